What follows belongs to an exercise in optimizing a design on an open flow for small area; a production flow would make more cautious choices. RTL that was checked went through simulation tests only; none was proved equivalent to the original. The runs stand in the order in which they began. Some may have run side by side, so a run need not build on the results above it, and the first need not be the original design. Some runs may be left out. An edit can pass the tests and still lose a function that they never use. For runs 9, 12, 17 and 27, only the layout was checked, not whether the RTL still works. Power is estimated from default activity; no workload was simulated. No driver is modelled on the clock port, so clocking that relies on it looks cheaper here than on a real chip.

===== flow/design.v =====
module keyed_dirty_point_store_top (
  input  logic        clk,
  input  logic        rst,
  input  logic        in_valid,
  output logic        in_stall,
  input  logic [2:0]  op,
  input  logic [31:0] key,
  input  logic [3:0]  byte_count,
  input  logic [63:0] value,
  output logic        out_valid,
  input  logic        out_stall,
  output logic [1:0]  status,
  output logic [63:0] read_value,
  output logic [3:0]  read_size,
  output logic [31:0] dirty_key,
  input  logic        cfg_valid,
  output logic        cfg_ready,
  input  logic [8:0]  buffer_bytes_in_use
);
  localparam int SW = 100;
  logic [16*SW-1:0] ring;
  logic [SW-1:0]    tl;
  logic [SW-1:0]    hd;
  logic [31:0]      t_key;
  logic [63:0]      t_val;
  logic [2:0]       t_sz;
  logic             t_dt;
  logic [3:0]  ph;
  logic        run;
  logic        fin;
  logic        f;
  logic [4:0]  pt_count;
  logic [7:0]  used;
  logic [7:0]  lim;
  logic [63:0] res;
  logic [2:0]  res_sz;
  logic        vsel;
  logic        dsel;
  logic [1:0]  st;
  logic op_def, op_set, op_get, op_clr1, op_clra, op_fd, op_lk;
  logic start, act, f_in, sv, at_end, eq, gt;
  logic def_room, def_ok, wr_def, hit, wr_set, get_ld, fd_hit, clr_dt, f_next;
  logic [8:0] need;
  assign cfg_ready = 1'b1;
  assign tl    = ring[16*SW-1 -: SW];
  assign t_key = tl[31:0];
  assign t_val = tl[95:32];
  assign t_sz  = tl[98:96];
  assign t_dt  = tl[99];
  assign op_def  = (op == 3'd0);
  assign op_set  = (op == 3'd1);
  assign op_get  = (op == 3'd2);
  assign op_clr1 = (op == 3'd3);
  assign op_clra = (op == 3'd4);
  assign op_fd   = (op == 3'd5);
  assign op_lk   = op_set | op_get | op_clr1 | op_fd;
  assign start = in_valid & ~out_valid & ~fin & ~run & (ph == 4'd0);
  assign act   = start | run;
  assign f_in  = run & f;
  assign sv    = ({1'b0, ph} < pt_count);
  assign eq    = (key == t_key);
  assign gt    = (key > t_key);
  assign at_end   = act & op_def & ({1'b0, ph} == pt_count);
  assign need     = {1'b0, used} + {5'd0, byte_count};
  assign def_room = (need <= {1'b0, lim});
  assign def_ok   = at_end & ~f_in & (key != 32'hFFFF_FFFF)
                  & (byte_count != 4'd0) & (byte_count <= 4'd8) & def_room;
  assign wr_def   = def_ok;
  assign hit    = act & sv & eq & (op_set | op_get | op_clr1);
  assign wr_set = hit & op_set;
  assign get_ld = hit & op_get;
  assign fd_hit = act & op_fd & sv & t_dt & ~f_in;
  assign clr_dt = (hit & op_clr1) | (act & op_clra);
  always_comb begin
    f_next = f_in | hit | fd_hit;
    if (op_def) begin
      f_next = f_in | (act & sv & ~gt) | (at_end & ~def_ok)
             | (act & (ph == 4'd15) & pt_count[4]);
    end
  end
  always_comb begin
    hd[31:0] = wr_def ? key : t_key;
    for (int b = 0; b < 8; b++) begin
      if (wr_set && (3'(b) <= t_sz)) begin
        hd[32+8*b +: 8] = value[8*b +: 8];
      end else if (wr_def) begin
        hd[32+8*b +: 8] = 8'd0;
      end else begin
        hd[32+8*b +: 8] = t_val[8*b +: 8];
      end
    end
    hd[98:96] = wr_def ? 3'(byte_count - 4'd1) : t_sz;
    hd[99]    = wr_set | (t_dt & ~wr_def & ~clr_dt);
  end
  always_ff @(posedge clk) begin
    ring <= {ring[15*SW-1:0], hd};
  end
  always_ff @(posedge clk) begin
    if (rst) begin
      ph       <= 4'd0;
      run      <= 1'b0;
      fin      <= 1'b0;
      pt_count <= 5'd0;
      used     <= 8'd0;
      lim      <= 8'd128;
      out_valid <= 1'b0;
    end else begin
      ph  <= ph + 4'd1;
      run <= act & (ph != 4'd15);
      fin <= act & (ph == 4'd15);
      if (wr_def) begin
        used <= need[7:0];
      end
      if (fin && op_def && !f) begin
        pt_count <= pt_count + 5'd1;
      end
      if (cfg_valid) begin
        lim <= (buffer_bytes_in_use[8:7] != 2'd0) ? 8'd128
                                                   : {1'b0, buffer_bytes_in_use[6:0]};
      end
      if (fin) begin
        out_valid <= 1'b1;
      end else if (!out_stall) begin
        out_valid <= 1'b0;
      end
    end
  end
  always_ff @(posedge clk) begin
    if (act) begin
      f <= f_next;
    end
    if (get_ld) begin
      res    <= t_val;
      res_sz <= t_sz;
    end else if (fd_hit) begin
      res[31:0] <= t_key;
    end
    if (fin) begin
      vsel <= op_get & f;
      dsel <= op_fd & f;
      st   <= {op_def & f, op_lk & ~f};
    end
  end
  assign in_stall   = ~fin;
  assign status     = st;
  assign read_value = vsel ? res : 64'd0;
  assign read_size  = vsel ? {1'b0, res_sz} + 4'd1 : 4'd0;
  assign dirty_key  = dsel ? res[31:0] : 32'hFFFF_FFFF;
endmodule

===== flow/config.mk =====
export PLATFORM = sky130hd
export DESIGN_NAME = keyed_dirty_point_store_top
export DESIGN_NICKNAME = keyed_dirty_point_store_top
export VERILOG_FILES = /design/flow/design.v
export SDC_FILE = /design/flow/constraint.sdc
export NUM_CORES = 4
export LEC_CHECK = 0
export CAP_MARGIN = 20
export CORE_MARGIN = 2
export CORE_UTILIZATION = 40
export SLEW_MARGIN = 20

===== flow/constraint.sdc =====
create_clock -name core_clock -period 10.0 [get_ports {clk}]
set_input_delay 2.0000 -clock core_clock [delete_from_list [all_inputs] [get_ports {clk}]]
set_output_delay 2.0000 -clock core_clock [all_outputs]
set_load 0.01 [all_outputs]

===== flow/run.sh =====
#!/bin/bash
# synth_recipe.tcl (not shown) runs the flow's synth.tcl, then flattens the netlist and writes it again
# the make line also repeats each setting of config.mk as NAME=value (left out here)
make -C /OpenROAD-flow-scripts/flow DESIGN_CONFIG=/design/flow/config.mk WORK_HOME=/design/flow/orfs CLKGATE_MAP_FILE= SYNTH_SCRIPT=/design/flow/synth_recipe.tcl finish

==> results of run 1 <==
## registers in the layout (all words and copies together), names as in the netlist, 2 cells and up
signal and flops:
lim 8, st 2, ring 1600, res_sz 3, used 8, pt_count 5
res 64, ph 4
## power breakdown
part	internal [mW]	leakage (nW)	switching (mW)
Combinational	0.0655	2.80	0.0587
Clock	3.36	2.53	2.42
Sequential	6.90	13.8	0.0253
## cell type report
type	instances	area [um^2]	area share (%)
Sequential cell	1700	34800	72.4
Tap cell	1276	1600	3.33
Clock buffer	227	4580	9.54
Inverter	51	191	0.399
Clock inverter	56	576	1.20
Timing Repair Buffer	231	2280	4.76
Antenna cell	3	7.51	0.0156
Multi-Input combinational cell	553	4020	8.37
## through the flow
stage	setup WS (ns)	total power [mW]	util, %	area [um^2]
global route	3.35	13.3	49.6	48000
CTS	3.41	13.0	49.6	48000
floorplan	4.49	7.11	-	39200
detailed placement	2.62	7.20	44.2	42800
global placement	2.87	7.20	44.2	42800
finish	3.68	12.8	49.6	48000
## cell families (layout without fill, tap and decap cells)
| group | count (synthesis) | in the layout |
|---|---|---|
| flip-flops | 1700 | 1700 |
| AND/OR/NAND/NOR | 274 | 274 |
| AO/OA/AOI/OAI | 175 | 175 |
| buffers and inverters | 90 | 565 |
| adder cells (fa/ha/maj) | 54 | 54 |
| multiplexers | 34 | 34 |
| XOR/XNOR | 15 | 15 |
| other | 1 | 4 |
## cell usage in the layout, fill, tap and decap left out, types with 11 or more instances in the layout
cell type                         instances
sky130_fd_sc_hd__a22o_1                  64
sky130_fd_sc_hd__clkbuf_16              163
sky130_fd_sc_hd__clkdlybuf4s50_1        220
sky130_fd_sc_hd__inv_1                   51
sky130_fd_sc_hd__o21ai_0                 41
sky130_fd_sc_hd__nand3_1                 16
sky130_fd_sc_hd__clkbuf_8                26
sky130_fd_sc_hd__nand2b_1                40
sky130_fd_sc_hd__dfxtp_1               1628
sky130_fd_sc_hd__buf_4                   11
sky130_fd_sc_hd__and2_1                  71
sky130_fd_sc_hd__clkinv_2                23
sky130_fd_sc_hd__mux2_2                  32
sky130_fd_sc_hd__nor2_1                  25
sky130_fd_sc_hd__edfxtp_1                72
sky130_fd_sc_hd__clkbuf_1                38
sky130_fd_sc_hd__nand2_1                 51
sky130_fd_sc_hd__ha_1                    53
sky130_fd_sc_hd__nand4_1                 17
sky130_fd_sc_hd__a21oi_1                 29
## final timing paths
path	start	endpoint	cells after the start
setup / recovery	byte_count[0]	ring[71]	15
hold reg to reg	ring[525]	ring[625]	0
setup reg to reg	used[0]	ring[71]	14
hold / removal	ring[525]	ring[625]	0
## routing by layer
| metal | global-route usage, % | vias up |
|---|---|---|
| met5 | 0 | - |
| met4 | 6.04 | 14 |
| met3 | 4.19 | 170 |
| met2 | 19.2 | 367 |
| met1 | 17.6 | 8136 |
| li1 | - | 8360 |
## worst max-delay path, stage by stage
cell and delay, ns:
sky130_fd_sc_hd__clkdlybuf4s50_1 0.47, sky130_fd_sc_hd__ha_1 0.26, sky130_fd_sc_hd__fa_1 0.41, sky130_fd_sc_hd__a21o_1 0.20, sky130_fd_sc_hd__a21oi_1 0.37, sky130_fd_sc_hd__nand3b_1 0.23
sky130_fd_sc_hd__xnor2_1 0.14, sky130_fd_sc_hd__ha_1 0.26, sky130_fd_sc_hd__and4_1 0.19, sky130_fd_sc_hd__a21boi_0 0.12, sky130_fd_sc_hd__o41ai_1 0.57, sky130_fd_sc_hd__and4_4 0.77
sky130_fd_sc_hd__buf_4 0.40, sky130_fd_sc_hd__a31oi_2 0.18, sky130_fd_sc_hd__a22o_1 0.31
==> flow_metrics.env, run 1 <==
export IMPL_run_status="timing/DRC/antenna clean"
export IMPL_initial_core_util_pct=40.4
export IMPL_cts_buffers_inserted=157
export IMPL_grt_first_pass_wirelength_um=98000
export IMPL_post_synth_instance_area_um2=39200
export IMPL_dp_cells=3811
export IMPL_postCtsHoldBufs=0
export IMPL_dr_total_vias=17000
export IMPL_via_count_of_the_first_global_routing_pass=17300
export IMPL_clock_fmax_mhz=158
export IMPL_combinational_family_with_the_most_area_after_synthesis="simple AND/OR/NAND/NOR gates"
export IMPL_synth_warn=1
export IMPL_route_final_wire_length_um=64400
export IMPL_yosys_cell_count_top_type="sky130_fd_sc_hd__dfxtp_1"
export IMPL_yosysTopAreaCellShare_pct=83.2
export IMPL_clock_tree_from_tritoncts="done"
export IMPL_initial_antenna_violation_count=17
export IMPL_globalRoute_totalOverflow=0
export IMPL_yosys_mux_area_fraction_pct=0.971
export IMPL_worstSkewPairLatency_ns=0.74
export IMPL_met2_length_um=27300
export IMPL_detail_route_iter0_violations=862
export IMPL_ys_types=55
export IMPL_synth_yosys_seq_area_share_pct=88.8
export IMPL_grt_setup_unrepaired="false"
export IMPL_finalCriticalPeriod_ns=6.32
export IMPL_yosys_register_bits=1700
export IMPL_fp_dieH_um=317
export IMPL_worstPathMaxFanout=54
export IMPL_numClockSinks=1700
export IMPL_hold_worst_slack_ns=0.305
export IMPL_postRouteAntennaNets=0
export IMPL_critical_path_arrival_ns=6.94
export IMPL_post_route_period_util_pct=63.2
export IMPL_setup_worst_path_class="input port to flip-flop"
export IMPL_power_leakage_nw=19.2
export IMPL_num_fill_cells=7969
export IMPL_syn2layout_area_growth_pct=22.6
export IMPL_min_delay_path_class="flip-flop to flip-flop"
export IMPL_async_reset_ff_share_pct=0
export IMPL_met3RoutedLength_um=3860
export IMPL_synthSimpleGateAreaFrac_pct=3.96
export IMPL_port_buffer_count=220
export IMPL_cp_end_kind="flip-flop"
export IMPL_most_area_consuming_cells_after_synthesis="sky130_fd_sc_hd__dfxtp_1 (83%), sky130_fd_sc_hd__edfxtp_1 (5.5%), sky130_fd_sc_hd__ha_1 (1.7%), sky130_fd_sc_hd__a22o_1 (1.4%), sky130_fd_sc_hd__and2_1 (1.1%)"
export IMPL_placementRows=114
export IMPL_post_cts_repair_setup_buffers=0
export IMPL_synth_edff_count=72
export IMPL_core_area_um2=96900
export IMPL_clock_tree_buffer_depth=3
export IMPL_drc=0
export IMPL_maximum_number_of_pins_on_one_net_before_global_route_repair=55
export IMPL_via_per_inst=4.16
export IMPL_ys_flop_type="sky130_fd_sc_hd__dfxtp_1"
export IMPL_startpoint_types="input port"
export IMPL_postSynthCellCount=2343
export IMPL_clock_tree_root_cell="sky130_fd_sc_hd__clkbuf_16"
export IMPL_place_hpwl_um=41100
export IMPL_syn_avg_cell_area_um2=16.7
export IMPL_final_hold_violation_count=0
export IMPL_cts_htree_levels=4
export IMPL_worst_slew_pin_slew_ns=1.07
export IMPL_layout_drive_gt1_share_pct=10.8
export IMPL_replace_congestion=0.794
export IMPL_yosys_area_share_xor_xnor_pct=0.336
export IMPL_final_nets=2865
export IMPL_cellPowerDensity_nw_per_um2=267
export IMPL_cts_clk_slew_worst_paths_ns=0.06
export IMPL_yosys_area_share_adder_pct=1.74
export IMPL_layout_cells_non_filler=4097
export IMPL_power_ir_vdd_worst_uv=147
export IMPL_ioPinCount=222
export IMPL_die_width_um=317
export IMPL_timing_slew_headroom_pct=28.7
export IMPL_cp_data_required_time_ns=10.62
export IMPL_slew_viol_final=0
export IMPL_reg2reg_setup_slack_ns=5.14
export IMPL_timing_setup_tns_ns=0
export IMPL_synthTopCellsByCount="sky130_fd_sc_hd__dfxtp_1 (1,628), sky130_fd_sc_hd__edfxtp_1 (72), sky130_fd_sc_hd__and2_1 (71), sky130_fd_sc_hd__a22o_1 (64), sky130_fd_sc_hd__ha_1 (53)"
export IMPL_track_usage_pct=13.1
export IMPL_setup_viol=0
export IMPL_detailedRoute_firstPassIterationCount=5
export IMPL_met1_length_um=30900
export IMPL_top_layer="met5"
export IMPL_drv_max_cap_violation_count=0
export IMPL_cts_repair_resize_count=0
export IMPL_dieArea_um2=100000
export IMPL_synth_largest_area_cell="sky130_fd_sc_hd__dfxtp_1"
export IMPL_synth_compound_area_share_pct=3.20
export IMPL_clock_skew_ns=0.0379
export IMPL_wl_per_cell_um=15.7
==> inputs of run 2 (changes only) <==
--- a/flow/config.mk
+++ b/flow/config.mk
@@ -8,4 +8,6 @@
 export CAP_MARGIN = 20
 export CORE_MARGIN = 2
 export CORE_UTILIZATION = 40
+export CTS_CLUSTER_DIAMETER = 100
+export CTS_CLUSTER_SIZE = 30
 export SLEW_MARGIN = 20
==> run 2 against run 1 <==
Count of clock-buffer cells in the layout is 128 lower. Die area unchanged. Sequential power hardly changed. Hold slack gained 0.0066 ns. Sequential cell count unchanged. Global-route usage down 0.67 points. Register-to-register slack got worse by 0.09 ns. Routed wire length fell by 3.5%. Critical endpoint is now ring[83].
==> flow_metrics.env, run 2 <==
export IMPL_clock_tree_from_tritoncts="done"
export IMPL_syn2layout_area_growth_pct=14.4
export IMPL_startpoint_types="input port"
export IMPL_finalCriticalPeriod_ns=6.48
export IMPL_replace_congestion=0.794
export IMPL_most_area_consuming_cells_after_synthesis="sky130_fd_sc_hd__dfxtp_1 (83%), sky130_fd_sc_hd__edfxtp_1 (5.5%), sky130_fd_sc_hd__ha_1 (1.7%), sky130_fd_sc_hd__a22o_1 (1.4%), sky130_fd_sc_hd__and2_1 (1.1%)"
export IMPL_final_cell_mix="sky130_fd_sc_hd__dfxtp_1 (1,628), sky130_fd_sc_hd__clkdlybuf4s50_1 (219), sky130_fd_sc_hd__edfxtp_1 (72)"
export IMPL_clock_fmax_mhz=154
export IMPL_max_reg_flops=1600
export IMPL_async_reset_ff_share_pct=0
export IMPL_power_frac_comb_pct=1.2
export IMPL_groute_layer_met3_usage_pct=2.80
export IMPL_via_count_of_the_first_global_routing_pass=16200
export IMPL_setup_worst_path_class="input port to flip-flop"
export IMPL_yosys_cell_count_top_type="sky130_fd_sc_hd__dfxtp_1"
export IMPL_synth_edff_count=72
export IMPL_cp_end_kind="flip-flop"
export IMPL_max_flop_register="ring"
export IMPL_die_width_um=317
export IMPL_final_core_utilization_pct=46.3
export IMPL_via_per_inst=4.16
export IMPL_swShare_pct=19.4
export IMPL_dieArea_um2=100000
export IMPL_portion_of_total_power_attributed_to_sequential_cells_pct=67.3
export IMPL_drc=0
export IMPL_fp_dieH_um=317
export IMPL_post_synth_instance_area_um2=39200
export IMPL_drv_max_cap_violation_count=0
export IMPL_groute_layer_met1_usage_pct=17.5
export IMPL_detail_route_iter0_violations=956
export IMPL_core_area_um2=96900
export IMPL_post_route_period_util_pct=64.8
export IMPL_cts_clk_slew_worst_paths_ns=0.10
export IMPL_grt_setup_unrepaired="false"
export IMPL_grt_first_pass_wirelength_um=93700
export IMPL_cp_data_required_time_ns=10.53
export IMPL_critical_path_arrival_ns=7.01
export IMPL_yosys_register_bits=1700
export IMPL_power_net_switching_mw=1.99
export IMPL_final_nets=2775
export IMPL_setup_viol=0
export IMPL_total_power_mw=10.3
export IMPL_synthTopCellsByCount="sky130_fd_sc_hd__dfxtp_1 (1,628), sky130_fd_sc_hd__edfxtp_1 (72), sky130_fd_sc_hd__and2_1 (71), sky130_fd_sc_hd__a22o_1 (64), sky130_fd_sc_hd__ha_1 (53)"
export IMPL_r2r_start="used[0]"
export IMPL_clock_tree_root_cell="sky130_fd_sc_hd__clkbuf_16"
export IMPL_globalRouteMet2Util_pct=18.8
export IMPL_largest_registers_ranked_by_flip_flop_count="ring x1600, res x64"
export IMPL_timing_setup_tns_ns=0
export IMPL_worstSkewPairLatency_ns=0.65
export IMPL_run_status="timing/DRC/antenna clean"
export IMPL_track_usage_pct=12.4
export IMPL_cellPowerDensity_nw_per_um2=230
export IMPL_min_delay_path_class="flip-flop to flip-flop"
export IMPL_crit_path_start="byte_count[0]"
export IMPL_placementRows=114
export IMPL_dr_total_vias=16300
export IMPL_place_hpwl_um=41100
export IMPL_route_final_wire_length_um=62100
export IMPL_ys_flop_type="sky130_fd_sc_hd__dfxtp_1"
export IMPL_timing_slew_headroom_pct=35.8
export IMPL_worstPathMaxFanout=54
export IMPL_clock_skew_ns=0.0257
export IMPL_synth_largest_area_cell="sky130_fd_sc_hd__dfxtp_1"
export IMPL_wl_per_cell_um=15.8
export IMPL_numClockSinks=1700
export IMPL_layout_drive_gt1_share_pct=5.30
export IMPL_power_ir_vdd_worst_uv=143
export IMPL_synth_yosys_seq_area_share_pct=88.8
export IMPL_cts_htree_levels=3
export IMPL_layout_cells_most_common="sky130_fd_sc_hd__dfxtp_1"
export IMPL_detailedRoute_firstPassIterationCount=5
export IMPL_post_cts_repair_setup_buffers=0
export IMPL_worst_slew_pin_slew_ns=0.963
export IMPL_globalRoute_totalOverflow=0
export IMPL_power_share_clock_pct=31.5
export IMPL_cts_repair_resize_count=0
export IMPL_maximum_number_of_pins_on_one_net_before_global_route_repair=55
export IMPL_ioPinCount=222
export IMPL_ys_types=55
export IMPL_p_int_mw=8.29
export IMPL_synth_warn=1
export IMPL_postRouteAntennaNets=0
export IMPL_postCtsHoldBufs=0
export IMPL_initial_antenna_violation_count=17
export IMPL_clock_tree_buffer_depth=3
export IMPL_yosysTopAreaCellShare_pct=83.2
export IMPL_initial_core_util_pct=40.4
export IMPL_grt_most_used_layer="met2"
export IMPL_postSynthCellCount=2343
export IMPL_power_leakage_nw=17.6
export IMPL_hold_path_startpoint="ring[633]"
export IMPL_port_buffer_count=220
export IMPL_final_hold_violation_count=0
export IMPL_cts_buffers_inserted=67
export IMPL_slew_viol_final=0
export IMPL_syn_avg_cell_area_um2=16.7
==> run 2: cell counts after synthesis <==
Identical to the previous run, type by type.
==> run 2: area by class of cell <==
class,count,area [um^2]
clock inverter,7,104
sequential,1700,34800
clock buffer,99,1860
fill,8221,52000
inverter,51,191
antenna,4,10.0
multi-input combinational,553,4020
timing repair buffer,231,2280
tap,1276,1600
==> run 2: kinds of logic (layout without fill, tap and decap cells) <==
group	count (synthesis)	in the layout	share of synthesized area, %
adder cells (fa/ha/maj)	54	54	1.74
AND/OR/NAND/NOR	274	274	3.96
flip-flops	1700	1700	88.8
other	1	5	0.00958
XOR/XNOR	15	15	0.336
AO/OA/AOI/OAI	175	175	3.20
buffers and inverters	90	388	1.02
multiplexers	34	34	0.971
==> run 2: final timing paths <==
check / to / slack, ns / cells after the start
min reg2reg: ring[733] / 0.31 / 0
max reg2reg: ring[83] / 5.05 / 14
min: ring[733] / 0.31 / 0
max: ring[83] / 3.52 / 15
==> run 2: power by group through the flow <==
stage / clock [mW] / combinational, mW / sequential (mW)
final: 3.24 / 0.124 / 6.92
after global routing: 3.60 / 0.136 / 6.93
after CTS: 3.36 / 0.126 / 6.92
after detailed placement: 0 / 0.124 / 7.08
after global placement: 0 / 0.121 / 7.08
after floorplan: 0 / 0.0475 / 7.07
==> run 2: worst max-delay path, stage by stage <==
cell and delay, ns:
sky130_fd_sc_hd__clkdlybuf4s50_1 0.47, sky130_fd_sc_hd__ha_1 0.26, sky130_fd_sc_hd__fa_1 0.41, sky130_fd_sc_hd__a21o_1 0.20, sky130_fd_sc_hd__a21oi_1 0.36, sky130_fd_sc_hd__nand3b_1 0.23
sky130_fd_sc_hd__xnor2_1 0.14, sky130_fd_sc_hd__ha_1 0.26, sky130_fd_sc_hd__and4_1 0.20, sky130_fd_sc_hd__a21boi_0 0.14, sky130_fd_sc_hd__o41ai_1 0.60, sky130_fd_sc_hd__and4_4 0.77
sky130_fd_sc_hd__buf_4 0.40, sky130_fd_sc_hd__a41oi_2 0.17, sky130_fd_sc_hd__a22o_1 0.32
==> run 2: stage by stage <==
step	worst slack, ns	hold slack (ns)	cell area [um^2]	cells
2_1_floorplan	4.49	0.310	39200	2343
5_1_grt	3.21	0.324	44800	3919
3_3_place_gp	2.87	0.310	42800	3811
4_1_cts	3.28	0.314	44800	3917
3_5_place_dp	2.62	0.312	42800	3811
6_report	3.52	0.312	44800	3921
==> run 2: routing by layer <==
layer	up-vias	share of wire, %
met5	-	0.15
met4	14	2.5
met3	103	4.9
met2	288	43
met1	7826	50
li1	8087	-
==> inputs of run 3 (changes only) <==
==> flow/flow/run.sh (new file) <==
#!/bin/bash
# standard layout, logging to this folder
bash standard.sh > standard.log 2>&1
==> flow/standard.sh (new file) <==
#!/bin/bash
# synth_recipe.tcl (not shown) runs the flow's synth.tcl, then flattens the netlist and writes it again
# the make line also repeats each setting of config.mk as NAME=value (left out here)
make -C /OpenROAD-flow-scripts/flow DESIGN_CONFIG=/design/flow/config.mk WORK_HOME=/design/flow/orfs CLKGATE_MAP_FILE= SYNTH_SCRIPT=/design/flow/synth_recipe.tcl "${@:-finish}"
--- a/flow/config.mk
+++ b/flow/config.mk
@@ -8,6 +8,4 @@
 export CAP_MARGIN = 20
 export CORE_MARGIN = 2
 export CORE_UTILIZATION = 40
-export CTS_CLUSTER_DIAMETER = 100
-export CTS_CLUSTER_SIZE = 30
 export SLEW_MARGIN = 20
removed: flow/run.sh
==> run 3 against run 2 <==
Final cell count grew 4.5%. Hold slack lost 0.0066 ns. Clock skew grew 0.012 ns. Total power grew 25%. Still clean on timing, DRC and antenna. Non-clock buffer count is the same. Highest routed layer unchanged. Final area grew 7.1%. Largest cell class unchanged. Area after synthesis is the same. Maximum frequency grew 2.4%.
==> flow_metrics.env, run 3 <==
export IMPL_finalCriticalPeriod_ns=6.32
export IMPL_setup_viol=0
export IMPL_cp_max_stage_cell="sky130_fd_sc_hd__and4_4"
export IMPL_dieArea_um2=100000
export IMPL_power_ir_vdd_worst_uv=147
export IMPL_ioPinCount=222
export IMPL_drc=0
export IMPL_postSynthCellCount=2343
export IMPL_cp_end_kind="flip-flop"
export IMPL_yosysTopAreaCellShare_pct=83.2
export IMPL_syn_avg_cell_area_um2=16.7
export IMPL_startpoint_types="input port"
export IMPL_place_hpwl_um=41100
export IMPL_initial_core_util_pct=40.4
export IMPL_clock_tree_root_cell="sky130_fd_sc_hd__clkbuf_16"
export IMPL_die_width_um=317
export IMPL_hold_path_startpoint="ring[525]"
export IMPL_final_nets=2865
export IMPL_crit_buf_inv=2
export IMPL_critical_path_arrival_ns=6.94
export IMPL_route_final_wire_length_um=64400
export IMPL_worst_slew_pin_slew_ns=1.07
export IMPL_worst_path_most_repeated_cell="sky130_fd_sc_hd__ha_1"
export IMPL_r2r_end="ring[71]"
export IMPL_timing_critical_path_cells="clkdlybuf4s50_1 > ha_1 > fa_1 > a21o_1 > a21oi_1 > nand3b_1 > xnor2_1 > ha_1 > and4_1 > a21boi_0 > o41ai_1 > and4_4 > buf_4 > a31oi_2 > a22o_1"
export IMPL_via_per_inst=4.16
export IMPL_placementRows=114
export IMPL_power_leakage_nw=19.2
export IMPL_postCtsHoldBufs=0
export IMPL_power_net_switching_mw=2.50
export IMPL_r2r_start="used[0]"
export IMPL_clock_tree_from_tritoncts="done"
export IMPL_synth_largest_area_cell="sky130_fd_sc_hd__dfxtp_1"
export IMPL_ys_types=55
export IMPL_holdPathStages=0
export IMPL_post_synth_instance_area_um2=39200
export IMPL_detailedRoute_firstPassIterationCount=5
export IMPL_track_usage_pct=13.1
export IMPL_cts_buffers_inserted=157
export IMPL_cp_slowest_stage_delay_ns=0.77
export IMPL_grt_setup_unrepaired="false"
export IMPL_cts_repair_resize_count=0
export IMPL_post_route_period_util_pct=63.2
export IMPL_max_reg_flops=1600
export IMPL_fp_dieH_um=317
export IMPL_swShare_pct=19.5
export IMPL_final_hold_violation_count=0
export IMPL_post_cts_repair_setup_buffers=0
export IMPL_largest_registers_ranked_by_flip_flop_count="ring x1600, res x64"
export IMPL_cellPowerDensity_nw_per_um2=267
export IMPL_replace_congestion=0.794
export IMPL_via_count_of_the_first_global_routing_pass=17300
export IMPL_reg2reg_setup_slack_ns=5.14
export IMPL_synth_yosys_seq_area_share_pct=88.8
export IMPL_async_reset_ff_share_pct=0
export IMPL_synth_edff_count=72
export IMPL_worstSkewPairLatency_ns=0.74
export IMPL_min_to="ring[625]"
export IMPL_p_int_mw=10.3
export IMPL_maximum_number_of_pins_on_one_net_before_global_route_repair=55
export IMPL_max_flop_register="ring"
export IMPL_portion_of_total_power_attributed_to_sequential_cells_pct=54.0
export IMPL_r2r_worst_path_cells=14
export IMPL_clock_tree_buffer_depth=3
export IMPL_clock_skew_ns=0.0379
export IMPL_setup_worst_path_class="input port to flip-flop"
export IMPL_run_status="timing/DRC/antenna clean"
export IMPL_power_frac_comb_pct=1.0
export IMPL_port_buffer_count=220
export IMPL_postRouteAntennaNets=0
export IMPL_timing_setup_tns_ns=0
export IMPL_syn2layout_area_growth_pct=22.6
export IMPL_yosys_cell_count_top_type="sky130_fd_sc_hd__dfxtp_1"
export IMPL_cts_clk_slew_worst_paths_ns=0.06
export IMPL_cp_data_required_time_ns=10.62
export IMPL_most_area_consuming_cells_after_synthesis="sky130_fd_sc_hd__dfxtp_1 (83%), sky130_fd_sc_hd__edfxtp_1 (5.5%), sky130_fd_sc_hd__ha_1 (1.7%), sky130_fd_sc_hd__a22o_1 (1.4%), sky130_fd_sc_hd__and2_1 (1.1%)"
export IMPL_timing_slew_headroom_pct=28.7
export IMPL_clock_fmax_mhz=158
export IMPL_hold_worst_slack_ns=0.305
export IMPL_worstPathMaxFanout=54
export IMPL_synthTopCellsByCount="sky130_fd_sc_hd__dfxtp_1 (1,628), sky130_fd_sc_hd__edfxtp_1 (72), sky130_fd_sc_hd__and2_1 (71), sky130_fd_sc_hd__a22o_1 (64), sky130_fd_sc_hd__ha_1 (53)"
export IMPL_detail_route_iter0_violations=862
export IMPL_cts_htree_levels=4
export IMPL_numClockSinks=1700
export IMPL_yosys_register_bits=1700
export IMPL_initial_antenna_violation_count=17
export IMPL_layout_drive_gt1_share_pct=10.8
export IMPL_crit_family="compound AO/OA/AOI/OAI gates"
export IMPL_final_cell_mix="sky130_fd_sc_hd__dfxtp_1 (1,628), sky130_fd_sc_hd__clkdlybuf4s50_1 (220), sky130_fd_sc_hd__clkbuf_16 (163)"
export IMPL_synth_warn=1
export IMPL_globalRoute_totalOverflow=0
export IMPL_core_area_um2=96900
export IMPL_power_share_clock_pct=45.0
export IMPL_grt_first_pass_wirelength_um=98000
export IMPL_dr_total_vias=17000
export IMPL_min_delay_path_class="flip-flop to flip-flop"
export IMPL_wl_per_cell_um=15.7
export IMPL_drv_max_cap_violation_count=0
export IMPL_slew_viol_final=0
export IMPL_ys_flop_type="sky130_fd_sc_hd__dfxtp_1"
export IMPL_layout_cells_most_common="sky130_fd_sc_hd__dfxtp_1"
==> run 3: cell counts after synthesis <==
Identical to the previous run, type by type.
==> run 3: final cells by class <==
class	count	area [um^2]
Timing Repair Buffer	231	2280
Inverter	51	191
Clock inverter	56	576
Fill cell	7969	48800
Antenna cell	3	7.51
Clock buffer	227	4580
Sequential cell	1700	34800
Multi-Input combinational cell	553	4020
Tap cell	1276	1600
==> run 3: kinds of logic (layout without fill, tap and decap cells) <==
kind of cell    after synthesis  count (layout)  synth area share (%)
xor+xnor                     15              15                 0.336
buf+inv                      90             565                  1.02
simple gates                274             274                  3.96
flops                      1700            1700                  88.8
other cells                   1               4               0.00958
compound gates              175             175                  3.20
fa+ha+maj                    54              54                  1.74
mux                          34              34                 0.971
==> run 3: worst max path at each step <==
stage,slack (ns),end,cells after the start,startpoint
finish,3.68,ring[71],15,byte_count[0]
global route,3.35,ring[71],15,byte_count[0]
CTS,3.41,ring[83],15,byte_count[0]
detailed placement,2.62,ring[83],15,byte_count[0]
global placement,2.87,ring[81],15,byte_count[0]
floorplan,4.49,res[0],4,in_valid
==> run 3: worst reg2reg max path, stage by stage (launching register included) <==
cell and delay [ns]:
sky130_fd_sc_hd__dfxtp_1 0.32, sky130_fd_sc_hd__ha_1 0.21, sky130_fd_sc_hd__fa_1 0.41, sky130_fd_sc_hd__a21o_1 0.20, sky130_fd_sc_hd__a21oi_1 0.37, sky130_fd_sc_hd__nand3b_1 0.23
sky130_fd_sc_hd__xnor2_1 0.14, sky130_fd_sc_hd__ha_1 0.26, sky130_fd_sc_hd__and4_1 0.19, sky130_fd_sc_hd__a21boi_0 0.12, sky130_fd_sc_hd__o41ai_1 0.57, sky130_fd_sc_hd__and4_4 0.77
sky130_fd_sc_hd__buf_4 0.44, sky130_fd_sc_hd__a31oi_2 0.18, sky130_fd_sc_hd__a22o_1 0.31
==> run 3: routing by layer <==
layer | global-route usage, % | routed length (um) | up-vias
li1 | - | - | 8360
met1 | 17.6 | 30900 | 8136
met2 | 19.2 | 27300 | 367
met3 | 4.19 | 3860 | 170
met4 | 6.04 | 2190 | 14
met5 | 0 | 94 | -
==> run 3: power by group through the flow <==
stage	Combinational, mW	Clock (mW)	Sequential, mW
final	0.124	5.77	6.93
after global routing	0.136	6.23	6.93
after CTS	0.125	5.95	6.93
after detailed placement	0.124	0	7.08
after global placement	0.121	0	7.08
after floorplan	0.0475	0	7.07
==> run 3: stage by stage <==
stage          util (%)  total power [mW]  std cells  cell area [um^2]  worst slack, ns
6_report           49.6              12.8       4097             48000             3.68
5_1_grt            49.6              13.3       4096             48000             3.35
4_1_cts            49.6              13.0       4094             48000             3.41
3_5_place_dp       44.2              7.20       3811             42800             2.62
3_3_place_gp       44.2              7.20       3811             42800             2.87
2_1_floorplan         -              7.11       2343             39200             4.49
==> inputs of run 4 (changes only) <==
==> flow/run.sh (new file) <==
#!/bin/bash
# synth_recipe.tcl (not shown) runs the flow's synth.tcl, then flattens the netlist and writes it again
# the make line also repeats each setting of config.mk as NAME=value (left out here)
make -C /OpenROAD-flow-scripts/flow DESIGN_CONFIG=/design/flow/config.mk WORK_HOME=/design/flow/orfs CLKGATE_MAP_FILE= SYNTH_SCRIPT=/design/flow/synth_recipe.tcl finish
--- a/flow/config.mk
+++ b/flow/config.mk
@@ -8,4 +8,6 @@
 export CAP_MARGIN = 20
 export CORE_MARGIN = 2
 export CORE_UTILIZATION = 40
+export CTS_CLUSTER_DIAMETER = 60
+export CTS_CLUSTER_SIZE = 44
 export SLEW_MARGIN = 20
removed: flow/flow/run.sh
removed: flow/standard.sh
==> run 4 against run 3 <==
Utilization down 1.4 points. Area after synthesis did not move. Setup slack got worse by 0.042 ns. Hold slack got worse by 0.012 ns. Sequential power about the same. Maximum frequency decreased by 0.67%.
==> flow_metrics.env, run 4 <==
export IMPL_critical_path_arrival_ns=6.94
export IMPL_syn2layout_area_growth_pct=19.0
export IMPL_core_area_um2=96900
export IMPL_top_layer="met5"
export IMPL_swShare_pct=22.8
export IMPL_layout_cells_most_common="sky130_fd_sc_hd__dfxtp_1"
export IMPL_num_fill_cells=8050
export IMPL_final_cell_mix="sky130_fd_sc_hd__dfxtp_1 (1,628), sky130_fd_sc_hd__clkdlybuf4s50_1 (220), sky130_fd_sc_hd__clkbuf_16 (94)"
export IMPL_postRouteAntennaNets=0
export IMPL_clock_skew_ns=0.0470
export IMPL_synth_warn=1
export IMPL_yosysTopAreaCellShare_pct=83.2
export IMPL_slew_viol_final=0
export IMPL_wl_per_cell_um=15.7
export IMPL_final_hold_violation_count=0
export IMPL_power_ir_vdd_worst_uv=148
export IMPL_met1_length_um=30700
export IMPL_max_flop_register="ring"
export IMPL_yosys_cell_count_top_type="sky130_fd_sc_hd__dfxtp_1"
export IMPL_clock_tree_from_tritoncts="done"
export IMPL_clock_tree_buffer_depth=3
export IMPL_ys_flop_type="sky130_fd_sc_hd__dfxtp_1"
export IMPL_final_seq_area_um2=34800
export IMPL_die_width_um=317
export IMPL_cts_clk_slew_worst_paths_ns=0.12
export IMPL_synthTopCellsByCount="sky130_fd_sc_hd__dfxtp_1 (1,628), sky130_fd_sc_hd__edfxtp_1 (72), sky130_fd_sc_hd__and2_1 (71), sky130_fd_sc_hd__a22o_1 (64), sky130_fd_sc_hd__ha_1 (53)"
export IMPL_final_setup_worst_slack_ns=3.64
export IMPL_fp_dieH_um=317
export IMPL_placementRows=114
export IMPL_grt_first_pass_wirelength_um=95300
export IMPL_p_int_mw=8.99
export IMPL_cp_data_required_time_ns=10.58
export IMPL_synth_edff_count=72
export IMPL_dieArea_um2=100000
export IMPL_cts_repair_resize_count=0
export IMPL_globalRoute_totalOverflow=0
export IMPL_post_route_period_util_pct=63.6
export IMPL_setup_worst_path_class="input port to flip-flop"
export IMPL_grt_setup_unrepaired="false"
export IMPL_portion_of_total_power_attributed_to_sequential_cells_pct=59.4
export IMPL_postSynthCellCount=2343
export IMPL_route_final_wire_length_um=62700
export IMPL_setup_viol=0
export IMPL_run_status="timing/DRC/antenna clean"
export IMPL_timing_slew_headroom_pct=27.3
export IMPL_power_frac_comb_pct=1.1
export IMPL_power_leakage_nw=18.4
export IMPL_initial_antenna_violation_count=17
export IMPL_worstPathMaxFanout=54
export IMPL_post_synth_instance_area_um2=39200
export IMPL_post_cts_repair_setup_buffers=0
export IMPL_power_net_switching_mw=2.65
export IMPL_multi_input_comb_area_um2=4020
export IMPL_clock_fmax_mhz=157
export IMPL_most_area_consuming_cells_after_synthesis="sky130_fd_sc_hd__dfxtp_1 (83%), sky130_fd_sc_hd__edfxtp_1 (5.5%), sky130_fd_sc_hd__ha_1 (1.7%), sky130_fd_sc_hd__a22o_1 (1.4%), sky130_fd_sc_hd__and2_1 (1.1%)"
export IMPL_startpoint_types="input port"
export IMPL_min_delay_path_class="flip-flop to flip-flop"
export IMPL_finalCriticalPeriod_ns=6.36
export IMPL_dr_total_vias=16600
export IMPL_timing_setup_tns_ns=0
export IMPL_ys_types=55
export IMPL_worst_slew_pin_slew_ns=1.09
export IMPL_max_reg_flops=1600
export IMPL_detail_route_iter0_violations=915
export IMPL_worstSkewPairLatency_ns=0.71
export IMPL_yosys_register_bits=1700
export IMPL_cts_htree_levels=3
export IMPL_synth_largest_area_cell="sky130_fd_sc_hd__dfxtp_1"
export IMPL_met2_length_um=26700
export IMPL_cts_buffers_inserted=92
export IMPL_port_buffer_count=220
export IMPL_detailedRoute_firstPassIterationCount=4
export IMPL_async_reset_ff_share_pct=0
export IMPL_maximum_number_of_pins_on_one_net_before_global_route_repair=55
export IMPL_cp_end_kind="flip-flop"
export IMPL_replace_congestion=0.794
export IMPL_clock_tree_root_cell="sky130_fd_sc_hd__clkbuf_16"
export IMPL_via_per_inst=4.15
export IMPL_final_nets=2800
export IMPL_numClockSinks=1700
export IMPL_largest_registers_ranked_by_flip_flop_count="ring x1600, res x64"
export IMPL_place_hpwl_um=41100
export IMPL_via_count_of_the_first_global_routing_pass=16600
export IMPL_layout_drive_gt1_share_pct=8.49
export IMPL_ioPinCount=222
export IMPL_drc=0
export IMPL_track_usage_pct=12.6
export IMPL_synth_yosys_seq_area_share_pct=88.8
export IMPL_drv_max_cap_violation_count=0
export IMPL_power_share_clock_pct=39.5
export IMPL_cellPowerDensity_nw_per_um2=250
export IMPL_initial_core_util_pct=40.4
export IMPL_placement_setup_worst_slack_ns=2.62
export IMPL_syn_avg_cell_area_um2=16.7
export IMPL_met3RoutedLength_um=3320
export IMPL_postCtsHoldBufs=0
[run 4: cell count changes in the layout (fill, tap and decap cells not counted), moves of 4 or more]
| cell | change |
|---|---|
| sky130_fd_sc_hd__bufinv_16 | -5 |
| sky130_fd_sc_hd__clkbuf_1 | -34 |
| sky130_fd_sc_hd__clkbuf_16 | -69 |
| sky130_fd_sc_hd__clkbuf_8 | -26 |
| sky130_fd_sc_hd__clkinv_16 | +16 |
| sky130_fd_sc_hd__clkinv_2 | -23 |
| sky130_fd_sc_hd__clkinv_8 | +9 |
| sky130_fd_sc_hd__clkinvlp_4 | -4 |
| sky130_fd_sc_hd__diode_2 | +4 |
| sky130_fd_sc_hd__inv_12 | +7 |
| sky130_fd_sc_hd__inv_16 | +13 |
| sky130_fd_sc_hd__inv_4 | -5 |
| sky130_fd_sc_hd__inv_8 | +8 |
[run 4: through the flow]
stage,instance area [um^2],hold WS [ns],total power [mW],utilization (%),cells
final,46600,0.293,11.6,48.1,3991
after global routing,46600,0.289,12.1,48.1,3986
after CTS,46600,0.288,11.8,48.1,3984
after detailed placement,42800,0.312,7.20,44.2,3811
after global placement,42800,0.310,7.20,44.2,3811
after floorplan,39200,0.310,7.11,-,2343
[run 4: final cells by class]
class | count | area share [%]
diodes | 7 | 0.0376
clock buffers | 98 | 5.08
repair buffers | 231 | 4.90
multi-input cells | 553 | 8.62
clock inverters | 75 | 2.96
flip-flops and latches | 1700 | 74.6
well taps | 1276 | 3.43
inverters | 51 | 0.411
[run 4: worst paths after layout]
check | startpoint | endpoint | slack, ns | depth (start not counted)
setup / recovery | byte_count[0] | ring[71] | 3.64 | 15
hold / removal | ring[24] | ring[124] | 0.29 | 0
setup reg to reg | used[0] | ring[71] | 5.15 | 14
hold reg to reg | ring[24] | ring[124] | 0.29 | 0
[run 4: routing by layer]
| metal | vias up | track usage [%] |
|---|---|---|
| met5 | - | 0 |
| met4 | 12 | 4.91 |
| met3 | 134 | 3.20 |
| met2 | 319 | 18.9 |
| met1 | 7926 | 17.5 |
| li1 | 8180 | - |
[run 4: logic make-up after synthesis]
logic type / count (synthesis) / synth area share (%)
xor gates and xnor gates: 15 / 0.336
AOI/OAI and AO/OA: 175 / 3.20
DFF: 1700 / 88.8
buffers and inverters: 90 / 1.02
adders and majority gates: 54 / 1.74
other: 1 / 0.00958
muxes: 34 / 0.971
and+or+nand+nor: 274 / 3.96
[run 4: critical path, stage by stage]
cell	delay, ns
sky130_fd_sc_hd__clkdlybuf4s50_1	0.47
sky130_fd_sc_hd__ha_1	0.26
sky130_fd_sc_hd__fa_1	0.41
sky130_fd_sc_hd__a21o_1	0.20
sky130_fd_sc_hd__a21oi_1	0.36
sky130_fd_sc_hd__nand3b_1	0.23
sky130_fd_sc_hd__xnor2_1	0.14
sky130_fd_sc_hd__ha_1	0.26
sky130_fd_sc_hd__and4_1	0.19
sky130_fd_sc_hd__a21boi_0	0.12
sky130_fd_sc_hd__o41ai_1	0.58
sky130_fd_sc_hd__and4_4	0.77
sky130_fd_sc_hd__buf_4	0.40
sky130_fd_sc_hd__a31oi_2	0.18
sky130_fd_sc_hd__a22o_1	0.30
[run 4: power by group through the flow]
| stage | sequential (mW) | clock [mW] | combinational (mW) |
|---|---|---|---|
| 2_1_floorplan | 7.07 | 0 | 0.0475 |
| 3_3_place_gp | 7.08 | 0 | 0.121 |
| 3_5_place_dp | 7.08 | 0 | 0.124 |
| 4_1_cts | 6.92 | 4.74 | 0.125 |
| 5_1_grt | 6.93 | 5.00 | 0.136 |
| 6_report | 6.92 | 4.60 | 0.124 |
==> inputs of run 5 (changes only) <==
--- a/flow/config.mk
+++ b/flow/config.mk
@@ -8,6 +8,7 @@
 export CAP_MARGIN = 20
 export CORE_MARGIN = 2
 export CORE_UTILIZATION = 40
-export CTS_CLUSTER_DIAMETER = 60
-export CTS_CLUSTER_SIZE = 44
+export CTS_BUF_LIST = sky130_fd_sc_hd__clkbuf_8 sky130_fd_sc_hd__clkbuf_16
+export CTS_CLUSTER_DIAMETER = 100
+export CTS_CLUSTER_SIZE = 30
 export SLEW_MARGIN = 20
==> run 5 against run 4 <==
Area after synthesis did not move. Largest cell class unchanged. Non-clock buffer count stayed put. Hold slack better by 0.018 ns. Die area stayed put.
==> flow_metrics.env, run 5 <==
export IMPL_run_status="timing/DRC/antenna clean"
export IMPL_wl_per_cell_um=15.8
export IMPL_min_delay_path_class="flip-flop to flip-flop"
export IMPL_cp_data_required_time_ns=10.54
export IMPL_syn_avg_cell_area_um2=16.7
export IMPL_setup_worst_path_class="input port to flip-flop"
export IMPL_cts_buffers_inserted=67
export IMPL_synth_warn=1
export IMPL_synthTopCellsByCount="sky130_fd_sc_hd__dfxtp_1 (1,628), sky130_fd_sc_hd__edfxtp_1 (72), sky130_fd_sc_hd__and2_1 (71), sky130_fd_sc_hd__a22o_1 (64), sky130_fd_sc_hd__ha_1 (53)"
export IMPL_ys_flop_type="sky130_fd_sc_hd__dfxtp_1"
export IMPL_r2r_end="ring[71]"
export IMPL_min_to="ring[733]"
export IMPL_max_flop_register="ring"
export IMPL_reg2reg_setup_slack_ns=5.05
export IMPL_place_hpwl_um=41100
export IMPL_maximum_number_of_pins_on_one_net_before_global_route_repair=55
export IMPL_post_route_period_util_pct=64.8
export IMPL_port_buffer_count=220
export IMPL_detailedRoute_firstPassIterationCount=5
export IMPL_ys_types=55
export IMPL_via_per_inst=4.16
export IMPL_placementRows=114
export IMPL_numClockSinks=1700
export IMPL_initial_core_util_pct=40.4
export IMPL_replace_congestion=0.794
export IMPL_dr_total_vias=16300
export IMPL_layout_drive_gt1_share_pct=5.30
export IMPL_detail_route_iter0_violations=980
export IMPL_die_width_um=317
export IMPL_cts_htree_levels=3
export IMPL_initial_antenna_violation_count=17
export IMPL_startpoint_types="input port"
export IMPL_final_hold_violation_count=0
export IMPL_syn2layout_area_growth_pct=14.4
export IMPL_setup_viol=0
export IMPL_yosysTopAreaCellShare_pct=83.2
export IMPL_synth_edff_count=72
export IMPL_slew_viol_final=0
export IMPL_layout_cells_most_common="sky130_fd_sc_hd__dfxtp_1"
export IMPL_clock_tree_root_cell="sky130_fd_sc_hd__clkbuf_16"
export IMPL_r2r_start="used[0]"
export IMPL_grt_setup_unrepaired="false"
export IMPL_drc=0
export IMPL_dp_cells=3811
export IMPL_cellPowerDensity_nw_per_um2=229
export IMPL_clock_tree_buffer_depth=3
export IMPL_ioPinCount=222
export IMPL_placement_setup_worst_slack_ns=2.62
export IMPL_worst_slew_pin_slew_ns=0.949
export IMPL_largest_registers_ranked_by_flip_flop_count="ring x1600, res x64"
export IMPL_layout_cells_non_filler=3921
export IMPL_track_usage_pct=12.4
export IMPL_hold_path_startpoint="ring[633]"
export IMPL_clock_skew_ns=0.0251
export IMPL_cp_end_kind="flip-flop"
export IMPL_max_reg_flops=1600
export IMPL_synth_yosys_seq_area_share_pct=88.8
export IMPL_cts_clk_slew_worst_paths_ns=0.10
export IMPL_grt_first_pass_wirelength_um=93700
export IMPL_holdPathStages=0
export IMPL_worstSkewPairLatency_ns=0.65
export IMPL_globalRoute_totalOverflow=0
export IMPL_power_ir_vdd_worst_uv=143
export IMPL_yosys_register_bits=1700
export IMPL_route_final_wire_length_um=62100
export IMPL_final_nets=2775
export IMPL_most_area_consuming_cells_after_synthesis="sky130_fd_sc_hd__dfxtp_1 (83%), sky130_fd_sc_hd__edfxtp_1 (5.5%), sky130_fd_sc_hd__ha_1 (1.7%), sky130_fd_sc_hd__a22o_1 (1.4%), sky130_fd_sc_hd__and2_1 (1.1%)"
export IMPL_yosys_cell_count_top_type="sky130_fd_sc_hd__dfxtp_1"
export IMPL_r2r_worst_path_cells=14
export IMPL_synth_largest_area_cell="sky130_fd_sc_hd__dfxtp_1"
export IMPL_final_seq_area_um2=34800
export IMPL_timing_setup_tns_ns=0
export IMPL_postSynthCellCount=2343
export IMPL_critical_path_arrival_ns=7.02
export IMPL_cts_repair_resize_count=0
export IMPL_final_cell_mix="sky130_fd_sc_hd__dfxtp_1 (1,628), sky130_fd_sc_hd__clkdlybuf4s50_1 (219), sky130_fd_sc_hd__inv_1 (79)"
export IMPL_clock_tree_from_tritoncts="done"
export IMPL_post_synth_instance_area_um2=39200
export IMPL_timing_slew_headroom_pct=36.8
export IMPL_final_setup_worst_slack_ns=3.52
export IMPL_worstPathMaxFanout=54
export IMPL_async_reset_ff_share_pct=0
export IMPL_via_count_of_the_first_global_routing_pass=16200
export IMPL_num_fill_cells=8220
export IMPL_finalCriticalPeriod_ns=6.48
export IMPL_fp_dieH_um=317
export IMPL_clock_fmax_mhz=154
export IMPL_multi_input_comb_area_um2=4020
export IMPL_finalInstanceArea_um2=44800
export IMPL_core_area_um2=96900
export IMPL_postRouteAntennaNets=0
export IMPL_drv_max_cap_violation_count=0
export IMPL_postPlaceCellArea_um2=42800
export IMPL_dieArea_um2=100000
export IMPL_post_cts_repair_setup_buffers=0
export IMPL_postCtsHoldBufs=0
export IMPL_power_leakage_nw=17.7
run 5: power by group:
part           leakage [nW]  total [mW]  switching, mW  internal, mW
Combinational          2.80       0.124         0.0588        0.0653
Sequential             13.8        6.92         0.0252          6.90
Clock                  1.06        3.21           1.91          1.30
Total                  17.7        10.3           1.99          8.26
run 5: kinds of logic after synthesis:
logic type,synth area share (%)
AO/OA/AOI/OAI,3.20
multiplexers,0.971
other,0.00958
XOR/XNOR,0.336
buffers and inverters,1.02
adder cells (fa/ha/maj),1.74
flip-flops,88.8
AND/OR/NAND/NOR,3.96
run 5: worst max-delay path, cell delays in order:
cell and delay, ns:
sky130_fd_sc_hd__clkdlybuf4s50_1 0.47, sky130_fd_sc_hd__ha_1 0.26, sky130_fd_sc_hd__fa_1 0.41, sky130_fd_sc_hd__a21o_1 0.20, sky130_fd_sc_hd__a21oi_1 0.35, sky130_fd_sc_hd__nand3b_1 0.23
sky130_fd_sc_hd__xnor2_1 0.14, sky130_fd_sc_hd__ha_1 0.26, sky130_fd_sc_hd__and4_1 0.20, sky130_fd_sc_hd__a21boi_0 0.15, sky130_fd_sc_hd__o41ai_1 0.62, sky130_fd_sc_hd__and4_4 0.77
sky130_fd_sc_hd__buf_4 0.40, sky130_fd_sc_hd__a31oi_2 0.19, sky130_fd_sc_hd__a22o_1 0.31
run 5: how the worst max path moves through the flow:
stage	startpoint	endpoint	slack [ns]	depth (start not counted)
after floorplan	in_valid	res[0]	4.49	4
after global placement	byte_count[0]	ring[81]	2.87	15
after detailed placement	byte_count[0]	ring[83]	2.62	15
after CTS	byte_count[0]	ring[83]	3.28	15
after global routing	byte_count[0]	ring[82]	3.21	15
final	byte_count[0]	ring[71]	3.52	15
run 5: layout make-up:
class,count,share of cell area [%]
clock buffers,71,3.91
flip-flops and latches,1700,77.6
well taps,1276,3.56
multi-input cells,553,8.97
inverters,51,0.427
repair buffers,231,5.09
diodes,4,0.0223
clock inverters,35,0.466
run 5: stage by stage:
step,utilization (%),hold slack (ns),power (mW)
5_1_grt,46.3,0.324,10.6
2_1_floorplan,-,0.310,7.11
3_3_place_gp,44.2,0.310,7.20
4_1_cts,46.3,0.314,10.4
3_5_place_dp,44.2,0.312,7.20
6_report,46.3,0.312,10.3
run 5: layer usage:
metal	global-route usage [%]	share of wire (%)
met1	17.5	50
met3	2.80	5.0
met5	0	0.15
met4	4.30	2.5
met2	18.8	43
==> inputs of run 6 (changes only) <==
==> flow/flow/run.sh (new file) <==
#!/bin/bash
# standard layout with the smallest buffer on the ports, logging to this folder
export BUFFER_PORTS_ARGS="-buffer_cell sky130_fd_sc_hd__buf_1"
bash standard.sh > standard.log 2>&1
==> flow/standard.sh (new file) <==
#!/bin/bash
# synth_recipe.tcl (not shown) runs the flow's synth.tcl, then flattens the netlist and writes it again
# the make line also repeats each setting of config.mk as NAME=value (left out here)
make -C /OpenROAD-flow-scripts/flow DESIGN_CONFIG=/design/flow/config.mk WORK_HOME=/design/flow/orfs CLKGATE_MAP_FILE= SYNTH_SCRIPT=/design/flow/synth_recipe.tcl "${@:-finish}"
--- a/flow/config.mk
+++ b/flow/config.mk
@@ -8,7 +8,6 @@
 export CAP_MARGIN = 20
 export CORE_MARGIN = 2
 export CORE_UTILIZATION = 40
-export CTS_BUF_LIST = sky130_fd_sc_hd__clkbuf_8 sky130_fd_sc_hd__clkbuf_16
 export CTS_CLUSTER_DIAMETER = 100
 export CTS_CLUSTER_SIZE = 30
 export SLEW_MARGIN = 20
removed: flow/run.sh
==> run 6 against run 5 <==
Count of clock-buffer cells in the layout grew 24. Die area unchanged. Sequential power is essentially flat. Maximum frequency rose by 4.5%. Critical endpoint is now ring[66]. First-iteration DRC count fell by 14%. Clock power grew 2%. Area after synthesis did not move. Via count grew 0.28%. Non-clock buffer count unchanged. Highest routed layer unchanged. Final cell count is essentially flat.
==> flow_metrics.env, run 6 <==
export IMPL_run_status="timing/DRC/antenna clean"
export IMPL_cellPowerDensity_nw_per_um2=237
export IMPL_yosys_register_bits=1700
export IMPL_startpoint_types="input port"
export IMPL_worstPathMaxFanout=38
export IMPL_cp_data_required_time_ns=10.54
export IMPL_layout_drive_gt1_share_pct=5.45
export IMPL_port_buffer_count=220
export IMPL_finalCriticalPeriod_ns=6.20
export IMPL_synth_largest_area_cell="sky130_fd_sc_hd__dfxtp_1"
export IMPL_replace_congestion=0.787
export IMPL_yosys_cell_count_top_type="sky130_fd_sc_hd__dfxtp_1"
export IMPL_async_reset_ff_share_pct=0
export IMPL_finalInstanceArea_um2=43500
export IMPL_synth_warn=1
export IMPL_timing_setup_tns_ns=0
export IMPL_detail_route_iter0_violations=843
export IMPL_portion_of_total_power_attributed_to_sequential_cells_pct=67.2
export IMPL_post_route_period_util_pct=62.0
export IMPL_syn2layout_area_growth_pct=11.1
export IMPL_wl_per_cell_um=15.8
export IMPL_initial_antenna_violation_count=18
export IMPL_timing_slew_headroom_pct=37.9
export IMPL_worst_slew_pin_slew_ns=0.932
export IMPL_p_int_mw=8.29
export IMPL_ys_flop_type="sky130_fd_sc_hd__dfxtp_1"
export IMPL_fp_dieH_um=317
export IMPL_dieArea_um2=100000
export IMPL_cts_htree_levels=3
export IMPL_core_area_um2=96900
export IMPL_power_ir_vdd_worst_uv=157
export IMPL_syn_avg_cell_area_um2=16.7
export IMPL_detailedRoute_firstPassIterationCount=7
export IMPL_dr_total_vias=16400
export IMPL_cts_clk_slew_worst_paths_ns=0.11
export IMPL_hold_worst_slack_ns=0.321
export IMPL_initial_core_util_pct=40.4
export IMPL_setup_worst_path_class="input port to flip-flop"
export IMPL_final_hold_violation_count=0
export IMPL_maximum_number_of_pins_on_one_net_before_global_route_repair=51
export IMPL_post_cts_repair_setup_buffers=0
export IMPL_ioPinCount=222
export IMPL_globalRoute_totalOverflow=0
export IMPL_postCtsHoldBufs=0
export IMPL_power_leakage_nw=17.0
export IMPL_power_frac_comb_pct=0.9
export IMPL_min_delay_path_class="flip-flop to flip-flop"
export IMPL_place_hpwl_um=41200
export IMPL_swShare_pct=19.5
export IMPL_drv_max_cap_violation_count=0
export IMPL_power_net_switching_mw=2.01
export IMPL_postRouteAntennaNets=0
export IMPL_cts_repair_resize_count=0
export IMPL_via_count_of_the_first_global_routing_pass=16000
export IMPL_power_share_clock_pct=31.9
export IMPL_ys_types=55
export IMPL_clock_fmax_mhz=161
export IMPL_synth_yosys_seq_area_share_pct=88.8
export IMPL_critical_path_arrival_ns=6.73
export IMPL_synth_edff_count=72
export IMPL_layout_cells_most_common="sky130_fd_sc_hd__dfxtp_1"
export IMPL_grt_setup_unrepaired="false"
export IMPL_clock_skew_ns=0.0310
export IMPL_setup_viol=0
export IMPL_max_reg_flops=1600
export IMPL_most_area_consuming_cells_after_synthesis="sky130_fd_sc_hd__dfxtp_1 (83%), sky130_fd_sc_hd__edfxtp_1 (5.5%), sky130_fd_sc_hd__ha_1 (1.7%), sky130_fd_sc_hd__a22o_1 (1.4%), sky130_fd_sc_hd__and2_1 (1.1%)"
export IMPL_via_per_inst=4.18
export IMPL_postSynthCellCount=2343
export IMPL_clock_tree_root_cell="sky130_fd_sc_hd__clkbuf_16"
export IMPL_post_synth_instance_area_um2=39200
export IMPL_max_flop_register="ring"
export IMPL_yosysTopAreaCellShare_pct=83.2
export IMPL_final_cell_mix="sky130_fd_sc_hd__dfxtp_1 (1,628), sky130_fd_sc_hd__buf_1 (219), sky130_fd_sc_hd__edfxtp_1 (72)"
export IMPL_cts_buffers_inserted=68
export IMPL_final_nets=2776
export IMPL_die_width_um=317
export IMPL_drc=0
export IMPL_num_fill_cells=8441
export IMPL_postPlaceCellArea_um2=41500
export IMPL_cp_end_kind="flip-flop"
export IMPL_synthTopCellsByCount="sky130_fd_sc_hd__dfxtp_1 (1,628), sky130_fd_sc_hd__edfxtp_1 (72), sky130_fd_sc_hd__and2_1 (71), sky130_fd_sc_hd__a22o_1 (64), sky130_fd_sc_hd__ha_1 (53)"
export IMPL_largest_registers_ranked_by_flip_flop_count="ring x1600, res x64"
export IMPL_clock_tree_from_tritoncts="done"
export IMPL_worstSkewPairLatency_ns=0.66
export IMPL_route_final_wire_length_um=61800
export IMPL_numClockSinks=1700
export IMPL_slew_viol_final=0
export IMPL_grt_first_pass_wirelength_um=92400
export IMPL_clock_tree_buffer_depth=3
export IMPL_placementRows=114
export IMPL_track_usage_pct=12.2
run 6: cell counts after synthesis:
No cell type changed its count.
run 6: worst max-delay path, cell delays in order:
cell	delay, ns
sky130_fd_sc_hd__buf_1	0.10
sky130_fd_sc_hd__ha_1	0.23
sky130_fd_sc_hd__fa_1	0.40
sky130_fd_sc_hd__a21o_1	0.20
sky130_fd_sc_hd__a21oi_1	0.35
sky130_fd_sc_hd__nand3b_1	0.23
sky130_fd_sc_hd__xnor2_1	0.17
sky130_fd_sc_hd__ha_1	0.29
sky130_fd_sc_hd__and4_1	0.21
sky130_fd_sc_hd__a21boi_0	0.13
sky130_fd_sc_hd__o41ai_1	0.52
sky130_fd_sc_hd__and4_2	0.79
sky130_fd_sc_hd__buf_4	0.55
sky130_fd_sc_hd__a31oi_2	0.23
sky130_fd_sc_hd__a22o_1	0.30
run 6: cell type report:
type | count | area [um^2] | area share [%]
sequential | 1700 | 34800 | 79.9
multi-input combinational | 553 | 4020 | 9.24
clock buffer | 95 | 1880 | 4.32
tap | 1276 | 1600 | 3.67
timing repair buffer | 231 | 910 | 2.09
inverter | 51 | 191 | 0.440
clock inverter | 10 | 128 | 0.294
antenna | 4 | 10.0 | 0.0230
run 6: power by group through the flow:
stage	clock (mW)	combinational [mW]	sequential, mW
2_1_floorplan	0	0.0475	7.07
3_3_place_gp	0	0.0904	7.08
3_5_place_dp	0	0.0934	7.08
4_1_cts	3.42	0.0942	6.92
5_1_grt	3.65	0.105	6.93
6_report	3.28	0.0934	6.92
run 6: kinds of logic (layout without fill, tap and decap cells):
kind of cell / after synthesis / in the layout / share of synthesized area, %
multiplexers: 34 / 34 / 0.971
buffers and inverters: 90 / 387 / 1.02
other: 1 / 5 / 0.00958
adder cells (fa/ha/maj): 54 / 54 / 1.74
flip-flops: 1700 / 1700 / 88.8
AND/OR/NAND/NOR: 274 / 274 / 3.96
AO/OA/AOI/OAI: 175 / 175 / 3.20
XOR/XNOR: 15 / 15 / 0.336
run 6: per-layer routing:
| layer | track usage [%] | routed length [um] |
|---|---|---|
| met5 | 0 | 85 |
| met4 | 4.73 | 2140 |
| met3 | 2.81 | 2750 |
| met2 | 18.3 | 26100 |
| met1 | 17.2 | 30800 |
run 6: worst paths after layout:
check                startpoint          to  slack (ns)  cells past startpoint
setup / recovery  byte_count[0]    ring[66]        3.80                     15
hold reg to reg      ring[1439]  ring[1539]        0.32                      0
hold / removal       ring[1439]  ring[1539]        0.32                      0
setup reg to reg        used[0]    ring[66]        4.93                     14
run 6: through the flow:
stage | cells | utilization [%] | total power, mW | worst slack, ns
final | 3920 | 44.9 | 10.3 | 3.80
after global routing | 3917 | 44.9 | 10.7 | 3.51
after CTS | 3916 | 44.9 | 10.4 | 3.82
after global placement | 3811 | 42.8 | 7.17 | 3.42
after detailed placement | 3811 | 42.8 | 7.17 | 3.14
after floorplan | 2343 | - | 7.11 | 4.49
==> inputs of run 7 (changes only) <==
==> flow/flow/run.sh (replaced) <==
#!/bin/bash
# standard layout with the smallest buffer on the ports and tuned clock tree; logs to this folder
export BUFFER_PORTS_ARGS="-buffer_cell sky130_fd_sc_hd__buf_1"
export CTS_ARGS="-sink_clustering_enable -sink_clustering_size 32 -sink_clustering_max_diameter 60 -buf_list sky130_fd_sc_hd__clkbuf_16 -repair_clock_nets -dont_use_dummy_load"
bash standard.sh > standard.log 2>&1
--- a/flow/config.mk
+++ b/flow/config.mk
@@ -8,6 +8,4 @@
 export CAP_MARGIN = 20
 export CORE_MARGIN = 2
 export CORE_UTILIZATION = 40
-export CTS_CLUSTER_DIAMETER = 100
-export CTS_CLUSTER_SIZE = 30
 export SLEW_MARGIN = 20
==> run 7 against run 6 <==
Still clean on timing, DRC and antenna. Clock power up 9.8%. Utilization up 0.39 points. Final area up 0.86%. Final cell count down 0.26%. Sequential cell count unchanged. Total power up 3.1%. Maximum frequency about the same. Setup slack better by 0.0040 ns. Sequential power about the same. Via count up 0.56%. Register-to-register slack better by 0.07 ns. Critical path type unchanged. Largest cell class unchanged.
==> flow_metrics.env, run 7 <==
export IMPL_fp_dieH_um=317
export IMPL_ys_types=55
export IMPL_power_share_clock_pct=33.9
export IMPL_yosysTopAreaCellShare_pct=83.2
export IMPL_yosys_register_bits=1700
export IMPL_postSynthCellCount=2343
export IMPL_clock_skew_ns=0.104
export IMPL_async_reset_ff_share_pct=0
export IMPL_min_delay_path_class="flip-flop to flip-flop"
export IMPL_critical_path_endpoint="ring[71]"
export IMPL_yosys_area_share_xor_xnor_pct=0.336
export IMPL_worstSkewPairLatency_ns=0.69
export IMPL_cts_clk_slew_worst_paths_ns=0.10
export IMPL_via_count_of_the_first_global_routing_pass=16300
export IMPL_syn2layout_area_growth_pct=12.0
export IMPL_timing_slew_headroom_pct=37.8
export IMPL_portion_of_total_power_attributed_to_sequential_cells_pct=65.2
export IMPL_yosys_mux_area_fraction_pct=0.971
export IMPL_synth_largest_area_cell="sky130_fd_sc_hd__dfxtp_1"
export IMPL_power_ir_vdd_worst_uv=146
export IMPL_power_frac_comb_pct=0.9
export IMPL_final_cell_mix="sky130_fd_sc_hd__dfxtp_1 (1,628), sky130_fd_sc_hd__buf_1 (219), sky130_fd_sc_hd__clkbuf_16 (95)"
export IMPL_multi_input_comb_area_um2=4020
export IMPL_timing_setup_tns_ns=0
export IMPL_postRouteAntennaNets=0
export IMPL_ioPinCount=222
export IMPL_globalRoute_totalOverflow=0
export IMPL_postPlaceCellArea_um2=41500
export IMPL_die_width_um=317
export IMPL_worstPathMaxFanout=38
export IMPL_final_nets=2803
export IMPL_ys_flop_type="sky130_fd_sc_hd__dfxtp_1"
export IMPL_finalInstanceArea_um2=43900
export IMPL_grt_most_used_layer="met2"
export IMPL_reg2reg_setup_slack_ns=5.00
export IMPL_cellPowerDensity_nw_per_um2=242
export IMPL_yosys_area_share_adder_pct=1.74
export IMPL_placementRows=114
export IMPL_via_per_inst=4.21
export IMPL_initial_antenna_violation_count=17
export IMPL_largest_registers_ranked_by_flip_flop_count="ring x1600, res x64"
export IMPL_swShare_pct=18.8
export IMPL_startpoint_types="input port"
export IMPL_cts_htree_levels=3
export IMPL_clock_tree_from_tritoncts="done"
export IMPL_cp_data_required_time_ns=10.53
export IMPL_grt_first_pass_wirelength_um=93400
export IMPL_r2r_start="used[0]"
export IMPL_postCtsHoldBufs=0
export IMPL_drc=0
export IMPL_clock_fmax_mhz=162
export IMPL_route_final_wire_length_um=62100
export IMPL_core_area_um2=96900
export IMPL_synthTopCellsByCount="sky130_fd_sc_hd__dfxtp_1 (1,628), sky130_fd_sc_hd__edfxtp_1 (72), sky130_fd_sc_hd__and2_1 (71), sky130_fd_sc_hd__a22o_1 (64), sky130_fd_sc_hd__ha_1 (53)"
export IMPL_synth_warn=1
export IMPL_groute_layer_met1_usage_pct=17.3
export IMPL_cp_end_kind="flip-flop"
export IMPL_synth_edff_count=72
export IMPL_slew_viol_final=0
export IMPL_clock_tree_buffer_depth=3
export IMPL_track_usage_pct=12.3
export IMPL_groute_layer_met3_usage_pct=2.92
export IMPL_grt_setup_unrepaired="false"
export IMPL_globalRouteMet2Util_pct=18.3
export IMPL_final_hold_violation_count=0
export IMPL_setup_viol=0
export IMPL_most_area_consuming_cells_after_synthesis="sky130_fd_sc_hd__dfxtp_1 (83%), sky130_fd_sc_hd__edfxtp_1 (5.5%), sky130_fd_sc_hd__ha_1 (1.7%), sky130_fd_sc_hd__a22o_1 (1.4%), sky130_fd_sc_hd__and2_1 (1.1%)"
export IMPL_numClockSinks=1700
export IMPL_combinational_family_with_the_most_area_after_synthesis="simple AND/OR/NAND/NOR gates"
export IMPL_synth_yosys_seq_area_share_pct=88.8
export IMPL_post_cts_repair_setup_buffers=0
export IMPL_clock_tree_root_cell="sky130_fd_sc_hd__clkbuf_16"
export IMPL_post_synth_instance_area_um2=39200
export IMPL_layout_cells_most_common="sky130_fd_sc_hd__dfxtp_1"
export IMPL_critical_path_arrival_ns=6.73
export IMPL_cts_repair_resize_count=0
export IMPL_initial_core_util_pct=40.4
export IMPL_detail_route_iter0_violations=873
export IMPL_crit_path_start="byte_count[0]"
export IMPL_max_flop_register="ring"
export IMPL_port_buffer_count=220
export IMPL_drv_max_cap_violation_count=0
export IMPL_worst_slew_pin_slew_ns=0.934
export IMPL_num_fill_cells=8382
export IMPL_r2r_worst_path_cells=14
export IMPL_wl_per_cell_um=15.9
export IMPL_synth_compound_area_share_pct=3.20
export IMPL_detailedRoute_firstPassIterationCount=6
export IMPL_p_int_mw=8.61
export IMPL_final_setup_worst_slack_ns=3.81
export IMPL_setup_worst_path_class="input port to flip-flop"
export IMPL_dr_total_vias=16500
export IMPL_power_net_switching_mw=2.00
export IMPL_layout_drive_gt1_share_pct=5.97
export IMPL_post_route_period_util_pct=61.9
export IMPL_final_seq_area_um2=34800
export IMPL_dieArea_um2=100000
export IMPL_placement_setup_worst_slack_ns=3.14
export IMPL_run_status="timing/DRC/antenna clean"
export IMPL_syn_avg_cell_area_um2=16.7
export IMPL_finalCriticalPeriod_ns=6.19
export IMPL_maximum_number_of_pins_on_one_net_before_global_route_repair=51
export IMPL_place_hpwl_um=41200
export IMPL_max_reg_flops=1600
export IMPL_r2r_end="ring[71]"
export IMPL_synthSimpleGateAreaFrac_pct=3.96
export IMPL_yosys_cell_count_top_type="sky130_fd_sc_hd__dfxtp_1"
export IMPL_replace_congestion=0.787
export IMPL_cts_buffers_inserted=95
export IMPL_power_leakage_nw=17.2
[run 7: kinds of logic (layout without fill, tap and decap cells)]
| group | Yosys count | after routing |
|---|---|---|
| flops | 1700 | 1700 |
| simple gates | 274 | 274 |
| compound gates | 175 | 175 |
| buf+inv | 90 | 377 |
| fa+ha+maj | 54 | 54 |
| mux | 34 | 34 |
| xor+xnor | 15 | 15 |
| other cells | 1 | 5 |
[run 7: area by class of cell]
cell class	instances	area share (%)
inverters	51	0.437
multi-input cells	553	9.16
flip-flops and latches	1700	79.2
diodes	4	0.0228
repair buffers	231	2.07
well taps	1276	3.64
clock buffers	95	5.42
[run 7: power groups by stage]
| stage | Combinational (mW) | Sequential [mW] | Clock (mW) |
|---|---|---|---|
| 6_report | 0.0938 | 6.92 | 3.60 |
| 5_1_grt | 0.105 | 6.93 | 3.98 |
| 3_5_place_dp | 0.0934 | 7.08 | 0 |
| 3_3_place_gp | 0.0904 | 7.08 | 0 |
| 2_1_floorplan | 0.0475 | 7.07 | 0 |
| 4_1_cts | 0.0942 | 6.92 | 3.72 |
[run 7: how the worst min path moves through the flow]
stage | startpoint | endpoint | slack (ns) | cells after the start
6_report | ring[114] | ring[214] | 0.26 | 0
5_1_grt | ring[114] | ring[214] | 0.26 | 0
4_1_cts | ring[114] | ring[214] | 0.26 | 0
3_5_place_dp | ring[979] | ring[1079] | 0.31 | 0
3_3_place_gp | ring[387] | ring[487] | 0.31 | 0
2_1_floorplan | ring[900] | ring[1000] | 0.31 | 0
[run 7: worst max-delay path, cell delays in order]
cell	delay, ns
sky130_fd_sc_hd__buf_1	0.10
sky130_fd_sc_hd__ha_1	0.23
sky130_fd_sc_hd__fa_1	0.41
sky130_fd_sc_hd__a21o_1	0.20
sky130_fd_sc_hd__a21oi_1	0.36
sky130_fd_sc_hd__nand3b_1	0.23
sky130_fd_sc_hd__xnor2_1	0.17
sky130_fd_sc_hd__ha_1	0.29
sky130_fd_sc_hd__and4_1	0.21
sky130_fd_sc_hd__a21boi_0	0.13
sky130_fd_sc_hd__o41ai_1	0.51
sky130_fd_sc_hd__and4_2	0.79
sky130_fd_sc_hd__buf_4	0.56
sky130_fd_sc_hd__a31oi_2	0.23
sky130_fd_sc_hd__a22o_1	0.29
[run 7: metrics by stage]
step | power [mW] | util [%] | hold WS, ns | std cells
finish | 10.6 | 45.3 | 0.256 | 3910
global route | 11.0 | 45.3 | 0.257 | 3907
CTS | 10.7 | 45.3 | 0.258 | 3906
detailed placement | 7.17 | 42.8 | 0.312 | 3811
global placement | 7.17 | 42.8 | 0.310 | 3811
floorplan | 7.11 | - | 0.310 | 2343
[run 7: metal layers]
metal  routed length (um)  part of all wire (%)
met1                30700                    49
met2                26300                    42
met3                 2910                   4.7
met4                 2150                   3.5
met5                   85                  0.14
==> inputs of run 8 (changes only) <==
==> flow/flow/run.sh (replaced) <==
#!/bin/bash
# standard layout with the smallest buffer on the ports and tuned clock tree; logs to this folder
export BUFFER_PORTS_ARGS="-buffer_cell sky130_fd_sc_hd__buf_1"
export CTS_ARGS="-sink_clustering_enable -sink_clustering_size 30 -sink_clustering_max_diameter 100 -buf_list sky130_fd_sc_hd__clkbuf_16 -repair_clock_nets -dont_use_dummy_load"
bash standard.sh > standard.log 2>&1
==> run 8 against run 7 <==
Still clean. Setup slack lost 0.033 ns. Final cell count decreased by 0.74%. Via count fell by 1.5%. Synthesized cell count is the same. Clock power fell by 15%. Maximum frequency is 0.53% lower. Highest routed layer unchanged.
==> flow_metrics.env, run 8 <==
export IMPL_maximum_number_of_pins_on_one_net_before_global_route_repair=51
export IMPL_globalRoute_totalOverflow=0
export IMPL_min_delay_path_class="flip-flop to flip-flop"
export IMPL_syn2layout_area_growth_pct=10.3
export IMPL_die_width_um=317
export IMPL_cp_slowest_stage_delay_ns=0.80
export IMPL_worstSkewPairLatency_ns=0.66
export IMPL_power_leakage_nw=16.9
export IMPL_via_per_inst=4.18
export IMPL_clock_skew_ns=0.0833
export IMPL_finalInstanceArea_um2=43200
export IMPL_numClockSinks=1700
export IMPL_layout_cells_non_filler=3881
export IMPL_cellPowerDensity_nw_per_um2=233
export IMPL_critical_path_arrival_ns=6.75
export IMPL_async_reset_ff_share_pct=0
export IMPL_yosys_cell_count_top_type="sky130_fd_sc_hd__dfxtp_1"
export IMPL_initial_core_util_pct=40.4
export IMPL_setup_viol=0
export IMPL_slew_viol_final=0
export IMPL_final_hold_violation_count=0
export IMPL_route_final_wire_length_um=61700
export IMPL_post_cts_repair_setup_buffers=0
export IMPL_combinational_family_with_the_most_area_after_synthesis="simple AND/OR/NAND/NOR gates"
export IMPL_power_ir_vdd_worst_uv=154
export IMPL_cp_data_required_time_ns=10.52
export IMPL_cts_htree_levels=3
export IMPL_postSynthCellCount=2343
export IMPL_crit_family="compound AO/OA/AOI/OAI gates"
export IMPL_ys_flop_type="sky130_fd_sc_hd__dfxtp_1"
export IMPL_drc=0
export IMPL_final_cell_mix="sky130_fd_sc_hd__dfxtp_1 (1,628), sky130_fd_sc_hd__buf_1 (219), sky130_fd_sc_hd__edfxtp_1 (72)"
export IMPL_startpoint_types="input port"
export IMPL_synth_largest_area_cell="sky130_fd_sc_hd__dfxtp_1"
export IMPL_timing_slew_headroom_pct=34.8
export IMPL_post_route_period_util_pct=62.2
export IMPL_yosys_area_share_xor_xnor_pct=0.336
export IMPL_setup_worst_path_class="input port to flip-flop"
export IMPL_track_usage_pct=12.2
export IMPL_largest_registers_ranked_by_flip_flop_count="ring x1600, res x64"
export IMPL_cts_repair_resize_count=0
export IMPL_syn_avg_cell_area_um2=16.7
export IMPL_grt_setup_unrepaired="false"
export IMPL_cts_buffers_inserted=68
export IMPL_synth_warn=1
export IMPL_worstPathMaxFanout=38
export IMPL_clock_tree_from_tritoncts="done"
export IMPL_final_nets=2776
export IMPL_layout_drive_gt1_share_pct=4.99
export IMPL_cts_clk_slew_worst_paths_ns=0.10
export IMPL_dieArea_um2=100000
export IMPL_wl_per_cell_um=15.9
export IMPL_dr_total_vias=16200
export IMPL_hold_worst_slack_ns=0.266
export IMPL_fp_dieH_um=317
export IMPL_place_hpwl_um=41200
export IMPL_port_buffer_count=220
export IMPL_clock_fmax_mhz=161
export IMPL_ys_types=55
export IMPL_yosys_mux_area_fraction_pct=0.971
export IMPL_worst_path_most_repeated_cell="sky130_fd_sc_hd__ha_1"
export IMPL_postCtsHoldBufs=0
export IMPL_most_area_consuming_cells_after_synthesis="sky130_fd_sc_hd__dfxtp_1 (83%), sky130_fd_sc_hd__edfxtp_1 (5.5%), sky130_fd_sc_hd__ha_1 (1.7%), sky130_fd_sc_hd__a22o_1 (1.4%), sky130_fd_sc_hd__and2_1 (1.1%)"
export IMPL_grt_first_pass_wirelength_um=92000
export IMPL_core_area_um2=96900
export IMPL_synthSimpleGateAreaFrac_pct=3.96
export IMPL_max_flop_register="ring"
export IMPL_run_status="timing/DRC/antenna clean"
export IMPL_yosysTopAreaCellShare_pct=83.2
export IMPL_clock_tree_buffer_depth=3
export IMPL_timing_critical_path_cells="buf_1 > ha_1 > fa_1 > a21o_1 > a21oi_1 > nand3b_1 > xnor2_1 > ha_1 > and4_1 > a21boi_0 > o41ai_1 > and4_2 > buf_4 > a31oi_2 > a22o_1"
export IMPL_layout_cells_most_common="sky130_fd_sc_hd__dfxtp_1"
export IMPL_clock_tree_root_cell="sky130_fd_sc_hd__clkbuf_16"
export IMPL_finalCriticalPeriod_ns=6.22
export IMPL_ioPinCount=222
export IMPL_worst_slew_pin_slew_ns=0.978
export IMPL_post_synth_instance_area_um2=39200
export IMPL_postRouteAntennaNets=0
export IMPL_cp_end_kind="flip-flop"
export IMPL_cp_max_stage_cell="sky130_fd_sc_hd__and4_2"
export IMPL_initial_antenna_violation_count=17
export IMPL_placementRows=114
export IMPL_replace_congestion=0.787
export IMPL_detail_route_iter0_violations=893
export IMPL_yosys_register_bits=1700
export IMPL_synth_edff_count=72
export IMPL_postPlaceCellArea_um2=41500
export IMPL_drv_max_cap_violation_count=0
export IMPL_synthTopCellsByCount="sky130_fd_sc_hd__dfxtp_1 (1,628), sky130_fd_sc_hd__edfxtp_1 (72), sky130_fd_sc_hd__and2_1 (71), sky130_fd_sc_hd__a22o_1 (64), sky130_fd_sc_hd__ha_1 (53)"
export IMPL_dp_cells=3811
export IMPL_crit_buf_inv=2
export IMPL_synth_compound_area_share_pct=3.20
export IMPL_detailedRoute_firstPassIterationCount=5
export IMPL_synth_yosys_seq_area_share_pct=88.8
export IMPL_max_reg_flops=1600
export IMPL_yosys_area_share_adder_pct=1.74
export IMPL_via_count_of_the_first_global_routing_pass=15900
export IMPL_timing_setup_tns_ns=0
==> run 8: layout make-up <==
type,count,area [um^2]
clock buffers,68,1700
multi-input cells,553,4020
repair buffers,231,910
inverters,51,191
diodes,2,5.00
fillers,8441,53700
flip-flops and latches,1700,34800
well taps,1276,1600
==> run 8: final timing paths <==
check                startpoint   endpoint  slack, ns  cells past startpoint
setup / recovery  byte_count[0]   ring[66]       3.78                     15
hold / removal        ring[330]  ring[430]       0.27                      0
setup reg to reg        used[0]   ring[66]       4.94                     14
hold reg to reg       ring[330]  ring[430]       0.27                      0
==> run 8: kinds of logic after synthesis <==
family | after synthesis
DFF | 1700
AOI/OAI and AO/OA | 175
xor gates and xnor gates | 15
other | 1
and+or+nand+nor | 274
buffers and inverters | 90
muxes | 34
adders and majority gates | 54
==> run 8: where the power goes <==
| group | leakage [nW] | internal (mW) | switching (mW) |
|---|---|---|---|
| clock network | 0.838 | 1.23 | 1.84 |
| registers | 13.8 | 6.90 | 0.0256 |
| logic | 2.22 | 0.0356 | 0.0578 |
| total | 16.9 | 8.16 | 1.92 |
==> run 8: per-layer routing <==
| metal | global-route usage, % | share of wire (%) |
|---|---|---|
| met1 | 17.2 | 50 |
| met2 | 18.2 | 42 |
| met3 | 2.73 | 4.3 |
| met4 | 4.85 | 3.5 |
| met5 | 0 | 0.13 |
==> run 8: per-stage QoR <==
| stage | total power [mW] | utilization [%] | worst slack [ns] |
|---|---|---|---|
| floorplan | 7.11 | - | 4.49 |
| global placement | 7.17 | 42.8 | 3.42 |
| detailed placement | 7.17 | 42.8 | 3.14 |
| CTS | 10.2 | 44.6 | 3.82 |
| global route | 10.5 | 44.6 | 3.51 |
| finish | 10.1 | 44.6 | 3.78 |
==> inputs of run 9 (changes only) <==
--- a/flow/design.v
+++ b/flow/design.v
@@ -79,7 +79,7 @@
     end
   end
   always_comb begin
-    hd[31:0] = wr_def ? key : t_key;
+    hd[31:0] = ({32{sv}} & t_key) | ({32{wr_def}} & key);
     for (int b = 0; b < 8; b++) begin
       if (wr_set && (3'(b) <= t_sz)) begin
         hd[32+8*b +: 8] = value[8*b +: 8];
==> flow/flow/run.sh (replaced) <==
#!/bin/bash
# standard layout with the smallest buffer on the ports and tuned clock tree; logs to this folder
export BUFFER_PORTS_ARGS="-buffer_cell sky130_fd_sc_hd__buf_1"
export CTS_ARGS="-sink_clustering_enable -sink_clustering_size 34 -sink_clustering_max_diameter 300 -buf_list sky130_fd_sc_hd__clkbuf_16 -repair_clock_nets -dont_use_dummy_load"
bash standard.sh > standard.log 2>&1
--- a/flow/config.mk
+++ b/flow/config.mk
@@ -7,5 +7,5 @@
 export LEC_CHECK = 0
 export CAP_MARGIN = 20
 export CORE_MARGIN = 2
-export CORE_UTILIZATION = 40
+export CORE_UTILIZATION = 65
 export SLEW_MARGIN = 20
==> run 9 against run 8 <==
Routed wire length decreased by 8.3%. Still clean on timing, DRC and antenna. Sequential share of layout area increased by 1.9 points. Maximum frequency increased by 15%. Largest cell class unchanged.
==> flow_metrics.env, run 9 <==
export IMPL_run_status="timing/DRC/antenna clean"
export IMPL_initial_antenna_violation_count=9
export IMPL_cp_slowest_stage_delay_ns=0.79
export IMPL_cts_repair_resize_count=0
export IMPL_cp_data_required_time_ns=10.51
export IMPL_async_reset_ff_share_pct=0
export IMPL_postRouteAntennaNets=0
export IMPL_clock_skew_ns=0.0583
export IMPL_yosysTopAreaCellShare_pct=83.3
export IMPL_final_seq_area_um2=34800
export IMPL_placement_setup_worst_slack_ns=3.87
export IMPL_startpoint_types="input port"
export IMPL_worstSkewPairLatency_ns=0.66
export IMPL_yosys_cell_count_top_type="sky130_fd_sc_hd__dfxtp_1"
export IMPL_final_core_utilization_pct=71.2
export IMPL_finalCriticalPeriod_ns=5.42
export IMPL_fp_dieH_um=249
export IMPL_synth_warn=1
export IMPL_synth_largest_area_cell="sky130_fd_sc_hd__dfxtp_1"
export IMPL_dieArea_um2=62200
export IMPL_final_hold_violation_count=0
export IMPL_globalRoute_totalOverflow=0
export IMPL_min_delay_path_class="flip-flop to flip-flop"
export IMPL_cellPowerDensity_nw_per_um2=232
export IMPL_postSynthCellCount=2400
export IMPL_track_usage_pct=18.3
export IMPL_dp_cells=3360
export IMPL_via_per_inst=4.78
export IMPL_final_nets=2816
export IMPL_maximum_number_of_pins_on_one_net_before_global_route_repair=64
export IMPL_final_cell_mix="sky130_fd_sc_hd__dfxtp_1 (1,628), sky130_fd_sc_hd__buf_1 (220), sky130_fd_sc_hd__nand2_1 (101)"
export IMPL_clock_tree_buffer_depth=3
export IMPL_yosys_register_bits=1700
export IMPL_grt_setup_unrepaired="false"
export IMPL_crit_path_start="byte_count[1]"
export IMPL_final_setup_worst_slack_ns=4.58
export IMPL_synth_edff_count=72
export IMPL_layout_cells_non_filler=3417
export IMPL_worst_slew_pin_slew_ns=1.14
export IMPL_total_power_mw=9.78
export IMPL_num_fill_cells=3900
export IMPL_dr_total_vias=16300
export IMPL_setup_viol=0
export IMPL_via_count_of_the_first_global_routing_pass=16300
export IMPL_most_area_consuming_cells_after_synthesis="sky130_fd_sc_hd__dfxtp_1 (83%), sky130_fd_sc_hd__edfxtp_1 (5.5%), sky130_fd_sc_hd__ha_1 (1.7%), sky130_fd_sc_hd__a22o_1 (1.3%), sky130_fd_sc_hd__and2_1 (1.1%)"
export IMPL_hold_worst_slack_ns=0.292
export IMPL_layout_cells_most_common="sky130_fd_sc_hd__dfxtp_1"
export IMPL_post_cts_repair_setup_buffers=0
export IMPL_hold_path_startpoint="ring[1049]"
export IMPL_postPlaceCellArea_um2=40800
export IMPL_slew_viol_final=0
export IMPL_crit_family="compound AO/OA/AOI/OAI gates"
export IMPL_critical_path_arrival_ns=5.93
export IMPL_yosys_area_share_xor_xnor_pct=0.313
export IMPL_core_area_um2=59200
export IMPL_yosys_area_share_adder_pct=1.75
export IMPL_finalInstanceArea_um2=42200
export IMPL_synthTopCellsByCount="sky130_fd_sc_hd__dfxtp_1 (1,628), sky130_fd_sc_hd__nand2_1 (101), sky130_fd_sc_hd__o21ai_0 (79), sky130_fd_sc_hd__edfxtp_1 (72), sky130_fd_sc_hd__and2_1 (69)"
export IMPL_route_final_wire_length_um=56600
export IMPL_numClockSinks=1700
export IMPL_post_synth_instance_area_um2=39100
export IMPL_wl_per_cell_um=16.6
export IMPL_worstPathMaxFanout=8
export IMPL_synth_compound_area_share_pct=3.39
export IMPL_postCtsHoldBufs=0
export IMPL_cts_clk_slew_worst_paths_ns=0.11
export IMPL_cp_end_kind="flip-flop"
export IMPL_grt_first_pass_wirelength_um=88100
export IMPL_place_hpwl_um=37000
export IMPL_syn2layout_area_growth_pct=7.87
export IMPL_cts_buffers_inserted=55
export IMPL_crit_buf_inv=1
export IMPL_placementRows=89
export IMPL_power_leakage_nw=16.3
export IMPL_synthSimpleGateAreaFrac_pct=4.67
export IMPL_ioPinCount=222
export IMPL_largest_registers_ranked_by_flip_flop_count="ring x1600, res x64"
export IMPL_timing_setup_tns_ns=0
export IMPL_clock_tree_from_tritoncts="done"
export IMPL_power_ir_vdd_worst_uv=200
export IMPL_die_width_um=249
export IMPL_clock_fmax_mhz=184
export IMPL_port_buffer_count=220
export IMPL_clock_tree_root_cell="sky130_fd_sc_hd__clkbuf_16"
export IMPL_syn_avg_cell_area_um2=16.3
export IMPL_cp_max_stage_cell="sky130_fd_sc_hd__and4_1"
export IMPL_initial_core_util_pct=66.0
export IMPL_drv_max_cap_violation_count=0
export IMPL_synth_yosys_seq_area_share_pct=88.8
export IMPL_timing_critical_path_cells="buf_1 > ha_1 > a21o_1 > a21oi_1 > nor2b_1 > o21ai_1 > nor2_1 > xor2_1 > ha_1 > a211oi_1 > o21ai_0 > o21ai_0 > and4_1 > nor2_1 > a22o_1"
export IMPL_replace_congestion=0.856
export IMPL_combinational_family_with_the_most_area_after_synthesis="simple AND/OR/NAND/NOR gates"
export IMPL_ys_types=58
export IMPL_layout_drive_gt1_share_pct=3.29
export IMPL_timing_slew_headroom_pct=23.2
export IMPL_drc=0
export IMPL_setup_worst_path_class="input port to flip-flop"
export IMPL_yosys_mux_area_fraction_pct=0.0800
export IMPL_r2r_start="used[1]"
export IMPL_multi_input_comb_area_um2=4010
export IMPL_detailedRoute_firstPassIterationCount=5
export IMPL_cts_htree_levels=2
export IMPL_max_reg_flops=1600
export IMPL_post_route_period_util_pct=54.2
export IMPL_detail_route_iter0_violations=787
export IMPL_max_flop_register="ring"
export IMPL_ys_flop_type="sky130_fd_sc_hd__dfxtp_1"
==> run 9: cell types whose count changed in the layout (fill, tap and decap cells not counted), moves of 6 or more <==
cell	previous run	this run
sky130_fd_sc_hd__nand2_1	51	101
sky130_fd_sc_hd__nor2_1	25	17
sky130_fd_sc_hd__nand2b_1	40	46
sky130_fd_sc_hd__mux2_2	32	1
sky130_fd_sc_hd__clkbuf_16	68	55
sky130_fd_sc_hd__a21oi_1	29	43
sky130_fd_sc_hd__o21ai_0	41	79
sky130_fd_sc_hd__a22o_1	64	56
==> run 9: cell families after synthesis <==
| kind of cell | after synthesis |
|---|---|
| AO/OA/AOI/OAI | 208 |
| AND/OR/NAND/NOR | 327 |
| flip-flops | 1700 |
| adder cells (fa/ha/maj) | 54 |
| XOR/XNOR | 14 |
| multiplexers | 3 |
| buffers and inverters | 93 |
| other | 1 |
==> run 9: path summary, 6_finish.rpt <==
kind,cells past startpoint,endpoint,slack (ns)
worst max-delay path,15,ring[49],4.58
worst min-delay path,0,ring[1149],0.29
worst max register to register,14,ring[49],5.75
worst min register to register,0,ring[1149],0.29
==> run 9: layer usage <==
layer	wire, um	part of all wire [%]	global-route usage (%)
met1	27200	48	25.5
met5	124	0.22	0
met3	2040	3.6	3.41
met2	25400	45	29.1
met4	1760	3.1	6.56
==> run 9: layout make-up <==
type | count | area share [%]
diodes | 1 | 0.00593
clock buffers | 55 | 3.26
inverters | 52 | 0.463
multi-input cells | 607 | 9.50
flip-flops and latches | 1700 | 82.4
well taps | 773 | 2.29
repair buffers | 229 | 2.13
==> run 9: power by group <==
| part | switching [mW] | internal, mW |
|---|---|---|
| sequential | 0.0212 | 6.88 |
| clock | 1.76 | 0.998 |
| combinational | 0.0758 | 0.0414 |
| total | 1.85 | 7.92 |
==> inputs of run 10 (changes only) <==
--- a/flow/design.v
+++ b/flow/design.v
@@ -79,7 +79,7 @@
     end
   end
   always_comb begin
-    hd[31:0] = ({32{sv}} & t_key) | ({32{wr_def}} & key);
+    hd[31:0] = wr_def ? key : t_key;
     for (int b = 0; b < 8; b++) begin
       if (wr_set && (3'(b) <= t_sz)) begin
         hd[32+8*b +: 8] = value[8*b +: 8];
==> flow/flow/run.sh (replaced) <==
#!/bin/bash
# standard layout with the smallest buffer on the ports and tuned clock tree; logs to this folder
export BUFFER_PORTS_ARGS="-buffer_cell sky130_fd_sc_hd__buf_1"
export CTS_ARGS="-sink_clustering_enable -sink_clustering_size 30 -sink_clustering_max_diameter 300 -buf_list sky130_fd_sc_hd__clkbuf_16 -repair_clock_nets -dont_use_dummy_load"
bash standard.sh > standard.log 2>&1
--- a/flow/config.mk
+++ b/flow/config.mk
@@ -7,5 +7,5 @@
 export LEC_CHECK = 0
 export CAP_MARGIN = 20
 export CORE_MARGIN = 2
-export CORE_UTILIZATION = 65
+export CORE_UTILIZATION = 40
 export SLEW_MARGIN = 20
==> run 10 against run 9 <==
Area after synthesis barely moved. Clock power rose by 9.4%. Critical path type unchanged. Maximum frequency down 13%. Sequential share of layout area decreased by 1.8 points.
==> flow_metrics.env, run 10 <==
export IMPL_run_status="timing/DRC/antenna clean"
export IMPL_replace_congestion=0.787
export IMPL_core_area_um2=96900
export IMPL_cp_data_required_time_ns=10.51
export IMPL_clock_tree_root_cell="sky130_fd_sc_hd__clkbuf_16"
export IMPL_cp_end_kind="flip-flop"
export IMPL_final_hold_violation_count=0
export IMPL_via_per_inst=4.17
export IMPL_clock_fmax_mhz=161
export IMPL_grt_setup_unrepaired="false"
export IMPL_layout_cells_most_common="sky130_fd_sc_hd__dfxtp_1"
export IMPL_syn2layout_area_growth_pct=10.1
export IMPL_placementRows=114
export IMPL_ys_types=55
export IMPL_wl_per_cell_um=15.9
export IMPL_postRouteAntennaNets=0
export IMPL_die_width_um=317
export IMPL_most_area_consuming_cells_after_synthesis="sky130_fd_sc_hd__dfxtp_1 (83%), sky130_fd_sc_hd__edfxtp_1 (5.5%), sky130_fd_sc_hd__ha_1 (1.7%), sky130_fd_sc_hd__a22o_1 (1.4%), sky130_fd_sc_hd__and2_1 (1.1%)"
export IMPL_grt_first_pass_wirelength_um=92200
export IMPL_critical_path_arrival_ns=6.71
export IMPL_post_cts_repair_setup_buffers=0
export IMPL_cts_repair_resize_count=0
export IMPL_slew_viol_final=0
export IMPL_yosys_cell_count_top_type="sky130_fd_sc_hd__dfxtp_1"
export IMPL_power_ir_vdd_worst_uv=146
export IMPL_syn_avg_cell_area_um2=16.7
export IMPL_hold_path_startpoint="ring[307]"
export IMPL_hold_worst_slack_ns=0.304
export IMPL_final_setup_worst_slack_ns=3.80
export IMPL_cts_buffers_inserted=66
export IMPL_r2r_start="used[0]"
export IMPL_placement_setup_worst_slack_ns=3.14
export IMPL_route_final_wire_length_um=61700
export IMPL_power_leakage_nw=16.9
export IMPL_synth_edff_count=72
export IMPL_via_count_of_the_first_global_routing_pass=15900
export IMPL_track_usage_pct=12.2
export IMPL_num_fill_cells=8461
export IMPL_total_power_mw=10.0
export IMPL_timing_slew_headroom_pct=37.7
export IMPL_fp_dieH_um=317
export IMPL_postSynthCellCount=2343
export IMPL_maximum_number_of_pins_on_one_net_before_global_route_repair=51
export IMPL_synth_yosys_seq_area_share_pct=88.8
export IMPL_largest_registers_ranked_by_flip_flop_count="ring x1600, res x64"
export IMPL_place_hpwl_um=41200
export IMPL_startpoint_types="input port"
export IMPL_yosys_register_bits=1700
export IMPL_cts_clk_slew_worst_paths_ns=0.10
export IMPL_synth_largest_area_cell="sky130_fd_sc_hd__dfxtp_1"
export IMPL_timing_setup_tns_ns=0
export IMPL_cts_htree_levels=3
export IMPL_port_buffer_count=220
export IMPL_ys_flop_type="sky130_fd_sc_hd__dfxtp_1"
export IMPL_async_reset_ff_share_pct=0
export IMPL_crit_path_start="byte_count[0]"
export IMPL_worstPathMaxFanout=38
export IMPL_synthTopCellsByCount="sky130_fd_sc_hd__dfxtp_1 (1,628), sky130_fd_sc_hd__edfxtp_1 (72), sky130_fd_sc_hd__and2_1 (71), sky130_fd_sc_hd__a22o_1 (64), sky130_fd_sc_hd__ha_1 (53)"
export IMPL_setup_worst_path_class="input port to flip-flop"
export IMPL_dr_total_vias=16200
export IMPL_ioPinCount=222
export IMPL_initial_core_util_pct=40.4
export IMPL_postCtsHoldBufs=0
export IMPL_max_reg_flops=1600
export IMPL_yosysTopAreaCellShare_pct=83.2
export IMPL_dieArea_um2=100000
export IMPL_detailedRoute_firstPassIterationCount=5
export IMPL_final_core_utilization_pct=44.5
export IMPL_clock_tree_from_tritoncts="done"
export IMPL_synth_warn=1
export IMPL_post_synth_instance_area_um2=39200
export IMPL_drv_max_cap_violation_count=0
export IMPL_numClockSinks=1700
export IMPL_min_delay_path_class="flip-flop to flip-flop"
export IMPL_setup_viol=0
export IMPL_detail_route_iter0_violations=944
export IMPL_globalRoute_totalOverflow=0
export IMPL_clock_skew_ns=0.0603
export IMPL_worstSkewPairLatency_ns=0.65
export IMPL_post_route_period_util_pct=62.0
export IMPL_initial_antenna_violation_count=18
export IMPL_max_flop_register="ring"
export IMPL_cellPowerDensity_nw_per_um2=233
export IMPL_drc=0
export IMPL_layout_drive_gt1_share_pct=4.92
export IMPL_final_nets=2774
export IMPL_final_cell_mix="sky130_fd_sc_hd__dfxtp_1 (1,628), sky130_fd_sc_hd__buf_1 (219), sky130_fd_sc_hd__edfxtp_1 (72)"
export IMPL_clock_tree_buffer_depth=3
export IMPL_finalCriticalPeriod_ns=6.20
export IMPL_worst_slew_pin_slew_ns=0.934
run 10: cell count changes after synthesis, sizes merged, moves of 4 or more:
cell / before / now
nand2: 101 / 51
a211oi: 3 / 8
mux2: 1 / 32
o21ai: 85 / 46
nand2b: 46 / 40
a21oi: 46 / 32
nor2: 20 / 26
nor4: 8 / 2
a22o: 56 / 64
and3: 3 / 8
a31oi: 3 / 7
buf: 13 / 21
clkbuf: 28 / 18
run 10: where the power goes:
group	switching [mW]	total (mW)	internal, mW	leakage (nW)
clock	1.83	3.02	1.20	0.813
sequential	0.0257	6.92	6.90	13.8
combinational	0.0578	0.0934	0.0356	2.22
total	1.91	10.0	8.13	16.9
run 10: layout make-up:
class	instances	area [um^2]	share of cell area (%)
sequential	1700	34800	80.6
multi-input combinational	553	4020	9.31
clock buffer	66	1650	3.83
tap	1276	1600	3.70
timing repair buffer	231	910	2.11
inverter	51	191	0.444
antenna	2	5.00	0.0116
run 10: worst paths after layout:
| path | to | slack, ns | cells after the start |
|---|---|---|---|
| hold reg to reg | ring[407] | 0.30 | 0 |
| setup / recovery | ring[66] | 3.80 | 15 |
| setup reg to reg | ring[66] | 4.95 | 14 |
| hold / removal | ring[407] | 0.30 | 0 |
run 10: routing by layer:
layer | wire length, um | global-route usage, % | share of wire [%] | vias to the layer above
li1 | - | - | - | 8046
met2 | 25900 | 18.3 | 42 | 302
met4 | 2020 | 4.61 | 3.3 | 14
met1 | 30900 | 17.3 | 50 | 7681
met5 | 85 | 0 | 0.14 | -
met3 | 2840 | 2.71 | 4.6 | 137
run 10: cell families (layout without fill, tap and decap cells):
| logic type | count (synthesis) | in the layout | synth area share [%] |
|---|---|---|---|
| AO/OA/AOI/OAI | 175 | 175 | 3.20 |
| XOR/XNOR | 15 | 15 | 0.336 |
| adder cells (fa/ha/maj) | 54 | 54 | 1.74 |
| buffers and inverters | 90 | 348 | 1.02 |
| flip-flops | 1700 | 1700 | 88.8 |
| multiplexers | 34 | 34 | 0.971 |
| other | 1 | 3 | 0.00958 |
| AND/OR/NAND/NOR | 274 | 274 | 3.96 |
run 10: worst max-delay path: stages:
cell and delay, ns:
sky130_fd_sc_hd__buf_1 0.10, sky130_fd_sc_hd__ha_1 0.23, sky130_fd_sc_hd__fa_1 0.40, sky130_fd_sc_hd__a21o_1 0.20, sky130_fd_sc_hd__a21oi_1 0.36, sky130_fd_sc_hd__nand3b_1 0.23
sky130_fd_sc_hd__xnor2_1 0.17, sky130_fd_sc_hd__ha_1 0.29, sky130_fd_sc_hd__and4_1 0.20, sky130_fd_sc_hd__a21boi_0 0.12, sky130_fd_sc_hd__o41ai_1 0.51, sky130_fd_sc_hd__and4_2 0.79
sky130_fd_sc_hd__buf_4 0.56, sky130_fd_sc_hd__a31oi_2 0.22, sky130_fd_sc_hd__a22o_1 0.30
run 10: metrics by stage:
step	cell area (um^2)	std cells
floorplan	39200	2343
global placement	41500	3811
detailed placement	41500	3811
CTS	43100	3877
global route	43100	3878
finish	43100	3879
==> inputs of run 11 (changes only) <==
==> flow/flow/run.sh (replaced) <==
#!/bin/bash
# standard layout with the smallest buffer on the ports and tuned clock tree; logs to this folder
export BUFFER_PORTS_ARGS="-buffer_cell sky130_fd_sc_hd__buf_1"
export CTS_ARGS="-sink_clustering_enable -sink_clustering_size 34 -sink_clustering_max_diameter 300 -buf_list sky130_fd_sc_hd__clkbuf_16 -repair_clock_nets -dont_use_dummy_load"
bash standard.sh > standard.log 2>&1
--- a/flow/config.mk
+++ b/flow/config.mk
@@ -7,5 +7,5 @@
 export LEC_CHECK = 0
 export CAP_MARGIN = 20
 export CORE_MARGIN = 2
-export CORE_UTILIZATION = 40
+export CORE_UTILIZATION = 65
 export SLEW_MARGIN = 20
==> run 11 against run 10 <==
Final area fell by 2.1%. Clock skew fell by 0.024 ns. Sequential share of layout area rose by 1.7 points. Hold slack improved by 0.014 ns. Via count fell by 1.1%. Utilization rose by 27 points. Critical path type unchanged. Critical path depth did not move. Sequential cell count did not move. Register-to-register slack improved by 0.33 ns. Area after synthesis did not move. Non-clock buffer count fell by 2. Critical endpoint is now ring[48]. Routed wire length fell by 7.0%.
==> flow_metrics.env, run 11 <==
export IMPL_run_status="timing/DRC/antenna clean"
export IMPL_setup_viol=0
export IMPL_clock_fmax_mhz=170
export IMPL_via_count_of_the_first_global_routing_pass=15900
export IMPL_power_ir_vdd_worst_uv=183
export IMPL_post_route_period_util_pct=58.8
export IMPL_wl_per_cell_um=17.1
export IMPL_cts_clk_slew_worst_paths_ns=0.11
export IMPL_syn2layout_area_growth_pct=7.80
export IMPL_ioPinCount=222
export IMPL_max_reg_flops=1600
export IMPL_cts_buffers_inserted=55
export IMPL_slew_viol_final=0
export IMPL_route_final_wire_length_um=57400
export IMPL_ys_flop_type="sky130_fd_sc_hd__dfxtp_1"
export IMPL_place_hpwl_um=37400
export IMPL_cp_data_required_time_ns=10.55
export IMPL_detailedRoute_firstPassIterationCount=5
export IMPL_port_buffer_count=220
export IMPL_timing_slew_headroom_pct=26.5
export IMPL_num_fill_cells=3949
export IMPL_synth_edff_count=72
export IMPL_layout_drive_gt1_share_pct=4.40
export IMPL_yosys_area_share_adder_pct=1.74
export IMPL_numClockSinks=1700
export IMPL_fp_dieH_um=249
export IMPL_grt_first_pass_wirelength_um=88700
export IMPL_synth_largest_area_cell="sky130_fd_sc_hd__dfxtp_1"
export IMPL_initial_core_util_pct=66.1
export IMPL_worst_slew_pin_slew_ns=1.10
export IMPL_final_hold_violation_count=0
export IMPL_drv_max_cap_violation_count=0
export IMPL_hold_path_startpoint="ring[570]"
export IMPL_via_per_inst=4.76
export IMPL_layout_cells_most_common="sky130_fd_sc_hd__dfxtp_1"
export IMPL_finalCriticalPeriod_ns=5.88
export IMPL_maximum_number_of_pins_on_one_net_before_global_route_repair=67
export IMPL_cp_end_kind="flip-flop"
export IMPL_drc=0
export IMPL_critical_path_arrival_ns=6.43
export IMPL_ys_types=55
export IMPL_clock_skew_ns=0.0359
export IMPL_synthTopCellsByCount="sky130_fd_sc_hd__dfxtp_1 (1,628), sky130_fd_sc_hd__edfxtp_1 (72), sky130_fd_sc_hd__and2_1 (71), sky130_fd_sc_hd__a22o_1 (64), sky130_fd_sc_hd__ha_1 (53)"
export IMPL_timing_setup_tns_ns=0
export IMPL_initial_antenna_violation_count=5
export IMPL_yosys_cell_count_top_type="sky130_fd_sc_hd__dfxtp_1"
export IMPL_postPlaceCellArea_um2=40800
export IMPL_syn_avg_cell_area_um2=16.7
export IMPL_worstPathMaxFanout=66
export IMPL_die_width_um=249
export IMPL_r2r_start="used[0]"
export IMPL_crit_path_start="byte_count[0]"
export IMPL_clock_tree_buffer_depth=3
export IMPL_grt_setup_unrepaired="false"
export IMPL_async_reset_ff_share_pct=0
export IMPL_synth_yosys_seq_area_share_pct=88.8
export IMPL_met2_length_um=24900
export IMPL_dr_total_vias=16000
export IMPL_most_area_consuming_cells_after_synthesis="sky130_fd_sc_hd__dfxtp_1 (83%), sky130_fd_sc_hd__edfxtp_1 (5.5%), sky130_fd_sc_hd__ha_1 (1.7%), sky130_fd_sc_hd__a22o_1 (1.4%), sky130_fd_sc_hd__and2_1 (1.1%)"
export IMPL_final_nets=2761
export IMPL_worstSkewPairLatency_ns=0.65
export IMPL_largest_registers_ranked_by_flip_flop_count="ring x1600, res x64"
export IMPL_top_layer="met5"
export IMPL_combinational_family_with_the_most_area_after_synthesis="simple AND/OR/NAND/NOR gates"
export IMPL_startpoint_types="input port"
export IMPL_synth_compound_area_share_pct=3.20
export IMPL_min_delay_path_class="flip-flop to flip-flop"
export IMPL_track_usage_pct=18.6
export IMPL_core_area_um2=59200
export IMPL_max_flop_register="ring"
export IMPL_replace_congestion=0.831
export IMPL_cts_repair_resize_count=0
export IMPL_synthSimpleGateAreaFrac_pct=3.96
export IMPL_power_leakage_nw=16.7
export IMPL_synth_warn=1
export IMPL_post_cts_repair_setup_buffers=0
export IMPL_postSynthCellCount=2343
export IMPL_post_synth_instance_area_um2=39200
export IMPL_yosys_area_share_xor_xnor_pct=0.336
export IMPL_finalInstanceArea_um2=42200
export IMPL_yosysTopAreaCellShare_pct=83.2
export IMPL_clock_tree_root_cell="sky130_fd_sc_hd__clkbuf_16"
export IMPL_met1_length_um=28800
export IMPL_yosys_mux_area_fraction_pct=0.971
export IMPL_postRouteAntennaNets=0
export IMPL_met3RoutedLength_um=2300
export IMPL_placementRows=89
export IMPL_cellPowerDensity_nw_per_um2=232
export IMPL_final_cell_mix="sky130_fd_sc_hd__dfxtp_1 (1,628), sky130_fd_sc_hd__buf_1 (219), sky130_fd_sc_hd__edfxtp_1 (72)"
export IMPL_postCtsHoldBufs=0
export IMPL_yosys_register_bits=1700
export IMPL_detail_route_iter0_violations=891
export IMPL_dieArea_um2=62200
export IMPL_setup_worst_path_class="input port to flip-flop"
export IMPL_clock_tree_from_tritoncts="done"
export IMPL_cts_htree_levels=2
export IMPL_globalRoute_totalOverflow=0
run 11: cell types whose count changed in the layout (fill, tap and decap cells not counted), sizes merged:
cell    before  now
buf        230  229
clkbuf      67   55
diode        2    5
run 11: worst max-delay path, stage by stage:
cell                       delay, ns
sky130_fd_sc_hd__buf_1          0.10
sky130_fd_sc_hd__ha_1           0.23
sky130_fd_sc_hd__fa_1           0.40
sky130_fd_sc_hd__a21o_1         0.20
sky130_fd_sc_hd__a21oi_1        0.31
sky130_fd_sc_hd__nand3b_1       0.22
sky130_fd_sc_hd__xnor2_1        0.15
sky130_fd_sc_hd__ha_1           0.27
sky130_fd_sc_hd__and4_1         0.20
sky130_fd_sc_hd__a21boi_0       0.13
sky130_fd_sc_hd__o41ai_1        0.54
sky130_fd_sc_hd__and4_2         0.56
sky130_fd_sc_hd__buf_4          0.60
sky130_fd_sc_hd__a31oi_2        0.21
sky130_fd_sc_hd__a22o_1         0.29
run 11: worst paths after layout:
check         endpoint  cells past startpoint  slack [ns]
min          ring[670]                      0        0.32
min reg2reg  ring[670]                      0        0.32
max reg2reg   ring[48]                     14        5.28
max           ring[48]                     15        4.12
run 11: stage by stage:
stage | util [%] | setup WS (ns) | hold WS [ns] | power (mW) | instances
final | 71.2 | 4.12 | 0.317 | 9.78 | 3366
after global routing | 71.2 | 3.90 | 0.329 | 10.1 | 3361
after CTS | 71.2 | 4.17 | 0.307 | 9.86 | 3361
after detailed placement | 68.9 | 3.50 | 0.312 | 7.17 | 3306
after global placement | 68.9 | 3.65 | 0.309 | 7.16 | 3306
after floorplan | - | 4.49 | 0.310 | 7.11 | 2343
run 11: area by class of cell:
class | count | area [um^2] | share of cell area [%]
multi-input combinational | 553 | 4010 | 9.51
sequential | 1700 | 34800 | 82.3
timing repair buffer | 229 | 895 | 2.12
antenna | 5 | 12.5 | 0.0296
inverter | 51 | 191 | 0.454
tap | 773 | 967 | 2.29
clock buffer | 55 | 1380 | 3.26
run 11: where the power goes:
group          switching [mW]  leakage, nW  internal [mW]
registers              0.0275         13.8           6.90
clock network            1.76        0.678          0.998
logic                  0.0549         2.21         0.0353
run 11: per-layer routing:
| metal | global-route usage (%) | vias to the layer above |
|---|---|---|
| met5 | 0 | - |
| met4 | 5.63 | 4 |
| met3 | 3.14 | 89 |
| met2 | 28.3 | 256 |
| met1 | 27.6 | 7647 |
| li1 | - | 8012 |
run 11: kinds of logic (layout without fill, tap and decap cells):
logic type      after synthesis  count (layout)
xor+xnor                     15              15
other cells                   1               6
buf+inv                      90             335
compound gates              175             175
fa+ha+maj                    54              54
mux                          34              34
flops                      1700            1700
simple gates                274             274
==> inputs of run 12 (changes only) <==
--- a/flow/design.v
+++ b/flow/design.v
@@ -1,3 +1,30 @@
+module kdps_cmp (
+  input  logic [31:0] a,
+  input  logic [31:0] b,
+  output logic        eq,
+  output logic        gt
+);
+  logic [31:0] e;
+  always_comb begin
+    e  = a ~^ b;
+    eq = &e;
+    gt = 1'b0;
+    for (int i = 0; i < 32; i++) begin
+      gt = e[i] ? gt : a[i];
+    end
+  end
+endmodule
+module kdps_lane #(
+  parameter int W = 8
+) (
+  input  logic         s,
+  input  logic         k,
+  input  logic [W-1:0] v,
+  input  logic [W-1:0] t,
+  output logic [W-1:0] h
+);
+  assign h = ({W{s}} & v) | ({W{k}} & t);
+endmodule
 module keyed_dirty_point_store_top (
   input  logic        clk,
   input  logic        rst,
@@ -58,8 +85,7 @@
   assign act   = start | run;
   assign f_in  = run & f;
   assign sv    = ({1'b0, ph} < pt_count);
-  assign eq    = (key == t_key);
-  assign gt    = (key > t_key);
+  kdps_cmp u_cmp (.a(key), .b(t_key), .eq(eq), .gt(gt));
   assign at_end   = act & op_def & ({1'b0, ph} == pt_count);
   assign need     = {1'b0, used} + {5'd0, byte_count};
   assign def_room = (need <= {1'b0, lim});
@@ -78,20 +104,25 @@
              | (act & (ph == 4'd15) & pt_count[4]);
     end
   end
+  logic [7:0] byte_wr;
+  logic [7:0] byte_keep;
   always_comb begin
-    hd[31:0] = wr_def ? key : t_key;
     for (int b = 0; b < 8; b++) begin
-      if (wr_set && (3'(b) <= t_sz)) begin
-        hd[32+8*b +: 8] = value[8*b +: 8];
-      end else if (wr_def) begin
-        hd[32+8*b +: 8] = 8'd0;
-      end else begin
-        hd[32+8*b +: 8] = t_val[8*b +: 8];
-      end
+      byte_wr[b]   = wr_set & (3'(b) <= t_sz);
+      byte_keep[b] = ~wr_def & ~byte_wr[b];
     end
-    hd[98:96] = wr_def ? 3'(byte_count - 4'd1) : t_sz;
-    hd[99]    = wr_set | (t_dt & ~wr_def & ~clr_dt);
   end
+  kdps_lane #(.W(32)) u_lane_key (
+    .s(wr_def), .k(~wr_def), .v(key), .t(t_key), .h(hd[31:0])
+  );
+  for (genvar b = 0; b < 8; b++) begin : g_lane
+    kdps_lane #(.W(8)) u_lane (
+      .s(byte_wr[b]), .k(byte_keep[b]), .v(value[8*b +: 8]),
+      .t(t_val[8*b +: 8]), .h(hd[32+8*b +: 8])
+    );
+  end
+  assign hd[98:96] = wr_def ? 3'(byte_count - 4'd1) : t_sz;
+  assign hd[99]    = wr_set | (t_dt & ~wr_def & ~clr_dt);
   always_ff @(posedge clk) begin
     ring <= {ring[15*SW-1:0], hd};
   end
--- a/flow/config.mk
+++ b/flow/config.mk
@@ -9,3 +9,4 @@
 export CORE_MARGIN = 2
 export CORE_UTILIZATION = 65
 export SLEW_MARGIN = 20
+export SYNTH_HIERARCHICAL = 1
==> run 12 against run 11 <==
Still clean on timing, DRC and antenna. Sequential power decreased by 0.7%. First-iteration DRC count decreased by 8.9%. Hold slack got worse by 0.014 ns. Maximum frequency up 8.0%. Sequential share of layout area increased by 0.20 points. Highest routed layer unchanged.
==> flow_metrics.env, run 12 <==
export IMPL_largest_registers_ranked_by_flip_flop_count="ring x1600, res x64"
export IMPL_yosys_cell_count_top_type="sky130_fd_sc_hd__dfxtp_1"
export IMPL_cts_clk_slew_worst_paths_ns=0.11
export IMPL_worstPathMaxFanout=38
export IMPL_placement_setup_worst_slack_ns=3.99
export IMPL_postCtsHoldBufs=0
export IMPL_timing_slew_headroom_pct=26.1
export IMPL_finalCriticalPeriod_ns=5.44
export IMPL_syn2layout_area_growth_pct=7.70
export IMPL_worstSkewPairLatency_ns=0.64
export IMPL_yosys_mux_area_fraction_pct=1.02
export IMPL_min_delay_path_class="flip-flop to flip-flop"
export IMPL_port_buffer_count=220
export IMPL_fp_dieH_um=249
export IMPL_portion_of_total_power_attributed_to_sequential_cells_pct=70.9
export IMPL_clock_tree_buffer_depth=3
export IMPL_layout_cells_most_common="sky130_fd_sc_hd__dfxtp_1"
export IMPL_synth_edff_count=72
export IMPL_final_nets=2700
export IMPL_syn_avg_cell_area_um2=16.9
export IMPL_setup_viol=0
export IMPL_max_flop_register="ring"
export IMPL_cp_slowest_stage_delay_ns=0.56
export IMPL_crit_buf_inv=3
export IMPL_cp_max_stage_cell="sky130_fd_sc_hd__inv_1"
export IMPL_post_synth_instance_area_um2=39100
export IMPL_ys_types=73
export IMPL_p_int_mw=7.89
export IMPL_maximum_number_of_pins_on_one_net_before_global_route_repair=69
export IMPL_ioPinCount=222
export IMPL_timing_setup_tns_ns=0
export IMPL_dr_total_vias=15900
export IMPL_yosys_area_share_xor_xnor_pct=0.358
export IMPL_cts_buffers_inserted=55
export IMPL_cellPowerDensity_nw_per_um2=231
export IMPL_synthTopCellsByCount="sky130_fd_sc_hd__dfxtp_1 (1,628), sky130_fd_sc_hd__a22o_1 (94), sky130_fd_sc_hd__edfxtp_1 (72), sky130_fd_sc_hd__and2_1 (67), sky130_fd_sc_hd__nand2b_1 (50)"
export IMPL_setup_worst_path_class="input port to flip-flop"
export IMPL_clock_fmax_mhz=184
export IMPL_core_area_um2=59200
export IMPL_drv_max_cap_violation_count=0
export IMPL_async_reset_ff_share_pct=0
export IMPL_initial_core_util_pct=66.0
export IMPL_power_leakage_nw=16.2
export IMPL_run_status="timing/DRC/antenna clean"
export IMPL_power_share_clock_pct=28.3
export IMPL_synth_compound_area_share_pct=3.78
export IMPL_combinational_family_with_the_most_area_after_synthesis="simple AND/OR/NAND/NOR gates"
export IMPL_cts_htree_levels=2
export IMPL_wl_per_cell_um=17.0
export IMPL_cts_repair_resize_count=0
export IMPL_yosysTopAreaCellShare_pct=83.4
export IMPL_most_area_consuming_cells_after_synthesis="sky130_fd_sc_hd__dfxtp_1 (83%), sky130_fd_sc_hd__edfxtp_1 (5.5%), sky130_fd_sc_hd__a22o_1 (2.1%), sky130_fd_sc_hd__and2_1 (1.1%), sky130_fd_sc_hd__mux2_2 (0.92%)"
export IMPL_synth_largest_area_cell="sky130_fd_sc_hd__dfxtp_1"
export IMPL_post_route_period_util_pct=54.4
export IMPL_slew_viol_final=0
export IMPL_finalInstanceArea_um2=42100
export IMPL_yosys_register_bits=1700
export IMPL_crit_family="buffers and inverters"
export IMPL_final_cell_mix="sky130_fd_sc_hd__dfxtp_1 (1,628), sky130_fd_sc_hd__buf_1 (220), sky130_fd_sc_hd__a22o_1 (94)"
export IMPL_route_final_wire_length_um=56800
export IMPL_swShare_pct=18.7
export IMPL_clock_tree_from_tritoncts="done"
export IMPL_final_hold_violation_count=0
export IMPL_power_ir_vdd_worst_uv=197
export IMPL_dieArea_um2=62100
export IMPL_cp_end_kind="flip-flop"
export IMPL_detail_route_iter0_violations=812
export IMPL_placementRows=89
export IMPL_synth_yosys_seq_area_share_pct=88.9
export IMPL_grt_setup_unrepaired="false"
export IMPL_synthSimpleGateAreaFrac_pct=3.93
export IMPL_replace_congestion=0.847
export IMPL_critical_path_arrival_ns=5.95
export IMPL_yosys_area_share_adder_pct=0.755
export IMPL_ys_flop_type="sky130_fd_sc_hd__dfxtp_1"
export IMPL_track_usage_pct=18.2
export IMPL_power_frac_comb_pct=0.9
export IMPL_numClockSinks=1700
export IMPL_postPlaceCellArea_um2=40700
export IMPL_postSynthCellCount=2314
export IMPL_clock_skew_ns=0.0424
export IMPL_place_hpwl_um=37500
export IMPL_globalRoute_totalOverflow=0
export IMPL_power_net_switching_mw=1.82
export IMPL_synth_warn=8
export IMPL_via_per_inst=4.76
export IMPL_final_setup_worst_slack_ns=4.56
export IMPL_startpoint_types="input port"
export IMPL_via_count_of_the_first_global_routing_pass=15300
export IMPL_layout_drive_gt1_share_pct=4.81
export IMPL_cp_data_required_time_ns=10.51
export IMPL_postRouteAntennaNets=0
export IMPL_initial_antenna_violation_count=2
export IMPL_detailedRoute_firstPassIterationCount=5
export IMPL_die_width_um=249
export IMPL_worst_slew_pin_slew_ns=1.10
export IMPL_timing_critical_path_cells="buf_1 > ha_1 > fa_1 > nand2_1 > nand2b_1 > a21oi_1 > xnor2_1 > ha_1 > and4_1 > nand2_1 > a32oi_1 > and4_2 > buf_4 > inv_1 > a22o_2"
export IMPL_post_cts_repair_setup_buffers=0
export IMPL_drc=0
export IMPL_grt_first_pass_wirelength_um=86300
export IMPL_clock_tree_root_cell="sky130_fd_sc_hd__clkbuf_16"
export IMPL_max_reg_flops=1600
run 12: cell count changes after synthesis, sizes merged, moves of 7 or more:
cell,delta
o21ai,-30
a22o,+32
buf,+7
nand2,-30
nor2b,+11
nand2b,+10
nor2,+9
o22ai,+7
ha,-31
run 12: power by group through the flow:
stage                     registers, mW  clock network, mW  logic, mW
after floorplan                    7.03                  0     0.0431
after global placement             7.03                  0     0.0813
after detailed placement           7.03                  0     0.0833
after CTS                          6.88               2.83     0.0837
after global routing               6.89               3.05     0.0921
final                              6.88               2.74     0.0836
run 12: cell families (layout without fill, tap and decap cells):
kind of cell | count (synthesis) | count (layout)
simple gates | 256 | 256
mux | 36 | 36
compound gates | 190 | 190
flops | 1700 | 1700
xor+xnor | 16 | 16
buf+inv | 92 | 336
fa+ha+maj | 23 | 23
other cells | 1 | 3
run 12: path summary, 6_finish.rpt:
kind / slack [ns] / cells past startpoint / to / startpoint
worst max-delay path: 4.56 / 15 / ring[31] / byte_count[0]
worst min-delay path: 0.30 / 0 / ring[200] / ring[100]
worst max register to register: 5.68 / 14 / ring[31] / used[0]
worst min register to register: 0.30 / 0 / ring[200] / ring[100]
run 12: layout make-up:
| cell class | instances | area [um^2] |
|---|---|---|
| flip-flops and latches | 1700 | 34800 |
| fillers | 3925 | 17100 |
| multi-input cells | 522 | 3890 |
| clock buffers | 55 | 1380 |
| well taps | 773 | 967 |
| repair buffers | 231 | 928 |
| inverters | 50 | 188 |
| diodes | 2 | 5.00 |
run 12: per-layer routing:
metal / vias to the layer above / wire length (um) / global-route usage, %
li1: 7939 / - / -
met1: 7585 / 28800 / 27.4
met2: 259 / 24500 / 27.5
met3: 77 / 2070 / 2.70
met4: 2 / 1380 / 5.39
met5: - / 14 / 0
run 12: metrics by stage:
stage          std cells  hold WS, ns  total power, mW  util [%]
3_5_place_dp        3275        0.312             7.12      68.7
5_1_grt             3331        0.301             10.0      71.1
6_report            3333        0.304             9.71      71.1
4_1_cts             3330        0.302             9.79      71.0
2_1_floorplan       2314        0.310             7.07         -
3_3_place_gp        3275        0.310             7.11      68.7
run 12: per-module statistics from Yosys, one instance, submodules excluded, a selection:
module | flops+latches | times used
kdps_cmp | 0 | 1
keyed_dirty_point_store_top | 1700 | 1
==> inputs of run 13 (changes only) <==
--- a/flow/design.v
+++ b/flow/design.v
@@ -24,6 +24,26 @@
   output logic [W-1:0] h
 );
   assign h = ({W{s}} & v) | ({W{k}} & t);
+endmodule
+module kdps_pick_n #(
+  parameter int W = 32
+) (
+  input  logic         s,
+  input  logic [W-1:0] a,
+  input  logic [W-1:0] b,
+  output logic [W-1:0] y
+);
+  assign y = ~(s ? a : b);
+endmodule
+module kdps_out_lo (
+  input  logic [31:0] rn,
+  input  logic        vsel_n,
+  input  logic        dsel,
+  output logic [31:0] rv,
+  output logic [31:0] dk
+);
+  assign rv = ~(rn | {32{vsel_n}});
+  assign dk = ~(rn & {32{dsel}});
 endmodule
 module keyed_dirty_point_store_top (
   input  logic        clk,
@@ -57,9 +77,11 @@
   logic        fin;
   logic        f;
   logic [4:0]  pt_count;
-  logic [7:0]  used;
-  logic [7:0]  lim;
-  logic [63:0] res;
+  logic [7:0]  rm;
+  logic        sub;
+  logic [63:32] res;
+  logic [31:0] res_n;
+  logic [31:0] res_n_d;
   logic [2:0]  res_sz;
   logic        vsel;
   logic        dsel;
@@ -67,7 +89,8 @@
   logic op_def, op_set, op_get, op_clr1, op_clra, op_fd, op_lk;
   logic start, act, f_in, sv, at_end, eq, gt;
   logic def_room, def_ok, wr_def, hit, wr_set, get_ld, fd_hit, clr_dt, f_next;
-  logic [8:0] need;
+  logic [3:0] take;
+  logic [8:0] rm_d;
   assign cfg_ready = 1'b1;
   assign tl    = ring[16*SW-1 -: SW];
   assign t_key = tl[31:0];
@@ -87,8 +110,9 @@
   assign sv    = ({1'b0, ph} < pt_count);
   kdps_cmp u_cmp (.a(key), .b(t_key), .eq(eq), .gt(gt));
   assign at_end   = act & op_def & ({1'b0, ph} == pt_count);
-  assign need     = {1'b0, used} + {5'd0, byte_count};
-  assign def_room = (need <= {1'b0, lim});
+  assign take     = (act & sv) ? {1'b0, t_sz} + 4'd1 : byte_count;
+  assign rm_d     = {1'b0, rm} - {5'd0, take};
+  assign def_room = ~rm_d[8];
   assign def_ok   = at_end & ~f_in & (key != 32'hFFFF_FFFF)
                   & (byte_count != 4'd0) & (byte_count <= 4'd8) & def_room;
   assign wr_def   = def_ok;
@@ -132,22 +156,27 @@
       run      <= 1'b0;
       fin      <= 1'b0;
       pt_count <= 5'd0;
-      used     <= 8'd0;
-      lim      <= 8'd128;
+      rm       <= 8'd128;
+      sub      <= 1'b0;
       out_valid <= 1'b0;
     end else begin
       ph  <= ph + 4'd1;
       run <= act & (ph != 4'd15);
       fin <= act & (ph == 4'd15);
-      if (wr_def) begin
-        used <= need[7:0];
+      if (cfg_valid) begin
+        rm  <= (buffer_bytes_in_use[8:7] != 2'd0) ? 8'd128
+                                                   : {1'b0, buffer_bytes_in_use[6:0]};
+        sub <= 1'b1;
+      end else if (act && sv && sub) begin
+        rm <= rm_d[8] ? 8'd0 : rm_d[7:0];
+      end else if (wr_def) begin
+        rm <= rm_d[7:0];
+      end
+      if (fin) begin
+        sub <= 1'b0;
       end
       if (fin && op_def && !f) begin
         pt_count <= pt_count + 5'd1;
-      end
-      if (cfg_valid) begin
-        lim <= (buffer_bytes_in_use[8:7] != 2'd0) ? 8'd128
-                                                   : {1'b0, buffer_bytes_in_use[6:0]};
       end
       if (fin) begin
         out_valid <= 1'b1;
@@ -161,10 +190,11 @@
       f <= f_next;
     end
     if (get_ld) begin
-      res    <= t_val;
+      res    <= t_val[63:32];
       res_sz <= t_sz;
-    end else if (fd_hit) begin
-      res[31:0] <= t_key;
+    end
+    if (get_ld || fd_hit) begin
+      res_n <= res_n_d;
     end
     if (fin) begin
       vsel <= op_get & f;
@@ -174,7 +204,10 @@
   end
   assign in_stall   = ~fin;
   assign status     = st;
-  assign read_value = vsel ? res : 64'd0;
+  kdps_pick_n #(.W(32)) u_pick (.s(get_ld), .a(t_val[31:0]), .b(t_key), .y(res_n_d));
+  kdps_out_lo u_out_lo (
+    .rn(res_n), .vsel_n(~vsel), .dsel(dsel), .rv(read_value[31:0]), .dk(dirty_key)
+  );
+  assign read_value[63:32] = vsel ? res : 32'd0;
   assign read_size  = vsel ? {1'b0, res_sz} + 4'd1 : 4'd0;
-  assign dirty_key  = dsel ? res[31:0] : 32'hFFFF_FFFF;
-endmodule
+endmodule
==> run 13 against run 12 <==
Area after synthesis fell by 0.83%. Sequential share of layout area rose by 0.48 points. Final cell count fell by 0.48%. Routed wire length fell by 0.37%. Synthesized cell count fell by 0.61%. Critical endpoint is now res_n[31]. Highest routed layer is now met4. Largest cell class unchanged. Clock skew rose by 0.0024 ns. Die area fell by 0.82%. Count of clock-buffer cells in the layout did not move. Final area fell by 0.98%. Maximum frequency fell by 4.5%. First-iteration DRC count rose by 13%.
==> flow_metrics.env, run 13 <==
export IMPL_synthTopCellsByCount="sky130_fd_sc_hd__dfxtp_1 (1,621), sky130_fd_sc_hd__a22o_1 (94), sky130_fd_sc_hd__edfxtp_1 (72), sky130_fd_sc_hd__nor2_1 (72), sky130_fd_sc_hd__nand2_1 (57)"
export IMPL_multi_input_comb_area_um2=3650
export IMPL_clock_tree_root_cell="sky130_fd_sc_hd__clkbuf_16"
export IMPL_power_leakage_nw=16.1
export IMPL_setup_viol=0
export IMPL_timing_slew_headroom_pct=24.4
export IMPL_postCtsHoldBufs=0
export IMPL_run_status="timing/DRC/antenna clean"
export IMPL_cellPowerDensity_nw_per_um2=233
export IMPL_postRouteAntennaNets=0
export IMPL_worst_slew_pin_slew_ns=1.12
export IMPL_layout_cells_most_common="sky130_fd_sc_hd__dfxtp_1"
export IMPL_drc=0
export IMPL_met1_length_um=27800
export IMPL_swShare_pct=18.9
export IMPL_cts_htree_levels=2
export IMPL_fp_dieH_um=248
export IMPL_maximum_number_of_pins_on_one_net_before_global_route_repair=45
export IMPL_via_per_inst=4.83
export IMPL_grt_setup_unrepaired="false"
export IMPL_final_nets=2680
export IMPL_min_delay_path_class="flip-flop to flip-flop"
export IMPL_track_usage_pct=18.1
export IMPL_die_width_um=248
export IMPL_clock_tree_buffer_depth=3
export IMPL_via_count_of_the_first_global_routing_pass=15100
export IMPL_postSynthCellCount=2300
export IMPL_globalRoute_totalOverflow=0
export IMPL_worstSkewPairLatency_ns=0.65
export IMPL_met2_length_um=25100
export IMPL_post_cts_repair_setup_buffers=0
export IMPL_dr_total_vias=16000
export IMPL_grt_first_pass_wirelength_um=84200
export IMPL_numClockSinks=1693
export IMPL_post_synth_instance_area_um2=38800
export IMPL_synth_largest_area_cell="sky130_fd_sc_hd__dfxtp_1"
export IMPL_synth_edff_count=72
export IMPL_syn_avg_cell_area_um2=16.9
export IMPL_cts_clk_slew_worst_paths_ns=0.11
export IMPL_critical_path_arrival_ns=6.03
export IMPL_synth_yosys_seq_area_share_pct=89.3
export IMPL_max_flop_register="ring"
export IMPL_max_reg_flops=1600
export IMPL_portion_of_total_power_attributed_to_sequential_cells_pct=70.6
export IMPL_drv_max_cap_violation_count=0
export IMPL_wl_per_cell_um=17.1
export IMPL_timing_setup_tns_ns=0
export IMPL_detailedRoute_firstPassIterationCount=4
export IMPL_syn2layout_area_growth_pct=7.54
export IMPL_initial_antenna_violation_count=0
export IMPL_async_reset_ff_share_pct=0
export IMPL_clock_fmax_mhz=175
export IMPL_power_net_switching_mw=1.84
export IMPL_synth_warn=8
export IMPL_slew_viol_final=0
export IMPL_yosysTopAreaCellShare_pct=83.7
export IMPL_largest_registers_ranked_by_flip_flop_count="ring x1600, res x32, res_n x32"
export IMPL_post_route_period_util_pct=57.0
export IMPL_final_hold_violation_count=0
export IMPL_placementRows=89
export IMPL_layout_drive_gt1_share_pct=3.70
export IMPL_postPlaceCellArea_um2=40300
export IMPL_power_ir_vdd_worst_uv=244
export IMPL_total_power_mw=9.72
export IMPL_route_final_wire_length_um=56600
export IMPL_ioPinCount=222
export IMPL_initial_core_util_pct=65.7
export IMPL_yosys_cell_count_top_type="sky130_fd_sc_hd__dfxtp_1"
export IMPL_cts_repair_resize_count=0
export IMPL_ys_flop_type="sky130_fd_sc_hd__dfxtp_1"
export IMPL_cts_buffers_inserted=55
export IMPL_worstPathMaxFanout=43
export IMPL_detail_route_iter0_violations=919
export IMPL_clock_skew_ns=0.0448
export IMPL_power_share_clock_pct=28.2
export IMPL_cp_data_required_time_ns=10.33
export IMPL_power_frac_comb_pct=1.2
export IMPL_finalInstanceArea_um2=41700
export IMPL_core_area_um2=59000
export IMPL_num_fill_cells=3868
export IMPL_most_area_consuming_cells_after_synthesis="sky130_fd_sc_hd__dfxtp_1 (84%), sky130_fd_sc_hd__edfxtp_1 (5.6%), sky130_fd_sc_hd__a22o_1 (2.1%), sky130_fd_sc_hd__mux2i_1 (0.88%), sky130_fd_sc_hd__nor2_1 (0.70%)"
export IMPL_place_hpwl_um=37400
export IMPL_replace_congestion=0.873
export IMPL_hold_worst_slack_ns=0.309
export IMPL_dieArea_um2=61600
export IMPL_yosys_register_bits=1693
export IMPL_startpoint_types="input port"
export IMPL_setup_worst_path_class="input port to flip-flop"
export IMPL_ys_types=77
export IMPL_finalCriticalPeriod_ns=5.70
export IMPL_cp_end_kind="flip-flop"
export IMPL_top_layer="met4"
export IMPL_clock_tree_from_tritoncts="done"
export IMPL_port_buffer_count=220
export IMPL_final_seq_area_um2=34600
export IMPL_p_int_mw=7.88
export IMPL_final_cell_mix="sky130_fd_sc_hd__dfxtp_1 (1,621), sky130_fd_sc_hd__buf_1 (220), sky130_fd_sc_hd__a22o_1 (94)"
export IMPL_met3RoutedLength_um=2130
export IMPL_reg2reg_setup_slack_ns=5.21
-- run 13: cells by family (layout without fill, tap and decap cells) --
family                   Yosys count  count (layout)  share of synthesized area [%]
AND/OR/NAND/NOR                  267             267                           3.66
AO/OA/AOI/OAI                    188             188                           3.89
XOR/XNOR                          12              12                          0.271
flip-flops                      1693            1693                           89.3
buffers and inverters             86             328                           1.39
multiplexers                      34              34                          0.878
other                              1               3                        0.00967
adder cells (fa/ha/maj)           19              19                          0.633
-- run 13: power groups by stage --
stage	sequential [mW]	combinational, mW	clock [mW]
after floorplan	7.00	0.0744	0
after global placement	7.01	0.115	0
after detailed placement	7.01	0.119	0
after CTS	6.86	0.120	2.82
after global routing	6.87	0.134	3.05
final	6.86	0.121	2.74
-- run 13: through the flow --
step	std cells	util (%)	setup WS (ns)
after floorplan	2300	-	4.09
after global placement	3258	68.2	3.49
after detailed placement	3258	68.2	3.68
after CTS	3313	70.6	4.37
after global routing	3315	70.6	4.07
final	3317	70.6	4.30
-- run 13: worst max-delay path, cell delays in order --
cell                        delay [ns]
sky130_fd_sc_hd__buf_1            0.27
sky130_fd_sc_hd__inv_2            0.10
sky130_fd_sc_hd__a2111oi_4        0.34
sky130_fd_sc_hd__nand4_1          0.14
sky130_fd_sc_hd__nor4b_2          0.27
sky130_fd_sc_hd__nand4_1          0.14
sky130_fd_sc_hd__nor3_2           0.36
sky130_fd_sc_hd__nand2b_1         0.15
sky130_fd_sc_hd__or3_2            0.48
sky130_fd_sc_hd__nor2_4           0.77
sky130_fd_sc_hd__buf_4            0.77
sky130_fd_sc_hd__mux2i_1          0.18
-- run 13: path summary, 6_finish.rpt --
path          startpoint         end  cells after the start
max reg2reg  pt_count[2]    ring[31]                     14
max              key[12]   res_n[31]                     12
min reg2reg   ring[1131]  ring[1231]                      0
min           ring[1131]  ring[1231]                      0
-- run 13: layout make-up --
| cell class | instances | share of cell area [%] |
|---|---|---|
| multi-input combinational | 521 | 8.74 |
| antenna | 2 | 0.0120 |
| clock buffer | 55 | 3.30 |
| sequential | 1693 | 83.0 |
| tap | 773 | 2.32 |
| timing repair buffer | 229 | 2.21 |
| inverter | 44 | 0.396 |
-- run 13: per-module statistics from Yosys (local to each module, per instance), a selection --
module | cell area [um^2] | flops+latches
kdps_out_lo | 308 | 0
keyed_dirty_point_store_top | 36300 | 1693
kdps_cmp | 726 | 0
-- run 13: per-layer routing --
layer | global-route usage (%) | vias to the layer above
met5 | 0 | -
met4 | 5.78 | 0
met3 | 2.47 | 105
met2 | 28.2 | 287
met1 | 26.6 | 7716
li1 | - | 7922
==> inputs of run 14 (changes only) <==
==> flow/flow/run.sh (replaced) <==
#!/bin/bash
# standard layout with the smallest buffer on the ports and tuned clock tree; logs to this folder
export BUFFER_PORTS_ARGS="-buffer_cell sky130_fd_sc_hd__buf_1"
export CTS_ARGS="-sink_clustering_enable -sink_clustering_size 32 -sink_clustering_max_diameter 300 -buf_list sky130_fd_sc_hd__clkbuf_16 -repair_clock_nets -dont_use_dummy_load"
bash standard.sh > standard.log 2>&1
==> run 14 against run 13 <==
Critical path depth stayed put. Hold slack better by 0.0060 ns. Critical path type unchanged. Sequential power hardly changed. Total power is 0.65% higher. Routed wire length is 0.85% higher. Final cell count hardly changed. Clock skew is 0.0047 ns lower. Still clean on timing, DRC and antenna. Critical endpoint unchanged. Setup slack better by 0.0055 ns.
==> flow_metrics.env, run 14 <==
export IMPL_wl_per_cell_um=17.2
export IMPL_post_route_period_util_pct=56.9
export IMPL_timing_slew_headroom_pct=28.2
export IMPL_postCtsHoldBufs=0
export IMPL_clock_tree_from_tritoncts="done"
export IMPL_final_nets=2683
export IMPL_max_reg_flops=1600
export IMPL_initial_antenna_violation_count=2
export IMPL_startpoint_types="input port"
export IMPL_setup_viol=0
export IMPL_min_delay_path_class="flip-flop to flip-flop"
export IMPL_timing_critical_path_cells="buf_1 > inv_2 > a2111oi_4 > nand4_1 > nor4b_2 > nand4_1 > nor3_2 > nand2b_1 > or3_2 > nor2_4 > buf_4 > mux2i_1"
export IMPL_detailedRoute_firstPassIterationCount=5
export IMPL_synthTopCellsByCount="sky130_fd_sc_hd__dfxtp_1 (1,621), sky130_fd_sc_hd__a22o_1 (94), sky130_fd_sc_hd__edfxtp_1 (72), sky130_fd_sc_hd__nor2_1 (72), sky130_fd_sc_hd__nand2_1 (57)"
export IMPL_core_area_um2=59000
export IMPL_syn_avg_cell_area_um2=16.9
export IMPL_detail_route_iter0_violations=840
export IMPL_placementRows=89
export IMPL_ys_types=77
export IMPL_clock_tree_root_cell="sky130_fd_sc_hd__clkbuf_16"
export IMPL_cellPowerDensity_nw_per_um2=234
export IMPL_fp_dieH_um=248
export IMPL_cts_repair_resize_count=0
export IMPL_layout_cells_most_common="sky130_fd_sc_hd__dfxtp_1"
export IMPL_slew_viol_final=0
export IMPL_drc=0
export IMPL_replace_congestion=0.873
export IMPL_syn2layout_area_growth_pct=7.76
export IMPL_final_core_utilization_pct=70.8
export IMPL_synth_edff_count=72
export IMPL_critical_path_arrival_ns=6.05
export IMPL_worstPathMaxFanout=43
export IMPL_port_buffer_count=220
export IMPL_cp_end_kind="flip-flop"
export IMPL_clock_skew_ns=0.0401
export IMPL_post_synth_instance_area_um2=38800
export IMPL_finalCriticalPeriod_ns=5.69
export IMPL_timing_setup_tns_ns=0
export IMPL_cts_buffers_inserted=58
export IMPL_track_usage_pct=18.3
export IMPL_cp_slowest_stage_delay_ns=0.78
export IMPL_numClockSinks=1693
export IMPL_layout_drive_gt1_share_pct=3.81
export IMPL_place_hpwl_um=37400
export IMPL_synth_largest_area_cell="sky130_fd_sc_hd__dfxtp_1"
export IMPL_total_power_mw=9.78
export IMPL_postSynthCellCount=2300
export IMPL_dr_total_vias=16000
export IMPL_initial_core_util_pct=65.7
export IMPL_cts_clk_slew_worst_paths_ns=0.11
export IMPL_most_area_consuming_cells_after_synthesis="sky130_fd_sc_hd__dfxtp_1 (84%), sky130_fd_sc_hd__edfxtp_1 (5.6%), sky130_fd_sc_hd__a22o_1 (2.1%), sky130_fd_sc_hd__mux2i_1 (0.88%), sky130_fd_sc_hd__nor2_1 (0.70%)"
export IMPL_dp_cells=3258
export IMPL_async_reset_ff_share_pct=0
export IMPL_via_count_of_the_first_global_routing_pass=15300
export IMPL_via_per_inst=4.83
export IMPL_cp_data_required_time_ns=10.36
export IMPL_yosysTopAreaCellShare_pct=83.7
export IMPL_worst_path_most_repeated_cell="sky130_fd_sc_hd__nand4_1"
export IMPL_post_cts_repair_setup_buffers=0
export IMPL_yosys_register_bits=1693
export IMPL_cts_htree_levels=2
export IMPL_run_status="timing/DRC/antenna clean"
export IMPL_maximum_number_of_pins_on_one_net_before_global_route_repair=45
export IMPL_die_width_um=248
export IMPL_grt_first_pass_wirelength_um=84900
export IMPL_worst_slew_pin_slew_ns=1.07
export IMPL_max_flop_register="ring"
export IMPL_final_hold_violation_count=0
export IMPL_synth_yosys_seq_area_share_pct=89.3
export IMPL_cp_max_stage_cell="sky130_fd_sc_hd__nor2_4"
export IMPL_final_cell_mix="sky130_fd_sc_hd__dfxtp_1 (1,621), sky130_fd_sc_hd__buf_1 (220), sky130_fd_sc_hd__a22o_1 (94)"
export IMPL_postRouteAntennaNets=0
export IMPL_clock_tree_buffer_depth=3
export IMPL_worstSkewPairLatency_ns=0.66
export IMPL_power_leakage_nw=16.1
export IMPL_synth_warn=8
export IMPL_largest_registers_ranked_by_flip_flop_count="ring x1600, res x32, res_n x32"
export IMPL_layout_cells_non_filler=3320
export IMPL_ioPinCount=222
export IMPL_drv_max_cap_violation_count=0
export IMPL_power_ir_vdd_worst_uv=249
export IMPL_yosys_cell_count_top_type="sky130_fd_sc_hd__dfxtp_1"
export IMPL_clock_fmax_mhz=176
export IMPL_globalRoute_totalOverflow=0
export IMPL_dieArea_um2=61600
export IMPL_setup_worst_path_class="input port to flip-flop"
export IMPL_grt_setup_unrepaired="false"
export IMPL_route_final_wire_length_um=57100
export IMPL_ys_flop_type="sky130_fd_sc_hd__dfxtp_1"
==> run 14: cell counts after synthesis <==
Identical to the previous run, type by type.
==> run 14: per-layer routing <==
| metal | vias up | wire length (um) | GRT usage, % |
|---|---|---|---|
| met5 | - | 13 | 0 |
| met4 | 2 | 1500 | 5.95 |
| met3 | 108 | 2200 | 2.80 |
| met2 | 282 | 25600 | 28.6 |
| met1 | 7718 | 27800 | 26.4 |
| li1 | 7938 | - | - |
==> run 14: final timing paths <==
path,to,slack [ns],cells after the start,start
max,res_n[31],4.31,12,key[12]
min,ring[1519],0.31,0,ring[1419]
max reg2reg,ring[31],5.19,14,pt_count[2]
min reg2reg,ring[1519],0.31,0,ring[1419]
==> run 14: cell families (layout without fill, tap and decap cells) <==
family | after synthesis | in the layout | synth area share, %
DFF | 1693 | 1693 | 89.3
muxes | 34 | 34 | 0.878
buffers and inverters | 86 | 331 | 1.39
xor gates and xnor gates | 12 | 12 | 0.271
adders and majority gates | 19 | 19 | 0.633
and+or+nand+nor | 267 | 267 | 3.66
AOI/OAI and AO/OA | 188 | 188 | 3.89
other | 1 | 3 | 0.00967
==> run 14: report_power, final <==
part | switching [mW] | total, mW | internal [mW]
clock network | 1.75 | 2.80 | 1.05
registers | 0.0231 | 6.86 | 6.84
logic | 0.0734 | 0.122 | 0.0483
==> run 14: critical path, delay by kind of cell <==
| kind | cells | cell delay [ns] |
|---|---|---|
| compound gates | 1 | 0.34 |
| buf+inv | 3 | 1.13 |
| mux | 1 | 0.18 |
| simple gates | 7 | 2.33 |
==> run 14: final cells by class <==
class	count	area, um^2
Clock buffer	58	1450
Multi-Input combinational cell	521	3650
Antenna cell	2	5.00
Fill cell	3864	17200
Timing Repair Buffer	229	933
Tap cell	773	967
Sequential cell	1693	34600
Inverter	44	165
==> run 14: stage by stage <==
step,hold slack (ns),setup WS (ns),instance area (um^2)
floorplan,0.310,4.09,38800
global placement,0.310,3.49,40300
detailed placement,0.312,3.68,40300
CTS,0.306,4.38,41700
global route,0.309,4.08,41800
finish,0.315,4.31,41800
==> run 14: Yosys stat by module (local to each module, per instance), a selection <==
| module | flip-flops and latches | cells |
|---|---|---|
| keyed_dirty_point_store_top | 1693 | 1958 |
| kdps_cmp | 0 | 118 |
| kdps_out_lo | 0 | 70 |
==> inputs of run 15 (changes only) <==
==> flow/flow/run.sh (replaced) <==
#!/bin/bash
# standard layout with the smallest buffer on the ports and tuned clock tree; logs to this folder
export BUFFER_PORTS_ARGS="-buffer_cell sky130_fd_sc_hd__buf_1"
export CTS_ARGS="-sink_clustering_enable -sink_clustering_size 33 -sink_clustering_max_diameter 300 -buf_list sky130_fd_sc_hd__clkbuf_16 -repair_clock_nets -dont_use_dummy_load"
bash standard.sh > standard.log 2>&1
==> run 15 against run 14 <==
Critical endpoint is now res_n[17]. Still clean on timing, DRC and antenna. Largest cell class unchanged. Routed wire length fell by 0.49%. Combinational power barely moved. Critical path type unchanged. Hold slack got worse by 0.041 ns.
==> flow_metrics.env, run 15 <==
export IMPL_run_status="timing/DRC/antenna clean"
export IMPL_portion_of_total_power_attributed_to_sequential_cells_pct=70.3
export IMPL_initial_core_util_pct=65.7
export IMPL_power_share_clock_pct=28.4
export IMPL_setup_viol=0
export IMPL_timing_slew_headroom_pct=28.3
export IMPL_ys_flop_type="sky130_fd_sc_hd__dfxtp_1"
export IMPL_cellPowerDensity_nw_per_um2=234
export IMPL_power_leakage_nw=16.1
export IMPL_crit_family="simple AND/OR/NAND/NOR gates"
export IMPL_p_int_mw=7.92
export IMPL_min_delay_path_class="flip-flop to flip-flop"
export IMPL_holdPathStages=0
export IMPL_replace_congestion=0.873
export IMPL_drc=0
export IMPL_final_nets=2682
export IMPL_dieArea_um2=61600
export IMPL_synth_largest_area_cell="sky130_fd_sc_hd__dfxtp_1"
export IMPL_yosysTopAreaCellShare_pct=83.7
export IMPL_yosys_register_bits=1693
export IMPL_timing_critical_path_cells="buf_1 > inv_2 > a2111oi_4 > nand4_1 > nor4b_2 > nand4_1 > nor3_2 > nand2b_1 > or3_2 > nor2_4 > buf_4 > mux2i_1"
export IMPL_cp_data_required_time_ns=10.35
export IMPL_maximum_number_of_pins_on_one_net_before_global_route_repair=45
export IMPL_critical_path_arrival_ns=6.04
export IMPL_cts_clk_slew_worst_paths_ns=0.11
export IMPL_async_reset_ff_share_pct=0
export IMPL_reg2reg_setup_slack_ns=5.25
export IMPL_post_cts_repair_setup_buffers=0
export IMPL_worstSkewPairLatency_ns=0.63
export IMPL_clock_skew_ns=0.0506
export IMPL_via_per_inst=4.84
export IMPL_cts_htree_levels=2
export IMPL_finalInstanceArea_um2=41800
export IMPL_via_count_of_the_first_global_routing_pass=15300
export IMPL_port_buffer_count=220
export IMPL_ioPinCount=222
export IMPL_ys_types=77
export IMPL_yosys_cell_count_top_type="sky130_fd_sc_hd__dfxtp_1"
export IMPL_layout_drive_gt1_share_pct=3.77
export IMPL_placementRows=89
export IMPL_core_area_um2=59000
export IMPL_dr_total_vias=16100
export IMPL_max_reg_flops=1600
export IMPL_timing_setup_tns_ns=0
export IMPL_clock_fmax_mhz=176
export IMPL_startpoint_types="input port"
export IMPL_swShare_pct=18.9
export IMPL_syn2layout_area_growth_pct=7.68
export IMPL_postSynthCellCount=2300
export IMPL_crit_buf_inv=3
export IMPL_detail_route_iter0_violations=880
export IMPL_most_area_consuming_cells_after_synthesis="sky130_fd_sc_hd__dfxtp_1 (84%), sky130_fd_sc_hd__edfxtp_1 (5.6%), sky130_fd_sc_hd__a22o_1 (2.1%), sky130_fd_sc_hd__mux2i_1 (0.88%), sky130_fd_sc_hd__nor2_1 (0.70%)"
export IMPL_wl_per_cell_um=17.1
export IMPL_place_hpwl_um=37400
export IMPL_postRouteAntennaNets=0
export IMPL_num_antenna_cells=0
export IMPL_r2r_worst_path_cells=14
export IMPL_fp_dieH_um=248
export IMPL_worstPathMaxFanout=43
export IMPL_grt_first_pass_wirelength_um=84900
export IMPL_numClockSinks=1693
export IMPL_postCtsHoldBufs=0
export IMPL_worst_slew_pin_slew_ns=1.07
export IMPL_drv_max_cap_violation_count=0
export IMPL_power_frac_comb_pct=1.2
export IMPL_final_core_utilization_pct=70.7
export IMPL_route_final_wire_length_um=56800
export IMPL_slew_viol_final=0
export IMPL_die_width_um=248
export IMPL_layout_cells_most_common="sky130_fd_sc_hd__dfxtp_1"
export IMPL_clock_tree_buffer_depth=3
export IMPL_post_synth_instance_area_um2=38800
export IMPL_worst_path_stages=12
export IMPL_cts_buffers_inserted=57
export IMPL_final_cell_mix="sky130_fd_sc_hd__dfxtp_1 (1,621), sky130_fd_sc_hd__buf_1 (220), sky130_fd_sc_hd__a22o_1 (94)"
export IMPL_final_hold_violation_count=0
export IMPL_initial_antenna_violation_count=1
export IMPL_track_usage_pct=18.3
export IMPL_postPlaceCellArea_um2=40300
export IMPL_setup_worst_path_class="input port to flip-flop"
export IMPL_finalCriticalPeriod_ns=5.69
export IMPL_synth_yosys_seq_area_share_pct=89.3
export IMPL_synthTopCellsByCount="sky130_fd_sc_hd__dfxtp_1 (1,621), sky130_fd_sc_hd__a22o_1 (94), sky130_fd_sc_hd__edfxtp_1 (72), sky130_fd_sc_hd__nor2_1 (72), sky130_fd_sc_hd__nand2_1 (57)"
export IMPL_synth_edff_count=72
export IMPL_cp_max_stage_cell="sky130_fd_sc_hd__nor2_4"
export IMPL_detailedRoute_firstPassIterationCount=5
export IMPL_cts_repair_resize_count=0
export IMPL_clock_tree_root_cell="sky130_fd_sc_hd__clkbuf_16"
export IMPL_cp_end_kind="flip-flop"
export IMPL_largest_registers_ranked_by_flip_flop_count="ring x1600, res x32, res_n x32"
export IMPL_clock_tree_from_tritoncts="done"
export IMPL_power_ir_vdd_worst_uv=233
export IMPL_globalRoute_totalOverflow=0
export IMPL_grt_setup_unrepaired="false"
export IMPL_synth_warn=8
export IMPL_post_route_period_util_pct=56.9
export IMPL_power_net_switching_mw=1.84
export IMPL_syn_avg_cell_area_um2=16.9
export IMPL_worst_path_most_repeated_cell="sky130_fd_sc_hd__nand4_1"
export IMPL_max_flop_register="ring"
export IMPL_cp_slowest_stage_delay_ns=0.77
run 15: cell counts after synthesis:
No cell type changed its count.
run 15: worst reg2reg max path, cell delays in order (launching register included):
cell and delay, ns:
sky130_fd_sc_hd__dfxtp_1 0.37, sky130_fd_sc_hd__inv_1 0.09, sky130_fd_sc_hd__ha_1 0.36, sky130_fd_sc_hd__nand3_1 0.10, sky130_fd_sc_hd__a31oi_1 0.49, sky130_fd_sc_hd__or2_2 0.32, sky130_fd_sc_hd__o21ai_0 0.11, sky130_fd_sc_hd__ha_1 0.26
sky130_fd_sc_hd__fa_1 0.43, sky130_fd_sc_hd__nor2b_1 0.16, sky130_fd_sc_hd__o21ai_0 0.20, sky130_fd_sc_hd__nand3b_1 0.21, sky130_fd_sc_hd__and3_4 0.69, sky130_fd_sc_hd__inv_2 0.48, sky130_fd_sc_hd__a22o_2 0.38
run 15: layout make-up:
class / count / area (um^2)
sequential: 1693 / 34600
fill: 3880 / 17300
timing repair buffer: 229 / 933
multi-input combinational: 521 / 3650
inverter: 44 / 165
tap: 773 / 967
clock buffer: 57 / 1430
run 15: worst paths after layout:
check | start | endpoint
worst max-delay path | key[12] | res_n[17]
worst min-delay path | ring[523] | ring[623]
worst max register to register | pt_count[3] | ring[31]
worst min register to register | ring[523] | ring[623]
run 15: power by group through the flow:
stage / clock (mW) / combinational (mW) / sequential, mW
3_3_place_gp: 0 / 0.115 / 7.01
6_report: 2.77 / 0.122 / 6.86
4_1_cts: 2.86 / 0.121 / 6.86
2_1_floorplan: 0 / 0.0744 / 7.00
3_5_place_dp: 0 / 0.119 / 7.01
5_1_grt: 3.09 / 0.134 / 6.87
run 15: through the flow:
stage / cells / setup WS [ns] / hold WS, ns / power, mW
final: 3317 / 4.31 / 0.274 / 9.76
after global routing: 3317 / 4.09 / 0.273 / 10.1
after CTS: 3315 / 4.38 / 0.269 / 9.85
after detailed placement: 3258 / 3.68 / 0.312 / 7.13
after global placement: 3258 / 3.49 / 0.310 / 7.13
after floorplan: 2300 / 4.09 / 0.310 / 7.08
run 15: cells by family after synthesis:
kind of cell / after synthesis / share of synthesized area (%)
DFF: 1693 / 89.3
and+or+nand+nor: 267 / 3.66
AOI/OAI and AO/OA: 188 / 3.89
buffers and inverters: 86 / 1.39
muxes: 34 / 0.878
adders and majority gates: 19 / 0.633
xor gates and xnor gates: 12 / 0.271
other: 1 / 0.00967
run 15: Yosys stat by module, one instance, submodules excluded, excerpt:
module	flip-flops and latches	times used	cells inside
kdps_cmp	0	1	118
kdps_out_lo	0	1	70
keyed_dirty_point_store_top	1693	1	1958
run 15: metal layers:
metal	wire length, um	up-vias	global-route usage (%)
met2	25700	281	28.9
met3	2170	106	2.70
met4	1420	2	5.81
met1	27500	7753	26.3
met5	13	-	0
li1	-	7923	-
==> inputs of run 16 (changes only) <==
--- a/flow/design.v
+++ b/flow/design.v
@@ -71,13 +71,14 @@
   logic [31:0]      t_key;
   logic [63:0]      t_val;
   logic [2:0]       t_sz;
+  logic [3:0]       t_size;
   logic             t_dt;
   logic [3:0]  ph;
   logic        run;
   logic        fin;
   logic        f;
   logic [4:0]  pt_count;
-  logic [7:0]  rm;
+  logic [8:0]  rm;
   logic        sub;
   logic [63:32] res;
   logic [31:0] res_n;
@@ -96,6 +97,7 @@
   assign t_key = tl[31:0];
   assign t_val = tl[95:32];
   assign t_sz  = tl[98:96];
+  assign t_size = {t_sz == 3'd0, t_sz};
   assign t_dt  = tl[99];
   assign op_def  = (op == 3'd0);
   assign op_set  = (op == 3'd1);
@@ -110,8 +112,8 @@
   assign sv    = ({1'b0, ph} < pt_count);
   kdps_cmp u_cmp (.a(key), .b(t_key), .eq(eq), .gt(gt));
   assign at_end   = act & op_def & ({1'b0, ph} == pt_count);
-  assign take     = (act & sv) ? {1'b0, t_sz} + 4'd1 : byte_count;
-  assign rm_d     = {1'b0, rm} - {5'd0, take};
+  assign take     = (act & sv) ? t_size : byte_count;
+  assign rm_d     = rm - {5'd0, take};
   assign def_room = ~rm_d[8];
   assign def_ok   = at_end & ~f_in & (key != 32'hFFFF_FFFF)
                   & (byte_count != 4'd0) & (byte_count <= 4'd8) & def_room;
@@ -132,7 +134,7 @@
   logic [7:0] byte_keep;
   always_comb begin
     for (int b = 0; b < 8; b++) begin
-      byte_wr[b]   = wr_set & (3'(b) <= t_sz);
+      byte_wr[b]   = wr_set & (4'(b) < t_size);
       byte_keep[b] = ~wr_def & ~byte_wr[b];
     end
   end
@@ -145,7 +147,7 @@
       .t(t_val[8*b +: 8]), .h(hd[32+8*b +: 8])
     );
   end
-  assign hd[98:96] = wr_def ? 3'(byte_count - 4'd1) : t_sz;
+  assign hd[98:96] = wr_def ? byte_count[2:0] : t_sz;
   assign hd[99]    = wr_set | (t_dt & ~wr_def & ~clr_dt);
   always_ff @(posedge clk) begin
     ring <= {ring[15*SW-1:0], hd};
@@ -156,7 +158,7 @@
       run      <= 1'b0;
       fin      <= 1'b0;
       pt_count <= 5'd0;
-      rm       <= 8'd128;
+      rm       <= 9'd128;
       sub      <= 1'b0;
       out_valid <= 1'b0;
     end else begin
@@ -164,13 +166,11 @@
       run <= act & (ph != 4'd15);
       fin <= act & (ph == 4'd15);
       if (cfg_valid) begin
-        rm  <= (buffer_bytes_in_use[8:7] != 2'd0) ? 8'd128
-                                                   : {1'b0, buffer_bytes_in_use[6:0]};
+        rm  <= {1'b0, buffer_bytes_in_use[8] | buffer_bytes_in_use[7],
+                buffer_bytes_in_use[6:0] & {7{~buffer_bytes_in_use[8]}}};
         sub <= 1'b1;
-      end else if (act && sv && sub) begin
-        rm <= rm_d[8] ? 8'd0 : rm_d[7:0];
-      end else if (wr_def) begin
-        rm <= rm_d[7:0];
+      end else if ((act && sv && sub) || wr_def) begin
+        rm <= rm_d;
       end
       if (fin) begin
         sub <= 1'b0;
@@ -209,5 +209,5 @@
     .rn(res_n), .vsel_n(~vsel), .dsel(dsel), .rv(read_value[31:0]), .dk(dirty_key)
   );
   assign read_value[63:32] = vsel ? res : 32'd0;
-  assign read_size  = vsel ? {1'b0, res_sz} + 4'd1 : 4'd0;
-endmodule
+  assign read_size  = vsel ? {res_sz == 3'd0, res_sz} : 4'd0;
+endmodule
==> run 16 against run 15 <==
Global-route usage rose by 0.35 points. Largest power group unchanged. Maximum frequency is 0.75% higher. Count of clock-buffer cells in the layout unchanged. Final area is 0.49% lower. Highest routed layer unchanged. Critical path type unchanged. Sequential power barely moved. Non-clock buffer count fell by 2. Critical path depth up 3. Sequential cell count up 1. Still clean. First-iteration DRC count up 2.4%.
==> flow_metrics.env, run 16 <==
export IMPL_num_fill_cells=3904
export IMPL_max_reg_flops=1600
export IMPL_postPlaceCellArea_um2=40100
export IMPL_detail_route_iter0_violations=901
export IMPL_cts_buffers_inserted=57
export IMPL_crit_buf_inv=3
export IMPL_ioPinCount=222
export IMPL_ys_types=73
export IMPL_max_flop_register="ring"
export IMPL_power_net_switching_mw=1.85
export IMPL_setup_worst_path_class="input port to flip-flop"
export IMPL_finalCriticalPeriod_ns=5.65
export IMPL_port_buffer_count=220
export IMPL_timing_setup_tns_ns=0
export IMPL_wl_per_cell_um=17.5
export IMPL_route_final_wire_length_um=57700
export IMPL_globalRoute_totalOverflow=0
export IMPL_replace_congestion=0.835
export IMPL_r2r_end="rm[8]"
export IMPL_clock_fmax_mhz=177
export IMPL_multi_input_comb_area_um2=3470
export IMPL_initial_antenna_violation_count=8
export IMPL_portion_of_total_power_attributed_to_sequential_cells_pct=70.3
export IMPL_r2r_worst_path_cells=16
export IMPL_track_usage_pct=18.6
export IMPL_total_power_mw=9.76
export IMPL_synth_largest_area_cell="sky130_fd_sc_hd__dfxtp_1"
export IMPL_most_area_consuming_cells_after_synthesis="sky130_fd_sc_hd__dfxtp_1 (84%), sky130_fd_sc_hd__edfxtp_1 (5.6%), sky130_fd_sc_hd__a22o_1 (2.1%), sky130_fd_sc_hd__mux2i_1 (0.98%), sky130_fd_sc_hd__nor2_1 (0.66%)"
export IMPL_power_leakage_nw=16.0
export IMPL_reg2reg_setup_slack_ns=4.90
export IMPL_dieArea_um2=61400
export IMPL_worstSkewPairLatency_ns=0.64
export IMPL_p_int_mw=7.91
export IMPL_post_cts_repair_setup_buffers=0
export IMPL_post_synth_instance_area_um2=38600
export IMPL_final_hold_violation_count=0
export IMPL_finalInstanceArea_um2=41500
export IMPL_critical_path_endpoint="rm[8]"
export IMPL_layout_cells_non_filler=3295
export IMPL_swShare_pct=18.9
export IMPL_fp_dieH_um=248
export IMPL_clock_tree_buffer_depth=3
export IMPL_worst_slew_pin_slew_ns=0.782
export IMPL_cp_data_required_time_ns=10.51
export IMPL_synth_yosys_seq_area_share_pct=89.7
export IMPL_final_core_utilization_pct=70.5
export IMPL_postCtsHoldBufs=0
export IMPL_core_area_um2=58900
export IMPL_via_per_inst=4.76
export IMPL_ys_flop_type="sky130_fd_sc_hd__dfxtp_1"
export IMPL_syn2layout_area_growth_pct=7.56
export IMPL_place_hpwl_um=38300
export IMPL_final_cell_mix="sky130_fd_sc_hd__dfxtp_1 (1,622), sky130_fd_sc_hd__buf_1 (219), sky130_fd_sc_hd__a22o_1 (94)"
export IMPL_timing_slew_headroom_pct=47.7
export IMPL_detailedRoute_firstPassIterationCount=5
export IMPL_worstPathMaxFanout=34
export IMPL_synth_edff_count=72
export IMPL_power_share_clock_pct=28.6
export IMPL_yosys_cell_count_top_type="sky130_fd_sc_hd__dfxtp_1"
export IMPL_numClockSinks=1694
export IMPL_clock_skew_ns=0.0485
export IMPL_cp_slowest_stage_delay_ns=0.59
export IMPL_cts_clk_slew_worst_paths_ns=0.11
export IMPL_yosys_register_bits=1694
export IMPL_crit_path_start="in_valid"
export IMPL_cts_repair_resize_count=0
export IMPL_via_count_of_the_first_global_routing_pass=14900
export IMPL_min_delay_path_class="flip-flop to flip-flop"
export IMPL_critical_path_arrival_ns=6.16
export IMPL_cp_end_kind="flip-flop"
export IMPL_final_nets=2654
export IMPL_drc=0
export IMPL_cts_htree_levels=2
export IMPL_slew_viol_final=0
export IMPL_layout_cells_most_common="sky130_fd_sc_hd__dfxtp_1"
export IMPL_r2r_start="pt_count[2]"
export IMPL_run_status="timing/DRC/antenna clean"
export IMPL_die_width_um=248
export IMPL_largest_registers_ranked_by_flip_flop_count="ring x1600, res x32, res_n x32"
export IMPL_maximum_number_of_pins_on_one_net_before_global_route_repair=37
export IMPL_cellPowerDensity_nw_per_um2=235
export IMPL_startpoint_types="input port"
export IMPL_synthTopCellsByCount="sky130_fd_sc_hd__dfxtp_1 (1,622), sky130_fd_sc_hd__a22o_1 (94), sky130_fd_sc_hd__edfxtp_1 (72), sky130_fd_sc_hd__nor2_1 (68), sky130_fd_sc_hd__nand2_1 (55)"
export IMPL_clock_tree_root_cell="sky130_fd_sc_hd__clkbuf_16"
export IMPL_timing_critical_path_cells="buf_1 > nor2b_1 > a31oi_2 > nor2_1 > mux2_2 > ha_1 > inv_1 > fa_1 > a21o_2 > a211oi_2 > xnor2_1 > and3_4 > inv_2 > a21oi_1 > a2111oi_1"
export IMPL_cp_max_stage_cell="sky130_fd_sc_hd__nor2_1"
export IMPL_layout_drive_gt1_share_pct=3.41
export IMPL_worst_path_stages=15
export IMPL_clock_tree_from_tritoncts="done"
export IMPL_power_ir_vdd_worst_uv=259
export IMPL_dp_cells=3236
export IMPL_post_route_period_util_pct=56.5
export IMPL_setup_viol=0
export IMPL_grt_first_pass_wirelength_um=85200
export IMPL_grt_setup_unrepaired="false"
export IMPL_initial_core_util_pct=65.6
export IMPL_drv_max_cap_violation_count=0
export IMPL_syn_avg_cell_area_um2=17.0
export IMPL_yosysTopAreaCellShare_pct=84.1
export IMPL_final_seq_area_um2=34600
export IMPL_power_frac_comb_pct=1.1
export IMPL_crit_family="compound AO/OA/AOI/OAI gates"
export IMPL_dr_total_vias=15700
export IMPL_placementRows=89
export IMPL_postSynthCellCount=2278
export IMPL_async_reset_ff_share_pct=0
export IMPL_postRouteAntennaNets=0
export IMPL_synth_warn=8
-- run 16: changes by cell type in the layout (fill, tap and decap cells not counted), sizes merged, moves of 4 or more --
cell | previous run | this run
nand2b | 17 | 10
a22oi | 8 | 4
ha | 18 | 14
nand3 | 11 | 6
a21oi | 27 | 20
nor2 | 74 | 68
a211oi | 2 | 7
mux2i | 34 | 38
-- run 16: metrics by stage --
stage,setup slack (ns),hold WS [ns]
finish,4.35,0.272
detailed placement,3.68,0.312
global placement,3.94,0.310
CTS,4.39,0.274
global route,4.15,0.267
floorplan,2.82,0.310
-- run 16: how the worst min path moves through the flow --
stage	startpoint	endpoint	slack [ns]	depth (start not counted)
2_1_floorplan	ring[900]	ring[1000]	0.31	0
3_3_place_gp	ring[1398]	ring[1498]	0.31	0
3_5_place_dp	ring[994]	ring[1094]	0.31	0
4_1_cts	ring[825]	ring[925]	0.27	0
5_1_grt	ring[825]	ring[925]	0.27	0
6_report	ring[825]	ring[925]	0.27	0
-- run 16: logic make-up after synthesis --
kind of cell / after synthesis / synth area share [%]
XOR/XNOR: 11 / 0.249
multiplexers: 40 / 1.04
flip-flops: 1694 / 89.7
other: 1 / 0.00971
buffers and inverters: 85 / 1.36
AO/OA/AOI/OAI: 182 / 3.82
adder cells (fa/ha/maj): 15 / 0.505
AND/OR/NAND/NOR: 250 / 3.36
-- run 16: layout make-up --
| cell class | count | share of cell area (%) |
|---|---|---|
| inverter | 43 | 0.388 |
| multi-input combinational | 499 | 8.36 |
| antenna | 2 | 0.0120 |
| sequential | 1694 | 83.4 |
| timing repair buffer | 227 | 2.12 |
| clock buffer | 57 | 3.43 |
| tap | 773 | 2.33 |
-- run 16: power groups by stage --
stage               Clock, mW  Sequential, mW  Combinational [mW]
floorplan                   0            7.01              0.0608
global placement            0            7.02               0.102
detailed placement          0            7.02               0.104
CTS                      2.86            6.87               0.105
global route             3.09            6.87               0.117
finish                   2.79            6.86               0.106
-- run 16: layer usage --
| layer | track usage (%) | vias up | routed length, um |
|---|---|---|---|
| met5 | 0 | - | 74 |
| met4 | 6.71 | 12 | 1870 |
| met3 | 3.40 | 107 | 2340 |
| met2 | 28.1 | 275 | 24700 |
| met1 | 27.3 | 7442 | 28700 |
| li1 | - | 7834 | - |
-- run 16: per-module statistics from Yosys, one instance, submodules excluded, excerpt --
module	times used	cell area [um^2]	cells inside
keyed_dirty_point_store_top	1	36200	1936
kdps_out_lo	1	308	70
kdps_cmp	1	726	118
==> inputs of run 17 (changes only) <==
--- a/flow/design.v
+++ b/flow/design.v
@@ -1,3 +1,77 @@
+module kdps_ctrl (
+  input  logic        in_valid,
+  input  logic [2:0]  op,
+  input  logic [31:0] key,
+  input  logic [3:0]  byte_count,
+  input  logic        out_valid,
+  input  logic [3:0]  ph,
+  input  logic        run,
+  input  logic        fin,
+  input  logic        f,
+  input  logic [4:0]  pt_count,
+  input  logic [8:0]  rm,
+  input  logic [2:0]  t_sz,
+  input  logic        t_dt,
+  input  logic        eq,
+  input  logic        gt,
+  output logic        act,
+  output logic        sv,
+  output logic [8:0]  rm_d,
+  output logic        wr_def,
+  output logic        wr_set,
+  output logic        get_ld,
+  output logic        fd_hit,
+  output logic        clr_dt,
+  output logic        f_next,
+  output logic [7:0]  byte_wr,
+  output logic [7:0]  byte_keep,
+  output logic        op_def,
+  output logic        op_get,
+  output logic        op_fd,
+  output logic        op_lk
+);
+  logic op_set, op_clr1, op_clra;
+  logic start, f_in, at_end, def_room, def_ok, hit;
+  logic [3:0] t_size;
+  logic [3:0] take;
+  assign t_size = {t_sz == 3'd0, t_sz};
+  assign op_def  = (op == 3'd0);
+  assign op_set  = (op == 3'd1);
+  assign op_get  = (op == 3'd2);
+  assign op_clr1 = (op == 3'd3);
+  assign op_clra = (op == 3'd4);
+  assign op_fd   = (op == 3'd5);
+  assign op_lk   = op_set | op_get | op_clr1 | op_fd;
+  assign start = in_valid & ~out_valid & ~fin & ~run & (ph == 4'd0);
+  assign act   = start | run;
+  assign f_in  = run & f;
+  assign sv    = ({1'b0, ph} < pt_count);
+  assign at_end   = act & op_def & ({1'b0, ph} == pt_count);
+  assign take     = (act & sv) ? t_size : byte_count;
+  assign rm_d     = rm - {5'd0, take};
+  assign def_room = ~rm_d[8];
+  assign def_ok   = at_end & ~f_in & (key != 32'hFFFF_FFFF)
+                  & (byte_count != 4'd0) & (byte_count <= 4'd8) & def_room;
+  assign wr_def   = def_ok;
+  assign hit    = act & sv & eq & (op_set | op_get | op_clr1);
+  assign wr_set = hit & op_set;
+  assign get_ld = hit & op_get;
+  assign fd_hit = act & op_fd & sv & t_dt & ~f_in;
+  assign clr_dt = (hit & op_clr1) | (act & op_clra);
+  always_comb begin
+    f_next = f_in | hit | fd_hit;
+    if (op_def) begin
+      f_next = f_in | (act & sv & ~gt) | (at_end & ~def_ok)
+             | (act & (ph == 4'd15) & pt_count[4]);
+    end
+  end
+  always_comb begin
+    for (int b = 0; b < 8; b++) begin
+      byte_wr[b]   = wr_set & (4'(b) < t_size);
+      byte_keep[b] = ~wr_def & ~byte_wr[b];
+    end
+  end
+endmodule
 module kdps_cmp (
   input  logic [31:0] a,
   input  logic [31:0] b,
@@ -71,7 +145,6 @@
   logic [31:0]      t_key;
   logic [63:0]      t_val;
   logic [2:0]       t_sz;
-  logic [3:0]       t_size;
   logic             t_dt;
   logic [3:0]  ph;
   logic        run;
@@ -87,57 +160,28 @@
   logic        vsel;
   logic        dsel;
   logic [1:0]  st;
-  logic op_def, op_set, op_get, op_clr1, op_clra, op_fd, op_lk;
-  logic start, act, f_in, sv, at_end, eq, gt;
-  logic def_room, def_ok, wr_def, hit, wr_set, get_ld, fd_hit, clr_dt, f_next;
-  logic [3:0] take;
+  logic op_def, op_get, op_fd, op_lk;
+  logic act, sv, eq, gt;
+  logic wr_def, wr_set, get_ld, fd_hit, clr_dt, f_next;
   logic [8:0] rm_d;
+  logic [7:0] byte_wr;
+  logic [7:0] byte_keep;
   assign cfg_ready = 1'b1;
   assign tl    = ring[16*SW-1 -: SW];
   assign t_key = tl[31:0];
   assign t_val = tl[95:32];
   assign t_sz  = tl[98:96];
-  assign t_size = {t_sz == 3'd0, t_sz};
   assign t_dt  = tl[99];
-  assign op_def  = (op == 3'd0);
-  assign op_set  = (op == 3'd1);
-  assign op_get  = (op == 3'd2);
-  assign op_clr1 = (op == 3'd3);
-  assign op_clra = (op == 3'd4);
-  assign op_fd   = (op == 3'd5);
-  assign op_lk   = op_set | op_get | op_clr1 | op_fd;
-  assign start = in_valid & ~out_valid & ~fin & ~run & (ph == 4'd0);
-  assign act   = start | run;
-  assign f_in  = run & f;
-  assign sv    = ({1'b0, ph} < pt_count);
   kdps_cmp u_cmp (.a(key), .b(t_key), .eq(eq), .gt(gt));
-  assign at_end   = act & op_def & ({1'b0, ph} == pt_count);
-  assign take     = (act & sv) ? t_size : byte_count;
-  assign rm_d     = rm - {5'd0, take};
-  assign def_room = ~rm_d[8];
-  assign def_ok   = at_end & ~f_in & (key != 32'hFFFF_FFFF)
-                  & (byte_count != 4'd0) & (byte_count <= 4'd8) & def_room;
-  assign wr_def   = def_ok;
-  assign hit    = act & sv & eq & (op_set | op_get | op_clr1);
-  assign wr_set = hit & op_set;
-  assign get_ld = hit & op_get;
-  assign fd_hit = act & op_fd & sv & t_dt & ~f_in;
-  assign clr_dt = (hit & op_clr1) | (act & op_clra);
-  always_comb begin
-    f_next = f_in | hit | fd_hit;
-    if (op_def) begin
-      f_next = f_in | (act & sv & ~gt) | (at_end & ~def_ok)
-             | (act & (ph == 4'd15) & pt_count[4]);
-    end
-  end
-  logic [7:0] byte_wr;
-  logic [7:0] byte_keep;
-  always_comb begin
-    for (int b = 0; b < 8; b++) begin
-      byte_wr[b]   = wr_set & (4'(b) < t_size);
-      byte_keep[b] = ~wr_def & ~byte_wr[b];
-    end
-  end
+  kdps_ctrl u_ctrl (
+    .in_valid(in_valid), .op(op), .key(key), .byte_count(byte_count),
+    .out_valid(out_valid), .ph(ph), .run(run), .fin(fin), .f(f),
+    .pt_count(pt_count), .rm(rm), .t_sz(t_sz), .t_dt(t_dt), .eq(eq), .gt(gt),
+    .act(act), .sv(sv), .rm_d(rm_d), .wr_def(wr_def), .wr_set(wr_set),
+    .get_ld(get_ld), .fd_hit(fd_hit), .clr_dt(clr_dt), .f_next(f_next),
+    .byte_wr(byte_wr), .byte_keep(byte_keep), .op_def(op_def), .op_get(op_get),
+    .op_fd(op_fd), .op_lk(op_lk)
+  );
   kdps_lane #(.W(32)) u_lane_key (
     .s(wr_def), .k(~wr_def), .v(key), .t(t_key), .h(hd[31:0])
   );
==> run 17 against run 16 <==
Synthesized cell count grew 0.66%. Clock skew up 0.0056 ns. Final area rose by 0.31%. Hold slack lost 0.0046 ns. Largest power group unchanged. Critical path depth is the same. Largest cell class unchanged. Critical path type unchanged. Die area rose by 0.34%. Utilization grew 0.083 points. Clock power about the same. Still clean. Non-clock buffer count fell by 1. Sequential power barely moved.
==> flow_metrics.env, run 17 <==
export IMPL_run_status="timing/DRC/antenna clean"
export IMPL_synth_warn=9
export IMPL_layout_drive_gt1_share_pct=3.63
export IMPL_ys_flop_type="sky130_fd_sc_hd__dfxtp_1"
export IMPL_largest_registers_ranked_by_flip_flop_count="ring x1600, res x32, res_n x32"
export IMPL_final_nets=2667
export IMPL_via_count_of_the_first_global_routing_pass=15300
export IMPL_critical_path_arrival_ns=6.10
export IMPL_finalCriticalPeriod_ns=5.56
export IMPL_synth_edff_count=72
export IMPL_core_area_um2=59000
export IMPL_timing_slew_headroom_pct=28.8
export IMPL_initial_antenna_violation_count=9
export IMPL_max_reg_flops=1600
export IMPL_post_route_period_util_pct=55.6
export IMPL_finalInstanceArea_um2=41700
export IMPL_ys_types=74
export IMPL_synthTopCellsByCount="sky130_fd_sc_hd__dfxtp_1 (1,622), sky130_fd_sc_hd__a22o_1 (94), sky130_fd_sc_hd__edfxtp_1 (72), sky130_fd_sc_hd__nor2_1 (71), sky130_fd_sc_hd__nand2_1 (49)"
export IMPL_timing_critical_path_cells="buf_1 > nor3b_1 > a21oi_2 > nor2_2 > mux2_2 > ha_1 > inv_1 > fa_1 > a21oi_1 > o211ai_2 > xor2_1 > and3_2 > buf_4 > inv_2 > a22o_2"
export IMPL_maximum_number_of_pins_on_one_net_before_global_route_repair=54
export IMPL_async_reset_ff_share_pct=0
export IMPL_startpoint_types="input port"
export IMPL_postPlaceCellArea_um2=40200
export IMPL_port_buffer_count=220
export IMPL_postCtsHoldBufs=0
export IMPL_place_hpwl_um=38800
export IMPL_cts_clk_slew_worst_paths_ns=0.11
export IMPL_clock_skew_ns=0.0540
export IMPL_cp_slowest_stage_delay_ns=0.57
export IMPL_postSynthCellCount=2293
export IMPL_grt_setup_unrepaired="false"
export IMPL_cp_max_stage_cell="sky130_fd_sc_hd__buf_4"
export IMPL_postRouteAntennaNets=0
export IMPL_grt_first_pass_wirelength_um=86300
export IMPL_numClockSinks=1694
export IMPL_ioPinCount=222
export IMPL_worstPathMaxFanout=47
export IMPL_post_synth_instance_area_um2=38800
export IMPL_yosysTopAreaCellShare_pct=83.8
export IMPL_cp_data_required_time_ns=10.54
export IMPL_replace_congestion=0.850
export IMPL_syn_avg_cell_area_um2=16.9
export IMPL_final_hold_violation_count=0
export IMPL_cts_repair_resize_count=0
export IMPL_clock_tree_root_cell="sky130_fd_sc_hd__clkbuf_16"
export IMPL_wl_per_cell_um=17.6
export IMPL_clock_tree_from_tritoncts="done"
export IMPL_timing_setup_tns_ns=0
export IMPL_cts_buffers_inserted=57
export IMPL_detail_route_iter0_violations=867
export IMPL_layout_cells_most_common="sky130_fd_sc_hd__dfxtp_1"
export IMPL_route_final_wire_length_um=58300
export IMPL_cts_htree_levels=2
export IMPL_reg2reg_setup_slack_ns=5.31
export IMPL_synth_largest_area_cell="sky130_fd_sc_hd__dfxtp_1"
export IMPL_crit_buf_inv=4
export IMPL_setup_viol=0
export IMPL_via_per_inst=4.77
export IMPL_drv_max_cap_violation_count=0
export IMPL_min_delay_path_class="flip-flop to flip-flop"
export IMPL_synth_yosys_seq_area_share_pct=89.3
export IMPL_cellPowerDensity_nw_per_um2=234
export IMPL_setup_worst_path_class="input port to flip-flop"
export IMPL_max_flop_register="ring"
export IMPL_yosys_register_bits=1694
export IMPL_dieArea_um2=61600
export IMPL_detailedRoute_firstPassIterationCount=5
export IMPL_yosys_cell_count_top_type="sky130_fd_sc_hd__dfxtp_1"
export IMPL_worst_slew_pin_slew_ns=1.07
export IMPL_clock_fmax_mhz=180
export IMPL_worstSkewPairLatency_ns=0.64
export IMPL_power_ir_vdd_worst_uv=226
export IMPL_placementRows=89
export IMPL_drc=0
export IMPL_slew_viol_final=0
export IMPL_die_width_um=248
export IMPL_initial_core_util_pct=65.7
export IMPL_most_area_consuming_cells_after_synthesis="sky130_fd_sc_hd__dfxtp_1 (84%), sky130_fd_sc_hd__edfxtp_1 (5.6%), sky130_fd_sc_hd__a22o_1 (2.1%), sky130_fd_sc_hd__mux2i_1 (0.96%), sky130_fd_sc_hd__nor2_1 (0.69%)"
export IMPL_dr_total_vias=15800
export IMPL_crit_family="buffers and inverters"
export IMPL_clock_tree_buffer_depth=3
export IMPL_globalRoute_totalOverflow=0
export IMPL_final_cell_mix="sky130_fd_sc_hd__dfxtp_1 (1,622), sky130_fd_sc_hd__buf_1 (220), sky130_fd_sc_hd__a22o_1 (94)"
export IMPL_track_usage_pct=18.8
export IMPL_fp_dieH_um=248
export IMPL_post_cts_repair_setup_buffers=0
export IMPL_syn2layout_area_growth_pct=7.51
export IMPL_power_leakage_nw=16.2
export IMPL_cp_end_kind="flip-flop"
[run 17: cell type report]
type | count | area, um^2
sequential | 1694 | 34600
inverter | 49 | 184
multi-input combinational | 508 | 3580
clock buffer | 57 | 1430
antenna | 4 | 10.0
timing repair buffer | 226 | 871
tap | 773 | 967
fill | 3978 | 17300
[run 17: Yosys stat by module, one instance, submodules excluded, excerpt]
module	cells inside	cell area, um^2	times used
kdps_cmp	118	726	1
keyed_dirty_point_store_top	1819	35400	1
kdps_out_lo	70	308	1
kdps_ctrl	132	890	1
[run 17: final timing paths]
kind                            startpoint  cells past startpoint   endpoint
worst min-delay path             ring[127]                      0  ring[227]
worst max-delay path              in_valid                     15   ring[31]
worst max register to register         fin                     14   ring[31]
worst min register to register   ring[127]                      0  ring[227]
[run 17: metal layers]
layer / up-vias / GRT usage (%) / share of wire, %
met5: - / 0 / 0.057
met4: 6 / 7.04 / 3.1
met3: 100 / 2.95 / 4.0
met2: 284 / 29.3 / 45
met1: 7502 / 26.9 / 48
li1: 7887 / - / -
[run 17: stage by stage]
step / setup WS [ns] / total power, mW / util [%] / cells / hold slack (ns)
2_1_floorplan: 4.79 / 7.08 / - / 2293 / 0.310
3_3_place_gp: 3.52 / 7.14 / 68.2 / 3250 / 0.310
3_5_place_dp: 3.38 / 7.14 / 68.2 / 3250 / 0.312
4_1_cts: 4.09 / 9.84 / 70.6 / 3307 / 0.271
5_1_grt: 4.09 / 10.1 / 70.6 / 3310 / 0.267
6_report: 4.44 / 9.77 / 70.6 / 3311 / 0.267
[run 17: logic make-up after synthesis]
group | synth area share, %
buffers and inverters | 1.44
AOI/OAI and AO/OA | 3.77
and+or+nand+nor | 3.55
xor gates and xnor gates | 0.339
adders and majority gates | 0.471
other | 0.00967
muxes | 1.07
DFF | 89.3
[run 17: report_power, final]
group / internal [mW] / switching [mW] / leakage (nW)
Sequential: 6.84 / 0.0240 / 13.8
Combinational: 0.0479 / 0.0730 / 1.66
Clock: 1.03 / 1.75 / 0.702
Total: 7.92 / 1.85 / 16.2
==> inputs of run 18 (changes only) <==
==> flow/design.v: back to that of run 16 <==
==> flow/flow/run.sh (replaced) <==
#!/bin/bash
# standard layout with the smallest buffer on the ports and tuned clock tree; logs to this folder
export BUFFER_PORTS_ARGS="-buffer_cell sky130_fd_sc_hd__buf_1"
export CTS_ARGS="-sink_clustering_enable -sink_clustering_size 36 -sink_clustering_max_diameter 40 -buf_list sky130_fd_sc_hd__clkbuf_16 -repair_clock_nets -dont_use_dummy_load"
bash standard.sh > standard.log 2>&1
==> run 18 against run 17 <==
Synthesized cell count down 0.65%. Clock skew up 0.0046 ns. Area after synthesis fell by 0.35%. Final area is 4.5% higher. Still clean on timing, DRC and antenna. Via count is 2.9% higher. Die area is 0.34% lower. Final cell count is 2.0% higher. Count of clock-buffer cells in the layout is 80 higher.
==> flow_metrics.env, run 18 <==
export IMPL_final_nets=2734
export IMPL_synthTopCellsByCount="sky130_fd_sc_hd__dfxtp_1 (1,622), sky130_fd_sc_hd__a22o_1 (94), sky130_fd_sc_hd__edfxtp_1 (72), sky130_fd_sc_hd__nor2_1 (68), sky130_fd_sc_hd__nand2_1 (55)"
export IMPL_cts_buffers_inserted=137
export IMPL_detail_route_iter0_violations=774
export IMPL_hold_worst_slack_ns=0.276
export IMPL_drv_max_cap_violation_count=0
export IMPL_route_final_wire_length_um=60100
export IMPL_yosysTopAreaCellShare_pct=84.1
export IMPL_run_status="timing/DRC/antenna clean"
export IMPL_holdPathStages=0
export IMPL_clock_fmax_mhz=178
export IMPL_clock_tree_root_cell="sky130_fd_sc_hd__clkbuf_16"
export IMPL_port_buffer_count=220
export IMPL_yosys_area_share_xor_xnor_pct=0.249
export IMPL_post_route_period_util_pct=56.2
export IMPL_layout_cells_most_common="sky130_fd_sc_hd__dfxtp_1"
export IMPL_layout_drive_gt1_share_pct=6.38
export IMPL_cts_repair_resize_count=0
export IMPL_core_area_um2=58900
export IMPL_min_delay_path_class="flip-flop to flip-flop"
export IMPL_dr_total_vias=16200
export IMPL_critical_path_arrival_ns=6.15
export IMPL_fp_dieH_um=248
export IMPL_startpoint_types="input port"
export IMPL_drc=0
export IMPL_synth_warn=8
export IMPL_cts_htree_levels=4
export IMPL_syn2layout_area_growth_pct=12.8
export IMPL_yosys_cell_count_top_type="sky130_fd_sc_hd__dfxtp_1"
export IMPL_timing_slew_headroom_pct=47.7
export IMPL_maximum_number_of_pins_on_one_net_before_global_route_repair=37
export IMPL_cp_max_stage_cell="sky130_fd_sc_hd__nor2_1"
export IMPL_synth_compound_area_share_pct=3.82
export IMPL_wl_per_cell_um=17.8
export IMPL_combinational_family_with_the_most_area_after_synthesis="compound AO/OA/AOI/OAI gates"
export IMPL_postCtsHoldBufs=0
export IMPL_finalInstanceArea_um2=43600
export IMPL_most_area_consuming_cells_after_synthesis="sky130_fd_sc_hd__dfxtp_1 (84%), sky130_fd_sc_hd__edfxtp_1 (5.6%), sky130_fd_sc_hd__a22o_1 (2.1%), sky130_fd_sc_hd__mux2i_1 (0.98%), sky130_fd_sc_hd__nor2_1 (0.66%)"
export IMPL_postPlaceCellArea_um2=40100
export IMPL_worst_slew_pin_slew_ns=0.785
export IMPL_cellPowerDensity_nw_per_um2=262
export IMPL_r2r_worst_path_cells=16
export IMPL_postRouteAntennaNets=0
export IMPL_clock_tree_buffer_depth=3
export IMPL_dieArea_um2=61400
export IMPL_detailedRoute_firstPassIterationCount=5
export IMPL_worstPathMaxFanout=34
export IMPL_replace_congestion=0.835
export IMPL_yosys_mux_area_fraction_pct=1.04
export IMPL_grt_first_pass_wirelength_um=89600
export IMPL_yosys_area_share_adder_pct=0.505
export IMPL_placementRows=89
export IMPL_cp_end_kind="flip-flop"
export IMPL_cp_slowest_stage_delay_ns=0.57
export IMPL_ioPinCount=222
export IMPL_die_width_um=248
export IMPL_clock_skew_ns=0.0587
export IMPL_slew_viol_final=0
export IMPL_grt_setup_unrepaired="false"
export IMPL_max_flop_register="ring"
export IMPL_layout_cells_non_filler=3377
export IMPL_post_cts_repair_setup_buffers=0
export IMPL_worstSkewPairLatency_ns=0.69
export IMPL_num_fill_cells=3659
export IMPL_max_reg_flops=1600
export IMPL_total_power_mw=11.4
export IMPL_cp_data_required_time_ns=10.52
export IMPL_via_count_of_the_first_global_routing_pass=16100
export IMPL_timing_setup_tns_ns=0
export IMPL_final_hold_violation_count=0
export IMPL_largest_registers_ranked_by_flip_flop_count="ring x1600, res x32, res_n x32"
export IMPL_yosys_register_bits=1694
export IMPL_worst_path_stages=15
export IMPL_ys_types=73
export IMPL_track_usage_pct=19.8
export IMPL_clock_tree_from_tritoncts="done"
export IMPL_synth_largest_area_cell="sky130_fd_sc_hd__dfxtp_1"
export IMPL_crit_family="compound AO/OA/AOI/OAI gates"
export IMPL_power_ir_vdd_worst_uv=210
export IMPL_dp_cells=3236
export IMPL_synth_yosys_seq_area_share_pct=89.7
export IMPL_final_core_utilization_pct=73.9
export IMPL_finalCriticalPeriod_ns=5.62
export IMPL_final_setup_worst_slack_ns=4.38
export IMPL_final_cell_mix="sky130_fd_sc_hd__dfxtp_1 (1,622), sky130_fd_sc_hd__buf_1 (219), sky130_fd_sc_hd__clkbuf_16 (137)"
export IMPL_syn_avg_cell_area_um2=17.0
export IMPL_async_reset_ff_share_pct=0
export IMPL_cts_clk_slew_worst_paths_ns=0.08
export IMPL_synthSimpleGateAreaFrac_pct=3.36
export IMPL_initial_antenna_violation_count=8
export IMPL_via_per_inst=4.81
export IMPL_placement_setup_worst_slack_ns=3.68
export IMPL_crit_buf_inv=3
export IMPL_power_leakage_nw=17.0
export IMPL_synth_edff_count=72
export IMPL_ys_flop_type="sky130_fd_sc_hd__dfxtp_1"
export IMPL_setup_worst_path_class="input port to flip-flop"
export IMPL_timing_critical_path_cells="buf_1 > nor2b_1 > a31oi_2 > nor2_1 > mux2_2 > ha_1 > inv_1 > fa_1 > a21o_2 > a211oi_2 > xnor2_1 > and3_4 > inv_2 > a21oi_1 > a2111oi_1"
export IMPL_initial_core_util_pct=65.6
export IMPL_globalRoute_totalOverflow=0
export IMPL_numClockSinks=1694
export IMPL_postSynthCellCount=2278
export IMPL_setup_viol=0
export IMPL_place_hpwl_um=38300
export IMPL_post_synth_instance_area_um2=38600
## run 18: per-layer routing
layer | GRT usage [%] | routed length [um] | vias up
li1 | - | - | 8024
met5 | 0 | 72 | -
met2 | 29.8 | 26500 | 325
met3 | 4.69 | 2570 | 150
met1 | 27.3 | 28800 | 7720
met4 | 9.46 | 2250 | 12
## run 18: worst paths after layout
check / end / slack (ns) / from
worst max-delay path: rm[8] / 4.38 / in_valid
worst max register to register: rm[8] / 4.93 / pt_count[2]
worst min register to register: ring[887] / 0.28 / ring[787]
worst min-delay path: ring[887] / 0.28 / ring[787]
## run 18: kinds of logic (layout without fill, tap and decap cells)
group,count (synthesis),in the layout
buffers and inverters,85,407
XOR/XNOR,11,11
adder cells (fa/ha/maj),15,15
AND/OR/NAND/NOR,250,250
multiplexers,40,40
other,1,5
AO/OA/AOI/OAI,182,182
flip-flops,1694,1694
## run 18: final cells by class
| class | count | area [um^2] | area share [%] |
|---|---|---|---|
| Sequential cell | 1694 | 34600 | 79.5 |
| Inverter | 43 | 161 | 0.371 |
| Antenna cell | 4 | 10.0 | 0.0230 |
| Tap cell | 773 | 967 | 2.22 |
| Multi-Input combinational cell | 499 | 3470 | 7.97 |
| Clock buffer | 137 | 3430 | 7.87 |
| Timing Repair Buffer | 227 | 880 | 2.02 |
## run 18: where the power goes
part | total [mW] | switching (mW) | internal, mW
Combinational | 0.106 | 0.0644 | 0.0414
Sequential | 6.87 | 0.0230 | 6.85
Clock | 4.44 | 2.03 | 2.41
## run 18: Yosys stat by module (local to each module, per instance), excerpt
| module | cells inside | flops+latches | cell area, um^2 |
|---|---|---|---|
| keyed_dirty_point_store_top | 1936 | 1694 | 36200 |
| kdps_out_lo | 70 | 0 | 308 |
| kdps_cmp | 118 | 0 | 726 |
==> inputs of run 19 (changes only) <==
--- a/flow/design.v
+++ b/flow/design.v
@@ -64,13 +64,13 @@
   output logic        cfg_ready,
   input  logic [8:0]  buffer_bytes_in_use
 );
-  localparam int SW = 100;
+  localparam int SW = 98;
   logic [16*SW-1:0] ring;
   logic [SW-1:0]    tl;
   logic [SW-1:0]    hd;
   logic [31:0]      t_key;
   logic [63:0]      t_val;
-  logic [2:0]       t_sz;
+  logic             t_full;
   logic [3:0]       t_size;
   logic             t_dt;
   logic [3:0]  ph;
@@ -83,7 +83,7 @@
   logic [63:32] res;
   logic [31:0] res_n;
   logic [31:0] res_n_d;
-  logic [2:0]  res_sz;
+  logic        res_full;
   logic        vsel;
   logic        dsel;
   logic [1:0]  st;
@@ -96,9 +96,9 @@
   assign tl    = ring[16*SW-1 -: SW];
   assign t_key = tl[31:0];
   assign t_val = tl[95:32];
-  assign t_sz  = tl[98:96];
-  assign t_size = {t_sz == 3'd0, t_sz};
-  assign t_dt  = tl[99];
+  assign t_full = tl[96];
+  assign t_size = t_full ? 4'd8 : {1'b0, t_val[58:56]};
+  assign t_dt   = tl[97];
   assign op_def  = (op == 3'd0);
   assign op_set  = (op == 3'd1);
   assign op_get  = (op == 3'd2);
@@ -141,14 +141,22 @@
   kdps_lane #(.W(32)) u_lane_key (
     .s(wr_def), .k(~wr_def), .v(key), .t(t_key), .h(hd[31:0])
   );
-  for (genvar b = 0; b < 8; b++) begin : g_lane
+  for (genvar b = 0; b < 7; b++) begin : g_lane
     kdps_lane #(.W(8)) u_lane (
       .s(byte_wr[b]), .k(byte_keep[b]), .v(value[8*b +: 8]),
       .t(t_val[8*b +: 8]), .h(hd[32+8*b +: 8])
     );
   end
-  assign hd[98:96] = wr_def ? byte_count[2:0] : t_sz;
-  assign hd[99]    = wr_set | (t_dt & ~wr_def & ~clr_dt);
+  kdps_lane #(.W(3)) u_lane_sz (
+    .s(byte_wr[7] | wr_def), .k(byte_keep[7]),
+    .v(wr_def ? byte_count[2:0] : value[58:56]), .t(t_val[58:56]), .h(hd[90:88])
+  );
+  kdps_lane #(.W(5)) u_lane_b7 (
+    .s(byte_wr[7]), .k(byte_keep[7]), .v(value[63:59]), .t(t_val[63:59]),
+    .h(hd[95:91])
+  );
+  assign hd[96] = wr_def ? byte_count[3] : t_full;
+  assign hd[97] = wr_set | (t_dt & ~wr_def & ~clr_dt);
   always_ff @(posedge clk) begin
     ring <= {ring[15*SW-1:0], hd};
   end
@@ -191,7 +199,7 @@
     end
     if (get_ld) begin
       res    <= t_val[63:32];
-      res_sz <= t_sz;
+      res_full <= t_full;
     end
     if (get_ld || fd_hit) begin
       res_n <= res_n_d;
@@ -208,6 +216,7 @@
   kdps_out_lo u_out_lo (
     .rn(res_n), .vsel_n(~vsel), .dsel(dsel), .rv(read_value[31:0]), .dk(dirty_key)
   );
-  assign read_value[63:32] = vsel ? res : 32'd0;
-  assign read_size  = vsel ? {res_sz == 3'd0, res_sz} : 4'd0;
-endmodule
+  assign read_value[55:32] = vsel ? res[55:32] : 24'd0;
+  assign read_value[63:56] = (vsel && res_full) ? res[63:56] : 8'd0;
+  assign read_size  = !vsel ? 4'd0 : res_full ? 4'd8 : {1'b0, res[58:56]};
+endmodule
==> flow/flow/run.sh (replaced) <==
#!/bin/bash
# standard layout with the smallest buffer on the ports and tuned clock tree; logs to this folder
export BUFFER_PORTS_ARGS="-buffer_cell sky130_fd_sc_hd__buf_1"
export CTS_ARGS="-sink_clustering_enable -sink_clustering_size 33 -sink_clustering_max_diameter 300 -buf_list sky130_fd_sc_hd__clkbuf_16 -repair_clock_nets -dont_use_dummy_load"
bash standard.sh > standard.log 2>&1
==> run 19 against run 18 <==
Sequential power shrank 2%. Maximum frequency shrank 8.7%. Clock power shrank 39%. Final area shrank 6.1%. Global-route usage shrank 1.2 points. Non-clock buffer count grew 3. Utilization shrank 3.1 points. Count of clock-buffer cells in the layout shrank 81. Routed wire length shrank 6.3%. Sequential cell count shrank 34. Hold slack lost 0.0067 ns. Sequential share of layout area grew 3.5 points. Critical endpoint is now ring[31]. Highest routed layer unchanged.
==> flow_metrics.env, run 19 <==
export IMPL_max_flop_register="ring"
export IMPL_largest_registers_ranked_by_flip_flop_count="ring x1568, res x32, res_n x32"
export IMPL_postRouteAntennaNets=0
export IMPL_globalRouteMet2Util_pct=28.6
export IMPL_ys_flop_type="sky130_fd_sc_hd__dfxtp_1"
export IMPL_globalRoute_totalOverflow=0
export IMPL_syn2layout_area_growth_pct=7.83
export IMPL_portion_of_total_power_attributed_to_sequential_cells_pct=70.3
export IMPL_layout_drive_gt1_share_pct=3.56
export IMPL_cp_data_required_time_ns=10.55
export IMPL_initial_core_util_pct=65.7
export IMPL_synth_largest_area_cell="sky130_fd_sc_hd__dfxtp_1"
export IMPL_detail_route_iter0_violations=826
export IMPL_synthSimpleGateAreaFrac_pct=3.52
export IMPL_yosys_register_bits=1660
export IMPL_layout_cells_non_filler=3269
export IMPL_timing_critical_path_cells="buf_1 > nor4bb_1 > a21oi_1 > a211oi_2 > mux2_2 > ha_1 > inv_1 > fa_1 > a21o_1 > a211oi_2 > xnor2_1 > and3_1 > buf_4 > inv_1 > a22o_2"
export IMPL_initial_antenna_violation_count=5
export IMPL_via_per_inst=4.78
export IMPL_combinational_family_with_the_most_area_after_synthesis="compound AO/OA/AOI/OAI gates"
export IMPL_synth_yosys_seq_area_share_pct=89.5
export IMPL_timing_setup_tns_ns=0
export IMPL_run_status="timing/DRC/antenna clean"
export IMPL_drv_max_cap_violation_count=0
export IMPL_clock_tree_root_cell="sky130_fd_sc_hd__clkbuf_16"
export IMPL_total_power_mw=9.56
export IMPL_placementRows=88
export IMPL_clock_fmax_mhz=162
export IMPL_yosysTopAreaCellShare_pct=83.9
export IMPL_fp_dieH_um=246
export IMPL_maximum_number_of_pins_on_one_net_before_global_route_repair=35
export IMPL_synth_compound_area_share_pct=3.85
export IMPL_post_route_period_util_pct=61.6
export IMPL_power_share_clock_pct=28.6
export IMPL_route_final_wire_length_um=56300
export IMPL_worstPathMaxFanout=33
export IMPL_cts_htree_levels=2
export IMPL_post_synth_instance_area_um2=37900
export IMPL_post_cts_repair_setup_buffers=0
export IMPL_final_hold_violation_count=0
export IMPL_postPlaceCellArea_um2=39500
export IMPL_reg2reg_setup_slack_ns=4.65
export IMPL_timing_slew_headroom_pct=30.6
export IMPL_grt_most_used_layer="met2"
export IMPL_synthTopCellsByCount="sky130_fd_sc_hd__dfxtp_1 (1,590), sky130_fd_sc_hd__a22o_1 (95), sky130_fd_sc_hd__edfxtp_1 (70), sky130_fd_sc_hd__nor2_1 (70), sky130_fd_sc_hd__nand2_1 (64)"
export IMPL_p_int_mw=7.76
export IMPL_groute_layer_met1_usage_pct=27.0
export IMPL_cp_slowest_stage_delay_ns=0.80
export IMPL_yosys_cell_count_top_type="sky130_fd_sc_hd__dfxtp_1"
export IMPL_dp_cells=3209
export IMPL_hold_worst_slack_ns=0.269
export IMPL_dieArea_um2=60300
export IMPL_clock_tree_buffer_depth=3
export IMPL_startpoint_types="input port"
export IMPL_power_ir_vdd_worst_uv=208
export IMPL_layout_cells_most_common="sky130_fd_sc_hd__dfxtp_1"
export IMPL_final_core_utilization_pct=70.9
export IMPL_min_delay_path_class="flip-flop to flip-flop"
export IMPL_ys_types=65
export IMPL_die_width_um=246
export IMPL_dr_total_vias=15600
export IMPL_power_net_switching_mw=1.81
export IMPL_cp_max_stage_cell="sky130_fd_sc_hd__a211oi_2"
export IMPL_cts_clk_slew_worst_paths_ns=0.12
export IMPL_swShare_pct=18.9
export IMPL_async_reset_ff_share_pct=0
export IMPL_yosys_mux_area_fraction_pct=0.957
export IMPL_wl_per_cell_um=17.2
export IMPL_cts_buffers_inserted=56
export IMPL_postSynthCellCount=2254
export IMPL_postCtsHoldBufs=0
export IMPL_yosys_area_share_xor_xnor_pct=0.346
export IMPL_final_cell_mix="sky130_fd_sc_hd__dfxtp_1 (1,590), sky130_fd_sc_hd__buf_1 (220), sky130_fd_sc_hd__a22o_1 (95)"
export IMPL_slew_viol_final=0
export IMPL_most_area_consuming_cells_after_synthesis="sky130_fd_sc_hd__dfxtp_1 (84%), sky130_fd_sc_hd__edfxtp_1 (5.5%), sky130_fd_sc_hd__a22o_1 (2.2%), sky130_fd_sc_hd__mux2i_1 (0.90%), sky130_fd_sc_hd__nor2_1 (0.69%)"
export IMPL_grt_setup_unrepaired="false"
export IMPL_groute_layer_met3_usage_pct=3.30
export IMPL_synth_warn=8
export IMPL_crit_buf_inv=4
export IMPL_worst_slew_pin_slew_ns=1.04
export IMPL_power_frac_comb_pct=1.1
export IMPL_finalCriticalPeriod_ns=6.16
export IMPL_detailedRoute_firstPassIterationCount=6
export IMPL_ioPinCount=222
export IMPL_max_reg_flops=1568
export IMPL_critical_path_arrival_ns=6.71
export IMPL_setup_worst_path_class="input port to flip-flop"
export IMPL_placement_setup_worst_slack_ns=3.29
export IMPL_clock_tree_from_tritoncts="done"
export IMPL_replace_congestion=0.863
export IMPL_cellPowerDensity_nw_per_um2=234
export IMPL_core_area_um2=57700
export IMPL_track_usage_pct=18.6
export IMPL_worstSkewPairLatency_ns=0.63
export IMPL_port_buffer_count=220
export IMPL_cp_end_kind="flip-flop"
export IMPL_synth_edff_count=70
export IMPL_final_nets=2633
export IMPL_syn_avg_cell_area_um2=16.8
export IMPL_drc=0
export IMPL_crit_family="compound AO/OA/AOI/OAI gates"
export IMPL_power_leakage_nw=15.9
export IMPL_final_setup_worst_slack_ns=3.84
export IMPL_place_hpwl_um=37300
export IMPL_finalInstanceArea_um2=40900
export IMPL_cts_repair_resize_count=0
export IMPL_setup_viol=0
export IMPL_grt_first_pass_wirelength_um=84600
export IMPL_clock_skew_ns=0.0499
export IMPL_via_count_of_the_first_global_routing_pass=14900
export IMPL_numClockSinks=1660
export IMPL_yosys_area_share_adder_pct=0.449
run 19: cell count changes in the layout (fill, tap and decap cells not counted), sizes merged, moves of 5 or more:
| cell | before | now |
|---|---|---|
| o21ai | 9 | 17 |
| clkbuf | 138 | 56 |
| and3 | 6 | 11 |
| nand2 | 55 | 64 |
| and2 | 36 | 29 |
| dfxtp | 1622 | 1590 |
run 19: Yosys stat by module, one instance, submodules excluded, a selection:
module,times used,flip-flops and latches,cells
keyed_dirty_point_store_top,1,1660,1914
kdps_out_lo,1,0,70
kdps_cmp,1,0,118
run 19: power groups by stage:
stage / sequential, mW / combinational (mW) / clock (mW)
global placement: 6.88 / 0.0993 / 0
detailed placement: 6.88 / 0.103 / 0
global route: 6.73 / 0.115 / 3.03
floorplan: 6.87 / 0.0586 / 0
finish: 6.73 / 0.104 / 2.73
CTS: 6.73 / 0.104 / 2.82
run 19: cell families after synthesis:
| family | after synthesis |
|---|---|
| flops | 1660 |
| other cells | 1 |
| compound gates | 183 |
| xor+xnor | 15 |
| mux | 36 |
| simple gates | 262 |
| buf+inv | 84 |
| fa+ha+maj | 13 |
run 19: final cells by class:
cell class,instances,area (um^2)
fill,3843,16800
antenna,3,7.51
multi-input combinational,510,3490
timing repair buffer,230,928
sequential,1660,33900
inverter,45,169
clock buffer,56,1400
tap,765,957
run 19: path summary, 6_finish.rpt:
path	end	cells after the start	start
setup / recovery	ring[31]	15	in_valid
hold / removal	ring[416]	0	ring[318]
setup reg to reg	ring[31]	17	pt_count[1]
hold reg to reg	ring[416]	0	ring[318]
run 19: worst register-to-register path, stage by stage (launching register included):
cell and delay (ns):
sky130_fd_sc_hd__dfxtp_1 0.40, sky130_fd_sc_hd__inv_1 0.07, sky130_fd_sc_hd__ha_1 0.32, sky130_fd_sc_hd__nor2b_1 0.14, sky130_fd_sc_hd__o21ai_0 0.15, sky130_fd_sc_hd__nand2b_1 0.13, sky130_fd_sc_hd__a211oi_2 0.79, sky130_fd_sc_hd__mux2_2 0.32
sky130_fd_sc_hd__ha_1 0.18, sky130_fd_sc_hd__inv_1 0.07, sky130_fd_sc_hd__fa_1 0.42, sky130_fd_sc_hd__a21o_1 0.21, sky130_fd_sc_hd__a211oi_2 0.25, sky130_fd_sc_hd__xnor2_1 0.26, sky130_fd_sc_hd__and3_1 0.24, sky130_fd_sc_hd__buf_4 0.34
sky130_fd_sc_hd__inv_1 0.55, sky130_fd_sc_hd__a22o_2 0.42
run 19: per-layer routing:
layer / share of wire, % / routed length (um) / vias up
met5: 0.078 / 44 / -
met4: 2.7 / 1510 / 6
met3: 4.3 / 2400 / 99
met2: 44 / 24700 / 304
met1: 49 / 27600 / 7470
li1: - / - / 7750
==> inputs of run 20 (changes only) <==
==> flow/flow/run.sh (replaced) <==
#!/bin/bash
# standard layout with the smallest buffer on the ports and tuned clock tree; logs to this folder
export BUFFER_PORTS_ARGS="-buffer_cell sky130_fd_sc_hd__buf_1"
export CTS_ARGS="-sink_clustering_enable -sink_clustering_size 34 -sink_clustering_max_diameter 300 -buf_list sky130_fd_sc_hd__clkbuf_16 -repair_clock_nets -dont_use_dummy_load"
bash standard.sh > standard.log 2>&1
==> run 20 against run 19 <==
Die area unchanged. Hold slack improved by 0.046 ns. Clock power decreased by 2%. Highest routed layer unchanged. Final area decreased by 0.12%. Sequential share of layout area increased by 0.10 points. Combinational power about the same. Setup slack got worse by 0.021 ns. Synthesized cell count unchanged. Total power decreased by 0.55%. Still clean. Final cell count about the same. Sequential power about the same. Non-clock buffer count unchanged.
==> flow_metrics.env, run 20 <==
export IMPL_run_status="timing/DRC/antenna clean"
export IMPL_yosys_register_bits=1660
export IMPL_most_area_consuming_cells_after_synthesis="sky130_fd_sc_hd__dfxtp_1 (84%), sky130_fd_sc_hd__edfxtp_1 (5.5%), sky130_fd_sc_hd__a22o_1 (2.2%), sky130_fd_sc_hd__mux2i_1 (0.90%), sky130_fd_sc_hd__nor2_1 (0.69%)"
export IMPL_drc=0
export IMPL_layout_drive_gt1_share_pct=3.48
export IMPL_final_hold_violation_count=0
export IMPL_startpoint_types="input port"
export IMPL_cp_data_required_time_ns=10.54
export IMPL_postSynthCellCount=2254
export IMPL_cellPowerDensity_nw_per_um2=233
export IMPL_clock_fmax_mhz=162
export IMPL_port_buffer_count=220
export IMPL_power_frac_comb_pct=1.1
export IMPL_ys_types=65
export IMPL_track_usage_pct=18.3
export IMPL_die_width_um=246
export IMPL_placement_setup_worst_slack_ns=3.29
export IMPL_postRouteAntennaNets=0
export IMPL_cts_buffers_inserted=54
export IMPL_critical_path_arrival_ns=6.72
export IMPL_numClockSinks=1660
export IMPL_slew_viol_final=0
export IMPL_clock_tree_root_cell="sky130_fd_sc_hd__clkbuf_16"
export IMPL_setup_viol=0
export IMPL_dieArea_um2=60300
export IMPL_async_reset_ff_share_pct=0
export IMPL_power_share_clock_pct=28.2
export IMPL_clock_skew_ns=0.0259
export IMPL_power_leakage_nw=15.9
export IMPL_post_route_period_util_pct=61.8
export IMPL_total_power_mw=9.51
export IMPL_core_area_um2=57700
export IMPL_fp_dieH_um=246
export IMPL_ioPinCount=222
export IMPL_cts_repair_resize_count=0
export IMPL_postPlaceCellArea_um2=39500
export IMPL_wl_per_cell_um=17.0
export IMPL_cp_end_kind="flip-flop"
export IMPL_power_ir_vdd_worst_uv=193
export IMPL_final_cell_mix="sky130_fd_sc_hd__dfxtp_1 (1,590), sky130_fd_sc_hd__buf_1 (220), sky130_fd_sc_hd__a22o_1 (95)"
export IMPL_syn2layout_area_growth_pct=7.70
export IMPL_setup_worst_path_class="input port to flip-flop"
export IMPL_final_nets=2631
export IMPL_ys_flop_type="sky130_fd_sc_hd__dfxtp_1"
export IMPL_power_net_switching_mw=1.79
export IMPL_min_delay_path_class="flip-flop to flip-flop"
export IMPL_final_setup_worst_slack_ns=3.82
export IMPL_postCtsHoldBufs=0
export IMPL_synth_edff_count=70
export IMPL_maximum_number_of_pins_on_one_net_before_global_route_repair=35
export IMPL_timing_slew_headroom_pct=30.8
export IMPL_synthTopCellsByCount="sky130_fd_sc_hd__dfxtp_1 (1,590), sky130_fd_sc_hd__a22o_1 (95), sky130_fd_sc_hd__edfxtp_1 (70), sky130_fd_sc_hd__nor2_1 (70), sky130_fd_sc_hd__nand2_1 (64)"
export IMPL_place_hpwl_um=37300
export IMPL_drv_max_cap_violation_count=0
export IMPL_replace_congestion=0.863
export IMPL_finalCriticalPeriod_ns=6.18
export IMPL_grt_first_pass_wirelength_um=83600
export IMPL_yosys_cell_count_top_type="sky130_fd_sc_hd__dfxtp_1"
export IMPL_post_cts_repair_setup_buffers=0
export IMPL_via_count_of_the_first_global_routing_pass=14900
export IMPL_route_final_wire_length_um=55500
export IMPL_syn_avg_cell_area_um2=16.8
export IMPL_cts_htree_levels=2
export IMPL_initial_core_util_pct=65.7
export IMPL_clock_tree_buffer_depth=3
export IMPL_via_per_inst=4.77
export IMPL_finalInstanceArea_um2=40800
export IMPL_synth_largest_area_cell="sky130_fd_sc_hd__dfxtp_1"
export IMPL_max_reg_flops=1568
export IMPL_cts_clk_slew_worst_paths_ns=0.12
export IMPL_globalRoute_totalOverflow=0
export IMPL_synth_warn=8
export IMPL_num_fill_cells=3863
export IMPL_worstSkewPairLatency_ns=0.64
export IMPL_max_flop_register="ring"
export IMPL_clock_tree_from_tritoncts="done"
export IMPL_yosysTopAreaCellShare_pct=83.9
export IMPL_worst_slew_pin_slew_ns=1.04
export IMPL_detailedRoute_firstPassIterationCount=5
export IMPL_synth_yosys_seq_area_share_pct=89.5
export IMPL_dr_total_vias=15600
export IMPL_portion_of_total_power_attributed_to_sequential_cells_pct=70.7
export IMPL_initial_antenna_violation_count=5
export IMPL_largest_registers_ranked_by_flip_flop_count="ring x1568, res x32, res_n x32"
export IMPL_grt_setup_unrepaired="false"
export IMPL_swShare_pct=18.8
export IMPL_detail_route_iter0_violations=891
export IMPL_timing_setup_tns_ns=0
export IMPL_layout_cells_most_common="sky130_fd_sc_hd__dfxtp_1"
export IMPL_worstPathMaxFanout=33
export IMPL_placementRows=88
export IMPL_p_int_mw=7.73
export IMPL_post_synth_instance_area_um2=37900
[run 20: cell counts after synthesis]
No cell type changed its count.
[run 20: path summary, 6_finish.rpt]
check / from / end / slack [ns] / cells past startpoint
hold reg to reg: ring[616] / ring[714] / 0.32 / 0
hold / removal: ring[616] / ring[714] / 0.32 / 0
setup / recovery: in_valid / ring[31] / 3.82 / 15
setup reg to reg: pt_count[1] / ring[31] / 4.65 / 17
[run 20: power by group through the flow]
stage                     clock (mW)  sequential, mW  combinational, mW
after floorplan                    0            6.87             0.0586
after global placement             0            6.88             0.0993
after detailed placement           0            6.88              0.103
after CTS                       2.77            6.73              0.104
after global routing            2.98            6.73              0.115
final                           2.68            6.73              0.104
[run 20: metrics by stage]
| stage | std cells | util, % | hold WS (ns) |
|---|---|---|---|
| 6_report | 3267 | 70.8 | 0.315 |
| 4_1_cts | 3263 | 70.7 | 0.313 |
| 3_3_place_gp | 3208 | 68.3 | 0.309 |
| 5_1_grt | 3265 | 70.8 | 0.315 |
| 2_1_floorplan | 2254 | - | 0.310 |
| 3_5_place_dp | 3209 | 68.4 | 0.312 |
[run 20: cells by family after synthesis]
kind of cell / count (synthesis) / synth area share [%]
XOR/XNOR: 15 / 0.346
flip-flops: 1660 / 89.5
AO/OA/AOI/OAI: 183 / 3.85
buffers and inverters: 84 / 1.37
multiplexers: 36 / 0.957
adder cells (fa/ha/maj): 13 / 0.449
AND/OR/NAND/NOR: 262 / 3.52
other: 1 / 0.00989
[run 20: cell type report]
| class | instances | area (um^2) | area share [%] |
|---|---|---|---|
| sequential | 1660 | 33900 | 83.1 |
| multi-input combinational | 510 | 3490 | 8.55 |
| clock buffer | 54 | 1350 | 3.31 |
| tap | 765 | 957 | 2.34 |
| timing repair buffer | 230 | 928 | 2.27 |
| inverter | 45 | 169 | 0.414 |
| antenna | 3 | 7.51 | 0.0184 |
[run 20: routing by layer]
layer	wire length [um]	global-route usage [%]
met5	37	0
met4	1300	5.40
met3	2230	3.42
met2	24200	28.2
met1	27700	26.8
[run 20: critical path: stages]
cell and delay [ns]:
sky130_fd_sc_hd__buf_1 0.12, sky130_fd_sc_hd__nor4bb_1 0.26, sky130_fd_sc_hd__a21oi_1 0.27, sky130_fd_sc_hd__a211oi_2 0.80
sky130_fd_sc_hd__mux2_2 0.31, sky130_fd_sc_hd__ha_1 0.18, sky130_fd_sc_hd__inv_1 0.07, sky130_fd_sc_hd__fa_1 0.42
sky130_fd_sc_hd__a21o_1 0.21, sky130_fd_sc_hd__a211oi_2 0.26, sky130_fd_sc_hd__xnor2_1 0.26, sky130_fd_sc_hd__and3_1 0.24
sky130_fd_sc_hd__buf_4 0.34, sky130_fd_sc_hd__inv_1 0.54, sky130_fd_sc_hd__a22o_2 0.41
[run 20: per-module statistics from Yosys (local to each module, per instance), excerpt]
module,times used,cells,cell area [um^2],flip-flops and latches
kdps_cmp,1,118,726,0
kdps_out_lo,1,70,308,0
keyed_dirty_point_store_top,1,1914,35500,1660
==> inputs of run 21 (changes only) <==
--- a/flow/config.mk
+++ b/flow/config.mk
@@ -8,5 +8,7 @@
 export CAP_MARGIN = 20
 export CORE_MARGIN = 2
 export CORE_UTILIZATION = 65
+export GPL_ROUTABILITY_DRIVEN = 0
+export GPL_TIMING_DRIVEN = 0
 export SLEW_MARGIN = 20
 export SYNTH_HIERARCHICAL = 1
==> run 21 against run 20 <==
Clock skew down 0.0024 ns. Clock power is essentially flat. Register-to-register slack worse by 0.18 ns. Count of clock-buffer cells in the layout unchanged. Final cell count increased by 0.98%. Critical path depth increased by 3.
==> flow_metrics.env, run 21 <==
export IMPL_yosys_register_bits=1660
export IMPL_dr_total_vias=15800
export IMPL_r2r_start="ph[0]"
export IMPL_hold_path_startpoint="ring[713]"
export IMPL_synth_warn=8
export IMPL_clock_fmax_mhz=157
export IMPL_postRouteAntennaNets=0
export IMPL_detail_route_iter0_violations=870
export IMPL_placementRows=88
export IMPL_synth_edff_count=70
export IMPL_cp_end_kind="flip-flop"
export IMPL_initial_core_util_pct=65.7
export IMPL_holdPathStages=0
export IMPL_cts_buffers_inserted=54
export IMPL_async_reset_ff_share_pct=0
export IMPL_largest_registers_ranked_by_flip_flop_count="ring x1568, res x32, res_n x32"
export IMPL_finalInstanceArea_um2=41100
export IMPL_slew_viol_final=0
export IMPL_post_route_period_util_pct=63.8
export IMPL_crit_family="buffers and inverters"
export IMPL_postSynthCellCount=2254
export IMPL_yosysTopAreaCellShare_pct=83.9
export IMPL_grt_setup_unrepaired="false"
export IMPL_startpoint_types="input port"
export IMPL_power_ir_vdd_worst_uv=206
export IMPL_clock_skew_ns=0.0235
export IMPL_place_hpwl_um=38300
export IMPL_via_per_inst=4.79
export IMPL_core_area_um2=57700
export IMPL_min_to="ring[811]"
export IMPL_max_flop_register="ring"
export IMPL_max_reg_flops=1568
export IMPL_critical_path_arrival_ns=6.87
export IMPL_setup_viol=0
export IMPL_clock_tree_from_tritoncts="done"
export IMPL_postPlaceCellArea_um2=39800
export IMPL_timing_critical_path_cells="buf_1 > nor4bb_1 > a21oi_1 > a211oi_1 > buf_2 > mux2_2 > ha_1 > inv_1 > fa_1 > a21o_1 > a211oi_2 > xnor2_1 > and3_1 > buf_6 > clkbuf_1 > nor2_1 > buf_2 > a22o_1"
export IMPL_syn_avg_cell_area_um2=16.8
export IMPL_cp_max_stage_cell="sky130_fd_sc_hd__clkbuf_1"
export IMPL_crit_buf_inv=6
export IMPL_drc=0
export IMPL_worstSkewPairLatency_ns=0.63
export IMPL_reg2reg_setup_slack_ns=4.47
export IMPL_layout_drive_gt1_share_pct=4.43
export IMPL_worst_slew_pin_slew_ns=1.01
export IMPL_synthTopCellsByCount="sky130_fd_sc_hd__dfxtp_1 (1,590), sky130_fd_sc_hd__a22o_1 (95), sky130_fd_sc_hd__edfxtp_1 (70), sky130_fd_sc_hd__nor2_1 (70), sky130_fd_sc_hd__nand2_1 (64)"
export IMPL_syn2layout_area_growth_pct=8.49
export IMPL_ys_flop_type="sky130_fd_sc_hd__dfxtp_1"
export IMPL_timing_setup_tns_ns=0
export IMPL_postCtsHoldBufs=0
export IMPL_route_final_wire_length_um=56100
export IMPL_ys_types=65
export IMPL_final_nets=2661
export IMPL_clock_tree_buffer_depth=3
export IMPL_setup_worst_path_class="input port to flip-flop"
export IMPL_r2r_end="ring[60]"
export IMPL_detailedRoute_firstPassIterationCount=5
export IMPL_worst_path_most_repeated_cell="sky130_fd_sc_hd__buf_2"
export IMPL_final_hold_violation_count=0
export IMPL_grt_first_pass_wirelength_um=84700
export IMPL_initial_antenna_violation_count=5
export IMPL_post_cts_repair_setup_buffers=0
export IMPL_port_buffer_count=219
export IMPL_cellPowerDensity_nw_per_um2=231
export IMPL_finalCriticalPeriod_ns=6.38
export IMPL_track_usage_pct=18.5
export IMPL_clock_tree_root_cell="sky130_fd_sc_hd__clkbuf_16"
export IMPL_globalRoute_totalOverflow=0
export IMPL_min_delay_path_class="flip-flop to flip-flop"
export IMPL_cts_htree_levels=2
export IMPL_worstPathMaxFanout=10
export IMPL_timing_slew_headroom_pct=32.4
export IMPL_synth_yosys_seq_area_share_pct=89.5
export IMPL_post_synth_instance_area_um2=37900
export IMPL_synth_largest_area_cell="sky130_fd_sc_hd__dfxtp_1"
export IMPL_layout_cells_most_common="sky130_fd_sc_hd__dfxtp_1"
export IMPL_r2r_worst_path_cells=19
export IMPL_ioPinCount=222
export IMPL_yosys_cell_count_top_type="sky130_fd_sc_hd__dfxtp_1"
export IMPL_cts_repair_resize_count=0
export IMPL_wl_per_cell_um=17.0
export IMPL_numClockSinks=1660
export IMPL_cts_clk_slew_worst_paths_ns=0.11
export IMPL_fp_dieH_um=246
export IMPL_cp_slowest_stage_delay_ns=0.76
export IMPL_dieArea_um2=60300
export IMPL_final_cell_mix="sky130_fd_sc_hd__dfxtp_1 (1,590), sky130_fd_sc_hd__buf_1 (219), sky130_fd_sc_hd__a22o_1 (95)"
export IMPL_die_width_um=246
export IMPL_drv_max_cap_violation_count=0
export IMPL_run_status="timing/DRC/antenna clean"
export IMPL_cp_data_required_time_ns=10.49
export IMPL_power_leakage_nw=16.0
export IMPL_maximum_number_of_pins_on_one_net_before_global_route_repair=35
export IMPL_via_count_of_the_first_global_routing_pass=15400
export IMPL_most_area_consuming_cells_after_synthesis="sky130_fd_sc_hd__dfxtp_1 (84%), sky130_fd_sc_hd__edfxtp_1 (5.5%), sky130_fd_sc_hd__a22o_1 (2.2%), sky130_fd_sc_hd__mux2i_1 (0.90%), sky130_fd_sc_hd__nor2_1 (0.69%)"
[run 21: cell families after synthesis]
kind of cell	count (synthesis)	synth area share, %
AOI/OAI and AO/OA	183	3.85
xor gates and xnor gates	15	0.346
adders and majority gates	13	0.449
buffers and inverters	84	1.37
DFF	1660	89.5
muxes	36	0.957
other	1	0.00989
and+or+nand+nor	262	3.52
[run 21: layer usage]
metal	track usage (%)	part of all wire [%]	vias to the layer above	routed length (um)
met5	0	0.023	-	13
met4	5.65	2.4	2	1360
met3	3.36	4.0	97	2260
met2	29.1	45	283	25200
met1	26.5	49	7577	27300
li1	-	-	7827	-
[run 21: per-module statistics from Yosys (local to each module, per instance), excerpt]
module                       times used  cells inside  cell area, um^2  flops+latches
kdps_cmp                              1           118              726              0
keyed_dirty_point_store_top           1          1914            35500           1660
kdps_out_lo                           1            70              308              0
[run 21: cell type report]
| class | count | area (um^2) |
|---|---|---|
| fillers | 3869 | 16600 |
| well taps | 765 | 957 |
| diodes | 5 | 12.5 |
| plain buffers | 39 | 352 |
| multi-input cells | 510 | 3490 |
| flip-flops and latches | 1660 | 33900 |
| repair buffers | 221 | 870 |
| inverters | 45 | 169 |
| clock buffers | 54 | 1350 |
[run 21: report_power, final]
group | switching [mW] | internal (mW)
sequential | 0.0203 | 6.70
combinational | 0.0610 | 0.0423
clock | 1.71 | 0.980
[run 21: worst max path at each step]
stage                 to  cells past startpoint      from
2_1_floorplan  res_n[12]                     12    key[3]
3_3_place_gp   res_n[19]                     13   key[12]
3_5_place_dp    ring[60]                     18  in_valid
4_1_cts         ring[60]                     18  in_valid
5_1_grt         ring[60]                     18  in_valid
6_report        ring[60]                     18  in_valid
[run 21: stage by stage]
stage          setup slack, ns  cells  total power, mW  hold slack, ns  util, %
2_1_floorplan             4.37   2254             6.93           0.310        -
3_3_place_gp              2.05   3238             6.97           0.310     68.8
5_1_grt                   3.38   3294             9.84           0.314     71.3
3_5_place_dp              2.94   3240             6.98           0.312     68.9
4_1_cts                   3.61   3294             9.59           0.314     71.3
6_report                  3.62   3299             9.51           0.316     71.3
==> inputs of run 22 (changes only) <==
==> flow/config.mk (replaced) <==
export PLATFORM = sky130hd
export DESIGN_NAME = keyed_dirty_point_store_top
export DESIGN_NICKNAME = keyed_dirty_point_store_top
export VERILOG_FILES = /design/flow/design.v
export SDC_FILE = /design/flow/constraint.sdc
export NUM_CORES = 4
export LEC_CHECK = 0
export CAP_MARGIN = 0
export CORE_MARGIN = 2
export CORE_UTILIZATION = 65
export SLEW_MARGIN = 0
export SYNTH_HIERARCHICAL = 1
==> run 22 against run 21 <==
Total power up 0.11%. Combinational power about the same. Count of clock-buffer cells in the layout did not move. Largest power group unchanged. Largest cell class unchanged. Still clean.
==> flow_metrics.env, run 22 <==
export IMPL_worst_slew_pin_slew_ns=1.30
export IMPL_setup_worst_path_class="input port to flip-flop"
export IMPL_fp_dieH_um=246
export IMPL_clock_tree_from_tritoncts="done"
export IMPL_r2r_start="pt_count[1]"
export IMPL_clock_tree_root_cell="sky130_fd_sc_hd__clkbuf_16"
export IMPL_postRouteAntennaNets=0
export IMPL_postCtsHoldBufs=0
export IMPL_power_share_clock_pct=28.3
export IMPL_dr_total_vias=15700
export IMPL_post_synth_instance_area_um2=37900
export IMPL_globalRoute_totalOverflow=0
export IMPL_detailedRoute_firstPassIterationCount=6
export IMPL_hold_path_startpoint="ring[340]"
export IMPL_core_area_um2=57700
export IMPL_postSynthCellCount=2254
export IMPL_ys_flop_type="sky130_fd_sc_hd__dfxtp_1"
export IMPL_clock_fmax_mhz=163
export IMPL_timing_setup_tns_ns=0
export IMPL_initial_antenna_violation_count=4
export IMPL_layout_cells_non_filler=3264
export IMPL_initial_core_util_pct=65.7
export IMPL_post_route_period_util_pct=61.4
export IMPL_maximum_number_of_pins_on_one_net_before_global_route_repair=35
export IMPL_cts_clk_slew_worst_paths_ns=0.11
export IMPL_via_per_inst=4.80
export IMPL_die_width_um=246
export IMPL_cellPowerDensity_nw_per_um2=233
export IMPL_reg2reg_setup_slack_ns=4.69
export IMPL_swShare_pct=18.9
export IMPL_cp_data_required_time_ns=10.54
export IMPL_grt_setup_unrepaired="false"
export IMPL_slew_viol_final=0
export IMPL_post_cts_repair_setup_buffers=0
export IMPL_placement_setup_worst_slack_ns=3.29
export IMPL_max_reg_flops=1568
export IMPL_cts_repair_resize_count=0
export IMPL_p_int_mw=7.73
export IMPL_detail_route_iter0_violations=1003
export IMPL_final_cell_mix="sky130_fd_sc_hd__dfxtp_1 (1,590), sky130_fd_sc_hd__buf_1 (220), sky130_fd_sc_hd__a22o_1 (95)"
export IMPL_finalCriticalPeriod_ns=6.14
export IMPL_run_status="timing/DRC/antenna clean"
export IMPL_numClockSinks=1660
export IMPL_r2r_end="ring[30]"
export IMPL_r2r_worst_path_cells=17
export IMPL_yosys_register_bits=1660
export IMPL_replace_congestion=0.863
export IMPL_num_fill_cells=3838
export IMPL_synthTopCellsByCount="sky130_fd_sc_hd__dfxtp_1 (1,590), sky130_fd_sc_hd__a22o_1 (95), sky130_fd_sc_hd__edfxtp_1 (70), sky130_fd_sc_hd__nor2_1 (70), sky130_fd_sc_hd__nand2_1 (64)"
export IMPL_cts_htree_levels=2
export IMPL_dieArea_um2=60300
export IMPL_power_frac_comb_pct=1.1
export IMPL_max_flop_register="ring"
export IMPL_min_to="ring[438]"
export IMPL_worstPathMaxFanout=33
export IMPL_syn_avg_cell_area_um2=16.8
export IMPL_drv_max_cap_violation_count=0
export IMPL_power_ir_vdd_worst_uv=208
export IMPL_timing_slew_headroom_pct=13.3
export IMPL_largest_registers_ranked_by_flip_flop_count="ring x1568, res x32, res_n x32"
export IMPL_cp_end_kind="flip-flop"
export IMPL_power_net_switching_mw=1.80
export IMPL_holdPathStages=0
export IMPL_final_nets=2629
export IMPL_portion_of_total_power_attributed_to_sequential_cells_pct=70.6
export IMPL_synth_yosys_seq_area_share_pct=89.5
export IMPL_drc=0
export IMPL_route_final_wire_length_um=56400
export IMPL_dp_cells=3208
export IMPL_clock_skew_ns=0.0331
export IMPL_synth_largest_area_cell="sky130_fd_sc_hd__dfxtp_1"
export IMPL_power_leakage_nw=15.9
export IMPL_yosys_cell_count_top_type="sky130_fd_sc_hd__dfxtp_1"
export IMPL_async_reset_ff_share_pct=0
export IMPL_layout_drive_gt1_share_pct=3.40
export IMPL_wl_per_cell_um=17.3
export IMPL_yosysTopAreaCellShare_pct=83.9
export IMPL_startpoint_types="input port"
export IMPL_most_area_consuming_cells_after_synthesis="sky130_fd_sc_hd__dfxtp_1 (84%), sky130_fd_sc_hd__edfxtp_1 (5.5%), sky130_fd_sc_hd__a22o_1 (2.2%), sky130_fd_sc_hd__mux2i_1 (0.90%), sky130_fd_sc_hd__nor2_1 (0.69%)"
export IMPL_layout_cells_most_common="sky130_fd_sc_hd__dfxtp_1"
export IMPL_syn2layout_area_growth_pct=7.58
export IMPL_worstSkewPairLatency_ns=0.65
export IMPL_grt_first_pass_wirelength_um=84600
export IMPL_setup_viol=0
export IMPL_final_setup_worst_slack_ns=3.86
export IMPL_ioPinCount=222
export IMPL_synth_edff_count=70
export IMPL_place_hpwl_um=37300
export IMPL_clock_tree_buffer_depth=3
export IMPL_track_usage_pct=18.6
export IMPL_final_hold_violation_count=0
export IMPL_synth_warn=8
export IMPL_cts_buffers_inserted=54
export IMPL_min_delay_path_class="flip-flop to flip-flop"
export IMPL_placementRows=88
export IMPL_ys_types=65
export IMPL_port_buffer_count=220
export IMPL_critical_path_arrival_ns=6.67
export IMPL_via_count_of_the_first_global_routing_pass=15000
-- run 22: cell counts after synthesis --
Identical to the previous run, type by type.
-- run 22: critical path, stage by stage --
cell                       delay [ns]
sky130_fd_sc_hd__buf_1           0.10
sky130_fd_sc_hd__nor4bb_1        0.26
sky130_fd_sc_hd__a21oi_1         0.29
sky130_fd_sc_hd__a211oi_2        0.79
sky130_fd_sc_hd__mux2_2          0.31
sky130_fd_sc_hd__ha_1            0.17
sky130_fd_sc_hd__inv_1           0.07
sky130_fd_sc_hd__fa_1            0.42
sky130_fd_sc_hd__a21o_1          0.21
sky130_fd_sc_hd__a211oi_2        0.26
sky130_fd_sc_hd__xnor2_1         0.27
sky130_fd_sc_hd__and3_1          0.23
sky130_fd_sc_hd__buf_4           0.34
sky130_fd_sc_hd__inv_1           0.54
sky130_fd_sc_hd__a22o_2          0.38
-- run 22: final cells by class --
class                   instances  area, um^2  area share [%]
diodes                          2        5.00          0.0123
repair buffers                228         886            2.17
flip-flops and latches       1660       33900            83.2
inverters                      45         169           0.414
multi-input cells             510        3490            8.55
clock buffers                  54        1350            3.31
well taps                     765         957            2.35
-- run 22: through the flow --
stage	hold slack [ns]	total power, mW	area (um^2)	utilization (%)
detailed placement	0.312	6.98	39400	68.3
global placement	0.309	6.97	39400	68.3
global route	0.311	9.84	40800	70.7
finish	0.318	9.52	40800	70.7
CTS	0.312	9.61	40800	70.7
floorplan	0.310	6.93	37900	-
-- run 22: power groups by stage --
stage	clock [mW]	sequential [mW]	combinational, mW
after detailed placement	0	6.88	0.103
after global routing	2.99	6.74	0.114
final	2.69	6.73	0.105
after global placement	0	6.88	0.0993
after floorplan	0	6.87	0.0586
after CTS	2.77	6.73	0.104
-- run 22: worst max path at each step --
| stage | from | to | depth (start not counted) |
|---|---|---|---|
| after floorplan | key[3] | res_n[12] | 12 |
| after global placement | in_valid | ring[31] | 15 |
| after detailed placement | in_valid | ring[31] | 15 |
| after CTS | in_valid | ring[13] | 15 |
| after global routing | in_valid | ring[31] | 15 |
| final | in_valid | ring[30] | 15 |
-- run 22: cell families after synthesis --
logic type	count (synthesis)	synth area share (%)
adders and majority gates	13	0.449
DFF	1660	89.5
xor gates and xnor gates	15	0.346
AOI/OAI and AO/OA	183	3.85
buffers and inverters	84	1.37
muxes	36	0.957
other	1	0.00989
and+or+nand+nor	262	3.52
-- run 22: Yosys stat by module, one instance, submodules excluded, a selection --
module,flops+latches,times used,cells,area (um^2)
kdps_cmp,0,1,118,726
kdps_out_lo,0,1,70,308
keyed_dirty_point_store_top,1660,1,1914,35500
-- run 22: layer usage --
metal  track usage, %  wire length, um  up-vias
li1                 -                -     7757
met1             27.0            27700     7492
met2             28.5            24700      311
met3             3.09             2400      114
met4             6.49             1570        6
met5                0               44        -
==> inputs of run 23 (changes only) <==
--- a/flow/config.mk
+++ b/flow/config.mk
@@ -5,8 +5,8 @@
 export SDC_FILE = /design/flow/constraint.sdc
 export NUM_CORES = 4
 export LEC_CHECK = 0
-export CAP_MARGIN = 0
+export CAP_MARGIN = 20
 export CORE_MARGIN = 2
-export CORE_UTILIZATION = 65
-export SLEW_MARGIN = 0
+export CORE_UTILIZATION = 55
+export SLEW_MARGIN = 20
 export SYNTH_HIERARCHICAL = 1
==> run 23 against run 22 <==
Still clean. Utilization is 11 points lower. Die area grew 18%. Critical path type unchanged. Final cell count grew 3.6%. Sequential cell count did not move. Critical path depth unchanged. Register-to-register slack improved by 0.10 ns. Setup slack gained 0.075 ns. Via count hardly changed. Total power hardly changed. Area after synthesis stayed put.
==> flow_metrics.env, run 23 <==
export IMPL_yosys_mux_area_fraction_pct=0.957
export IMPL_yosys_cell_count_top_type="sky130_fd_sc_hd__dfxtp_1"
export IMPL_syn2layout_area_growth_pct=8.05
export IMPL_worst_slew_pin_slew_ns=1.15
export IMPL_setup_worst_path_class="input port to flip-flop"
export IMPL_cts_clk_slew_worst_paths_ns=0.12
export IMPL_route_final_wire_length_um=57000
export IMPL_syn_avg_cell_area_um2=16.8
export IMPL_r2r_end="ring[31]"
export IMPL_cp_data_required_time_ns=10.55
export IMPL_synthTopCellsByCount="sky130_fd_sc_hd__dfxtp_1 (1,590), sky130_fd_sc_hd__a22o_1 (95), sky130_fd_sc_hd__edfxtp_1 (70), sky130_fd_sc_hd__nor2_1 (70), sky130_fd_sc_hd__nand2_1 (64)"
export IMPL_reg2reg_setup_slack_ns=4.79
export IMPL_holdPathStages=0
export IMPL_clock_tree_from_tritoncts="done"
export IMPL_worstSkewPairLatency_ns=0.64
export IMPL_numClockSinks=1660
export IMPL_initial_core_util_pct=55.4
export IMPL_power_frac_comb_pct=1.1
export IMPL_maximum_number_of_pins_on_one_net_before_global_route_repair=35
export IMPL_grt_setup_unrepaired="false"
export IMPL_power_ir_vdd_worst_uv=159
export IMPL_hold_worst_slack_ns=0.320
export IMPL_synthSimpleGateAreaFrac_pct=3.52
export IMPL_track_usage_pct=15.9
export IMPL_via_per_inst=4.63
export IMPL_placementRows=96
export IMPL_placement_setup_worst_slack_ns=3.28
export IMPL_hold_path_startpoint="ring[636]"
export IMPL_synth_yosys_seq_area_share_pct=89.5
export IMPL_largest_registers_ranked_by_flip_flop_count="ring x1568, res x32, res_n x32"
export IMPL_cts_buffers_inserted=54
export IMPL_post_synth_instance_area_um2=37900
export IMPL_timing_slew_headroom_pct=22.9
export IMPL_cts_htree_levels=2
export IMPL_clock_tree_root_cell="sky130_fd_sc_hd__clkbuf_16"
export IMPL_max_flop_register="ring"
export IMPL_core_area_um2=68500
export IMPL_final_core_utilization_pct=59.8
export IMPL_dp_cells=3325
export IMPL_yosys_area_share_xor_xnor_pct=0.346
export IMPL_globalRoute_totalOverflow=0
export IMPL_drc=0
export IMPL_wl_per_cell_um=16.8
export IMPL_ys_flop_type="sky130_fd_sc_hd__dfxtp_1"
export IMPL_startpoint_types="input port"
export IMPL_post_route_period_util_pct=60.6
export IMPL_detailedRoute_firstPassIterationCount=6
export IMPL_grt_first_pass_wirelength_um=85300
export IMPL_post_cts_repair_setup_buffers=0
export IMPL_port_buffer_count=220
export IMPL_dieArea_um2=71100
export IMPL_power_share_clock_pct=28.3
export IMPL_min_delay_path_class="flip-flop to flip-flop"
export IMPL_clock_tree_buffer_depth=3
export IMPL_finalCriticalPeriod_ns=6.06
export IMPL_timing_setup_tns_ns=0
export IMPL_synth_largest_area_cell="sky130_fd_sc_hd__dfxtp_1"
export IMPL_min_to="ring[734]"
export IMPL_postSynthCellCount=2254
export IMPL_detail_route_iter0_violations=883
export IMPL_layout_drive_gt1_share_pct=3.44
export IMPL_power_leakage_nw=15.9
export IMPL_final_setup_worst_slack_ns=3.94
export IMPL_most_area_consuming_cells_after_synthesis="sky130_fd_sc_hd__dfxtp_1 (84%), sky130_fd_sc_hd__edfxtp_1 (5.5%), sky130_fd_sc_hd__a22o_1 (2.2%), sky130_fd_sc_hd__mux2i_1 (0.90%), sky130_fd_sc_hd__nor2_1 (0.69%)"
export IMPL_layout_cells_non_filler=3383
export IMPL_die_width_um=267
export IMPL_synth_warn=8
export IMPL_dr_total_vias=15700
export IMPL_r2r_worst_path_cells=17
export IMPL_final_cell_mix="sky130_fd_sc_hd__dfxtp_1 (1,590), sky130_fd_sc_hd__buf_1 (220), sky130_fd_sc_hd__a22o_1 (95)"
export IMPL_clock_skew_ns=0.0337
export IMPL_finalInstanceArea_um2=41000
export IMPL_clock_fmax_mhz=165
export IMPL_layout_cells_most_common="sky130_fd_sc_hd__dfxtp_1"
export IMPL_critical_path_arrival_ns=6.61
export IMPL_p_int_mw=7.73
export IMPL_via_count_of_the_first_global_routing_pass=15100
export IMPL_cellPowerDensity_nw_per_um2=233
export IMPL_swShare_pct=18.9
export IMPL_place_hpwl_um=38700
export IMPL_power_net_switching_mw=1.80
export IMPL_final_hold_violation_count=0
export IMPL_postPlaceCellArea_um2=39600
export IMPL_cp_end_kind="flip-flop"
export IMPL_run_status="timing/DRC/antenna clean"
export IMPL_yosysTopAreaCellShare_pct=83.9
export IMPL_synth_edff_count=70
export IMPL_setup_viol=0
export IMPL_drv_max_cap_violation_count=0
export IMPL_cts_repair_resize_count=0
export IMPL_fp_dieH_um=267
export IMPL_worstPathMaxFanout=33
export IMPL_total_power_mw=9.53
export IMPL_synth_compound_area_share_pct=3.85
export IMPL_max_reg_flops=1568
export IMPL_portion_of_total_power_attributed_to_sequential_cells_pct=70.6
export IMPL_async_reset_ff_share_pct=0
export IMPL_slew_viol_final=0
export IMPL_r2r_start="pt_count[1]"
export IMPL_yosys_register_bits=1660
export IMPL_ioPinCount=222
export IMPL_postRouteAntennaNets=0
export IMPL_ys_types=65
export IMPL_postCtsHoldBufs=0
export IMPL_yosys_area_share_adder_pct=0.449
export IMPL_initial_antenna_violation_count=3
export IMPL_combinational_family_with_the_most_area_after_synthesis="compound AO/OA/AOI/OAI gates"
export IMPL_final_nets=2630
export IMPL_replace_congestion=0.857
-- run 23: critical path: stages --
cell                       delay (ns)
sky130_fd_sc_hd__buf_1           0.11
sky130_fd_sc_hd__nor4bb_1        0.25
sky130_fd_sc_hd__a21oi_1         0.27
sky130_fd_sc_hd__a211oi_2        0.78
sky130_fd_sc_hd__mux2_2          0.30
sky130_fd_sc_hd__ha_1            0.18
sky130_fd_sc_hd__inv_1           0.07
sky130_fd_sc_hd__fa_1            0.43
sky130_fd_sc_hd__a21o_1          0.21
sky130_fd_sc_hd__a211oi_2        0.25
sky130_fd_sc_hd__xnor2_1         0.25
sky130_fd_sc_hd__and3_1          0.22
sky130_fd_sc_hd__buf_4           0.33
sky130_fd_sc_hd__inv_1           0.53
sky130_fd_sc_hd__a22o_2          0.40
-- run 23: worst max path at each step --
| stage | startpoint | end | slack (ns) | cells after the start |
|---|---|---|---|---|
| 6_report | in_valid | ring[31] | 3.94 | 15 |
| 5_1_grt | in_valid | ring[31] | 3.67 | 15 |
| 4_1_cts | in_valid | ring[31] | 3.99 | 15 |
| 3_5_place_dp | in_valid | ring[31] | 3.28 | 15 |
| 3_3_place_gp | in_valid | ring[31] | 3.39 | 15 |
| 2_1_floorplan | key[3] | res_n[12] | 4.37 | 12 |
-- run 23: cells by family after synthesis --
logic type      Yosys count
buf+inv                  84
flops                  1660
simple gates            262
compound gates          183
fa+ha+maj                13
xor+xnor                 15
mux                      36
other cells               1
-- run 23: power groups by stage --
stage,combinational [mW],clock [mW],sequential [mW]
6_report,0.105,2.70,6.73
5_1_grt,0.115,3.03,6.74
2_1_floorplan,0.0586,0,6.87
4_1_cts,0.105,2.80,6.73
3_3_place_gp,0.102,0,6.88
3_5_place_dp,0.104,0,6.88
-- run 23: per-module statistics from Yosys, one instance, submodules excluded, a selection --
module / flops+latches / area [um^2] / cells
kdps_out_lo: 0 / 308 / 70
keyed_dirty_point_store_top: 1660 / 35500 / 1914
kdps_cmp: 0 / 726 / 118
-- run 23: layer usage --
metal | part of all wire, % | vias to the layer above | global-route usage, %
met5 | 0.023 | - | 0
met4 | 3.7 | 2 | 6.41
met3 | 3.8 | 105 | 2.63
met1 | 49 | 7543 | 22.8
li1 | - | 7752 | -
met2 | 44 | 272 | 24.2
-- run 23: final cells by class --
class	instances	area, um^2
Antenna cell	3	7.51
Clock buffer	54	1350
Fill cell	5248	27500
Inverter	45	169
Multi-Input combinational cell	510	3490
Sequential cell	1660	33900
Tap cell	882	1100
Timing Repair Buffer	229	913
==> inputs of run 24 (changes only) <==
--- a/flow/config.mk
+++ b/flow/config.mk
@@ -7,6 +7,6 @@
 export LEC_CHECK = 0
 export CAP_MARGIN = 20
 export CORE_MARGIN = 2
-export CORE_UTILIZATION = 55
+export CORE_UTILIZATION = 70
 export SLEW_MARGIN = 20
 export SYNTH_HIERARCHICAL = 1
==> run 24 against run 23 <==
Sequential cell count unchanged. Non-clock buffer count rose by 1. Via count grew 0.20%. Clock skew up 0.020 ns. Routed wire length rose by 2.1%. Maximum frequency down 1.5%. Critical endpoint unchanged.
==> flow_metrics.env, run 24 <==
export IMPL_run_status="timing/DRC/antenna clean"
export IMPL_critical_path_arrival_ns=6.69
export IMPL_wl_per_cell_um=18.2
export IMPL_ioPinCount=222
export IMPL_yosysTopAreaCellShare_pct=83.9
export IMPL_initial_core_util_pct=70.6
export IMPL_postRouteAntennaNets=0
export IMPL_grt_setup_unrepaired="false"
export IMPL_yosys_mux_area_fraction_pct=0.957
export IMPL_die_width_um=237
export IMPL_syn_avg_cell_area_um2=16.8
export IMPL_cts_htree_levels=2
export IMPL_combinational_family_with_the_most_area_after_synthesis="compound AO/OA/AOI/OAI gates"
export IMPL_cp_slowest_stage_delay_ns=0.76
export IMPL_top_layer="met5"
export IMPL_place_hpwl_um=38200
export IMPL_layout_cells_most_common="sky130_fd_sc_hd__dfxtp_1"
export IMPL_cp_end_kind="flip-flop"
export IMPL_worstSkewPairLatency_ns=0.65
export IMPL_total_power_mw=9.52
export IMPL_drc=0
export IMPL_cp_max_stage_cell="sky130_fd_sc_hd__a211oi_2"
export IMPL_cts_clk_slew_worst_paths_ns=0.11
export IMPL_crit_buf_inv=4
export IMPL_syn2layout_area_growth_pct=7.45
export IMPL_numClockSinks=1660
export IMPL_via_per_inst=4.91
export IMPL_final_setup_worst_slack_ns=3.85
export IMPL_power_leakage_nw=15.9
export IMPL_timing_critical_path_cells="buf_1 > nor4bb_1 > a21oi_1 > a211oi_2 > mux2_2 > ha_1 > inv_1 > fa_1 > a21o_1 > a211oi_2 > xnor2_1 > and3_1 > buf_4 > inv_1 > a22o_2"
export IMPL_postSynthCellCount=2254
export IMPL_most_area_consuming_cells_after_synthesis="sky130_fd_sc_hd__dfxtp_1 (84%), sky130_fd_sc_hd__edfxtp_1 (5.5%), sky130_fd_sc_hd__a22o_1 (2.2%), sky130_fd_sc_hd__mux2i_1 (0.90%), sky130_fd_sc_hd__nor2_1 (0.69%)"
export IMPL_met3RoutedLength_um=2020
export IMPL_clock_tree_buffer_depth=3
export IMPL_worstPathMaxFanout=33
export IMPL_detail_route_iter0_violations=862
export IMPL_met1_length_um=28000
export IMPL_clock_tree_from_tritoncts="done"
export IMPL_synth_warn=8
export IMPL_replace_congestion=0.851
export IMPL_synth_compound_area_share_pct=3.85
export IMPL_clock_skew_ns=0.0532
export IMPL_core_area_um2=53700
export IMPL_track_usage_pct=20.8
export IMPL_async_reset_ff_share_pct=0
export IMPL_ys_flop_type="sky130_fd_sc_hd__dfxtp_1"
export IMPL_power_ir_vdd_worst_uv=186
export IMPL_timing_slew_headroom_pct=29.1
export IMPL_worst_slew_pin_slew_ns=1.06
export IMPL_crit_family="compound AO/OA/AOI/OAI gates"
export IMPL_grt_first_pass_wirelength_um=87800
export IMPL_hold_path_startpoint="ring[872]"
export IMPL_setup_worst_path_class="input port to flip-flop"
export IMPL_setup_viol=0
export IMPL_clock_fmax_mhz=163
export IMPL_startpoint_types="input port"
export IMPL_crit_path_start="in_valid"
export IMPL_num_fill_cells=3205
export IMPL_initial_antenna_violation_count=7
export IMPL_largest_registers_ranked_by_flip_flop_count="ring x1568, res x32, res_n x32"
export IMPL_placement_setup_worst_slack_ns=3.23
export IMPL_route_final_wire_length_um=58200
export IMPL_cts_repair_resize_count=0
export IMPL_synthTopCellsByCount="sky130_fd_sc_hd__dfxtp_1 (1,590), sky130_fd_sc_hd__a22o_1 (95), sky130_fd_sc_hd__edfxtp_1 (70), sky130_fd_sc_hd__nor2_1 (70), sky130_fd_sc_hd__nand2_1 (64)"
export IMPL_clock_tree_root_cell="sky130_fd_sc_hd__clkbuf_16"
export IMPL_yosys_area_share_adder_pct=0.449
export IMPL_synth_edff_count=70
export IMPL_dieArea_um2=56000
export IMPL_yosys_area_share_xor_xnor_pct=0.346
export IMPL_min_delay_path_class="flip-flop to flip-flop"
export IMPL_port_buffer_count=220
export IMPL_final_cell_mix="sky130_fd_sc_hd__dfxtp_1 (1,590), sky130_fd_sc_hd__buf_1 (220), sky130_fd_sc_hd__a22o_1 (95)"
export IMPL_postPlaceCellArea_um2=39400
export IMPL_drv_max_cap_violation_count=0
export IMPL_final_hold_violation_count=0
export IMPL_postCtsHoldBufs=0
export IMPL_post_synth_instance_area_um2=37900
export IMPL_r2r_start="ph[0]"
export IMPL_slew_viol_final=0
export IMPL_dp_cells=3140
export IMPL_final_core_utilization_pct=75.9
export IMPL_layout_cells_non_filler=3198
export IMPL_cellPowerDensity_nw_per_um2=234
export IMPL_max_reg_flops=1568
export IMPL_dr_total_vias=15700
export IMPL_max_flop_register="ring"
export IMPL_cts_buffers_inserted=54
export IMPL_met2_length_um=26100
export IMPL_globalRoute_totalOverflow=0
export IMPL_final_nets=2631
export IMPL_maximum_number_of_pins_on_one_net_before_global_route_repair=35
export IMPL_detailedRoute_firstPassIterationCount=4
export IMPL_synth_largest_area_cell="sky130_fd_sc_hd__dfxtp_1"
export IMPL_fp_dieH_um=237
export IMPL_hold_worst_slack_ns=0.293
export IMPL_finalCriticalPeriod_ns=6.15
export IMPL_placementRows=85
export IMPL_timing_setup_tns_ns=0
export IMPL_synth_yosys_seq_area_share_pct=89.5
export IMPL_finalInstanceArea_um2=40700
export IMPL_post_cts_repair_setup_buffers=0
export IMPL_via_count_of_the_first_global_routing_pass=15500
export IMPL_synthSimpleGateAreaFrac_pct=3.52
export IMPL_ys_types=65
export IMPL_yosys_cell_count_top_type="sky130_fd_sc_hd__dfxtp_1"
export IMPL_layout_drive_gt1_share_pct=3.48
export IMPL_yosys_register_bits=1660
export IMPL_post_route_period_util_pct=61.5
export IMPL_cp_data_required_time_ns=10.54
==> run 24: cell count changes in the layout (fill, tap and decap cells not counted), sizes merged <==
cell,change
buf,+1
==> run 24: area by class of cell <==
type	instances	area [um^2]	area share [%]
repair buffers	230	921	2.26
diodes	3	7.51	0.0184
flip-flops and latches	1660	33900	83.3
well taps	696	871	2.14
multi-input cells	510	3490	8.57
clock buffers	54	1350	3.32
inverters	45	169	0.415
==> run 24: worst paths after layout <==
check / slack (ns) / cells after the start / to
setup / recovery: 3.85 / 15 / ring[31]
hold / removal: 0.29 / 0 / ring[970]
setup reg to reg: 4.70 / 16 / ring[31]
hold reg to reg: 0.29 / 0 / ring[970]
==> run 24: Yosys stat by module (local to each module, per instance), excerpt <==
module / flops+latches / area, um^2 / cells inside
kdps_cmp: 0 / 726 / 118
kdps_out_lo: 0 / 308 / 70
keyed_dirty_point_store_top: 1660 / 35500 / 1914
==> run 24: cells by family (layout without fill, tap and decap cells) <==
logic type               Yosys count  count (layout)
flip-flops                      1660            1660
AND/OR/NAND/NOR                  262             262
AO/OA/AOI/OAI                    183             183
buffers and inverters             84             329
multiplexers                      36              36
XOR/XNOR                          15              15
adder cells (fa/ha/maj)           13              13
other                              1               4
==> run 24: where the power goes <==
group          internal (mW)  switching [mW]  total [mW]  leakage [nW]
clock network          0.981            1.71        2.69         0.665
registers               6.71          0.0220        6.73          13.6
logic                 0.0416          0.0635       0.105          1.65
total                   7.73            1.80        9.52          15.9
==> run 24: per-layer routing <==
| layer | global-route usage (%) | vias up |
|---|---|---|
| met1 | 29.8 | 7548 |
| met4 | 7.92 | 4 |
| met2 | 32.7 | 293 |
| li1 | - | 7752 |
| met3 | 3.01 | 108 |
| met5 | 0 | - |
==> inputs of run 25 (changes only) <==
==> flow/design.v (replaced) <==
module kdps_cmp (
  input  logic [31:0] a,
  input  logic [31:0] b,
  output logic        eq,
  output logic        gt
);
  logic [31:0] e;
  always_comb begin
    e  = a ~^ b;
    eq = &e;
    gt = 1'b0;
    for (int i = 0; i < 32; i++) begin
      gt = e[i] ? gt : a[i];
    end
  end
endmodule
module kdps_lane #(
  parameter int W = 8
) (
  input  logic         sa,
  input  logic         sb,
  input  logic         k,
  input  logic [W-1:0] va,
  input  logic [W-1:0] vb,
  input  logic [W-1:0] t,
  output logic [W-1:0] h_n
);
  assign h_n = ~(({W{sa}} & va) | ({W{sb}} & vb) | ({W{k}} & t));
endmodule
module keyed_dirty_point_store_top (
  input  logic        clk,
  input  logic        rst,
  input  logic        in_valid,
  output logic        in_stall,
  input  logic [2:0]  op,
  input  logic [31:0] key,
  input  logic [3:0]  byte_count,
  input  logic [63:0] value,
  output logic        out_valid,
  input  logic        out_stall,
  output logic [1:0]  status,
  output logic [63:0] read_value,
  output logic [3:0]  read_size,
  output logic [31:0] dirty_key,
  input  logic        cfg_valid,
  output logic        cfg_ready,
  input  logic [8:0]  buffer_bytes_in_use
);
  localparam int HW = 49;
  logic [32*HW-1:0] ring;
  logic [HW-1:0]    tl;
  logic [HW-1:0]    hd_n;
  logic [5:0]  pc;
  logic [3:0]  ph;
  logic        ba;
  logic        run;
  logic        fin;
  logic        f;
  logic        hb;
  logic        db;
  logic [4:0]  pt_count;
  logic [8:0]  rm;
  logic        sub;
  logic [63:0] res;
  logic        res_full;
  logic [3:0]  res_size;
  logic        vsel;
  logic        dsel;
  logic [1:0]  st;
  logic op_def, op_set, op_get, op_clr1, op_clra, op_fd, op_lk;
  logic start, act, f_in, sv, at_end, eq, gt, t_full;
  logic def_room, def_ok, wr_def, hit, wr_set_a, wr_set_b, wr_b7, get_a, get_b;
  logic fd_spec, fd_hit, clr_b, f_next;
  logic [3:0] t_size;
  logic [3:0] take;
  logic [8:0] rm_d;
  assign cfg_ready = 1'b1;
  assign tl     = ring[32*HW-1 -: HW];
  assign ph     = pc[4:1];
  assign ba     = ~pc[0];
  assign t_full = tl[48];
  assign t_size = t_full ? 4'd8 : {1'b0, tl[42:40]};
  assign op_def  = (op == 3'd0);
  assign op_set  = (op == 3'd1);
  assign op_get  = (op == 3'd2);
  assign op_clr1 = (op == 3'd3);
  assign op_clra = (op == 3'd4);
  assign op_fd   = (op == 3'd5);
  assign op_lk   = op_set | op_get | op_clr1 | op_fd;
  assign start = in_valid & ~out_valid & ~fin & ~run & (pc == 6'd32);
  assign act   = start | run;
  assign f_in  = run & f;
  assign sv    = ({1'b0, ph} < pt_count);
  kdps_cmp u_cmp (.a(key), .b(tl[31:0]), .eq(eq), .gt(gt));
  assign at_end   = act & ba & op_def & ({1'b0, ph} == pt_count);
  assign take     = (act & ba & sv) ? t_size : byte_count;
  assign rm_d     = rm - {5'd0, take};
  assign def_room = ~rm_d[8];
  assign def_ok   = at_end & ~f_in & (key != 32'hFFFF_FFFF)
                  & (byte_count != 4'd0) & (byte_count <= 4'd8) & def_room;
  assign wr_def   = def_ok;
  assign hit      = act & ba & sv & eq & (op_set | op_get | op_clr1);
  assign wr_set_a = hit & op_set;
  assign wr_b7    = wr_set_a & t_full;
  assign get_a    = hit & op_get;
  assign wr_set_b = hb & op_set;
  assign get_b    = hb & op_get;
  assign clr_b    = (hb & op_clr1) | (act & ~ba & op_clra);
  assign fd_spec  = act & ba & op_fd & sv & ~f_in;
  assign fd_hit   = act & ~ba & op_fd & sv & tl[48] & ~f_in;
  always_comb begin
    f_next = f_in | hit | fd_hit;
    if (op_def) begin
      f_next = f_in | (act & ba & sv & ~gt) | (at_end & ~def_ok)
             | (act & (pc == 6'd63) & pt_count[4]);
    end
  end
  logic k_key, k_lo, k_b7;
  assign k_key = ~(wr_def | wr_set_b | db);
  assign k_lo  = ~(wr_def | wr_set_a | wr_set_b | db);
  assign k_b7  = ~(wr_def | wr_b7 | wr_set_b | db);
  kdps_lane #(.W(32)) u_lane_kv (
    .sa(wr_def), .sb(wr_set_b), .k(k_key), .va(key), .vb(value[31:0]),
    .t(tl[31:0]), .h_n(hd_n[31:0])
  );
  kdps_lane #(.W(8)) u_lane_b64 (
    .sa(wr_set_a), .sb(wr_set_b), .k(k_lo), .va(value[55:48]), .vb(value[39:32]),
    .t(tl[39:32]), .h_n(hd_n[39:32])
  );
  kdps_lane #(.W(3)) u_lane_sz (
    .sa(wr_b7 | wr_def), .sb(wr_set_b), .k(k_b7),
    .va(wr_def ? byte_count[2:0] : value[58:56]), .vb(value[42:40]),
    .t(tl[42:40]), .h_n(hd_n[42:40])
  );
  kdps_lane #(.W(5)) u_lane_b75 (
    .sa(wr_b7), .sb(wr_set_b), .k(k_b7), .va(value[63:59]), .vb(value[47:43]),
    .t(tl[47:43]), .h_n(hd_n[47:43])
  );
  kdps_lane #(.W(1)) u_lane_fd (
    .sa(wr_def), .sb(wr_set_b), .k(~(wr_def | wr_set_b | db | clr_b)),
    .va(byte_count[3]), .vb(1'b1), .t(tl[48]), .h_n(hd_n[48])
  );
  always_ff @(posedge clk) begin
    ring <= {ring[31*HW-1:0], hd_n};
  end
  always_ff @(posedge clk) begin
    if (rst) begin
      pc        <= 6'd0;
      run       <= 1'b0;
      fin       <= 1'b0;
      hb        <= 1'b0;
      db        <= 1'b0;
      pt_count  <= 5'd0;
      rm        <= 9'd128;
      sub       <= 1'b0;
      out_valid <= 1'b0;
    end else begin
      pc  <= pc + 6'd1;
      run <= act & (pc != 6'd63);
      fin <= act & (pc == 6'd63);
      hb  <= hit;
      db  <= wr_def;
      if (fin && op_def && !f) begin
        pt_count <= pt_count + 5'd1;
      end
      if (cfg_valid) begin
        rm  <= {1'b0, buffer_bytes_in_use[8] | buffer_bytes_in_use[7],
                buffer_bytes_in_use[6:0] & {7{~buffer_bytes_in_use[8]}}};
        sub <= 1'b1;
      end else if ((act && ba && sv && sub) || wr_def) begin
        rm <= rm_d;
      end
      if (fin) begin
        sub <= 1'b0;
      end
      if (fin) begin
        out_valid <= 1'b1;
      end else if (!out_stall) begin
        out_valid <= 1'b0;
      end
    end
  end
  always_ff @(posedge clk) begin
    if (act) begin
      f <= f_next;
    end
    if (get_a) begin
      res[63:48] <= tl[47:32];
      res_full   <= tl[48];
    end
    if (get_b) begin
      res[47:32] <= tl[47:32];
    end
    if (get_b || fd_spec) begin
      res[31:0] <= tl[31:0];
    end
    if (fin) begin
      vsel <= op_get & f;
      dsel <= op_fd & f;
      st   <= {op_def & f, op_lk & ~f};
    end
  end
  assign in_stall = ~fin;
  assign status   = st;
  assign res_size = res_full ? 4'd8 : {1'b0, res[58:56]};
  always_comb begin
    for (int b = 0; b < 8; b++) begin
      read_value[8*b +: 8] = (vsel && (4'(b) < res_size)) ? res[8*b +: 8] : 8'd0;
    end
  end
  assign read_size = vsel ? res_size : 4'd0;
  assign dirty_key = dsel ? res[31:0] : 32'hFFFF_FFFF;
endmodule
--- a/flow/config.mk
+++ b/flow/config.mk
@@ -5,8 +5,8 @@
 export SDC_FILE = /design/flow/constraint.sdc
 export NUM_CORES = 4
 export LEC_CHECK = 0
-export CAP_MARGIN = 20
+export CAP_MARGIN = 0
 export CORE_MARGIN = 2
-export CORE_UTILIZATION = 70
-export SLEW_MARGIN = 20
+export CORE_UTILIZATION = 65
+export SLEW_MARGIN = 0
 export SYNTH_HIERARCHICAL = 1
==> run 25 against run 24 <==
Non-clock buffer count decreased by 3. Global-route usage increased by 0.20 points. Clock skew increased by 0.0043 ns. Critical endpoint is now ring[20].
==> flow_metrics.env, run 25 <==
export IMPL_timing_slew_headroom_pct=19.2
export IMPL_cts_htree_levels=2
export IMPL_ioPinCount=222
export IMPL_synth_yosys_seq_area_share_pct=91.0
export IMPL_power_frac_comb_pct=0.9
export IMPL_fp_dieH_um=244
export IMPL_run_status="timing/DRC/antenna clean"
export IMPL_clock_tree_from_tritoncts="done"
export IMPL_core_area_um2=56600
export IMPL_final_hold_violation_count=0
export IMPL_postSynthCellCount=2164
export IMPL_grt_first_pass_wirelength_um=93600
export IMPL_ys_types=69
export IMPL_finalCriticalPeriod_ns=6.94
export IMPL_async_reset_ff_share_pct=0
export IMPL_detailedRoute_firstPassIterationCount=6
export IMPL_route_final_wire_length_um=62100
export IMPL_detail_route_iter0_violations=1152
export IMPL_synth_largest_area_cell="sky130_fd_sc_hd__dfxtp_1"
export IMPL_power_ir_vdd_worst_uv=203
export IMPL_reg2reg_setup_slack_ns=3.98
export IMPL_max_reg_flops=1568
export IMPL_cp_slowest_stage_delay_ns=0.80
export IMPL_synth_warn=8
export IMPL_worstPathMaxFanout=44
export IMPL_initial_core_util_pct=66.0
export IMPL_cp_end_kind="flip-flop"
export IMPL_clock_fmax_mhz=144
export IMPL_clock_tree_buffer_depth=3
export IMPL_dr_total_vias=15500
export IMPL_setup_viol=0
export IMPL_port_buffer_count=220
export IMPL_via_count_of_the_first_global_routing_pass=16000
export IMPL_total_power_mw=9.48
export IMPL_dieArea_um2=59500
export IMPL_syn_avg_cell_area_um2=17.3
export IMPL_wl_per_cell_um=19.5
export IMPL_post_route_period_util_pct=69.4
export IMPL_final_core_utilization_pct=71.4
export IMPL_largest_registers_ranked_by_flip_flop_count="ring x1568, res x64, rm x9"
export IMPL_layout_cells_non_filler=3182
export IMPL_holdPathStages=0
export IMPL_layout_cells_most_common="sky130_fd_sc_hd__dfxtp_1"
export IMPL_p_int_mw=7.68
export IMPL_slew_viol_final=0
export IMPL_worst_path_most_repeated_cell="sky130_fd_sc_hd__inv_1"
export IMPL_timing_critical_path_cells="buf_1 > nor4b_2 > a41oi_2 > nor3_2 > nand3b_1 > o21ai_0 > ha_1 > inv_1 > fa_1 > a21o_1 > a211oi_2 > xnor2_1 > nand3_2 > inv_2 > or3_4 > inv_1 > a222oi_1"
export IMPL_drv_max_cap_violation_count=0
export IMPL_track_usage_pct=21.0
export IMPL_r2r_worst_path_cells=17
export IMPL_maximum_number_of_pins_on_one_net_before_global_route_repair=51
export IMPL_cts_repair_resize_count=0
export IMPL_final_nets=2554
export IMPL_layout_drive_gt1_share_pct=3.55
export IMPL_critical_path_arrival_ns=7.45
export IMPL_synthTopCellsByCount="sky130_fd_sc_hd__dfxtp_1 (1,594), sky130_fd_sc_hd__edfxtp_1 (70), sky130_fd_sc_hd__a222oi_1 (49), sky130_fd_sc_hd__and2_1 (47), sky130_fd_sc_hd__nand2b_1 (42)"
export IMPL_yosys_register_bits=1664
export IMPL_clock_skew_ns=0.0575
export IMPL_place_hpwl_um=38700
export IMPL_numClockSinks=1664
export IMPL_min_delay_path_class="flip-flop to flip-flop"
export IMPL_yosys_cell_count_top_type="sky130_fd_sc_hd__dfxtp_1"
export IMPL_cp_max_stage_cell="sky130_fd_sc_hd__nor3_2"
export IMPL_synth_edff_count=70
export IMPL_clock_tree_root_cell="sky130_fd_sc_hd__clkbuf_16"
export IMPL_final_cell_mix="sky130_fd_sc_hd__dfxtp_1 (1,594), sky130_fd_sc_hd__buf_1 (220), sky130_fd_sc_hd__edfxtp_1 (70)"
export IMPL_globalRoute_totalOverflow=0
export IMPL_power_net_switching_mw=1.80
export IMPL_power_leakage_nw=16.0
export IMPL_cts_buffers_inserted=54
export IMPL_postCtsHoldBufs=0
export IMPL_post_synth_instance_area_um2=37400
export IMPL_post_cts_repair_setup_buffers=0
export IMPL_power_share_clock_pct=28.7
export IMPL_max_flop_register="ring"
export IMPL_via_per_inst=4.86
export IMPL_portion_of_total_power_attributed_to_sequential_cells_pct=70.4
export IMPL_syn2layout_area_growth_pct=8.14
export IMPL_swShare_pct=19.0
export IMPL_die_width_um=244
export IMPL_placementRows=87
export IMPL_startpoint_types="input port"
export IMPL_cellPowerDensity_nw_per_um2=235
export IMPL_replace_congestion=0.864
export IMPL_hold_worst_slack_ns=0.281
export IMPL_initial_antenna_violation_count=7
export IMPL_yosysTopAreaCellShare_pct=85.4
export IMPL_cp_data_required_time_ns=10.50
export IMPL_drc=0
export IMPL_most_area_consuming_cells_after_synthesis="sky130_fd_sc_hd__dfxtp_1 (85%), sky130_fd_sc_hd__edfxtp_1 (5.6%), sky130_fd_sc_hd__a222oi_1 (1.3%), sky130_fd_sc_hd__and2_1 (0.79%), sky130_fd_sc_hd__nand2b_1 (0.70%)"
export IMPL_worstSkewPairLatency_ns=0.66
export IMPL_timing_setup_tns_ns=0
export IMPL_cts_clk_slew_worst_paths_ns=0.12
export IMPL_worst_slew_pin_slew_ns=1.21
export IMPL_postRouteAntennaNets=0
export IMPL_dp_cells=3124
export IMPL_setup_worst_path_class="input port to flip-flop"
export IMPL_grt_setup_unrepaired="false"
export IMPL_ys_flop_type="sky130_fd_sc_hd__dfxtp_1"
==> run 25: cell types whose count changed after synthesis, moves of 14 or more <==
| cell | previous run | this run |
|---|---|---|
| sky130_fd_sc_hd__and2_1 | 29 | 47 |
| sky130_fd_sc_hd__a22o_1 | 95 | 0 |
| sky130_fd_sc_hd__nor2_1 | 70 | 29 |
| sky130_fd_sc_hd__nor2b_1 | 22 | 39 |
| sky130_fd_sc_hd__nand2b_1 | 11 | 42 |
| sky130_fd_sc_hd__mux2i_1 | 34 | 4 |
| sky130_fd_sc_hd__buf_6 | 21 | 7 |
| sky130_fd_sc_hd__a222oi_1 | 0 | 49 |
| sky130_fd_sc_hd__nand2_1 | 64 | 26 |
==> run 25: path summary, 6_finish.rpt <==
path	startpoint	end
worst min register to register	ring[269]	ring[318]
worst max register to register	pc[3]	ring[20]
worst min-delay path	ring[269]	ring[318]
worst max-delay path	in_valid	ring[20]
==> run 25: critical path: cells and delay by family <==
kind / cells / cell delay [ns]
fa+ha+maj: 2 / 0.63
compound gates: 5 / 1.30
buf+inv: 4 / 1.46
simple gates: 5 / 1.84
xor+xnor: 1 / 0.19
==> run 25: stage by stage <==
| step | setup slack (ns) | area, um^2 |
|---|---|---|
| global route | 2.67 | 40400 |
| detailed placement | 2.46 | 39100 |
| finish | 3.06 | 40400 |
| CTS | 3.15 | 40400 |
| global placement | 2.58 | 39100 |
| floorplan | 4.70 | 37400 |
==> run 25: Yosys stat by module, one instance, submodules excluded, excerpt <==
module                       flops+latches  cells  cell area (um^2)  copies in the design
keyed_dirty_point_store_top           1664   1986             36100                     1
kdps_cmp                                 0    118               726                     1
==> run 25: final cells by class <==
class | count | area (um^2)
Fill cell | 3376 | 16200
Multi-Input combinational cell | 435 | 3080
Inverter | 42 | 158
Clock buffer | 54 | 1350
Timing Repair Buffer | 227 | 878
Tap cell | 756 | 946
Sequential cell | 1664 | 34000
Antenna cell | 4 | 10.0
==> run 25: cell families after synthesis <==
kind of cell,Yosys count,synth area share (%)
adders and majority gates,13,0.455
DFF,1664,91.0
xor gates and xnor gates,16,0.375
AOI/OAI and AO/OA,140,3.10
other,1,0.0100
buffers and inverters,66,0.843
and+or+nand+nor,260,4.13
muxes,4,0.107
==> run 25: layer usage <==
layer,up-vias,wire [um],GRT usage (%)
met5,-,26,0
met4,4,2290,8.63
met3,117,2390,3.10
met2,313,29600,34.2
met1,7501,27900,28.6
li1,7523,-,-
==> run 25: power by group through the flow <==
stage / registers [mW] / logic, mW / clock network [mW]
final: 6.67 / 0.0855 / 2.72
after global placement: 6.82 / 0.0863 / 0
after CTS: 6.67 / 0.0857 / 2.79
after detailed placement: 6.82 / 0.0851 / 0
after global routing: 6.68 / 0.0932 / 2.98
after floorplan: 6.82 / 0.0427 / 0
==> inputs of run 26 (changes only) <==
--- a/flow/design.v
+++ b/flow/design.v
@@ -61,8 +61,8 @@
   logic [4:0]  pt_count;
   logic [8:0]  rm;
   logic        sub;
-  logic [63:0] res;
-  logic        res_full;
+  logic [63:0] res_n;
+  logic        res_full_n;
   logic [3:0]  res_size;
   logic        vsel;
   logic        dsel;
@@ -185,14 +185,14 @@
       f <= f_next;
     end
     if (get_a) begin
-      res[63:48] <= tl[47:32];
-      res_full   <= tl[48];
+      res_n[63:48] <= hd_n[47:32];
+      res_full_n   <= hd_n[48];
     end
     if (get_b) begin
-      res[47:32] <= tl[47:32];
+      res_n[47:32] <= hd_n[47:32];
     end
     if (get_b || fd_spec) begin
-      res[31:0] <= tl[31:0];
+      res_n[31:0] <= hd_n[31:0];
     end
     if (fin) begin
       vsel <= op_get & f;
@@ -202,12 +202,12 @@
   end
   assign in_stall = ~fin;
   assign status   = st;
-  assign res_size = res_full ? 4'd8 : {1'b0, res[58:56]};
+  assign res_size = !res_full_n ? 4'd8 : {1'b0, ~res_n[58:56]};
   always_comb begin
     for (int b = 0; b < 8; b++) begin
-      read_value[8*b +: 8] = (vsel && (4'(b) < res_size)) ? res[8*b +: 8] : 8'd0;
+      read_value[8*b +: 8] = ~(res_n[8*b +: 8] | {8{~(vsel && (4'(b) < res_size))}});
     end
   end
   assign read_size = vsel ? res_size : 4'd0;
-  assign dirty_key = dsel ? res[31:0] : 32'hFFFF_FFFF;
+  assign dirty_key = ~(res_n[31:0] & {32{dsel}});
 endmodule
==> run 26 against run 25 <==
Total power decreased by 0.19%. Routed wire length decreased by 6.0%. Area after synthesis decreased by 0.74%. Clock skew increased by 0.016 ns. Synthesized cell count about the same. Still clean on timing, DRC and antenna. Sequential share of layout area increased by 0.55 points. Critical path depth unchanged. Maximum frequency increased by 10%.
==> flow_metrics.env, run 26 <==
export IMPL_ys_types=63
export IMPL_power_ir_vdd_worst_uv=199
export IMPL_critical_path_arrival_ns=6.71
export IMPL_grt_setup_unrepaired="false"
export IMPL_globalRoute_totalOverflow=0
export IMPL_startpoint_types="input port"
export IMPL_worstPathMaxFanout=39
export IMPL_layout_cells_most_common="sky130_fd_sc_hd__dfxtp_1"
export IMPL_wl_per_cell_um=18.4
export IMPL_async_reset_ff_share_pct=0
export IMPL_clock_skew_ns=0.0736
export IMPL_via_count_of_the_first_global_routing_pass=15300
export IMPL_ys_flop_type="sky130_fd_sc_hd__dfxtp_1"
export IMPL_synth_yosys_seq_area_share_pct=91.7
export IMPL_timing_setup_tns_ns=0
export IMPL_layout_drive_gt1_share_pct=3.51
export IMPL_r2r_end="res_n[0]"
export IMPL_cts_htree_levels=2
export IMPL_ioPinCount=222
export IMPL_track_usage_pct=19.8
export IMPL_yosysTopAreaCellShare_pct=86.0
export IMPL_largest_registers_ranked_by_flip_flop_count="ring x1568, res_n x64, rm x9"
export IMPL_clock_tree_root_cell="sky130_fd_sc_hd__clkbuf_16"
export IMPL_worstSkewPairLatency_ns=0.67
export IMPL_maximum_number_of_pins_on_one_net_before_global_route_repair=51
export IMPL_yosys_cell_count_top_type="sky130_fd_sc_hd__dfxtp_1"
export IMPL_post_synth_instance_area_um2=37100
export IMPL_min_to="ring[563]"
export IMPL_syn2layout_area_growth_pct=8.24
export IMPL_cts_buffers_inserted=54
export IMPL_finalCriticalPeriod_ns=6.31
export IMPL_clock_fmax_mhz=158
export IMPL_cellPowerDensity_nw_per_um2=236
export IMPL_numClockSinks=1664
export IMPL_r2r_worst_path_cells=18
export IMPL_setup_worst_path_class="input port to flip-flop"
export IMPL_slew_viol_final=0
export IMPL_initial_antenna_violation_count=5
export IMPL_r2r_start="pt_count[3]"
export IMPL_cts_repair_resize_count=0
export IMPL_power_leakage_nw=15.9
export IMPL_final_hold_violation_count=0
export IMPL_run_status="timing/DRC/antenna clean"
export IMPL_cts_clk_slew_worst_paths_ns=0.12
export IMPL_synth_edff_count=70
export IMPL_syn_avg_cell_area_um2=17.2
export IMPL_setup_viol=0
export IMPL_postRouteAntennaNets=0
export IMPL_grt_first_pass_wirelength_um=89000
export IMPL_cp_end_kind="flip-flop"
export IMPL_synth_warn=8
export IMPL_synthTopCellsByCount="sky130_fd_sc_hd__dfxtp_1 (1,594), sky130_fd_sc_hd__nor2_1 (103), sky130_fd_sc_hd__edfxtp_1 (70), sky130_fd_sc_hd__nand2_1 (67), sky130_fd_sc_hd__a222oi_1 (49)"
export IMPL_synth_largest_area_cell="sky130_fd_sc_hd__dfxtp_1"
export IMPL_final_cell_mix="sky130_fd_sc_hd__dfxtp_1 (1,594), sky130_fd_sc_hd__buf_1 (220), sky130_fd_sc_hd__nor2_1 (102)"
export IMPL_dieArea_um2=59000
export IMPL_fp_dieH_um=243
export IMPL_route_final_wire_length_um=58400
export IMPL_detail_route_iter0_violations=1154
export IMPL_drv_max_cap_violation_count=0
export IMPL_timing_slew_headroom_pct=20.1
export IMPL_postCtsHoldBufs=0
export IMPL_max_reg_flops=1568
export IMPL_max_flop_register="ring"
export IMPL_post_cts_repair_setup_buffers=0
export IMPL_place_hpwl_um=37000
export IMPL_most_area_consuming_cells_after_synthesis="sky130_fd_sc_hd__dfxtp_1 (86%), sky130_fd_sc_hd__edfxtp_1 (5.7%), sky130_fd_sc_hd__a222oi_1 (1.3%), sky130_fd_sc_hd__nor2_1 (1.0%), sky130_fd_sc_hd__nand2_1 (0.68%)"
export IMPL_initial_core_util_pct=65.8
export IMPL_port_buffer_count=220
export IMPL_die_width_um=243
export IMPL_post_route_period_util_pct=63.1
export IMPL_worst_slew_pin_slew_ns=1.19
export IMPL_drc=0
export IMPL_hold_path_startpoint="ring[514]"
export IMPL_placementRows=87
export IMPL_detailedRoute_firstPassIterationCount=8
export IMPL_hold_worst_slack_ns=0.271
export IMPL_reg2reg_setup_slack_ns=4.60
export IMPL_clock_tree_from_tritoncts="done"
export IMPL_holdPathStages=0
export IMPL_final_nets=2556
export IMPL_via_per_inst=4.86
export IMPL_cp_data_required_time_ns=10.40
export IMPL_core_area_um2=56400
export IMPL_replace_congestion=0.859
export IMPL_postSynthCellCount=2162
export IMPL_dr_total_vias=15500
export IMPL_min_delay_path_class="flip-flop to flip-flop"
export IMPL_yosys_register_bits=1664
export IMPL_clock_tree_buffer_depth=3
## run 26: Yosys stat by module (local to each module, per instance), a selection
module	copies in the design	flip-flops and latches	cell area [um^2]	cells
kdps_cmp	1	0	726	118
keyed_dirty_point_store_top	1	1664	35800	1984
## run 26: layout make-up
type                    count  area (um^2)
diodes                      2         5.00
clock buffers              54         1350
fillers                  3674        16200
inverters                  43          161
multi-input cells         435         2810
flip-flops and latches   1664        34000
well taps                 756          946
repair buffers            228          886
## run 26: worst max-delay path, stage by stage
cell                       delay (ns)
sky130_fd_sc_hd__buf_1           0.13
sky130_fd_sc_hd__nor4b_4         0.26
sky130_fd_sc_hd__a41oi_4         0.22
sky130_fd_sc_hd__nor3_4          0.46
sky130_fd_sc_hd__nand3b_1        0.12
sky130_fd_sc_hd__o21ai_0         0.11
sky130_fd_sc_hd__ha_1            0.21
sky130_fd_sc_hd__inv_1           0.06
sky130_fd_sc_hd__fa_1            0.44
sky130_fd_sc_hd__a21o_1          0.22
sky130_fd_sc_hd__a211oi_2        0.25
sky130_fd_sc_hd__xnor2_1         0.21
sky130_fd_sc_hd__and3_2          0.89
sky130_fd_sc_hd__or3_4           0.32
sky130_fd_sc_hd__inv_1           0.06
sky130_fd_sc_hd__buf_4           0.25
sky130_fd_sc_hd__a222oi_1        0.46
## run 26: worst max path at each step
| stage | from | endpoint | depth (start not counted) | slack [ns] |
|---|---|---|---|---|
| 3_5_place_dp | in_valid | res_n[30] | 17 | 3.10 |
| 2_1_floorplan | in_valid | res_n[41] | 16 | 4.44 |
| 6_report | in_valid | res_n[0] | 17 | 3.69 |
| 3_3_place_gp | in_valid | res_n[38] | 16 | 3.16 |
| 5_1_grt | in_valid | res_n[27] | 17 | 3.43 |
| 4_1_cts | in_valid | res_n[0] | 17 | 3.76 |
## run 26: kinds of logic (layout without fill, tap and decap cells)
kind of cell / count (synthesis) / after routing / synth area share (%)
AOI/OAI and AO/OA: 132 / 132 / 3.02
xor gates and xnor gates: 16 / 16 / 0.378
adders and majority gates: 13 / 13 / 0.459
buffers and inverters: 64 / 325 / 0.823
DFF: 1664 / 1664 / 91.7
muxes: 5 / 5 / 0.135
other: 1 / 4 / 0.0101
and+or+nand+nor: 267 / 267 / 3.53
## run 26: report_power, final
part / internal (mW) / leakage (nW) / total [mW] / switching, mW
sequential: 6.67 / 13.6 / 6.67 / 0.00468
clock: 0.980 / 0.665 / 2.71 / 1.73
combinational: 0.0305 / 1.71 / 0.0806 / 0.0501
## run 26: through the flow
stage	utilization (%)	std cells	worst slack, ns	instance area [um^2]	total power, mW
finish	71.2	3182	3.69	40200	9.46
global placement	68.8	3126	3.16	38800	6.90
floorplan	-	2163	4.44	37100	6.86
global route	71.2	3181	3.43	40200	9.76
CTS	71.2	3180	3.76	40200	9.53
detailed placement	68.8	3126	3.10	38800	6.90
## run 26: metal layers
metal	part of all wire, %	wire [um]	up-vias	track usage [%]
met5	0.044	26	-	0
met4	2.8	1620	4	6.33
met3	6.5	3780	96	3.68
met2	42	24500	475	29.3
met1	49	28500	7372	29.9
li1	-	-	7503	-
==> inputs of run 27 (changes only) <==
--- a/flow/design.v
+++ b/flow/design.v
@@ -26,6 +26,22 @@
   output logic [W-1:0] h_n
 );
   assign h_n = ~(({W{sa}} & va) | ({W{sb}} & vb) | ({W{k}} & t));
+endmodule
+module kdps_sub (
+  input  logic [8:0] a,
+  input  logic [3:0] b,
+  output logic [8:0] d
+);
+  logic [8:0] bb;
+  logic [9:0] bo;
+  always_comb begin
+    bb    = {5'd0, b};
+    bo[0] = 1'b0;
+    for (int i = 0; i < 9; i++) begin
+      d[i]    = a[i] ^ bb[i] ^ bo[i];
+      bo[i+1] = (~a[i] & bb[i]) | (~(a[i] ^ bb[i]) & bo[i]);
+    end
+  end
 endmodule
 module keyed_dirty_point_store_top (
   input  logic        clk,
@@ -94,7 +110,7 @@
   kdps_cmp u_cmp (.a(key), .b(tl[31:0]), .eq(eq), .gt(gt));
   assign at_end   = act & ba & op_def & ({1'b0, ph} == pt_count);
   assign take     = (act & ba & sv) ? t_size : byte_count;
-  assign rm_d     = rm - {5'd0, take};
+  kdps_sub u_sub (.a(rm), .b(take), .d(rm_d));
   assign def_room = ~rm_d[8];
   assign def_ok   = at_end & ~f_in & (key != 32'hFFFF_FFFF)
                   & (byte_count != 4'd0) & (byte_count <= 4'd8) & def_room;
==> run 27 against run 26 <==
Non-clock buffer count up 4. Routed wire length decreased by 3.2%. Setup slack got worse by 0.94 ns. Sequential share of layout area hardly changed. Via count down 1.9%. Sequential power barely moved. Maximum frequency decreased by 13%. Still clean. Final area about the same. Largest power group unchanged. Total power fell by 0.16%. Area after synthesis is essentially flat. Highest routed layer unchanged. Clock power about the same. Final cell count is essentially flat.
==> flow_metrics.env, run 27 <==
export IMPL_r2r_end="res_n[61]"
export IMPL_cts_htree_levels=2
export IMPL_drc=0
export IMPL_initial_core_util_pct=65.8
export IMPL_startpoint_types="input port"
export IMPL_port_buffer_count=220
export IMPL_p_int_mw=7.68
export IMPL_syn2layout_area_growth_pct=8.31
export IMPL_yosys_cell_count_top_type="sky130_fd_sc_hd__dfxtp_1"
export IMPL_detail_route_iter0_violations=1134
export IMPL_drv_max_cap_violation_count=0
export IMPL_worstPathMaxFanout=11
export IMPL_cp_slowest_stage_delay_ns=0.66
export IMPL_clock_tree_root_cell="sky130_fd_sc_hd__clkbuf_16"
export IMPL_holdPathStages=0
export IMPL_placementRows=87
export IMPL_cts_clk_slew_worst_paths_ns=0.12
export IMPL_run_status="timing/DRC/antenna clean"
export IMPL_power_leakage_nw=16.0
export IMPL_power_net_switching_mw=1.77
export IMPL_synth_largest_area_cell="sky130_fd_sc_hd__dfxtp_1"
export IMPL_worst_slew_pin_slew_ns=1.25
export IMPL_min_delay_path_class="flip-flop to flip-flop"
export IMPL_setup_viol=0
export IMPL_cts_repair_resize_count=0
export IMPL_globalRoute_totalOverflow=0
export IMPL_clock_skew_ns=0.0353
export IMPL_fp_dieH_um=243
export IMPL_dr_total_vias=15200
export IMPL_cp_data_required_time_ns=10.34
export IMPL_detailedRoute_firstPassIterationCount=6
export IMPL_async_reset_ff_share_pct=0
export IMPL_power_ir_vdd_worst_uv=198
export IMPL_r2r_start="fin"
export IMPL_hold_path_startpoint="ring[185]"
export IMPL_critical_path_arrival_ns=7.58
export IMPL_post_synth_instance_area_um2=37100
export IMPL_via_per_inst=4.76
export IMPL_total_power_mw=9.45
export IMPL_timing_slew_headroom_pct=16.9
export IMPL_largest_registers_ranked_by_flip_flop_count="ring x1568, res_n x64, rm x9"
export IMPL_clock_tree_buffer_depth=3
export IMPL_timing_critical_path_cells="buf_1 > nor4b_2 > a41oi_2 > nor4_2 > buf_4 > o21ai_0 > ha_1 > inv_1 > fa_1 > inv_1 > fa_1 > fa_1 > ha_1 > ha_1 > ha_1 > ha_1 > xor2_1 > a2111oi_1 > nand2_1 > nand2b_1 > a21oi_1 > a222oi_1"
export IMPL_yosys_register_bits=1664
export IMPL_final_hold_violation_count=0
export IMPL_worst_path_most_repeated_cell="sky130_fd_sc_hd__ha_1"
export IMPL_track_usage_pct=19.2
export IMPL_grt_first_pass_wirelength_um=86400
export IMPL_layout_cells_most_common="sky130_fd_sc_hd__dfxtp_1"
export IMPL_power_frac_comb_pct=0.8
export IMPL_grt_setup_unrepaired="false"
export IMPL_syn_avg_cell_area_um2=17.2
export IMPL_synth_edff_count=70
export IMPL_cp_end_kind="flip-flop"
export IMPL_maximum_number_of_pins_on_one_net_before_global_route_repair=35
export IMPL_numClockSinks=1664
export IMPL_timing_setup_tns_ns=0
export IMPL_ys_flop_type="sky130_fd_sc_hd__dfxtp_1"
export IMPL_final_cell_mix="sky130_fd_sc_hd__dfxtp_1 (1,594), sky130_fd_sc_hd__buf_1 (220), sky130_fd_sc_hd__nor2_1 (97)"
export IMPL_synthTopCellsByCount="sky130_fd_sc_hd__dfxtp_1 (1,594), sky130_fd_sc_hd__nor2_1 (100), sky130_fd_sc_hd__edfxtp_1 (70), sky130_fd_sc_hd__inv_1 (61), sky130_fd_sc_hd__nand2_1 (55)"
export IMPL_yosysTopAreaCellShare_pct=86.0
export IMPL_max_flop_register="ring"
export IMPL_cp_max_stage_cell="sky130_fd_sc_hd__a2111oi_1"
export IMPL_die_width_um=243
export IMPL_postRouteAntennaNets=0
export IMPL_postSynthCellCount=2163
export IMPL_swShare_pct=18.7
export IMPL_cts_buffers_inserted=54
export IMPL_via_count_of_the_first_global_routing_pass=14900
export IMPL_portion_of_total_power_attributed_to_sequential_cells_pct=70.6
export IMPL_min_to="ring[234]"
export IMPL_initial_antenna_violation_count=6
export IMPL_post_cts_repair_setup_buffers=0
export IMPL_slew_viol_final=0
export IMPL_core_area_um2=56400
export IMPL_cellPowerDensity_nw_per_um2=235
export IMPL_reg2reg_setup_slack_ns=3.70
export IMPL_place_hpwl_um=36100
export IMPL_r2r_worst_path_cells=21
export IMPL_layout_drive_gt1_share_pct=3.58
export IMPL_synth_warn=9
export IMPL_setup_worst_path_class="input port to flip-flop"
export IMPL_postCtsHoldBufs=0
export IMPL_synth_yosys_seq_area_share_pct=91.7
export IMPL_final_nets=2562
export IMPL_ioPinCount=222
export IMPL_route_final_wire_length_um=56600
export IMPL_most_area_consuming_cells_after_synthesis="sky130_fd_sc_hd__dfxtp_1 (86%), sky130_fd_sc_hd__edfxtp_1 (5.7%), sky130_fd_sc_hd__a222oi_1 (1.3%), sky130_fd_sc_hd__nor2_1 (1.0%), sky130_fd_sc_hd__inv_1 (0.62%)"
export IMPL_clock_tree_from_tritoncts="done"
export IMPL_power_share_clock_pct=28.6
export IMPL_max_reg_flops=1568
export IMPL_clock_fmax_mhz=138
export IMPL_replace_congestion=0.863
export IMPL_finalCriticalPeriod_ns=7.25
export IMPL_worstSkewPairLatency_ns=0.64
export IMPL_dieArea_um2=59000
export IMPL_wl_per_cell_um=17.8
export IMPL_ys_types=66
export IMPL_post_route_period_util_pct=72.5
[run 27: cell types whose count changed after synthesis, moves of 3 or more]
| cell | previous run | this run |
|---|---|---|
| sky130_fd_sc_hd__nand2b_1 | 9 | 12 |
| sky130_fd_sc_hd__a41o_1 | 1 | 8 |
| sky130_fd_sc_hd__nor2_1 | 103 | 100 |
| sky130_fd_sc_hd__a21o_1 | 4 | 1 |
| sky130_fd_sc_hd__nand2_1 | 67 | 55 |
| sky130_fd_sc_hd__xnor2_1 | 11 | 6 |
| sky130_fd_sc_hd__inv_1 | 42 | 61 |
| sky130_fd_sc_hd__nor4_1 | 3 | 6 |
| sky130_fd_sc_hd__mux2i_1 | 5 | 2 |
| sky130_fd_sc_hd__nand4_1 | 15 | 12 |
| sky130_fd_sc_hd__a22oi_1 | 6 | 10 |
| sky130_fd_sc_hd__nor2b_1 | 21 | 15 |
[run 27: worst max path at each step]
| stage | start | endpoint | slack, ns | cells past startpoint |
|---|---|---|---|---|
| 2_1_floorplan | in_valid | res_n[38] | 3.18 | 22 |
| 3_3_place_gp | in_valid | res_n[42] | 2.38 | 22 |
| 3_5_place_dp | in_valid | res_n[61] | 2.16 | 22 |
| 4_1_cts | in_valid | res_n[45] | 2.84 | 22 |
| 5_1_grt | in_valid | res_n[47] | 2.48 | 22 |
| 6_report | in_valid | res_n[61] | 2.75 | 22 |
[run 27: Yosys stat by module, one instance, submodules excluded, a selection]
module / flops+latches / area, um^2 / copies in the design / cells
kdps_sub: 0 / 195 / 1 / 26
kdps_cmp: 0 / 726 / 1 / 118
keyed_dirty_point_store_top: 1664 / 35600 / 1 / 1959
[run 27: cell families after synthesis]
group	Yosys count	share of synthesized area, %
XOR/XNOR	12	0.283
buffers and inverters	85	1.03
adder cells (fa/ha/maj)	16	0.600
multiplexers	4	0.115
flip-flops	1664	91.7
other	1	0.0101
AO/OA/AOI/OAI	137	3.10
AND/OR/NAND/NOR	244	3.17
[run 27: power groups by stage]
stage	sequential (mW)	combinational [mW]	clock, mW
finish	6.67	0.0802	2.70
global route	6.67	0.0897	2.97
CTS	6.67	0.0797	2.76
detailed placement	6.82	0.0791	0
global placement	6.82	0.0796	0
floorplan	6.82	0.0379	0
[run 27: stage by stage]
stage / util (%) / hold WS [ns] / cells / setup WS (ns) / instance area (um^2)
floorplan: - / 0.310 / 2164 / 3.18 / 37100
global placement: 68.9 / 0.310 / 3129 / 2.38 / 38800
detailed placement: 68.9 / 0.312 / 3129 / 2.16 / 38800
CTS: 71.3 / 0.304 / 3183 / 2.84 / 40200
global route: 71.3 / 0.316 / 3184 / 2.48 / 40200
finish: 71.3 / 0.310 / 3185 / 2.75 / 40200
[run 27: cell type report]
| type | instances | area, um^2 |
|---|---|---|
| multi-input combinational | 415 | 2720 |
| antenna | 2 | 5.00 |
| clock buffer | 54 | 1350 |
| timing repair buffer | 232 | 916 |
| inverter | 62 | 233 |
| sequential | 1664 | 34000 |
| tap | 756 | 946 |
| fill | 3611 | 16200 |
[run 27: routing by layer]
metal / GRT usage [%] / part of all wire [%] / up-vias
met5: 0 / 0.087 / -
met4: 7.04 / 3.3 / 8
met3: 3.63 / 5.6 / 113
met2: 28.2 / 42 / 365
met1: 28.8 / 49 / 7162
li1: - / - / 7502
[run 27: worst max-delay path, delay by kind of cell]
family,cells,cell delay [ns]
buffers and inverters,4,0.47
XOR/XNOR,1,0.17
adder cells (fa/ha/maj),8,1.85
AND/OR/NAND/NOR,4,1.15
AO/OA/AOI/OAI,5,1.91
==> inputs of run 28 (changes only) <==
--- a/flow/design.v
+++ b/flow/design.v
@@ -26,22 +26,6 @@
   output logic [W-1:0] h_n
 );
   assign h_n = ~(({W{sa}} & va) | ({W{sb}} & vb) | ({W{k}} & t));
-endmodule
-module kdps_sub (
-  input  logic [8:0] a,
-  input  logic [3:0] b,
-  output logic [8:0] d
-);
-  logic [8:0] bb;
-  logic [9:0] bo;
-  always_comb begin
-    bb    = {5'd0, b};
-    bo[0] = 1'b0;
-    for (int i = 0; i < 9; i++) begin
-      d[i]    = a[i] ^ bb[i] ^ bo[i];
-      bo[i+1] = (~a[i] & bb[i]) | (~(a[i] ^ bb[i]) & bo[i]);
-    end
-  end
 endmodule
 module keyed_dirty_point_store_top (
   input  logic        clk,
@@ -110,7 +94,7 @@
   kdps_cmp u_cmp (.a(key), .b(tl[31:0]), .eq(eq), .gt(gt));
   assign at_end   = act & ba & op_def & ({1'b0, ph} == pt_count);
   assign take     = (act & ba & sv) ? t_size : byte_count;
-  kdps_sub u_sub (.a(rm), .b(take), .d(rm_d));
+  assign rm_d     = rm - {5'd0, take};
   assign def_room = ~rm_d[8];
   assign def_ok   = at_end & ~f_in & (key != 32'hFFFF_FFFF)
                   & (byte_count != 4'd0) & (byte_count <= 4'd8) & def_room;
--- a/flow/config.mk
+++ b/flow/config.mk
@@ -7,6 +7,6 @@
 export LEC_CHECK = 0
 export CAP_MARGIN = 0
 export CORE_MARGIN = 2
-export CORE_UTILIZATION = 65
+export CORE_UTILIZATION = 60
 export SLEW_MARGIN = 0
 export SYNTH_HIERARCHICAL = 1
==> run 28 against run 27 <==
Still clean on timing, DRC and antenna. Routed wire length down 0.25%. Final area about the same. Sequential share of layout area about the same. Synthesized cell count about the same. Highest routed layer unchanged.
==> flow_metrics.env, run 28 <==
export IMPL_clock_fmax_mhz=159
export IMPL_power_ir_vdd_worst_uv=214
export IMPL_most_area_consuming_cells_after_synthesis="sky130_fd_sc_hd__dfxtp_1 (86%), sky130_fd_sc_hd__edfxtp_1 (5.7%), sky130_fd_sc_hd__a222oi_1 (1.3%), sky130_fd_sc_hd__nor2_1 (1.0%), sky130_fd_sc_hd__nand2_1 (0.68%)"
export IMPL_worstPathMaxFanout=39
export IMPL_postSynthCellCount=2162
export IMPL_synth_edff_count=70
export IMPL_num_fill_cells=4375
export IMPL_finalCriticalPeriod_ns=6.30
export IMPL_reg2reg_setup_slack_ns=4.64
export IMPL_crit_family="simple AND/OR/NAND/NOR gates"
export IMPL_hold_path_startpoint="ring[820]"
export IMPL_holdPathStages=0
export IMPL_syn2layout_area_growth_pct=8.33
export IMPL_min_to="ring[869]"
export IMPL_postCtsHoldBufs=0
export IMPL_timing_slew_headroom_pct=24.2
export IMPL_max_reg_flops=1568
export IMPL_min_delay_path_class="flip-flop to flip-flop"
export IMPL_cts_buffers_inserted=54
export IMPL_post_route_period_util_pct=63.0
export IMPL_timing_critical_path_cells="buf_1 > nor4b_4 > a41oi_4 > nor3_4 > nand3b_1 > o21ai_0 > ha_1 > inv_1 > fa_1 > a21o_1 > a211oi_2 > xnor2_1 > and3_2 > or3_4 > inv_1 > buf_4 > a222oi_1"
export IMPL_synth_yosys_seq_area_share_pct=91.7
export IMPL_synth_warn=8
export IMPL_final_cell_mix="sky130_fd_sc_hd__dfxtp_1 (1,594), sky130_fd_sc_hd__buf_1 (220), sky130_fd_sc_hd__nor2_1 (102)"
export IMPL_via_count_of_the_first_global_routing_pass=14800
export IMPL_numClockSinks=1664
export IMPL_via_per_inst=4.79
export IMPL_power_share_clock_pct=28.5
export IMPL_die_width_um=253
export IMPL_initial_antenna_violation_count=4
export IMPL_clock_tree_from_tritoncts="done"
export IMPL_ioPinCount=222
export IMPL_clock_tree_buffer_depth=3
export IMPL_final_core_utilization_pct=65.4
export IMPL_synthTopCellsByCount="sky130_fd_sc_hd__dfxtp_1 (1,594), sky130_fd_sc_hd__nor2_1 (103), sky130_fd_sc_hd__edfxtp_1 (70), sky130_fd_sc_hd__nand2_1 (67), sky130_fd_sc_hd__a222oi_1 (49)"
export IMPL_drc=0
export IMPL_placement_setup_worst_slack_ns=3.06
export IMPL_worst_path_most_repeated_cell="sky130_fd_sc_hd__inv_1"
export IMPL_cts_htree_levels=2
export IMPL_maximum_number_of_pins_on_one_net_before_global_route_repair=50
export IMPL_replace_congestion=0.856
export IMPL_timing_setup_tns_ns=0
export IMPL_port_buffer_count=220
export IMPL_grt_first_pass_wirelength_um=85200
export IMPL_track_usage_pct=17.6
export IMPL_final_hold_violation_count=0
export IMPL_cts_repair_resize_count=0
export IMPL_postRouteAntennaNets=0
export IMPL_dieArea_um2=63900
export IMPL_clock_skew_ns=0.0727
export IMPL_dr_total_vias=15400
export IMPL_largest_registers_ranked_by_flip_flop_count="ring x1568, res_n x64, rm x9"
export IMPL_post_cts_repair_setup_buffers=0
export IMPL_synth_largest_area_cell="sky130_fd_sc_hd__dfxtp_1"
export IMPL_cp_max_stage_cell="sky130_fd_sc_hd__and3_2"
export IMPL_ys_flop_type="sky130_fd_sc_hd__dfxtp_1"
export IMPL_power_frac_comb_pct=0.8
export IMPL_crit_buf_inv=4
export IMPL_placementRows=91
export IMPL_final_nets=2555
export IMPL_detail_route_iter0_violations=1304
export IMPL_swShare_pct=18.7
export IMPL_worstSkewPairLatency_ns=0.66
export IMPL_cp_end_kind="flip-flop"
export IMPL_syn_avg_cell_area_um2=17.2
export IMPL_worst_slew_pin_slew_ns=1.13
export IMPL_portion_of_total_power_attributed_to_sequential_cells_pct=70.6
export IMPL_ys_types=63
export IMPL_core_area_um2=61500
export IMPL_run_status="timing/DRC/antenna clean"
export IMPL_yosys_register_bits=1664
export IMPL_drv_max_cap_violation_count=0
export IMPL_async_reset_ff_share_pct=0
export IMPL_cp_data_required_time_ns=10.37
export IMPL_grt_setup_unrepaired="false"
export IMPL_globalRoute_totalOverflow=0
export IMPL_yosys_cell_count_top_type="sky130_fd_sc_hd__dfxtp_1"
export IMPL_wl_per_cell_um=17.6
export IMPL_place_hpwl_um=36600
export IMPL_max_flop_register="ring"
export IMPL_r2r_worst_path_cells=17
export IMPL_setup_viol=0
export IMPL_route_final_wire_length_um=56400
export IMPL_slew_viol_final=0
export IMPL_fp_dieH_um=253
export IMPL_power_leakage_nw=15.9
export IMPL_cp_slowest_stage_delay_ns=0.90
export IMPL_initial_core_util_pct=60.4
export IMPL_power_net_switching_mw=1.77
export IMPL_post_synth_instance_area_um2=37100
export IMPL_p_int_mw=7.68
export IMPL_layout_cells_most_common="sky130_fd_sc_hd__dfxtp_1"
export IMPL_cellPowerDensity_nw_per_um2=235
export IMPL_critical_path_arrival_ns=6.68
export IMPL_startpoint_types="input port"
export IMPL_final_setup_worst_slack_ns=3.70
export IMPL_clock_tree_root_cell="sky130_fd_sc_hd__clkbuf_16"
export IMPL_yosysTopAreaCellShare_pct=86.0
export IMPL_detailedRoute_firstPassIterationCount=7
export IMPL_layout_drive_gt1_share_pct=3.51
export IMPL_setup_worst_path_class="input port to flip-flop"
export IMPL_cts_clk_slew_worst_paths_ns=0.12
export IMPL_r2r_end="res_n[25]"
export IMPL_r2r_start="pc[4]"
[run 28: per-layer routing]
| layer | GRT usage [%] | routed length, um |
|---|---|---|
| met5 | 0 | 40 |
| met1 | 26.8 | 28100 |
| met4 | 5.16 | 1290 |
| met3 | 3.88 | 3950 |
| met2 | 25.3 | 23100 |
[run 28: per-module statistics from Yosys, one instance, submodules excluded, excerpt]
module / cell area, um^2 / copies in the design / cells / flip-flops and latches
kdps_cmp: 726 / 1 / 118 / 0
keyed_dirty_point_store_top: 35800 / 1 / 1984 / 1664
[run 28: worst max-delay path by stage]
stage,slack [ns],from,endpoint,cells after the start
after floorplan,4.44,in_valid,res_n[41],16
after global routing,3.37,in_valid,res_n[10],17
after detailed placement,3.06,in_valid,res_n[33],16
final,3.70,in_valid,res_n[25],17
after CTS,3.69,in_valid,res_n[33],16
after global placement,3.08,in_valid,res_n[38],16
[run 28: through the flow]
stage	hold slack (ns)	area, um^2	std cells	power [mW]
3_3_place_gp	0.310	38800	3159	6.90
6_report	0.263	40200	3214	9.45
5_1_grt	0.267	40200	3213	9.77
2_1_floorplan	0.310	37100	2163	6.86
3_5_place_dp	0.312	38800	3159	6.90
4_1_cts	0.261	40200	3213	9.53
[run 28: logic make-up after synthesis]
kind of cell,count (synthesis),synth area share (%)
flops,1664,91.7
simple gates,267,3.53
compound gates,132,3.02
buf+inv,64,0.823
xor+xnor,16,0.378
fa+ha+maj,13,0.459
mux,5,0.135
other cells,1,0.0101
[run 28: power groups by stage]
stage | combinational [mW] | clock (mW) | sequential [mW]
floorplan | 0.0395 | 0 | 6.82
global placement | 0.0797 | 0 | 6.82
detailed placement | 0.0793 | 0 | 6.82
CTS | 0.0802 | 2.78 | 6.67
global route | 0.0886 | 3.00 | 6.68
finish | 0.0802 | 2.70 | 6.67
[run 28: worst register-to-register path: stages, from the launching register on]
cell	delay (ns)
sky130_fd_sc_hd__dfxtp_1	0.37
sky130_fd_sc_hd__ha_1	0.35
sky130_fd_sc_hd__a21oi_1	0.15
sky130_fd_sc_hd__a31oi_1	0.18
sky130_fd_sc_hd__nor3_4	0.49
sky130_fd_sc_hd__nand3b_1	0.12
sky130_fd_sc_hd__o21ai_0	0.10
sky130_fd_sc_hd__ha_1	0.19
sky130_fd_sc_hd__inv_1	0.06
sky130_fd_sc_hd__fa_1	0.43
sky130_fd_sc_hd__a21o_1	0.21
sky130_fd_sc_hd__a211oi_2	0.26
sky130_fd_sc_hd__xnor2_1	0.20
sky130_fd_sc_hd__and3_2	0.90
sky130_fd_sc_hd__or3_4	0.29
sky130_fd_sc_hd__inv_1	0.05
sky130_fd_sc_hd__buf_4	0.26
sky130_fd_sc_hd__a222oi_1	0.47
[run 28: final cells by class]
type | count | area [um^2] | share of cell area, %
flip-flops and latches | 1664 | 34000 | 84.6
repair buffers | 227 | 878 | 2.18
inverters | 43 | 161 | 0.401
clock buffers | 54 | 1350 | 3.36
multi-input cells | 435 | 2810 | 6.99
well taps | 790 | 988 | 2.46
diodes | 1 | 2.50 | 0.00622

==> port drivers added, routing unchanged <==
The results above use ideal ports. As a check the final layouts listed here were re-extracted and re-timed, cells and wires unchanged. Step 1 (the two cells are an assumption about what drives the block):
set clk [get_ports {clk}]
set_driving_cell -lib_cell sky130_fd_sc_hd__clkbuf_16 $clk
set_driving_cell -lib_cell sky130_fd_sc_hd__buf_2 [delete_from_list [all_inputs] $clk]
Step 2 also shifts input and output timing later by t, the mid clock arrival at the registers, as if the neighbouring blocks saw the same clock. Three values: ideal ports, drivers, drivers and shift; two values: the first two.
run | t (ns) | setup slack, ns | worst slew at a driven data input, ns
run 1 | 0.791 | 3.678 / 3.725 / 2.933 | 0.17
run 2 | 0.705 | 3.524 / 3.568 / 2.863 | 0.17
run 3 | 0.791 | 3.678 / 3.725 / 2.933 | 0.17
run 4 | 0.755 | 3.636 / 3.681 / 2.926 | 0.17
run 5 | 0.705 | 3.523 / 3.568 / 2.862 | 0.20
run 6 | 0.707 | 3.804 / 3.841 / 3.134 | 0.18
run 7 | 0.707 | 3.808 / 3.844 / 3.137 | 0.16
run 8 | 0.682 | 3.775 / 3.812 / 3.130 | 0.17
run 9 | 0.690 | 4.579 / 4.580 / 3.890 | 0.08
run 10 | 0.685 | 3.796 / 3.832 / 3.146 | 0.17
run 11 | 0.692 | 4.120 / 4.151 / 3.459 | 0.10
run 12 | 0.684 | 4.556 / 4.577 / 3.893 | 0.11
run 13 | 0.682 | 4.300 / 4.339 / 3.657 | 0.08
run 14 | 0.698 | 4.305 / 4.344 / 3.646 | 0.07
run 15 | 0.679 | 4.312 / 4.353 / 3.673 | 0.08
run 16 | 0.684 | 4.354 / 4.385 / 3.701 | 0.10
run 17 | 0.675 | 4.441 / 4.475 / 3.800 | 0.11
run 18 | 0.723 | 4.377 / 4.409 / 3.686 | 0.09
run 19 | 0.674 | 3.840 / 3.878 / 3.204 | 0.09
run 20 | 0.685 | 3.819 / 3.859 / 3.173 | 0.09
run 21 | 0.679 | 3.621 / 3.657 / 2.978 | 0.09
run 22 | 0.696 | 3.862 / 3.901 / 3.206 | 0.09
run 23 | 0.693 | 3.937 / 3.970 / 3.277 | 0.10
run 24 | 0.682 | 3.848 / 3.879 / 3.197 | 0.10
run 25 | 0.694 | 3.057 / 3.091 / 2.398 | 0.08
run 26 | 0.691 | 3.690 / 3.703 / 3.013 | 0.12
run 27 | 0.685 | 2.754 / 2.792 / 2.107 | 0.10
run 28 | 0.682 | 3.695 / 3.727 / 3.045 | 0.12
After both steps every run listed still meets setup and hold.
